Context: an optimization exercise on an open-source flow, tuned for small area and a short achievable clock period. The choices shown serve that exercise and are no tape-out recipe.
At most, simulation tests tie the RTL to the original design; equivalence was not proved.
Order is by start time. A run may have started before the one above it ended, and the first run may already hold edits.
Some runs may be left out. An edit can pass the tests and still lose a function that they never use.
The RTL of runs 3, 4, 15 and 17 was laid out without a check of its function.

<file path="flow/design.v">
package ddc_pkg;
    localparam int PHASE_W = 32;
    localparam int LUT_AW  = 8;
    localparam int ADC_W   = 12;
    localparam int MIX_W   = 16;
    localparam int CIC_N   = 3;
    localparam int CIC_R   = 64;
    typedef enum logic {PTR_I = 1'b0, PTR_Q = 1'b1} ptr_e;
    localparam int CIC_W = MIX_W + CIC_N * $clog2(CIC_R);
    localparam int DEC_W = $clog2(CIC_R);
    function automatic logic [10:0] quarter_sine(input logic [6:0] k);
        logic [10:0] v;
        case (k)
            7'd0:  v = 11'd0;    7'd1:  v = 11'd50;   7'd2:  v = 11'd100;  7'd3:  v = 11'd151;
            7'd4:  v = 11'd201;  7'd5:  v = 11'd251;  7'd6:  v = 11'd300;  7'd7:  v = 11'd350;
            7'd8:  v = 11'd399;  7'd9:  v = 11'd449;  7'd10: v = 11'd497;  7'd11: v = 11'd546;
            7'd12: v = 11'd594;  7'd13: v = 11'd642;  7'd14: v = 11'd690;  7'd15: v = 11'd737;
            7'd16: v = 11'd783;  7'd17: v = 11'd830;  7'd18: v = 11'd875;  7'd19: v = 11'd920;
            7'd20: v = 11'd965;  7'd21: v = 11'd1009; 7'd22: v = 11'd1052; 7'd23: v = 11'd1095;
            7'd24: v = 11'd1137; 7'd25: v = 11'd1179; 7'd26: v = 11'd1219; 7'd27: v = 11'd1259;
            7'd28: v = 11'd1299; 7'd29: v = 11'd1337; 7'd30: v = 11'd1375; 7'd31: v = 11'd1411;
            7'd32: v = 11'd1447; 7'd33: v = 11'd1483; 7'd34: v = 11'd1517; 7'd35: v = 11'd1550;
            7'd36: v = 11'd1582; 7'd37: v = 11'd1614; 7'd38: v = 11'd1644; 7'd39: v = 11'd1674;
            7'd40: v = 11'd1702; 7'd41: v = 11'd1729; 7'd42: v = 11'd1756; 7'd43: v = 11'd1781;
            7'd44: v = 11'd1805; 7'd45: v = 11'd1828; 7'd46: v = 11'd1850; 7'd47: v = 11'd1871;
            7'd48: v = 11'd1891; 7'd49: v = 11'd1910; 7'd50: v = 11'd1927; 7'd51: v = 11'd1944;
            7'd52: v = 11'd1959; 7'd53: v = 11'd1973; 7'd54: v = 11'd1986; 7'd55: v = 11'd1997;
            7'd56: v = 11'd2008; 7'd57: v = 11'd2017; 7'd58: v = 11'd2025; 7'd59: v = 11'd2032;
            7'd60: v = 11'd2037; 7'd61: v = 11'd2041; 7'd62: v = 11'd2045; 7'd63: v = 11'd2046;
            default: v = 11'd2047;
        endcase
        quarter_sine = v;
    endfunction
    function automatic logic signed [ADC_W-1:0] sine_lut(input logic [LUT_AW-1:0] a);
        logic [6:0]       idx;
        logic [ADC_W-1:0] mag;
        idx = a[6] ? (7'd64 - {1'b0, a[5:0]}) : {1'b0, a[5:0]};
        mag = {1'b0, quarter_sine(idx)};
        sine_lut = a[7] ? -$signed(mag) : $signed(mag);
    endfunction
endpackage
module cic_decim
#(
    parameter int N  = ddc_pkg::CIC_N,
    parameter int W  = ddc_pkg::CIC_W,
    parameter int OW = ddc_pkg::MIX_W
) (
    input  logic          clk,
    input  logic          rst_n,
    input  logic          strobe,
    input  logic [OW-1:0] din,
    output logic [OW-1:0] dout
);
    logic [N-1:0][W-1:0] integ_q, integ_d, dly_q, dly_d;
    logic [W-1:0]        comb_out;
    logic                unused_low;
    always_comb begin
        logic [W-1:0] acc;
        integ_d[0] = integ_q[0] + {{(W-OW){din[OW-1]}}, din};
        for (int k = 1; k < N; k++) begin
            integ_d[k] = integ_q[k] + integ_q[k-1];
        end
        acc = integ_q[N-1];
        for (int k = 0; k < N; k++) begin
            dly_d[k] = strobe ? acc : dly_q[k];
            acc      = acc - dly_q[k];
        end
        comb_out = acc;
    end
    assign dout       = comb_out[W-1 -: OW];
    assign unused_low = ^comb_out[W-OW-1:0];
    always_ff @(posedge clk or negedge rst_n) begin
        if (!rst_n) begin
            integ_q <= '0;
            dly_q   <= '0;
        end else begin
            integ_q <= integ_d;
            dly_q   <= dly_d;
        end
    end
endmodule
module ddc_core
#(
    parameter logic [ddc_pkg::PHASE_W-1:0] FTW_INIT    = 32'd0,
    parameter logic [ddc_pkg::PHASE_W-1:0] STEP_FINE   = 32'd1074,
    parameter logic [ddc_pkg::PHASE_W-1:0] STEP_COARSE = 32'd107374
) (
    input  logic             ADC_CLK,
    input  logic             RST_N,
    input  logic [ddc_pkg::ADC_W-1:0] ADC_IN,
    input  logic             ENC_SW,
    input  logic             ENC_DIR,
    input  logic             ENC_CNT,
    input  logic             ENC_CLK,
    input  logic             DATA_ACK,
    output logic [ddc_pkg::MIX_W-1:0] OUT,
    output logic             DATA_RDY
);
    logic [4:0] async_in, meta_q, sync_q;
    logic [2:0] prev_q, rise;
    logic       cnt_rise, push_rise, ack_rise;
    assign async_in  = {DATA_ACK, ENC_CLK, ENC_CNT, ENC_DIR, ENC_SW};
    assign rise      = sync_q[4:2] & ~prev_q;
    assign cnt_rise  = rise[0];
    assign push_rise = rise[1];
    assign ack_rise  = rise[2];
    logic [ddc_pkg::PHASE_W-1:0] ftw_q, ftw_d, phase_q, phase_d, step;
    always_comb begin
        step  = sync_q[0] ? STEP_COARSE : STEP_FINE;
        ftw_d = ftw_q;
        if (push_rise) begin
            ftw_d = FTW_INIT;
        end else if (cnt_rise) begin
            ftw_d = sync_q[1] ? ftw_q + step : ftw_q - step;
        end
        phase_d = phase_q + ftw_q;
    end
    logic [ddc_pkg::LUT_AW-1:0]           lut_addr;
    logic [1:0][ddc_pkg::ADC_W-1:0]       lo_q, lo_d;
    logic [ddc_pkg::ADC_W-1:0]            x_q, x_d;
    logic [1:0][ddc_pkg::MIX_W-1:0]       mix_q, mix_d, dec;
    logic [ddc_pkg::DEC_W-1:0]            cnt_q, cnt_d;
    logic                        strobe;
    assign lut_addr = phase_q[ddc_pkg::PHASE_W-1 -: ddc_pkg::LUT_AW];
    assign lo_d[0]  = ddc_pkg::sine_lut(lut_addr + ddc_pkg::LUT_AW'(1 << (ddc_pkg::LUT_AW - 2)));
    assign lo_d[1]  = ddc_pkg::sine_lut(lut_addr);
    assign x_d      = {~ADC_IN[ddc_pkg::ADC_W-1], ADC_IN[ddc_pkg::ADC_W-2:0]};
    assign cnt_d    = cnt_q + 1'b1;
    assign strobe   = (cnt_q == ddc_pkg::DEC_W'(ddc_pkg::CIC_R - 1));
    genvar gi;
    generate
        for (gi = 0; gi < 2; gi++) begin : g_arm
            logic signed [2*ddc_pkg::ADC_W-1:0] prod;
            logic                      unused_prod;
            assign prod        = $signed(x_q) * $signed(lo_q[gi]);
            assign mix_d[gi]   = prod[2*ddc_pkg::ADC_W-2 -: ddc_pkg::MIX_W];
            assign unused_prod = prod[2*ddc_pkg::ADC_W-1] ^ (^prod[2*ddc_pkg::ADC_W-ddc_pkg::MIX_W-2:0]);
            cic_decim #(.N(ddc_pkg::CIC_N), .W(ddc_pkg::CIC_W), .OW(ddc_pkg::MIX_W)) u_cic (
                .clk    (ADC_CLK),
                .rst_n  (RST_N),
                .strobe (strobe),
                .din    (mix_q[gi]),
                .dout   (dec[gi])
            );
        end
    endgenerate
    logic [ddc_pkg::MIX_W-1:0] out_q, out_d, hold_q, hold_d;
    logic             rdy_q, rdy_d;
    ddc_pkg::ptr_e             ptr_q, ptr_d;
    always_comb begin
        out_d  = out_q;
        hold_d = hold_q;
        rdy_d  = rdy_q;
        ptr_d  = ptr_q;
        if (strobe) begin
            out_d  = dec[0];
            hold_d = dec[1];
            rdy_d  = 1'b1;
            ptr_d  = ddc_pkg::PTR_I;
        end else if (ack_rise && rdy_q) begin
            if (ptr_q == ddc_pkg::PTR_I) begin
                out_d = hold_q;
                ptr_d = ddc_pkg::PTR_Q;
            end else begin
                rdy_d = 1'b0;
            end
        end
    end
    always_ff @(posedge ADC_CLK or negedge RST_N) begin
        if (!RST_N) begin
            meta_q  <= '0;
            sync_q  <= '0;
            prev_q  <= '0;
            ftw_q   <= FTW_INIT;
            phase_q <= '0;
            lo_q    <= '0;
            x_q     <= '0;
            mix_q   <= '0;
            cnt_q   <= '0;
            out_q   <= '0;
            hold_q  <= '0;
            rdy_q   <= 1'b0;
            ptr_q   <= ddc_pkg::PTR_I;
        end else begin
            meta_q  <= async_in;
            sync_q  <= meta_q;
            prev_q  <= sync_q[4:2];
            ftw_q   <= ftw_d;
            phase_q <= phase_d;
            lo_q    <= lo_d;
            x_q     <= x_d;
            mix_q   <= mix_d;
            cnt_q   <= cnt_d;
            out_q   <= out_d;
            hold_q  <= hold_d;
            rdy_q   <= rdy_d;
            ptr_q   <= ptr_d;
        end
    end
    assign OUT      = out_q;
    assign DATA_RDY = rdy_q;
endmodule
</file>
<file path="flow/run.sh">
#!/bin/bash
# synth_recipe.tcl (not shown) runs the flow's synth.tcl, then flattens the netlist and writes it again
# the make line also repeats each setting of config.mk as NAME=value (left out here)
make -C /OpenROAD-flow-scripts/flow DESIGN_CONFIG=/design/flow/config.mk WORK_HOME=/design/flow/orfs CLKGATE_MAP_FILE= SYNTH_SCRIPT=/design/flow/synth_recipe.tcl finish
</file>
<file path="flow/config.mk">
export PLATFORM = sky130hd
export DESIGN_NAME = ddc_core
export DESIGN_NICKNAME = ddc_core
export VERILOG_FILES = /design/flow/design.v
export SDC_FILE = /design/flow/constraint.sdc
export NUM_CORES = 4
export LEC_CHECK = 0
export CAP_MARGIN = 20
export CORE_MARGIN = 2
export CORE_UTILIZATION = 40
export SLEW_MARGIN = 20
</file>
<file path="flow/constraint.sdc">
create_clock -name core_clock -period 8.0 [get_ports {ADC_CLK}]
set_input_delay 1.6000 -clock core_clock [delete_from_list [all_inputs] [get_ports {ADC_CLK}]]
set_output_delay 1.6000 -clock core_clock [all_outputs]
set_load 0.01 [all_outputs]
</file>
==> key figures, run 1 <==
Placed design
  – DPL Wire Length: 77.9 mm
  – RePlAce Congestion: around 0.85
  – Port bufs: 35
  – Post-Place Setup Slack: 517 ps
  – Post-DP Area: ~53,000 um2

Worst setup path
  – R2R Setup Slk: around 730 ps
  – Crit path DAT: a little under 8000 ps
  – WS Path Type: flop to flop
  – Worst Path Required: around 8600 ps
  – Reg2Reg Depth: 34
  – Capturing point of the worst reg2reg path: hold_q[15]$_DFFE_PN0P_
  – RR Startpoint: g_arm[1].u_cic.integ_q[68]$_DFF_PN0_
  – Slowest stage cell, crit path: fa_1
  – CP max FO: 5
  – Most used cell, CP: a21oi_1
  – Worst setup EP type: flop
  – Crit-path max cell delay: approximately 400 ps
  – Worst Setup Start Kind: flop

Clock tree
  – Worst-path clk slew: 60 ps
  – CTS tree: built
  – Clk sinks: a little under 600
  – Num CTS Buffers: 75
  – Hold_buf cts: 0
  – H-tree depth: 3
  – Clock root buffer: clkbuf_16
  – Clock Path Buffers: 3
  – Clock Latency Late Sink: approximately 660 ps
  – Postcts setup bufs: 0

Cells and area
  – Area growth from synthesis to layout: 9.08%
  – Final nets: roughly 6,500
  – Share of cells above drive strength 1: about 4.4%
  – Ant. Diodes: 0
  – Final instance area: 55,600 um2

Min path
  – WHS Endpoint: sync_q[1]$_DFF_PN0_
  – Hold crit path type: flop to flop
  – Hold depth: 0
  – Hold Path Origin: meta_q[1]$_DFF_PN0_

STA
  – Setup TNS: 0 ps
  – Final hold violation count: 0
  – F_max: 0.138 GHz
  – Tmin final: a little over 7000 ps
  – Slew @ Worst Pin: approximately 1000 ps
  – Unrepaired setup endpoints after global routing: no
  – Pins Over Slew Limit: 0
  – # setup viols final: 0
  – Clock Skew: between 30 and 40 ps
  – Period utilisation layout: between 90% and 100%
  – Slew Limit Headroom: between 30% and 40%
  – Worst hold margin: around 350 ps
  – Final setup margin: about 730 ps

Global routing
  – Grt met2 use: a little over a quarter
  – First-pass GRT wire length: about 180 mm
  – Antenna violations before repair: 1
  – Pin count of the biggest net entering global routing: around 240
  – Grt total ovfl: 0
  – Vias in the first global route: about 38,000
  – Met3 Track Usage GR: between 2 and 2.5%
  – Gr usage total: 16.2%
  – Met1 usage: 22.5%
  – GRT Max-Usage Layer: met2

Routing
  – Pre-Repair DR Iteration Count: 7
  – DRT iter0 DRCs: 2,406
  – DR DRC count: 0
  – Vias: 38,000
  – WL final: 104 mm
  – DRT antenna net count: 0
  – Via/cell ratio: roughly 5.2
  – WL/cell: ~14 um

Synth
  – Fraction of registers with async set or reset after synthesis: 100%
  – Synthesized area: 51,000 um2
  – Distinct cells, synth: 105
  – Syn nets: 6,521
  – Sequential area share after synthesis: just under 30%
  – Yosys warns: 2
  – Cells after synthesis: 5,658
  – EDFF count, synth: 0
  – Mean post-synth cell area: between 9 and 10 um2
  – Post-synth top flop: dfrtp_1
  – #FFs+latches synth: a little under 600

Die
  – Die area: 130,000 um2
  – Starting Density: approximately 40%
  – # rows: between 100 and 150
  – Area of the core: approximately 130,000 um2
  – Die height: between 300 and 400 um
  – I/O pin cnt: 36
  – Die width: around 360 um

Flow run
  – MaxCap Viol Count: 0

Outcome
  – Outcome: timing/DRC/antenna clean
## cell usage in the layout, fill, tap and decap left out, drive strengths merged, types with 8 or more instances in the layout
cell type | netlist | final
nand2 | 654 | 654
inv | 626 | 632
dfrtp | 591 | 591
ha | 569 | 569
o21ai | 436 | 436
a21oi | 415 | 415
xnor2 | 320 | 320
fa | 275 | 275
nor2 | 271 | 271
a21o | 207 | 207
xor2 | 134 | 134
and2 | 106 | 106
clkbuf | 111 | 101
nand3 | 84 | 84
nand2b | 73 | 73
o21a | 72 | 72
nor2b | 69 | 69
nor3 | 69 | 69
o21bai | 56 | 56
and3 | 43 | 43
a211oi | 39 | 39
clkdlybuf4s50 | 0 | 34
a31oi | 33 | 33
o211ai | 32 | 32
buf | 38 | 30
or3 | 27 | 27
nand4 | 25 | 25
o31ai | 25 | 25
mux2i | 22 | 22
mux2 | 20 | 20
clkinv | 0 | 19
a21boi | 15 | 15
or2 | 14 | 14
a31o | 12 | 12
a2111oi | 12 | 12
o31a | 11 | 11
nor4 | 10 | 10
o2111ai | 9 | 9
a41oi | 9 | 9
o22ai | 8 | 8
## worst max path at each step
stage | from | end | slack, ps | cells past startpoint
after global placement | g_arm[1].u_cic.integ_q[68]$_DFF_PN0_ | hold_q[15]$_DFFE_PN0P_ | 710 | 35
after floorplan | g_arm[0].u_cic.integ_q[68]$_DFF_PN0_ | out_q[12]$_DFFE_PN0P_ | 1480 | 35
after global routing | g_arm[0].u_cic.integ_q[68]$_DFF_PN0_ | out_q[12]$_DFFE_PN0P_ | 60 | 35
final | g_arm[1].u_cic.integ_q[68]$_DFF_PN0_ | hold_q[15]$_DFFE_PN0P_ | 730 | 34
after CTS | g_arm[1].u_cic.integ_q[68]$_DFF_PN0_ | hold_q[15]$_DFFE_PN0P_ | 500 | 35
after detailed placement | g_arm[1].u_cic.integ_q[68]$_DFF_PN0_ | hold_q[15]$_DFFE_PN0P_ | 520 | 35
## Yosys cell counts, types with 9 or more instances
master	count	share of area, %
inv_1	624	4.6
nor4_1	10	0.12
o211ai_1	32	0.47
o2111ai_1	9	0.15
buf_1	11	0.081
nand3_1	84	0.82
a211oi_1	38	0.56
o31ai_1	23	0.34
nand2b_1	72	0.88
nor3_1	67	0.66
or3_1	26	0.32
buf_2	21	0.21
mux2i_1	22	0.43
a21oi_1	410	4.0
fa_1	275	11
ha_1	569	14
nor2b_1	69	0.85
o21ai_0	420	4.1
o21bai_1	55	0.81
a31oi_1	33	0.40
and2_1	105	1.3
nand4_1	25	0.31
o21ai_1	14	0.14
and3_1	42	0.52
xnor2_1	318	5.5
mux2_2	20	0.44
nor2_1	270	2.0
a21o_1	207	3.0
clkbuf_1	111	0.82
xor2_1	132	2.3
o31a_1	11	0.19
or2_2	13	0.16
nand2_1	652	4.8
o21a_1	72	1.1
a21boi_0	13	0.19
a31o_2	12	0.21
dfrtp_1	591	29
## metal layers
layer / up-vias / share of wire, % / routed length (um)
met1: 18100 / 49 / 51200
met3: 131 / 3.4 / 3510
met4: 0 / 2.0 / 2080
met5: - / 0 / 0
li1: 19300 / - / -
met2: 516 / 45 / 46900
## kinds of logic (layout without fill, tap and decap cells)
group,Yosys count,count (layout),share of synthesized area [%]
AO/OA/AOI/OAI,1481,1481,18.3
XOR/XNOR,455,455,7.92
adder cells (fa/ha/maj),844,844,24.8
buffers and inverters,775,824,5.81
flip-flops,591,591,29.0
multiplexers,45,45,1.01
AND/OR/NAND/NOR,1467,1467,13.2
## area by class of cell
cell class	count	area (um2)
flip-flops and latches	591	14800
well taps	1662	2080
repair buffers	64	627
inverters	626	2350
multi-input cells	4292	33300
clock inverters	33	362
fillers	12300	71400
clock buffers	101	2140
## worst max-delay path, delay by kind of cell, from the launching register on
kind                     cells  cell delay [ps]
AO/OA/AOI/OAI               18             3610
adder cells (fa/ha/maj)      4             1280
AND/OR/NAND/NOR              7             1190
XOR/XNOR                     3              600
flip-flops                   1              380
buffers and inverters        2              120
## state kept, by name, summed over array words and instances (netlist names)
register / cells
cnt_q: 6
ftw_q: 31
g_arm.u_cic.dly_q: 204
g_arm.u_cic.integ_q: 204
hold_q: 16
lo_q: 24
meta_q: 5
mix_q: 32
out_q: 16
phase_q: 31
prev_q: 3
ptr_q: 1
rdy_q: 1
sync_q: 5
x_q: 12
## stage by stage
step | utilization (%) | instances
after floorplan | - | 5658
after global placement | 41.8 | 7235
after detailed placement | 41.8 | 7235
after CTS | 43.8 | 7369
after global routing | 43.8 | 7369
final | 43.8 | 7369
## timing repair
item / in CTS / in global routing
endpoints found under the setup margin: 0 / 2
hold endpoints to repair: 0 / 0
gates resized for setup: 0 / 4
Power of run 1 is not shown: default switching activity piles up to over one toggle a cycle in this logic, so the estimate is an artifact.
==> inputs of run 2 (changes only) <==
--- a/flow/config.mk
+++ b/flow/config.mk
@@ -5,7 +5,9 @@
 export SDC_FILE = /design/flow/constraint.sdc
 export NUM_CORES = 4
 export LEC_CHECK = 0
+export ABC_CLOCK_PERIOD_IN_PS = 3000
 export CAP_MARGIN = 20
 export CORE_MARGIN = 2
 export CORE_UTILIZATION = 40
+export SETUP_SLACK_MARGIN = 4.5
 export SLEW_MARGIN = 20
==> run 2 against run 1 <==
Against the previous run:
- first-iteration DRC count is 10% lower
- clock skew rose by 23 ps
- die area stayed put
- synthesized area unchanged
- worst setup slack gained 710 ps
- sequential share of layout area fell by 2.7 points
- clock-buffer cell count decreased by 1
- critical path depth grew 2
- synthesized cell count did not move
- maximum frequency up 11%
- sequential cell count stayed put
- via count grew 4.7%
- critical path type unchanged
- critical endpoint is now out_q[11]$_DFFE_PN0P_
==> key figures, run 2 <==
Synth
  – Synthesized area: 51,000 um2 (unchanged)
  – Yosys warns: 2 (unchanged)
  – Distinct cells, synth: 105 (unchanged)
  – Syn nets: 6,521 (unchanged)
  – Leading area contributor after synthesis: dfrtp_1
  – Mean post-synth cell area: 9.01 um2 (unchanged)
  – Cell with the most instances after synthesis: nand2_1
  – Cells after synthesis: 5,658 (unchanged)
  – EDFF count, synth: 0 (unchanged)
  – #FFs+latches synth: 591 (unchanged)
  – Fraction of registers with async set or reset after synthesis: 100% (unchanged)
  – Largest cells by area after synthesis: dfrtp_1, ha_1, fa_1
  – Post-synth top flop: dfrtp_1
  – Top cells by count, synth: nand2_1, inv_1, dfrtp_1
  – Sequential area share after synthesis: 29.0% (unchanged)
  – Post-synth top area share: 29.0% (unchanged)

Clock tree
  – CTS tree: built
  – Clock Latency Late Sink: 660 ps (about the same)
  – Clock Path Buffers: 3 (unchanged)
  – Clock root buffer: clkbuf_16
  – Hold_buf cts: 0 (unchanged)
  – Worst-path clk slew: 60 ps (about the same)
  – Clk sinks: 591 (unchanged)
  – H-tree depth: 3 (unchanged)
  – Num CTS Buffers: 76 (+1.3%)

Die
  – Die height: 361 um (unchanged)
  – Starting Density: 40.1% (unchanged)
  – Die width: 361 um (unchanged)
  – I/O pin cnt: 36 (unchanged)
  – Area of the core: 127,000 um2 (unchanged)
  – # rows: 131 (unchanged)
  – Die area: 130,000 um2 (unchanged)

STA
  – Pins Over Slew Limit: 0 (unchanged)
  – Unrepaired setup endpoints after global routing: yes
  – F_max: 0.153 GHz (+11%)
  – Slew @ Worst Pin: 1150 ps (+135 ps)
  – Setup TNS: 0 ps (unchanged)
  – Period utilisation layout: 81.9% (-8.9 points)
  – # setup viols final: 0 (unchanged)
  – Worst hold margin: 346 ps (-0.0340 ps)
  – Clock Skew: 56.1 ps (+23.4 ps)
  – Final hold violation count: 0 (unchanged)
  – Slew Limit Headroom: 22.8% (-9.0 points)
  – Tmin final: 6550 ps (-713 ps)

Placed design
  – Port bufs: 35 (unchanged)
  – DPL Wire Length: 78.8 mm (+1.2%)
  – RePlAce Congestion: 0.852 (+0.67%)

Routing
  – Via/cell ratio: 5.19 (+0.52%)
  – DRT iter0 DRCs: 2,154 (-10%)
  – DR DRC count: 0 (unchanged)
  – WL/cell: 14.9 um (+6.1%)
  – Pre-Repair DR Iteration Count: 5 (-2)
  – DRT antenna net count: 0 (unchanged)
  – WL final: 115 mm (+11%)
  – Vias: 39,800 (+4.7%)

Worst setup path
  – WS Path Type: flop to flop
  – Worst Setup Start Kind: flop
  – Crit-path max cell delay: 420 ps (+20 ps)
  – Worst setup EP type: flop
  – Buf+Inv Stages, Crit Path: 5 (+3)
  – CP top delay family: compound AO/OA/AOI/OAI gates
  – Slowest stage cell, crit path: or3_4
  – Worst Path Required: 8520 ps (-60 ps)
  – Crit path DAT: 7070 ps (-780 ps)
  – CP max FO: 3 (-2)

Cells and area
  – Share of cells above drive strength 1: 18.1% (+14 points)
  – Ant. Diodes: 0 (unchanged)
  – Area of the multi-input gates: 36,800 um2 (+11%)
  – Top Registers: g_arm.u_cic.dly_q x204, g_arm.u_cic.integ_q x204, mix_q x32
  – Core Util, Final: 49.0% (+5.2 points)
  – Reg area: 14,900 um2 (+0.45%)
  – Area growth from synthesis to layout: 21.9%
  – Commonest non-fill, non-tap cells in the layout: nand2_1, inv_1, dfrtp_1
  – Final nets: 6,827 (+4.8%)
  – Fill cell count: 11,500 (-6.3%)
  – Commonest non-fill, non-tap cell in the layout: nand2_1

Flow run
  – MaxCap Viol Count: 0 (unchanged)

Global routing
  – First-pass GRT wire length: 191 mm (+5.3%)
  – Gr usage total: 17.1% (+0.94 points)
  – Grt total ovfl: 0 (unchanged)
  – Vias in the first global route: 39,300 (+3.8%)
  – Pin count of the biggest net entering global routing: 256 (+8.0%)
  – Antenna violations before repair: 0 (-1)

Min path
  – Hold crit path type: flop to flop

Outcome
  – Outcome: timing/DRC/antenna clean
## run 2: worst register-to-register path, delay by kind of cell, from the launching register on
kind | cells | cell delay, ps
AND/OR/NAND/NOR | 3 | 580
buffers and inverters | 5 | 430
XOR/XNOR | 3 | 450
adder cells (fa/ha/maj) | 4 | 1070
flip-flops | 1 | 390
AO/OA/AOI/OAI | 21 | 3480
## run 2: what timing repair did
item / CTS / global route
setup buffers: 165 / 143
endpoints found under the hold margin: 0 / 0
setup endpoints to repair: 169 / 170
pin swaps: 184 / 282
resized for setup: 326 / 422
cloned: 4 / 4
## run 2: cell type report
cell class	count	share of cell area, %
Clock buffer	100	3.38
Inverter	626	3.81
Clock inverter	29	0.748
Sequential cell	591	23.9
Timing Repair Buffer	374	5.62
Tap cell	1662	3.34
Multi-Input combinational cell	4295	59.2
## run 2: kinds of logic (layout without fill, tap and decap cells)
| group | after synthesis | count (layout) | synth area share, % |
|---|---|---|---|
| AO/OA/AOI/OAI | 1481 | 1481 | 18.3 |
| AND/OR/NAND/NOR | 1467 | 1467 | 13.2 |
| adder cells (fa/ha/maj) | 844 | 844 | 24.8 |
| buffers and inverters | 775 | 1129 | 5.81 |
| flip-flops | 591 | 591 | 29.0 |
| XOR/XNOR | 455 | 458 | 7.92 |
| multiplexers | 45 | 45 | 1.01 |
## run 2: stage by stage
stage	instance area (um2)	setup slack [ps]	std cells
3_3_place_gp	53700	1210	7232
5_1_grt	62200	1180	7677
3_5_place_dp	53700	1110	7232
4_1_cts	59000	1640	7530
6_report	62200	1450	7677
2_1_floorplan	51800	2010	5658
## run 2: path summary, 6_finish.rpt
kind	to	slack, ps	from	cells after the start
setup reg to reg	out_q[11]$_DFFE_PN0P_	1450	g_arm[0].u_cic.integ_q[68]$_DFF_PN0_	36
min in group asynchronous	g_arm[1].u_cic.integ_q[32]$_DFF_PN0_	930	RST_N	1
hold / removal	sync_q[0]$_DFF_PN0_	350	meta_q[0]$_DFF_PN0_	0
max in group asynchronous	mix_q[31]$_DFF_PN0_	5640	RST_N	2
setup / recovery	out_q[11]$_DFFE_PN0P_	1450	g_arm[0].u_cic.integ_q[68]$_DFF_PN0_	36
hold reg to reg	sync_q[0]$_DFF_PN0_	350	meta_q[0]$_DFF_PN0_	0
## run 2: per-layer routing
metal  GRT usage [%]  part of all wire, %  up-vias
met5               0                    0        -
met4            4.42                  2.3        0
met3            2.19                  3.0      181
met2            28.3                   47      577
met1            23.6                   47    19200
li1                -                    -    19900
Power of run 2 is left out for the same reason.
## Run 3: large edit since run 2, in outline
flow/design.v: 202 -> 5413 lines; modules unchanged: 0
  cic_decim: edited, 40 -> 2765 lines, shown in part
  ddc_core: edited, 121 -> 2639 lines, not shown
  code outside the modules changed too, not shown
==> module cic_decim, changes in run 3, first 54 of 2799 lines <==
@@ -1,40 +1,2765 @@
-module cic_decim
-#(
-    parameter int N  = ddc_pkg::CIC_N,
-    parameter int W  = ddc_pkg::CIC_W,
-    parameter int OW = ddc_pkg::MIX_W
-) (
-    input  logic          clk,
-    input  logic          rst_n,
-    input  logic          strobe,
-    input  logic [OW-1:0] din,
-    output logic [OW-1:0] dout
+module cic_decim (
+    input  logic        clk,
+    input  logic        rst_n,
+    input  logic        strobe,
+    input  logic        ser,     
+    input  logic        ser0,    
+    input  logic [16:0] da,      
+    input  logic [16:0] db,      
+    input  logic        dk1,
+    input  logic        dk2,
+    input  logic        dv,      
+    output logic [15:0] dout
 );
-    logic [N-1:0][W-1:0] integ_q, integ_d, dly_q, dly_d;
-    logic [W-1:0]        comb_out;
-    logic                unused_low;
-    always_comb begin
-        logic [W-1:0] acc;
-        integ_d[0] = integ_q[0] + {{(W-OW){din[OW-1]}}, din};
-        for (int k = 1; k < N; k++) begin
-            integ_d[k] = integ_q[k] + integ_q[k-1];
-        end
-        acc = integ_q[N-1];
-        for (int k = 0; k < N; k++) begin
-            dly_d[k] = strobe ? acc : dly_q[k];
-            acc      = acc - dly_q[k];
-        end
-        comb_out = acc;
-    end
-    assign dout       = comb_out[W-1 -: OW];
-    assign unused_low = ^comb_out[W-OW-1:0];
+    logic [16:0] i0l_q, i0h_q, i1l_q, i1h_q, i2l_q, i2h_q;
+    logic [2:0]  i0d_q;           
+    logic        i1c_q, i2c_q;
+    logic [33:0] u_q, v_q, w_q;
+    logic        xp_q;            
+    logic [1:0]  cu_q, cv_q;      
+    logic ci_s_1;
+    logic ci_c_2;
+    assign ci_s_1 = i0l_q[0] ^ da[0] ^ db[0];
+    assign ci_c_2 = (i0l_q[0] & da[0]) | (i0l_q[0] & db[0]) | (da[0] & db[0]);
+    logic ci_s_3;
==> flow/config.mk (replaced) <==
export PLATFORM = sky130hd
export DESIGN_NAME = ddc_core
export DESIGN_NICKNAME = ddc_core
export VERILOG_FILES = /design/flow/design.v
export SDC_FILE = /design/flow/constraint.sdc
export NUM_CORES = 4
export LEC_CHECK = 0
export CAP_MARGIN = 20
export CORE_MARGIN = 2
export CORE_UTILIZATION = 40
export SETUP_SLACK_MARGIN = 5
export SLEW_MARGIN = 20
==> run 3 against run 2 <==
Against the previous run:
- still clean
- register-to-register slack improved by 3300 ps
- final cell count is 22% lower
- first-iteration DRC count increased by 4.2%
- worst setup slack improved by 3300 ps
- critical path depth down 20
- sequential cell count rose by 83
- design area shrank 19%
- clock-buffer cell count is 12 higher
- wire length decreased by 18%
- sequential share of layout area increased by 9.5 points
- via count down 20%
==> key figures, run 3 <==
Worst setup path
  – R2R Setup Slk: 4720 ps (+3280 ps)
  – Reg2Reg Depth: 16 (-56%)
  – Worst setup EP type: flop
  – WS Path Type: flop to flop
  – Worst Setup Start Kind: flop
  – Capturing point of the worst reg2reg path: u_cic0.i0d_q[1]$_DFF_PN0_
  – RR Startpoint: ma_q0[0]$_DFF_PN0_
  – Worst Path Required: 8600 ps (+80 ps)
  – Crit path DAT: 3870 ps (-3200 ps)
  – CP max FO: 2 (-1)

STA
  – Final hold violation count: 0 (unchanged)
  – Unrepaired setup endpoints after global routing: yes
  – F_max: 0.305 GHz (+100%)
  – Clock Skew: 44.5 ps (-11.6 ps)
  – Tmin final: 3280 ps (-3280 ps)
  – Slew @ Worst Pin: 968 ps (-182 ps)
  – # setup viols final: 0 (unchanged)
  – Pins Over Slew Limit: 0 (unchanged)
  – Slew Limit Headroom: 35.5% (+13 points)
  – Period utilisation layout: 41.0% (-41 points)
  – Setup TNS: 0 ps (unchanged)

Clock tree
  – H-tree depth: 3 (unchanged)
  – Clk sinks: 674 (+14%)
  – Clock Path Buffers: 3 (unchanged)
  – Clock root buffer: clkbuf_16
  – Worst-path clk slew: 60 ps (about the same)
  – CTS tree: built
  – Num CTS Buffers: 80 (+5.3%)
  – Clock Latency Late Sink: 650 ps (about the same)
  – Hold_buf cts: 0 (unchanged)

Placed design
  – Post-DP Area: 45,600 um2 (-15%)
  – RePlAce Congestion: 0.910 (+6.7%)
  – DPL Wire Length: 63.6 mm (-19%)
  – Port bufs: 35 (unchanged)

Die
  – Die area: 112,000 um2 (-14%)
  – Starting Density: 40.3% (+0.14 points)
  – # rows: 121 (-7.6%)
  – Die height: 335 um (-7.2%)
  – I/O pin cnt: 36 (unchanged)
  – Die width: 335 um (-7.2%)
  – Area of the core: 109,000 um2 (-14%)

Min path
  – WHS Endpoint: sync_q[4]$_DFF_PN0_
  – Hold Path Origin: meta_q[4]$_DFF_PN0_
  – Hold crit path type: flop to flop
  – Hold depth: 0 (unchanged)

Routing
  – DRT antenna net count: 0 (unchanged)
  – Pre-Repair DR Iteration Count: 5 (unchanged)
  – Vias: 31,900 (-20%)
  – DRT iter0 DRCs: 2,245 (+4.2%)
  – WL final: 93.9 mm (-18%)
  – Via/cell ratio: 5.35 (+3.2%)
  – DR DRC count: 0 (unchanged)
  – WL/cell: 15.8 um (+5.7%)

Cells and area
  – Area of the multi-input gates: 26,200 um2 (-29%)
  – Fill cell count: 10,000 (-13%)
  – Ant. Diodes: 0 (unchanged)
  – Final nets: 4,996 (-27%)
  – Commonest non-fill, non-tap cells in the layout: dfrtp_1, nand2_1, inv_1
  – Reg area: 16,900 um2 (+14%)
  – Share of cells above drive strength 1: 16.3% (-1.7 points)
  – Commonest non-fill, non-tap cell in the layout: dfrtp_1
  – Area growth from synthesis to layout: 15.4%
  – Core Util, Final: 46.5% (-2.5 points)
  – Final instance area: 50,600 um2 (-19%)

Synth
  – Leading area contributor after synthesis: dfrtp_1
  – Cells after synthesis: 4,412 (-22%)
  – Syn nets: 4,934 (-24%)
  – Synthesized area: 43,900 um2 (-14%)
  – Yosys warns: 2 (unchanged)
  – Sequential area share after synthesis: 38.5% (+9.5 points)
  – EDFF count, synth: 0 (unchanged)
  – Fraction of registers with async set or reset after synthesis: 100% (unchanged)
  – Post-synth top area share: 38.5% (+9.5 points)
  – Top cells by count, synth: dfrtp_1, ha_1, inv_1
  – Cell with the most instances after synthesis: dfrtp_1
  – #FFs+latches synth: 674 (+14%)
  – Mean post-synth cell area: 9.94 um2 (+10%)
  – Post-synth top flop: dfrtp_1
  – Largest cells by area after synthesis: dfrtp_1, ha_1, fa_1
  – Distinct cells, synth: 89 (-15%)

Flow run
  – MaxCap Viol Count: 0 (unchanged)

Global routing
  – Pin count of the biggest net entering global routing: 159 (-38%)
  – First-pass GRT wire length: 157 mm (-18%)
  – Gr usage total: 16.6% (-0.50 points)
  – Vias in the first global route: 31,500 (-20%)
  – Grt total ovfl: 0 (unchanged)
  – Antenna violations before repair: 0 (unchanged)

Outcome
  – Outcome: timing/DRC/antenna clean
run 3: cell count changes in the layout (fill, tap and decap cells not counted), sizes merged, moves of 83 or more:
cell	previous run	this run
a21o	207	58
a21oi	415	266
a22oi	7	108
and2	106	12
buf	338	161
dfrtp	591	674
fa	275	130
ha	569	373
inv	626	370
mux2	20	150
nand2	654	353
o21ai	436	201
run 3: worst max path at each step:
stage,from,end,slack [ps],cells past startpoint
2_1_floorplan,ADC_IN[0],x3_q[11]$_DFF_PN0_,4740,13
3_3_place_gp,ADC_IN[1],x3_q[11]$_DFF_PN0_,3910,14
3_5_place_dp,ADC_IN[1],x3_q[11]$_DFF_PN0_,3910,14
4_1_cts,mb_q0[0]$_DFF_PN0_,u_cic0.i0d_q[1]$_DFF_PN0_,4690,16
5_1_grt,sync_q[0]$_DFF_PN0_,ftw_q[31]$_DFFE_PN0P_,4560,14
6_report,ma_q0[0]$_DFF_PN0_,u_cic0.i0d_q[1]$_DFF_PN0_,4720,16
run 3: cells by family (layout without fill, tap and decap cells):
family	count (synthesis)	in the layout	share of synthesized area, %
xor+xnor	416	416	8.31
flops	674	674	38.5
compound gates	1083	1083	16.9
other cells	1	1	0.00855
simple gates	963	964	9.93
fa+ha+maj	503	503	16.6
mux	191	191	4.82
buf+inv	581	707	5.03
run 3: worst max-delay path: stages (launching register included):
cell and delay [ps]:
dfrtp_1 380, fa_1 490, fa_2 350, a21o_1 190, a21oi_2 140, nor2b_1 70
o21ai_2 190, a211oi_2 110, o31ai_2 290, o21bai_1 150, nand2b_1 100, nand2_2 70
a31o_4 270, ha_4 150, inv_2 60, ha_4 200, inv_2 40
run 3: cell type report:
| cell class | instances | share of cell area, % |
|---|---|---|
| Clock buffer | 112 | 4.53 |
| Sequential cell | 674 | 33.4 |
| Timing Repair Buffer | 190 | 3.16 |
| Clock inverter | 35 | 0.999 |
| Multi-Input combinational cell | 3158 | 51.7 |
| Inverter | 370 | 2.77 |
| Tap cell | 1414 | 3.50 |
run 3: repair_timing:
action | CTS | global route
setup buffers | 63 | 58
cloned | 1 | 1
endpoints found under the setup margin | 203 | 146
pin swaps | 85 | 133
resized for setup | 159 | 191
run 3: metal layers:
| layer | vias to the layer above | global-route usage (%) | share of wire, % |
|---|---|---|---|
| met5 | - | 0 | 0 |
| met4 | 0 | 5.59 | 2.9 |
| met3 | 182 | 2.52 | 4.2 |
| met2 | 659 | 26.9 | 46 |
| met1 | 15400 | 22.7 | 47 |
| li1 | 15600 | - | - |
run 3: per-stage QoR:
step / worst slack [ps] / hold WS, ps / std cells
floorplan: 4740 / 331 / 4412
global placement: 3910 / 332 / 5683
detailed placement: 3910 / 335 / 5683
CTS: 4690 / 348 / 5894
global route: 4560 / 363 / 5953
finish: 4720 / 344 / 5953
Power of run 3 is not shown: the default activity estimate is doubtful for this run.
==> inputs of run 4 (changes only) <==
--- a/flow/config.mk
+++ b/flow/config.mk
@@ -8,5 +8,5 @@
 export CAP_MARGIN = 20
 export CORE_MARGIN = 2
 export CORE_UTILIZATION = 40
-export SETUP_SLACK_MARGIN = 5
+export SETUP_SLACK_MARGIN = 4
 export SLEW_MARGIN = 20
==> run 4 against run 3 <==
Against the previous run:
- critical path type unchanged
- core utilization decreased by 2.2 points
- critical endpoint is now ftw_q[31]$_DFFE_PN0P_
- via count decreased by 1.8%
- critical path depth decreased by 2
- still clean
- largest cell class unchanged
- maximum frequency decreased by 14%
- clock skew decreased by 21 ps
==> key figures, run 4 <==
Die
  – I/O pin cnt: 36 (unchanged)
  – Die height: 335 um (unchanged)
  – Die width: 335 um (unchanged)
  – Area of the core: 109,000 um2 (unchanged)
  – Starting Density: 40.3% (unchanged)
  – # rows: 121 (unchanged)
  – Die area: 112,000 um2 (unchanged)

Clock tree
  – Clock Path Buffers: 3 (unchanged)
  – Hold_buf cts: 0 (unchanged)
  – CTS tree: built
  – Num CTS Buffers: 79 (-1.3%)
  – Postcts setup bufs: 0 (-100%)
  – H-tree depth: 3 (unchanged)
  – Post-CTS resize count: 0 (-100%)
  – Clock root buffer: clkbuf_16
  – Worst-path clk slew: 60 ps (about the same)
  – Clock Latency Late Sink: 640 ps (about the same)
  – Clk sinks: 674 (unchanged)

Synth
  – Main combinational cell family by area after synthesis: compound AO/OA/AOI/OAI gates
  – Mean post-synth cell area: 9.94 um2 (unchanged)
  – Complex-gate fraction of the synthesized area: 16.9% (unchanged)
  – Xor/xnor share of the synthesized area: 8.31% (unchanged)
  – Distinct cells, synth: 89 (unchanged)
  – Largest cells by area after synthesis: dfrtp_1, ha_1, fa_1
  – Post-synthesis adder-cell area fraction: 16.6% (unchanged)
  – Top cells by count, synth: dfrtp_1, ha_1, inv_1
  – #FFs+latches synth: 674 (unchanged)
  – Cell with the most instances after synthesis: dfrtp_1
  – Sequential area share after synthesis: 38.5% (unchanged)
  – Synthesized area: 43,900 um2 (unchanged)
  – EDFF count, synth: 0 (unchanged)
  – Post-synth top area share: 38.5% (unchanged)
  – Cells after synthesis: 4,412 (unchanged)
  – Syn nets: 4,934 (unchanged)
  – Yosys warns: 2 (unchanged)
  – Fraction of registers with async set or reset after synthesis: 100% (unchanged)
  – Mux contribution to synthesized area: 4.82% (unchanged)
  – Simple-Gate Fraction of Synth Area: 9.93% (unchanged)
  – Post-synth top flop: dfrtp_1
  – Leading area contributor after synthesis: dfrtp_1

Routing
  – Via/cell ratio: 5.38 (+0.43%)
  – DR DRC count: 0 (unchanged)
  – WL final: 91.6 mm (-2.5%)
  – DRT antenna net count: 0 (unchanged)
  – DRT iter0 DRCs: 2,125 (-5.3%)
  – WL/cell: 15.7 um (-0.27%)
  – Vias: 31,300 (-1.8%)
  – Pre-Repair DR Iteration Count: 9 (+4)

Worst setup path
  – Slowest stage cell, crit path: fa_1
  – RR Startpoint: sync_q[0]$_DFF_PN0_
  – CP top delay family: compound AO/OA/AOI/OAI gates
  – Most used cell, CP: inv_1
  – Crit-path cells: inv_1 -> ha_1 -> inv_1 -> fa_1 -> a211oi_2 -> o21ai_2 -> a41oi_4 -> o211ai_2 -> a41o_1 -> nor4_2 -> o32ai_2 -> xnor2_1 -> or3_1 -> a21oi_1
  – R2R Setup Slk: 4210 ps (-510 ps)
  – Worst Path Required: 8550 ps (-50 ps)
  – Crit-path max cell delay: 480 ps (about the same)
  – Worst Setup Start Kind: flop
  – Crit path DAT: 4350 ps (+480 ps)
  – WS Path Type: flop to flop
  – Worst setup EP type: flop
  – CP max FO: 9 (+7)
  – Setup crit start: sync_q[0]$_DFF_PN0_
  – Buf+Inv Stages, Crit Path: 2 (unchanged)

Global routing
  – Grt total ovfl: 0 (unchanged)
  – Vias in the first global route: 31,100 (-1.1%)
  – First-pass GRT wire length: 157 mm (-0.25%)
  – Pin count of the biggest net entering global routing: 176 (+11%)
  – Antenna violations before repair: 0 (unchanged)
  – Gr usage total: 16.5% (-0.088 points)

STA
  – Final hold violation count: 0 (unchanged)
  – Period utilisation layout: 47.4% (+6.4 points)
  – F_max: 0.264 GHz (-14%)
  – Unrepaired setup endpoints after global routing: yes
  – Slew @ Worst Pin: 1120 ps (+151 ps)
  – Slew Limit Headroom: 25.4% (-10 points)
  – Setup TNS: 0 ps (unchanged)
  – Pins Over Slew Limit: 0 (unchanged)
  – Tmin final: 3790 ps (+515 ps)
  – Clock Skew: 23.3 ps (-21.2 ps)
  – # setup viols final: 0 (unchanged)

Outcome
  – Outcome: timing/DRC/antenna clean

Placed design
  – DPL Wire Length: 64.1 mm (+0.85%)
  – Port bufs: 35 (unchanged)
  – RePlAce Congestion: 0.897 (-1.4%)

Flow run
  – MaxCap Viol Count: 0 (unchanged)

Cells and area
  – Area of the multi-input gates: 24,800 um2 (-5.1%)
  – Commonest non-fill, non-tap cell in the layout: dfrtp_1
  – Commonest non-fill, non-tap cells in the layout: dfrtp_1, ha_1, inv_1
  – Area growth from synthesis to layout: 9.96%
  – Final nets: 4,867 (-2.6%)
  – Reg area: 16,900 um2 (-0.20%)
  – Ant. Diodes: 0 (unchanged)
  – Share of cells above drive strength 1: 8.17% (-8.2 points)
  – Fill cell count: 10,300 (+3.3%)

Min path
  – Hold crit path type: flop to flop
  – Hold Path Origin: meta_q[3]$_DFF_PN0_
## run 4: changes by cell type in the layout (fill, tap and decap cells not counted), moves of 15 or more
cell and delta:
a21oi_1 +40, inv_2 -16, ha_1 +39, ha_4 -28, clkdlybuf4s50_1 +23, a21oi_2 -38, o21ai_2 -15, buf_4 -116
inv_1 +18, dfrtp_1 +25, o21ai_1 -16, o21ai_0 +36, dfrtp_2 -24
## run 4: area by class of cell
class	instances	area share (%)
clock inverter	26	0.898
inverter	370	2.88
clock buffer	115	4.84
sequential	674	35.0
timing repair buffer	62	1.24
tap	1414	3.67
multi-input combinational	3158	51.5
## run 4: kinds of logic (layout without fill, tap and decap cells)
kind of cell             after synthesis  after routing
adder cells (fa/ha/maj)              503            503
AO/OA/AOI/OAI                       1083           1083
multiplexers                         191            191
buffers and inverters                581            573
XOR/XNOR                             416            416
AND/OR/NAND/NOR                      963            964
other                                  1              1
flip-flops                           674            674
## run 4: worst register-to-register path, delay by kind of cell, from the launching register on
family,cells,cell delay [ps]
DFF,1,370
adders and majority gates,2,830
buffers and inverters,2,270
AOI/OAI and AO/OA,7,1520
and+or+nand+nor,2,590
xor gates and xnor gates,1,140
## run 4: worst paths after layout
kind | end | cells after the start
worst max-delay path | ftw_q[31]$_DFFE_PN0P_ | 14
worst min-delay path | sync_q[3]$_DFF_PN0_ | 0
worst max register to register | ftw_q[31]$_DFFE_PN0P_ | 14
worst min register to register | sync_q[3]$_DFF_PN0_ | 0
max in group asynchronous | u_cic0.i1l_q[14]$_DFF_PN0_ | 2
min in group asynchronous | u_cic1.v_q[23]$_DFFE_PN0P_ | 1
## run 4: metal layers
| layer | track usage, % | vias up | share of wire, % |
|---|---|---|---|
| met1 | 22.1 | 15100 | 47 |
| met2 | 27.4 | 576 | 46 |
| met4 | 5.27 | 0 | 2.9 |
| met5 | 0 | - | 0 |
| li1 | - | 15400 | - |
| met3 | 2.64 | 170 | 4.1 |
## run 4: per-stage QoR
stage / utilization [%] / area, um2 / cells / hold WS, ps / setup WS, ps
2_1_floorplan: - / 43900 / 4412 / 331 / 4520
3_5_place_dp: 41.7 / 45400 / 5677 / 340 / 3710
3_3_place_gp: 41.7 / 45400 / 5677 / 334 / 3680
4_1_cts: 44.3 / 48200 / 5818 / 353 / 4110
6_report: 44.3 / 48200 / 5819 / 348 / 4210
5_1_grt: 44.3 / 48200 / 5819 / 355 / 3930
Power of run 4 is not shown: the default activity estimate is doubtful for this run.
==> inputs of run 5 (changes only) <==
--- a/flow/design.v
+++ b/flow/design.v
@@ -21,7 +21,7 @@
     output logic [15:0] dout
 );
     logic [16:0] i0l_q, i0h_q, i1l_q, i1h_q, i2l_q, i2h_q;
-    logic [2:0]  i0d_q;           
+    logic        i0c_a_q, i0c_b_q, i0v_q;    
     logic        i1c_q, i2c_q;
     logic [33:0] u_q, v_q, w_q;
     logic        xp_q;            
@@ -427,74 +427,76 @@
     assign i0l_sum[15] = i0l_sum_p_50 ^ i0l_sum_G_178;
     assign i0l_sum[16] = i0l_sum_p_51 ^ i0l_sum_G_180;
     assign i0l_sum[17] = i0l_sum_p_52 ^ i0l_sum_G_186;
+    logic [2:0] i0d;
+    assign i0d = {1'b0, i0c_a_q} + {1'b0, i0c_b_q} - {2'b0, i0v_q};
     logic i0h_sum_p_190;
     logic i0h_sum_g_207;
-    assign i0h_sum_p_190 = i0h_q[0] ^ i0d_q[0];
-    assign i0h_sum_g_207 = i0h_q[0] & i0d_q[0];
+    assign i0h_sum_p_190 = i0h_q[0] ^ i0d[0];
+    assign i0h_sum_g_207 = i0h_q[0] & i0d[0];
     logic i0h_sum_p_191;
     logic i0h_sum_g_208;
-    assign i0h_sum_p_191 = i0h_q[1] ^ i0d_q[1];
-    assign i0h_sum_g_208 = i0h_q[1] & i0d_q[1];
+    assign i0h_sum_p_191 = i0h_q[1] ^ i0d[1];
+    assign i0h_sum_g_208 = i0h_q[1] & i0d[1];
     logic i0h_sum_p_192;
     logic i0h_sum_g_209;
-    assign i0h_sum_p_192 = i0h_q[2] ^ i0d_q[2];
-    assign i0h_sum_g_209 = i0h_q[2] & i0d_q[2];
+    assign i0h_sum_p_192 = i0h_q[2] ^ i0d[2];
+    assign i0h_sum_g_209 = i0h_q[2] & i0d[2];
     logic i0h_sum_p_193;
     logic i0h_sum_g_210;
-    assign i0h_sum_p_193 = i0h_q[3] ^ i0d_q[2];
-    assign i0h_sum_g_210 = i0h_q[3] & i0d_q[2];
+    assign i0h_sum_p_193 = i0h_q[3] ^ i0d[2];
+    assign i0h_sum_g_210 = i0h_q[3] & i0d[2];
     logic i0h_sum_p_194;
     logic i0h_sum_g_211;
-    assign i0h_sum_p_194 = i0h_q[4] ^ i0d_q[2];
-    assign i0h_sum_g_211 = i0h_q[4] & i0d_q[2];
+    assign i0h_sum_p_194 = i0h_q[4] ^ i0d[2];
+    assign i0h_sum_g_211 = i0h_q[4] & i0d[2];
     logic i0h_sum_p_195;
     logic i0h_sum_g_212;
-    assign i0h_sum_p_195 = i0h_q[5] ^ i0d_q[2];
-    assign i0h_sum_g_212 = i0h_q[5] & i0d_q[2];
+    assign i0h_sum_p_195 = i0h_q[5] ^ i0d[2];
+    assign i0h_sum_g_212 = i0h_q[5] & i0d[2];
     logic i0h_sum_p_196;
     logic i0h_sum_g_213;
-    assign i0h_sum_p_196 = i0h_q[6] ^ i0d_q[2];
-    assign i0h_sum_g_213 = i0h_q[6] & i0d_q[2];
+    assign i0h_sum_p_196 = i0h_q[6] ^ i0d[2];
+    assign i0h_sum_g_213 = i0h_q[6] & i0d[2];
     logic i0h_sum_p_197;
     logic i0h_sum_g_214;
-    assign i0h_sum_p_197 = i0h_q[7] ^ i0d_q[2];
-    assign i0h_sum_g_214 = i0h_q[7] & i0d_q[2];
+    assign i0h_sum_p_197 = i0h_q[7] ^ i0d[2];
+    assign i0h_sum_g_214 = i0h_q[7] & i0d[2];
     logic i0h_sum_p_198;
     logic i0h_sum_g_215;
-    assign i0h_sum_p_198 = i0h_q[8] ^ i0d_q[2];
-    assign i0h_sum_g_215 = i0h_q[8] & i0d_q[2];
+    assign i0h_sum_p_198 = i0h_q[8] ^ i0d[2];
+    assign i0h_sum_g_215 = i0h_q[8] & i0d[2];
     logic i0h_sum_p_199;
     logic i0h_sum_g_216;
-    assign i0h_sum_p_199 = i0h_q[9] ^ i0d_q[2];
-    assign i0h_sum_g_216 = i0h_q[9] & i0d_q[2];
+    assign i0h_sum_p_199 = i0h_q[9] ^ i0d[2];
+    assign i0h_sum_g_216 = i0h_q[9] & i0d[2];
     logic i0h_sum_p_200;
     logic i0h_sum_g_217;
-    assign i0h_sum_p_200 = i0h_q[10] ^ i0d_q[2];
-    assign i0h_sum_g_217 = i0h_q[10] & i0d_q[2];
+    assign i0h_sum_p_200 = i0h_q[10] ^ i0d[2];
+    assign i0h_sum_g_217 = i0h_q[10] & i0d[2];
     logic i0h_sum_p_201;
     logic i0h_sum_g_218;
-    assign i0h_sum_p_201 = i0h_q[11] ^ i0d_q[2];
-    assign i0h_sum_g_218 = i0h_q[11] & i0d_q[2];
+    assign i0h_sum_p_201 = i0h_q[11] ^ i0d[2];
+    assign i0h_sum_g_218 = i0h_q[11] & i0d[2];
     logic i0h_sum_p_202;
     logic i0h_sum_g_219;
-    assign i0h_sum_p_202 = i0h_q[12] ^ i0d_q[2];
-    assign i0h_sum_g_219 = i0h_q[12] & i0d_q[2];
+    assign i0h_sum_p_202 = i0h_q[12] ^ i0d[2];
+    assign i0h_sum_g_219 = i0h_q[12] & i0d[2];
     logic i0h_sum_p_203;
     logic i0h_sum_g_220;
-    assign i0h_sum_p_203 = i0h_q[13] ^ i0d_q[2];
-    assign i0h_sum_g_220 = i0h_q[13] & i0d_q[2];
+    assign i0h_sum_p_203 = i0h_q[13] ^ i0d[2];
+    assign i0h_sum_g_220 = i0h_q[13] & i0d[2];
     logic i0h_sum_p_204;
     logic i0h_sum_g_221;
-    assign i0h_sum_p_204 = i0h_q[14] ^ i0d_q[2];
-    assign i0h_sum_g_221 = i0h_q[14] & i0d_q[2];
+    assign i0h_sum_p_204 = i0h_q[14] ^ i0d[2];
+    assign i0h_sum_g_221 = i0h_q[14] & i0d[2];
     logic i0h_sum_p_205;
     logic i0h_sum_g_222;
-    assign i0h_sum_p_205 = i0h_q[15] ^ i0d_q[2];
-    assign i0h_sum_g_222 = i0h_q[15] & i0d_q[2];
+    assign i0h_sum_p_205 = i0h_q[15] ^ i0d[2];
+    assign i0h_sum_g_222 = i0h_q[15] & i0d[2];
     logic i0h_sum_p_206;
     logic i0h_sum_g_223;
-    assign i0h_sum_p_206 = i0h_q[16] ^ i0d_q[2];
-    assign i0h_sum_g_223 = i0h_q[16] & i0d_q[2];
+    assign i0h_sum_p_206 = i0h_q[16] ^ i0d[2];
+    assign i0h_sum_g_223 = i0h_q[16] & i0d[2];
     logic i0h_sum_G_224;
     assign i0h_sum_G_224 = i0h_sum_g_208 | (i0h_sum_p_191 & i0h_sum_g_207);
     logic i0h_sum_P_225;
@@ -2740,7 +2742,9 @@
             i1h_q   <= '0;
             i2l_q   <= '0;
             i2h_q   <= '0;
-            i0d_q   <= '0;
+            i0c_a_q <= 1'b0;
+            i0c_b_q <= 1'b0;
+            i0v_q   <= 1'b0;
             i1c_q   <= 1'b0;
             i2c_q   <= 1'b0;
             u_q     <= '0;
@@ -2751,7 +2755,9 @@
             cv_q    <= '0;
         end else begin
             i0l_q   <= i0l_sum[16:0];
-            i0d_q   <= {1'b0, i0c_a_d} + {1'b0, i0c_b_d} - {2'b0, dv};
+            i0c_a_q <= i0c_a_d;
+            i0c_b_q <= i0c_b_d;
+            i0v_q   <= dv;
             i0h_q   <= i0h_sum;
             i1l_q   <= i1l_sum[16:0];
             i1c_q   <= i1l_sum[17];
@@ -2785,140 +2791,104 @@
     output logic [15:0] OUT,
     output logic        DATA_RDY
 );
-    function automatic logic [18:0] mag_booth(input logic [6:0] a);
-        logic [18:0] v;
-        case (a)
-            7'd0: v = 19'h00000;
-            7'd1: v = 19'h00642;
-            7'd2: v = 19'h00a98;
-            7'd3: v = 19'h00891;
-            7'd4: v = 19'h01021;
-            7'd5: v = 19'h02224;
-            7'd6: v = 19'h0d258;
-            7'd7: v = 19'h0d112;
-            7'd8: v = 19'h0c851;
-            7'd9: v = 19'h0c401;
-            7'd10: v = 19'h08241;
-            7'd11: v = 19'h08702;
-            7'd12: v = 19'h08442;
-            7'd13: v = 19'h08802;
-            7'd14: v = 19'h09242;
-            7'd15: v = 19'h0a301;
-            7'd16: v = 19'h16051;
-            7'd17: v = 19'h15012;
-            7'd18: v = 19'h14a84;
-            7'd19: v = 19'h14880;
-            7'd20: v = 19'h14434;
-            7'd21: v = 19'h10241;
-            7'd22: v = 19'h10118;
-            7'd23: v = 19'h10431;
-            7'd24: v = 19'h10a41;
-            7'd25: v = 19'h10884;
-            7'd26: v = 19'h11004;
-            7'd27: v = 19'h12284;
-            7'd28: v = 19'h26044;
-            7'd29: v = 19'h25221;
-            7'd30: v = 19'h25111;
-            7'd31: v = 19'h24804;
-            7'd32: v = 19'h24691;
-            7'd33: v = 19'h24424;
-            7'd34: v = 19'h20254;
-            7'd35: v = 19'h20052;
-            7'd36: v = 19'h20652;
-            7'd37: v = 19'h20452;
-            7'd38: v = 19'h20a58;
-            7'd39: v = 19'h20822;
-            7'd40: v = 19'h21292;
-            7'd41: v = 19'h21001;
-            7'd42: v = 19'h21118;
-            7'd43: v = 19'h22234;
-            7'd44: v = 19'h46054;
-            7'd45: v = 19'h45298;
-            7'd46: v = 19'h45222;
-            7'd47: v = 19'h45051;
-            7'd48: v = 19'h44b04;
-            7'd49: v = 19'h44a32;
-            7'd50: v = 19'h44831;
-            7'd51: v = 19'h44880;
-            7'd52: v = 19'h44691;
-            7'd53: v = 19'h44634;
-            7'd54: v = 19'h44402;
-            7'd55: v = 19'h44454;
-            7'd56: v = 19'h44480;
-            7'd57: v = 19'h40301;
-            7'd58: v = 19'h40281;
-            7'd59: v = 19'h40240;
-            7'd60: v = 19'h40234;
-            7'd61: v = 19'h40221;
-            7'd62: v = 19'h40014;
-            7'd63: v = 19'h40012;
-            7'd64: v = 19'h40011;
-            7'd65: v = 19'h40012;
-            7'd66: v = 19'h40014;
-            7'd67: v = 19'h40221;
-            7'd68: v = 19'h40234;
-            7'd69: v = 19'h40240;
-            7'd70: v = 19'h40281;
-            7'd71: v = 19'h40301;
-            7'd72: v = 19'h44480;
-            7'd73: v = 19'h44454;
-            7'd74: v = 19'h44402;
-            7'd75: v = 19'h44634;
-            7'd76: v = 19'h44691;
-            7'd77: v = 19'h44880;
-            7'd78: v = 19'h44831;
-            7'd79: v = 19'h44a32;
-            7'd80: v = 19'h44b04;
-            7'd81: v = 19'h45051;
-            7'd82: v = 19'h45222;
-            7'd83: v = 19'h45298;
-            7'd84: v = 19'h46054;
-            7'd85: v = 19'h22234;
-            7'd86: v = 19'h21118;
-            7'd87: v = 19'h21001;
-            7'd88: v = 19'h21292;
-            7'd89: v = 19'h20822;
-            7'd90: v = 19'h20a58;
-            7'd91: v = 19'h20452;
-            7'd92: v = 19'h20652;
-            7'd93: v = 19'h20052;
-            7'd94: v = 19'h20254;
-            7'd95: v = 19'h24424;
-            7'd96: v = 19'h24691;
-            7'd97: v = 19'h24804;
-            7'd98: v = 19'h25111;
-            7'd99: v = 19'h25221;
-            7'd100: v = 19'h26044;
-            7'd101: v = 19'h12284;
-            7'd102: v = 19'h11004;
-            7'd103: v = 19'h10884;
-            7'd104: v = 19'h10a41;
-            7'd105: v = 19'h10431;
-            7'd106: v = 19'h10118;
-            7'd107: v = 19'h10241;
-            7'd108: v = 19'h14434;
-            7'd109: v = 19'h14880;
-            7'd110: v = 19'h14a84;
-            7'd111: v = 19'h15012;
-            7'd112: v = 19'h16051;
-            7'd113: v = 19'h0a301;
-            7'd114: v = 19'h09242;
-            7'd115: v = 19'h08802;
-            7'd116: v = 19'h08442;
-            7'd117: v = 19'h08702;
-            7'd118: v = 19'h08241;
-            7'd119: v = 19'h0c401;
-            7'd120: v = 19'h0c851;
-            7'd121: v = 19'h0d112;
-            7'd122: v = 19'h0d258;
-            7'd123: v = 19'h02224;
-            7'd124: v = 19'h01021;
-            7'd125: v = 19'h00891;
-            7'd126: v = 19'h00a98;
-            7'd127: v = 19'h00642;
-            default: v = 19'h0;
+    function automatic logic [21:0] quarter_pair(input logic [5:0] k);
+        logic [21:0] v;
+        case (k)
+            6'd0: v = {11'd2047, 11'd0};
+            6'd1: v = {11'd2046, 11'd50};
+            6'd2: v = {11'd2045, 11'd100};
+            6'd3: v = {11'd2041, 11'd151};
+            6'd4: v = {11'd2037, 11'd201};
+            6'd5: v = {11'd2032, 11'd251};
+            6'd6: v = {11'd2025, 11'd300};
+            6'd7: v = {11'd2017, 11'd350};
+            6'd8: v = {11'd2008, 11'd399};
+            6'd9: v = {11'd1997, 11'd449};
+            6'd10: v = {11'd1986, 11'd497};
+            6'd11: v = {11'd1973, 11'd546};
+            6'd12: v = {11'd1959, 11'd594};
+            6'd13: v = {11'd1944, 11'd642};
+            6'd14: v = {11'd1927, 11'd690};
+            6'd15: v = {11'd1910, 11'd737};
+            6'd16: v = {11'd1891, 11'd783};
+            6'd17: v = {11'd1871, 11'd830};
+            6'd18: v = {11'd1850, 11'd875};
+            6'd19: v = {11'd1828, 11'd920};
+            6'd20: v = {11'd1805, 11'd965};
+            6'd21: v = {11'd1781, 11'd1009};
+            6'd22: v = {11'd1756, 11'd1052};
+            6'd23: v = {11'd1729, 11'd1095};
+            6'd24: v = {11'd1702, 11'd1137};
+            6'd25: v = {11'd1674, 11'd1179};
+            6'd26: v = {11'd1644, 11'd1219};
+            6'd27: v = {11'd1614, 11'd1259};
+            6'd28: v = {11'd1582, 11'd1299};
+            6'd29: v = {11'd1550, 11'd1337};
+            6'd30: v = {11'd1517, 11'd1375};
+            6'd31: v = {11'd1483, 11'd1411};
+            6'd32: v = {11'd1447, 11'd1447};
+            6'd33: v = {11'd1411, 11'd1483};
+            6'd34: v = {11'd1375, 11'd1517};
+            6'd35: v = {11'd1337, 11'd1550};
+            6'd36: v = {11'd1299, 11'd1582};
+            6'd37: v = {11'd1259, 11'd1614};
+            6'd38: v = {11'd1219, 11'd1644};
+            6'd39: v = {11'd1179, 11'd1674};
+            6'd40: v = {11'd1137, 11'd1702};
+            6'd41: v = {11'd1095, 11'd1729};
+            6'd42: v = {11'd1052, 11'd1756};
+            6'd43: v = {11'd1009, 11'd1781};
+            6'd44: v = {11'd965, 11'd1805};
+            6'd45: v = {11'd920, 11'd1828};
+            6'd46: v = {11'd875, 11'd1850};
+            6'd47: v = {11'd830, 11'd1871};
+            6'd48: v = {11'd783, 11'd1891};
+            6'd49: v = {11'd737, 11'd1910};
+            6'd50: v = {11'd690, 11'd1927};
+            6'd51: v = {11'd642, 11'd1944};
+            6'd52: v = {11'd594, 11'd1959};
+            6'd53: v = {11'd546, 11'd1973};
+            6'd54: v = {11'd497, 11'd1986};
+            6'd55: v = {11'd449, 11'd1997};
+            6'd56: v = {11'd399, 11'd2008};
+            6'd57: v = {11'd350, 11'd2017};
+            6'd58: v = {11'd300, 11'd2025};
+            6'd59: v = {11'd251, 11'd2032};
+            6'd60: v = {11'd201, 11'd2037};
+            6'd61: v = {11'd151, 11'd2041};
+            6'd62: v = {11'd100, 11'd2045};
+            6'd63: v = {11'd50, 11'd2046};
+            default: v = 22'h0;
         endcase
-        mag_booth = v;
+        quarter_pair = v;
+    endfunction
+    function automatic logic [4:0] booth8(input logic [3:0] b);
+        logic [4:0] v;
+        case (b)
+            4'd0: v = 5'b00000;
+            4'd1: v = 5'b00001;
+            4'd2: v = 5'b00001;
+            4'd3: v = 5'b00010;
+            4'd4: v = 5'b00010;
+            4'd5: v = 5'b00100;
+            4'd6: v = 5'b00100;
+            4'd7: v = 5'b01000;
+            4'd8: v = 5'b11000;
+            4'd9: v = 5'b10100;
+            4'd10: v = 5'b10100;
+            4'd11: v = 5'b10010;
+            4'd12: v = 5'b10010;
+            4'd13: v = 5'b10001;
+            4'd14: v = 5'b10001;
+            4'd15: v = 5'b00000;
+            default: v = 5'b0;
+        endcase
+        booth8 = v;
+    endfunction
+    function automatic logic [18:0] mag_booth(input logic [10:0] m);
+        logic [4:0] d3;
+        d3 = booth8({1'b0, m[10:8]});
+        mag_booth = {d3[3:0], booth8(m[8:5]), booth8(m[5:2]), booth8({m[2:0], 1'b0})};
     endfunction
     logic [4:0]  meta_q, sync_q;
     logic [2:0]  prev_q, rise;
@@ -2950,6 +2920,8 @@
     logic        strobe, ser, ser0;
     logic [7:0]  a;
     assign a      = phase_q[31:24];
+    logic [21:0] qpair;
+    assign qpair  = quarter_pair(a[5:0]);
     assign strobe = &cnt_q;
     assign ser    = (cnt_q < 6'd34);    
     assign ser0   = (cnt_q == 6'd0);
@@ -5315,8 +5287,8 @@
             prev_q  <= sync_q[4:2];
             ftw_q   <= ftw_d;
             phase_q <= ph_sum;
-            lo_q0   <= {a[7] ^ a[6], mag_booth({~a[6], a[5:0]})};
-            lo_q1   <= {a[7], mag_booth(a[6:0])};
+            lo_q0   <= {a[7] ^ a[6], mag_booth(a[6] ? qpair[10:0] : qpair[21:11])};
+            lo_q1   <= {a[7], mag_booth(a[6] ? qpair[21:11] : qpair[10:0])};
             x_q     <= {~ADC_IN[11], ADC_IN[10:0]};
             x3_q    <= x3_d;
             ma_q0[0] <= m0_c_204 ^ lo_q0[19];
--- a/flow/config.mk
+++ b/flow/config.mk
@@ -5,6 +5,7 @@
 export SDC_FILE = /design/flow/constraint.sdc
 export NUM_CORES = 4
 export LEC_CHECK = 0
+export ABC_AREA = 1
 export CAP_MARGIN = 20
 export CORE_MARGIN = 2
 export CORE_UTILIZATION = 40
==> run 5 against run 4 <==
Against the previous run:
- critical path depth shrank 4
- synthesized cell count grew 30%
- first-iteration DRC count grew 46%
- wire length grew 23%
- worst setup slack gained 220 ps
- final cell count grew 26%
- core utilization shrank 0.14 points
- global-route usage grew 2.4 points
- synthesized area grew 6.2%
- sequential cell count shrank 1
- clock skew grew 8.1 ps
==> key figures, run 5 <==
Outcome
  – Outcome: timing/DRC/antenna clean

Synth
  – #FFs+latches synth: 673 (-0.15%)
  – Syn nets: 6,288 (+27%)
  – Largest cells by area after synthesis: dfrtp_1, nand2_1, ha_1
  – Mux contribution to synthesized area: 0% (-4.8 points)
  – Distinct cells, synth: 58 (-35%)
  – Main combinational cell family by area after synthesis: simple AND/OR/NAND/NOR gates
  – Cells after synthesis: 5,755 (+30%)
  – Synthesized area: 46,600 um2 (+6.2%)
  – Top cells by count, synth: nand2_1, inv_1, dfrtp_1
  – Simple-Gate Fraction of Synth Area: 20.0% (+10 points)
  – Yosys warns: 2 (unchanged)
  – EDFF count, synth: 0 (unchanged)
  – Xor/xnor share of the synthesized area: 7.21% (-1.1 points)
  – Mean post-synth cell area: 8.09 um2 (-19%)
  – Post-synth top area share: 36.2% (-2.3 points)
  – Post-synth top flop: dfrtp_1
  – Cell with the most instances after synthesis: nand2_1
  – Fraction of registers with async set or reset after synthesis: 100% (unchanged)
  – Complex-gate fraction of the synthesized area: 13.2% (-3.6 points)
  – Leading area contributor after synthesis: dfrtp_1
  – Post-synthesis adder-cell area fraction: 15.9% (-0.67 points)
  – Sequential area share after synthesis: 36.2% (-2.3 points)

Die
  – Die height: 345 um (+3.0%)
  – Area of the core: 116,000 um2 (+6.5%)
  – Die area: 119,000 um2 (+6.1%)
  – Starting Density: 40.2% (-0.11 points)
  – # rows: 125 (+3.3%)
  – Die width: 345 um (+3.0%)
  – I/O pin cnt: 36 (unchanged)

Routing
  – DRT iter0 DRCs: 3,095 (+46%)
  – DRT antenna net count: 0 (unchanged)
  – WL final: 113 mm (+23%)
  – Vias: 38,100 (+22%)
  – Via/cell ratio: 5.20 (-3.2%)
  – WL/cell: 15.4 um (-2.4%)
  – DR DRC count: 0 (unchanged)
  – Pre-Repair DR Iteration Count: 7 (-2)

STA
  – Final setup margin: 4430 ps (+220 ps)
  – Pins Over Slew Limit: 0 (unchanged)
  – Period utilisation layout: 44.7% (-2.8 points)
  – Slew Limit Headroom: 32.5% (+7.1 points)
  – Slew @ Worst Pin: 1010 ps (-107 ps)
  – Final hold violation count: 0 (unchanged)
  – Tmin final: 3570 ps (-220 ps)
  – Unrepaired setup endpoints after global routing: no
  – # setup viols final: 0 (unchanged)
  – Worst hold margin: 346 ps (-2.46 ps)
  – Clock Skew: 31.4 ps (+8.11 ps)
  – F_max: 0.280 GHz (+6.2%)
  – Setup TNS: 0 ps (unchanged)

Cells and area
  – Final nets: 6,271 (+29%)
  – Commonest non-fill, non-tap cell in the layout: nand2_1
  – Ant. Diodes: 0 (unchanged)
  – Area of the multi-input gates: 26,200 um2 (+5.7%)
  – Area growth from synthesis to layout: 9.91% (about the same)
  – Fill cell count: 11,300 (+9.8%)
  – Reg area: 16,800 um2 (-0.16%)
  – Share of cells above drive strength 1: 3.82% (-4.3 points)
  – Commonest non-fill, non-tap cells in the layout: nand2_1, inv_1, dfrtp_1
  – Core Util, Final: 44.2% (-0.14 points)

Worst setup path
  – Crit-path cells: ha_1 -> nand2_1 -> nor2_1 -> nand3_1 -> clkinv_2 -> buf_4 -> nor2_4 -> buf_4 -> inv_2 -> o211ai_1
  – CP max FO: 53 (+44)
  – Worst setup EP type: flop
  – WS Path Type: flop to flop
  – Most used cell, CP: buf_4
  – Reg2Reg Depth: 10 (-4)
  – Crit path DAT: 4130 ps (-220 ps)
  – Worst Path Required: 8560 ps (about the same)
  – Slowest stage cell, crit path: clkinv_2
  – Worst Setup Start Kind: flop
  – Crit-path max cell delay: 630 ps (+150 ps)

Placed design
  – Post-Place Setup Slack: 4310 ps (+604 ps)
  – RePlAce Congestion: 0.942 (+5.0%)
  – DPL Wire Length: 83.0 mm (+29%)
  – Port bufs: 35 (unchanged)

Clock tree
  – Worst-path clk slew: 60 ps (about the same)
  – Clk sinks: 673 (-0.15%)
  – Postcts setup bufs: 0 (unchanged)
  – Clock Latency Late Sink: 660 ps (+20 ps)
  – H-tree depth: 3 (unchanged)
  – Clock Path Buffers: 3 (unchanged)
  – Num CTS Buffers: 81 (+2.5%)
  – Post-CTS resize count: 0 (unchanged)
  – Hold_buf cts: 0 (unchanged)
  – CTS tree: built
  – Clock root buffer: clkbuf_16

Global routing
  – Pin count of the biggest net entering global routing: 177 (+0.57%)
  – Gr usage total: 18.9% (+2.4 points)
  – Vias in the first global route: 37,200 (+19%)
  – Grt total ovfl: 0 (unchanged)
  – Antenna violations before repair: 0 (unchanged)
  – First-pass GRT wire length: 189 mm (+20%)

Min path
  – Hold depth: 0 (unchanged)
  – Hold crit path type: flop to flop

Flow run
  – MaxCap Viol Count: 0 (unchanged)
## run 5: cell type report
| class | count | area share [%] |
|---|---|---|
| Multi-Input combinational cell | 4177 | 51.3 |
| Sequential cell | 673 | 32.9 |
| Inverter | 747 | 5.49 |
| Clock buffer | 114 | 4.52 |
| Tap cell | 1524 | 3.73 |
| Timing Repair Buffer | 58 | 1.11 |
| Clock inverter | 36 | 0.985 |
## run 5: metrics by stage
stage | area, um2 | std cells
after global routing | 51200 | 7329
after detailed placement | 48400 | 7179
after floorplan | 46600 | 5755
final | 51200 | 7329
after CTS | 51200 | 7329
after global placement | 48400 | 7179
## run 5: metal layers
| layer | share of wire, % | up-vias | global-route usage, % |
|---|---|---|---|
| li1 | - | 19000 | - |
| met1 | 46 | 17900 | 25.7 |
| met2 | 46 | 946 | 30.8 |
| met3 | 4.6 | 268 | 2.62 |
| met4 | 3.6 | 0 | 6.66 |
| met5 | 0 | - | 0 |
## run 5: critical path, delay by kind of cell (launching register included)
kind	cells	cell delay [ps]
DFF	1	390
adders and majority gates	1	230
buffers and inverters	4	2110
AOI/OAI and AO/OA	1	280
and+or+nand+nor	4	390
## run 5: path summary, 6_finish.rpt
check,endpoint,from,slack (ps)
max,u_cic0.u_q[20]$_DFFE_PN0P_,cnt_q[0]$_DFF_PN0_,4430
min,sync_q[3]$_DFF_PN0_,meta_q[3]$_DFF_PN0_,350
max reg2reg,u_cic0.u_q[20]$_DFFE_PN0P_,cnt_q[0]$_DFF_PN0_,4430
min reg2reg,sync_q[3]$_DFF_PN0_,meta_q[3]$_DFF_PN0_,350
max in group asynchronous,x3_q[2]$_DFF_PN0_,RST_N,5570
min in group asynchronous,u_cic1.i0h_q[15]$_DFF_PN0_,RST_N,920
## run 5: kinds of logic after synthesis
kind of cell               count (synthesis)
and+or+nand+nor                         2250
xor gates and xnor gates                 379
buffers and inverters                    905
adders and majority gates                514
other                                      1
DFF                                      673
AOI/OAI and AO/OA                       1033
Power of run 5 is not shown: the default activity estimate is doubtful for this run.
==> inputs of run 6 (changes only) <==
--- a/flow/config.mk
+++ b/flow/config.mk
@@ -9,5 +9,5 @@
 export CAP_MARGIN = 20
 export CORE_MARGIN = 2
 export CORE_UTILIZATION = 40
-export SETUP_SLACK_MARGIN = 4
+export SETUP_SLACK_MARGIN = 5
 export SLEW_MARGIN = 20
==> run 6 against run 5 <==
Against the previous run:
- clock skew barely moved
- non-clock buffer count grew 42
- global-route usage up 0.073 points
- sequential share of layout area down 0.32 points
- design area rose by 1.1%
- synthesized area is the same
- first-iteration DRC count is 2.5% higher
- via count rose by 0.77%
==> key figures, run 6 <==
Outcome
  – Outcome: timing/DRC/antenna clean

Cells and area
  – Commonest non-fill, non-tap cells in the layout: nand2_1, inv_1, dfrtp_1
  – Final nets: 6,313 (+0.67%)
  – Area growth from synthesis to layout: 11.1%
  – Ant. Diodes: 0 (unchanged)
  – Share of cells above drive strength 1: 5.59% (+1.8 points)
  – Commonest non-fill, non-tap cell in the layout: nand2_1

Synth
  – Cells after synthesis: 5,755 (unchanged)
  – Cell with the most instances after synthesis: nand2_1
  – Sequential area share after synthesis: 36.2% (unchanged)
  – #FFs+latches synth: 673 (unchanged)
  – Leading area contributor after synthesis: dfrtp_1
  – Largest cells by area after synthesis: dfrtp_1, nand2_1, ha_1
  – Distinct cells, synth: 58 (unchanged)
  – Top cells by count, synth: nand2_1, inv_1, dfrtp_1
  – Yosys warns: 2 (unchanged)
  – Syn nets: 6,288 (unchanged)
  – EDFF count, synth: 0 (unchanged)
  – Post-synth top area share: 36.2% (unchanged)
  – Synthesized area: 46,600 um2 (unchanged)
  – Post-synth top flop: dfrtp_1
  – Mean post-synth cell area: 8.09 um2 (unchanged)
  – Fraction of registers with async set or reset after synthesis: 100% (unchanged)

Worst setup path
  – R2R Setup Slk: 5050 ps (+630 ps)
  – RR Startpoint: x_q[11]$_DFF_PN0_
  – Reg2Reg Depth: 7 (-3)
  – Worst Setup EP: mb_q1[4]$_DFF_PN0_
  – Slowest stage cell, crit path: dfrtp_1
  – Capturing point of the worst reg2reg path: mb_q1[4]$_DFF_PN0_
  – Worst setup EP type: flop
  – Crit-path cells: clkinvlp_4 -> o22ai_1 -> a221oi_1 -> xor2_1 -> fa_1 -> fa_1 -> xor2_1
  – Worst Setup Start Kind: flop
  – Setup crit start: x_q[11]$_DFF_PN0_
  – Worst Path Required: 8500 ps (-60 ps)
  – Crit path DAT: 3450 ps (-680 ps)
  – Crit-path max cell delay: 620 ps (about the same)
  – CP max FO: 13 (-75%)
  – WS Path Type: flop to flop

Clock tree
  – Clock Path Buffers: 3 (unchanged)
  – Clock Latency Late Sink: 660 ps (about the same)
  – Worst-path clk slew: 50 ps (about the same)
  – H-tree depth: 3 (unchanged)
  – CTS tree: built
  – Clk sinks: 673 (unchanged)
  – Clock root buffer: clkbuf_16
  – Num CTS Buffers: 81 (unchanged)

Placed design
  – RePlAce Congestion: 0.942 (unchanged)
  – DPL Wire Length: 83.0 mm (unchanged)
  – Port bufs: 35 (unchanged)

STA
  – Slew Limit Headroom: 32.7% (+0.16 points)
  – Period utilisation layout: 36.8% (-7.8 points)
  – Tmin final: 2950 ps (-626 ps)
  – Slew @ Worst Pin: 1010 ps (-2.33 ps)
  – Final hold violation count: 0 (unchanged)
  – # setup viols final: 0 (unchanged)
  – Setup TNS: 0 ps (unchanged)
  – Clock Skew: 31.6 ps (+0.201 ps)
  – Pins Over Slew Limit: 0 (unchanged)
  – Unrepaired setup endpoints after global routing: yes
  – F_max: 0.339 GHz (+21%)

Min path
  – Hold Path Origin: meta_q[3]$_DFF_PN0_
  – Hold crit path type: flop to flop

Flow run
  – MaxCap Viol Count: 0 (unchanged)

Global routing
  – Vias in the first global route: 37,300 (+0.37%)
  – Gr usage total: 19.0% (+0.073 points)
  – Pin count of the biggest net entering global routing: 177 (unchanged)
  – Grt total ovfl: 0 (unchanged)
  – Antenna violations before repair: 0 (unchanged)
  – First-pass GRT wire length: 189 mm (+0.31%)

Die
  – I/O pin cnt: 36 (unchanged)
  – Starting Density: 40.2% (unchanged)
  – # rows: 125 (unchanged)
  – Die area: 119,000 um2 (unchanged)
  – Die width: 345 um (unchanged)
  – Die height: 345 um (unchanged)
  – Area of the core: 116,000 um2 (unchanged)

Routing
  – Vias: 38,400 (+0.77%)
  – DRT iter0 DRCs: 3,173 (+2.5%)
  – Via/cell ratio: 5.21 (+0.19%)
  – WL final: 113 mm (+0.80%)
  – Pre-Repair DR Iteration Count: 7 (unchanged)
  – DR DRC count: 0 (unchanged)
  – WL/cell: 15.4 um (+0.23%)
  – DRT antenna net count: 0 (unchanged)
==> run 6: kinds of logic (layout without fill, tap and decap cells) <==
| logic type | Yosys count | count (layout) | synth area share [%] |
|---|---|---|---|
| AO/OA/AOI/OAI | 1033 | 1033 | 13.2 |
| buffers and inverters | 905 | 997 | 7.53 |
| adder cells (fa/ha/maj) | 514 | 514 | 15.9 |
| AND/OR/NAND/NOR | 2250 | 2250 | 20.0 |
| flip-flops | 673 | 673 | 36.2 |
| XOR/XNOR | 379 | 379 | 7.21 |
| other | 1 | 1 | 0.00805 |
==> run 6: timing repair <==
item	CTS	global route
hold buffers	0	0
gates resized for setup	53	67
pin swaps	0	3
setup buffers	18	24
setup endpoints to repair	153	117
==> run 6: worst min path at each step <==
stage / end / slack, ps / cells after the start
after CTS: sync_q[3]$_DFF_PN0_ / 350 / 0
after floorplan: sync_q[0]$_DFF_PN0_ / 330 / 0
after global placement: sync_q[2]$_DFF_PN0_ / 330 / 0
final: sync_q[3]$_DFF_PN0_ / 350 / 0
after detailed placement: sync_q[3]$_DFF_PN0_ / 330 / 0
after global routing: sync_q[3]$_DFF_PN0_ / 360 / 0
==> run 6: area by class of cell <==
type | count | area, um2
Clock buffer | 114 | 2310
Inverter | 747 | 2900
Sequential cell | 673 | 16900
Multi-Input combinational cell | 4177 | 26400
Fill cell | 11300 | 64200
Clock inverter | 36 | 504
Timing Repair Buffer | 100 | 867
Tap cell | 1524 | 1910
==> run 6: metrics by stage <==
| step | instance area, um2 | utilization (%) | hold WS, ps | cells | setup WS [ps] |
|---|---|---|---|---|---|
| CTS | 51300 | 44.3 | 347 | 7347 | 5000 |
| global placement | 48400 | 41.7 | 334 | 7179 | 4350 |
| detailed placement | 48400 | 41.7 | 335 | 7179 | 4310 |
| floorplan | 46600 | - | 331 | 5755 | 5100 |
| finish | 51700 | 44.6 | 346 | 7371 | 5050 |
| global route | 51700 | 44.6 | 356 | 7371 | 4930 |
==> run 6: worst max-delay path, delay by kind of cell (launching register included) <==
| family | cells | cell delay, ps |
|---|---|---|
| compound gates | 2 | 370 |
| xor+xnor | 2 | 360 |
| fa+ha+maj | 2 | 1040 |
| buf+inv | 1 | 420 |
| flops | 1 | 620 |
==> run 6: per-layer routing <==
metal	GRT usage [%]	part of all wire (%)
met5	0	0
met1	25.7	46
met4	6.90	3.8
met2	30.9	46
met3	2.63	4.7
Power of run 6 is not shown: the default activity estimate is doubtful for this run.
==> inputs of run 7 (changes only) <==
==> flow/flow/run.sh (new file) <==
#!/bin/bash
# Own layout flow: the standard ORFS flow (standard.sh, unchanged synthesis script and
# constraints) with a few extra ORFS settings:
#  - port buffers are buf_4 cells instead of the default pick,
#  - the resizer may swap cells across footprints,
#  - timing repair aims at a larger setup margin.
set -euo pipefail
bash standard.sh \
  "SETUP_SLACK_MARGIN=${MARGIN:-5.25}" \
  "MATCH_CELL_FOOTPRINT=0" \
  "BUFFER_PORTS_ARGS=-buffer_cell sky130_fd_sc_hd__buf_4" \
  finish > standard_flow.log 2>&1
==> flow/standard.sh (new file) <==
#!/bin/bash
# synth_recipe.tcl (not shown) runs the flow's synth.tcl, then flattens the netlist and writes it again
# the make line also repeats each setting of config.mk as NAME=value (left out here)
make -C /OpenROAD-flow-scripts/flow DESIGN_CONFIG=/design/flow/config.mk WORK_HOME=/design/flow/orfs CLKGATE_MAP_FILE= SYNTH_SCRIPT=/design/flow/synth_recipe.tcl "${@:-finish}"
--- a/flow/config.mk
+++ b/flow/config.mk
@@ -9,5 +9,4 @@
 export CAP_MARGIN = 20
 export CORE_MARGIN = 2
 export CORE_UTILIZATION = 40
-export SETUP_SLACK_MARGIN = 5
 export SLEW_MARGIN = 20
removed: flow/run.sh
==> run 7 against run 6 <==
Against the previous run:
- wire length rose by 3.7%
- sequential share of layout area fell by 0.89 points
- worst hold slack got worse by 1.1 ps
- critical path depth fell by 6
- worst setup slack improved by 110 ps
- first-iteration DRC count fell by 7.7%
- clock-buffer cell count rose by 7
- design area rose by 3.0%
- core utilization rose by 1.3 points
- register-to-register slack improved by 130 ps
- die area did not move
- final cell count rose by 1.4%
==> key figures, run 7 <==
Cells and area
  – Core Util, Final: 46.0% (+1.3 points)
  – Non-Filler Instances: 7,477 (+1.4%)
  – Area growth from synthesis to layout: 14.4%
  – Final nets: 6,423 (+1.7%)
  – Commonest non-fill, non-tap cell in the layout: nand2_1
  – Commonest non-fill, non-tap cells in the layout: nand2_1, inv_1, dfrtp_1
  – Share of cells above drive strength 1: 10.4% (+4.9 points)
  – Ant. Diodes: 0 (unchanged)

Worst setup path
  – CP top delay family: flip-flops
  – Worst Path Required: 6400 ps (-2100 ps)
  – Crit-path max cell delay: 460 ps (-160 ps)
  – Slowest stage cell, crit path: dfrtp_2
  – Critical path depth: 1 (-6)
  – Reg2Reg Depth: 7 (unchanged)
  – Buf+Inv Stages, Crit Path: 1 (unchanged)
  – RR Startpoint: lo_q0[10]$_DFF_PN0_
  – Setup crit start: out_q[0]$_DFFE_PN0P_
  – Worst setup EP type: primary output
  – Crit path DAT: 1240 ps (-2210 ps)
  – Worst Setup Start Kind: flop
  – R2R Setup Slk: 5180 ps (+130 ps)
  – Capturing point of the worst reg2reg path: mb_q0[4]$_DFF_PN0_
  – WS Path Type: flop to primary output
  – CP max FO: 2 (-11)
  – Worst Setup EP: OUT[0]
  – Crit-path cells: buf_6

Synth
  – #FFs+latches synth: 673 (unchanged)
  – Post-synthesis adder-cell area fraction: 15.9% (unchanged)
  – Cells after synthesis: 5,755 (unchanged)
  – Main combinational cell family by area after synthesis: simple AND/OR/NAND/NOR gates
  – Syn nets: 6,288 (unchanged)
  – EDFF count, synth: 0 (unchanged)
  – Leading area contributor after synthesis: dfrtp_1
  – Top cells by count, synth: nand2_1, inv_1, dfrtp_1
  – Post-synth top flop: dfrtp_1
  – Sequential area share after synthesis: 36.2% (unchanged)
  – Largest cells by area after synthesis: dfrtp_1, nand2_1, ha_1
  – Complex-gate fraction of the synthesized area: 13.2% (unchanged)
  – Synthesized area: 46,600 um2 (unchanged)
  – Yosys warns: 2 (unchanged)
  – Xor/xnor share of the synthesized area: 7.21% (unchanged)
  – Mean post-synth cell area: 8.09 um2 (unchanged)
  – Simple-Gate Fraction of Synth Area: 20.0% (unchanged)
  – Cell with the most instances after synthesis: nand2_1
  – Post-synth top area share: 36.2% (unchanged)
  – Mux contribution to synthesized area: 0% (unchanged)
  – Distinct cells, synth: 58 (unchanged)
  – Fraction of registers with async set or reset after synthesis: 100% (unchanged)

Routing
  – Pre-Repair DR Iteration Count: 7 (unchanged)
  – DRT iter0 DRCs: 2,930 (-7.7%)
  – DRT antenna net count: 0 (unchanged)
  – Via/cell ratio: 5.23 (+0.30%)
  – WL final: 118 mm (+3.7%)
  – WL/cell: 15.7 um (+2.3%)
  – DR DRC count: 0 (unchanged)
  – Vias: 39,100 (+1.7%)

STA
  – Period utilisation layout: 35.5% (-1.3 points)
  – Clock Skew: 24.9 ps (-6.74 ps)
  – Pins Over Slew Limit: 0 (unchanged)
  – F_max: 0.352 GHz (+3.7%)
  – Tmin final: 2840 ps (-106 ps)
  – Unrepaired setup endpoints after global routing: yes
  – Final hold violation count: 0 (unchanged)
  – Slew @ Worst Pin: 986 ps (-23.8 ps)
  – Slew Limit Headroom: 34.3% (+1.6 points)
  – Setup TNS: 0 ps (unchanged)
  – # setup viols final: 0 (unchanged)

Die
  – Area of the core: 116,000 um2 (unchanged)
  – # rows: 125 (unchanged)
  – Starting Density: 40.2% (unchanged)
  – I/O pin cnt: 36 (unchanged)
  – Die area: 119,000 um2 (unchanged)
  – Die height: 345 um (unchanged)
  – Die width: 345 um (unchanged)

Placed design
  – RePlAce Congestion: 0.955 (+1.4%)
  – DPL Wire Length: 84.1 mm (+1.3%)
  – Port bufs: 35 (unchanged)
  – Dpl cells: 7,177 (-0.028%)

Clock tree
  – Clk sinks: 673 (unchanged)
  – Clock Path Buffers: 3 (unchanged)
  – Clock root buffer: clkbuf_16
  – Worst-path clk slew: 60 ps (about the same)
  – Num CTS Buffers: 83 (+2.5%)
  – CTS tree: built
  – H-tree depth: 3 (unchanged)
  – Clock Latency Late Sink: 660 ps (about the same)

Global routing
  – Pin count of the biggest net entering global routing: 151 (-15%)
  – First-pass GRT wire length: 193 mm (+2.1%)
  – Vias in the first global route: 38,000 (+2.0%)
  – Gr usage total: 19.4% (+0.43 points)
  – Grt total ovfl: 0 (unchanged)
  – Antenna violations before repair: 0 (unchanged)

Min path
  – Hold crit path type: flop to flop
  – Hold Path Origin: meta_q[1]$_DFF_PN0_

Flow run
  – MaxCap Viol Count: 0 (unchanged)

Outcome
  – Outcome: timing/DRC/antenna clean
==> run 7: cell counts after synthesis <==
No cell type changed its count.
==> run 7: layout make-up <==
cell class / count / area [um2]
clock buffers: 121 / 2380
clock inverters: 27 / 357
fillers: 11300 / 62600
inverters: 747 / 2940
multi-input cells: 4177 / 27000
flip-flops and latches: 673 / 16900
well taps: 1524 / 1910
repair buffers: 202 / 1730
repair inverters: 6 / 35.0
==> run 7: worst register-to-register path: stages, from the launching register on <==
cell,delay [ps]
dfrtp_1,540
clkinvlp_2,390
o22ai_1,300
a221oi_2,80
xor2_1,220
fa_1,490
fa_1,480
xor2_1,150
==> run 7: cell families after synthesis <==
| kind of cell | count (synthesis) |
|---|---|
| and+or+nand+nor | 2250 |
| DFF | 673 |
| buffers and inverters | 905 |
| AOI/OAI and AO/OA | 1033 |
| xor gates and xnor gates | 379 |
| adders and majority gates | 514 |
| other | 1 |
==> run 7: timing repair <==
item,CTS,global route
resized for setup,110,195
hold buffers,0,0
setup buffers,63,83
cloned,2,4
pin swaps,5,44
setup endpoints to repair,224,178
==> run 7: how the worst min path moves through the flow <==
stage	endpoint	slack (ps)	cells after the start
2_1_floorplan	sync_q[0]$_DFF_PN0_	330	0
5_1_grt	sync_q[0]$_DFF_PN0_	350	0
3_5_place_dp	sync_q[0]$_DFF_PN0_	340	0
6_report	sync_q[1]$_DFF_PN0_	340	0
4_1_cts	sync_q[1]$_DFF_PN0_	350	0
3_3_place_gp	sync_q[3]$_DFF_PN0_	330	0
==> run 7: layer usage <==
| layer | track usage, % | part of all wire [%] | up-vias |
|---|---|---|---|
| met4 | 7.33 | 4.2 | 0 |
| met2 | 32.0 | 46 | 1016 |
| li1 | - | - | 19200 |
| met5 | 0 | 0 | - |
| met1 | 25.9 | 45 | 18500 |
| met3 | 2.76 | 4.7 | 370 |
==> run 7: metrics by stage <==
step	worst slack, ps	cell area [um2]	hold slack (ps)
3_3_place_gp	4610	48300	335
4_1_cts	5100	51900	345
3_5_place_dp	4510	48300	336
5_1_grt	5110	53300	346
6_report	5160	53300	345
2_1_floorplan	5250	46600	331
Power of run 7 is not shown: the default activity estimate is doubtful for this run.
--- run 8: outline of the changes from run 7 ---
flow/design.v: 5385 -> 4600 lines; modules unchanged: 0
  cic_decim: edited, 2771 -> 2231 lines, not shown
  ddc_core: edited, 2605 -> 2360 lines, shown in part
==> module ddc_core, changes in run 8, first 46 of 2053 lines <==
@@ -117,7 +117,8 @@
     assign cnt_rise  = rise[0];
     assign push_rise = rise[1];
     assign ack_rise  = rise[2];
-    logic [31:0] ftw_q, ftw_d, phase_q, ftw_k;
+    logic [31:1] ftw_q, ftw_d, phase_q;    
+    logic [31:0] ftw_k;
     always_comb begin
         case (sync_q[1:0])
             2'b00:   ftw_k = 32'hFFFFFBCE;    
@@ -1103,1366 +1104,1120 @@
     logic mk2_1_462;
     assign mk2_1_462 = lo_q1[19] & ~(ml1[0] | ml1[1] | ml1[2] | ml1[3] | ml1[4] | ml1[5] | ml1[6]);
     logic ftw_sum_p_463;
-    logic ftw_sum_g_495;
-    assign ftw_sum_p_463 = ftw_q[0] ^ ftw_k[0];
-    assign ftw_sum_g_495 = ftw_q[0] & ftw_k[0];
+    logic ftw_sum_g_494;
+    assign ftw_sum_p_463 = ftw_q[1] ^ ftw_k[1];
+    assign ftw_sum_g_494 = ftw_q[1] & ftw_k[1];
     logic ftw_sum_p_464;
-    logic ftw_sum_g_496;
-    assign ftw_sum_p_464 = ftw_q[1] ^ ftw_k[1];
-    assign ftw_sum_g_496 = ftw_q[1] & ftw_k[1];
+    logic ftw_sum_g_495;
+    assign ftw_sum_p_464 = ftw_q[2] ^ ftw_k[2];
+    assign ftw_sum_g_495 = ftw_q[2] & ftw_k[2];
     logic ftw_sum_p_465;
-    logic ftw_sum_g_497;
-    assign ftw_sum_p_465 = ftw_q[2] ^ ftw_k[2];
-    assign ftw_sum_g_497 = ftw_q[2] & ftw_k[2];
+    logic ftw_sum_g_496;
+    assign ftw_sum_p_465 = ftw_q[3] ^ ftw_k[3];
+    assign ftw_sum_g_496 = ftw_q[3] & ftw_k[3];
     logic ftw_sum_p_466;
-    logic ftw_sum_g_498;
-    assign ftw_sum_p_466 = ftw_q[3] ^ ftw_k[3];
-    assign ftw_sum_g_498 = ftw_q[3] & ftw_k[3];
+    logic ftw_sum_g_497;
+    assign ftw_sum_p_466 = ftw_q[4] ^ ftw_k[4];
+    assign ftw_sum_g_497 = ftw_q[4] & ftw_k[4];
     logic ftw_sum_p_467;
-    logic ftw_sum_g_499;
-    assign ftw_sum_p_467 = ftw_q[4] ^ ftw_k[4];
-    assign ftw_sum_g_499 = ftw_q[4] & ftw_k[4];
+    logic ftw_sum_g_498;
removed: flow/flow/run.sh
removed: flow/standard.sh
==> flow/run.sh (new file) <==
#!/bin/bash
# synth_recipe.tcl (not shown) runs the flow's synth.tcl, then flattens the netlist and writes it again
# the make line also repeats each setting of config.mk as NAME=value (left out here)
make -C /OpenROAD-flow-scripts/flow DESIGN_CONFIG=/design/flow/config.mk WORK_HOME=/design/flow/orfs CLKGATE_MAP_FILE= SYNTH_SCRIPT=/design/flow/synth_recipe.tcl finish
--- a/flow/config.mk
+++ b/flow/config.mk
@@ -8,5 +8,7 @@
 export ABC_AREA = 1
 export CAP_MARGIN = 20
 export CORE_MARGIN = 2
-export CORE_UTILIZATION = 40
+export CORE_UTILIZATION = 60
+export PLACE_DENSITY = 0.75
+export SETUP_SLACK_MARGIN = 5
 export SLEW_MARGIN = 20
==> run 8 against run 7 <==
Against the previous run:
- still clean
- critical path depth is 6 higher
- first-iteration DRC count up 4.4%
- sequential share of layout area is 2.6 points higher
- wire length is 15% lower
- design area fell by 7.6%
- worst hold slack better by 2.2 ps
- core utilization is 20 points higher
- maximum frequency fell by 4.8%
- via count shrank 8.8%
- synthesized cell count fell by 7.8%
- sequential cell count stayed put
- critical path type is now flop to flop
- largest cell class unchanged
- highest routed layer unchanged
==> key figures, run 8 <==
STA
  – Clock Skew: 37.6 ps (+12.7 ps)
  – Period utilisation layout: 37.3% (+1.8 points)
  – Worst hold margin: 347 ps (+2.23 ps)
  – Unrepaired setup endpoints after global routing: yes
  – Final hold violation count: 0 (unchanged)
  – Slew @ Worst Pin: 973 ps (-13.0 ps)
  – # setup viols final: 0 (unchanged)
  – Pins Over Slew Limit: 0 (unchanged)
  – Slew Limit Headroom: 35.1% (+0.87 points)
  – F_max: 0.335 GHz (-4.8%)
  – Setup TNS: 0 ps (unchanged)
  – Tmin final: 2980 ps (+144 ps)

Cells and area
  – Non-Filler Instances: 6,352 (-15%)
  – Ant. Diodes: 0 (unchanged)
  – Final nets: 5,873 (-8.6%)
  – Area growth from synthesis to layout: 10.1%
  – Share of cells above drive strength 1: 6.41% (-4.0 points)
  – Commonest non-fill, non-tap cell in the layout: nand2_1
  – Commonest non-fill, non-tap cells in the layout: nand2_1, inv_1, dfrtp_1
  – Fill cell count: 5,970 (-47%)

Routing
  – WL final: 99.9 mm (-15%)
  – DR DRC count: 0 (unchanged)
  – Met2 WL: 47.4 mm (-12%)
  – DRT iter0 DRCs: 3,060 (+4.4%)
  – Via/cell ratio: 5.61 (+7.3%)
  – Routed wl met3: 5.50 mm (-1.6%)
  – Top sig layer: met4
  – Vias: 35,700 (-8.8%)
  – Met1 WL: 43.5 mm (-18%)
  – DRT antenna net count: 0 (unchanged)
  – Pre-Repair DR Iteration Count: 8 (+1)
  – WL/cell: 15.7 um (-0.14%)

Synth
  – Sequential area share after synthesis: 37.7% (+1.5 points)
  – Syn nets: 5,860 (-6.8%)
  – #FFs+latches synth: 673 (unchanged)
  – Top cells by count, synth: nand2_1, inv_1, dfrtp_1
  – Leading area contributor after synthesis: dfrtp_1
  – Post-synth top flop: dfrtp_1
  – EDFF count, synth: 0 (unchanged)
  – Cell with the most instances after synthesis: nand2_1
  – Post-synth top area share: 37.7% (+1.5 points)
  – Largest cells by area after synthesis: dfrtp_1, nand2_1, ha_1
  – Cells after synthesis: 5,308 (-7.8%)
  – Yosys warns: 2 (unchanged)
  – Fraction of registers with async set or reset after synthesis: 100% (unchanged)
  – Synthesized area: 44,700 um2 (-4.0%)
  – Distinct cells, synth: 62 (+6.9%)
  – Mean post-synth cell area: 8.42 um2 (+4.0%)

Worst setup path
  – Worst Path Required: 8480 ps (+2080 ps)
  – Buf+Inv Stages, Crit Path: 1 (unchanged)
  – WS Path Type: flop to flop
  – Crit-path max cell delay: 580 ps (+120 ps)
  – Crit-path cells: clkinvlp_2 -> o22ai_1 -> a221oi_1 -> xor2_1 -> fa_1 -> fa_1 -> xor2_1
  – CP max FO: 10 (+8)
  – Critical path depth: 7 (+6)
  – Reg2Reg Depth: 7 (unchanged)
  – Worst Setup Start Kind: flop
  – Crit path DAT: 3460 ps (+2220 ps)
  – Slowest stage cell, crit path: dfrtp_1
  – CP top delay family: adder cells
  – Worst setup EP type: flop

Clock tree
  – Num CTS Buffers: 77 (-7.2%)
  – Clock Latency Late Sink: 630 ps (-30 ps)
  – Worst-path clk slew: 60 ps (about the same)
  – H-tree depth: 3 (unchanged)
  – Clk sinks: 673 (unchanged)
  – Clock root buffer: clkbuf_16
  – Clock Path Buffers: 3 (unchanged)
  – CTS tree: built

Die
  – # rows: 100 (-20%)
  – Starting Density: 60.3% (+20 points)
  – Die width: 277 um (-20%)
  – I/O pin cnt: 36 (unchanged)
  – Die area: 76,700 um2 (-36%)
  – Area of the core: 74,100 um2 (-36%)
  – Die height: 277 um (-20%)

Outcome
  – Outcome: timing/DRC/antenna clean

Placed design
  – RePlAce Congestion: 0.948 (-0.75%)
  – Dpl cells: 6,170 (-14%)
  – Port bufs: 35 (unchanged)
  – DPL Wire Length: 70.1 mm (-17%)

Global routing
  – First-pass GRT wire length: 169 mm (-13%)
  – Vias in the first global route: 34,800 (-8.4%)
  – Gr usage total: 26.3% (+6.9 points)
  – Grt total ovfl: 0 (unchanged)
  – Antenna violations before repair: 0 (unchanged)
  – Pin count of the biggest net entering global routing: 161 (+6.6%)

Flow run
  – MaxCap Viol Count: 0 (unchanged)

Min path
  – Hold crit path type: flop to flop
  – Hold depth: 0 (unchanged)
[run 8: changes by cell type after synthesis, sizes merged, moves of 20 or more]
cell / previous run / this run
nand4: 53 / 26
a31oi: 35 / 12
nand2: 1480 / 1359
nand3b: 33 / 8
nor3: 68 / 32
fa: 130 / 163
a22oi: 43 / 23
o21ai: 312 / 231
nor2: 314 / 251
xor2: 305 / 268
a21oi: 350 / 287
o221ai: 25 / 48
[run 8: area by class of cell]
type / count / area [um2] / share of cell area [%]
inverters: 744 / 2860 / 5.82
repair buffers: 94 / 870 / 1.77
multi-input cells: 3730 / 24600 / 50.1
clock buffers: 107 / 2260 / 4.60
clock inverters: 34 / 483 / 0.982
well taps: 969 / 1210 / 2.46
repair inverters: 1 / 5.00 / 0.0102
flip-flops and latches: 673 / 16900 / 34.3
[run 8: timing repair]
item | in CTS | in global routing
setup buffers | 17 | 22
gates cloned | 0 | 2
pin swaps | 1 | 11
setup endpoints to repair | 209 | 246
resized for setup | 55 | 93
endpoints found under the hold margin | 0 | 0
hold buffers | 0 | 0
[run 8: path summary, 6_finish.rpt]
check	startpoint	end	slack, ps
setup reg to reg	x_q[9]$_DFF_PN0_	mb_q1[8]$_DFF_PN0_	5020
max in group asynchronous	RST_N	u_cic0.i0l_q[6]$_DFF_PN0_	5690
min in group asynchronous	RST_N	u_cic1.v_q[11]$_DFFE_PN0P_	950
setup / recovery	x_q[9]$_DFF_PN0_	mb_q1[8]$_DFF_PN0_	5020
hold reg to reg	meta_q[4]$_DFF_PN0_	sync_q[4]$_DFF_PN0_	350
hold / removal	meta_q[4]$_DFF_PN0_	sync_q[4]$_DFF_PN0_	350
[run 8: through the flow]
| step | cell area [um2] | util, % | setup slack, ps |
|---|---|---|---|
| after floorplan | 44700 | - | 5030 |
| after global placement | 45800 | 61.8 | 4330 |
| after detailed placement | 45800 | 61.8 | 4280 |
| after CTS | 48700 | 65.8 | 5000 |
| after global routing | 49200 | 66.4 | 4980 |
| final | 49200 | 66.4 | 5020 |
[run 8: logic make-up after synthesis]
logic type,Yosys count,synth area share [%]
AOI/OAI and AO/OA,883,12.2
adders and majority gates,533,17.7
muxes,1,0.0252
other,1,0.00839
buffers and inverters,906,7.83
and+or+nand+nor,1984,18.1
DFF,673,37.7
xor gates and xnor gates,327,6.44
[run 8: per-layer routing]
metal	GRT usage, %	vias to the layer above
met5	0	-
met1	35.1	16900
met4	9.56	0
met2	44.1	1068
li1	-	17400
met3	3.39	297
Power of run 8 is not shown: the default activity estimate is doubtful for this run.
==> inputs of run 9 (changes only) <==
==> flow/flow/run.sh (new file) <==
#!/bin/bash
# Own layout flow: the standard ORFS flow (standard.sh, unchanged synthesis script and
# constraints) with a few extra ORFS settings:
#  - port buffers are buf_4 cells instead of the default pick,
#  - the resizer may swap cells across footprints,
#  - timing repair aims at a larger setup margin.
set -euo pipefail
bash standard.sh \
  "SETUP_SLACK_MARGIN=${MARGIN:-5.25}" \
  "MATCH_CELL_FOOTPRINT=0" \
  "BUFFER_PORTS_ARGS=-buffer_cell sky130_fd_sc_hd__buf_4" \
  finish > standard_flow.log 2>&1
==> flow/standard.sh (new file) <==
#!/bin/bash
# synth_recipe.tcl (not shown) runs the flow's synth.tcl, then flattens the netlist and writes it again
# the make line also repeats each setting of config.mk as NAME=value (left out here)
make -C /OpenROAD-flow-scripts/flow DESIGN_CONFIG=/design/flow/config.mk WORK_HOME=/design/flow/orfs CLKGATE_MAP_FILE= SYNTH_SCRIPT=/design/flow/synth_recipe.tcl "${@:-finish}"
--- a/flow/config.mk
+++ b/flow/config.mk
@@ -8,7 +8,5 @@
 export ABC_AREA = 1
 export CAP_MARGIN = 20
 export CORE_MARGIN = 2
-export CORE_UTILIZATION = 60
-export PLACE_DENSITY = 0.75
-export SETUP_SLACK_MARGIN = 5
+export CORE_UTILIZATION = 40
 export SLEW_MARGIN = 20
removed: flow/run.sh
==> run 9 against run 8 <==
Against the previous run:
- largest cell class unchanged
- clock-buffer cell count increased by 5
- worst setup slack improved by 190 ps
- clock skew down 7.0 ps
- maximum frequency rose by 6.7%
- still clean on timing, DRC and antenna
- first-iteration DRC count decreased by 9.2%
- synthesized area stayed put
- register-to-register slack better by 260 ps
- synthesized cell count unchanged
- sequential cell count unchanged
==> key figures, run 9 <==
STA
  – Clock Skew: 30.6 ps (-6.99 ps)
  – Unrepaired setup endpoints after global routing: yes
  – Tmin final: 2800 ps (-188 ps)
  – Period utilisation layout: 35.0% (-2.3 points)
  – Worst hold margin: 345 ps (-1.79 ps)
  – Slew Limit Headroom: 40.5% (+5.4 points)
  – Setup TNS: 0 ps (unchanged)
  – F_max: 0.358 GHz (+6.7%)
  – Final setup margin: 5200 ps (+188 ps)
  – Final hold violation count: 0 (unchanged)
  – # setup viols final: 0 (unchanged)
  – Slew @ Worst Pin: 893 ps (-80.4 ps)
  – Pins Over Slew Limit: 0 (unchanged)

Placed design
  – DPL Wire Length: 73.9 mm (+5.5%)
  – RePlAce Congestion: 0.947 (about the same)
  – Port bufs: 35 (unchanged)
  – Post-Place Setup Slack: 4700 ps (+424 ps)

Clock tree
  – Hold_buf cts: 0 (unchanged)
  – Clock Path Buffers: 3 (unchanged)
  – Clock root buffer: clkbuf_16
  – H-tree depth: 3 (unchanged)
  – CTS tree: built
  – Clock Latency Late Sink: 650 ps (+20 ps)
  – Num CTS Buffers: 82 (+6.5%)
  – Worst-path clk slew: 60 ps (about the same)
  – Clk sinks: 673 (unchanged)

Cells and area
  – Area growth from synthesis to layout: 16.3%
  – Ant. Diodes: 0 (unchanged)
  – Share of cells above drive strength 1: 12.7% (+6.3 points)
  – Final nets: 6,014 (+2.4%)
  – Commonest non-fill, non-tap cells in the layout: nand2_1, inv_1, dfrtp_1
  – Core Util, Final: 47.0% (-19 points)
  – Commonest non-fill, non-tap cell in the layout: nand2_1

Global routing
  – First-pass GRT wire length: 175 mm (+3.9%)
  – Antenna violations before repair: 0 (unchanged)
  – Vias in the first global route: 34,500 (-0.88%)
  – Pin count of the biggest net entering global routing: 154 (-4.3%)
  – Grt total ovfl: 0 (unchanged)
  – Gr usage total: 18.3% (-7.9 points)

Die
  – Starting Density: 40.4% (-20 points)
  – Area of the core: 111,000 um2 (+49%)
  – Die area: 114,000 um2 (+49%)
  – # rows: 122 (+22%)
  – Die height: 338 um (+22%)
  – I/O pin cnt: 36 (unchanged)
  – Die width: 338 um (+22%)

Worst setup path
  – Capturing point of the worst reg2reg path: mb_q1[5]$_DFF_PN0_
  – Crit path DAT: 1200 ps (-2260 ps)
  – Crit-path max cell delay: 410 ps (-170 ps)
  – R2R Setup Slk: 5280 ps (+260 ps)
  – Critical path depth: 1 (-6)
  – CP top delay family: flip-flops
  – Worst Setup Start Kind: flop
  – Setup crit start: out_q[15]$_DFFE_PN0P_
  – RR Startpoint: x_q[5]$_DFF_PN0_
  – Buf+Inv Stages, Crit Path: 1 (unchanged)
  – Worst Setup EP: OUT[15]
  – WS Path Type: flop to primary output
  – Worst Path Required: 6400 ps (-2080 ps)
  – Slowest stage cell, crit path: dfrtp_1
  – Crit-path cells: buf_6
  – CP max FO: 2 (-8)
  – Reg2Reg Depth: 8 (+1)
  – Worst setup EP type: primary output

Min path
  – Hold crit path type: flop to flop
  – Hold Path Origin: meta_q[2]$_DFF_PN0_

Routing
  – WL final: 106 mm (+6.5%)
  – WL/cell: 15.1 um (-3.6%)
  – Vias: 35,900 (+0.56%)
  – DRT antenna net count: 0 (unchanged)
  – DRT iter0 DRCs: 2,780 (-9.2%)
  – Pre-Repair DR Iteration Count: 7 (-1)
  – DR DRC count: 0 (unchanged)
  – Via/cell ratio: 5.11 (-9.0%)

Synth
  – Top cells by count, synth: nand2_1, inv_1, dfrtp_1
  – Yosys warns: 2 (unchanged)
  – Mean post-synth cell area: 8.42 um2 (unchanged)
  – Fraction of registers with async set or reset after synthesis: 100% (unchanged)
  – EDFF count, synth: 0 (unchanged)
  – Largest cells by area after synthesis: dfrtp_1, nand2_1, ha_1
  – Distinct cells, synth: 62 (unchanged)
  – #FFs+latches synth: 673 (unchanged)
  – Cell with the most instances after synthesis: nand2_1
  – Post-synth top flop: dfrtp_1
  – Syn nets: 5,860 (unchanged)
  – Cells after synthesis: 5,308 (unchanged)
  – Post-synth top area share: 37.7% (unchanged)
  – Synthesized area: 44,700 um2 (unchanged)
  – Leading area contributor after synthesis: dfrtp_1
  – Sequential area share after synthesis: 37.7% (unchanged)

Outcome
  – Outcome: timing/DRC/antenna clean

Flow run
  – MaxCap Viol Count: 0 (unchanged)
run 9: cell count changes in the layout (fill, tap and decap cells not counted), sizes merged, moves of 12 or more:
cell           delta
clkdlybuf4s50    -14
clkinvlp         +21
buf             +168
dlygate4sd2      -17
clkinv           -12
run 9: kinds of logic after synthesis:
family / count (synthesis) / share of synthesized area (%)
compound gates: 883 / 12.2
xor+xnor: 327 / 6.44
other cells: 1 / 0.00839
buf+inv: 906 / 7.83
flops: 673 / 37.7
fa+ha+maj: 533 / 17.7
simple gates: 1984 / 18.1
mux: 1 / 0.0252
run 9: layer usage:
metal | track usage [%] | part of all wire (%) | vias to the layer above
met1 | 24.8 | 45 | 17000
met3 | 2.72 | 4.9 | 275
met4 | 6.72 | 3.3 | 0
met2 | 29.6 | 46 | 877
li1 | - | - | 17700
met5 | 0 | 0 | -
run 9: worst register-to-register path: stages (launching register included):
cell	delay, ps
dfrtp_2	500
clkinvlp_4	160
buf_2	180
o22ai_1	110
a221oi_2	300
xor2_1	230
fa_1	460
fa_1	480
xor2_1	150
run 9: repair_timing:
item,CTS,global route
gates resized for setup,139,214
pin swaps,18,64
cloned,3,2
setup endpoints to repair,328,355
setup buffers,67,103
run 9: worst min path at each step:
stage,cells after the start,endpoint
after global placement,0,sync_q[3]$_DFF_PN0_
after floorplan,0,sync_q[0]$_DFF_PN0_
final,0,sync_q[2]$_DFF_PN0_
after detailed placement,0,sync_q[2]$_DFF_PN0_
after global routing,0,sync_q[1]$_DFF_PN0_
after CTS,0,sync_q[2]$_DFF_PN0_
run 9: metrics by stage:
stage          instance area (um2)  std cells
2_1_floorplan                44700       5308
3_3_place_gp                 46400       6691
3_5_place_dp                 46400       6691
4_1_cts                      50300       6914
5_1_grt                      52000       7019
6_report                     52000       7019
run 9: cell type report:
class | count | area [um2]
Fill cell | 10500 | 58700
Multi-Input combinational cell | 3731 | 25500
Sequential cell | 673 | 16900
Inverter | 744 | 2920
Clock buffer | 112 | 2310
Timing Repair Buffer | 228 | 1880
Tap cell | 1488 | 1860
Clock inverter | 41 | 651
Timing Repair inverter | 2 | 15.0
Power of run 9 is not shown: the default activity estimate is doubtful for this run.
==> inputs of run 10 (changes only) <==
--- a/flow/config.mk
+++ b/flow/config.mk
@@ -8,5 +8,6 @@
 export ABC_AREA = 1
 export CAP_MARGIN = 20
 export CORE_MARGIN = 2
-export CORE_UTILIZATION = 40
+export CORE_UTILIZATION = 60
+export PLACE_DENSITY = 0.75
 export SLEW_MARGIN = 20
==> run 10 against run 9 <==
Against the previous run:
- maximum frequency decreased by 1.6%
- wire length shrank 0.64%
- worst hold slack improved by 2.0 ps
- clock-buffer cell count is 3 lower
- core utilization rose by 22 points
- worst setup slack lost 45 ps
- still clean
- critical path depth rose by 13
- synthesized cell count stayed put
- design area decreased by 1.7%
- sequential share of layout area grew 0.56 points
==> key figures, run 10 <==
Outcome
  – Outcome: timing/DRC/antenna clean

Synth
  – Cells after synthesis: 5,308 (unchanged)
  – Cell with the most instances after synthesis: nand2_1
  – Post-synth top area share: 37.7% (unchanged)
  – Sequential area share after synthesis: 37.7% (unchanged)
  – Synthesized area: 44,700 um2 (unchanged)
  – Yosys warns: 2 (unchanged)
  – Mean post-synth cell area: 8.42 um2 (unchanged)
  – Fraction of registers with async set or reset after synthesis: 100% (unchanged)
  – Largest cells by area after synthesis: dfrtp_1, nand2_1, ha_1
  – #FFs+latches synth: 673 (unchanged)
  – EDFF count, synth: 0 (unchanged)
  – Top cells by count, synth: nand2_1, inv_1, dfrtp_1
  – Distinct cells, synth: 62 (unchanged)
  – Leading area contributor after synthesis: dfrtp_1
  – Syn nets: 5,860 (unchanged)
  – Post-synth top flop: dfrtp_1

Global routing
  – First-pass GRT wire length: 173 mm (-1.2%)
  – Grt total ovfl: 0 (unchanged)
  – Pin count of the biggest net entering global routing: 156 (+1.3%)
  – Antenna violations before repair: 0 (unchanged)
  – Vias in the first global route: 35,500 (+2.7%)
  – Gr usage total: 27.1% (+8.8 points)

Routing
  – Vias: 36,300 (+1.3%)
  – DR DRC count: 0 (unchanged)
  – WL/cell: 16.3 um (+7.8%)
  – DRT iter0 DRCs: 2,994 (+7.7%)
  – Via/cell ratio: 5.61 (+9.9%)
  – WL final: 106 mm (-0.64%)
  – Pre-Repair DR Iteration Count: 8 (+1)
  – DRT antenna net count: 0 (unchanged)

STA
  – Clock Skew: 37.4 ps (+6.84 ps)
  – Period utilisation layout: 35.5% (+0.57 points)
  – Slew @ Worst Pin: 924 ps (+31.4 ps)
  – # setup viols final: 0 (unchanged)
  – F_max: 0.352 GHz (-1.6%)
  – Slew Limit Headroom: 38.4% (-2.1 points)
  – Unrepaired setup endpoints after global routing: yes
  – Final hold violation count: 0 (unchanged)
  – Tmin final: 2840 ps (+45.4 ps)
  – Pins Over Slew Limit: 0 (unchanged)
  – Setup TNS: 0 ps (unchanged)

Worst setup path
  – Slowest stage cell, crit path: dfrtp_2
  – Crit-path max cell delay: 500 ps (+90 ps)
  – Crit-path cells: clkinvlp_4 -> buf_4 -> o22ai_2 -> a221oi_2 -> xor2_1 -> ha_1 -> a21oi_2 -> o21ai_0 -> nand2_1 -> ha_4 -> a21oi_2 -> o21ai_0 -> o21bai_1 -> xor2_1
  – WS Path Type: flop to flop
  – Worst Path Required: 8490 ps (+2090 ps)
  – Crit path DAT: 3330 ps (+2130 ps)
  – CP max FO: 7 (+5)
  – Worst Setup Start Kind: flop
  – Worst setup EP type: flop

Die
  – Die height: 277 um (-18%)
  – I/O pin cnt: 36 (unchanged)
  – Die width: 277 um (-18%)
  – # rows: 100 (-18%)
  – Area of the core: 74,100 um2 (-33%)
  – Die area: 76,700 um2 (-33%)
  – Starting Density: 60.3% (+20 points)

Placed design
  – RePlAce Congestion: 0.978 (+3.3%)
  – DPL Wire Length: 70.9 mm (-4.1%)
  – Port bufs: 35 (unchanged)

Clock tree
  – Hold_buf cts: 0 (unchanged)
  – Num CTS Buffers: 78 (-4.9%)
  – Clock Latency Late Sink: 640 ps (about the same)
  – H-tree depth: 3 (unchanged)
  – Worst-path clk slew: 60 ps (about the same)
  – Clk sinks: 673 (unchanged)
  – Clock root buffer: clkbuf_16
  – Clock Path Buffers: 3 (unchanged)
  – CTS tree: built

Cells and area
  – Commonest non-fill, non-tap cell in the layout: nand2_1
  – Commonest non-fill, non-tap cells in the layout: nand2_1, inv_1, dfrtp_1
  – Share of cells above drive strength 1: 12.6% (-0.11 points)
  – Ant. Diodes: 0 (unchanged)
  – Fill cell count: 5,720 (-46%)
  – Final nets: 5,993 (-0.35%)
  – Area growth from synthesis to layout: 14.4%

Flow run
  – MaxCap Viol Count: 0 (unchanged)

Min path
  – Hold crit path type: flop to flop
[run 10: cell counts after synthesis]
No cell type changed its count.
[run 10: worst paths after layout]
check | cells past startpoint | endpoint | from | slack, ps
min | 0 | sync_q[2]$_DFF_PN0_ | meta_q[2]$_DFF_PN0_ | 350
max | 14 | mk1_q1$_DFF_PN0_ | x_q[3]$_DFF_PN0_ | 5160
min in group asynchronous | 1 | u_cic0.v_q[19]$_DFFE_PN0P_ | RST_N | 1040
max in group asynchronous | 2 | lo_q1[2]$_DFF_PN0_ | RST_N | 5580
min reg2reg | 0 | sync_q[2]$_DFF_PN0_ | meta_q[2]$_DFF_PN0_ | 350
max reg2reg | 14 | mk1_q1$_DFF_PN0_ | x_q[3]$_DFF_PN0_ | 5160
[run 10: per-layer routing]
metal	track usage [%]	share of wire, %	vias to the layer above
li1	-	-	17600
met1	36.2	43	17300
met2	44.9	48	1089
met3	4.13	5.6	302
met4	9.94	3.6	0
met5	0	0	-
[run 10: area by class of cell]
class                           instances  area [um2]  share of cell area (%)
Sequential cell                       673       16900                    33.0
Tap cell                              969        1210                    2.37
Clock inverter                         32         427                   0.835
Timing Repair Buffer                  211        1790                    3.49
Multi-Input combinational cell       3731       25600                    50.1
Clock buffer                          109        2250                    4.41
Inverter                              744        2920                    5.71
Timing Repair inverter                  2        15.0                  0.0294
[run 10: kinds of logic after synthesis]
logic type	Yosys count	synth area share [%]
DFF	673	37.7
other	1	0.00839
muxes	1	0.0252
AOI/OAI and AO/OA	883	12.2
and+or+nand+nor	1984	18.1
adders and majority gates	533	17.7
xor gates and xnor gates	327	6.44
buffers and inverters	906	7.83
[run 10: per-stage QoR]
step	setup slack [ps]	instance area (um2)	hold slack [ps]	instances	util [%]
final	5160	51100	347	6471	69.0
after global routing	5060	51100	357	6471	69.0
after CTS	5160	49300	351	6371	66.5
after detailed placement	4620	45700	343	6170	61.7
after global placement	4670	45700	335	6170	61.7
after floorplan	5160	44700	331	5308	-
[run 10: critical path: cells and delay by family, from the launching register on]
family	cells	cell delay, ps
XOR/XNOR	2	320
adder cells (fa/ha/maj)	2	580
AO/OA/AOI/OAI	7	790
AND/OR/NAND/NOR	1	110
flip-flops	1	500
buffers and inverters	2	380
[run 10: timing repair]
| item | in CTS | in global routing |
|---|---|---|
| hold endpoints to repair | 0 | 0 |
| gates cloned | 3 | 1 |
| setup endpoints to repair | 230 | 212 |
| resized for setup | 137 | 237 |
| pin swaps | 21 | 75 |
| setup buffers | 57 | 99 |
Power of run 10 is not shown: the default activity estimate is doubtful for this run.
==> inputs of run 11 (changes only) <==
--- a/flow/flow/run.sh
+++ b/flow/flow/run.sh
@@ -6,7 +6,7 @@
 #  - timing repair aims at a larger setup margin.
 set -euo pipefail
 bash standard.sh \
-  "SETUP_SLACK_MARGIN=${MARGIN:-5.25}" \
+  "SETUP_SLACK_MARGIN=${MARGIN:-5.4}" \
   "MATCH_CELL_FOOTPRINT=0" \
   "BUFFER_PORTS_ARGS=-buffer_cell sky130_fd_sc_hd__buf_4" \
   finish > standard_flow.log 2>&1
--- a/flow/config.mk
+++ b/flow/config.mk
@@ -8,6 +8,5 @@
 export ABC_AREA = 1
 export CAP_MARGIN = 20
 export CORE_MARGIN = 2
-export CORE_UTILIZATION = 60
-export PLACE_DENSITY = 0.75
+export CORE_UTILIZATION = 40
 export SLEW_MARGIN = 20
==> run 11 against run 10 <==
Against the previous run:
- worst setup slack better by 2.0 ps
- critical path type is now flop to primary output
- non-clock buffer count rose by 170
- final cell count increased by 11%
- core utilization shrank 19 points
- still clean on timing, DRC and antenna
- die area increased by 49%
- worst hold slack worse by 2.9 ps
- wire length rose by 6.8%
- register-to-register slack gained 90 ps
==> key figures, run 11 <==
Outcome
  – Outcome: timing/DRC/antenna clean

Min path
  – Hold depth: 0 (unchanged)
  – Hold crit path type: flop to flop

Routing
  – DRT antenna net count: 0 (unchanged)
  – DR DRC count: 0 (unchanged)
  – DRT iter0 DRCs: 2,859 (-4.5%)
  – Pre-Repair DR Iteration Count: 6 (-2)
  – WL final: 113 mm (+6.8%)
  – Via/cell ratio: 5.18 (-7.8%)
  – Vias: 37,100 (+2.2%)
  – WL/cell: 15.7 um (-3.7%)

Global routing
  – Grt total ovfl: 0 (unchanged)
  – Gr usage total: 18.6% (-8.5 points)
  – Vias in the first global route: 35,900 (+1.1%)
  – First-pass GRT wire length: 179 mm (+3.1%)
  – Pin count of the biggest net entering global routing: 157 (+0.64%)
  – Antenna violations before repair: 0 (unchanged)

Synth
  – Post-synthesis adder-cell area fraction: 17.7% (unchanged)
  – Fraction of registers with async set or reset after synthesis: 100% (unchanged)
  – Cells after synthesis: 5,308 (unchanged)
  – Leading area contributor after synthesis: dfrtp_1
  – #FFs+latches synth: 673 (unchanged)
  – Yosys warns: 2 (unchanged)
  – Xor/xnor share of the synthesized area: 6.44% (unchanged)
  – Main combinational cell family by area after synthesis: simple AND/OR/NAND/NOR gates
  – Synthesized area: 44,700 um2 (unchanged)
  – EDFF count, synth: 0 (unchanged)
  – Distinct cells, synth: 62 (unchanged)
  – Syn nets: 5,860 (unchanged)
  – Mean post-synth cell area: 8.42 um2 (unchanged)
  – Post-synth top flop: dfrtp_1
  – Sequential area share after synthesis: 37.7% (unchanged)
  – Largest cells by area after synthesis: dfrtp_1, nand2_1, ha_1
  – Mux contribution to synthesized area: 0.0252% (unchanged)
  – Simple-Gate Fraction of Synth Area: 18.1% (unchanged)
  – Top cells by count, synth: nand2_1, inv_1, dfrtp_1
  – Post-synth top area share: 37.7% (unchanged)
  – Cell with the most instances after synthesis: nand2_1
  – Complex-gate fraction of the synthesized area: 12.2% (unchanged)

Worst setup path
  – Crit-path cells: buf_6
  – Buf+Inv Stages, Crit Path: 1 (-1)
  – Crit path DAT: 1240 ps (-2090 ps)
  – R2R Setup Slk: 5250 ps (+90 ps)
  – Critical path depth: 1 (-13)
  – CP max FO: 2 (-5)
  – WS Path Type: flop to primary output
  – Worst setup EP type: primary output
  – Slowest stage cell, crit path: dfrtp_1
  – Reg2Reg Depth: 8 (-6)
  – Worst Path Required: 6400 ps (-2090 ps)
  – CP top delay family: flip-flops
  – Worst Setup Start Kind: flop
  – Crit-path max cell delay: 430 ps (-70 ps)

STA
  – Clock Skew: 30.1 ps (-7.27 ps)
  – F_max: 0.352 GHz (about the same)
  – # setup viols final: 0 (unchanged)
  – Period utilisation layout: 35.5% (about the same)
  – Final hold violation count: 0 (unchanged)
  – Unrepaired setup endpoints after global routing: yes
  – Pins Over Slew Limit: 0 (unchanged)
  – Worst hold margin: 344 ps (-2.91 ps)
  – Setup TNS: 0 ps (unchanged)
  – Tmin final: 2840 ps (-2.02 ps)
  – Slew @ Worst Pin: 925 ps (+0.488 ps)
  – Slew Limit Headroom: 38.4% (about the same)

Cells and area
  – Final nets: 6,173 (+3.0%)
  – Commonest non-fill, non-tap cell in the layout: nand2_1
  – Ant. Diodes: 0 (unchanged)
  – Area growth from synthesis to layout: 23.5%
  – Commonest non-fill, non-tap cells in the layout: nand2_1, inv_1, dfrtp_1
  – Share of cells above drive strength 1: 20.6% (+8.0 points)
  – Fill cell count: 10,200 (+78%)

Clock tree
  – Clk sinks: 673 (unchanged)
  – Num CTS Buffers: 82 (+5.1%)
  – Clock Latency Late Sink: 660 ps (+20 ps)
  – Worst-path clk slew: 60 ps (about the same)
  – Clock Path Buffers: 3 (unchanged)
  – Clock root buffer: clkbuf_16
  – Hold_buf cts: 0 (unchanged)
  – H-tree depth: 3 (unchanged)
  – CTS tree: built

Die
  – # rows: 122 (+22%)
  – Die width: 338 um (+22%)
  – Die area: 114,000 um2 (+49%)
  – Area of the core: 111,000 um2 (+49%)
  – I/O pin cnt: 36 (unchanged)
  – Starting Density: 40.4% (-20 points)
  – Die height: 338 um (+22%)

Flow run
  – MaxCap Viol Count: 0 (unchanged)

Placed design
  – Port bufs: 35 (unchanged)
  – DPL Wire Length: 73.6 mm (+3.7%)
  – RePlAce Congestion: 0.962 (-1.7%)
run 11: cell types whose count changed in the layout (fill, tap and decap cells not counted), sizes merged:
cell	previous run	this run
bufinv	9	15
clkinv	18	21
inv	719	720
clkbuf	109	108
buf	211	378
clkinvlp	32	38
run 11: cell type report:
type                            instances  area, um2  share of cell area [%]
Tap cell                             1488       1860                    3.37
Timing Repair Buffer                  381       3340                    6.06
Timing Repair inverter                  8       57.6                   0.104
Inverter                              744       2950                    5.34
Sequential cell                       673      16900                    30.6
Multi-Input combinational cell       3731      27100                    49.2
Clock buffer                          105       2260                    4.09
Clock inverter                         42        667                    1.21
run 11: logic make-up (layout without fill, tap and decap cells):
group,after synthesis,after routing
buffers and inverters,906,1280
adder cells (fa/ha/maj),533,533
AO/OA/AOI/OAI,883,884
other,1,1
AND/OR/NAND/NOR,1984,1985
multiplexers,1,1
flip-flops,673,673
XOR/XNOR,327,327
run 11: what timing repair did:
| action | 4_1_cts | 5_1_grt |
|---|---|---|
| gates resized for setup | 293 | 495 |
| pin swaps | 88 | 246 |
| gates cloned | 6 | 6 |
| setup buffers | 137 | 188 |
| endpoints found under the setup margin | 407 | 572 |
run 11: path summary, 6_finish.rpt:
path	startpoint	endpoint
max in group asynchronous	RST_N	lo_q1[7]$_DFF_PN0_
min in group asynchronous	RST_N	u_cic0.v_q[15]$_DFFE_PN0P_
min reg2reg	meta_q[3]$_DFF_PN0_	sync_q[3]$_DFF_PN0_
max reg2reg	x_q[6]$_DFF_PN0_	mb_q1[3]$_DFF_PN0_
max	out_q[1]$_DFFE_PN0P_	OUT[1]
min	meta_q[3]$_DFF_PN0_	sync_q[3]$_DFF_PN0_
run 11: routing by layer:
layer  part of all wire, %  vias up  global-route usage [%]
met5                     0        -                       0
met4                   4.4        0                    7.50
met3                   5.0      405                    2.84
met2                    48     1009                    31.0
met1                    43    17700                    24.1
li1                      -    18000                       -
run 11: through the flow:
step	instance area [um2]	instances	setup slack, ps	utilization, %
after detailed placement	46500	6688	4680	42.0
after floorplan	44800	5308	5160	-
after global placement	46500	6688	4740	42.0
final	55200	7172	5160	49.9
after CTS	51600	6978	5110	46.6
after global routing	55200	7172	5100	49.9
Power of run 11 is not shown: the default activity estimate is doubtful for this run.
==> inputs of run 12 (changes only) <==
--- a/flow/flow/run.sh
+++ b/flow/flow/run.sh
@@ -6,7 +6,7 @@
 #  - timing repair aims at a larger setup margin.
 set -euo pipefail
 bash standard.sh \
-  "SETUP_SLACK_MARGIN=${MARGIN:-5.4}" \
+  "SETUP_SLACK_MARGIN=${MARGIN:-5.25}" \
   "MATCH_CELL_FOOTPRINT=0" \
   "BUFFER_PORTS_ARGS=-buffer_cell sky130_fd_sc_hd__buf_4" \
   finish > standard_flow.log 2>&1
--- a/flow/config.mk
+++ b/flow/config.mk
@@ -9,4 +9,6 @@
 export CAP_MARGIN = 20
 export CORE_MARGIN = 2
 export CORE_UTILIZATION = 40
+export CTS_CLUSTER_DIAMETER = 60
+export CTS_CLUSTER_SIZE = 20
 export SLEW_MARGIN = 20
==> run 12 against run 11 <==
Against the previous run:
- sequential share of layout area grew 2.1 points
- synthesized area unchanged
- design area decreased by 6.5%
- synthesized cell count stayed put
- final cell count decreased by 2.5%
- clock skew up 28 ps
- largest cell class unchanged
==> key figures, run 12 <==
Worst setup path
  – Crit-path max cell delay: 410 ps (-20 ps)
  – Setup crit start: rdy_q$_DFFE_PN0P_
  – Worst Path Required: 6400 ps (about the same)
  – CP max FO: 2 (unchanged)
  – Crit-path cells: buf_6
  – RR Startpoint: x3_q[12]$_DFF_PN0_
  – Buf+Inv Stages, Crit Path: 1 (unchanged)
  – Worst Setup Start Kind: flop
  – Worst setup EP type: primary output
  – CP top delay family: flip-flops
  – Crit path DAT: 1180 ps (-60 ps)
  – WS Path Type: flop to primary output
  – Slowest stage cell, crit path: dfrtp_1

Die
  – # rows: 122 (unchanged)
  – Starting Density: 40.4% (unchanged)
  – Die area: 114,000 um2 (unchanged)
  – Die width: 338 um (unchanged)
  – I/O pin cnt: 36 (unchanged)
  – Area of the core: 111,000 um2 (unchanged)
  – Die height: 338 um (unchanged)

Cells and area
  – Ant. Diodes: 0 (unchanged)
  – Share of cells above drive strength 1: 12.8% (-7.8 points)
  – Final nets: 6,000 (-2.8%)
  – Area growth from synthesis to layout: 15.5%
  – Commonest non-fill, non-tap cell in the layout: nand2_1
  – Commonest non-fill, non-tap cells in the layout: nand2_1, inv_1, dfrtp_1
  – Fill cell count: 10,600 (+4.1%)

Clock tree
  – H-tree depth: 3 (unchanged)
  – Clock root buffer: clkbuf_16
  – Num CTS Buffers: 73 (-11%)
  – Hold_buf cts: 0 (unchanged)
  – Worst-path clk slew: 60 ps (about the same)
  – Clock Path Buffers: 3 (unchanged)
  – CTS tree: built
  – Clk sinks: 673 (unchanged)
  – Clock Latency Late Sink: 660 ps (about the same)

Synth
  – Mean post-synth cell area: 8.42 um2 (unchanged)
  – Leading area contributor after synthesis: dfrtp_1
  – Top cells by count, synth: nand2_1, inv_1, dfrtp_1
  – Fraction of registers with async set or reset after synthesis: 100% (unchanged)
  – Post-synth top area share: 37.7% (unchanged)
  – Mux contribution to synthesized area: 0.0252% (unchanged)
  – EDFF count, synth: 0 (unchanged)
  – Complex-gate fraction of the synthesized area: 12.2% (unchanged)
  – Xor/xnor share of the synthesized area: 6.44% (unchanged)
  – #FFs+latches synth: 673 (unchanged)
  – Largest cells by area after synthesis: dfrtp_1, nand2_1, ha_1
  – Sequential area share after synthesis: 37.7% (unchanged)
  – Post-synth top flop: dfrtp_1
  – Cells after synthesis: 5,308 (unchanged)
  – Synthesized area: 44,700 um2 (unchanged)
  – Simple-Gate Fraction of Synth Area: 18.1% (unchanged)
  – Post-synthesis adder-cell area fraction: 17.7% (unchanged)
  – Distinct cells, synth: 62 (unchanged)
  – Yosys warns: 2 (unchanged)
  – Syn nets: 5,860 (unchanged)
  – Cell with the most instances after synthesis: nand2_1
  – Main combinational cell family by area after synthesis: simple AND/OR/NAND/NOR gates

Routing
  – DRT antenna net count: 0 (unchanged)
  – DR DRC count: 0 (unchanged)
  – Vias: 35,700 (-3.9%)
  – WL final: 105 mm (-6.5%)
  – Via/cell ratio: 5.10 (-1.4%)
  – DRT iter0 DRCs: 2,746 (-4.0%)
  – Pre-Repair DR Iteration Count: 6 (unchanged)
  – WL/cell: 15.1 um (-4.1%)

STA
  – # setup viols final: 0 (unchanged)
  – F_max: 0.359 GHz (+2.0%)
  – Pins Over Slew Limit: 0 (unchanged)
  – Final hold violation count: 0 (unchanged)
  – Period utilisation layout: 34.8% (-0.70 points)
  – Slew Limit Headroom: 41.2% (+2.9 points)
  – Tmin final: 2780 ps (-56.0 ps)
  – Clock Skew: 58.0 ps (+27.9 ps)
  – Unrepaired setup endpoints after global routing: yes
  – Slew @ Worst Pin: 881 ps (-43.3 ps)
  – Setup TNS: 0 ps (unchanged)
  – Worst hold margin: 346 ps (+1.78 ps)

Global routing
  – Pin count of the biggest net entering global routing: 154 (-1.9%)
  – Vias in the first global route: 34,300 (-4.5%)
  – Grt total ovfl: 0 (unchanged)
  – Antenna violations before repair: 0 (unchanged)
  – Gr usage total: 18.2% (-0.43 points)
  – First-pass GRT wire length: 174 mm (-2.6%)

Placed design
  – DPL Wire Length: 73.9 mm (+0.50%)
  – RePlAce Congestion: 0.947 (-1.5%)
  – Port bufs: 35 (unchanged)

Outcome
  – Outcome: timing/DRC/antenna clean

Flow run
  – MaxCap Viol Count: 0 (unchanged)

Min path
  – Hold crit path type: flop to flop
  – Hold Path Origin: meta_q[2]$_DFF_PN0_
==> run 12: timing repair <==
| action | CTS | global route |
|---|---|---|
| pin swaps | 20 | 65 |
| cloned | 2 | 0 |
| endpoints found under the setup margin | 329 | 370 |
| setup buffers | 65 | 103 |
| gates resized for setup | 135 | 238 |
| hold endpoints to repair | 0 | 0 |
==> run 12: metrics by stage <==
stage,area [um2],util [%],setup slack (ps),instances
CTS,49800,45.0,5160,6889
global route,51600,46.6,5130,6992
finish,51600,46.6,5220,6992
floorplan,44700,-,5160,5308
global placement,46400,41.9,4750,6691
detailed placement,46400,41.9,4700,6691
==> run 12: final cells by class <==
| cell class | count | area [um2] | share of cell area, % |
|---|---|---|---|
| clock buffer | 78 | 1900 | 3.68 |
| clock inverter | 53 | 597 | 1.16 |
| inverter | 744 | 2920 | 5.65 |
| multi-input combinational | 3730 | 25500 | 49.5 |
| sequential | 673 | 16900 | 32.7 |
| tap | 1488 | 1860 | 3.61 |
| timing repair buffer | 225 | 1900 | 3.69 |
| timing repair inverter | 1 | 7.51 | 0.0145 |
==> run 12: worst reg2reg max path, stage by stage, from the launching register on <==
cell,delay [ps]
dfrtp_1,640
inv_1,240
o221ai_1,260
xor2_1,340
fa_1,500
fa_1,480
xor2_1,150
==> run 12: cells by family after synthesis <==
| family | count (synthesis) |
|---|---|
| AND/OR/NAND/NOR | 1984 |
| buffers and inverters | 906 |
| AO/OA/AOI/OAI | 883 |
| flip-flops | 673 |
| adder cells (fa/ha/maj) | 533 |
| XOR/XNOR | 327 |
| other | 1 |
| multiplexers | 1 |
==> run 12: layer usage <==
layer / global-route usage (%) / share of wire, % / vias up
met5: 0 / 0 / -
met4: 6.31 / 3.5 / 0
met3: 2.63 / 5.0 / 270
met2: 29.5 / 46 / 875
met1: 24.7 / 45 / 16900
li1: - / - / 17600
==> run 12: worst paths after layout <==
| path | endpoint | depth (start not counted) | slack [ps] |
|---|---|---|---|
| worst min register to register | sync_q[2]$_DFF_PN0_ | 0 | 350 |
| min in group asynchronous | u_cic0.v_q[16]$_DFFE_PN0P_ | 1 | 1030 |
| worst max register to register | mb_q0[5]$_DFF_PN0_ | 6 | 5260 |
| max in group asynchronous | lo_q0[1]$_DFF_PN0_ | 2 | 5570 |
| worst max-delay path | DATA_RDY | 1 | 5220 |
| worst min-delay path | sync_q[2]$_DFF_PN0_ | 0 | 350 |
Power of run 12 is not shown: the default activity estimate is doubtful for this run.
==> inputs of run 13 (changes only) <==
--- a/flow/config.mk
+++ b/flow/config.mk
@@ -9,6 +9,7 @@
 export CAP_MARGIN = 20
 export CORE_MARGIN = 2
 export CORE_UTILIZATION = 40
-export CTS_CLUSTER_DIAMETER = 60
-export CTS_CLUSTER_SIZE = 20
+export CTS_BUF_LIST = sky130_fd_sc_hd__clkbuf_8 sky130_fd_sc_hd__clkbuf_16
+export CTS_CLUSTER_DIAMETER = 50
+export CTS_CLUSTER_SIZE = 24
 export SLEW_MARGIN = 20
==> run 13 against run 12 <==
Against the previous run:
- maximum frequency fell by 0.94%
- worst hold slack hardly changed
- highest routed layer unchanged
- final cell count is 0.97% higher
- wire length increased by 1.5%
- die area unchanged
==> key figures, run 13 <==
Routing
  – Via/cell ratio: 5.13 (+0.56%)
  – DRT iter0 DRCs: 2,904 (+5.8%)
  – DRT antenna net count: 0 (unchanged)
  – WL final: 107 mm (+1.5%)
  – WL/cell: 15.2 um (+0.51%)
  – Vias: 36,200 (+1.5%)
  – Pre-Repair DR Iteration Count: 6 (unchanged)
  – DR DRC count: 0 (unchanged)

Synth
  – Syn nets: 5,860 (unchanged)
  – Post-synth top flop: dfrtp_1
  – Cell with the most instances after synthesis: nand2_1
  – Fraction of registers with async set or reset after synthesis: 100% (unchanged)
  – Synthesized area: 44,700 um2 (unchanged)
  – Mean post-synth cell area: 8.42 um2 (unchanged)
  – Cells after synthesis: 5,308 (unchanged)
  – EDFF count, synth: 0 (unchanged)
  – Yosys warns: 2 (unchanged)
  – Top cells by count, synth: nand2_1, inv_1, dfrtp_1
  – Post-synth top area share: 37.7% (unchanged)
  – #FFs+latches synth: 673 (unchanged)
  – Largest cells by area after synthesis: dfrtp_1, nand2_1, ha_1
  – Sequential area share after synthesis: 37.7% (unchanged)
  – Distinct cells, synth: 62 (unchanged)
  – Leading area contributor after synthesis: dfrtp_1

STA
  – Pins Over Slew Limit: 0 (unchanged)
  – Final hold violation count: 0 (unchanged)
  – Unrepaired setup endpoints after global routing: yes
  – Final setup margin: 5190 ps (-26.5 ps)
  – # setup viols final: 0 (unchanged)
  – Tmin final: 2810 ps (+26.5 ps)
  – Slew @ Worst Pin: 896 ps (+14.7 ps)
  – F_max: 0.356 GHz (-0.94%)
  – Setup TNS: 0 ps (unchanged)
  – Clock Skew: 38.0 ps (-20.0 ps)
  – Period utilisation layout: 35.1% (+0.33 points)
  – Slew Limit Headroom: 40.3% (-0.98 points)

Clock tree
  – Num CTS Buffers: 96 (+32%)
  – Clock Path Buffers: 3 (unchanged)
  – Worst-path clk slew: 60 ps (about the same)
  – CTS tree: built
  – Clk sinks: 673 (unchanged)
  – Clock root buffer: clkbuf_16
  – H-tree depth: 3 (unchanged)
  – Clock Latency Late Sink: 680 ps (+20 ps)

Global routing
  – Gr usage total: 18.3% (+0.12 points)
  – Vias in the first global route: 34,700 (+1.3%)
  – Grt total ovfl: 0 (unchanged)
  – Antenna violations before repair: 0 (unchanged)
  – First-pass GRT wire length: 176 mm (+0.81%)
  – Pin count of the biggest net entering global routing: 154 (unchanged)

Placed design
  – Port bufs: 35 (unchanged)
  – Post-Place Setup Slack: 4700 ps (unchanged)
  – Dpl cells: 6,691 (unchanged)
  – RePlAce Congestion: 0.947 (unchanged)
  – DPL Wire Length: 73.9 mm (unchanged)
  – Post-DP Area: 46,400 um2 (unchanged)

Cells and area
  – Area of the multi-input gates: 25,600 um2 (+0.31%)
  – Commonest non-fill, non-tap cells in the layout: nand2_1, inv_1, dfrtp_1
  – Non-Filler Instances: 7,060 (+0.97%)
  – Final instance area: 52,900 um2 (+2.5%)
  – Ant. Diodes: 0 (unchanged)
  – Final nets: 6,043 (+0.72%)
  – Reg area: 16,900 um2 (about the same)
  – Commonest non-fill, non-tap cell in the layout: nand2_1
  – Area growth from synthesis to layout: 18.4%
  – Fill cell count: 10,400 (-1.6%)
  – Share of cells above drive strength 1: 14.0% (+1.2 points)

Die
  – Die height: 338 um (unchanged)
  – Die width: 338 um (unchanged)
  – I/O pin cnt: 36 (unchanged)
  – Die area: 114,000 um2 (unchanged)
  – # rows: 122 (unchanged)
  – Starting Density: 40.4% (unchanged)
  – Area of the core: 111,000 um2 (unchanged)

Worst setup path
  – Buf+Inv Stages, Crit Path: 1 (unchanged)
  – R2R Setup Slk: 5240 ps (-20 ps)
  – Crit-path max cell delay: 410 ps (about the same)
  – Reg2Reg Depth: 6 (unchanged)
  – Slowest stage cell, crit path: dfrtp_1
  – Worst Setup Start Kind: flop
  – Crit-path cells: buf_6
  – CP top delay family: flip-flops
  – Setup crit start: rdy_q$_DFFE_PN0P_
  – Worst Path Required: 6400 ps (about the same)
  – Crit path DAT: 1210 ps (+30 ps)
  – WS Path Type: flop to primary output
  – RR Startpoint: x3_q[12]$_DFF_PN0_
  – Capturing point of the worst reg2reg path: mb_q0[5]$_DFF_PN0_
  – CP max FO: 2 (unchanged)
  – Worst setup EP type: primary output

Outcome
  – Outcome: timing/DRC/antenna clean

Min path
  – WHS Endpoint: sync_q[4]$_DFF_PN0_
  – Hold Path Origin: meta_q[4]$_DFF_PN0_
  – Hold crit path type: flop to flop
  – Hold depth: 0 (unchanged)

Flow run
  – MaxCap Viol Count: 0 (unchanged)
==> run 13: timing repair <==
item | in CTS | in global routing
setup endpoints to repair | 324 | 354
hold buffers | 0 | 0
pin swaps | 18 | 77
setup buffers | 62 | 124
gates cloned | 2 | 2
resized for setup | 137 | 251
==> run 13: logic make-up (layout without fill, tap and decap cells) <==
family          count (synthesis)  in the layout  synth area share, %
compound gates                883            884                 12.2
other cells                     1              1              0.00839
buf+inv                       906           1168                 7.83
fa+ha+maj                     533            533                 17.7
xor+xnor                      327            327                 6.44
flops                         673            673                 37.7
simple gates                 1984           1985                 18.1
mux                             1              1               0.0252
==> run 13: layout make-up <==
cell class                      instances  share of cell area, %
Multi-Input combinational cell       3731                   48.4
Sequential cell                       673                   31.9
Inverter                              744                   5.52
Clock buffer                          105                   4.78
Timing Repair Buffer                  243                   3.92
Tap cell                             1488                   3.52
Clock inverter                         74                   1.88
Timing Repair inverter                  2                 0.0284
==> run 13: worst max-delay path by stage <==
stage	endpoint	slack, ps	cells past startpoint
after floorplan	x3_q[12]$_DFF_PN0_	5160	10
after CTS	DATA_RDY	5140	1
after detailed placement	mk2_q1$_DFF_PN0_	4700	14
final	DATA_RDY	5190	1
after global placement	u_cic0.i1l_q[12]$_DFF_PN0_	4750	2
after global routing	mk1_q0$_DFF_PN0_	5120	14
==> run 13: per-stage QoR <==
| step | hold slack (ps) | util (%) |
|---|---|---|
| 2_1_floorplan | 331 | - |
| 5_1_grt | 354 | 47.8 |
| 3_5_place_dp | 335 | 41.9 |
| 6_report | 346 | 47.8 |
| 4_1_cts | 347 | 45.9 |
| 3_3_place_gp | 332 | 41.9 |
==> run 13: routing by layer <==
| metal | up-vias | routed length [um] | GRT usage [%] |
|---|---|---|---|
| met2 | 1008 | 49800 | 29.9 |
| li1 | 17800 | - | - |
| met3 | 285 | 5490 | 2.73 |
| met5 | - | 0 | 0 |
| met1 | 17200 | 48000 | 24.6 |
| met4 | 0 | 3710 | 6.59 |
Power of run 13 is not shown: the default activity estimate is doubtful for this run.
==> inputs of run 14 (changes only) <==
--- a/flow/flow/run.sh
+++ b/flow/flow/run.sh
@@ -6,7 +6,7 @@
 #  - timing repair aims at a larger setup margin.
 set -euo pipefail
 bash standard.sh \
-  "SETUP_SLACK_MARGIN=${MARGIN:-5.25}" \
+  "SETUP_SLACK_MARGIN=${MARGIN:-5.1}" \
   "MATCH_CELL_FOOTPRINT=0" \
   "BUFFER_PORTS_ARGS=-buffer_cell sky130_fd_sc_hd__buf_4" \
   finish > standard_flow.log 2>&1
--- a/flow/config.mk
+++ b/flow/config.mk
@@ -9,7 +9,6 @@
 export CAP_MARGIN = 20
 export CORE_MARGIN = 2
 export CORE_UTILIZATION = 40
-export CTS_BUF_LIST = sky130_fd_sc_hd__clkbuf_8 sky130_fd_sc_hd__clkbuf_16
-export CTS_CLUSTER_DIAMETER = 50
-export CTS_CLUSTER_SIZE = 24
+export CTS_CLUSTER_DIAMETER = 60
+export CTS_CLUSTER_SIZE = 20
 export SLEW_MARGIN = 20
==> run 14 against run 13 <==
Against the previous run:
- worst setup slack got worse by 43 ps
- non-clock buffer count decreased by 107
- core utilization is 2.1 points lower
- synthesized area did not move
- worst hold slack hardly changed
- wire length decreased by 3.0%
- critical path depth increased by 6
- maximum frequency down 1.5%
- first-iteration DRC count is 1.4% lower
- global-route usage decreased by 0.20 points
- sequential share of layout area grew 1.4 points
- final cell count shrank 1.9%
==> key figures, run 14 <==
Worst setup path
  – CP max FO: 10 (+8)
  – RR Startpoint: x_q[9]$_DFF_PN0_
  – Crit path DAT: 3400 ps (+2190 ps)
  – Worst Setup Start Kind: flop
  – Crit-path cells: clkinvlp_4 -> o22ai_1 -> a221oi_1 -> xor2_1 -> fa_1 -> fa_1 -> xor2_1
  – Slowest stage cell, crit path: dfrtp_1
  – R2R Setup Slk: 5150 ps (-90 ps)
  – Worst setup EP type: flop
  – Worst Path Required: 8540 ps (+2140 ps)
  – Buf+Inv Stages, Crit Path: 1 (unchanged)
  – Reg2Reg Depth: 7 (+1)
  – WS Path Type: flop to flop
  – CP top delay family: adder cells
  – Capturing point of the worst reg2reg path: mb_q1[2]$_DFF_PN0_
  – Crit-path max cell delay: 630 ps (+220 ps)
  – Critical path depth: 7 (+6)

Min path
  – Hold crit path type: flop to flop
  – WHS Endpoint: sync_q[2]$_DFF_PN0_
  – Hold depth: 0 (unchanged)
  – Hold Path Origin: meta_q[2]$_DFF_PN0_

Synth
  – Synthesized area: 44,700 um2 (unchanged)
  – Top cells by count, synth: nand2_1, inv_1, dfrtp_1
  – Mean post-synth cell area: 8.42 um2 (unchanged)
  – Fraction of registers with async set or reset after synthesis: 100% (unchanged)
  – EDFF count, synth: 0 (unchanged)
  – Syn nets: 5,860 (unchanged)
  – Leading area contributor after synthesis: dfrtp_1
  – #FFs+latches synth: 673 (unchanged)
  – Post-synth top flop: dfrtp_1
  – Post-synth top area share: 37.7% (unchanged)
  – Largest cells by area after synthesis: dfrtp_1, nand2_1, ha_1
  – Yosys warns: 2 (unchanged)
  – Distinct cells, synth: 62 (unchanged)
  – Sequential area share after synthesis: 37.7% (unchanged)
  – Cell with the most instances after synthesis: nand2_1
  – Cells after synthesis: 5,308 (unchanged)

STA
  – Pins Over Slew Limit: 0 (unchanged)
  – Unrepaired setup endpoints after global routing: yes
  – F_max: 0.350 GHz (-1.5%)
  – Slew Limit Headroom: 40.3% (about the same)
  – Final hold violation count: 0 (unchanged)
  – Slew @ Worst Pin: 896 ps (+0.160 ps)
  – Period utilisation layout: 35.7% (+0.53 points)
  – Setup TNS: 0 ps (unchanged)
  – # setup viols final: 0 (unchanged)
  – Tmin final: 2850 ps (+42.6 ps)
  – Clock Skew: 54.3 ps (+16.3 ps)

Clock tree
  – Num CTS Buffers: 85 (-11%)
  – Hold_buf cts: 0 (unchanged)
  – CTS tree: built
  – Worst-path clk slew: 60 ps (about the same)
  – Clock Path Buffers: 3 (unchanged)
  – Clock Latency Late Sink: 680 ps (about the same)
  – Clk sinks: 673 (unchanged)
  – H-tree depth: 3 (unchanged)
  – Clock root buffer: clkbuf_16

Placed design
  – Post-DP Area: 46,400 um2 (about the same)
  – Port bufs: 35 (unchanged)
  – RePlAce Congestion: 0.946 (-0.18%)
  – DPL Wire Length: 73.7 mm (-0.40%)
  – Dpl cells: 6,692 (+0.015%)

Cells and area
  – Core Util, Final: 45.7% (-2.1 points)
  – Commonest non-fill, non-tap cell in the layout: nand2_1
  – Final instance area: 50,600 um2 (-4.4%)
  – Ant. Diodes: 0 (unchanged)
  – Final nets: 5,924 (-2.0%)
  – Non-Filler Instances: 6,927 (-1.9%)
  – Share of cells above drive strength 1: 8.88% (-5.1 points)
  – Commonest non-fill, non-tap cells in the layout: nand2_1, inv_1, dfrtp_1
  – Area growth from synthesis to layout: 13.2%

Routing
  – WL final: 104 mm (-3.0%)
  – Via/cell ratio: 5.11 (-0.49%)
  – DR DRC count: 0 (unchanged)
  – DRT antenna net count: 0 (unchanged)
  – Pre-Repair DR Iteration Count: 7 (+1)
  – WL/cell: 15.0 um (-1.1%)
  – DRT iter0 DRCs: 2,864 (-1.4%)
  – Vias: 35,400 (-2.4%)

Global routing
  – Pin count of the biggest net entering global routing: 160 (+3.9%)
  – Antenna violations before repair: 0 (unchanged)
  – Vias in the first global route: 34,500 (-0.56%)
  – Gr usage total: 18.1% (-0.20 points)
  – First-pass GRT wire length: 174 mm (-0.86%)
  – Grt total ovfl: 0 (unchanged)

Die
  – Die height: 338 um (unchanged)
  – Die area: 114,000 um2 (unchanged)
  – I/O pin cnt: 36 (unchanged)
  – # rows: 122 (unchanged)
  – Starting Density: 40.4% (unchanged)
  – Area of the core: 111,000 um2 (unchanged)
  – Die width: 338 um (unchanged)

Flow run
  – MaxCap Viol Count: 0 (unchanged)

Outcome
  – Outcome: timing/DRC/antenna clean
==> run 14: routing by layer <==
metal / wire [um] / track usage (%) / share of wire, %
met1: 47100 / 24.1 / 45
met2: 48100 / 29.9 / 46
met3: 5390 / 2.70 / 5.2
met4: 3220 / 6.33 / 3.1
met5: 0 / 0 / 0
==> run 14: final cells by class <==
| class | count | area, um2 |
|---|---|---|
| Timing Repair Buffer | 136 | 1150 |
| Multi-Input combinational cell | 3730 | 24800 |
| Fill cell | 10800 | 60100 |
| Clock inverter | 61 | 787 |
| Sequential cell | 673 | 16900 |
| Clock buffer | 93 | 2220 |
| Timing Repair inverter | 2 | 12.5 |
| Inverter | 744 | 2870 |
| Tap cell | 1488 | 1860 |
==> run 14: cell families (layout without fill, tap and decap cells) <==
logic type	after synthesis	count (layout)	synth area share, %
other	1	1	0.00839
multiplexers	1	1	0.0252
XOR/XNOR	327	327	6.44
adder cells (fa/ha/maj)	533	533	17.7
flip-flops	673	673	37.7
AO/OA/AOI/OAI	883	883	12.2
AND/OR/NAND/NOR	1984	1985	18.1
buffers and inverters	906	1036	7.83
==> run 14: metrics by stage <==
stage | setup slack (ps) | hold slack [ps]
final | 5150 | 346
after global routing | 4990 | 353
after global placement | 4500 | 333
after detailed placement | 4480 | 335
after CTS | 5030 | 347
after floorplan | 5060 | 331
==> run 14: worst max path at each step <==
stage	from	endpoint	slack (ps)
3_5_place_dp	RST_N	x_q[5]$_DFF_PN0_	4480
6_report	x_q[9]$_DFF_PN0_	mb_q1[2]$_DFF_PN0_	5150
5_1_grt	x_q[5]$_DFF_PN0_	mk2_q1$_DFF_PN0_	4990
4_1_cts	x_q[4]$_DFF_PN0_	mk2_q1$_DFF_PN0_	5030
3_3_place_gp	RST_N	x_q[5]$_DFF_PN0_	4500
2_1_floorplan	ADC_IN[0]	x3_q[11]$_DFF_PN0_	5060
==> run 14: repair_timing <==
item	4_1_cts	5_1_grt
setup buffers	29	49
hold endpoints to repair	0	0
gates cloned	0	3
gates resized for setup	58	120
pin swaps	3	17
endpoints found under the setup margin	255	307
Power of run 14 is not shown: the default activity estimate is doubtful for this run.
## Run 15: large edit since run 14, in outline
flow/design.v: 4600 -> 4364 lines; modules unchanged: 0
  cic_decim: edited, 2231 -> 2087 lines, shown in part
  ddc_core: edited, 2360 -> 2268 lines, not shown
==> module cic_decim, changes in run 15, first 34 of 2386 lines <==
@@ -831,200 +831,200 @@
     logic i1l_sum_P_385;
     assign i1l_sum_P_385 = i1l_sum_p_349 & i1l_sum_p_348;
     logic i1l_sum_G_386;
-    assign i1l_sum_G_386 = i1l_sum_g_352 | (i1l_sum_p_334 & i1l_sum_G_368);
+    assign i1l_sum_G_386 = i1l_sum_G_370 | (i1l_sum_P_371 & i1l_sum_G_368);
     logic i1l_sum_P_387;
-    assign i1l_sum_P_387 = i1l_sum_p_334 & i1l_sum_P_369;
+    assign i1l_sum_P_387 = i1l_sum_P_371 & i1l_sum_P_369;
     logic i1l_sum_G_388;
-    assign i1l_sum_G_388 = i1l_sum_G_370 | (i1l_sum_P_371 & i1l_sum_G_368);
+    assign i1l_sum_G_388 = i1l_sum_G_374 | (i1l_sum_P_375 & i1l_sum_G_372);
     logic i1l_sum_P_389;
-    assign i1l_sum_P_389 = i1l_sum_P_371 & i1l_sum_P_369;
+    assign i1l_sum_P_389 = i1l_sum_P_375 & i1l_sum_P_373;
     logic i1l_sum_G_390;
-    assign i1l_sum_G_390 = i1l_sum_g_356 | (i1l_sum_p_338 & i1l_sum_G_372);
+    assign i1l_sum_G_390 = i1l_sum_G_378 | (i1l_sum_P_379 & i1l_sum_G_376);
     logic i1l_sum_P_391;
-    assign i1l_sum_P_391 = i1l_sum_p_338 & i1l_sum_P_373;
+    assign i1l_sum_P_391 = i1l_sum_P_379 & i1l_sum_P_377;
     logic i1l_sum_G_392;
-    assign i1l_sum_G_392 = i1l_sum_G_374 | (i1l_sum_P_375 & i1l_sum_G_372);
+    assign i1l_sum_G_392 = i1l_sum_G_382 | (i1l_sum_P_383 & i1l_sum_G_380);
     logic i1l_sum_P_393;
-    assign i1l_sum_P_393 = i1l_sum_P_375 & i1l_sum_P_373;
+    assign i1l_sum_P_393 = i1l_sum_P_383 & i1l_sum_P_381;
     logic i1l_sum_G_394;
-    assign i1l_sum_G_394 = i1l_sum_g_360 | (i1l_sum_p_342 & i1l_sum_G_376);
+    assign i1l_sum_G_394 = i1l_sum_G_388 | (i1l_sum_P_389 & i1l_sum_G_386);
     logic i1l_sum_P_395;
-    assign i1l_sum_P_395 = i1l_sum_p_342 & i1l_sum_P_377;
+    assign i1l_sum_P_395 = i1l_sum_P_389 & i1l_sum_P_387;
     logic i1l_sum_G_396;
--- a/flow/flow/run.sh
+++ b/flow/flow/run.sh
@@ -6,7 +6,7 @@
 #  - timing repair aims at a larger setup margin.
 set -euo pipefail
 bash standard.sh \
-  "SETUP_SLACK_MARGIN=${MARGIN:-5.1}" \
+  "SETUP_SLACK_MARGIN=${MARGIN:-5.25}" \
   "MATCH_CELL_FOOTPRINT=0" \
   "BUFFER_PORTS_ARGS=-buffer_cell sky130_fd_sc_hd__buf_4" \
   finish > standard_flow.log 2>&1
==> run 15 against run 14 <==
Against the previous run:
- worst hold slack gained 1.7 ps
- sequential cell count is the same
- synthesized cell count shrank 7.1%
- largest cell class unchanged
- final cell count shrank 4.3%
- first-iteration DRC count shrank 5.1%
- register-to-register slack gained 50 ps
- design area grew 3.1%
- via count shrank 3.6%
- clock-buffer cell count shrank 10
- still clean on timing, DRC and antenna
- wire length shrank 0.98%
- highest routed layer unchanged
==> key figures, run 15 <==
Routing
  – Pre-Repair DR Iteration Count: 7 (unchanged)
  – DRT antenna net count: 0 (unchanged)
  – Via/cell ratio: 5.14 (+0.69%)
  – DR DRC count: 0 (unchanged)
  – Vias: 34,100 (-3.6%)
  – WL final: 103 mm (-0.98%)
  – WL/cell: 15.5 um (+3.4%)
  – DRT iter0 DRCs: 2,718 (-5.1%)

Die
  – Die area: 112,000 um2 (-2.1%)
  – Die width: 335 um (-1.1%)
  – Area of the core: 109,000 um2 (-1.9%)
  – Die height: 335 um (-1.1%)
  – I/O pin cnt: 36 (unchanged)
  – # rows: 121 (-0.82%)
  – Starting Density: 40.3% (-0.11 points)

Clock tree
  – Worst-path clk slew: 70 ps (about the same)
  – H-tree depth: 3 (unchanged)
  – Hold_buf cts: 0 (unchanged)
  – Clock root buffer: clkbuf_16
  – CTS tree: built
  – Clk sinks: 673 (unchanged)
  – Clock Latency Late Sink: 670 ps (about the same)
  – Num CTS Buffers: 78 (-8.2%)
  – Clock Path Buffers: 3 (unchanged)

Synth
  – Cell with the most instances after synthesis: nand2_1
  – Top cells by count, synth: nand2_1, dfrtp_1, inv_1
  – Largest cells by area after synthesis: dfrtp_1, ha_1, nand2_1
  – Leading area contributor after synthesis: dfrtp_1
  – EDFF count, synth: 0 (unchanged)
  – Post-synth top flop: dfrtp_1
  – Syn nets: 5,550 (-5.3%)
  – Cells after synthesis: 4,931 (-7.1%)
  – Mean post-synth cell area: 8.86 um2 (+5.3%)
  – Post-synth top area share: 38.5% (+0.84 points)
  – Synthesized area: 43,700 um2 (-2.2%)
  – Fraction of registers with async set or reset after synthesis: 100% (unchanged)
  – #FFs+latches synth: 673 (unchanged)
  – Sequential area share after synthesis: 38.5% (+0.84 points)
  – Distinct cells, synth: 55 (-11%)
  – Yosys warns: 2 (unchanged)

Worst setup path
  – Crit-path cells: buf_6
  – CP max FO: 2 (-8)
  – Slowest stage cell, crit path: dfrtp_1
  – Buf+Inv Stages, Crit Path: 1 (unchanged)
  – Worst Path Required: 6400 ps (-2140 ps)
  – Crit path DAT: 1210 ps (-2190 ps)
  – Worst setup EP type: primary output
  – Worst Setup Start Kind: flop
  – CP top delay family: flip-flops
  – WS Path Type: flop to primary output
  – Crit-path max cell delay: 420 ps (-210 ps)

Global routing
  – Grt total ovfl: 0 (unchanged)
  – Pin count of the biggest net entering global routing: 195 (+22%)
  – Vias in the first global route: 33,000 (-4.4%)
  – Antenna violations before repair: 0 (unchanged)
  – First-pass GRT wire length: 168 mm (-3.3%)
  – Gr usage total: 18.2% (+0.084 points)

Placed design
  – DPL Wire Length: 71.8 mm (-2.5%)
  – RePlAce Congestion: 0.936 (-1.0%)
  – Port bufs: 35 (unchanged)
  – Post-Place Setup Slack: 4550 ps (+69.1 ps)

Flow run
  – MaxCap Viol Count: 0 (unchanged)

Cells and area
  – Commonest non-fill, non-tap cells in the layout: nand2_1, dfrtp_1, inv_1
  – Share of cells above drive strength 1: 17.5% (+8.6 points)
  – Commonest non-fill, non-tap cell in the layout: nand2_1
  – Ant. Diodes: 0 (unchanged)
  – Area growth from synthesis to layout: 19.3%
  – Final nets: 5,772 (-2.6%)
  – Area of the multi-input gates: 25,800 um2 (+3.8%)
  – Reg area: 16,900 um2 (+0.18%)
  – Fill cell count: 10,100 (-6.2%)

STA
  – Slew Limit Headroom: 42.9% (+2.7 points)
  – Period utilisation layout: 35.1% (-0.54 points)
  – F_max: 0.356 GHz (+1.5%)
  – Final hold violation count: 0 (unchanged)
  – Unrepaired setup endpoints after global routing: yes
  – Setup TNS: 0 ps (unchanged)
  – Final setup margin: 5190 ps (+42.9 ps)
  – Worst hold margin: 347 ps (+1.68 ps)
  – Pins Over Slew Limit: 0 (unchanged)
  – Clock Skew: 46.9 ps (-7.48 ps)
  – Slew @ Worst Pin: 851 ps (-45.3 ps)
  – Tmin final: 2810 ps (-42.9 ps)
  – # setup viols final: 0 (unchanged)

Min path
  – Hold crit path type: flop to flop

Outcome
  – Outcome: timing/DRC/antenna clean
==> run 15: area by class of cell <==
class	instances	area share, %
Sequential cell	673	32.4
Multi-Input combinational cell	3466	49.4
Timing Repair inverter	3	0.0288
Timing Repair Buffer	292	4.74
Clock inverter	61	1.37
Inverter	639	4.81
Clock buffer	83	3.86
Tap cell	1414	3.39
==> run 15: worst paths after layout <==
kind | depth (start not counted) | slack (ps) | from | to
setup / recovery | 1 | 5190 | out_q[0]$_DFFE_PN0P_ | OUT[0]
hold / removal | 0 | 350 | meta_q[0]$_DFF_PN0_ | sync_q[0]$_DFF_PN0_
setup reg to reg | 19 | 5200 | u_cic1.i2c_q$_DFF_PN0_ | u_cic1.u_q[31]$_DFFE_PN0P_
hold reg to reg | 0 | 350 | meta_q[0]$_DFF_PN0_ | sync_q[0]$_DFF_PN0_
max in group asynchronous | 3 | 5550 | RST_N | u_cic1.i0h_q[1]$_DFF_PN0_
min in group asynchronous | 1 | 900 | RST_N | meta_q[3]$_DFF_PN0_
==> run 15: what timing repair did <==
action / 4_1_cts / 5_1_grt
endpoints found under the setup margin: 223 / 507
gates resized for setup: 192 / 328
pin swaps: 43 / 114
cloned: 0 / 4
setup buffers: 88 / 145
==> run 15: logic make-up (layout without fill, tap and decap cells) <==
family | count (synthesis) | in the layout | share of synthesized area, %
simple gates | 1679 | 1679 | 15.4
other cells | 1 | 1 | 0.00858
xor+xnor | 305 | 305 | 6.11
compound gates | 879 | 879 | 12.3
flops | 673 | 673 | 38.5
fa+ha+maj | 600 | 600 | 20.7
mux | 2 | 2 | 0.0458
buf+inv | 792 | 1078 | 6.88
==> run 15: per-layer routing <==
| metal | vias to the layer above | wire length [um] | global-route usage (%) |
|---|---|---|---|
| li1 | 16700 | - | - |
| met1 | 16200 | 46100 | 24.5 |
| met2 | 906 | 47300 | 29.2 |
| met3 | 301 | 5370 | 2.97 |
| met4 | 0 | 4100 | 7.27 |
| met5 | - | 0 | 0 |
==> run 15: stage by stage <==
| stage | cell area, um2 | util (%) | cells |
|---|---|---|---|
| final | 52200 | 48.0 | 6631 |
| after global routing | 52200 | 48.0 | 6631 |
| after CTS | 49600 | 45.7 | 6482 |
| after detailed placement | 45500 | 41.9 | 6250 |
| after global placement | 45500 | 41.9 | 6250 |
| after floorplan | 43800 | - | 4931 |
Power of run 15 is not shown: the default activity estimate is doubtful for this run.
==> inputs of run 16 (changes only) <==
==> flow/design.v: back to that of run 8 <==
--- a/flow/config.mk
+++ b/flow/config.mk
@@ -9,6 +9,6 @@
 export CAP_MARGIN = 20
 export CORE_MARGIN = 2
 export CORE_UTILIZATION = 40
-export CTS_CLUSTER_DIAMETER = 60
-export CTS_CLUSTER_SIZE = 20
+export CTS_CLUSTER_DIAMETER = 80
+export CTS_CLUSTER_SIZE = 30
 export SLEW_MARGIN = 20
==> run 16 against run 15 <==
Against the previous run:
- first-iteration DRC count grew 2.4%
- worst hold slack improved by 6.1 ps
- design area fell by 2.5%
- clock-buffer cell count shrank 40
- via count rose by 4.2%
- final cell count rose by 4.8%
- sequential share of layout area increased by 0.83 points
- core utilization fell by 2.1 points
- wire length is 2.3% higher
- synthesized area grew 2.2%
==> key figures, run 16 <==
Worst setup path
  – Worst Setup Start Kind: flop
  – Crit path DAT: 1210 ps (about the same)
  – CP top delay family: flip-flops
  – Slowest stage cell, crit path: dfrtp_1
  – Worst Path Required: 6400 ps (about the same)
  – Buf+Inv Stages, Crit Path: 1 (unchanged)
  – CP max FO: 2 (unchanged)
  – WS Path Type: flop to primary output
  – Worst setup EP type: primary output
  – Crit-path max cell delay: 430 ps (about the same)
  – Crit-path cells: buf_6

Global routing
  – Antenna violations before repair: 0 (unchanged)
  – First-pass GRT wire length: 173 mm (+2.9%)
  – Pin count of the biggest net entering global routing: 154 (-21%)
  – Vias in the first global route: 34,000 (+3.0%)
  – Gr usage total: 18.0% (-0.14 points)
  – Grt total ovfl: 0 (unchanged)

Synth
  – Sequential area share after synthesis: 37.7% (-0.84 points)
  – Cells after synthesis: 5,308 (+7.6%)
  – Cell with the most instances after synthesis: nand2_1
  – Leading area contributor after synthesis: dfrtp_1
  – Synthesized area: 44,700 um2 (+2.2%)
  – Fraction of registers with async set or reset after synthesis: 100% (unchanged)
  – Post-synth top flop: dfrtp_1
  – Largest cells by area after synthesis: dfrtp_1, nand2_1, ha_1
  – Mean post-synth cell area: 8.42 um2 (-5.0%)
  – Top cells by count, synth: nand2_1, inv_1, dfrtp_1
  – Yosys warns: 2 (unchanged)
  – Syn nets: 5,860 (+5.6%)
  – Post-synth top area share: 37.7% (-0.84 points)
  – Distinct cells, synth: 62 (+13%)
  – #FFs+latches synth: 673 (unchanged)
  – EDFF count, synth: 0 (unchanged)

Cells and area
  – Area growth from synthesis to layout: 13.8%
  – Commonest non-fill, non-tap cell in the layout: nand2_1
  – Share of cells above drive strength 1: 12.3% (-5.2 points)
  – Final nets: 5,981 (+3.6%)
  – Fill cell count: 10,600 (+5.1%)
  – Commonest non-fill, non-tap cells in the layout: nand2_1, inv_1, dfrtp_1
  – Ant. Diodes: 0 (unchanged)

Die
  – Die width: 338 um (+1.1%)
  – Die height: 338 um (+1.1%)
  – # rows: 122 (+0.83%)
  – Starting Density: 40.4% (+0.11 points)
  – I/O pin cnt: 36 (unchanged)
  – Die area: 114,000 um2 (+2.2%)
  – Area of the core: 111,000 um2 (+2.0%)

Routing
  – Via/cell ratio: 5.12 (-0.53%)
  – WL final: 105 mm (+2.3%)
  – DRT iter0 DRCs: 2,784 (+2.4%)
  – DRT antenna net count: 0 (unchanged)
  – DR DRC count: 0 (unchanged)
  – Vias: 35,600 (+4.2%)
  – Pre-Repair DR Iteration Count: 10 (+3)
  – WL/cell: 15.1 um (-2.4%)

Min path
  – Hold crit path type: flop to flop

Placed design
  – RePlAce Congestion: 0.947 (+1.2%)
  – Post-Place Setup Slack: 4700 ps (+158 ps)
  – DPL Wire Length: 73.9 mm (+3.0%)
  – Port bufs: 35 (unchanged)

Outcome
  – Outcome: timing/DRC/antenna clean

STA
  – Unrepaired setup endpoints after global routing: yes
  – Period utilisation layout: 35.2% (about the same)
  – Setup TNS: 0 ps (unchanged)
  – Tmin final: 2810 ps (+1.83 ps)
  – Slew @ Worst Pin: 887 ps (+36.6 ps)
  – Clock Skew: 52.6 ps (+5.72 ps)
  – Pins Over Slew Limit: 0 (unchanged)
  – Final hold violation count: 0 (unchanged)
  – Slew Limit Headroom: 40.8% (-2.1 points)
  – # setup viols final: 0 (unchanged)
  – Final setup margin: 5190 ps (-1.83 ps)
  – F_max: 0.356 GHz (about the same)

Clock tree
  – Clk sinks: 673 (unchanged)
  – Clock root buffer: clkbuf_16
  – Hold_buf cts: 0 (unchanged)
  – Num CTS Buffers: 42 (-46%)
  – Worst-path clk slew: 110 ps (+40 ps)
  – H-tree depth: 2 (-1)
  – Clock Latency Late Sink: 670 ps (about the same)
  – CTS tree: built
  – Clock Path Buffers: 3 (unchanged)

Flow run
  – MaxCap Viol Count: 0 (unchanged)
-- run 16: cell types whose count changed after synthesis, sizes merged, moves of 24 or more --
cell,previous run,this run
nand3,184,292
nand2,1219,1359
nor2,181,251
ha,394,370
inv,624,731
fa,206,163
-- run 16: repair_timing --
action,in CTS,in global routing
endpoints found under the setup margin,334,314
cloned,2,2
gates resized for setup,140,235
pin swaps,22,76
setup buffers,72,106
-- run 16: final timing paths --
kind	from	endpoint	slack (ps)	cells past startpoint
setup / recovery	rdy_q$_DFFE_PN0P_	DATA_RDY	5190	1
hold / removal	meta_q[2]$_DFF_PN0_	sync_q[2]$_DFF_PN0_	350	0
setup reg to reg	x_q[7]$_DFF_PN0_	mb_q0[6]$_DFF_PN0_	5290	7
hold reg to reg	meta_q[2]$_DFF_PN0_	sync_q[2]$_DFF_PN0_	350	0
max in group asynchronous	RST_N	phase_q[28]$_DFF_PN0_	5530	2
min in group asynchronous	RST_N	u_cic1.u_q[28]$_DFFE_PN0P_	1030	1
-- run 16: final cells by class --
class	count	area (um2)	share of cell area, %
inverter	744	2920	5.74
timing repair inverter	2	15.0	0.0295
multi-input combinational	3731	25500	50.2
timing repair buffer	235	1990	3.91
clock inverter	33	551	1.08
clock buffer	43	1080	2.12
tap	1488	1860	3.66
sequential	673	16900	33.2
-- run 16: routing by layer --
metal / vias to the layer above / track usage [%] / share of wire (%)
met5: - / 0 / 0
met4: 0 / 5.51 / 3.4
met3: 249 / 2.44 / 4.7
met2: 802 / 29.6 / 47
met1: 17000 / 24.7 / 45
li1: 17600 / - / -
-- run 16: stage by stage --
step / hold WS, ps / instance area, um2 / utilization [%] / std cells
finish: 354 / 50800 / 45.9 / 6949
global route: 362 / 50800 / 45.9 / 6949
CTS: 357 / 49000 / 44.3 / 6841
detailed placement: 335 / 46400 / 41.9 / 6691
global placement: 332 / 46400 / 41.9 / 6691
floorplan: 331 / 44700 / - / 5308
-- run 16: kinds of logic (layout without fill, tap and decap cells) --
kind of cell / count (synthesis) / count (layout) / synth area share, %
mux: 1 / 1 / 0.0252
xor+xnor: 327 / 327 / 6.44
compound gates: 883 / 884 / 12.2
fa+ha+maj: 533 / 533 / 17.7
buf+inv: 906 / 1057 / 7.83
flops: 673 / 673 / 37.7
other cells: 1 / 1 / 0.00839
simple gates: 1984 / 1985 / 18.1
Power of run 16 is not shown: the default activity estimate is doubtful for this run.
==> inputs of run 17 (changes only) <==
--- a/flow/design.v
+++ b/flow/design.v
@@ -23,9 +23,10 @@
     logic [16:0] i0l_q, i0h_q, i1l_q, i1h_q, i2l_q, i2h_q;
     logic        i0c_a_q, i0c_b_q, i0v_q;    
     logic        i1c_q, i2c_q;
-    logic [33:0] u_q, v_q, w_q;
+    logic        dumph_q;         
+    logic [33:0] u_q, w_q;
     logic        xp_q;            
-    logic [1:0]  cu_q, cv_q;      
+    logic        cu_q;            
     logic ci_s_1;
     logic ci_c_2;
     assign ci_s_1 = i0l_q[0] ^ da[0] ^ db[0];
@@ -1184,72 +1185,72 @@
     assign i1h_sum[16] = i1h_sum_p_454 ^ i1h_sum_G_535;
     logic i2l_sum_p_539;
     logic i2l_sum_g_557;
-    assign i2l_sum_p_539 = i2l_q[0] ^ i1l_q[0];
-    assign i2l_sum_g_557 = i2l_q[0] & i1l_q[0];
+    assign i2l_sum_p_539 = (i2l_q[0] & ~strobe) ^ i1l_q[0];
+    assign i2l_sum_g_557 = (i2l_q[0] & ~strobe) & i1l_q[0];
     logic i2l_sum_p_540;
     logic i2l_sum_g_558;
-    assign i2l_sum_p_540 = i2l_q[1] ^ i1l_q[1];
-    assign i2l_sum_g_558 = i2l_q[1] & i1l_q[1];
+    assign i2l_sum_p_540 = (i2l_q[1] & ~strobe) ^ i1l_q[1];
+    assign i2l_sum_g_558 = (i2l_q[1] & ~strobe) & i1l_q[1];
     logic i2l_sum_p_541;
     logic i2l_sum_g_559;
-    assign i2l_sum_p_541 = i2l_q[2] ^ i1l_q[2];
-    assign i2l_sum_g_559 = i2l_q[2] & i1l_q[2];
+    assign i2l_sum_p_541 = (i2l_q[2] & ~strobe) ^ i1l_q[2];
+    assign i2l_sum_g_559 = (i2l_q[2] & ~strobe) & i1l_q[2];
     logic i2l_sum_p_542;
     logic i2l_sum_g_560;
-    assign i2l_sum_p_542 = i2l_q[3] ^ i1l_q[3];
-    assign i2l_sum_g_560 = i2l_q[3] & i1l_q[3];
+    assign i2l_sum_p_542 = (i2l_q[3] & ~strobe) ^ i1l_q[3];
+    assign i2l_sum_g_560 = (i2l_q[3] & ~strobe) & i1l_q[3];
     logic i2l_sum_p_543;
     logic i2l_sum_g_561;
-    assign i2l_sum_p_543 = i2l_q[4] ^ i1l_q[4];
-    assign i2l_sum_g_561 = i2l_q[4] & i1l_q[4];
+    assign i2l_sum_p_543 = (i2l_q[4] & ~strobe) ^ i1l_q[4];
+    assign i2l_sum_g_561 = (i2l_q[4] & ~strobe) & i1l_q[4];
     logic i2l_sum_p_544;
     logic i2l_sum_g_562;
-    assign i2l_sum_p_544 = i2l_q[5] ^ i1l_q[5];
-    assign i2l_sum_g_562 = i2l_q[5] & i1l_q[5];
+    assign i2l_sum_p_544 = (i2l_q[5] & ~strobe) ^ i1l_q[5];
+    assign i2l_sum_g_562 = (i2l_q[5] & ~strobe) & i1l_q[5];
     logic i2l_sum_p_545;
     logic i2l_sum_g_563;
-    assign i2l_sum_p_545 = i2l_q[6] ^ i1l_q[6];
-    assign i2l_sum_g_563 = i2l_q[6] & i1l_q[6];
+    assign i2l_sum_p_545 = (i2l_q[6] & ~strobe) ^ i1l_q[6];
+    assign i2l_sum_g_563 = (i2l_q[6] & ~strobe) & i1l_q[6];
     logic i2l_sum_p_546;
     logic i2l_sum_g_564;
-    assign i2l_sum_p_546 = i2l_q[7] ^ i1l_q[7];
-    assign i2l_sum_g_564 = i2l_q[7] & i1l_q[7];
+    assign i2l_sum_p_546 = (i2l_q[7] & ~strobe) ^ i1l_q[7];
+    assign i2l_sum_g_564 = (i2l_q[7] & ~strobe) & i1l_q[7];
     logic i2l_sum_p_547;
     logic i2l_sum_g_565;
-    assign i2l_sum_p_547 = i2l_q[8] ^ i1l_q[8];
-    assign i2l_sum_g_565 = i2l_q[8] & i1l_q[8];
+    assign i2l_sum_p_547 = (i2l_q[8] & ~strobe) ^ i1l_q[8];
+    assign i2l_sum_g_565 = (i2l_q[8] & ~strobe) & i1l_q[8];
     logic i2l_sum_p_548;
     logic i2l_sum_g_566;
-    assign i2l_sum_p_548 = i2l_q[9] ^ i1l_q[9];
-    assign i2l_sum_g_566 = i2l_q[9] & i1l_q[9];
+    assign i2l_sum_p_548 = (i2l_q[9] & ~strobe) ^ i1l_q[9];
+    assign i2l_sum_g_566 = (i2l_q[9] & ~strobe) & i1l_q[9];
     logic i2l_sum_p_549;
     logic i2l_sum_g_567;
-    assign i2l_sum_p_549 = i2l_q[10] ^ i1l_q[10];
-    assign i2l_sum_g_567 = i2l_q[10] & i1l_q[10];
+    assign i2l_sum_p_549 = (i2l_q[10] & ~strobe) ^ i1l_q[10];
+    assign i2l_sum_g_567 = (i2l_q[10] & ~strobe) & i1l_q[10];
     logic i2l_sum_p_550;
     logic i2l_sum_g_568;
-    assign i2l_sum_p_550 = i2l_q[11] ^ i1l_q[11];
-    assign i2l_sum_g_568 = i2l_q[11] & i1l_q[11];
+    assign i2l_sum_p_550 = (i2l_q[11] & ~strobe) ^ i1l_q[11];
+    assign i2l_sum_g_568 = (i2l_q[11] & ~strobe) & i1l_q[11];
     logic i2l_sum_p_551;
     logic i2l_sum_g_569;
-    assign i2l_sum_p_551 = i2l_q[12] ^ i1l_q[12];
-    assign i2l_sum_g_569 = i2l_q[12] & i1l_q[12];
+    assign i2l_sum_p_551 = (i2l_q[12] & ~strobe) ^ i1l_q[12];
+    assign i2l_sum_g_569 = (i2l_q[12] & ~strobe) & i1l_q[12];
     logic i2l_sum_p_552;
     logic i2l_sum_g_570;
-    assign i2l_sum_p_552 = i2l_q[13] ^ i1l_q[13];
-    assign i2l_sum_g_570 = i2l_q[13] & i1l_q[13];
+    assign i2l_sum_p_552 = (i2l_q[13] & ~strobe) ^ i1l_q[13];
+    assign i2l_sum_g_570 = (i2l_q[13] & ~strobe) & i1l_q[13];
     logic i2l_sum_p_553;
     logic i2l_sum_g_571;
-    assign i2l_sum_p_553 = i2l_q[14] ^ i1l_q[14];
-    assign i2l_sum_g_571 = i2l_q[14] & i1l_q[14];
+    assign i2l_sum_p_553 = (i2l_q[14] & ~strobe) ^ i1l_q[14];
+    assign i2l_sum_g_571 = (i2l_q[14] & ~strobe) & i1l_q[14];
     logic i2l_sum_p_554;
     logic i2l_sum_g_572;
-    assign i2l_sum_p_554 = i2l_q[15] ^ i1l_q[15];
-    assign i2l_sum_g_572 = i2l_q[15] & i1l_q[15];
+    assign i2l_sum_p_554 = (i2l_q[15] & ~strobe) ^ i1l_q[15];
+    assign i2l_sum_g_572 = (i2l_q[15] & ~strobe) & i1l_q[15];
     logic i2l_sum_p_555;
     logic i2l_sum_g_573;
-    assign i2l_sum_p_555 = i2l_q[16] ^ i1l_q[16];
-    assign i2l_sum_g_573 = i2l_q[16] & i1l_q[16];
+    assign i2l_sum_p_555 = (i2l_q[16] & ~strobe) ^ i1l_q[16];
+    assign i2l_sum_g_573 = (i2l_q[16] & ~strobe) & i1l_q[16];
     logic i2l_sum_p_556;
     logic i2l_sum_g_574;
     assign i2l_sum_p_556 = 1'b0 ^ 1'b0;
@@ -1415,72 +1416,72 @@
     assign i2l_sum[17] = i2l_sum_p_556 ^ i2l_sum_G_641;
     logic i2h_sum_p_645;
     logic i2h_sum_g_662;
-    assign i2h_sum_p_645 = i2h_q[0] ^ i1h_q[0];
-    assign i2h_sum_g_662 = i2h_q[0] & i1h_q[0];
+    assign i2h_sum_p_645 = (i2h_q[0] & ~dumph_q) ^ i1h_q[0];
+    assign i2h_sum_g_662 = (i2h_q[0] & ~dumph_q) & i1h_q[0];
     logic i2h_sum_p_646;
     logic i2h_sum_g_663;
-    assign i2h_sum_p_646 = i2h_q[1] ^ i1h_q[1];
-    assign i2h_sum_g_663 = i2h_q[1] & i1h_q[1];
+    assign i2h_sum_p_646 = (i2h_q[1] & ~dumph_q) ^ i1h_q[1];
+    assign i2h_sum_g_663 = (i2h_q[1] & ~dumph_q) & i1h_q[1];
     logic i2h_sum_p_647;
     logic i2h_sum_g_664;
-    assign i2h_sum_p_647 = i2h_q[2] ^ i1h_q[2];
-    assign i2h_sum_g_664 = i2h_q[2] & i1h_q[2];
+    assign i2h_sum_p_647 = (i2h_q[2] & ~dumph_q) ^ i1h_q[2];
+    assign i2h_sum_g_664 = (i2h_q[2] & ~dumph_q) & i1h_q[2];
     logic i2h_sum_p_648;
     logic i2h_sum_g_665;
-    assign i2h_sum_p_648 = i2h_q[3] ^ i1h_q[3];
-    assign i2h_sum_g_665 = i2h_q[3] & i1h_q[3];
+    assign i2h_sum_p_648 = (i2h_q[3] & ~dumph_q) ^ i1h_q[3];
+    assign i2h_sum_g_665 = (i2h_q[3] & ~dumph_q) & i1h_q[3];
     logic i2h_sum_p_649;
     logic i2h_sum_g_666;
-    assign i2h_sum_p_649 = i2h_q[4] ^ i1h_q[4];
-    assign i2h_sum_g_666 = i2h_q[4] & i1h_q[4];
+    assign i2h_sum_p_649 = (i2h_q[4] & ~dumph_q) ^ i1h_q[4];
+    assign i2h_sum_g_666 = (i2h_q[4] & ~dumph_q) & i1h_q[4];
     logic i2h_sum_p_650;
     logic i2h_sum_g_667;
-    assign i2h_sum_p_650 = i2h_q[5] ^ i1h_q[5];
-    assign i2h_sum_g_667 = i2h_q[5] & i1h_q[5];
+    assign i2h_sum_p_650 = (i2h_q[5] & ~dumph_q) ^ i1h_q[5];
+    assign i2h_sum_g_667 = (i2h_q[5] & ~dumph_q) & i1h_q[5];
     logic i2h_sum_p_651;
     logic i2h_sum_g_668;
-    assign i2h_sum_p_651 = i2h_q[6] ^ i1h_q[6];
-    assign i2h_sum_g_668 = i2h_q[6] & i1h_q[6];
+    assign i2h_sum_p_651 = (i2h_q[6] & ~dumph_q) ^ i1h_q[6];
+    assign i2h_sum_g_668 = (i2h_q[6] & ~dumph_q) & i1h_q[6];
     logic i2h_sum_p_652;
     logic i2h_sum_g_669;
-    assign i2h_sum_p_652 = i2h_q[7] ^ i1h_q[7];
-    assign i2h_sum_g_669 = i2h_q[7] & i1h_q[7];
+    assign i2h_sum_p_652 = (i2h_q[7] & ~dumph_q) ^ i1h_q[7];
+    assign i2h_sum_g_669 = (i2h_q[7] & ~dumph_q) & i1h_q[7];
     logic i2h_sum_p_653;
     logic i2h_sum_g_670;
-    assign i2h_sum_p_653 = i2h_q[8] ^ i1h_q[8];
-    assign i2h_sum_g_670 = i2h_q[8] & i1h_q[8];
+    assign i2h_sum_p_653 = (i2h_q[8] & ~dumph_q) ^ i1h_q[8];
+    assign i2h_sum_g_670 = (i2h_q[8] & ~dumph_q) & i1h_q[8];
     logic i2h_sum_p_654;
     logic i2h_sum_g_671;
-    assign i2h_sum_p_654 = i2h_q[9] ^ i1h_q[9];
-    assign i2h_sum_g_671 = i2h_q[9] & i1h_q[9];
+    assign i2h_sum_p_654 = (i2h_q[9] & ~dumph_q) ^ i1h_q[9];
+    assign i2h_sum_g_671 = (i2h_q[9] & ~dumph_q) & i1h_q[9];
     logic i2h_sum_p_655;
     logic i2h_sum_g_672;
-    assign i2h_sum_p_655 = i2h_q[10] ^ i1h_q[10];
-    assign i2h_sum_g_672 = i2h_q[10] & i1h_q[10];
+    assign i2h_sum_p_655 = (i2h_q[10] & ~dumph_q) ^ i1h_q[10];
+    assign i2h_sum_g_672 = (i2h_q[10] & ~dumph_q) & i1h_q[10];
     logic i2h_sum_p_656;
     logic i2h_sum_g_673;
-    assign i2h_sum_p_656 = i2h_q[11] ^ i1h_q[11];
-    assign i2h_sum_g_673 = i2h_q[11] & i1h_q[11];
+    assign i2h_sum_p_656 = (i2h_q[11] & ~dumph_q) ^ i1h_q[11];
+    assign i2h_sum_g_673 = (i2h_q[11] & ~dumph_q) & i1h_q[11];
     logic i2h_sum_p_657;
     logic i2h_sum_g_674;
-    assign i2h_sum_p_657 = i2h_q[12] ^ i1h_q[12];
-    assign i2h_sum_g_674 = i2h_q[12] & i1h_q[12];
+    assign i2h_sum_p_657 = (i2h_q[12] & ~dumph_q) ^ i1h_q[12];
+    assign i2h_sum_g_674 = (i2h_q[12] & ~dumph_q) & i1h_q[12];
     logic i2h_sum_p_658;
     logic i2h_sum_g_675;
-    assign i2h_sum_p_658 = i2h_q[13] ^ i1h_q[13];
-    assign i2h_sum_g_675 = i2h_q[13] & i1h_q[13];
+    assign i2h_sum_p_658 = (i2h_q[13] & ~dumph_q) ^ i1h_q[13];
+    assign i2h_sum_g_675 = (i2h_q[13] & ~dumph_q) & i1h_q[13];
     logic i2h_sum_p_659;
     logic i2h_sum_g_676;
-    assign i2h_sum_p_659 = i2h_q[14] ^ i1h_q[14];
-    assign i2h_sum_g_676 = i2h_q[14] & i1h_q[14];
+    assign i2h_sum_p_659 = (i2h_q[14] & ~dumph_q) ^ i1h_q[14];
+    assign i2h_sum_g_676 = (i2h_q[14] & ~dumph_q) & i1h_q[14];
     logic i2h_sum_p_660;
     logic i2h_sum_g_677;
-    assign i2h_sum_p_660 = i2h_q[15] ^ i1h_q[15];
-    assign i2h_sum_g_677 = i2h_q[15] & i1h_q[15];
+    assign i2h_sum_p_660 = (i2h_q[15] & ~dumph_q) ^ i1h_q[15];
+    assign i2h_sum_g_677 = (i2h_q[15] & ~dumph_q) & i1h_q[15];
     logic i2h_sum_p_661;
     logic i2h_sum_g_678;
-    assign i2h_sum_p_661 = i2h_q[16] ^ i1h_q[16];
-    assign i2h_sum_g_678 = i2h_q[16] & i1h_q[16];
+    assign i2h_sum_p_661 = (i2h_q[16] & ~dumph_q) ^ i1h_q[16];
+    assign i2h_sum_g_678 = (i2h_q[16] & ~dumph_q) & i1h_q[16];
     logic i2h_sum_g0_679;
     assign i2h_sum_g0_679 = i2h_sum_g_662 | (i2h_sum_p_645 & i2c_q);
     logic i2h_sum_G_680;
@@ -2184,15 +2185,12 @@
     logic yh_sum_lc_1002;
     assign yh_sum_lc_1002 = yh_sum_G_983 | (yh_sum_P_984 & yl_sum[17]);
     assign yh_sum[16] = yh_sum_p_903 ^ yh_sum_lc_1002;
-    logic       xb, xp;
-    logic [1:0] cu, cv;
-    logic [2:0] su, sv;
+    logic       xb, xp, cu;
+    logic [1:0] su;
     assign xb = u_q[0];
     assign xp = ser0 ? 1'b0 : xp_q;
-    assign cu = ser0 ? 2'd0 : cu_q;
-    assign cv = ser0 ? 2'd2 : cv_q;
-    assign su = {2'b0, xb} + {2'b0, xp} + {2'b0, v_q[0]} + {1'b0, cu};
-    assign sv = {2'b0, w_q[0]} + {2'b0, ~xb} + {2'b0, ~xp} + {1'b0, cv};
+    assign cu = ser0 ? 1'b1 : cu_q;
+    assign su = {1'b0, xp} + {1'b0, ~w_q[0]} + {1'b0, cu};
     assign dout = yh_sum[16:1];
     always_ff @(posedge clk or negedge rst_n) begin
         if (!rst_n) begin
@@ -2207,12 +2205,11 @@
             i0v_q   <= 1'b0;
             i1c_q   <= 1'b0;
             i2c_q   <= 1'b0;
+            dumph_q <= 1'b0;
             u_q     <= '0;
-            v_q     <= '0;
             w_q     <= '0;
             xp_q    <= 1'b0;
-            cu_q    <= '0;
-            cv_q    <= '0;
+            cu_q    <= 1'b0;
         end else begin
             i0l_q   <= i0l_sum[16:0];
             i0c_a_q <= i0c_a_d;
@@ -2225,15 +2222,14 @@
             i2l_q   <= i2l_sum[16:0];
             i2c_q   <= i2l_sum[17];
             i2h_q   <= i2h_sum;
+            dumph_q <= strobe;
             if (strobe) begin
                 u_q <= {i2h_sum, i2l_q};
             end else if (ser) begin
                 u_q  <= {su[0], u_q[33:1]};
-                v_q  <= {sv[0], v_q[33:1]};
                 w_q  <= {xb, w_q[33:1]};
                 xp_q <= xb;
-                cu_q <= su[2:1];
-                cv_q <= sv[2:1];
+                cu_q <= su[1];
             end
         end
     end
@@ -2379,13 +2375,14 @@
     logic [33:0] mva0, mvb0, mva1, mvb1;
     logic [5:0]  cnt_q;
     logic        strobe, ser, ser0;
+    logic        strobe_q, nser_q, nser0_q;    
     logic [7:0]  a;
     assign a      = phase_q[31:24];
     logic [21:0] qpair;
     assign qpair  = quarter_pair(a[5:0]);
-    assign strobe = &cnt_q;
-    assign ser    = (cnt_q < 6'd34);    
-    assign ser0   = (cnt_q == 6'd0);
+    assign strobe = strobe_q;           
+    assign ser    = ~nser_q;            
+    assign ser0   = ~nser0_q;           
     logic x3_d_p_1;
     logic x3_d_g_15;
     assign x3_d_p_1 = ADC_IN[0] ^ 1'b0;
@@ -4492,6 +4489,9 @@
             ma_q1 <= '0;
             mb_q1 <= '0;
             cnt_q   <= '0;
+            strobe_q <= 1'b0;
+            nser_q  <= 1'b0;
+            nser0_q <= 1'b0;
             out_q   <= '0;
             hold_q  <= '0;
             rdy_q   <= 1'b0;
@@ -4580,6 +4580,9 @@
             mk2_q0  <= mk2_0_286;
             mk2_q1  <= mk2_1_462;
             cnt_q   <= cnt_q + 6'd1;
+            strobe_q <= (cnt_q == 6'd62);
+            nser_q  <= ~((cnt_q < 6'd33) || (cnt_q == 6'd63));
+            nser0_q <= ~(cnt_q == 6'd63);
             if (strobe) begin
                 out_q  <= dec0;
                 hold_q <= dec1;
--- a/flow/config.mk
+++ b/flow/config.mk
@@ -9,6 +9,6 @@
 export CAP_MARGIN = 20
 export CORE_MARGIN = 2
 export CORE_UTILIZATION = 40
-export CTS_CLUSTER_DIAMETER = 80
-export CTS_CLUSTER_SIZE = 30
+export CTS_CLUSTER_DIAMETER = 60
+export CTS_CLUSTER_SIZE = 20
 export SLEW_MARGIN = 20
==> run 17 against run 16 <==
Against the previous run:
- clock skew down 29 ps
- final cell count down 2.1%
- worst setup slack worse by 37 ps
- sequential cell count down 70
- synthesized cell count down 2.4%
- largest cell class unchanged
- synthesized area down 4.8%
- via count down 1.0%
- worst hold slack worse by 4.9 ps
- maximum frequency down 1.3%
==> key figures, run 17 <==
Synth
  – Cells after synthesis: 5,180 (-2.4%)
  – Top cells by count, synth: nand2_1, inv_1, dfrtp_1
  – Synthesized area: 42,500 um2 (-4.8%)
  – Post-synth top area share: 35.5% (-2.2 points)
  – Post-synth top flop: dfrtp_1
  – Syn nets: 5,727 (-2.3%)
  – Distinct cells, synth: 58 (-6.5%)
  – Cell with the most instances after synthesis: nand2_1
  – Leading area contributor after synthesis: dfrtp_1
  – #FFs+latches synth: 603 (-10%)
  – Yosys warns: 2 (unchanged)
  – Mean post-synth cell area: 8.21 um2 (-2.5%)
  – Fraction of registers with async set or reset after synthesis: 100% (unchanged)
  – Sequential area share after synthesis: 35.5% (-2.2 points)
  – EDFF count, synth: 0 (unchanged)
  – Largest cells by area after synthesis: dfrtp_1, ha_1, nand2_1

Global routing
  – Antenna violations before repair: 0 (unchanged)
  – Gr usage total: 19.2% (+1.1 points)
  – First-pass GRT wire length: 172 mm (-0.54%)
  – Grt total ovfl: 0 (unchanged)
  – Vias in the first global route: 34,100 (+0.22%)
  – Pin count of the biggest net entering global routing: 168 (+9.1%)

Die
  – I/O pin cnt: 36 (unchanged)
  – Die height: 330 um (-2.4%)
  – Die area: 109,000 um2 (-4.7%)
  – Area of the core: 105,000 um2 (-4.7%)
  – Die width: 330 um (-2.4%)
  – Starting Density: 40.3% (about the same)
  – # rows: 119 (-2.5%)

Placed design
  – Port bufs: 35 (unchanged)
  – DPL Wire Length: 73.9 mm (about the same)
  – RePlAce Congestion: 0.927 (-2.1%)

Worst setup path
  – CP max FO: 8 (+6)
  – Slowest stage cell, crit path: dfrtp_1
  – Worst setup EP type: flop
  – Crit-path max cell delay: 570 ps (+140 ps)
  – R2R Setup Slk: 5150 ps (-140 ps)
  – Crit path DAT: 3340 ps (+2130 ps)
  – WS Path Type: flop to flop
  – Worst Setup Start Kind: flop
  – Crit-path cells: a221oi_2 -> xor2_1 -> ha_1 -> inv_1 -> o22ai_1 -> o32ai_2 -> ha_1 -> nand2_1 -> nor2_1 -> nand3_1 -> o211ai_1 -> xor2_1
  – Worst Path Required: 8490 ps (+2090 ps)

Clock tree
  – Clock Latency Late Sink: 620 ps (-50 ps)
  – H-tree depth: 3 (+1)
  – Clock Path Buffers: 3 (unchanged)
  – Clock root buffer: clkbuf_16
  – Clk sinks: 603 (-10%)
  – CTS tree: built
  – Worst-path clk slew: 70 ps (-40 ps)
  – Num CTS Buffers: 68 (+62%)

Routing
  – Vias: 35,200 (-1.0%)
  – DR DRC count: 0 (unchanged)
  – DRT iter0 DRCs: 2,367 (-15%)
  – WL/cell: 15.5 um (+2.6%)
  – WL final: 106 mm (+0.50%)
  – Pre-Repair DR Iteration Count: 27 (+17)
  – DRT antenna net count: 0 (unchanged)
  – Via/cell ratio: 5.17 (+1.1%)

Cells and area
  – Share of cells above drive strength 1: 14.2% (+1.9 points)
  – Core Util, Final: 47.4% (+1.5 points)
  – Ant. Diodes: 0 (unchanged)
  – Commonest non-fill, non-tap cells in the layout: nand2_1, inv_1, dfrtp_1
  – Fill cell count: 10,100 (-4.9%)
  – Commonest non-fill, non-tap cell in the layout: nand2_1
  – Top Registers: u_cic0.u_q x34, u_cic1.u_q x34, u_cic1.w_q x34
  – Final nets: 5,910 (-1.2%)
  – Area growth from synthesis to layout: 17.5%

STA
  – Setup TNS: 0 ps (unchanged)
  – Slew @ Worst Pin: 965 ps (+77.9 ps)
  – Period utilisation layout: 35.6% (+0.47 points)
  – F_max: 0.351 GHz (-1.3%)
  – Slew Limit Headroom: 35.6% (-5.2 points)
  – Final hold violation count: 0 (unchanged)
  – Tmin final: 2850 ps (+37.3 ps)
  – Unrepaired setup endpoints after global routing: yes
  – Pins Over Slew Limit: 0 (unchanged)
  – Clock Skew: 24.0 ps (-28.6 ps)
  – # setup viols final: 0 (unchanged)

Flow run
  – MaxCap Viol Count: 0 (unchanged)

Min path
  – Hold crit path type: flop to flop

Outcome
  – Outcome: timing/DRC/antenna clean
## run 17: logic make-up (layout without fill, tap and decap cells)
kind of cell               Yosys count  in the layout  synth area share [%]
and+or+nand+nor                   1910           1911                  18.4
buffers and inverters              951           1183                  8.59
AOI/OAI and AO/OA                  865            865                  12.5
DFF                                603            603                  35.5
adders and majority gates          528            528                  18.3
xor gates and xnor gates           322            322                  6.73
other                                1              1               0.00882
## run 17: repair_timing
| item | CTS | global route |
|---|---|---|
| pin swaps | 23 | 97 |
| hold buffers | 0 | 0 |
| gates resized for setup | 176 | 269 |
| gates cloned | 4 | 2 |
| endpoints found under the setup margin | 316 | 188 |
| setup buffers | 94 | 107 |
## run 17: layout make-up
type                    instances  area (um2)  share of cell area [%]
multi-input cells            3627       25300                    50.5
clock buffers                  77        1810                    3.62
well taps                    1391        1740                    3.48
repair buffers                259        2310                    4.63
flip-flops and latches        603       15100                    30.3
repair inverters                2        12.5                  0.0250
inverters                     802        3150                    6.29
clock inverters                43         567                    1.13
## run 17: layer usage
| metal | up-vias | track usage [%] | wire length, um |
|---|---|---|---|
| li1 | 17300 | - | - |
| met1 | 16800 | 25.4 | 47000 |
| met2 | 842 | 31.8 | 50000 |
| met3 | 296 | 3.02 | 4770 |
| met4 | 0 | 6.66 | 3980 |
| met5 | - | 0 | 0 |
## run 17: per-stage QoR
stage	setup slack (ps)	cell area, um2	instances	hold WS, ps
floorplan	5160	42600	5180	331
global placement	4200	44200	6477	334
detailed placement	4150	44200	6477	339
CTS	5100	48000	6695	352
global route	5030	50000	6804	353
finish	5150	50000	6804	349
## run 17: final timing paths
kind / startpoint / endpoint / cells past startpoint
max in group asynchronous: RST_N / strobe_q$_DFF_PN0_ / 2
worst min register to register: meta_q[3]$_DFF_PN0_ / sync_q[3]$_DFF_PN0_ / 0
worst min-delay path: meta_q[3]$_DFF_PN0_ / sync_q[3]$_DFF_PN0_ / 0
min in group asynchronous: RST_N / u_cic1.i2h_q[15]$_DFF_PN0_ / 1
worst max-delay path: x3_q[6]$_DFF_PN0_ / mk1_q0$_DFF_PN0_ / 12
worst max register to register: x3_q[6]$_DFF_PN0_ / mk1_q0$_DFF_PN0_ / 12
## run 17: critical path: cells and delay by family (launching register included)
family	cells	cell delay, ps
compound gates	4	820
xor+xnor	2	290
simple gates	3	240
flops	1	570
buf+inv	1	80
fa+ha+maj	2	730
Power of run 17 is not shown: the default activity estimate is doubtful for this run.
==> inputs of run 18 (changes only) <==
--- a/flow/design.v
+++ b/flow/design.v
@@ -1185,72 +1185,72 @@
     assign i1h_sum[16] = i1h_sum_p_454 ^ i1h_sum_G_535;
     logic i2l_sum_p_539;
     logic i2l_sum_g_557;
-    assign i2l_sum_p_539 = (i2l_q[0] & ~strobe) ^ i1l_q[0];
-    assign i2l_sum_g_557 = (i2l_q[0] & ~strobe) & i1l_q[0];
+    assign i2l_sum_p_539 = i2l_q[0] ^ i1l_q[0];
+    assign i2l_sum_g_557 = i2l_q[0] & i1l_q[0];
     logic i2l_sum_p_540;
     logic i2l_sum_g_558;
-    assign i2l_sum_p_540 = (i2l_q[1] & ~strobe) ^ i1l_q[1];
-    assign i2l_sum_g_558 = (i2l_q[1] & ~strobe) & i1l_q[1];
+    assign i2l_sum_p_540 = i2l_q[1] ^ i1l_q[1];
+    assign i2l_sum_g_558 = i2l_q[1] & i1l_q[1];
     logic i2l_sum_p_541;
     logic i2l_sum_g_559;
-    assign i2l_sum_p_541 = (i2l_q[2] & ~strobe) ^ i1l_q[2];
-    assign i2l_sum_g_559 = (i2l_q[2] & ~strobe) & i1l_q[2];
+    assign i2l_sum_p_541 = i2l_q[2] ^ i1l_q[2];
+    assign i2l_sum_g_559 = i2l_q[2] & i1l_q[2];
     logic i2l_sum_p_542;
     logic i2l_sum_g_560;
-    assign i2l_sum_p_542 = (i2l_q[3] & ~strobe) ^ i1l_q[3];
-    assign i2l_sum_g_560 = (i2l_q[3] & ~strobe) & i1l_q[3];
+    assign i2l_sum_p_542 = i2l_q[3] ^ i1l_q[3];
+    assign i2l_sum_g_560 = i2l_q[3] & i1l_q[3];
     logic i2l_sum_p_543;
     logic i2l_sum_g_561;
-    assign i2l_sum_p_543 = (i2l_q[4] & ~strobe) ^ i1l_q[4];
-    assign i2l_sum_g_561 = (i2l_q[4] & ~strobe) & i1l_q[4];
+    assign i2l_sum_p_543 = i2l_q[4] ^ i1l_q[4];
+    assign i2l_sum_g_561 = i2l_q[4] & i1l_q[4];
     logic i2l_sum_p_544;
     logic i2l_sum_g_562;
-    assign i2l_sum_p_544 = (i2l_q[5] & ~strobe) ^ i1l_q[5];
-    assign i2l_sum_g_562 = (i2l_q[5] & ~strobe) & i1l_q[5];
+    assign i2l_sum_p_544 = i2l_q[5] ^ i1l_q[5];
+    assign i2l_sum_g_562 = i2l_q[5] & i1l_q[5];
     logic i2l_sum_p_545;
     logic i2l_sum_g_563;
-    assign i2l_sum_p_545 = (i2l_q[6] & ~strobe) ^ i1l_q[6];
-    assign i2l_sum_g_563 = (i2l_q[6] & ~strobe) & i1l_q[6];
+    assign i2l_sum_p_545 = i2l_q[6] ^ i1l_q[6];
+    assign i2l_sum_g_563 = i2l_q[6] & i1l_q[6];
     logic i2l_sum_p_546;
     logic i2l_sum_g_564;
-    assign i2l_sum_p_546 = (i2l_q[7] & ~strobe) ^ i1l_q[7];
-    assign i2l_sum_g_564 = (i2l_q[7] & ~strobe) & i1l_q[7];
+    assign i2l_sum_p_546 = i2l_q[7] ^ i1l_q[7];
+    assign i2l_sum_g_564 = i2l_q[7] & i1l_q[7];
     logic i2l_sum_p_547;
     logic i2l_sum_g_565;
-    assign i2l_sum_p_547 = (i2l_q[8] & ~strobe) ^ i1l_q[8];
-    assign i2l_sum_g_565 = (i2l_q[8] & ~strobe) & i1l_q[8];
+    assign i2l_sum_p_547 = i2l_q[8] ^ i1l_q[8];
+    assign i2l_sum_g_565 = i2l_q[8] & i1l_q[8];
     logic i2l_sum_p_548;
     logic i2l_sum_g_566;
-    assign i2l_sum_p_548 = (i2l_q[9] & ~strobe) ^ i1l_q[9];
-    assign i2l_sum_g_566 = (i2l_q[9] & ~strobe) & i1l_q[9];
+    assign i2l_sum_p_548 = i2l_q[9] ^ i1l_q[9];
+    assign i2l_sum_g_566 = i2l_q[9] & i1l_q[9];
     logic i2l_sum_p_549;
     logic i2l_sum_g_567;
-    assign i2l_sum_p_549 = (i2l_q[10] & ~strobe) ^ i1l_q[10];
-    assign i2l_sum_g_567 = (i2l_q[10] & ~strobe) & i1l_q[10];
+    assign i2l_sum_p_549 = i2l_q[10] ^ i1l_q[10];
+    assign i2l_sum_g_567 = i2l_q[10] & i1l_q[10];
     logic i2l_sum_p_550;
     logic i2l_sum_g_568;
-    assign i2l_sum_p_550 = (i2l_q[11] & ~strobe) ^ i1l_q[11];
-    assign i2l_sum_g_568 = (i2l_q[11] & ~strobe) & i1l_q[11];
+    assign i2l_sum_p_550 = i2l_q[11] ^ i1l_q[11];
+    assign i2l_sum_g_568 = i2l_q[11] & i1l_q[11];
     logic i2l_sum_p_551;
     logic i2l_sum_g_569;
-    assign i2l_sum_p_551 = (i2l_q[12] & ~strobe) ^ i1l_q[12];
-    assign i2l_sum_g_569 = (i2l_q[12] & ~strobe) & i1l_q[12];
+    assign i2l_sum_p_551 = i2l_q[12] ^ i1l_q[12];
+    assign i2l_sum_g_569 = i2l_q[12] & i1l_q[12];
     logic i2l_sum_p_552;
     logic i2l_sum_g_570;
-    assign i2l_sum_p_552 = (i2l_q[13] & ~strobe) ^ i1l_q[13];
-    assign i2l_sum_g_570 = (i2l_q[13] & ~strobe) & i1l_q[13];
+    assign i2l_sum_p_552 = i2l_q[13] ^ i1l_q[13];
+    assign i2l_sum_g_570 = i2l_q[13] & i1l_q[13];
     logic i2l_sum_p_553;
     logic i2l_sum_g_571;
-    assign i2l_sum_p_553 = (i2l_q[14] & ~strobe) ^ i1l_q[14];
-    assign i2l_sum_g_571 = (i2l_q[14] & ~strobe) & i1l_q[14];
+    assign i2l_sum_p_553 = i2l_q[14] ^ i1l_q[14];
+    assign i2l_sum_g_571 = i2l_q[14] & i1l_q[14];
     logic i2l_sum_p_554;
     logic i2l_sum_g_572;
-    assign i2l_sum_p_554 = (i2l_q[15] & ~strobe) ^ i1l_q[15];
-    assign i2l_sum_g_572 = (i2l_q[15] & ~strobe) & i1l_q[15];
+    assign i2l_sum_p_554 = i2l_q[15] ^ i1l_q[15];
+    assign i2l_sum_g_572 = i2l_q[15] & i1l_q[15];
     logic i2l_sum_p_555;
     logic i2l_sum_g_573;
-    assign i2l_sum_p_555 = (i2l_q[16] & ~strobe) ^ i1l_q[16];
-    assign i2l_sum_g_573 = (i2l_q[16] & ~strobe) & i1l_q[16];
+    assign i2l_sum_p_555 = i2l_q[16] ^ i1l_q[16];
+    assign i2l_sum_g_573 = i2l_q[16] & i1l_q[16];
     logic i2l_sum_p_556;
     logic i2l_sum_g_574;
     assign i2l_sum_p_556 = 1'b0 ^ 1'b0;
@@ -1416,72 +1416,72 @@
     assign i2l_sum[17] = i2l_sum_p_556 ^ i2l_sum_G_641;
     logic i2h_sum_p_645;
     logic i2h_sum_g_662;
-    assign i2h_sum_p_645 = (i2h_q[0] & ~dumph_q) ^ i1h_q[0];
-    assign i2h_sum_g_662 = (i2h_q[0] & ~dumph_q) & i1h_q[0];
+    assign i2h_sum_p_645 = i2h_q[0] ^ i1h_q[0];
+    assign i2h_sum_g_662 = i2h_q[0] & i1h_q[0];
     logic i2h_sum_p_646;
     logic i2h_sum_g_663;
-    assign i2h_sum_p_646 = (i2h_q[1] & ~dumph_q) ^ i1h_q[1];
-    assign i2h_sum_g_663 = (i2h_q[1] & ~dumph_q) & i1h_q[1];
+    assign i2h_sum_p_646 = i2h_q[1] ^ i1h_q[1];
+    assign i2h_sum_g_663 = i2h_q[1] & i1h_q[1];
     logic i2h_sum_p_647;
     logic i2h_sum_g_664;
-    assign i2h_sum_p_647 = (i2h_q[2] & ~dumph_q) ^ i1h_q[2];
-    assign i2h_sum_g_664 = (i2h_q[2] & ~dumph_q) & i1h_q[2];
+    assign i2h_sum_p_647 = i2h_q[2] ^ i1h_q[2];
+    assign i2h_sum_g_664 = i2h_q[2] & i1h_q[2];
     logic i2h_sum_p_648;
     logic i2h_sum_g_665;
-    assign i2h_sum_p_648 = (i2h_q[3] & ~dumph_q) ^ i1h_q[3];
-    assign i2h_sum_g_665 = (i2h_q[3] & ~dumph_q) & i1h_q[3];
+    assign i2h_sum_p_648 = i2h_q[3] ^ i1h_q[3];
+    assign i2h_sum_g_665 = i2h_q[3] & i1h_q[3];
     logic i2h_sum_p_649;
     logic i2h_sum_g_666;
-    assign i2h_sum_p_649 = (i2h_q[4] & ~dumph_q) ^ i1h_q[4];
-    assign i2h_sum_g_666 = (i2h_q[4] & ~dumph_q) & i1h_q[4];
+    assign i2h_sum_p_649 = i2h_q[4] ^ i1h_q[4];
+    assign i2h_sum_g_666 = i2h_q[4] & i1h_q[4];
     logic i2h_sum_p_650;
     logic i2h_sum_g_667;
-    assign i2h_sum_p_650 = (i2h_q[5] & ~dumph_q) ^ i1h_q[5];
-    assign i2h_sum_g_667 = (i2h_q[5] & ~dumph_q) & i1h_q[5];
+    assign i2h_sum_p_650 = i2h_q[5] ^ i1h_q[5];
+    assign i2h_sum_g_667 = i2h_q[5] & i1h_q[5];
     logic i2h_sum_p_651;
     logic i2h_sum_g_668;
-    assign i2h_sum_p_651 = (i2h_q[6] & ~dumph_q) ^ i1h_q[6];
-    assign i2h_sum_g_668 = (i2h_q[6] & ~dumph_q) & i1h_q[6];
+    assign i2h_sum_p_651 = i2h_q[6] ^ i1h_q[6];
+    assign i2h_sum_g_668 = i2h_q[6] & i1h_q[6];
     logic i2h_sum_p_652;
     logic i2h_sum_g_669;
-    assign i2h_sum_p_652 = (i2h_q[7] & ~dumph_q) ^ i1h_q[7];
-    assign i2h_sum_g_669 = (i2h_q[7] & ~dumph_q) & i1h_q[7];
+    assign i2h_sum_p_652 = i2h_q[7] ^ i1h_q[7];
+    assign i2h_sum_g_669 = i2h_q[7] & i1h_q[7];
     logic i2h_sum_p_653;
     logic i2h_sum_g_670;
-    assign i2h_sum_p_653 = (i2h_q[8] & ~dumph_q) ^ i1h_q[8];
-    assign i2h_sum_g_670 = (i2h_q[8] & ~dumph_q) & i1h_q[8];
+    assign i2h_sum_p_653 = i2h_q[8] ^ i1h_q[8];
+    assign i2h_sum_g_670 = i2h_q[8] & i1h_q[8];
     logic i2h_sum_p_654;
     logic i2h_sum_g_671;
-    assign i2h_sum_p_654 = (i2h_q[9] & ~dumph_q) ^ i1h_q[9];
-    assign i2h_sum_g_671 = (i2h_q[9] & ~dumph_q) & i1h_q[9];
+    assign i2h_sum_p_654 = i2h_q[9] ^ i1h_q[9];
+    assign i2h_sum_g_671 = i2h_q[9] & i1h_q[9];
     logic i2h_sum_p_655;
     logic i2h_sum_g_672;
-    assign i2h_sum_p_655 = (i2h_q[10] & ~dumph_q) ^ i1h_q[10];
-    assign i2h_sum_g_672 = (i2h_q[10] & ~dumph_q) & i1h_q[10];
+    assign i2h_sum_p_655 = i2h_q[10] ^ i1h_q[10];
+    assign i2h_sum_g_672 = i2h_q[10] & i1h_q[10];
     logic i2h_sum_p_656;
     logic i2h_sum_g_673;
-    assign i2h_sum_p_656 = (i2h_q[11] & ~dumph_q) ^ i1h_q[11];
-    assign i2h_sum_g_673 = (i2h_q[11] & ~dumph_q) & i1h_q[11];
+    assign i2h_sum_p_656 = i2h_q[11] ^ i1h_q[11];
+    assign i2h_sum_g_673 = i2h_q[11] & i1h_q[11];
     logic i2h_sum_p_657;
     logic i2h_sum_g_674;
-    assign i2h_sum_p_657 = (i2h_q[12] & ~dumph_q) ^ i1h_q[12];
-    assign i2h_sum_g_674 = (i2h_q[12] & ~dumph_q) & i1h_q[12];
+    assign i2h_sum_p_657 = i2h_q[12] ^ i1h_q[12];
+    assign i2h_sum_g_674 = i2h_q[12] & i1h_q[12];
     logic i2h_sum_p_658;
     logic i2h_sum_g_675;
-    assign i2h_sum_p_658 = (i2h_q[13] & ~dumph_q) ^ i1h_q[13];
-    assign i2h_sum_g_675 = (i2h_q[13] & ~dumph_q) & i1h_q[13];
+    assign i2h_sum_p_658 = i2h_q[13] ^ i1h_q[13];
+    assign i2h_sum_g_675 = i2h_q[13] & i1h_q[13];
     logic i2h_sum_p_659;
     logic i2h_sum_g_676;
-    assign i2h_sum_p_659 = (i2h_q[14] & ~dumph_q) ^ i1h_q[14];
-    assign i2h_sum_g_676 = (i2h_q[14] & ~dumph_q) & i1h_q[14];
+    assign i2h_sum_p_659 = i2h_q[14] ^ i1h_q[14];
+    assign i2h_sum_g_676 = i2h_q[14] & i1h_q[14];
     logic i2h_sum_p_660;
     logic i2h_sum_g_677;
-    assign i2h_sum_p_660 = (i2h_q[15] & ~dumph_q) ^ i1h_q[15];
-    assign i2h_sum_g_677 = (i2h_q[15] & ~dumph_q) & i1h_q[15];
+    assign i2h_sum_p_660 = i2h_q[15] ^ i1h_q[15];
+    assign i2h_sum_g_677 = i2h_q[15] & i1h_q[15];
     logic i2h_sum_p_661;
     logic i2h_sum_g_678;
-    assign i2h_sum_p_661 = (i2h_q[16] & ~dumph_q) ^ i1h_q[16];
-    assign i2h_sum_g_678 = (i2h_q[16] & ~dumph_q) & i1h_q[16];
+    assign i2h_sum_p_661 = i2h_q[16] ^ i1h_q[16];
+    assign i2h_sum_g_678 = i2h_q[16] & i1h_q[16];
     logic i2h_sum_g0_679;
     assign i2h_sum_g0_679 = i2h_sum_g_662 | (i2h_sum_p_645 & i2c_q);
     logic i2h_sum_G_680;
@@ -2219,9 +2219,9 @@
             i1l_q   <= i1l_sum[16:0];
             i1c_q   <= i1l_sum[17];
             i1h_q   <= i1h_sum;
-            i2l_q   <= i2l_sum[16:0];
-            i2c_q   <= i2l_sum[17];
-            i2h_q   <= i2h_sum;
+            i2l_q   <= strobe ? i1l_q : i2l_sum[16:0];
+            i2c_q   <= strobe ? 1'b0 : i2l_sum[17];
+            i2h_q   <= dumph_q ? i1h_q : i2h_sum;
             dumph_q <= strobe;
             if (strobe) begin
                 u_q <= {i2h_sum, i2l_q};
==> run 18 against run 17 <==
Against the previous run:
- register-to-register slack improved by 60 ps
- final cell count rose by 1.4%
- sequential share of layout area fell by 0.22 points
- core utilization rose by 0.24 points
- design area rose by 0.66%
- global-route usage rose by 0.65 points
- first-iteration DRC count rose by 19%
- synthesized area rose by 0.50%
- via count rose by 2.2%
- die area rose by 0.49%
- clock skew rose by 12 ps
- critical path depth fell by 3
- critical endpoint is now mb_q0[3]$_DFF_PN0_
==> key figures, run 18 <==
Outcome
  – Outcome: timing/DRC/antenna clean

Worst setup path
  – Setup crit start: x_q[6]$_DFF_PN0_
  – Reg2Reg Depth: 9 (-3)
  – Crit-path max cell delay: 490 ps (-80 ps)
  – CP max FO: 6 (-2)
  – Slowest stage cell, crit path: dfrtp_2
  – Worst Setup Start Kind: flop
  – R2R Setup Slk: 5210 ps (+60 ps)
  – RR Startpoint: x_q[6]$_DFF_PN0_
  – WS Path Type: flop to flop
  – Worst Setup EP: mb_q0[3]$_DFF_PN0_
  – Capturing point of the worst reg2reg path: mb_q0[3]$_DFF_PN0_
  – Crit path DAT: 3290 ps (-50 ps)
  – Worst setup EP type: flop
  – Worst Path Required: 8500 ps (about the same)
  – Crit-path cells: clkinvlp_4 -> buf_4 -> buf_4 -> o22ai_1 -> a221oi_2 -> xor2_1 -> fa_1 -> fa_1 -> xor2_1

Die
  – Die area: 109,000 um2 (+0.49%)
  – Starting Density: 40.5% (+0.14 points)
  – # rows: 119 (unchanged)
  – I/O pin cnt: 36 (unchanged)
  – Die width: 331 um (+0.25%)
  – Die height: 331 um (+0.25%)
  – Area of the core: 106,000 um2 (+0.14%)

Cells and area
  – Final nets: 6,000 (+1.5%)
  – Share of cells above drive strength 1: 14.6% (+0.38 points)
  – Top Registers: u_cic0.u_q x34, u_cic1.u_q x34, u_cic1.w_q x34
  – Core Util, Final: 47.7% (+0.24 points)
  – Ant. Diodes: 0 (unchanged)
  – Commonest non-fill, non-tap cells in the layout: nand2_1, inv_1, dfrtp_1
  – Commonest non-fill, non-tap cell in the layout: nand2_1
  – Area growth from synthesis to layout: 17.7%

Routing
  – DRT antenna net count: 0 (unchanged)
  – WL final: 109 mm (+3.1%)
  – Via/cell ratio: 5.21 (+0.71%)
  – WL/cell: 15.8 um (+1.6%)
  – Vias: 36,000 (+2.2%)
  – Pre-Repair DR Iteration Count: 6 (-78%)
  – DR DRC count: 0 (unchanged)
  – DRT iter0 DRCs: 2,812 (+19%)

STA
  – Final setup margin: 5210 ps (+62.8 ps)
  – Pins Over Slew Limit: 0 (unchanged)
  – Tmin final: 2790 ps (-62.8 ps)
  – # setup viols final: 0 (unchanged)
  – Unrepaired setup endpoints after global routing: yes
  – Slew @ Worst Pin: 920 ps (-45.4 ps)
  – F_max: 0.359 GHz (+2.3%)
  – Final hold violation count: 0 (unchanged)
  – Slew Limit Headroom: 38.7% (+3.0 points)
  – Clock Skew: 36.0 ps (+12.0 ps)
  – Setup TNS: 0 ps (unchanged)
  – Period utilisation layout: 34.8% (-0.78 points)

Placed design
  – DPL Wire Length: 76.0 mm (+2.9%)
  – Post-Place Setup Slack: 4630 ps (+475 ps)
  – RePlAce Congestion: 0.949 (+2.4%)
  – Port bufs: 35 (unchanged)

Synth
  – Leading area contributor after synthesis: dfrtp_1
  – Largest cells by area after synthesis: dfrtp_1, nand2_1, ha_1
  – Distinct cells, synth: 62 (+6.9%)
  – Top cells by count, synth: nand2_1, inv_1, dfrtp_1
  – Fraction of registers with async set or reset after synthesis: 100% (unchanged)
  – Post-synth top flop: dfrtp_1
  – Syn nets: 5,797 (+1.2%)
  – Yosys warns: 2 (unchanged)
  – Sequential area share after synthesis: 35.3% (-0.18 points)
  – Post-synth top area share: 35.3% (-0.18 points)
  – Mean post-synth cell area: 8.14 um2 (-0.90%)
  – EDFF count, synth: 0 (unchanged)
  – Cells after synthesis: 5,253 (+1.4%)
  – #FFs+latches synth: 603 (unchanged)
  – Cell with the most instances after synthesis: nand2_1
  – Synthesized area: 42,700 um2 (+0.50%)

Min path
  – Hold Path Origin: meta_q[0]$_DFF_PN0_
  – Hold depth: 0 (unchanged)
  – Hold crit path type: flop to flop

Global routing
  – Antenna violations before repair: 0 (unchanged)
  – Pin count of the biggest net entering global routing: 173 (+3.0%)
  – First-pass GRT wire length: 178 mm (+3.1%)
  – Grt total ovfl: 0 (unchanged)
  – Vias in the first global route: 34,400 (+0.90%)
  – Gr usage total: 19.8% (+0.65 points)

Clock tree
  – Clock Latency Late Sink: 640 ps (+20 ps)
  – Clk sinks: 603 (unchanged)
  – Num CTS Buffers: 69 (+1.5%)
  – Clock root buffer: clkbuf_16
  – Worst-path clk slew: 70 ps (about the same)
  – H-tree depth: 3 (unchanged)
  – Hold_buf cts: 0 (unchanged)
  – Clock Path Buffers: 3 (unchanged)
  – CTS tree: built

Flow run
  – MaxCap Viol Count: 0 (unchanged)
run 18: cell count changes after synthesis, moves of 16 or more:
cell and change:
nor2_1 -53, o21ai_0 +55, a31oi_1 -16, xor2_1 -20, inv_1 -38, nand2_1 +139
run 18: how the worst min path moves through the flow:
stage                                      to  slack (ps)
after floorplan           sync_q[0]$_DFF_PN0_         330
after global placement    sync_q[2]$_DFF_PN0_         330
after detailed placement  sync_q[0]$_DFF_PN0_         340
after CTS                 sync_q[0]$_DFF_PN0_         350
after global routing      sync_q[0]$_DFF_PN0_         360
final                     sync_q[0]$_DFF_PN0_         350
run 18: area by class of cell:
| class | instances | area, um2 |
|---|---|---|
| inverters | 763 | 2990 |
| repair inverters | 6 | 40.0 |
| repair buffers | 278 | 2350 |
| well taps | 1391 | 1740 |
| clock buffers | 82 | 1900 |
| multi-input cells | 3735 | 25500 |
| clock inverters | 44 | 682 |
| flip-flops and latches | 603 | 15100 |
| fillers | 9985 | 55200 |
run 18: cells by family after synthesis:
| logic type | Yosys count | synth area share (%) |
|---|---|---|
| adder cells (fa/ha/maj) | 525 | 18.1 |
| AND/OR/NAND/NOR | 2013 | 19.4 |
| XOR/XNOR | 290 | 5.96 |
| AO/OA/AOI/OAI | 904 | 12.9 |
| buffers and inverters | 917 | 8.29 |
| flip-flops | 603 | 35.3 |
| other | 1 | 0.00877 |
run 18: metrics by stage:
step	instances	area, um2	hold slack (ps)
floorplan	5253	42800	331
global placement	6543	44300	334
detailed placement	6543	44300	336
CTS	6769	48200	350
global route	6902	50300	356
finish	6902	50300	348
run 18: critical path, delay by kind of cell (launching register included):
family / cells / cell delay (ps)
compound gates: 2 / 330
fa+ha+maj: 2 / 970
xor+xnor: 2 / 440
buf+inv: 3 / 430
flops: 1 / 490
run 18: timing repair:
item                       in CTS  in global routing
setup buffers                  96                129
gates resized for setup       166                268
setup endpoints to repair     308                290
pin swaps                      23                 85
cloned                          4                  4
run 18: layer usage:
| layer | share of wire (%) | up-vias | global-route usage, % |
|---|---|---|---|
| met1 | 44 | 17000 | 26.6 |
| met3 | 5.8 | 303 | 2.89 |
| met5 | 0 | - | 0 |
| met4 | 3.6 | 0 | 7.25 |
| met2 | 46 | 1043 | 32.5 |
| li1 | - | 17600 | - |
Power of run 18 is not shown: the default activity estimate is doubtful for this run.
==> inputs of run 19 (changes only) <==
--- a/flow/config.mk
+++ b/flow/config.mk
@@ -9,6 +9,6 @@
 export CAP_MARGIN = 20
 export CORE_MARGIN = 2
 export CORE_UTILIZATION = 40
-export CTS_CLUSTER_DIAMETER = 60
-export CTS_CLUSTER_SIZE = 20
+export CTS_CLUSTER_DIAMETER = 75
+export CTS_CLUSTER_SIZE = 26
 export SLEW_MARGIN = 20
==> run 19 against run 18 <==
Against the previous run:
- still clean
- worst setup slack worse by 23 ps
- synthesized area unchanged
- wire length decreased by 0.32%
- global-route usage down 0.17 points
- synthesized cell count is the same
- via count decreased by 0.46%
- clock skew is 11 ps higher
- design area fell by 1.7%
- maximum frequency fell by 0.81%
- worst hold slack better by 2.0 ps
- first-iteration DRC count rose by 0.71%
- clock-buffer cell count down 32
- largest cell class unchanged
- highest routed layer unchanged
==> key figures, run 19 <==
Worst setup path
  – R2R Setup Slk: 5280 ps (+70 ps)
  – Worst setup EP type: primary output
  – CP max FO: 2 (-4)
  – Slowest stage cell, crit path: dfrtp_1
  – CP top delay family: flip-flops
  – Crit path DAT: 1210 ps (-2080 ps)
  – Worst Setup Start Kind: flop
  – WS Path Type: flop to primary output
  – Crit-path cells: buf_6
  – Buf+Inv Stages, Crit Path: 1 (-2)
  – Worst Path Required: 6400 ps (-2100 ps)
  – Crit-path max cell delay: 430 ps (-60 ps)

STA
  – Pins Over Slew Limit: 0 (unchanged)
  – Worst hold margin: 350 ps (+2.02 ps)
  – Unrepaired setup endpoints after global routing: yes
  – Period utilisation layout: 35.1% (+0.28 points)
  – Slew Limit Headroom: 37.6% (-1.0 points)
  – Setup TNS: 0 ps (unchanged)
  – Slew @ Worst Pin: 935 ps (+15.5 ps)
  – Tmin final: 2810 ps (+22.7 ps)
  – # setup viols final: 0 (unchanged)
  – Clock Skew: 47.0 ps (+11.0 ps)
  – Final hold violation count: 0 (unchanged)
  – F_max: 0.356 GHz (-0.81%)

Synth
  – Largest cells by area after synthesis: dfrtp_1, nand2_1, ha_1
  – Post-synth top flop: dfrtp_1
  – Yosys warns: 2 (unchanged)
  – EDFF count, synth: 0 (unchanged)
  – Cells after synthesis: 5,253 (unchanged)
  – Leading area contributor after synthesis: dfrtp_1
  – Top cells by count, synth: nand2_1, inv_1, dfrtp_1
  – Distinct cells, synth: 62 (unchanged)
  – Mean post-synth cell area: 8.14 um2 (unchanged)
  – Synthesized area: 42,700 um2 (unchanged)
  – Cell with the most instances after synthesis: nand2_1
  – Sequential area share after synthesis: 35.3% (unchanged)
  – #FFs+latches synth: 603 (unchanged)
  – Fraction of registers with async set or reset after synthesis: 100% (unchanged)
  – Post-synth top area share: 35.3% (unchanged)
  – Syn nets: 5,797 (unchanged)

Die
  – Die area: 109,000 um2 (unchanged)
  – # rows: 119 (unchanged)
  – Die width: 331 um (unchanged)
  – Starting Density: 40.5% (unchanged)
  – Area of the core: 106,000 um2 (unchanged)
  – Die height: 331 um (unchanged)
  – I/O pin cnt: 36 (unchanged)

Global routing
  – GRT Max-Usage Layer: met2
  – First-pass GRT wire length: 177 mm (-0.53%)
  – Pin count of the biggest net entering global routing: 173 (unchanged)
  – Met3 Track Usage GR: 2.44% (-0.44 points)
  – Antenna violations before repair: 0 (unchanged)
  – Grt total ovfl: 0 (unchanged)
  – Gr usage total: 19.6% (-0.17 points)
  – Grt met2 use: 32.4% (-0.050 points)
  – Met1 usage: 26.7% (+0.080 points)
  – Vias in the first global route: 34,100 (-0.85%)

Cells and area
  – Fill cell count: 10,000 (+0.53%)
  – Ant. Diodes: 0 (unchanged)
  – Final nets: 5,968 (-0.53%)
  – Reg area: 15,100 um2 (about the same)
  – Commonest non-fill, non-tap cell in the layout: nand2_1
  – Top Registers: u_cic0.u_q x34, u_cic1.u_q x34, u_cic1.w_q x34
  – Area growth from synthesis to layout: 15.7%
  – Area of the multi-input gates: 25,700 um2 (+0.81%)
  – Share of cells above drive strength 1: 14.3% (-0.32 points)
  – Commonest non-fill, non-tap cells in the layout: nand2_1, inv_1, dfrtp_1

Clock tree
  – Clk sinks: 603 (unchanged)
  – Clock Path Buffers: 3 (unchanged)
  – CTS tree: built
  – H-tree depth: 2 (-1)
  – Clock Latency Late Sink: 640 ps (about the same)
  – Num CTS Buffers: 44 (-36%)
  – Hold_buf cts: 0 (unchanged)
  – Clock root buffer: clkbuf_16
  – Worst-path clk slew: 100 ps (+30 ps)

Placed design
  – RePlAce Congestion: 0.949 (unchanged)
  – DPL Wire Length: 76.0 mm (unchanged)
  – Port bufs: 35 (unchanged)

Min path
  – Hold crit path type: flop to flop

Routing
  – Vias: 35,800 (-0.46%)
  – DR DRC count: 0 (unchanged)
  – DRT iter0 DRCs: 2,832 (+0.71%)
  – Pre-Repair DR Iteration Count: 6 (unchanged)
  – WL final: 109 mm (-0.32%)
  – Via/cell ratio: 5.23 (+0.31%)
  – WL/cell: 15.9 um (+0.45%)
  – DRT antenna net count: 0 (unchanged)

Outcome
  – Outcome: timing/DRC/antenna clean

Flow run
  – MaxCap Viol Count: 0 (unchanged)
## run 19: cell counts after synthesis
No cell type changed its count.
## run 19: cell type report
cell class                      count  area share [%]
Clock buffer                       50            2.36
Clock inverter                     30           0.858
Inverter                          763            6.03
Multi-Input combinational cell   3737            52.0
Sequential cell                   603            30.6
Tap cell                         1391            3.52
Timing Repair Buffer              269            4.61
Timing Repair inverter              6          0.0810
## run 19: repair_timing
item / in CTS / in global routing
endpoints found under the hold margin: 0 / 0
gates resized for setup: 176 / 278
setup endpoints to repair: 304 / 234
setup buffers: 100 / 116
pin swaps: 27 / 97
gates cloned: 5 / 5
## run 19: final timing paths
kind,start,end,cells after the start
worst max-delay path,rdy_q$_DFFE_PN0P_,DATA_RDY,1
worst min-delay path,meta_q[0]$_DFF_PN0_,sync_q[0]$_DFF_PN0_,0
worst max register to register,x3_q[12]$_DFF_PN0_,mb_q1[5]$_DFF_PN0_,6
worst min register to register,meta_q[0]$_DFF_PN0_,sync_q[0]$_DFF_PN0_,0
max in group asynchronous,RST_N,x_q[10]$_DFF_PN0_,2
min in group asynchronous,RST_N,u_cic1.i2h_q[6]$_DFF_PN0_,1
## run 19: per-layer routing
layer / routed length (um) / vias up
li1: - / 17500
met1: 48300 / 16900
met2: 50300 / 1011
met3: 6170 / 295
met4: 3890 / 0
met5: 0 / -
## run 19: per-stage QoR
step	cell area [um2]	setup slack, ps	utilization, %	instances
floorplan	42800	5160	-	5253
global placement	44300	4650	42.0	6543
finish	49400	5190	46.8	6849
CTS	47400	5150	44.9	6728
detailed placement	44300	4630	42.0	6543
global route	49400	5130	46.8	6849
## run 19: cell families (layout without fill, tap and decap cells)
group | Yosys count | in the layout | share of synthesized area, %
AND/OR/NAND/NOR | 2013 | 2016 | 19.4
other | 1 | 1 | 0.00877
XOR/XNOR | 290 | 290 | 5.96
adder cells (fa/ha/maj) | 525 | 525 | 18.1
flip-flops | 603 | 603 | 35.3
AO/OA/AOI/OAI | 904 | 905 | 12.9
buffers and inverters | 917 | 1118 | 8.29
Power of run 19 is not shown: the default activity estimate is doubtful for this run.
==> inputs of run 20 (changes only) <==
--- a/flow/flow/run.sh
+++ b/flow/flow/run.sh
@@ -6,7 +6,7 @@
 #  - timing repair aims at a larger setup margin.
 set -euo pipefail
 bash standard.sh \
-  "SETUP_SLACK_MARGIN=${MARGIN:-5.25}" \
+  "SETUP_SLACK_MARGIN=${MARGIN:-5.15}" \
   "MATCH_CELL_FOOTPRINT=0" \
   "BUFFER_PORTS_ARGS=-buffer_cell sky130_fd_sc_hd__buf_4" \
   finish > standard_flow.log 2>&1
==> run 20 against run 19 <==
Against the previous run:
- still clean
- worst hold slack better by 4.5 ps
- register-to-register slack worse by 150 ps
- first-iteration DRC count down 15%
- maximum frequency down 2.0%
- worst setup slack worse by 59 ps
- wire length down 2.8%
- design area down 2.8%
- critical path depth up 7
- synthesized cell count unchanged
- clock skew down 8.9 ps
- core utilization down 1.3 points
- clock-buffer cell count down 3
- critical path type is now flop to flop
==> key figures, run 20 <==
Outcome
  – Outcome: timing/DRC/antenna clean

Global routing
  – Antenna violations before repair: 0 (unchanged)
  – First-pass GRT wire length: 174 mm (-1.6%)
  – Met3 Track Usage GR: 2.55% (+0.10 points)
  – Gr usage total: 19.3% (-0.29 points)
  – GRT Max-Usage Layer: met2
  – Pin count of the biggest net entering global routing: 139 (-20%)
  – Grt met2 use: 32.3% (-0.11 points)
  – Met1 usage: 26.2% (-0.54 points)
  – Grt total ovfl: 0 (unchanged)
  – Vias in the first global route: 33,900 (-0.46%)

Worst setup path
  – CP max FO: 11 (+9)
  – WS Path Type: flop to flop
  – CP top delay family: adder cells
  – Crit-path max cell delay: 530 ps (+100 ps)
  – Slowest stage cell, crit path: dfrtp_2
  – Worst Path Required: 8510 ps (+2110 ps)
  – Buf+Inv Stages, Crit Path: 2 (+1)
  – Worst setup EP type: flop
  – Worst Setup Start Kind: flop
  – Crit-path cells: clkinvlp_4 -> buf_4 -> o22ai_1 -> a221oi_1 -> xor2_1 -> fa_1 -> fa_1 -> xor2_1
  – Crit path DAT: 3370 ps (+2160 ps)

Clock tree
  – Worst-path clk slew: 90 ps (about the same)
  – Clock root buffer: clkbuf_16
  – H-tree depth: 2 (unchanged)
  – Hold_buf cts: 0 (unchanged)
  – Clk sinks: 603 (unchanged)
  – Clock Path Buffers: 3 (unchanged)
  – CTS tree: built
  – Num CTS Buffers: 44 (unchanged)
  – Clock Latency Late Sink: 640 ps (about the same)

STA
  – Slew Limit Headroom: 42.4% (+4.8 points)
  – Clock Skew: 38.1 ps (-8.91 ps)
  – Setup TNS: 0 ps (unchanged)
  – Final setup margin: 5130 ps (-58.6 ps)
  – Period utilisation layout: 35.9% (+0.73 points)
  – Unrepaired setup endpoints after global routing: yes
  – Pins Over Slew Limit: 0 (unchanged)
  – Worst hold margin: 355 ps (+4.45 ps)
  – Final hold violation count: 0 (unchanged)
  – Slew @ Worst Pin: 857 ps (-78.1 ps)
  – Tmin final: 2870 ps (+58.6 ps)
  – # setup viols final: 0 (unchanged)
  – F_max: 0.349 GHz (-2.0%)

Synth
  – Syn nets: 5,797 (unchanged)
  – Leading area contributor after synthesis: dfrtp_1
  – Yosys warns: 2 (unchanged)
  – Cell with the most instances after synthesis: nand2_1
  – Post-synth top area share: 35.3% (unchanged)
  – Cells after synthesis: 5,253 (unchanged)
  – Fraction of registers with async set or reset after synthesis: 100% (unchanged)
  – #FFs+latches synth: 603 (unchanged)
  – Post-synth top flop: dfrtp_1
  – Top cells by count, synth: nand2_1, inv_1, dfrtp_1
  – EDFF count, synth: 0 (unchanged)
  – Distinct cells, synth: 62 (unchanged)
  – Mean post-synth cell area: 8.14 um2 (unchanged)
  – Synthesized area: 42,700 um2 (unchanged)
  – Sequential area share after synthesis: 35.3% (unchanged)
  – Largest cells by area after synthesis: dfrtp_1, nand2_1, ha_1

Placed design
  – RePlAce Congestion: 0.920 (-3.1%)
  – Post-Place Setup Slack: 3960 ps (-670 ps)
  – Port bufs: 35 (unchanged)
  – DPL Wire Length: 75.4 mm (-0.76%)

Min path
  – Hold crit path type: flop to flop

Die
  – Starting Density: 40.5% (unchanged)
  – Area of the core: 106,000 um2 (unchanged)
  – Die height: 331 um (unchanged)
  – Die area: 109,000 um2 (unchanged)
  – Die width: 331 um (unchanged)
  – # rows: 119 (unchanged)
  – I/O pin cnt: 36 (unchanged)

Routing
  – DRT iter0 DRCs: 2,412 (-15%)
  – WL/cell: 15.6 um (-1.5%)
  – Via/cell ratio: 5.18 (-0.87%)
  – Vias: 35,000 (-2.2%)
  – Pre-Repair DR Iteration Count: 9 (+3)
  – DRT antenna net count: 0 (unchanged)
  – DR DRC count: 0 (unchanged)
  – WL final: 106 mm (-2.8%)

Cells and area
  – Top Registers: u_cic0.u_q x34, u_cic1.u_q x34, u_cic1.w_q x34
  – Area growth from synthesis to layout: 12.4%
  – Commonest non-fill, non-tap cells in the layout: nand2_1, inv_1, dfrtp_1
  – Ant. Diodes: 0 (unchanged)
  – Final nets: 5,879 (-1.5%)
  – Commonest non-fill, non-tap cell in the layout: nand2_1
  – Share of cells above drive strength 1: 10.4% (-3.8 points)

Flow run
  – MaxCap Viol Count: 0 (unchanged)
-- run 20: what timing repair did --
| item | 4_1_cts | 5_1_grt |
|---|---|---|
| hold endpoints to repair | 0 | 0 |
| cloned | 1 | 4 |
| resized for setup | 115 | 190 |
| pin swaps | 10 | 45 |
| endpoints found under the setup margin | 286 | 228 |
| setup buffers | 72 | 59 |
-- run 20: through the flow --
step | std cells | instance area, um2 | utilization (%)
floorplan | 5253 | 42800 | -
finish | 6760 | 48100 | 45.5
global route | 6760 | 48100 | 45.5
global placement | 6544 | 44300 | 42.0
CTS | 6697 | 46800 | 44.3
detailed placement | 6544 | 44300 | 42.0
-- run 20: worst paths after layout --
kind	start	to	slack [ps]	cells after the start
worst max-delay path	x_q[8]$_DFF_PN0_	mb_q1[2]$_DFF_PN0_	5130	8
worst min-delay path	meta_q[2]$_DFF_PN0_	sync_q[2]$_DFF_PN0_	350	0
worst max register to register	x_q[8]$_DFF_PN0_	mb_q1[2]$_DFF_PN0_	5130	8
worst min register to register	meta_q[2]$_DFF_PN0_	sync_q[2]$_DFF_PN0_	350	0
max in group asynchronous	RST_N	u_cic0.u_q[18]$_DFFE_PN0P_	5580	2
min in group asynchronous	RST_N	u_cic0.w_q[14]$_DFFE_PN0P_	1010	1
-- run 20: logic make-up (layout without fill, tap and decap cells) --
group	after synthesis	in the layout	share of synthesized area (%)
other cells	1	1	0.00877
simple gates	2013	2014	19.4
xor+xnor	290	290	5.96
flops	603	603	35.3
fa+ha+maj	525	525	18.1
buf+inv	917	1031	8.29
compound gates	904	905	12.9
-- run 20: metal layers --
layer / vias up / wire length, um
met2: 808 / 48900
met5: - / 0
met4: 0 / 3220
li1: 17400 / -
met3: 210 / 5000
met1: 16600 / 48500
-- run 20: final cells by class --
cell class | count | area, um2
Fill cell | 10300 | 57500
Multi-Input combinational cell | 3735 | 25100
Sequential cell | 603 | 15100
Inverter | 763 | 2950
Tap cell | 1391 | 1740
Timing Repair Buffer | 185 | 1560
Clock buffer | 47 | 1150
Clock inverter | 33 | 453
Timing Repair inverter | 3 | 20.0
Power of run 20 is not shown: the default activity estimate is doubtful for this run.
==> inputs of run 21 (changes only) <==
--- a/flow/flow/run.sh
+++ b/flow/flow/run.sh
@@ -6,7 +6,7 @@
 #  - timing repair aims at a larger setup margin.
 set -euo pipefail
 bash standard.sh \
-  "SETUP_SLACK_MARGIN=${MARGIN:-5.15}" \
+  "SETUP_SLACK_MARGIN=${MARGIN:-5.25}" \
   "MATCH_CELL_FOOTPRINT=0" \
   "BUFFER_PORTS_ARGS=-buffer_cell sky130_fd_sc_hd__buf_4" \
   finish > standard_flow.log 2>&1
--- a/flow/config.mk
+++ b/flow/config.mk
@@ -6,9 +6,9 @@
 export NUM_CORES = 4
 export LEC_CHECK = 0
 export ABC_AREA = 1
-export CAP_MARGIN = 20
+export CAP_MARGIN = 10
 export CORE_MARGIN = 2
 export CORE_UTILIZATION = 40
 export CTS_CLUSTER_DIAMETER = 75
 export CTS_CLUSTER_SIZE = 26
-export SLEW_MARGIN = 20
+export SLEW_MARGIN = 10
==> run 21 against run 20 <==
Against the previous run:
- register-to-register slack gained 150 ps
- sequential share of layout area is 0.88 points lower
- clock skew increased by 8.9 ps
- sequential cell count unchanged
- synthesized area stayed put
==> key figures, run 21 <==
Outcome
  – Outcome: timing/DRC/antenna clean

Synth
  – Largest cells by area after synthesis: dfrtp_1, nand2_1, ha_1
  – Syn nets: 5,797 (unchanged)
  – Sequential area share after synthesis: 35.3% (unchanged)
  – #FFs+latches synth: 603 (unchanged)
  – Yosys warns: 2 (unchanged)
  – Main combinational cell family by area after synthesis: simple AND/OR/NAND/NOR gates
  – EDFF count, synth: 0 (unchanged)
  – Mux contribution to synthesized area: 0% (unchanged)
  – Top cells by count, synth: nand2_1, inv_1, dfrtp_1
  – Post-synth top flop: dfrtp_1
  – Fraction of registers with async set or reset after synthesis: 100% (unchanged)
  – Xor/xnor share of the synthesized area: 5.96% (unchanged)
  – Mean post-synth cell area: 8.14 um2 (unchanged)
  – Cell with the most instances after synthesis: nand2_1
  – Simple-Gate Fraction of Synth Area: 19.4% (unchanged)
  – Post-synth top area share: 35.3% (unchanged)
  – Complex-gate fraction of the synthesized area: 12.9% (unchanged)
  – Post-synthesis adder-cell area fraction: 18.1% (unchanged)
  – Leading area contributor after synthesis: dfrtp_1
  – Distinct cells, synth: 62 (unchanged)
  – Cells after synthesis: 5,253 (unchanged)
  – Synthesized area: 42,700 um2 (unchanged)

Global routing
  – Pin count of the biggest net entering global routing: 173 (+24%)
  – Met1 usage: 26.7% (+0.54 points)
  – Met3 Track Usage GR: 2.44% (-0.10 points)
  – First-pass GRT wire length: 177 mm (+1.6%)
  – Grt met2 use: 32.4% (+0.11 points)
  – Vias in the first global route: 34,100 (+0.46%)
  – Antenna violations before repair: 0 (unchanged)
  – GRT Max-Usage Layer: met2
  – Gr usage total: 19.6% (+0.29 points)
  – Grt total ovfl: 0 (unchanged)

Worst setup path
  – Worst Setup Start Kind: flop
  – Worst Path Required: 6400 ps (-2110 ps)
  – CP top delay family: flip-flops
  – Crit-path cells: buf_6
  – Worst setup EP type: primary output
  – CP max FO: 2 (-9)
  – Crit path DAT: 1210 ps (-2160 ps)
  – WS Path Type: flop to primary output
  – Buf+Inv Stages, Crit Path: 1 (-1)
  – Crit-path max cell delay: 430 ps (-100 ps)
  – Slowest stage cell, crit path: dfrtp_1

Routing
  – DR DRC count: 0 (unchanged)
  – Pre-Repair DR Iteration Count: 6 (-3)
  – DRT antenna net count: 0 (unchanged)
  – Vias: 35,800 (+2.2%)
  – DRT iter0 DRCs: 2,832 (+17%)
  – WL final: 109 mm (+2.9%)
  – WL/cell: 15.9 um (+1.6%)
  – Via/cell ratio: 5.23 (+0.88%)

Cells and area
  – Final instance area: 49,400 um2 (+2.9%)
  – Top Registers: u_cic0.u_q x34, u_cic1.u_q x34, u_cic1.w_q x34
  – Commonest non-fill, non-tap cells in the layout: nand2_1, inv_1, dfrtp_1
  – Commonest non-fill, non-tap cell in the layout: nand2_1
  – Share of cells above drive strength 1: 14.3% (+3.8 points)
  – Core Util, Final: 46.8% (+1.3 points)
  – Final nets: 5,968 (+1.5%)
  – Ant. Diodes: 0 (unchanged)
  – Area growth from synthesis to layout: 15.7%

STA
  – F_max: 0.356 GHz (+2.1%)
  – Final hold violation count: 0 (unchanged)
  – Clock Skew: 47.0 ps (+8.91 ps)
  – Setup TNS: 0 ps (unchanged)
  – Pins Over Slew Limit: 0 (unchanged)
  – Tmin final: 2810 ps (-58.6 ps)
  – # setup viols final: 0 (unchanged)
  – Period utilisation layout: 35.1% (-0.73 points)
  – Slew @ Worst Pin: 935 ps (+78.1 ps)
  – Slew Limit Headroom: 37.6% (-4.8 points)
  – Unrepaired setup endpoints after global routing: yes

Die
  – Area of the core: 106,000 um2 (unchanged)
  – Die width: 331 um (unchanged)
  – Die height: 331 um (unchanged)
  – # rows: 119 (unchanged)
  – Die area: 109,000 um2 (unchanged)
  – I/O pin cnt: 36 (unchanged)
  – Starting Density: 40.5% (unchanged)

Placed design
  – DPL Wire Length: 76.0 mm (+0.77%)
  – RePlAce Congestion: 0.949 (+3.2%)
  – Post-DP Area: 44,300 um2 (about the same)
  – Port bufs: 35 (unchanged)

Clock tree
  – Clock Latency Late Sink: 640 ps (about the same)
  – Num CTS Buffers: 44 (unchanged)
  – Clock root buffer: clkbuf_16
  – CTS tree: built
  – Clock Path Buffers: 3 (unchanged)
  – H-tree depth: 2 (unchanged)
  – Worst-path clk slew: 100 ps (about the same)
  – Clk sinks: 603 (unchanged)

Flow run
  – MaxCap Viol Count: 0 (unchanged)

Min path
  – Hold crit path type: flop to flop
-- run 21: cell counts after synthesis --
Identical to the previous run, type by type.
-- run 21: area by class of cell --
type | instances | area (um2)
Clock buffer | 50 | 1160
Sequential cell | 603 | 15100
Inverter | 763 | 2980
Timing Repair Buffer | 269 | 2280
Clock inverter | 30 | 424
Tap cell | 1391 | 1740
Multi-Input combinational cell | 3737 | 25700
Fill cell | 10000 | 56100
Timing Repair inverter | 6 | 40.0
-- run 21: layer usage --
metal / vias up / part of all wire (%)
met5: - / 0
li1: 17500 / -
met1: 16900 / 44
met4: 0 / 3.6
met2: 1011 / 46
met3: 295 / 5.7
-- run 21: what timing repair did --
| item | in CTS | in global routing |
|---|---|---|
| pin swaps | 27 | 97 |
| hold buffers | 0 | 0 |
| setup endpoints to repair | 304 | 234 |
| hold endpoints to repair | 0 | 0 |
| setup buffers | 100 | 116 |
| gates cloned | 5 | 5 |
| resized for setup | 176 | 278 |
-- run 21: final timing paths --
path,startpoint,end,slack [ps],depth (start not counted)
max,rdy_q$_DFFE_PN0P_,DATA_RDY,5190,1
min,meta_q[0]$_DFF_PN0_,sync_q[0]$_DFF_PN0_,350,0
max reg2reg,x3_q[12]$_DFF_PN0_,mb_q1[5]$_DFF_PN0_,5280,6
min reg2reg,meta_q[0]$_DFF_PN0_,sync_q[0]$_DFF_PN0_,350,0
max in group asynchronous,RST_N,x_q[10]$_DFF_PN0_,5520,2
min in group asynchronous,RST_N,u_cic1.i2h_q[6]$_DFF_PN0_,1060,1
-- run 21: kinds of logic after synthesis --
group / Yosys count
buf+inv: 917
flops: 603
fa+ha+maj: 525
compound gates: 904
other cells: 1
xor+xnor: 290
simple gates: 2013
-- run 21: stage by stage --
| stage | hold WS (ps) | std cells | setup WS (ps) |
|---|---|---|---|
| after detailed placement | 336 | 6543 | 4630 |
| after floorplan | 331 | 5253 | 5160 |
| after global routing | 360 | 6849 | 5130 |
| after global placement | 334 | 6543 | 4650 |
| after CTS | 354 | 6728 | 5150 |
| final | 350 | 6849 | 5190 |
Power of run 21 is not shown: the default activity estimate is doubtful for this run.
==> inputs of run 22 (changes only) <==
--- a/flow/config.mk
+++ b/flow/config.mk
@@ -6,9 +6,10 @@
 export NUM_CORES = 4
 export LEC_CHECK = 0
 export ABC_AREA = 1
-export CAP_MARGIN = 10
+export CAP_MARGIN = 20
 export CORE_MARGIN = 2
 export CORE_UTILIZATION = 40
 export CTS_CLUSTER_DIAMETER = 75
 export CTS_CLUSTER_SIZE = 26
-export SLEW_MARGIN = 10
+export PLACE_DENSITY = 0.7
+export SLEW_MARGIN = 20
==> run 22 against run 21 <==
Against the previous run:
- first-iteration DRC count is 10% higher
- non-clock buffer count fell by 9
- wire length decreased by 1.6%
- clock-buffer cell count is 3 lower
- design area decreased by 0.23%
- final cell count decreased by 0.16%
- global-route usage is 0.60 points lower
- critical endpoint is now OUT[1]
- highest routed layer unchanged
==> key figures, run 22 <==
Outcome
  – Outcome: timing/DRC/antenna clean

Cells and area
  – Commonest non-fill, non-tap cell in the layout: nand2_1
  – Ant. Diodes: 0 (unchanged)
  – Share of cells above drive strength 1: 13.9% (-0.39 points)
  – Non-Filler Instances: 6,838 (-0.16%)
  – Commonest non-fill, non-tap cells in the layout: nand2_1, inv_1, dfrtp_1
  – Area growth from synthesis to layout: 15.4%
  – Final nets: 5,957 (-0.18%)
  – Fill cell count: 10,000 (-0.22%)
  – Top Registers: u_cic0.u_q x34, u_cic1.u_q x34, u_cic1.w_q x34

Worst setup path
  – Crit-path cells: buf_6
  – Crit-path max cell delay: 410 ps (-20 ps)
  – Setup crit start: out_q[1]$_DFFE_PN0P_
  – RR Startpoint: x_q[7]$_DFF_PN0_
  – Buf+Inv Stages, Crit Path: 1 (unchanged)
  – Worst Setup Start Kind: flop
  – Worst setup EP type: primary output
  – Crit path DAT: 1220 ps (about the same)
  – Worst Path Required: 6400 ps (about the same)
  – Reg2Reg Depth: 7 (+1)
  – Capturing point of the worst reg2reg path: mb_q0[3]$_DFF_PN0_
  – Slowest stage cell, crit path: dfrtp_1
  – CP top delay family: flip-flops
  – WS Path Type: flop to primary output
  – R2R Setup Slk: 5250 ps (-30 ps)
  – CP max FO: 2 (unchanged)

Clock tree
  – Clock Latency Late Sink: 680 ps (+40 ps)
  – Clock Path Buffers: 3 (unchanged)
  – Clock root buffer: clkbuf_16
  – Clk sinks: 603 (unchanged)
  – CTS tree: built
  – Num CTS Buffers: 43 (-2.3%)
  – H-tree depth: 2 (unchanged)
  – Worst-path clk slew: 100 ps (about the same)

Placed design
  – DPL Wire Length: 74.4 mm (-2.2%)
  – Port bufs: 35 (unchanged)
  – Dpl cells: 6,542 (-0.015%)
  – RePlAce Congestion: 0.941 (-0.90%)

STA
  – F_max: 0.355 GHz (-0.28%)
  – Period utilisation layout: 35.2% (+0.10 points)
  – # setup viols final: 0 (unchanged)
  – Clock Skew: 65.4 ps (+18.5 ps)
  – Final hold violation count: 0 (unchanged)
  – Slew Limit Headroom: 29.9% (-7.7 points)
  – Slew @ Worst Pin: 1050 ps (+115 ps)
  – Tmin final: 2820 ps (+7.99 ps)
  – Setup TNS: 0 ps (unchanged)
  – Pins Over Slew Limit: 0 (unchanged)
  – Unrepaired setup endpoints after global routing: yes

Global routing
  – First-pass GRT wire length: 172 mm (-2.6%)
  – Pin count of the biggest net entering global routing: 157 (-9.2%)
  – Gr usage total: 19.0% (-0.60 points)
  – Grt total ovfl: 0 (unchanged)
  – Antenna violations before repair: 1 (+1)
  – Vias in the first global route: 34,600 (+1.6%)

Synth
  – Sequential area share after synthesis: 35.3% (unchanged)
  – Mean post-synth cell area: 8.14 um2 (unchanged)
  – Post-synth top area share: 35.3% (unchanged)
  – Leading area contributor after synthesis: dfrtp_1
  – EDFF count, synth: 0 (unchanged)
  – Fraction of registers with async set or reset after synthesis: 100% (unchanged)
  – Syn nets: 5,797 (unchanged)
  – Distinct cells, synth: 62 (unchanged)
  – Cells after synthesis: 5,253 (unchanged)
  – Top cells by count, synth: nand2_1, inv_1, dfrtp_1
  – #FFs+latches synth: 603 (unchanged)
  – Synthesized area: 42,700 um2 (unchanged)
  – Cell with the most instances after synthesis: nand2_1
  – Post-synth top flop: dfrtp_1
  – Largest cells by area after synthesis: dfrtp_1, nand2_1, ha_1
  – Yosys warns: 2 (unchanged)

Routing
  – DR DRC count: 0 (unchanged)
  – DRT iter0 DRCs: 3,126 (+10%)
  – DRT antenna net count: 0 (unchanged)
  – WL/cell: 15.6 um (-1.4%)
  – WL final: 107 mm (-1.6%)
  – Pre-Repair DR Iteration Count: 6 (unchanged)
  – Vias: 35,800 (+0.011%)
  – Via/cell ratio: 5.23 (+0.17%)

Die
  – I/O pin cnt: 36 (unchanged)
  – Die area: 109,000 um2 (unchanged)
  – Area of the core: 106,000 um2 (unchanged)
  – Die width: 331 um (unchanged)
  – Starting Density: 40.5% (unchanged)
  – # rows: 119 (unchanged)
  – Die height: 331 um (unchanged)

Flow run
  – MaxCap Viol Count: 0 (unchanged)

Min path
  – Hold crit path type: flop to flop
  – Hold Path Origin: meta_q[1]$_DFF_PN0_
  – Hold depth: 0 (unchanged)
  – WHS Endpoint: sync_q[1]$_DFF_PN0_
==> run 22: cell count changes in the layout (fill, tap and decap cells not counted), moves of 8 or more <==
cell and change:
clkinv_8 +9, nand2_2 -9, a21oi_1 +8, a21oi_2 -8, buf_4 -8, nand3_1 -8
==> run 22: cell type report <==
class / instances / area, um2 / share of cell area, %
sequential: 603 / 15100 / 30.7
inverter: 763 / 2980 / 6.03
timing repair buffer: 260 / 2190 / 4.43
tap: 1391 / 1740 / 3.53
timing repair inverter: 7 / 47.5 / 0.0964
clock inverter: 32 / 488 / 0.989
multi-input combinational: 3735 / 25700 / 52.0
clock buffer: 47 / 1110 / 2.25
==> run 22: kinds of logic after synthesis <==
family / after synthesis / share of synthesized area, %
adder cells (fa/ha/maj): 525 / 18.1
flip-flops: 603 / 35.3
AO/OA/AOI/OAI: 904 / 12.9
buffers and inverters: 917 / 8.29
XOR/XNOR: 290 / 5.96
AND/OR/NAND/NOR: 2013 / 19.4
other: 1 / 0.00877
==> run 22: per-stage QoR <==
stage | setup slack [ps] | utilization [%] | area (um2) | hold slack, ps
floorplan | 5160 | - | 42800 | 331
global placement | 4690 | 42.0 | 44300 | 334
detailed placement | 4670 | 42.0 | 44300 | 338
CTS | 5130 | 44.7 | 47200 | 352
global route | 5110 | 46.7 | 49300 | 368
finish | 5180 | 46.7 | 49300 | 353
==> run 22: per-layer routing <==
layer	GRT usage (%)	vias up	wire length [um]
met1	24.9	16900	46500
met4	7.52	0	4020
met5	0	-	0
li1	-	17500	-
met2	32.1	1030	50600
met3	2.28	304	5790
==> run 22: repair_timing <==
item	CTS	global route
hold endpoints to repair	0	0
setup buffers	97	111
cloned	4	5
hold buffers	0	0
pin swaps	21	92
endpoints found under the setup margin	179	205
gates resized for setup	152	286
==> run 22: worst max path at each step <==
stage	slack, ps	cells after the start	endpoint
final	5180	1	OUT[1]
after global routing	5110	15	u_cic1.i2l_q[16]$_DFF_PN0_
after CTS	5130	1	OUT[0]
after detailed placement	4670	11	mk2_q0$_DFF_PN0_
after global placement	4690	13	lo_q0[7]$_DFF_PN0_
after floorplan	5160	10	x3_q[12]$_DFF_PN0_
Power of run 22 is not shown: the default activity estimate is doubtful for this run.
## Run 23: large edit since run 22, in outline
flow/design.v: 4603 -> 4367 lines; modules unchanged: 0
  cic_decim: edited, 2227 -> 2083 lines, shown in part
  ddc_core: edited, 2367 -> 2275 lines, not shown
==> module cic_decim, changes in run 23, first 34 of 2386 lines <==
@@ -832,200 +832,200 @@
     logic i1l_sum_P_385;
     assign i1l_sum_P_385 = i1l_sum_p_349 & i1l_sum_p_348;
     logic i1l_sum_G_386;
-    assign i1l_sum_G_386 = i1l_sum_g_352 | (i1l_sum_p_334 & i1l_sum_G_368);
+    assign i1l_sum_G_386 = i1l_sum_G_370 | (i1l_sum_P_371 & i1l_sum_G_368);
     logic i1l_sum_P_387;
-    assign i1l_sum_P_387 = i1l_sum_p_334 & i1l_sum_P_369;
+    assign i1l_sum_P_387 = i1l_sum_P_371 & i1l_sum_P_369;
     logic i1l_sum_G_388;
-    assign i1l_sum_G_388 = i1l_sum_G_370 | (i1l_sum_P_371 & i1l_sum_G_368);
+    assign i1l_sum_G_388 = i1l_sum_G_374 | (i1l_sum_P_375 & i1l_sum_G_372);
     logic i1l_sum_P_389;
-    assign i1l_sum_P_389 = i1l_sum_P_371 & i1l_sum_P_369;
+    assign i1l_sum_P_389 = i1l_sum_P_375 & i1l_sum_P_373;
     logic i1l_sum_G_390;
-    assign i1l_sum_G_390 = i1l_sum_g_356 | (i1l_sum_p_338 & i1l_sum_G_372);
+    assign i1l_sum_G_390 = i1l_sum_G_378 | (i1l_sum_P_379 & i1l_sum_G_376);
     logic i1l_sum_P_391;
-    assign i1l_sum_P_391 = i1l_sum_p_338 & i1l_sum_P_373;
+    assign i1l_sum_P_391 = i1l_sum_P_379 & i1l_sum_P_377;
     logic i1l_sum_G_392;
-    assign i1l_sum_G_392 = i1l_sum_G_374 | (i1l_sum_P_375 & i1l_sum_G_372);
+    assign i1l_sum_G_392 = i1l_sum_G_382 | (i1l_sum_P_383 & i1l_sum_G_380);
     logic i1l_sum_P_393;
-    assign i1l_sum_P_393 = i1l_sum_P_375 & i1l_sum_P_373;
+    assign i1l_sum_P_393 = i1l_sum_P_383 & i1l_sum_P_381;
     logic i1l_sum_G_394;
-    assign i1l_sum_G_394 = i1l_sum_g_360 | (i1l_sum_p_342 & i1l_sum_G_376);
+    assign i1l_sum_G_394 = i1l_sum_G_388 | (i1l_sum_P_389 & i1l_sum_G_386);
     logic i1l_sum_P_395;
-    assign i1l_sum_P_395 = i1l_sum_p_342 & i1l_sum_P_377;
+    assign i1l_sum_P_395 = i1l_sum_P_389 & i1l_sum_P_387;
     logic i1l_sum_G_396;
--- a/flow/config.mk
+++ b/flow/config.mk
@@ -11,5 +11,4 @@
 export CORE_UTILIZATION = 40
 export CTS_CLUSTER_DIAMETER = 75
 export CTS_CLUSTER_SIZE = 26
-export PLACE_DENSITY = 0.7
 export SLEW_MARGIN = 20
==> run 23 against run 22 <==
Against the previous run:
- core utilization down 0.11 points
- clock skew fell by 17 ps
- clock-buffer cell count up 3
- still clean
- first-iteration DRC count fell by 28%
- die area shrank 2.8%
- sequential cell count stayed put
==> key figures, run 23 <==
Clock tree
  – Clock Latency Late Sink: 660 ps (-20 ps)
  – Num CTS Buffers: 43 (unchanged)
  – Clock Path Buffers: 3 (unchanged)
  – Worst-path clk slew: 90 ps (about the same)
  – Hold_buf cts: 0 (unchanged)
  – H-tree depth: 2 (unchanged)
  – Clk sinks: 603 (unchanged)
  – Clock root buffer: clkbuf_16
  – CTS tree: built

Placed design
  – Port bufs: 35 (unchanged)
  – DPL Wire Length: 68.4 mm (-8.0%)
  – Dpl cells: 6,055 (-7.4%)
  – RePlAce Congestion: 0.936 (-0.51%)

Worst setup path
  – Worst setup EP type: primary output
  – Crit-path cells: buf_6
  – WS Path Type: flop to primary output
  – Slowest stage cell, crit path: dfrtp_1
  – Crit path DAT: 1220 ps (about the same)
  – Crit-path max cell delay: 420 ps (about the same)
  – Worst Setup Start Kind: flop
  – Worst Path Required: 6400 ps (about the same)
  – Buf+Inv Stages, Crit Path: 1 (unchanged)
  – CP top delay family: flip-flops
  – R2R Setup Slk: 5210 ps (-40 ps)
  – CP max FO: 2 (unchanged)

Cells and area
  – Reg area: 15,100 um2 (about the same)
  – Non-Filler Instances: 6,328 (-7.5%)
  – Area of the multi-input gates: 25,300 um2 (-1.4%)
  – Final nets: 5,525 (-7.3%)
  – Commonest non-fill, non-tap cell in the layout: nand2_1
  – Fill cell count: 9,721 (-2.9%)
  – Ant. Diodes: 0 (unchanged)
  – Share of cells above drive strength 1: 15.1% (+1.2 points)
  – Commonest non-fill, non-tap cells in the layout: nand2_1, dfrtp_1, inv_1
  – Area growth from synthesis to layout: 15.9%
  – Top Registers: u_cic0.u_q x34, u_cic1.u_q x34, u_cic1.w_q x34

Routing
  – Vias: 32,700 (-8.6%)
  – WL/cell: 15.4 um (-1.8%)
  – Via/cell ratio: 5.17 (-1.3%)
  – DR DRC count: 0 (unchanged)
  – Pre-Repair DR Iteration Count: 8 (+2)
  – WL final: 97.2 mm (-9.1%)
  – DRT iter0 DRCs: 2,265 (-28%)
  – DRT antenna net count: 0 (unchanged)

Die
  – I/O pin cnt: 36 (unchanged)
  – Die height: 326 um (-1.4%)
  – Area of the core: 103,000 um2 (-2.2%)
  – Starting Density: 40.2% (-0.25 points)
  – Die area: 106,000 um2 (-2.8%)
  – # rows: 118 (-0.84%)
  – Die width: 326 um (-1.4%)

STA
  – Unrepaired setup endpoints after global routing: yes
  – Tmin final: 2820 ps (+1.72 ps)
  – F_max: 0.355 GHz (about the same)
  – Final hold violation count: 0 (unchanged)
  – Slew Limit Headroom: 28.4% (-1.5 points)
  – # setup viols final: 0 (unchanged)
  – Setup TNS: 0 ps (unchanged)
  – Slew @ Worst Pin: 1070 ps (+17.2 ps)
  – Period utilisation layout: 35.2% (about the same)
  – Clock Skew: 48.5 ps (-16.9 ps)
  – Pins Over Slew Limit: 0 (unchanged)

Synth
  – Top cells by count, synth: nand2_1, dfrtp_1, inv_1
  – Synthesized area: 41,500 um2 (-2.8%)
  – Post-synth top flop: dfrtp_1
  – Distinct cells, synth: 55 (-11%)
  – Cell with the most instances after synthesis: nand2_1
  – Fraction of registers with async set or reset after synthesis: 100% (unchanged)
  – Sequential area share after synthesis: 36.3% (+1.0 points)
  – Leading area contributor after synthesis: dfrtp_1
  – EDFF count, synth: 0 (unchanged)
  – Cells after synthesis: 4,771 (-9.2%)
  – Mean post-synth cell area: 8.70 um2 (+7.0%)
  – Largest cells by area after synthesis: dfrtp_1, ha_1, nand2_1
  – Yosys warns: 2 (unchanged)
  – Post-synth top area share: 36.3% (+1.0 points)
  – Syn nets: 5,380 (-7.2%)
  – #FFs+latches synth: 603 (unchanged)

Outcome
  – Outcome: timing/DRC/antenna clean

Global routing
  – First-pass GRT wire length: 161 mm (-6.7%)
  – Pin count of the biggest net entering global routing: 154 (-1.9%)
  – Vias in the first global route: 32,000 (-7.7%)
  – Antenna violations before repair: 0 (-1)
  – Gr usage total: 18.0% (-1.0 points)
  – Grt total ovfl: 0 (unchanged)

Min path
  – Hold crit path type: flop to flop

Flow run
  – MaxCap Viol Count: 0 (unchanged)
==> run 23: cells by family after synthesis <==
group           count (synthesis)  share of synthesized area [%]
simple gates                 1643                           16.0
compound gates                876                           12.9
buf+inv                       753                           6.92
flops                         603                           36.3
fa+ha+maj                     590                           21.4
xor+xnor                      302                           6.37
mux                             3                         0.0753
other cells                     1                        0.00903
==> run 23: worst paths after layout <==
kind	startpoint	to	depth (start not counted)
worst min-delay path	meta_q[0]$_DFF_PN0_	sync_q[0]$_DFF_PN0_	0
max in group asynchronous	RST_N	u_cic1.i1h_q[6]$_DFF_PN0_	2
worst min register to register	meta_q[0]$_DFF_PN0_	sync_q[0]$_DFF_PN0_	0
worst max register to register	u_cic1.i1h_q[0]$_DFF_PN0_	u_cic1.u_q[32]$_DFFE_PN0P_	17
min in group asynchronous	RST_N	u_cic0.w_q[14]$_DFFE_PN0P_	1
worst max-delay path	out_q[0]$_DFFE_PN0P_	OUT[0]	1
==> run 23: metrics by stage <==
stage | setup WS, ps | util [%] | hold slack (ps) | area, um2
after CTS | 5130 | 44.5 | 335 | 46000
after detailed placement | 4750 | 41.8 | 336 | 43200
after floorplan | 5160 | - | 331 | 41600
after global routing | 5060 | 46.6 | 354 | 48100
after global placement | 4790 | 41.8 | 333 | 43200
final | 5180 | 46.6 | 338 | 48100
==> run 23: worst reg2reg max path: stages, from the launching register on <==
cell,delay (ps)
dfrtp_1,390
inv_2,80
fa_2,210
inv_2,40
fa_2,400
nand3_2,100
nand2_4,60
nand3_2,70
nand2_2,60
nand2_2,90
nand2_4,80
a21o_1,200
nand3_1,70
nand2_1,80
fa_2,410
xor2_2,160
nand2_1,60
o211ai_1,90
==> run 23: layout make-up <==
cell class              count  share of cell area (%)
clock buffers              50                    2.31
flip-flops and latches    603                    31.4
repair inverters            2                  0.0208
well taps                1380                    3.59
clock inverters            27                   0.863
multi-input cells        3415                    52.6
inverters                 602                    4.92
repair buffers            249                    4.30
==> run 23: layer usage <==
layer | track usage, % | share of wire, % | up-vias
met3 | 2.43 | 4.8 | 212
met4 | 6.38 | 3.3 | 0
met1 | 24.7 | 46 | 15600
met5 | 0 | 0 | -
li1 | - | - | 16100
met2 | 29.3 | 46 | 782
==> run 23: repair_timing <==
item	4_1_cts	5_1_grt
cloned	0	2
setup buffers	85	109
pin swaps	34	100
gates resized for setup	173	305
setup endpoints to repair	259	178
Power of run 23 is left out: the tool's default activity adds up to more than one toggle a clock period on the data nets, which glitch-free logic cannot reach.
## Run 24: large edit since run 23, in outline
flow/design.v: 4367 -> 4415 lines; modules unchanged: 1
  cic_decim: edited, 2083 -> 2131 lines, shown in part
==> module cic_decim, changes in run 24, first 34 of 1807 lines <==
@@ -1033,195 +1033,195 @@
     logic i1h_sum_P_476;
     assign i1h_sum_P_476 = i1h_sum_p_441 & i1h_sum_p_440;
     logic i1h_sum_G_477;
-    assign i1h_sum_G_477 = i1h_sum_G_463 | (i1h_sum_P_464 & i1h_sum_G_461);
+    assign i1h_sum_G_477 = i1h_sum_g_445 | (i1h_sum_p_428 & i1h_sum_G_461);
     logic i1h_sum_P_478;
-    assign i1h_sum_P_478 = i1h_sum_P_464 & i1h_sum_P_462;
+    assign i1h_sum_P_478 = i1h_sum_p_428 & i1h_sum_P_462;
     logic i1h_sum_G_479;
-    assign i1h_sum_G_479 = i1h_sum_G_467 | (i1h_sum_P_468 & i1h_sum_G_465);
+    assign i1h_sum_G_479 = i1h_sum_G_463 | (i1h_sum_P_464 & i1h_sum_G_461);
     logic i1h_sum_P_480;
-    assign i1h_sum_P_480 = i1h_sum_P_468 & i1h_sum_P_466;
+    assign i1h_sum_P_480 = i1h_sum_P_464 & i1h_sum_P_462;
     logic i1h_sum_G_481;
-    assign i1h_sum_G_481 = i1h_sum_G_471 | (i1h_sum_P_472 & i1h_sum_G_469);
+    assign i1h_sum_G_481 = i1h_sum_g_449 | (i1h_sum_p_432 & i1h_sum_G_465);
     logic i1h_sum_P_482;
-    assign i1h_sum_P_482 = i1h_sum_P_472 & i1h_sum_P_470;
+    assign i1h_sum_P_482 = i1h_sum_p_432 & i1h_sum_P_466;
     logic i1h_sum_G_483;
-    assign i1h_sum_G_483 = i1h_sum_G_475 | (i1h_sum_P_476 & i1h_sum_G_473);
+    assign i1h_sum_G_483 = i1h_sum_G_467 | (i1h_sum_P_468 & i1h_sum_G_465);
     logic i1h_sum_P_484;
-    assign i1h_sum_P_484 = i1h_sum_P_476 & i1h_sum_P_474;
+    assign i1h_sum_P_484 = i1h_sum_P_468 & i1h_sum_P_466;
     logic i1h_sum_G_485;
-    assign i1h_sum_G_485 = i1h_sum_G_479 | (i1h_sum_P_480 & i1h_sum_G_477);
+    assign i1h_sum_G_485 = i1h_sum_g_453 | (i1h_sum_p_436 & i1h_sum_G_469);
     logic i1h_sum_P_486;
-    assign i1h_sum_P_486 = i1h_sum_P_480 & i1h_sum_P_478;
+    assign i1h_sum_P_486 = i1h_sum_p_436 & i1h_sum_P_470;
     logic i1h_sum_G_487;
==> run 24 against run 23 <==
Against the previous run:
- still clean
- final cell count increased by 1.6%
- clock skew decreased by 12 ps
- sequential share of layout area down 0.11 points
- critical path depth unchanged
- largest cell class unchanged
- highest routed layer unchanged
==> key figures, run 24 <==
Placed design
  – Port bufs: 35 (unchanged)
  – RePlAce Congestion: 0.921 (-1.6%)
  – Post-Place Setup Slack: 4760 ps (+9.61 ps)
  – Dpl cells: 6,159 (+1.7%)
  – DPL Wire Length: 70.8 mm (+3.4%)

Die
  – Die height: 327 um (+0.34%)
  – # rows: 118 (unchanged)
  – Starting Density: 40.3% (+0.10 points)
  – Die area: 107,000 um2 (+0.67%)
  – I/O pin cnt: 36 (unchanged)
  – Area of the core: 104,000 um2 (+0.43%)
  – Die width: 327 um (+0.34%)

Synth
  – Mean post-synth cell area: 8.59 um2 (-1.4%)
  – Syn nets: 5,463 (+1.5%)
  – Yosys warns: 2 (unchanged)
  – Post-synth top flop: dfrtp_1
  – Top cells by count, synth: nand2_1, dfrtp_1, inv_1
  – Cell with the most instances after synthesis: nand2_1
  – Fraction of registers with async set or reset after synthesis: 100% (unchanged)
  – Largest cells by area after synthesis: dfrtp_1, ha_1, nand2_1
  – Sequential area share after synthesis: 36.1% (-0.25 points)
  – Synthesized area: 41,800 um2 (+0.68%)
  – Distinct cells, synth: 59 (+7.3%)
  – EDFF count, synth: 0 (unchanged)
  – #FFs+latches synth: 603 (unchanged)
  – Cells after synthesis: 4,870 (+2.1%)
  – Leading area contributor after synthesis: dfrtp_1
  – Post-synth top area share: 36.1% (-0.25 points)

Routing
  – WL final: 100 mm (+3.3%)
  – DRT antenna net count: 0 (unchanged)
  – DR DRC count: 0 (unchanged)
  – Pre-Repair DR Iteration Count: 8 (unchanged)
  – Via/cell ratio: 5.23 (+1.2%)
  – DRT iter0 DRCs: 2,785 (+23%)
  – WL/cell: 15.6 um (+1.7%)
  – Vias: 33,600 (+2.7%)

Cells and area
  – Non-Filler Instances: 6,427 (+1.6%)
  – Area growth from synthesis to layout: 15.6%
  – Core Util, Final: 46.6% (about the same)
  – Commonest non-fill, non-tap cells in the layout: nand2_1, inv_1, dfrtp_1
  – Ant. Diodes: 0 (unchanged)
  – Area of the multi-input gates: 25,300 um2 (+0.18%)
  – Share of cells above drive strength 1: 14.7% (-0.34 points)
  – Final nets: 5,608 (+1.5%)
  – Reg area: 15,100 um2 (about the same)
  – Top Registers: u_cic0.u_q x34, u_cic1.u_q x34, u_cic1.w_q x34
  – Commonest non-fill, non-tap cell in the layout: nand2_1
  – Fill cell count: 9,964 (+2.5%)

Worst setup path
  – Crit-path max cell delay: 450 ps (+30 ps)
  – CP top delay family: flip-flops
  – Buf+Inv Stages, Crit Path: 1 (unchanged)
  – Worst Setup Start Kind: flop
  – Worst setup EP type: primary output
  – WS Path Type: flop to primary output
  – CP max FO: 2 (unchanged)
  – Slowest stage cell, crit path: dfrtp_1
  – Crit path DAT: 1220 ps (about the same)
  – Crit-path cells: buf_6
  – Worst Path Required: 6400 ps (about the same)

STA
  – # setup viols final: 0 (unchanged)
  – Slew Limit Headroom: 25.8% (-2.6 points)
  – Unrepaired setup endpoints after global routing: yes
  – Clock Skew: 36.3 ps (-12.2 ps)
  – Final setup margin: 5180 ps (+0.560 ps)
  – Pins Over Slew Limit: 0 (unchanged)
  – Tmin final: 2820 ps (-0.560 ps)
  – Period utilisation layout: 35.2% (about the same)
  – F_max: 0.355 GHz (about the same)
  – Setup TNS: 0 ps (unchanged)
  – Slew @ Worst Pin: 1110 ps (+44.5 ps)
  – Final hold violation count: 0 (unchanged)

Clock tree
  – Clock Latency Late Sink: 620 ps (-40 ps)
  – Num CTS Buffers: 41 (-4.7%)
  – CTS tree: built
  – H-tree depth: 2 (unchanged)
  – Clock Path Buffers: 3 (unchanged)
  – Hold_buf cts: 0 (unchanged)
  – Worst-path clk slew: 80 ps (about the same)
  – Clock root buffer: clkbuf_16
  – Clk sinks: 603 (unchanged)

Flow run
  – MaxCap Viol Count: 0 (unchanged)

Global routing
  – Vias in the first global route: 32,400 (+1.3%)
  – Gr usage total: 18.4% (+0.33 points)
  – First-pass GRT wire length: 164 mm (+2.0%)
  – Antenna violations before repair: 0 (unchanged)
  – Pin count of the biggest net entering global routing: 137 (-11%)
  – Grt total ovfl: 0 (unchanged)

Outcome
  – Outcome: timing/DRC/antenna clean

Min path
  – Hold crit path type: flop to flop
-- run 24: cell count changes after synthesis, moves of 7 or more --
| cell | before | now |
|---|---|---|
| a31oi_1 | 11 | 4 |
| o211ai_1 | 32 | 25 |
| inv_1 | 573 | 603 |
| nand2_1 | 1140 | 1171 |
| nand3_1 | 211 | 236 |
| xor2_1 | 236 | 246 |
| fa_1 | 200 | 184 |
| clkbuf_1 | 116 | 100 |
| o21ai_0 | 210 | 223 |
| nor2_1 | 180 | 195 |
-- run 24: layer usage --
metal	part of all wire [%]	track usage, %
met1	45	25.0
met2	46	30.4
met3	5.2	2.36
met4	3.6	5.79
met5	0	0
-- run 24: final cells by class --
| class | count | area share [%] |
|---|---|---|
| Multi-Input combinational cell | 3491 | 52.4 |
| Sequential cell | 603 | 31.3 |
| Inverter | 628 | 5.14 |
| Timing Repair Buffer | 246 | 4.26 |
| Tap cell | 1380 | 3.57 |
| Clock buffer | 44 | 2.19 |
| Clock inverter | 31 | 1.03 |
| Timing Repair inverter | 4 | 0.0466 |
-- run 24: what timing repair did --
item | CTS | global route
resized for setup | 170 | 313
setup endpoints to repair | 172 | 178
cloned | 1 | 4
pin swaps | 28 | 80
setup buffers | 73 | 115
-- run 24: cell families (layout without fill, tap and decap cells) --
kind of cell / Yosys count / count (layout) / synth area share [%]
buffers and inverters: 776 / 953 / 7.19
other: 1 / 1 / 0.00897
adders and majority gates: 574 / 574 / 20.5
muxes: 2 / 2 / 0.0479
and+or+nand+nor: 1716 / 1716 / 16.7
AOI/OAI and AO/OA: 889 / 889 / 13.0
DFF: 603 / 603 / 36.1
xor gates and xnor gates: 309 / 309 / 6.49
-- run 24: path summary, 6_finish.rpt --
path,start,endpoint,slack [ps],cells past startpoint
min in group asynchronous,RST_N,u_cic1.i2h_q[12]$_DFF_PN0_,1010,1
max in group asynchronous,RST_N,x_q[11]$_DFF_PN0_,5610,2
worst max register to register,x_q[7]$_DFF_PN0_,mb_q1[6]$_DFF_PN0_,5200,8
worst min register to register,meta_q[2]$_DFF_PN0_,sync_q[2]$_DFF_PN0_,350,0
worst max-delay path,out_q[1]$_DFFE_PN0P_,OUT[1],5180,1
worst min-delay path,meta_q[2]$_DFF_PN0_,sync_q[2]$_DFF_PN0_,350,0
-- run 24: metrics by stage --
stage	hold slack, ps	area, um2
floorplan	331	41900
global placement	337	43500
detailed placement	336	43500
CTS	354	46100
global route	358	48300
finish	351	48300
Power of run 24 is left out for the same reason.
==> inputs of run 25 (changes only) <==
==> flow/design.v: back to that of run 23 <==
--- a/flow/flow/run.sh
+++ b/flow/flow/run.sh
@@ -6,7 +6,7 @@
 #  - timing repair aims at a larger setup margin.
 set -euo pipefail
 bash standard.sh \
-  "SETUP_SLACK_MARGIN=${MARGIN:-5.25}" \
+  "SETUP_SLACK_MARGIN=${MARGIN:-5.35}" \
   "MATCH_CELL_FOOTPRINT=0" \
   "BUFFER_PORTS_ARGS=-buffer_cell sky130_fd_sc_hd__buf_4" \
   finish > standard_flow.log 2>&1
==> run 25 against run 24 <==
Against the previous run:
- global-route usage up 0.16 points
- worst hold slack gained 6.5 ps
- synthesized area shrank 0.68%
- final cell count up 0.33%
- synthesized cell count down 2.0%
- die area is 0.67% lower
- core utilization increased by 2.3 points
- first-iteration DRC count down 6.4%
- sequential cell count did not move
- design area up 4.6%
- sequential share of layout area decreased by 1.4 points
- clock-buffer cell count grew 3
==> key figures, run 25 <==
Outcome
  – Outcome: timing/DRC/antenna clean

Cells and area
  – Ant. Diodes: 0 (unchanged)
  – Commonest non-fill, non-tap cells in the layout: nand2_1, dfrtp_1, inv_1
  – Top Registers: u_cic0.u_q x34, u_cic1.u_q x34, u_cic1.w_q x34
  – Area growth from synthesis to layout: 21.7%
  – Final nets: 5,642 (+0.61%)
  – Commonest non-fill, non-tap cell in the layout: nand2_1
  – Share of cells above drive strength 1: 21.4% (+6.7 points)

Worst setup path
  – Worst setup EP type: flop
  – Buf+Inv Stages, Crit Path: 3 (+2)
  – R2R Setup Slk: 5210 ps (about the same)
  – Crit-path max cell delay: 400 ps (-50 ps)
  – Slowest stage cell, crit path: dfrtp_1
  – Crit-path cells: inv_2 -> buf_6 -> fa_2 -> inv_2 -> fa_2 -> nand3_2 -> nand2_2 -> nand3_2 -> nand2_2 -> nand2_2 -> nand2_4 -> a21o_1 -> nand3_2 -> nand2_2 -> fa_2 -> xor2_2 -> nand2_1 -> o211ai_1
  – Crit path DAT: 3290 ps (+2070 ps)
  – CP max FO: 3 (+1)
  – CP top delay family: adder cells
  – Worst Path Required: 8510 ps (+2110 ps)
  – Most used cell, CP: nand2_2
  – Worst Setup Start Kind: flop
  – WS Path Type: flop to flop

Synth
  – Synthesized area: 41,500 um2 (-0.68%)
  – Distinct cells, synth: 55 (-6.8%)
  – Largest cells by area after synthesis: dfrtp_1, ha_1, nand2_1
  – Leading area contributor after synthesis: dfrtp_1
  – Cells after synthesis: 4,771 (-2.0%)
  – Top cells by count, synth: nand2_1, dfrtp_1, inv_1
  – Post-synth top flop: dfrtp_1
  – #FFs+latches synth: 603 (unchanged)
  – EDFF count, synth: 0 (unchanged)
  – Cell with the most instances after synthesis: nand2_1
  – Sequential area share after synthesis: 36.3% (+0.25 points)
  – Yosys warns: 2 (unchanged)
  – Post-synth top area share: 36.3% (+0.25 points)
  – Syn nets: 5,380 (-1.5%)
  – Fraction of registers with async set or reset after synthesis: 100% (unchanged)
  – Mean post-synth cell area: 8.70 um2 (+1.4%)

Global routing
  – Pin count of the biggest net entering global routing: 143 (+4.4%)
  – Grt total ovfl: 0 (unchanged)
  – First-pass GRT wire length: 164 mm (-0.10%)
  – Vias in the first global route: 32,100 (-0.79%)
  – Antenna violations before repair: 0 (unchanged)
  – Gr usage total: 18.5% (+0.16 points)

STA
  – F_max: 0.359 GHz (+1.1%)
  – Final hold violation count: 0 (unchanged)
  – Unrepaired setup endpoints after global routing: yes
  – Slew Limit Headroom: 37.6% (+12 points)
  – Tmin final: 2790 ps (-30.7 ps)
  – Clock Skew: 28.6 ps (-7.66 ps)
  – Setup TNS: 0 ps (unchanged)
  – # setup viols final: 0 (unchanged)
  – Slew @ Worst Pin: 936 ps (-176 ps)
  – Pins Over Slew Limit: 0 (unchanged)
  – Period utilisation layout: 34.8% (-0.38 points)

Clock tree
  – H-tree depth: 2 (unchanged)
  – Num CTS Buffers: 44 (+7.3%)
  – Worst-path clk slew: 100 ps (+20 ps)
  – Clock root buffer: clkbuf_16
  – Hold_buf cts: 0 (unchanged)
  – CTS tree: built
  – Clock Latency Late Sink: 640 ps (+20 ps)
  – Clk sinks: 603 (unchanged)
  – Clock Path Buffers: 3 (unchanged)

Die
  – Die height: 326 um (-0.33%)
  – # rows: 118 (unchanged)
  – Die area: 106,000 um2 (-0.67%)
  – I/O pin cnt: 36 (unchanged)
  – Area of the core: 103,000 um2 (-0.43%)
  – Die width: 326 um (-0.33%)
  – Starting Density: 40.2% (-0.10 points)

Placed design
  – RePlAce Congestion: 0.913 (-0.88%)
  – DPL Wire Length: 69.6 mm (-1.6%)
  – Port bufs: 35 (unchanged)

Routing
  – Vias: 33,600 (+0.033%)
  – WL/cell: 16.0 um (+2.2%)
  – Via/cell ratio: 5.21 (-0.29%)
  – DRT iter0 DRCs: 2,608 (-6.4%)
  – WL final: 103 mm (+2.5%)
  – DR DRC count: 0 (unchanged)
  – Pre-Repair DR Iteration Count: 7 (-1)
  – DRT antenna net count: 0 (unchanged)

Flow run
  – MaxCap Viol Count: 0 (unchanged)

Min path
  – Hold crit path type: flop to flop
run 25: kinds of logic after synthesis:
family                   count (synthesis)  synth area share (%)
multiplexers                             3                0.0753
other                                    1               0.00903
buffers and inverters                  753                  6.92
AND/OR/NAND/NOR                       1643                  16.0
flip-flops                             603                  36.3
XOR/XNOR                               302                  6.37
AO/OA/AOI/OAI                          876                  12.9
adder cells (fa/ha/maj)                590                  21.4
run 25: worst paths after layout:
check                                          startpoint                          to  depth (start not counted)
worst min-delay path                  meta_q[2]$_DFF_PN0_         sync_q[2]$_DFF_PN0_                          0
worst max-delay path            u_cic1.i1h_q[0]$_DFF_PN0_  u_cic1.u_q[32]$_DFFE_PN0P_                         18
worst min register to register        meta_q[2]$_DFF_PN0_         sync_q[2]$_DFF_PN0_                          0
worst max register to register  u_cic1.i1h_q[0]$_DFF_PN0_  u_cic1.u_q[32]$_DFFE_PN0P_                         18
min in group asynchronous                           RST_N         meta_q[4]$_DFF_PN0_                          1
max in group asynchronous                           RST_N   u_cic1.i1h_q[6]$_DFF_PN0_                          2
run 25: metrics by stage:
stage                     area, um2  std cells  hold slack, ps  utilization (%)  setup slack (ps)
final                         50500       6448             358             49.0              5210
after global routing          50500       6448             366             49.0              5070
after CTS                     47200       6280             359             45.7              5130
after detailed placement      43200       6055             337             41.9              4310
after global placement        43200       6054             333             41.9              4370
after floorplan               41600       4771             331                -              5160
run 25: area by class of cell:
class                      count  area, um2
clock inverter                34        494
tap                         1380       1730
inverter                     602       2400
timing repair inverter         5       27.5
fill                        9535      52700
timing repair buffer         362       3060
sequential                   603      15200
multi-input combinational   3415      26500
clock buffer                  47       1130
run 25: timing repair:
item | in CTS | in global routing
setup endpoints to repair | 286 | 306
gates cloned | 1 | 4
gates resized for setup | 318 | 488
pin swaps | 87 | 198
endpoints found under the hold margin | 0 | 0
setup buffers | 143 | 164
run 25: per-layer routing:
layer | global-route usage (%) | up-vias | share of wire [%]
met2 | 30.5 | 978 | 47
met1 | 25.2 | 16000 | 44
met4 | 5.99 | 0 | 3.8
met3 | 2.65 | 310 | 5.4
met5 | 0 | - | 0
li1 | - | 16300 | -
Power of run 25 is left out for the same reason.
==> inputs of run 26 (changes only) <==
--- a/flow/flow/run.sh
+++ b/flow/flow/run.sh
@@ -6,7 +6,7 @@
 #  - timing repair aims at a larger setup margin.
 set -euo pipefail
 bash standard.sh \
-  "SETUP_SLACK_MARGIN=${MARGIN:-5.35}" \
+  "SETUP_SLACK_MARGIN=${MARGIN:-4.9}" \
   "MATCH_CELL_FOOTPRINT=0" \
   "BUFFER_PORTS_ARGS=-buffer_cell sky130_fd_sc_hd__buf_4" \
   finish > standard_flow.log 2>&1
==> run 26 against run 25 <==
Against the previous run:
- clock skew is 4.6 ps higher
- non-clock buffer count fell by 254
- via count shrank 5.7%
- sequential cell count stayed put
- critical path type unchanged
- largest cell class unchanged
- highest routed layer unchanged
==> key figures, run 26 <==
Outcome
  – Outcome: timing/DRC/antenna clean

Global routing
  – Met1 usage: 24.3% (-0.85 points)
  – Vias in the first global route: 31,500 (-2.0%)
  – Grt total ovfl: 0 (unchanged)
  – Met3 Track Usage GR: 1.92% (-0.73 points)
  – Antenna violations before repair: 0 (unchanged)
  – Grt met2 use: 29.9% (-0.60 points)
  – GRT Max-Usage Layer: met2
  – Pin count of the biggest net entering global routing: 156 (+9.1%)
  – Gr usage total: 17.8% (-0.72 points)
  – First-pass GRT wire length: 159 mm (-3.0%)

Routing
  – DRT antenna net count: 0 (unchanged)
  – DRT iter0 DRCs: 2,320 (-11%)
  – DR DRC count: 0 (unchanged)
  – Via/cell ratio: 5.13 (-1.7%)
  – Vias: 31,700 (-5.7%)
  – Pre-Repair DR Iteration Count: 6 (-1)
  – WL/cell: 15.2 um (-4.9%)
  – WL final: 93.9 mm (-8.7%)

Cells and area
  – Area growth from synthesis to layout: 9.44%
  – Commonest non-fill, non-tap cell in the layout: nand2_1
  – Area of the multi-input gates: 23,800 um2 (-10%)
  – Final nets: 5,382 (-4.6%)
  – Commonest non-fill, non-tap cells in the layout: nand2_1, dfrtp_1, inv_1
  – Ant. Diodes: 0 (unchanged)
  – Fill cell count: 10,000 (+5.2%)
  – Share of cells above drive strength 1: 6.70% (-15 points)
  – Top Registers: u_cic0.u_q x34, u_cic1.u_q x34, u_cic1.w_q x34
  – Reg area: 15,100 um2 (-0.34%)

Clock tree
  – Hold_buf cts: 0 (unchanged)
  – Worst-path clk slew: 90 ps (about the same)
  – Clock root buffer: clkbuf_16
  – CTS tree: built
  – H-tree depth: 2 (unchanged)
  – Num CTS Buffers: 42 (-4.5%)
  – Clock Latency Late Sink: 620 ps (-20 ps)
  – Clock Path Buffers: 3 (unchanged)
  – Clk sinks: 603 (unchanged)

Synth
  – Distinct cells, synth: 55 (unchanged)
  – Post-synth top area share: 36.3% (unchanged)
  – Mean post-synth cell area: 8.70 um2 (unchanged)
  – Fraction of registers with async set or reset after synthesis: 100% (unchanged)
  – Sequential area share after synthesis: 36.3% (unchanged)
  – Cells after synthesis: 4,771 (unchanged)
  – Post-synth top flop: dfrtp_1
  – Largest cells by area after synthesis: dfrtp_1, ha_1, nand2_1
  – Leading area contributor after synthesis: dfrtp_1
  – Synthesized area: 41,500 um2 (unchanged)
  – Cell with the most instances after synthesis: nand2_1
  – Yosys warns: 2 (unchanged)
  – EDFF count, synth: 0 (unchanged)
  – #FFs+latches synth: 603 (unchanged)
  – Top cells by count, synth: nand2_1, dfrtp_1, inv_1
  – Syn nets: 5,380 (unchanged)

STA
  – Period utilisation layout: 37.8% (+2.9 points)
  – Slew @ Worst Pin: 852 ps (-84.1 ps)
  – Unrepaired setup endpoints after global routing: yes
  – Slew Limit Headroom: 43.2% (+5.6 points)
  – Final hold violation count: 0 (unchanged)
  – # setup viols final: 0 (unchanged)
  – Tmin final: 3020 ps (+236 ps)
  – Clock Skew: 33.3 ps (+4.63 ps)
  – F_max: 0.331 GHz (-7.8%)
  – Setup TNS: 0 ps (unchanged)
  – Pins Over Slew Limit: 0 (unchanged)

Worst setup path
  – Crit-path cells: clkinvlp_4 -> buf_4 -> o22ai_1 -> a221oi_1 -> xor2_1 -> fa_1 -> fa_1 -> xnor2_1
  – Worst setup EP type: flop
  – CP max FO: 17 (+14)
  – WS Path Type: flop to flop
  – Slowest stage cell, crit path: dfrtp_1
  – Worst Setup Start Kind: flop
  – Worst Path Required: 8490 ps (-20 ps)
  – R2R Setup Slk: 4980 ps (-240 ps)
  – Most used cell, CP: fa_1
  – Crit-path max cell delay: 580 ps (+180 ps)
  – Crit path DAT: 3520 ps (+230 ps)

Die
  – Starting Density: 40.2% (unchanged)
  – Die height: 326 um (unchanged)
  – Die width: 326 um (unchanged)
  – I/O pin cnt: 36 (unchanged)
  – # rows: 118 (unchanged)
  – Die area: 106,000 um2 (unchanged)
  – Area of the core: 103,000 um2 (unchanged)

Placed design
  – Port bufs: 35 (unchanged)
  – RePlAce Congestion: 0.902 (-1.2%)
  – DPL Wire Length: 68.6 mm (-1.5%)

Min path
  – Hold crit path type: flop to flop

Flow run
  – MaxCap Viol Count: 0 (unchanged)
[run 26: cell types whose count changed in the layout (fill, tap and decap cells not counted), moves of 62 or more]
cell	previous run	this run
ha_4	63	1
nand2_2	76	12
buf_4	297	99
ha_1	318	384
nand2_1	1041	1128
[run 26: worst paths after layout]
| check | startpoint | end | cells after the start |
|---|---|---|---|
| max in group asynchronous | RST_N | x_q[11]$_DFF_PN0_ | 2 |
| max | x_q[10]$_DFF_PN0_ | mb_q1[3]$_DFF_PN0_ | 8 |
| min | meta_q[0]$_DFF_PN0_ | sync_q[0]$_DFF_PN0_ | 0 |
| min in group asynchronous | RST_N | hold_q[13]$_DFFE_PN0P_ | 1 |
| max reg2reg | x_q[10]$_DFF_PN0_ | mb_q1[3]$_DFF_PN0_ | 8 |
| min reg2reg | meta_q[0]$_DFF_PN0_ | sync_q[0]$_DFF_PN0_ | 0 |
[run 26: cell families after synthesis]
logic type	Yosys count	share of synthesized area, %
adders and majority gates	590	21.4
and+or+nand+nor	1643	16.0
muxes	3	0.0753
other	1	0.00903
AOI/OAI and AO/OA	876	12.9
xor gates and xnor gates	302	6.37
buffers and inverters	753	6.92
DFF	603	36.3
[run 26: final cells by class]
class	count	share of cell area (%)
Timing Repair Buffer	108	1.96
Multi-Input combinational cell	3415	52.4
Timing Repair inverter	1	0.0165
Clock inverter	31	1.09
Clock buffer	45	2.36
Inverter	602	5.11
Sequential cell	603	33.2
Tap cell	1380	3.80
[run 26: through the flow]
stage          util (%)  setup slack [ps]  cells  area (um2)  hold slack [ps]
2_1_floorplan         -              4980   4771       41500              331
3_3_place_gp       41.8              4130   6054       43100              336
4_1_cts            43.5              4900   6146       44900              340
5_1_grt            44.0              4890   6185       45400              353
3_5_place_dp       41.8              4140   6054       43100              335
6_report           44.0              4980   6185       45400              339
[run 26: per-layer routing]
metal | up-vias | share of wire, %
li1 | 15800 | -
met4 | 0 | 2.9
met3 | 171 | 4.3
met1 | 15100 | 46
met2 | 688 | 46
met5 | - | 0
[run 26: critical path: cells and delay by family, from the launching register on]
family | cells | cell delay [ps]
AOI/OAI and AO/OA | 2 | 520
xor gates and xnor gates | 2 | 460
DFF | 1 | 580
adders and majority gates | 2 | 960
buffers and inverters | 2 | 390
[run 26: repair_timing]
action | 4_1_cts | 5_1_grt
gates resized for setup | 38 | 82
endpoints found under the setup margin | 195 | 176
gates cloned | 0 | 1
setup buffers | 16 | 38
pin swaps | 0 | 12
Power of run 26 is not shown: the default activity estimate is doubtful for this run.
==> inputs of run 27 (changes only) <==
--- a/flow/flow/run.sh
+++ b/flow/flow/run.sh
@@ -6,7 +6,7 @@
 #  - timing repair aims at a larger setup margin.
 set -euo pipefail
 bash standard.sh \
-  "SETUP_SLACK_MARGIN=${MARGIN:-4.9}" \
+  "SETUP_SLACK_MARGIN=${MARGIN:-5.05}" \
   "MATCH_CELL_FOOTPRINT=0" \
   "BUFFER_PORTS_ARGS=-buffer_cell sky130_fd_sc_hd__buf_4" \
   finish > standard_flow.log 2>&1
==> run 27 against run 26 <==
Against the previous run:
- still clean
- wire length is 0.86% higher
- die area did not move
- via count up 1.4%
- worst setup slack better by 170 ps
- final cell count grew 0.63%
- non-clock buffer count rose by 36
- clock skew up 1.6 ps
==> key figures, run 27 <==
Routing
  – Routed wl met3: 4.56 mm (+12%)
  – Top sig layer: met4
  – DRT antenna net count: 0 (unchanged)
  – WL/cell: 15.2 um (+0.23%)
  – DR DRC count: 0 (unchanged)
  – Via/cell ratio: 5.16 (+0.72%)
  – Pre-Repair DR Iteration Count: 7 (+1)
  – Vias: 32,100 (+1.4%)
  – WL final: 94.7 mm (+0.86%)
  – DRT iter0 DRCs: 2,186 (-5.8%)
  – Met2 WL: 43.5 mm (about the same)
  – Met1 WL: 43.4 mm (-0.61%)

Clock tree
  – Clock Path Buffers: 3 (unchanged)
  – Clock Latency Late Sink: 630 ps (about the same)
  – Clk sinks: 603 (unchanged)
  – Clock root buffer: clkbuf_16
  – Num CTS Buffers: 43 (+2.4%)
  – Hold_buf cts: 0 (unchanged)
  – CTS tree: built
  – H-tree depth: 2 (unchanged)
  – Worst-path clk slew: 90 ps (about the same)

Cells and area
  – Ant. Diodes: 0 (unchanged)
  – Fill cell count: 10,000 (-0.31%)
  – Commonest non-fill, non-tap cells in the layout: nand2_1, dfrtp_1, inv_1
  – Area growth from synthesis to layout: 11.3%
  – Commonest non-fill, non-tap cell in the layout: nand2_1
  – Final nets: 5,420 (+0.71%)
  – Top Registers: u_cic0.u_q x34, u_cic1.u_q x34, u_cic1.w_q x34
  – Share of cells above drive strength 1: 8.96% (+2.3 points)

Synth
  – Distinct cells, synth: 55 (unchanged)
  – Sequential area share after synthesis: 36.3% (unchanged)
  – Post-synth top flop: dfrtp_1
  – Leading area contributor after synthesis: dfrtp_1
  – Mean post-synth cell area: 8.70 um2 (unchanged)
  – Top cells by count, synth: nand2_1, dfrtp_1, inv_1
  – Largest cells by area after synthesis: dfrtp_1, ha_1, nand2_1
  – Cell with the most instances after synthesis: nand2_1
  – Synthesized area: 41,500 um2 (unchanged)
  – Post-synth top area share: 36.3% (unchanged)
  – Yosys warns: 2 (unchanged)
  – Syn nets: 5,380 (unchanged)
  – #FFs+latches synth: 603 (unchanged)
  – Fraction of registers with async set or reset after synthesis: 100% (unchanged)
  – EDFF count, synth: 0 (unchanged)
  – Cells after synthesis: 4,771 (unchanged)

Placed design
  – Port bufs: 35 (unchanged)
  – DPL Wire Length: 69.1 mm (+0.70%)
  – RePlAce Congestion: 0.938 (+3.9%)

Min path
  – Hold depth: 0 (unchanged)
  – Hold crit path type: flop to flop

Worst setup path
  – Worst setup EP type: flop
  – Crit path DAT: 3380 ps (-140 ps)
  – WS Path Type: flop to flop
  – CP max FO: 14 (-3)
  – Slowest stage cell, crit path: dfrtp_2
  – Worst Path Required: 8520 ps (+30 ps)
  – Worst Setup Start Kind: flop
  – Crit-path max cell delay: 570 ps (about the same)
  – Reg2Reg Depth: 8 (unchanged)
  – Crit-path cells: clkinvlp_4 -> o22ai_1 -> a221oi_1 -> xor2_1 -> fa_1 -> inv_1 -> fa_1 -> xor2_1

Global routing
  – First-pass GRT wire length: 160 mm (+0.49%)
  – Gr usage total: 17.9% (+0.042 points)
  – Vias in the first global route: 31,600 (+0.58%)
  – Antenna violations before repair: 0 (unchanged)
  – Grt total ovfl: 0 (unchanged)
  – Pin count of the biggest net entering global routing: 128 (-18%)

Die
  – I/O pin cnt: 36 (unchanged)
  – Die width: 326 um (unchanged)
  – # rows: 118 (unchanged)
  – Area of the core: 103,000 um2 (unchanged)
  – Die area: 106,000 um2 (unchanged)
  – Die height: 326 um (unchanged)
  – Starting Density: 40.2% (unchanged)

STA
  – Clock Skew: 34.8 ps (+1.57 ps)
  – Tmin final: 2850 ps (-169 ps)
  – Pins Over Slew Limit: 0 (unchanged)
  – Final hold violation count: 0 (unchanged)
  – Period utilisation layout: 35.7% (-2.1 points)
  – Slew @ Worst Pin: 880 ps (+28.2 ps)
  – Slew Limit Headroom: 41.3% (-1.9 points)
  – # setup viols final: 0 (unchanged)
  – Setup TNS: 0 ps (unchanged)
  – F_max: 0.350 GHz (+5.9%)
  – Unrepaired setup endpoints after global routing: yes

Flow run
  – MaxCap Viol Count: 0 (unchanged)

Outcome
  – Outcome: timing/DRC/antenna clean
-- run 27: cell type report --
class                   count  area (um2)  area share [%]
clock buffers              48        1170            2.53
clock inverters            30         497            1.07
inverters                 602        2330            5.04
multi-input cells        3415       24200            52.3
flip-flops and latches    603       15100            32.7
well taps                1380        1730            3.74
repair buffers            144        1200            2.61
repair inverters            2        15.0          0.0325
-- run 27: timing repair --
item | in CTS | in global routing
setup endpoints to repair | 101 | 130
pin swaps | 5 | 32
setup buffers | 27 | 60
gates cloned | 0 | 2
resized for setup | 62 | 142
-- run 27: path summary, 6_finish.rpt --
kind                                      from                    endpoint  slack [ps]
setup / recovery             x_q[11]$_DFF_PN0_          mb_q0[4]$_DFF_PN0_        5150
hold / removal             meta_q[1]$_DFF_PN0_         sync_q[1]$_DFF_PN0_         350
setup reg to reg             x_q[11]$_DFF_PN0_          mb_q0[4]$_DFF_PN0_        5150
hold reg to reg            meta_q[1]$_DFF_PN0_         sync_q[1]$_DFF_PN0_         350
max in group asynchronous                RST_N            x_q[5]$_DFF_PN0_        5530
min in group asynchronous                RST_N  u_cic1.w_q[11]$_DFFE_PN0P_        1030
-- run 27: per-layer routing --
metal | vias to the layer above | global-route usage (%)
met2 | 757 | 29.5
met4 | 0 | 6.04
met3 | 240 | 2.24
li1 | 15900 | -
met5 | - | 0
met1 | 15300 | 24.2
-- run 27: cell families (layout without fill, tap and decap cells) --
group / after synthesis / in the layout / synth area share [%]
simple gates: 1643 / 1643 / 16.0
compound gates: 876 / 876 / 12.9
buf+inv: 753 / 826 / 6.92
flops: 603 / 603 / 36.3
fa+ha+maj: 590 / 590 / 21.4
xor+xnor: 302 / 302 / 6.37
mux: 3 / 3 / 0.0753
other cells: 1 / 1 / 0.00903
-- run 27: through the flow --
stage          setup WS (ps)  util [%]  cell area, um2  std cells  hold slack [ps]
3_5_place_dp            4630      41.8           43100       6057              336
4_1_cts                 5050      43.8           45200       6162              355
5_1_grt                 5010      44.8           46200       6224              368
3_3_place_gp            4680      41.8           43100       6057              332
2_1_floorplan           5060         -           41500       4771              331
6_report                5150      44.8           46200       6224              352
-- run 27: worst max-delay path: cells and delay by family, from the launching register on --
family / cells / cell delay (ps)
XOR/XNOR: 2 / 380
AO/OA/AOI/OAI: 2 / 330
buffers and inverters: 2 / 400
adder cells (fa/ha/maj): 2 / 1070
flip-flops: 1 / 570
Power of run 27 is not shown: the default activity estimate is doubtful for this run.
==> inputs of run 28 (changes only) <==
==> flow/design.v: back to that of run 24 <==
--- a/flow/flow/run.sh
+++ b/flow/flow/run.sh
@@ -6,7 +6,7 @@
 #  - timing repair aims at a larger setup margin.
 set -euo pipefail
 bash standard.sh \
-  "SETUP_SLACK_MARGIN=${MARGIN:-5.05}" \
+  "SETUP_SLACK_MARGIN=${MARGIN:-5.15}" \
   "MATCH_CELL_FOOTPRINT=0" \
   "BUFFER_PORTS_ARGS=-buffer_cell sky130_fd_sc_hd__buf_4" \
   finish > standard_flow.log 2>&1
==> run 28 against run 27 <==
Against the previous run:
- still clean
- die area increased by 0.67%
- worst setup slack improved by 49 ps
- wire length increased by 3.3%
- first-iteration DRC count increased by 15%
- final cell count increased by 2.2%
- synthesized cell count increased by 2.1%
- critical path type is now flop to primary output
- critical endpoint is now OUT[0]
- highest routed layer unchanged
==> key figures, run 28 <==
Cells and area
  – Top Registers: u_cic0.u_q x34, u_cic1.u_q x34, u_cic1.w_q x34
  – Share of cells above drive strength 1: 11.1% (+2.1 points)
  – Commonest non-fill, non-tap cells in the layout: nand2_1, dfrtp_1, inv_1
  – Final nets: 5,540 (+2.2%)
  – Area growth from synthesis to layout: 12.4%
  – Ant. Diodes: 0 (unchanged)
  – Commonest non-fill, non-tap cell in the layout: nand2_1

Synth
  – EDFF count, synth: 0 (unchanged)
  – Main combinational cell family by area after synthesis: adder cells
  – Post-synth top flop: dfrtp_1
  – Yosys warns: 2 (unchanged)
  – Cells after synthesis: 4,870 (+2.1%)
  – Syn nets: 5,463 (+1.5%)
  – Distinct cells, synth: 59 (+7.3%)
  – Leading area contributor after synthesis: dfrtp_1
  – Complex-gate fraction of the synthesized area: 13.0% (+0.15 points)
  – Synthesized area: 41,800 um2 (+0.68%)
  – Xor/xnor share of the synthesized area: 6.49% (+0.12 points)
  – Mean post-synth cell area: 8.59 um2 (-1.4%)
  – Post-synthesis adder-cell area fraction: 20.5% (-0.91 points)
  – Mux contribution to synthesized area: 0.0479% (-0.027 points)
  – Fraction of registers with async set or reset after synthesis: 100% (unchanged)
  – Cell with the most instances after synthesis: nand2_1
  – Sequential area share after synthesis: 36.1% (-0.25 points)
  – Top cells by count, synth: nand2_1, dfrtp_1, inv_1
  – Post-synth top area share: 36.1% (-0.25 points)
  – Largest cells by area after synthesis: dfrtp_1, ha_1, nand2_1
  – #FFs+latches synth: 603 (unchanged)
  – Simple-Gate Fraction of Synth Area: 16.7% (+0.65 points)

Clock tree
  – Clock Path Buffers: 3 (unchanged)
  – Clock root buffer: clkbuf_16
  – H-tree depth: 2 (unchanged)
  – Worst-path clk slew: 90 ps (about the same)
  – Clock Latency Late Sink: 620 ps (about the same)
  – Hold_buf cts: 0 (unchanged)
  – CTS tree: built
  – Num CTS Buffers: 41 (-4.7%)
  – Clk sinks: 603 (unchanged)

Global routing
  – Gr usage total: 18.1% (+0.30 points)
  – First-pass GRT wire length: 163 mm (+1.9%)
  – Vias in the first global route: 32,000 (+1.1%)
  – Antenna violations before repair: 0 (unchanged)
  – Grt total ovfl: 0 (unchanged)
  – Pin count of the biggest net entering global routing: 145 (+13%)

Routing
  – DRT antenna net count: 0 (unchanged)
  – WL/cell: 15.4 um (+1.1%)
  – DRT iter0 DRCs: 2,507 (+15%)
  – WL final: 97.8 mm (+3.3%)
  – Vias: 32,900 (+2.3%)
  – DR DRC count: 0 (unchanged)
  – Pre-Repair DR Iteration Count: 9 (+2)
  – Via/cell ratio: 5.17 (+0.18%)

Min path
  – WHS Endpoint: sync_q[2]$_DFF_PN0_
  – Hold crit path type: flop to flop
  – Hold depth: 0 (unchanged)
  – Hold Path Origin: meta_q[2]$_DFF_PN0_

Die
  – Starting Density: 40.3% (+0.10 points)
  – I/O pin cnt: 36 (unchanged)
  – Die area: 107,000 um2 (+0.67%)
  – # rows: 118 (unchanged)
  – Area of the core: 104,000 um2 (+0.43%)
  – Die height: 327 um (+0.34%)
  – Die width: 327 um (+0.34%)

STA
  – F_max: 0.357 GHz (+1.8%)
  – Final hold violation count: 0 (unchanged)
  – Setup TNS: 0 ps (unchanged)
  – Period utilisation layout: 35.1% (-0.62 points)
  – Unrepaired setup endpoints after global routing: yes
  – Pins Over Slew Limit: 0 (unchanged)
  – Slew @ Worst Pin: 1130 ps (+245 ps)
  – # setup viols final: 0 (unchanged)
  – Slew Limit Headroom: 24.9% (-16 points)
  – Clock Skew: 37.0 ps (+2.18 ps)
  – Tmin final: 2810 ps (-49.4 ps)

Placed design
  – RePlAce Congestion: 0.965 (+2.9%)
  – DPL Wire Length: 70.5 mm (+2.1%)
  – Port bufs: 35 (unchanged)

Worst setup path
  – Worst setup EP type: primary output
  – Worst Setup Start Kind: flop
  – CP top delay family: flip-flops
  – CP max FO: 2 (-12)
  – RR Startpoint: lo_q0[10]$_DFF_PN0_
  – Crit-path max cell delay: 440 ps (-130 ps)
  – R2R Setup Slk: 5210 ps (+60 ps)
  – Slowest stage cell, crit path: dfrtp_1
  – Buf+Inv Stages, Crit Path: 1 (-1)
  – Crit-path cells: buf_6
  – Worst Path Required: 6400 ps (-2120 ps)
  – Crit path DAT: 1210 ps (-2170 ps)
  – Reg2Reg Depth: 8 (unchanged)
  – WS Path Type: flop to primary output
  – Capturing point of the worst reg2reg path: mb_q0[7]$_DFF_PN0_

Outcome
  – Outcome: timing/DRC/antenna clean

Flow run
  – MaxCap Viol Count: 0 (unchanged)
## run 28: changes by cell type after synthesis, sizes merged, moves of 5 or more
| cell | change |
|---|---|
| a21oi | +5 |
| clkbuf | -18 |
| a31oi | -7 |
| nand2 | +34 |
| nor2 | +13 |
| xor2 | +11 |
| a21o | +6 |
| fa | -16 |
| o211ai | -7 |
| inv | +30 |
| nand3 | +25 |
| o21ai | +12 |
| buf | +15 |
## run 28: how the worst max path moves through the flow
stage | start | to | slack [ps] | cells past startpoint
6_report | out_q[0]$_DFFE_PN0P_ | OUT[0] | 5190 | 1
5_1_grt | sync_q[1]$_DFF_PN0_ | ftw_q[30]$_DFFE_PN0P_ | 5060 | 15
4_1_cts | u_cic0.i0l_q[0]$_DFF_PN0_ | u_cic0.i1l_q[16]$_DFF_PN0_ | 5100 | 16
3_5_place_dp | RST_N | x3_q[11]$_DFF_PN0_ | 4700 | 2
3_3_place_gp | RST_N | x3_q[12]$_DFF_PN0_ | 4710 | 2
2_1_floorplan | ADC_IN[0] | x3_q[11]$_DFF_PN0_ | 5140 | 8
## run 28: final cells by class
cell class | instances | area (um2)
clock buffer | 45 | 1080
clock inverter | 29 | 473
timing repair buffer | 182 | 1450
inverter | 628 | 2470
sequential | 603 | 15100
tap | 1380 | 1730
multi-input combinational | 3491 | 24700
fill | 10100 | 56600
## run 28: timing repair
| item | CTS | global route |
|---|---|---|
| endpoints found under the setup margin | 195 | 152 |
| setup buffers | 50 | 77 |
| gates resized for setup | 77 | 233 |
| pin swaps | 8 | 47 |
| cloned | 0 | 0 |
## run 28: kinds of logic after synthesis
kind of cell / Yosys count
AND/OR/NAND/NOR: 1716
other: 1
buffers and inverters: 776
AO/OA/AOI/OAI: 889
flip-flops: 603
adder cells (fa/ha/maj): 574
multiplexers: 2
XOR/XNOR: 309
## run 28: per-stage QoR
step | setup slack, ps | utilization, % | cell area, um2 | hold slack, ps | cells
after floorplan | 5140 | - | 41800 | 331 | 4870
after global placement | 4710 | 41.8 | 43400 | 335 | 6157
after detailed placement | 4700 | 41.8 | 43400 | 335 | 6157
after CTS | 5100 | 43.9 | 45500 | 329 | 6281
after global routing | 5060 | 45.4 | 47000 | 325 | 6358
final | 5190 | 45.4 | 47000 | 327 | 6358
## run 28: metal layers
metal / wire [um] / share of wire [%] / vias to the layer above / track usage (%)
li1: - / - / 16200 / -
met1: 45700 / 47 / 15700 / 25.3
met2: 44500 / 45 / 778 / 29.3
met3: 4520 / 4.6 / 198 / 2.37
met4: 3080 / 3.2 / 0 / 5.84
met5: 0 / 0 / - / 0
Power of run 28 is not shown: default switching activity piles up to over one toggle a cycle in this logic, so the estimate is an artifact.
==> inputs of run 29 (changes only) <==
--- a/flow/flow/run.sh
+++ b/flow/flow/run.sh
@@ -6,7 +6,7 @@
 #  - timing repair aims at a larger setup margin.
 set -euo pipefail
 bash standard.sh \
-  "SETUP_SLACK_MARGIN=${MARGIN:-5.15}" \
+  "SETUP_SLACK_MARGIN=${MARGIN:-5.05}" \
   "MATCH_CELL_FOOTPRINT=0" \
   "BUFFER_PORTS_ARGS=-buffer_cell sky130_fd_sc_hd__buf_4" \
   finish > standard_flow.log 2>&1
==> run 29 against run 28 <==
Against the previous run:
- final cell count fell by 0.69%
- largest cell class unchanged
- sequential share of layout area rose by 0.61 points
- non-clock buffer count fell by 43
- global-route usage barely moved
- sequential cell count did not move
- first-iteration DRC count rose by 4.3%
- critical endpoint is now mb_q0[3]$_DFF_PN0_
- still clean on timing, DRC and antenna
- critical path type is now flop to flop
- design area fell by 1.9%
- via count fell by 0.76%
- die area did not move
==> key figures, run 29 <==
Outcome
  – Outcome: timing/DRC/antenna clean

Global routing
  – First-pass GRT wire length: 163 mm (about the same)
  – Antenna violations before repair: 0 (unchanged)
  – Pin count of the biggest net entering global routing: 160 (+10%)
  – Gr usage total: 18.2% (about the same)
  – Vias in the first global route: 32,300 (+0.83%)
  – Grt total ovfl: 0 (unchanged)

Clock tree
  – Num CTS Buffers: 41 (unchanged)
  – Worst-path clk slew: 90 ps (about the same)
  – Hold_buf cts: 0 (unchanged)
  – Clock Latency Late Sink: 630 ps (about the same)
  – Clk sinks: 603 (unchanged)
  – Clock root buffer: clkbuf_16
  – Clock Path Buffers: 3 (unchanged)
  – H-tree depth: 2 (unchanged)
  – CTS tree: built

Routing
  – Met2 WL: 44.9 mm (+0.87%)
  – DRT antenna net count: 0 (unchanged)
  – Routed wl met3: 4.71 mm (+4.3%)
  – DRT iter0 DRCs: 2,616 (+4.3%)
  – DR DRC count: 0 (unchanged)
  – Via/cell ratio: 5.17 (about the same)
  – Met1 WL: 44.2 mm (-3.3%)
  – Top sig layer: met4
  – Vias: 32,600 (-0.76%)
  – Pre-Repair DR Iteration Count: 7 (-2)
  – WL final: 96.7 mm (-1.2%)
  – WL/cell: 15.3 um (-0.47%)

Worst setup path
  – Worst Setup Start Kind: flop
  – Worst Path Required: 8500 ps (+2100 ps)
  – Slowest stage cell, crit path: dfrtp_2
  – CP top delay family: adder cells
  – Crit-path max cell delay: 580 ps (+140 ps)
  – WS Path Type: flop to flop
  – Crit-path cells: clkinvlp_4 -> o22ai_1 -> a221oi_2 -> xor2_1 -> fa_1 -> inv_1 -> fa_1 -> xor2_1
  – Buf+Inv Stages, Crit Path: 2 (+1)
  – CP max FO: 16 (+14)
  – Crit path DAT: 3380 ps (+2170 ps)
  – Worst setup EP type: flop

STA
  – F_max: 0.348 GHz (-2.5%)
  – Pins Over Slew Limit: 0 (unchanged)
  – Setup TNS: 0 ps (unchanged)
  – Final hold violation count: 0 (unchanged)
  – Slew @ Worst Pin: 1060 ps (-68.2 ps)
  – Slew Limit Headroom: 29.5% (+4.5 points)
  – Clock Skew: 43.3 ps (+6.23 ps)
  – Tmin final: 2880 ps (+72.1 ps)
  – Period utilisation layout: 36.0% (+0.90 points)
  – # setup viols final: 0 (unchanged)
  – Unrepaired setup endpoints after global routing: yes

Synth
  – Cell with the most instances after synthesis: nand2_1
  – Mean post-synth cell area: 8.59 um2 (unchanged)
  – Distinct cells, synth: 59 (unchanged)
  – Largest cells by area after synthesis: dfrtp_1, ha_1, nand2_1
  – Leading area contributor after synthesis: dfrtp_1
  – Top cells by count, synth: nand2_1, dfrtp_1, inv_1
  – Cells after synthesis: 4,870 (unchanged)
  – Syn nets: 5,463 (unchanged)
  – Post-synth top area share: 36.1% (unchanged)
  – Fraction of registers with async set or reset after synthesis: 100% (unchanged)
  – Post-synth top flop: dfrtp_1
  – EDFF count, synth: 0 (unchanged)
  – Yosys warns: 2 (unchanged)
  – Sequential area share after synthesis: 36.1% (unchanged)
  – #FFs+latches synth: 603 (unchanged)
  – Synthesized area: 41,800 um2 (unchanged)

Die
  – # rows: 118 (unchanged)
  – Die width: 327 um (unchanged)
  – Starting Density: 40.3% (unchanged)
  – I/O pin cnt: 36 (unchanged)
  – Area of the core: 104,000 um2 (unchanged)
  – Die area: 107,000 um2 (unchanged)
  – Die height: 327 um (unchanged)

Cells and area
  – Commonest non-fill, non-tap cell in the layout: nand2_1
  – Commonest non-fill, non-tap cells in the layout: nand2_1, inv_1, dfrtp_1
  – Share of cells above drive strength 1: 8.37% (-2.7 points)
  – Reg area: 15,100 um2 (about the same)
  – Fill cell count: 10,200 (+0.77%)
  – Ant. Diodes: 0 (unchanged)
  – Area of the multi-input gates: 24,200 um2 (-2.0%)
  – Top Registers: u_cic0.u_q x34, u_cic1.u_q x34, u_cic1.w_q x34
  – Area growth from synthesis to layout: 10.3%
  – Final nets: 5,497 (-0.78%)

Flow run
  – MaxCap Viol Count: 0 (unchanged)

Placed design
  – RePlAce Congestion: 0.973 (+0.81%)
  – Port bufs: 35 (unchanged)
  – DPL Wire Length: 70.8 mm (+0.40%)

Min path
  – Hold crit path type: flop to flop
-- run 29: path summary, 6_finish.rpt --
check	from	endpoint	slack (ps)	cells after the start
setup / recovery	x_q[7]$_DFF_PN0_	mb_q0[3]$_DFF_PN0_	5120	8
hold / removal	meta_q[2]$_DFF_PN0_	sync_q[2]$_DFF_PN0_	330	0
setup reg to reg	x_q[7]$_DFF_PN0_	mb_q0[3]$_DFF_PN0_	5120	8
hold reg to reg	meta_q[2]$_DFF_PN0_	sync_q[2]$_DFF_PN0_	330	0
max in group asynchronous	RST_N	mb_q0[3]$_DFF_PN0_	5600	2
min in group asynchronous	RST_N	u_cic1.u_q[27]$_DFFE_PN0P_	970	1
-- run 29: cells by family after synthesis --
family | synth area share [%]
XOR/XNOR | 6.49
adder cells (fa/ha/maj) | 20.5
flip-flops | 36.1
other | 0.00897
AND/OR/NAND/NOR | 16.7
AO/OA/AOI/OAI | 13.0
multiplexers | 0.0479
buffers and inverters | 7.19
-- run 29: what timing repair did --
action,4_1_cts,5_1_grt
setup buffers,26,59
setup endpoints to repair,86,107
resized for setup,42,140
pin swaps,1,18
-- run 29: per-stage QoR --
step / hold slack, ps / setup slack [ps] / utilization (%) / std cells / cell area, um2
floorplan: 331 / 5030 / - / 4870 / 41800
global placement: 333 / 4600 / 41.8 / 6156 / 43400
detailed placement: 335 / 4710 / 41.8 / 6156 / 43400
CTS: 334 / 5040 / 43.6 / 6255 / 45200
global route: 352 / 4990 / 44.5 / 6314 / 46100
finish: 335 / 5120 / 44.5 / 6314 / 46100
-- run 29: layout make-up --
type                            count  area share (%)
Clock buffer                       45            2.37
Clock inverter                     28           0.933
Inverter                          628            5.28
Multi-Input combinational cell   3491            52.5
Sequential cell                   603            32.8
Tap cell                         1380            3.74
Timing Repair Buffer              139            2.42
-- run 29: per-layer routing --
metal | vias to the layer above | global-route usage, %
li1 | 16200 | -
met1 | 15500 | 24.6
met2 | 782 | 30.4
met3 | 201 | 2.40
met4 | 0 | 5.36
met5 | - | 0
Power of run 29 is left out for the same reason.
==> inputs of run 30 (changes only) <==
--- a/flow/flow/run.sh
+++ b/flow/flow/run.sh
@@ -6,7 +6,7 @@
 #  - timing repair aims at a larger setup margin.
 set -euo pipefail
 bash standard.sh \
-  "SETUP_SLACK_MARGIN=${MARGIN:-5.05}" \
+  "SETUP_SLACK_MARGIN=${MARGIN:-5.2}" \
   "MATCH_CELL_FOOTPRINT=0" \
   "BUFFER_PORTS_ARGS=-buffer_cell sky130_fd_sc_hd__buf_4" \
   finish > standard_flow.log 2>&1
==> run 30 against run 29 <==
Against the previous run:
- first-iteration DRC count is 1.1% lower
- synthesized area stayed put
- worst setup slack better by 70 ps
- largest cell class unchanged
- global-route usage hardly changed
- highest routed layer unchanged
- synthesized cell count stayed put
- worst hold slack better by 18 ps
- critical endpoint is now mb_q1[3]$_DFF_PN0_
- critical path depth stayed put
- still clean
==> key figures, run 30 <==
Cells and area
  – Area of the multi-input gates: 25,000 um2 (+3.5%)
  – Share of cells above drive strength 1: 12.9% (+4.6 points)
  – Commonest non-fill, non-tap cell in the layout: nand2_1
  – Top Registers: u_cic0.u_q x34, u_cic1.u_q x34, u_cic1.w_q x34
  – Non-Filler Instances: 6,386 (+1.1%)
  – Final nets: 5,567 (+1.3%)
  – Reg area: 15,100 um2 (+0.11%)
  – Ant. Diodes: 0 (unchanged)
  – Fill cell count: 10,100 (-0.39%)
  – Area growth from synthesis to layout: 13.8%
  – Commonest non-fill, non-tap cells in the layout: nand2_1, dfrtp_1, inv_1

Routing
  – DRT antenna net count: 0 (unchanged)
  – Pre-Repair DR Iteration Count: 8 (+1)
  – DR DRC count: 0 (unchanged)
  – Vias: 33,200 (+1.8%)
  – DRT iter0 DRCs: 2,586 (-1.1%)
  – WL final: 98.8 mm (+2.2%)
  – Via/cell ratio: 5.20 (+0.68%)
  – WL/cell: 15.5 um (+1.0%)

Die
  – Die height: 327 um (unchanged)
  – Die area: 107,000 um2 (unchanged)
  – Area of the core: 104,000 um2 (unchanged)
  – I/O pin cnt: 36 (unchanged)
  – Starting Density: 40.3% (unchanged)
  – # rows: 118 (unchanged)
  – Die width: 327 um (unchanged)

Placed design
  – Dpl cells: 6,155 (-0.016%)
  – RePlAce Congestion: 0.950 (-2.4%)
  – Port bufs: 35 (unchanged)
  – DPL Wire Length: 69.9 mm (-1.3%)

Worst setup path
  – Crit-path max cell delay: 490 ps (-90 ps)
  – Worst Setup Start Kind: flop
  – CP top delay family: adder cells
  – Worst setup EP type: flop
  – Buf+Inv Stages, Crit Path: 2 (unchanged)
  – CP max FO: 6 (-10)
  – Crit path DAT: 3300 ps (-80 ps)
  – Most used cell, CP: fa_1
  – Slowest stage cell, crit path: fa_1
  – Crit-path cells: clkinvlp_2 -> buf_4 -> o22ai_1 -> a221oi_1 -> xor2_1 -> fa_1 -> fa_1 -> xnor2_1
  – Worst Path Required: 8490 ps (about the same)
  – WS Path Type: flop to flop
  – Setup crit start: x_q[3]$_DFF_PN0_
  – RR Startpoint: x_q[3]$_DFF_PN0_

Global routing
  – Grt total ovfl: 0 (unchanged)
  – Pin count of the biggest net entering global routing: 146 (-8.8%)
  – Gr usage total: 18.2% (about the same)
  – Vias in the first global route: 32,600 (+1.1%)
  – Antenna violations before repair: 0 (unchanged)
  – First-pass GRT wire length: 163 mm (+0.35%)

STA
  – F_max: 0.356 GHz (+2.5%)
  – Slew Limit Headroom: 36.8% (+7.3 points)
  – Worst hold margin: 353 ps (+18.4 ps)
  – Pins Over Slew Limit: 0 (unchanged)
  – Period utilisation layout: 35.1% (-0.87 points)
  – Setup TNS: 0 ps (unchanged)
  – Slew @ Worst Pin: 949 ps (-108 ps)
  – Final hold violation count: 0 (unchanged)
  – Tmin final: 2810 ps (-69.5 ps)
  – # setup viols final: 0 (unchanged)
  – Clock Skew: 25.3 ps (-18.0 ps)
  – Unrepaired setup endpoints after global routing: yes

Synth
  – #FFs+latches synth: 603 (unchanged)
  – Distinct cells, synth: 59 (unchanged)
  – Yosys warns: 2 (unchanged)
  – EDFF count, synth: 0 (unchanged)
  – Syn nets: 5,463 (unchanged)
  – Cells after synthesis: 4,870 (unchanged)
  – Post-synth top flop: dfrtp_1
  – Cell with the most instances after synthesis: nand2_1
  – Sequential area share after synthesis: 36.1% (unchanged)
  – Mean post-synth cell area: 8.59 um2 (unchanged)
  – Post-synth top area share: 36.1% (unchanged)
  – Synthesized area: 41,800 um2 (unchanged)
  – Largest cells by area after synthesis: dfrtp_1, ha_1, nand2_1
  – Top cells by count, synth: nand2_1, dfrtp_1, inv_1
  – Leading area contributor after synthesis: dfrtp_1
  – Fraction of registers with async set or reset after synthesis: 100% (unchanged)

Clock tree
  – CTS tree: built
  – Clock root buffer: clkbuf_16
  – Clk sinks: 603 (unchanged)
  – Hold_buf cts: 0 (unchanged)
  – H-tree depth: 2 (unchanged)
  – Worst-path clk slew: 90 ps (about the same)
  – Num CTS Buffers: 41 (unchanged)
  – Clock Latency Late Sink: 620 ps (about the same)
  – Clock Path Buffers: 3 (unchanged)

Min path
  – Hold crit path type: flop to flop
  – Hold Path Origin: meta_q[1]$_DFF_PN0_

Outcome
  – Outcome: timing/DRC/antenna clean

Flow run
  – MaxCap Viol Count: 0 (unchanged)
[run 30: cell counts after synthesis]
No cell type changed its count.
[run 30: cell type report]
cell class | count | share of cell area (%)
repair buffers | 204 | 3.47
multi-input cells | 3491 | 52.6
flip-flops and latches | 603 | 31.8
well taps | 1380 | 3.63
clock inverters | 29 | 0.915
clock buffers | 46 | 2.31
repair inverters | 5 | 0.0631
inverters | 628 | 5.19
[run 30: kinds of logic (layout without fill, tap and decap cells)]
| logic type | count (synthesis) | in the layout | share of synthesized area, % |
|---|---|---|---|
| mux | 2 | 2 | 0.0479 |
| compound gates | 889 | 889 | 13.0 |
| flops | 603 | 603 | 36.1 |
| xor+xnor | 309 | 309 | 6.49 |
| buf+inv | 776 | 912 | 7.19 |
| simple gates | 1716 | 1716 | 16.7 |
| other cells | 1 | 1 | 0.00897 |
| fa+ha+maj | 574 | 574 | 20.5 |
[run 30: per-layer routing]
metal / up-vias / global-route usage (%) / wire length (um)
met4: 0 / 6.04 / 3450
met2: 889 / 29.9 / 45500
li1: 16300 / - / -
met3: 263 / 2.57 / 5150
met1: 15800 / 24.6 / 44700
met5: - / 0 / 0
[run 30: metrics by stage]
stage,cell area [um2],utilization (%),setup slack (ps)
3_3_place_gp,43400,41.9,4840
3_5_place_dp,43400,41.9,4740
5_1_grt,47600,45.9,5080
2_1_floorplan,41900,-,5170
4_1_cts,45700,44.1,5140
6_report,47600,45.9,5190
[run 30: worst paths after layout]
kind                       cells after the start                   endpoint  slack (ps)
max                                            8         mb_q1[3]$_DFF_PN0_        5190
max reg2reg                                    8         mb_q1[3]$_DFF_PN0_        5190
min                                            0        sync_q[1]$_DFF_PN0_         350
max in group asynchronous                      2          x_q[11]$_DFF_PN0_        5500
min reg2reg                                    0        sync_q[1]$_DFF_PN0_         350
min in group asynchronous                      1  u_cic1.w_q[9]$_DFFE_PN0P_        1030
[run 30: what timing repair did]
action | 4_1_cts | 5_1_grt
gates cloned | 2 | 3
setup buffers | 50 | 101
pin swaps | 12 | 62
hold endpoints to repair | 0 | 0
resized for setup | 108 | 281
setup endpoints to repair | 139 | 185
[run 30: worst register-to-register path: stages, from the launching register on]
cell	delay [ps]
dfrtp_2	480
clkinvlp_2	230
buf_4	170
o22ai_1	80
a221oi_1	400
xor2_1	230
fa_1	470
fa_1	490
xnor2_1	140
Power of run 30 is left out for the same reason.

## static timing again, ports no longer ideal
The results above use ideal ports. As a check the final layouts listed here were re-extracted and re-timed, cells and wires unchanged.
Step 1 assumes that a clkbuf_16 drives the clock port and a buf_2 every other input.
Step 2 moves the port delays by t, midway between the first and last clock arrival at a register: inputs arrive t later, outputs are due t later. That takes back most of the time a late clock gives input paths.
Slacks: ideal ports / drivers / drivers and shift; pairs: ideal ports / drivers.
run	shift t [ns]	setup WS [ns]	clock arrival spread, ns	worst data-port slew with drivers (ns)
run 1	0.716	0.732 / 0.732 / 0.732	0.034 / 0.033	0.05
run 2	0.705	1.445 / 1.445 / 1.445	0.058 / 0.058	0.05
run 3	0.690	4.722 / 4.722 / 4.495	0.046 / 0.046	0.08
run 4	0.692	4.207 / 4.207 / 3.707	0.025 / 0.025	0.06
run 5	0.710	4.427 / 4.427 / 4.267	0.032 / 0.032	0.07
run 6	0.711	5.053 / 4.991 / 4.423	0.032 / 0.032	0.07
run 7	0.712	5.159 / 5.094 / 4.934	0.025 / 0.025	0.06
run 8	0.680	5.015 / 4.963 / 4.515	0.038 / 0.038	0.06
run 9	0.704	5.203 / 5.139 / 4.791	0.031 / 0.031	0.07
run 10	0.683	5.158 / 5.136 / 4.803	0.039 / 0.038	0.06
run 11	0.708	5.160 / 5.096 / 4.876	0.030 / 0.031	0.08
run 12	0.695	5.216 / 5.152 / 4.787	0.059 / 0.060	0.07
run 13	0.720	5.189 / 5.126 / 4.796	0.044 / 0.044	0.07
run 14	0.710	5.147 / 5.103 / 4.775	0.058 / 0.058	0.06
run 15	0.714	5.190 / 5.119 / 4.850	0.049 / 0.049	0.06
run 16	0.702	5.188 / 5.124 / 4.807	0.057 / 0.058	0.07
run 17	0.679	5.150 / 5.134 / 4.841	0.033 / 0.033	0.06
run 18	0.688	5.213 / 5.162 / 4.865	0.039 / 0.040	0.06
run 19	0.689	5.191 / 5.124 / 4.840	0.050 / 0.050	0.06
run 20	0.688	5.132 / 5.132 / 4.817	0.038 / 0.038	0.05
run 21	0.689	5.191 / 5.124 / 4.840	0.050 / 0.050	0.06
run 22	0.709	5.183 / 5.118 / 4.857	0.069 / 0.069	0.07
run 23	0.705	5.181 / 5.113 / 4.861	0.052 / 0.051	0.05
run 24	0.679	5.181 / 5.115 / 4.911	0.055 / 0.056	0.06
run 25	0.690	5.212 / 5.148 / 4.885	0.031 / 0.031	0.06
run 26	0.677	4.976 / 4.976 / 4.669	0.040 / 0.041	0.05
run 27	0.679	5.146 / 5.128 / 4.734	0.036 / 0.036	0.07
run 28	0.675	5.195 / 5.126 / 4.818	0.048 / 0.048	0.05
run 29	0.679	5.123 / 5.105 / 4.760	0.048 / 0.049	0.08
run 30	0.677	5.192 / 5.125 / 4.843	0.028 / 0.027	0.05
After both steps every run listed still meets setup and hold. The setup slack of run 6, which loses most, moves by -0.062 ns with the drivers and by -0.630 ns with both steps. Setup slack includes reset recovery checks.
